Background: an optimization exercise with open tools, aiming at small area, a short achievable clock period and few clock cycles per item. Do not read the settings as production practice.
Where RTL was checked, it was by simulation tests only, not by an equivalence proof against the original.
Runs are listed by start time; runs that overlapped did not see each other's results, and the first one shown may already differ from the original design.
The series may have gaps, and a smaller design here may also do less where the tests do not look.
The RTL of runs 4, 5, 7 to 9, 11 to 17, 20, 25, 31 and 42 to 45 was laid out without a check of its function.
Power and IR drop assume default switching activity.

===== design/flow/config.mk =====
export PLATFORM = sky130hd
export DESIGN_NAME = sorted_unique_set_engine
export DESIGN_NICKNAME = sorted_unique_set_engine
export VERILOG_FILES = /design/flow/design.v
export SDC_FILE = /design/flow/constraint.sdc
export NUM_CORES = 4
export LEC_CHECK = 0
export CAP_MARGIN = 20
export CORE_MARGIN = 2
export CORE_UTILIZATION = 40
export SLEW_MARGIN = 20

===== design/flow/constraint.sdc =====
create_clock -name core_clock -period 6.0 [get_ports {clk}]
set_input_delay 1.2000 -clock core_clock [delete_from_list [all_inputs] [get_ports {clk}]]
set_output_delay 1.2000 -clock core_clock [all_outputs]
set_load 0.01 [all_outputs]

===== design/flow/design.v =====
`default_nettype none
package sus_pkg;
  localparam int CAPACITY = 16;
  localparam int CNT_W    = $clog2(CAPACITY + 1);
  localparam int VAL_W    = 32;
  localparam logic [1:0] KIND_SEARCH = 2'd0;
  localparam logic [1:0] KIND_INSERT = 2'd1;
  localparam logic [1:0] KIND_DELETE = 2'd2;
  localparam logic [1:0] KIND_SPARE  = 2'd3;
  localparam logic [1:0] ST_DONE  = 2'd0;
  localparam logic [1:0] ST_NOCHG = 2'd1;
  localparam logic [1:0] ST_FULL  = 2'd2;
  typedef logic [VAL_W-1:0] val_t;
  typedef logic [CNT_W-1:0] cnt_t;
endpackage
`default_nettype wire
`default_nettype none
module sus_cell (
  input  wire logic          clk,
  input  wire logic          vld,
  input  wire sus_pkg::val_t key,
  output logic               eq
);
  sus_pkg::val_t val_r;
  assign eq = vld && (val_r == key);
  always_ff @(posedge clk) begin
    if (!vld) val_r <= key;
  end
endmodule
`default_nettype wire
`default_nettype none
module sorted_unique_set_engine (
  input  wire logic        clk,
  input  wire logic        rst_n,
  input  wire logic        in_valid,
  output logic             in_ready,
  input  wire logic [1:0]  in_kind,
  input  wire logic [31:0] in_value,
  output logic             out_valid,
  input  wire logic        out_ready,
  output logic             out_was_present,
  output logic [1:0]       out_status,
  output logic [4:0]       out_entry_count
);
  localparam int N = sus_pkg::CAPACITY;
  logic          s0_vld;
  logic [1:0]    s0_kind;
  sus_pkg::val_t s0_key;
  logic          rdy_r;
  logic [N-1:0]  slot_vld;
  logic [N-1:0]  eq_v;
  sus_pkg::cnt_t cnt_r;
  logic          acc;
  logic          present;
  logic          full;
  logic          is_ins, is_del;
  logic          do_ins, do_del;
  logic [N-1:0]  first_free;
  logic [N-1:0]  slot_vld_nxt;
  sus_pkg::cnt_t cnt_nxt;
  logic [1:0]    status;
  logic [7:0]    res;
  assign in_ready = rdy_r;
  assign acc      = in_valid && rdy_r;
  always_ff @(posedge clk) begin
    s0_vld  <= rst_n && acc;
    s0_kind <= in_kind;
    s0_key  <= in_value;
  end
  for (genvar i = 0; i < N; i++) begin : g_cell
    sus_cell u_cell (
      .clk (clk),
      .vld (slot_vld[i]),
      .key (s0_key),
      .eq  (eq_v[i])
    );
    if (i == 0) begin : g_first
      assign first_free[i] = !slot_vld[i];
    end else begin : g_rest
      assign first_free[i] = !slot_vld[i] && (&slot_vld[i-1:0]);
    end
  end
  assign present = |eq_v;
  assign full    = cnt_r[sus_pkg::CNT_W-1];
  assign is_ins  = s0_vld && (s0_kind == sus_pkg::KIND_INSERT);
  assign is_del  = s0_vld && (s0_kind == sus_pkg::KIND_DELETE);
  assign do_ins  = is_ins && !present && !full;
  assign do_del  = is_del && present;
  assign slot_vld_nxt = (slot_vld & ~({N{is_del}} & eq_v))
                      | ({N{is_ins && !present}} & first_free);
  always_comb begin
    cnt_nxt = cnt_r;
    if (do_ins) cnt_nxt = cnt_r + 1'b1;
    if (do_del) cnt_nxt = cnt_r - 1'b1;
  end
  always_comb begin
    status = sus_pkg::ST_DONE;
    if (s0_kind == sus_pkg::KIND_INSERT) begin
      if (present)   status = sus_pkg::ST_NOCHG;
      else if (full) status = sus_pkg::ST_FULL;
    end else if (s0_kind == sus_pkg::KIND_DELETE) begin
      if (!present)  status = sus_pkg::ST_NOCHG;
    end
  end
  assign res = {present, status, cnt_nxt};
  always_ff @(posedge clk) begin
    if (!rst_n) begin
      slot_vld <= '0;
      cnt_r    <= '0;
    end else begin
      slot_vld <= slot_vld_nxt;
      cnt_r    <= cnt_nxt;
    end
  end
  logic [2:0] q_vld;
  logic [2:0][7:0] q_dat;
  logic       pop;
  logic [2:0] q_sh;      
  logic [2:0] q_vld_nxt;
  assign pop  = q_vld[0] && out_ready;
  assign q_sh = pop ? {1'b0, q_vld[2:1]} : q_vld;
  assign q_vld_nxt = s0_vld ? {q_sh[1:0], 1'b1} : q_sh;
  always_ff @(posedge clk) begin
    if (!rst_n) begin
      q_vld <= '0;
      rdy_r <= 1'b1;
    end else begin
      q_vld <= q_vld_nxt;
      rdy_r <= !q_vld_nxt[2] && !(q_vld_nxt[1] && acc);
    end
  end
  for (genvar p = 0; p < 3; p++) begin : g_q
    logic [7:0] nxt;    
    if (p < 2) begin : g_sh
      assign nxt = pop ? q_dat[p+1] : q_dat[p];
    end else begin : g_last
      assign nxt = q_dat[p];
    end
    always_ff @(posedge clk) begin
      q_dat[p] <= q_sh[p] ? nxt : res;
    end
  end
  assign out_valid       = q_vld[0];
  assign out_was_present = q_dat[0][7];
  assign out_status      = q_dat[0][6:5];
  assign out_entry_count = q_dat[0][4:0];
endmodule
`default_nettype wire

===== design/flow/run.sh =====
#!/bin/bash
# synth_recipe.tcl (not shown) runs the flow's synth.tcl, then flattens the netlist and writes it again
# the make line also repeats each setting of config.mk as NAME=value (left out here)
make -C /OpenROAD-flow-scripts/flow DESIGN_CONFIG=/design/flow/config.mk WORK_HOME=/design/flow/orfs CLKGATE_MAP_FILE= SYNTH_SCRIPT=/design/flow/synth_recipe.tcl finish

==> results of run 1 <==
## cells in the mapped netlist (5+ instances only)
cell and instances:
xnor2_1 291, nand4_1 119, or4_1 5, mux2_2 8
nand4b_1 12, or3_1 6, buf_8 8, dfxtp_1 60
o2111ai_1 6, nor2b_1 6, edfxtp_1 536, nor2_1 49
nand3_1 43, buf_6 31, o221a_2 8, inv_1 38
nor4b_1 8, nor3_1 20, nand2b_1 24, o21ai_0 9
nand2_1 82, a21oi_1 9, buf_4 24, xor2_1 214
and2_1 9, nor4_1 120, clkbuf_1 6
## placed cells by master, fill, tap and decap left out, types with 47 or more instances in the layout
cell and instances:
xnor2_1 291, nor2_1 49, xor2_1 214, nand4_1 119
nand2_1 82, buf_4 59, edfxtp_1 536, clkdlybuf4s50_1 47
clkbuf_16 71, nor4_1 120
## report_power, final
part	switching, mW	internal (mW)	total, mW
logic	0.419	0.291	0.710
clock network	1.63	2.44	4.07
registers	0.201	4.74	4.94
## area by class of cell
cell class	count	area [sq um]
clock buffer	91	1870
clock inverter	29	294
fill	5744	34800
inverter	38	143
multi-input combinational	1106	8080
sequential	596	17300
tap	855	1070
timing repair buffer	108	953
## registers in the layout (all words and copies together) (netlist names)
name,count
cnt_r,5
g_cell.u_cell.val_r,512
q_dat,24
q_vld,3
rdy_r,1
s0_key,32
s0_kind,2
s0_vld,1
slot_vld,16
## routing by layer
layer | wire length [microns] | up-vias | part of all wire [%]
li1 | - | 6946 | -
met3 | 4220 | 120 | 5.9
met4 | 2270 | 0 | 3.2
met5 | 0 | - | 0
met1 | 32300 | 7975 | 45
met2 | 33200 | 602 | 46
## kinds of logic after synthesis
group                    Yosys count  share of synthesized area [%]
XOR/XNOR                         505                           16.9
AO/OA/AOI/OAI                     58                           1.73
adder cells (fa/ha/maj)            2                         0.0954
AND/OR/NAND/NOR                  527                           11.5
multiplexers                      14                          0.611
flip-flops                       596                           66.0
buffers and inverters            110                           3.22
## path summary, 6_finish.rpt
kind                            startpoint           end  slack (ps)
worst min-delay path                 rdy_r        s0_vld         510
worst min register to register       rdy_r        s0_vld         510
worst max-delay path            s0_key[13]  slot_vld[14]        1630
worst max register to register  s0_key[13]  slot_vld[14]        1630
==> impl_metrics.env, run 1 <==
export IMPL_core_sq_um=64600
export IMPL_die_h_microns=260
export IMPL_synth_avg_cell_area_sq_um=14.5
export IMPL_p_leak_nw=10.1
export IMPL_synth_nets=1852
export IMPL_peakVddDrop_mv=0.216
export IMPL_placed_area_sq_um=27600
export IMPL_maxSlewViolCount=0
export IMPL_fin_tns_setup_ps=0
export IMPL_drive_gt1_share_pct=11.0
export IMPL_crit_path_start_kind="flip-flop"
export IMPL_hold_buffers=0
export IMPL_setup_ws_ps=1630
export IMPL_cts_max_level=3
export IMPL_ant_nets=0
export IMPL_p_per_area_nw_per_um2=327
export IMPL_slew_headroom_pct=26.8
export IMPL_rsz0062_at_grt="false"
export IMPL_grt_util_met1_pct=30.1
export IMPL_post_cts_buffers=0
export IMPL_critPathBufInv=2
export IMPL_synth_async_reset_ratio_pct=0
export IMPL_cts_tree="done"
export IMPL_utilization_pct=46.1
export IMPL_syn_to_final_growth_pct=13.4
export IMPL_final_hold_violation_count=0
export IMPL_start_util_pct=40.6
export IMPL_cp_required_ps=6550
export IMPL_vias=15643
export IMPL_arrival_ps=4920
export IMPL_cpMaxStageDelayCell="dfxtp_2"
export IMPL_period_share_pct=72.9
export IMPL_synthFlopType="edfxtp_1"
export IMPL_place_congestion=0.941
export IMPL_syn_inst=1812
export IMPL_grt_overflow_total=0
export IMPL_path_cells="inv_1 -> o211ai_1 -> nor4_1 -> and4_1 -> a2111oi_0 -> nor4bb_4 -> buf_4 -> nand3_2 -> nor4_1 -> o221a_2"
export IMPL_outcome="complete, no violations"
export IMPL_io_buffer_count=47
export IMPL_track_usage_pct=21.4
export IMPL_ys_seq_area_share_pct=66.0
export IMPL_skew_ps=23.9
export IMPL_synth_cell_area_sq_um=26200
export IMPL_critical_path_class="flip-flop to flip-flop"
export IMPL_first_global_vias=15657
export IMPL_min_delay_path_class="flip-flop to flip-flop"
export IMPL_routed_wl_mm=72.0
export IMPL_io_pins=48
export IMPL_ctsResizeCount=0
export IMPL_antenna_found_initial=1
export IMPL_ys_warn_count=2
export IMPL_fmax_ghz=0.229
export IMPL_grt_util_met2_pct=33.7
export IMPL_worstSetupEndpointType="flip-flop"
export IMPL_crit_path_frequent_cell="nor4_1"
export IMPL_crit_path_max_fanout=25
export IMPL_min_path_cells=1
export IMPL_clk_pin_slew_worst_paths_ps=60
export IMPL_drc_errors=0
export IMPL_synth_seq_cells=596
export IMPL_nNetsFinal=1956
export IMPL_critPathMaxStageDelay_ps=890
export IMPL_final_cell_area_sq_um=29800
export IMPL_dr_pass1_iters=5
export IMPL_synth_area_leader_cell="edfxtp_1"
export IMPL_ys_types=61
export IMPL_r2r_cells=10
export IMPL_dp_hpwl_mm=46.1
export IMPL_crit_family="simple AND/OR/NAND/NOR gates"
export IMPL_setup_viol=0
export IMPL_maxCapViolCount=0
export IMPL_n_antenna_cell=0
export IMPL_cts_buffer_depth=3
export IMPL_drtIter0Drc=1503
export IMPL_tightest_slew_ps=1100
export IMPL_rows=93
export IMPL_top_usage_layer="met2"
export IMPL_period_minus_slack_ps=4370
export IMPL_viasPerCell=5.54
export IMPL_synth_edff_count=536
export IMPL_cp_depth=10
export IMPL_wire_per_inst_microns=25.5
export IMPL_whs_ps=508
export IMPL_grt_max_degree=37
export IMPL_grt_pass1_wl_mm=106
export IMPL_numCtsBuffers=66
export IMPL_die_w_microns=260
export IMPL_power_total_mw=9.72
export IMPL_die_area_sq_um=67600
export IMPL_clk_latency_ps=600
export IMPL_root_buffer="clkbuf_16"
export IMPL_cts_sinks=596
export IMPL_ys_top_cells_by_area="edfxtp_1, xnor2_1, xor2_1"
export IMPL_use_met3_pct=3.00
export IMPL_synth_top_area_share_pct=61.4
export IMPL_dp_cells=2703
export IMPL_pre_cts_ws_ps=1730
export IMPL_instances_no_fill=2823
Testbench counts, summed over its fixed seeds: cycles 32,016, items 32,000.
==> run 2, diff against run 1 <==
--- a/design/flow/config.mk
+++ b/design/flow/config.mk
@@ -5,7 +5,9 @@
 export SDC_FILE = /design/flow/constraint.sdc
 export NUM_CORES = 4
 export LEC_CHECK = 0
+export ABC_CLOCK_PERIOD_IN_PS = 2500
 export CAP_MARGIN = 20
 export CORE_MARGIN = 2
 export CORE_UTILIZATION = 40
+export SETUP_SLACK_MARGIN = 3.5
 export SLEW_MARGIN = 20
==> run 2 against run 1 <==
Against the previous run:
- register-to-register slack improved by 1100 ps
- sequential cell count did not move
- total power rose by 0.78%
- sequential power fell by 2%
- maximum frequency rose by 34%
- non-clock buffer count rose by 212
- critical path depth rose by 2
- via count rose by 13%
- design area rose by 13%
==> impl_metrics.env, run 2 <==
export IMPL_rsz0062_at_grt="true"
export IMPL_whs_ps=515
export IMPL_ys_top_cells_by_area="edfxtp_1, xnor2_1, xor2_1"
export IMPL_syn_to_final_growth_pct=28.6
export IMPL_synthFlopType="edfxtp_1"
export IMPL_power_total_mw=9.80
export IMPL_maxCapViolCount=0
export IMPL_final_cell_mix="edfxtp_1, xnor2_1, xor2_1"
export IMPL_largest_reg_flops=512
export IMPL_min_delay_path_class="flip-flop to flip-flop"
export IMPL_top_regs="g_cell.u_cell.val_r x512, s0_key x32, q_dat x24"
export IMPL_nNetsFinal=2168
export IMPL_yosysMostFrequentCell="edfxtp_1"
export IMPL_io_pins=48
export IMPL_die_h_microns=260
export IMPL_r2r_start="s0_key[23]"
export IMPL_vias=17744
export IMPL_setup_viol=0
export IMPL_place_congestion=0.893
export IMPL_synth_top_area_share_pct=61.4
export IMPL_grt_max_degree=34
export IMPL_cts_max_level=2
export IMPL_hold_buffers=0
export IMPL_cts_tree="done"
export IMPL_synth_area_leader_cell="edfxtp_1"
export IMPL_synthTopCellsByCount="edfxtp_1, xnor2_1, xor2_1, nor4_1, nand4_1"
export IMPL_track_usage_pct=27.8
export IMPL_tightest_slew_ps=1200
export IMPL_die_area_sq_um=67600
export IMPL_viasPerCell=5.84
export IMPL_period_minus_slack_ps=3260
export IMPL_synth_seq_cells=596
export IMPL_utilization_pct=52.2
export IMPL_min_delay_start="q_dat[22]"
export IMPL_drc_errors=0
export IMPL_root_buffer="clkbuf_16"
export IMPL_grt_pass1_wl_mm=131
export IMPL_drtIter0Drc=2270
export IMPL_slew_headroom_pct=18.9
export IMPL_worstSetupStartpoint="s0_key[23]"
export IMPL_first_global_vias=17364
export IMPL_final_hold_violation_count=0
export IMPL_arrival_ps=3750
export IMPL_placed_area_sq_um=27400
export IMPL_rows=93
export IMPL_ys_seq_area_share_pct=66.0
export IMPL_drive_gt1_share_pct=26.3
export IMPL_wire_per_inst_microns=31.0
export IMPL_layout_commonest_cell="edfxtp_1"
export IMPL_fin_tns_setup_ps=0
export IMPL_r2r_slack_ps=2740
export IMPL_grt_overflow_total=0
export IMPL_peakVddDrop_mv=0.252
export IMPL_outcome="complete, no violations"
export IMPL_skew_ps=32.3
export IMPL_maxSlewViolCount=0
export IMPL_cts_buffer_depth=3
export IMPL_p_per_area_nw_per_um2=291
export IMPL_ant_nets=0
export IMPL_synth_edff_count=536
export IMPL_io_buffer_count=47
export IMPL_period_share_pct=54.4
export IMPL_critical_path_class="flip-flop to flip-flop"
export IMPL_clk_pin_slew_worst_paths_ps=60
export IMPL_core_sq_um=64600
export IMPL_worstSetupEndpointType="flip-flop"
export IMPL_ys_warn_count=2
export IMPL_numCtsBuffers=60
export IMPL_crit_path_max_fanout=13
export IMPL_fmax_ghz=0.307
export IMPL_synth_avg_cell_area_sq_um=14.5
export IMPL_start_util_pct=40.6
export IMPL_synth_cell_area_sq_um=26200
export IMPL_clk_latency_ps=640
export IMPL_synth_nets=1852
export IMPL_ys_types=61
export IMPL_regMostFlops="g_cell.u_cell.val_r"
export IMPL_cts_sinks=596
export IMPL_final_cell_area_sq_um=33700
export IMPL_synth_async_reset_ratio_pct=0
export IMPL_syn_inst=1812
export IMPL_antenna_found_initial=3
export IMPL_die_w_microns=260
export IMPL_crit_path_start_kind="flip-flop"
export IMPL_dr_pass1_iters=6
export IMPL_cp_required_ps=6490
export IMPL_p_leak_nw=12.0
export IMPL_dp_hpwl_mm=40.3
export IMPL_routed_wl_mm=94.3
run 2: cell counts after synthesis:
No cell type changed its count.
run 2: final timing paths:
path | endpoint | cells after the start
setup reg to reg | q_dat[12] | 12
hold / removal | q_dat[14] | 2
hold reg to reg | q_dat[14] | 2
setup / recovery | q_dat[12] | 12
run 2: layer usage:
| layer | wire [microns] | track usage [%] | up-vias |
|---|---|---|---|
| met5 | 0 | 0 | - |
| met4 | 6140 | 16.5 | 0 |
| met3 | 8330 | 3.85 | 284 |
| met2 | 43900 | 44.4 | 1141 |
| met1 | 36000 | 36.3 | 8960 |
| li1 | - | - | 7359 |
run 2: cells by family (layout without fill, tap and decap cells):
group           Yosys count  in the layout  synth area share, %
simple gates            527            527                 11.5
compound gates           58             58                 1.73
flops                   596            596                 66.0
fa+ha+maj                 2              2               0.0954
xor+xnor                505            505                 16.9
mux                      14             14                0.611
buf+inv                 110            477                 3.22
other cells               0              5                    0
run 2: timing repair:
action	4_1_cts	5_1_grt
resized for setup	213	44
setup endpoints to repair	56	47
cloned	7	0
pin swaps	57	21
setup buffers	234	17
run 2: final cells by class:
| cell class | count | area, sq um |
|---|---|---|
| antenna | 5 | 12.5 |
| clock buffer | 80 | 1660 |
| clock inverter | 33 | 304 |
| fill | 5289 | 30900 |
| inverter | 38 | 171 |
| multi-input combinational | 1106 | 9160 |
| sequential | 596 | 17400 |
| tap | 855 | 1070 |
| timing repair buffer | 320 | 3900 |
| timing repair inverter | 6 | 30.0 |
run 2: power breakdown:
group	switching [mW]	internal (mW)	leakage (nW)	total [mW]
clock network	1.64	2.15	0.969	3.79
registers	0.131	4.73	6.21	4.86
logic	0.665	0.486	4.81	1.15
run 2: critical path, cell delays in order, from the launching register on:
cell	delay, ps
dfxtp_4	360
buf_4	140
buf_12	150
xnor2_1	460
nand3_1	140
nor4_1	300
nand4_1	220
nand4_1	270
nor4bb_4	100
buf_12	170
or4_4	430
a31oi_4	200
mux2_4	180
run 2: per-stage QoR:
| step | setup WS, ps | std cells |
|---|---|---|
| final | 2740 | 3039 |
| after global placement | 1810 | 2663 |
| after global routing | 2700 | 3034 |
| after detailed placement | 1690 | 2663 |
| after CTS | 2820 | 3017 |
| after floorplan | 3140 | 1812 |
==> run 3, diff against run 2 <==
--- a/design/flow/config.mk
+++ b/design/flow/config.mk
@@ -5,7 +5,6 @@
 export SDC_FILE = /design/flow/constraint.sdc
 export NUM_CORES = 4
 export LEC_CHECK = 0
-export ABC_CLOCK_PERIOD_IN_PS = 2500
 export CAP_MARGIN = 20
 export CORE_MARGIN = 2
 export CORE_UTILIZATION = 40
==> run 3 against run 2 <==
Against the previous run:
- sequential cell count unchanged
- clock-buffer cell count unchanged
- critical endpoint unchanged
- die area unchanged
- design area unchanged
- sequential power about the same
- utilization unchanged
- largest cell class unchanged
- still clean
==> impl_metrics.env, run 3 <==
export IMPL_outcome="complete, no violations"
export IMPL_die_h_microns=260
export IMPL_root_buffer="clkbuf_16"
export IMPL_critical_path_class="flip-flop to flip-flop"
export IMPL_path_cells="buf_4 -> buf_12 -> xnor2_1 -> nand3_1 -> nor4_1 -> nand4_1 -> nand4_1 -> nor4bb_4 -> buf_12 -> or4_4 -> a31oi_4 -> mux2_4"
export IMPL_cts_tree="done"
export IMPL_synth_nets=1852
export IMPL_cts_buffer_depth=3
export IMPL_top_regs="g_cell.u_cell.val_r x512, s0_key x32, q_dat x24"
export IMPL_vias=17744
export IMPL_min_delay_start="q_dat[22]"
export IMPL_die_w_microns=260
export IMPL_grt_pass1_wl_mm=131
export IMPL_final_cell_mix="edfxtp_1, xnor2_1, xor2_1"
export IMPL_crit_family="simple AND/OR/NAND/NOR gates"
export IMPL_drive_gt1_share_pct=26.3
export IMPL_clk_pin_slew_worst_paths_ps=60
export IMPL_synth_cell_area_sq_um=26200
export IMPL_multiInputGateArea_sq_um=9160
export IMPL_synth_area_leader_cell="edfxtp_1"
export IMPL_synth_top_area_share_pct=61.4
export IMPL_r2r_slack_ps=2740
export IMPL_largest_reg_flops=512
export IMPL_io_pins=48
export IMPL_core_sq_um=64600
export IMPL_r2r_start="s0_key[23]"
export IMPL_wire_per_inst_microns=31.0
export IMPL_min_path_cells=2
export IMPL_critPathMaxStageDelay_ps=460
export IMPL_cp_depth=12
export IMPL_p_per_area_nw_per_um2=291
export IMPL_rows=93
export IMPL_ys_seq_area_share_pct=66.0
export IMPL_synthFlopType="edfxtp_1"
export IMPL_cp_required_ps=6490
export IMPL_fin_tns_setup_ps=0
export IMPL_slew_headroom_pct=18.9
export IMPL_ys_warn_count=2
export IMPL_numCtsBuffers=60
export IMPL_reg2reg_to="q_dat[12]"
export IMPL_place_congestion=0.893
export IMPL_synth_seq_cells=596
export IMPL_final_hold_violation_count=0
export IMPL_fmax_ghz=0.307
export IMPL_grt_util_met2_pct=44.4
export IMPL_cts_sinks=596
export IMPL_cpMaxStageDelayCell="xnor2_1"
export IMPL_cts_max_level=2
export IMPL_period_minus_slack_ps=3260
export IMPL_crit_path_start_kind="flip-flop"
export IMPL_synth_avg_cell_area_sq_um=14.5
export IMPL_io_buffer_count=47
export IMPL_tightest_slew_ps=1200
export IMPL_ys_types=61
export IMPL_grt_overflow_total=0
export IMPL_rsz0062_at_grt="true"
export IMPL_ant_nets=0
export IMPL_clk_latency_ps=640
export IMPL_die_area_sq_um=67600
export IMPL_drc_errors=0
export IMPL_dr_pass1_iters=6
export IMPL_synth_edff_count=536
export IMPL_nNetsFinal=2168
export IMPL_top_usage_layer="met2"
export IMPL_ys_top_cells_by_area="edfxtp_1, xnor2_1, xor2_1"
export IMPL_first_global_vias=17364
export IMPL_ff_latch_area_sq_um=17400
export IMPL_min_delay_path_class="flip-flop to flip-flop"
export IMPL_critPathBufInv=3
export IMPL_synth_async_reset_ratio_pct=0
export IMPL_crit_path_max_fanout=13
export IMPL_viasPerCell=5.84
export IMPL_maxSlewViolCount=0
export IMPL_syn_to_final_growth_pct=28.6
export IMPL_maxCapViolCount=0
export IMPL_hold_end="q_dat[14]"
export IMPL_arrival_ps=3750
export IMPL_layout_commonest_cell="edfxtp_1"
export IMPL_dp_hpwl_mm=40.3
export IMPL_antenna_found_initial=3
export IMPL_p_leak_nw=12.0
export IMPL_skew_ps=32.3
export IMPL_period_share_pct=54.4
export IMPL_hold_buffers=0
export IMPL_syn_inst=1812
export IMPL_grt_util_met1_pct=36.3
export IMPL_fillCellCount=5289
export IMPL_routed_wl_mm=94.3
export IMPL_r2r_cells=12
export IMPL_worstSetupEndpointType="flip-flop"
export IMPL_setup_viol=0
export IMPL_yosysMostFrequentCell="edfxtp_1"
export IMPL_peakVddDrop_mv=0.252
export IMPL_regMostFlops="g_cell.u_cell.val_r"
export IMPL_start_util_pct=40.6
export IMPL_drtIter0Drc=2270
export IMPL_track_usage_pct=27.8
export IMPL_synthTopCellsByCount="edfxtp_1, xnor2_1, xor2_1, nor4_1, nand4_1"
export IMPL_grt_max_degree=34
export IMPL_use_met3_pct=3.85
export IMPL_power_total_mw=9.80
## run 3: cell counts in the layout (fill, tap and decap cells not counted)
No cell type changed its count.
## run 3: cell type report
| class | count | share of cell area (%) |
|---|---|---|
| Antenna cell | 5 | 0.0371 |
| Sequential cell | 596 | 51.7 |
| Timing Repair inverter | 6 | 0.0891 |
| Timing Repair Buffer | 320 | 11.6 |
| Tap cell | 855 | 3.17 |
| Multi-Input combinational cell | 1106 | 27.2 |
| Clock inverter | 33 | 0.902 |
| Clock buffer | 80 | 4.91 |
| Inverter | 38 | 0.508 |
## run 3: how the worst max path moves through the flow
stage	startpoint	to	slack, ps
after global routing	s0_key[3]	q_dat[12]	2700
after CTS	s0_key[28]	q_dat[4]	2820
after floorplan	slot_vld[7]	q_dat[5]	3140
final	s0_key[23]	q_dat[12]	2740
after detailed placement	s0_key[8]	slot_vld[14]	1690
after global placement	s0_key[16]	slot_vld[14]	1810
## run 3: worst min-delay path, stage by stage (launching register included)
cell      delay (ps)
edfxtp_1         320
nand2_1           40
nand2_1           50
## run 3: what timing repair did
action / CTS / global route
pin swaps: 57 / 21
gates cloned: 7 / 0
setup buffers: 234 / 17
gates resized for setup: 213 / 44
setup endpoints to repair: 56 / 47
## run 3: metal layers
layer | share of wire, % | routed length (microns)
met1 | 38 | 36000
met2 | 47 | 43900
met3 | 8.8 | 8330
met4 | 6.5 | 6140
met5 | 0 | 0
## run 3: logic make-up after synthesis
group,after synthesis,share of synthesized area [%]
DFF,596,66.0
and+or+nand+nor,527,11.5
xor gates and xnor gates,505,16.9
buffers and inverters,110,3.22
AOI/OAI and AO/OA,58,1.73
muxes,14,0.611
adders and majority gates,2,0.0954
## run 3: stage by stage
step | std cells | instance area (sq um) | worst slack (ps) | hold slack [ps] | util (%)
global route | 3034 | 33700 | 2700 | 537 | 52.2
CTS | 3017 | 33300 | 2820 | 516 | 51.6
detailed placement | 2663 | 27400 | 1690 | 500 | 42.4
finish | 3039 | 33700 | 2740 | 515 | 52.2
floorplan | 1812 | 26500 | 3140 | 484 | -
global placement | 2663 | 27400 | 1810 | 489 | 42.4
## run 3: power breakdown
| group | switching [mW] | internal [mW] | leakage [nW] |
|---|---|---|---|
| Combinational | 0.665 | 0.486 | 4.81 |
| Clock | 1.64 | 2.15 | 0.969 |
| Sequential | 0.131 | 4.73 | 6.21 |
==> run 4, diff against run 3 <==
--- a/design/flow/design.v
+++ b/design/flow/design.v
@@ -18,13 +18,14 @@
 module sus_cell (
   input  wire logic          clk,
   input  wire logic          vld,
+  input  wire sus_pkg::val_t wr_key,
   input  wire sus_pkg::val_t key,
   output logic               eq
 );
   sus_pkg::val_t val_r;
   assign eq = vld && (val_r == key);
   always_ff @(posedge clk) begin
-    if (!vld) val_r <= key;
+    if (!vld) val_r <= wr_key;
   end
 endmodule
 `default_nettype wire
@@ -43,51 +44,55 @@
   output logic [4:0]       out_entry_count
 );
   localparam int N = sus_pkg::CAPACITY;
-  logic          s0_vld;
-  logic [1:0]    s0_kind;
-  sus_pkg::val_t s0_key;
   logic          rdy_r;
+  logic          acc;
   logic [N-1:0]  slot_vld;
+  logic [N-1:0]  a_eq;
   logic [N-1:0]  eq_v;
   sus_pkg::cnt_t cnt_r;
-  logic          acc;
+  logic          b_vld;
+  logic          b_ins, b_del;
+  sus_pkg::val_t b_key;
+  logic [N-1:0]  b_match;      
+  logic          same;         
   logic          present;
   logic          full;
-  logic          is_ins, is_del;
   logic          do_ins, do_del;
   logic [N-1:0]  first_free;
-  logic [N-1:0]  slot_vld_nxt;
+  logic [N-1:0]  hit;
   sus_pkg::cnt_t cnt_nxt;
   logic [1:0]    status;
   logic [7:0]    res;
   assign in_ready = rdy_r;
   assign acc      = in_valid && rdy_r;
-  always_ff @(posedge clk) begin
-    s0_vld  <= rst_n && acc;
-    s0_kind <= in_kind;
-    s0_key  <= in_value;
-  end
   for (genvar i = 0; i < N; i++) begin : g_cell
     sus_cell u_cell (
-      .clk (clk),
-      .vld (slot_vld[i]),
-      .key (s0_key),
-      .eq  (eq_v[i])
+      .clk    (clk),
+      .vld    (slot_vld[i]),
+      .wr_key (b_key),
+      .key    (in_value),
+      .eq     (a_eq[i])
     );
+    assign eq_v[i] = a_eq[i] || (first_free[i] && same);
     if (i == 0) begin : g_first
       assign first_free[i] = !slot_vld[i];
     end else begin : g_rest
       assign first_free[i] = !slot_vld[i] && (&slot_vld[i-1:0]);
     end
   end
-  assign present = |eq_v;
+  assign same = in_value == b_key;
+  always_ff @(posedge clk) begin
+    b_vld   <= rst_n && acc;
+    b_ins   <= in_kind == sus_pkg::KIND_INSERT;
+    b_del   <= in_kind == sus_pkg::KIND_DELETE;
+    b_key   <= in_value;
+    b_match <= eq_v;
+  end
+  assign hit     = b_match & slot_vld;
+  assign present = |hit;
   assign full    = cnt_r[sus_pkg::CNT_W-1];
-  assign is_ins  = s0_vld && (s0_kind == sus_pkg::KIND_INSERT);
-  assign is_del  = s0_vld && (s0_kind == sus_pkg::KIND_DELETE);
-  assign do_ins  = is_ins && !present && !full;
-  assign do_del  = is_del && present;
-  assign slot_vld_nxt = (slot_vld & ~({N{is_del}} & eq_v))
-                      | ({N{is_ins && !present}} & first_free);
+  assign do_ins  = b_vld && b_ins && !present && !full;
+  assign do_del  = b_vld && b_del && present;
   always_comb begin
     cnt_nxt = cnt_r;
     if (do_ins) cnt_nxt = cnt_r + 1'b1;
@@ -95,10 +100,10 @@
   end
   always_comb begin
     status = sus_pkg::ST_DONE;
-    if (s0_kind == sus_pkg::KIND_INSERT) begin
+    if (b_ins) begin
       if (present)   status = sus_pkg::ST_NOCHG;
       else if (full) status = sus_pkg::ST_FULL;
-    end else if (s0_kind == sus_pkg::KIND_DELETE) begin
+    end else if (b_del) begin
       if (!present)  status = sus_pkg::ST_NOCHG;
     end
   end
@@ -108,18 +113,19 @@
       slot_vld <= '0;
       cnt_r    <= '0;
     end else begin
-      slot_vld <= slot_vld_nxt;
+      slot_vld <= (slot_vld & ~({N{b_vld && b_del}} & hit))
+                | ({N{b_vld && b_ins && !present}} & first_free);
       cnt_r    <= cnt_nxt;
     end
   end
-  logic [2:0] q_vld;
-  logic [2:0][7:0] q_dat;
-  logic       pop;
-  logic [2:0] q_sh;      
-  logic [2:0] q_vld_nxt;
+  logic [2:0]       q_vld;
+  logic [2:0][7:0]  q_dat;
+  logic             pop;
+  logic [2:0]       q_sh;      
+  logic [2:0]       q_vld_nxt;
   assign pop  = q_vld[0] && out_ready;
   assign q_sh = pop ? {1'b0, q_vld[2:1]} : q_vld;
-  assign q_vld_nxt = s0_vld ? {q_sh[1:0], 1'b1} : q_sh;
+  assign q_vld_nxt = b_vld ? {q_sh[1:0], 1'b1} : q_sh;
   always_ff @(posedge clk) begin
     if (!rst_n) begin
       q_vld <= '0;
==> run 4 against run 3 <==
Against the previous run:
- still clean on timing, DRC and antenna
- final cell count is 12% lower
- first-iteration DRC count decreased by 30%
- worst hold slack got worse by 6.6 ps
- via count shrank 17%
- die area down 4.4%
- clock power is 3% higher
- total power decreased by 1.3%
- setup slack better by 770 ps
- sequential share of layout area up 6.4 points
- critical endpoint is now b_match[2]
- largest cell class unchanged
- highest routed layer unchanged
==> impl_metrics.env, run 4 <==
export IMPL_ys_top_cells_by_area="edfxtp_1, xnor2_1, dfxtp_1"
export IMPL_syn_to_final_growth_pct=21.2
export IMPL_ys_warn_count=2
export IMPL_synth_avg_cell_area_sq_um=15.5
export IMPL_combPwrFrac_pct=8.6
export IMPL_largest_reg_flops=512
export IMPL_place_congestion=0.946
export IMPL_whs_ps=508
export IMPL_ctsResizeCount=264
export IMPL_ant_nets=0
export IMPL_final_cell_mix="edfxtp_1, xnor2_1, xor2_1"
export IMPL_grt_overflow_total=0
export IMPL_fmax_ghz=0.401
export IMPL_critical_path_class="input port to flip-flop"
export IMPL_die_w_microns=254
export IMPL_cts_buffer_depth=3
export IMPL_yosysMostFrequentCell="edfxtp_1"
export IMPL_crit_path_max_fanout=7
export IMPL_root_buffer="clkbuf_16"
export IMPL_final_cell_area_sq_um=30400
export IMPL_die_h_microns=254
export IMPL_fin_tns_setup_ps=0
export IMPL_hold_buffers=0
export IMPL_critPathMaxStageDelay_ps=480
export IMPL_p_sw_mw=2.22
export IMPL_setup_ws_ps=3500
export IMPL_drtIter0Drc=1590
export IMPL_grt_max_degree=36
export IMPL_outcome="complete, no violations"
export IMPL_synth_seq_cells=612
export IMPL_maxCapViolCount=0
export IMPL_synth_top_area_share_pct=64.2
export IMPL_setup_viol=0
export IMPL_rows=91
export IMPL_fillCellCount=5135
export IMPL_synth_cell_area_sq_um=25100
export IMPL_clk_latency_ps=600
export IMPL_period_minus_slack_ps=2500
export IMPL_wire_per_inst_microns=29.8
export IMPL_cp_required_ps=6500
export IMPL_ys_types=43
export IMPL_multiInputGateArea_sq_um=7750
export IMPL_synth_async_reset_ratio_pct=0
export IMPL_io_pins=48
export IMPL_synth_area_leader_cell="edfxtp_1"
export IMPL_synth_nets=1660
export IMPL_regMostFlops="g_cell.u_cell.val_r"
export IMPL_placed_area_sq_um=27100
export IMPL_io_buffer_count=47
export IMPL_post_cts_buffers=43
export IMPL_drive_gt1_share_pct=19.8
export IMPL_core_sq_um=61800
export IMPL_critPathBufInv=2
export IMPL_p_per_area_nw_per_um2=318
export IMPL_crit_path_frequent_cell="nand4_1"
export IMPL_slew_headroom_pct=23.1
export IMPL_final_hold_violation_count=0
export IMPL_clk_pin_slew_worst_paths_ps=60
export IMPL_cpMaxStageDelayCell="nor4_4"
export IMPL_layout_commonest_cell="edfxtp_1"
export IMPL_synthTopCellsByCount="edfxtp_1, xnor2_1, xor2_1, nand4_1, dfxtp_1"
export IMPL_p_int_mw=7.45
export IMPL_power_frac_clock_pct=40.3
export IMPL_cts_max_level=3
export IMPL_period_share_pct=41.6
export IMPL_start_util_pct=40.5
export IMPL_ys_seq_area_share_pct=70.3
export IMPL_cts_sinks=612
export IMPL_die_area_sq_um=64700
export IMPL_seqPwrFrac_pct=51.1
export IMPL_p_leak_nw=10.7
export IMPL_min_delay_path_class="flip-flop to flip-flop"
export IMPL_arrival_ps=3000
export IMPL_crit_family="simple AND/OR/NAND/NOR gates"
export IMPL_tightest_slew_ps=1150
export IMPL_crit_path_start_kind="input port"
export IMPL_ff_latch_area_sq_um=17600
export IMPL_vias=14747
export IMPL_skew_ps=25.3
export IMPL_switching_share_pct=23.0
export IMPL_viasPerCell=5.49
export IMPL_cts_tree="done"
export IMPL_antenna_found_initial=2
export IMPL_top_regs="g_cell.u_cell.val_r x512, b_key x32, q_dat x24"
export IMPL_worstSetupEndpointType="flip-flop"
export IMPL_dp_hpwl_mm=50.1
export IMPL_rsz0062_at_grt="false"
export IMPL_numCtsBuffers=66
export IMPL_dr_pass1_iters=5
export IMPL_synth_edff_count=536
export IMPL_pre_cts_ws_ps=1420
export IMPL_syn_inst=1620
export IMPL_nNetsFinal=1834
export IMPL_routed_wl_mm=80.0
export IMPL_first_global_vias=14480
export IMPL_drc_errors=0
export IMPL_utilization_pct=49.1
export IMPL_path_cells="clkbuf_4 -> buf_4 -> xnor2_1 -> nand4_1 -> nor4_4 -> nand4_1 -> or4_1 -> o41ai_2"
export IMPL_grt_pass1_wl_mm=112
export IMPL_peakVddDrop_mv=0.237
export IMPL_maxSlewViolCount=0
export IMPL_track_usage_pct=25.1
export IMPL_synthFlopType="edfxtp_1"
[run 4: cell types whose count changed after synthesis, moves of 13 or more]
cell / before / now
buf_2: 2 / 15
buf_4: 24 / 1
buf_6: 31 / 2
clkbuf_1: 6 / 42
dfxtp_1: 60 / 76
inv_1: 38 / 25
nand2_1: 82 / 38
nand2b_1: 24 / 1
nand3_1: 43 / 24
nand4_1: 119 / 106
nor2_1: 49 / 14
nor4_1: 120 / 58
xnor2_1: 291 / 374
xor2_1: 214 / 170
[run 4: power by group through the flow]
stage | Combinational, mW | Clock [mW] | Sequential (mW)
5_1_grt | 0.863 | 4.11 | 4.96
2_1_floorplan | 0.437 | 0 | 5.02
3_5_place_dp | 0.739 | 0 | 5.03
6_report | 0.828 | 3.90 | 4.94
3_3_place_gp | 0.740 | 0 | 5.02
4_1_cts | 0.809 | 3.95 | 4.94
[run 4: routing by layer]
metal  GRT usage, %  part of all wire [%]  vias to the layer above  routed length, microns
met5              0                     0                        -                       0
met4           11.6                   4.9                        0                    3940
met3           3.61                   7.5                      155                    5970
met2           41.3                    48                      674                   38500
met1           33.0                    40                     7647                   31600
li1               -                     -                     6271                       -
[run 4: worst paths after layout]
check / startpoint / endpoint / slack [ps] / depth (start not counted)
hold / removal: rdy_r / b_vld / 510 / 1
setup / recovery: in_value[3] / b_match[2] / 3500 / 8
setup reg to reg: slot_vld[2] / slot_vld[13] / 3580 / 6
hold reg to reg: rdy_r / b_vld / 510 / 1
[run 4: final cells by class]
| cell class | count | area share [%] |
|---|---|---|
| clock buffer | 106 | 6.55 |
| tap | 837 | 3.45 |
| inverter | 26 | 0.321 |
| multi-input combinational | 907 | 25.5 |
| timing repair buffer | 181 | 5.91 |
| antenna | 2 | 0.0165 |
| sequential | 612 | 58.0 |
| clock inverter | 14 | 0.214 |
[run 4: logic make-up (layout without fill, tap and decap cells)]
| logic type | after synthesis | count (layout) | share of synthesized area [%] |
|---|---|---|---|
| compound gates | 56 | 56 | 1.54 |
| xor+xnor | 544 | 544 | 19.0 |
| fa+ha+maj | 2 | 2 | 0.0999 |
| buf+inv | 102 | 327 | 1.70 |
| flops | 612 | 612 | 70.3 |
| mux | 18 | 18 | 0.774 |
| other cells | 0 | 2 | 0 |
| simple gates | 286 | 287 | 6.55 |
[run 4: worst register-to-register path: stages (launching register included)]
cell and delay (ps):
dfxtp_1 540, and4_2 380, nand4_1 210, or4_4 590, nor3_2 360, a22oi_1 150
nor2b_1 120
[run 4: stage by stage]
stage | instances | total power [mW]
final | 2685 | 9.67
after global routing | 2683 | 9.93
after CTS | 2679 | 9.70
after detailed placement | 2513 | 5.77
after global placement | 2513 | 5.76
after floorplan | 1620 | 5.46
==> run 5, diff against run 4 <==
--- a/design/flow/config.mk
+++ b/design/flow/config.mk
@@ -8,5 +8,5 @@
 export CAP_MARGIN = 20
 export CORE_MARGIN = 2
 export CORE_UTILIZATION = 40
-export SETUP_SLACK_MARGIN = 3.5
+export SETUP_SLACK_MARGIN = 3.0
 export SLEW_MARGIN = 20
==> run 5 against run 4 <==
Against the previous run:
- sequential cell count unchanged
- still clean
- combinational power is 5.6% lower
- register-to-register slack got worse by 280 ps
==> impl_metrics.env, run 5 <==
export IMPL_outcome="complete, no violations"
export IMPL_synth_simple_area_share_pct=6.55
export IMPL_skew_ps=28.6
export IMPL_synth_async_reset_ratio_pct=0
export IMPL_path_cells="clkdlybuf4s50_1 -> xnor2_1 -> nand4_1 -> nor4_4 -> nand4_1 -> or4_1 -> o41ai_1"
export IMPL_crit_path_frequent_cell="nand4_1"
export IMPL_syn_to_final_growth_pct=17.4
export IMPL_synth_avg_cell_area_sq_um=15.5
export IMPL_switching_share_pct=23.3
export IMPL_crit_path_max_fanout=4
export IMPL_clk_pin_slew_worst_paths_ps=60
export IMPL_dr_pass1_iters=5
export IMPL_start_util_pct=40.5
export IMPL_critPathBufInv=1
export IMPL_wl_met1_mm=30.2
export IMPL_synth_seq_cells=612
export IMPL_viasPerCell=5.46
export IMPL_fin_tns_setup_ps=0
export IMPL_min_delay_path_class="flip-flop to flip-flop"
export IMPL_critPathMaxStageDelay_ps=600
export IMPL_synth_edff_count=536
export IMPL_synth_nets=1660
export IMPL_crit_path_start_kind="input port"
export IMPL_setup_viol=0
export IMPL_synth_compound_area_share_pct=1.54
export IMPL_cpMaxStageDelayCell="clkdlybuf4s50_1"
export IMPL_synth_top_area_share_pct=64.2
export IMPL_maxCapViolCount=0
export IMPL_maxSlewViolCount=0
export IMPL_combPwrFrac_pct=8.4
export IMPL_routed_wl_mm=77.5
export IMPL_top_layer="met5"
export IMPL_vias=14504
export IMPL_dr_wl_met2_mm=36.6
export IMPL_synthMuxAreaShare_pct=0.774
export IMPL_worstSetupEndpointType="flip-flop"
export IMPL_dp_hpwl_mm=46.1
export IMPL_wl_met3_mm=5.93
export IMPL_clk_latency_ps=630
export IMPL_ys_seq_area_share_pct=70.3
export IMPL_synthAdderAreaFrac_pct=0.0999
export IMPL_regMostFlops="g_cell.u_cell.val_r"
export IMPL_core_sq_um=61800
export IMPL_cts_sinks=612
export IMPL_antenna_found_initial=4
export IMPL_p_sw_mw=2.18
export IMPL_fmax_ghz=0.325
export IMPL_slew_headroom_pct=29.5
export IMPL_die_area_sq_um=64700
export IMPL_top_regs="g_cell.u_cell.val_r x512, b_key x32, q_dat x24"
export IMPL_p_leak_nw=10.2
export IMPL_die_w_microns=254
export IMPL_hold_buffers=0
export IMPL_power_frac_clock_pct=38.9
export IMPL_p_int_mw=7.18
export IMPL_synth_area_leader_cell="edfxtp_1"
export IMPL_utilization_pct=47.6
export IMPL_ant_nets=0
export IMPL_peakVddDrop_mv=0.272
export IMPL_synthFlopType="edfxtp_1"
export IMPL_cp_required_ps=6530
export IMPL_io_buffer_count=47
export IMPL_first_global_vias=14049
export IMPL_period_minus_slack_ps=3080
export IMPL_syn_inst=1620
export IMPL_place_congestion=0.897
export IMPL_drc_errors=0
export IMPL_final_cell_mix="edfxtp_1, xnor2_1, xor2_1"
export IMPL_crit_family="simple AND/OR/NAND/NOR gates"
export IMPL_synth_xor_area_share_pct=19.0
export IMPL_cts_max_level=2
export IMPL_arrival_ps=3600
export IMPL_rsz0062_at_grt="true"
export IMPL_drive_gt1_share_pct=13.7
export IMPL_tightest_slew_ps=1030
export IMPL_nNetsFinal=1807
export IMPL_layout_commonest_cell="edfxtp_1"
export IMPL_ys_types=43
export IMPL_track_usage_pct=24.1
export IMPL_ys_warn_count=2
export IMPL_die_h_microns=254
export IMPL_final_hold_violation_count=0
export IMPL_critical_path_class="input port to flip-flop"
export IMPL_synth_comb_area_leader="XOR/XNOR gates"
export IMPL_io_pins=48
export IMPL_synthTopCellsByCount="edfxtp_1, xnor2_1, xor2_1, nand4_1, dfxtp_1"
export IMPL_ys_top_cells_by_area="edfxtp_1, xnor2_1, dfxtp_1"
export IMPL_wire_per_inst_microns=29.2
export IMPL_grt_max_degree=36
export IMPL_numCtsBuffers=61
export IMPL_p_per_area_nw_per_um2=318
export IMPL_period_share_pct=51.3
export IMPL_largest_reg_flops=512
export IMPL_grt_overflow_total=0
export IMPL_synth_cell_area_sq_um=25100
export IMPL_cts_tree="done"
export IMPL_seqPwrFrac_pct=52.7
export IMPL_grt_pass1_wl_mm=107
export IMPL_rows=91
export IMPL_yosysMostFrequentCell="edfxtp_1"
export IMPL_root_buffer="clkbuf_16"
export IMPL_drtIter0Drc=2037
export IMPL_cts_buffer_depth=3
## run 5: final timing paths
check                           slack (ps)  cells past startpoint     endpoint          from
worst max-delay path                  2920                      7   b_match[2]  in_value[16]
worst min-delay path                   500                      1        b_vld         rdy_r
worst min register to register         500                      1        b_vld         rdy_r
worst max register to register        3300                      5  b_match[15]     b_key[25]
## run 5: cell families after synthesis
family / Yosys count
mux: 18
xor+xnor: 544
buf+inv: 102
compound gates: 56
flops: 612
fa+ha+maj: 2
simple gates: 286
## run 5: power groups by stage
stage	Combinational, mW	Sequential [mW]	Clock (mW)
global placement	0.726	5.02	0
global route	0.816	4.95	3.83
finish	0.782	4.93	3.64
floorplan	0.401	5.02	0
CTS	0.742	4.93	3.69
detailed placement	0.727	5.02	0
## run 5: area by class of cell
type | count | area (sq um)
timing repair buffer | 160 | 1590
tap | 837 | 1050
fill | 5270 | 32400
antenna | 1 | 2.50
clock inverter | 31 | 184
multi-input combinational | 906 | 7170
clock buffer | 84 | 1710
inverter | 26 | 97.6
sequential | 612 | 17600
## run 5: timing repair
item	in CTS	in global routing
setup buffers	0	34
gates resized for setup	45	58
setup endpoints to repair	21	16
pin swaps	2	3
## run 5: layer usage
metal	up-vias	GRT usage, %
met5	-	0
met4	2	13.2
met3	195	3.07
met2	712	39.3
met1	7394	31.3
li1	6201	-
## run 5: worst reg2reg max path, cell delays in order, from the launching register on
cell and delay (ps):
dfxtp_1 940, xnor2_1 360, nand4_1 250, nor4_4 470, nand2_4 220, o41ai_1 340
## run 5: through the flow
step	total power, mW	instances	setup slack [ps]	hold slack, ps	cell area [sq um]
after floorplan	5.42	1620	3080	464	25100
after CTS	9.37	2622	2830	506	28900
after global routing	9.60	2657	2940	520	29400
final	9.36	2657	2920	503	29400
after detailed placement	5.75	2507	1750	497	26800
after global placement	5.74	2507	1840	489	26800
==> run 6, diff against run 5 <==
--- a/design/flow/design.v
+++ b/design/flow/design.v
@@ -17,15 +17,14 @@
 `default_nettype none
 module sus_cell (
   input  wire logic          clk,
-  input  wire logic          vld,
-  input  wire sus_pkg::val_t wr_key,
+  input  wire logic          vld_nxt,
   input  wire sus_pkg::val_t key,
   output logic               eq
 );
   sus_pkg::val_t val_r;
-  assign eq = vld && (val_r == key);
+  assign eq = (val_r == key);
   always_ff @(posedge clk) begin
-    if (!vld) val_r <= wr_key;
+    if (!vld_nxt) val_r <= key;
   end
 endmodule
 `default_nettype wire
@@ -47,14 +46,12 @@
   logic          rdy_r;
   logic          acc;
   logic [N-1:0]  slot_vld;
-  logic [N-1:0]  a_eq;
+  logic [N-1:0]  slot_vld_nxt;
   logic [N-1:0]  eq_v;
   sus_pkg::cnt_t cnt_r;
   logic          b_vld;
   logic          b_ins, b_del;
-  sus_pkg::val_t b_key;
   logic [N-1:0]  b_match;      
-  logic          same;         
   logic          present;
   logic          full;
   logic          do_ins, do_del;
@@ -67,25 +64,21 @@
   assign acc      = in_valid && rdy_r;
   for (genvar i = 0; i < N; i++) begin : g_cell
     sus_cell u_cell (
-      .clk    (clk),
-      .vld    (slot_vld[i]),
-      .wr_key (b_key),
-      .key    (in_value),
-      .eq     (a_eq[i])
+      .clk     (clk),
+      .vld_nxt (slot_vld_nxt[i]),
+      .key     (in_value),
+      .eq      (eq_v[i])
     );
-    assign eq_v[i] = a_eq[i] || (first_free[i] && same);
     if (i == 0) begin : g_first
       assign first_free[i] = !slot_vld[i];
     end else begin : g_rest
       assign first_free[i] = !slot_vld[i] && (&slot_vld[i-1:0]);
     end
   end
-  assign same = in_value == b_key;
   always_ff @(posedge clk) begin
     b_vld   <= rst_n && acc;
     b_ins   <= in_kind == sus_pkg::KIND_INSERT;
     b_del   <= in_kind == sus_pkg::KIND_DELETE;
-    b_key   <= in_value;
     b_match <= eq_v;
   end
   assign hit     = b_match & slot_vld;
@@ -93,6 +86,9 @@
   assign full    = cnt_r[sus_pkg::CNT_W-1];
   assign do_ins  = b_vld && b_ins && !present && !full;
   assign do_del  = b_vld && b_del && present;
+  assign slot_vld_nxt = rst_n ? ((slot_vld & ~({N{b_vld && b_del}} & hit))
+                               | ({N{b_vld && b_ins && !present}} & first_free))
+                              : '0;
   always_comb begin
     cnt_nxt = cnt_r;
     if (do_ins) cnt_nxt = cnt_r + 1'b1;
@@ -109,13 +105,11 @@
   end
   assign res = {present, status, cnt_nxt};
   always_ff @(posedge clk) begin
+    slot_vld <= slot_vld_nxt;
     if (!rst_n) begin
-      slot_vld <= '0;
-      cnt_r    <= '0;
+      cnt_r <= '0;
     end else begin
-      slot_vld <= (slot_vld & ~({N{b_vld && b_del}} & hit))
-                | ({N{b_vld && b_ins && !present}} & first_free);
-      cnt_r    <= cnt_nxt;
+      cnt_r <= cnt_nxt;
     end
   end
   logic [2:0]       q_vld;
--- a/design/flow/config.mk
+++ b/design/flow/config.mk
@@ -8,5 +8,5 @@
 export CAP_MARGIN = 20
 export CORE_MARGIN = 2
 export CORE_UTILIZATION = 40
-export SETUP_SLACK_MARGIN = 3.0
+export SETUP_SLACK_MARGIN = 3.9
 export SLEW_MARGIN = 20
==> run 6 against run 5 <==
Against the previous run:
- combinational power is 25% lower
- clock power is 5.5% lower
- final cell count is 4.0% lower
- clock-buffer cell count is 3 lower
- critical path type is now flip-flop to flip-flop
- largest cell class unchanged
==> impl_metrics.env, run 6 <==
export IMPL_drive_gt1_share_pct=24.0
export IMPL_die_area_sq_um=61700
export IMPL_synth_area_leader_cell="edfxtp_1"
export IMPL_clk_latency_ps=620
export IMPL_cts_max_level=2
export IMPL_final_cell_area_sq_um=30200
export IMPL_io_buffer_count=47
export IMPL_grt_util_met1_pct=27.6
export IMPL_tightest_slew_ps=740
export IMPL_die_h_microns=248
export IMPL_synth_avg_cell_area_sq_um=15.8
export IMPL_antenna_found_initial=0
export IMPL_yosysMostFrequentCell="edfxtp_1"
export IMPL_grt_max_degree=47
export IMPL_ys_warn_count=2
export IMPL_root_buffer="clkbuf_16"
export IMPL_start_util_pct=40.5
export IMPL_period_minus_slack_ps=2570
export IMPL_synth_nets=1551
export IMPL_p_leak_nw=11.6
export IMPL_use_met3_pct=2.38
export IMPL_slew_headroom_pct=50.7
export IMPL_critical_path_class="flip-flop to flip-flop"
export IMPL_first_global_vias=13349
export IMPL_ys_top_cells_by_area="edfxtp_1, xor2_1, dfxtp_1"
export IMPL_maxCapViolCount=0
export IMPL_utilization_pct=51.1
export IMPL_regMostFlops="g_cell.u_cell.val_r"
export IMPL_wire_per_inst_microns=25.1
export IMPL_path_cells="nand2_4 -> nand4_1 -> or4_4 -> buf_6 -> nor3_4 -> a21o_1 -> o211ai_1 -> buf_4 -> buf_16"
export IMPL_track_usage_pct=20.6
export IMPL_drc_errors=0
export IMPL_p_sw_mw=1.97
export IMPL_combPwrFrac_pct=6.7
export IMPL_rows=89
export IMPL_io_pins=48
export IMPL_placed_area_sq_um=25600
export IMPL_critPathMaxStageDelay_ps=610
export IMPL_die_w_microns=248
export IMPL_core_sq_um=59000
export IMPL_power_total_mw=8.72
export IMPL_top_usage_layer="met2"
export IMPL_fin_tns_setup_ps=0
export IMPL_routed_wl_mm=63.9
export IMPL_vias=13468
export IMPL_viasPerCell=5.28
export IMPL_synth_seq_cells=580
export IMPL_synth_top_area_share_pct=67.4
export IMPL_synth_async_reset_ratio_pct=0
export IMPL_setup_viol=0
export IMPL_p_per_area_nw_per_um2=289
export IMPL_final_hold_violation_count=0
export IMPL_top_regs="g_cell.u_cell.val_r x512, q_dat x24"
export IMPL_switching_share_pct=22.6
export IMPL_dp_hpwl_mm=33.1
export IMPL_rsz0062_at_grt="true"
export IMPL_crit_path_start_kind="flip-flop"
export IMPL_grt_pass1_wl_mm=91.7
export IMPL_ys_types=39
export IMPL_outcome="complete, no violations"
export IMPL_arrival_ps=2950
export IMPL_maxSlewViolCount=0
export IMPL_whs_ps=510
export IMPL_fillCellCount=4806
export IMPL_grt_util_met2_pct=35.0
export IMPL_ant_nets=0
export IMPL_drtIter0Drc=1098
export IMPL_power_frac_clock_pct=39.5
export IMPL_dr_pass1_iters=5
export IMPL_cts_tree="done"
export IMPL_synth_edff_count=536
export IMPL_p_int_mw=6.75
export IMPL_cp_required_ps=6370
export IMPL_numCtsBuffers=58
export IMPL_fmax_ghz=0.389
export IMPL_nNetsFinal=1774
export IMPL_ys_seq_area_share_pct=71.1
export IMPL_synthFlopType="edfxtp_1"
export IMPL_syn_to_final_growth_pct=26.4
export IMPL_clk_pin_slew_worst_paths_ps=60
export IMPL_largest_reg_flops=512
export IMPL_peakVddDrop_mv=0.213
export IMPL_cts_buffer_depth=3
export IMPL_crit_family="simple AND/OR/NAND/NOR gates"
export IMPL_layout_commonest_cell="edfxtp_1"
export IMPL_period_share_pct=42.9
export IMPL_min_delay_path_class="flip-flop to flip-flop"
export IMPL_cpMaxStageDelayCell="or4_4"
export IMPL_final_cell_mix="edfxtp_1, xor2_1, nor4_1"
export IMPL_worstSetupEndpointType="flip-flop"
export IMPL_syn_inst=1511
export IMPL_cts_sinks=580
export IMPL_n_antenna_cell=0
export IMPL_place_congestion=0.779
export IMPL_synthTopCellsByCount="edfxtp_1, xor2_1, nor4_1, clkbuf_1, dfxtp_1"
export IMPL_synth_cell_area_sq_um=23900
export IMPL_seqPwrFrac_pct=53.8
export IMPL_skew_ps=22.8
export IMPL_grt_overflow_total=0
export IMPL_crit_path_max_fanout=8
export IMPL_critPathBufInv=3
-- run 6: changes by cell type after synthesis, moves of 15 or more --
cell      change
clkbuf_1     +17
buf_2        -15
xor2_1      +344
nand3_1      -21
xnor2_1     -373
nand4_1      -67
dfxtp_1      -32
nor4_1       +71
-- run 6: path summary, 6_finish.rpt --
| kind | start | endpoint | slack (ps) | depth (start not counted) |
|---|---|---|---|---|
| setup / recovery | b_match[11] | g_cell[11].u_cell.val_r[23] | 3430 | 9 |
| hold / removal | q_dat[23] | q_dat[15] | 510 | 2 |
| setup reg to reg | b_match[11] | g_cell[11].u_cell.val_r[23] | 3430 | 9 |
| hold reg to reg | q_dat[23] | q_dat[15] | 510 | 2 |
-- run 6: what timing repair did --
| action | 4_1_cts | 5_1_grt |
|---|---|---|
| setup buffers | 86 | 26 |
| gates resized for setup | 237 | 95 |
| endpoints found under the setup margin | 571 | 581 |
| gates cloned | 29 | 8 |
| hold buffers | 0 | 0 |
| pin swaps | 54 | 33 |
-- run 6: tightest hold or removal path: cells and delay by family, from the launching register on --
kind / cells / cell delay [ps]
flip-flops: 1 / 320
AND/OR/NAND/NOR: 2 / 90
-- run 6: layout make-up --
cell class                      instances  area, sq um  share of cell area [%]
Clock buffer                           81         1600                    5.30
Clock inverter                         24          161                   0.535
Inverter                               13         53.8                   0.178
Multi-Input combinational cell        859         7610                    25.2
Sequential cell                       580        17000                    56.5
Tap cell                              773          967                    3.21
Timing Repair Buffer                  222         2740                    9.09
-- run 6: power groups by stage --
stage	registers, mW	clock network (mW)	logic [mW]
floorplan	4.76	0	0.406
global placement	4.77	0	0.543
detailed placement	4.78	0	0.547
CTS	4.69	3.49	0.579
global route	4.70	3.65	0.635
finish	4.69	3.44	0.588
-- run 6: cell families (layout without fill, tap and decap cells) --
logic type                 Yosys count  count (layout)  synth area share (%)
AOI/OAI and AO/OA                   44              58                  1.45
xor gates and xnor gates           515             515                  18.9
adders and majority gates            2               2                 0.105
buffers and inverters               87             340                  1.43
DFF                                580             580                  71.1
muxes                               13              13                 0.592
and+or+nand+nor                    270             271                  6.43
-- run 6: per-layer routing --
| metal | up-vias | wire length, microns |
|---|---|---|
| met5 | - | 0 |
| met4 | 0 | 1860 |
| met1 | 6990 | 27800 |
| met2 | 337 | 31700 |
| met3 | 96 | 2520 |
| li1 | 6045 | - |
-- run 6: through the flow --
step                cells  setup slack (ps)
floorplan            1511              3160
CTS                  2518              3500
global route         2552              3390
detailed placement   2298              2820
global placement     2293              2870
finish               2552              3430
Testbench counts for the RTL of run 6, summed over its fixed seeds: cycles 32,016, items 32,000.
==> run 7, diff against run 6 <==
--- a/design/flow/design.v
+++ b/design/flow/design.v
@@ -45,6 +45,9 @@
   localparam int N = sus_pkg::CAPACITY;
   logic          rdy_r;
   logic          acc;
+  logic          a_vld;
+  logic [1:0]    a_kind;
+  sus_pkg::val_t a_key;
   logic [N-1:0]  slot_vld;
   logic [N-1:0]  slot_vld_nxt;
   logic [N-1:0]  eq_v;
@@ -66,7 +69,7 @@
     sus_cell u_cell (
       .clk     (clk),
       .vld_nxt (slot_vld_nxt[i]),
-      .key     (in_value),
+      .key     (a_key),
       .eq      (eq_v[i])
     );
     if (i == 0) begin : g_first
@@ -76,9 +79,12 @@
     end
   end
   always_ff @(posedge clk) begin
-    b_vld   <= rst_n && acc;
-    b_ins   <= in_kind == sus_pkg::KIND_INSERT;
-    b_del   <= in_kind == sus_pkg::KIND_DELETE;
+    a_vld   <= rst_n && acc;
+    a_kind  <= in_kind;
+    a_key   <= in_value;
+    b_vld   <= rst_n && a_vld;
+    b_ins   <= a_kind == sus_pkg::KIND_INSERT;
+    b_del   <= a_kind == sus_pkg::KIND_DELETE;
     b_match <= eq_v;
   end
   assign hit     = b_match & slot_vld;
@@ -112,26 +118,29 @@
       cnt_r <= cnt_nxt;
     end
   end
-  logic [2:0]       q_vld;
-  logic [2:0][7:0]  q_dat;
-  logic             pop;
-  logic [2:0]       q_sh;      
-  logic [2:0]       q_vld_nxt;
+  localparam int D = 4;
+  logic [D-1:0]       q_vld;
+  logic [D-1:0][7:0]  q_dat;
+  logic               pop;
+  logic [D-1:0]       q_sh;      
+  logic [D-1:0]       q_vld_nxt;
   assign pop  = q_vld[0] && out_ready;
-  assign q_sh = pop ? {1'b0, q_vld[2:1]} : q_vld;
-  assign q_vld_nxt = b_vld ? {q_sh[1:0], 1'b1} : q_sh;
+  assign q_sh = pop ? {1'b0, q_vld[D-1:1]} : q_vld;
+  assign q_vld_nxt = b_vld ? {q_sh[D-2:0], 1'b1} : q_sh;
   always_ff @(posedge clk) begin
     if (!rst_n) begin
       q_vld <= '0;
       rdy_r <= 1'b1;
     end else begin
       q_vld <= q_vld_nxt;
-      rdy_r <= !q_vld_nxt[2] && !(q_vld_nxt[1] && acc);
+      rdy_r <= !q_vld_nxt[D-1]
+            && !(q_vld_nxt[D-2] && (acc || a_vld))
+            && !(q_vld_nxt[D-3] && acc && a_vld);
     end
   end
-  for (genvar p = 0; p < 3; p++) begin : g_q
+  for (genvar p = 0; p < D; p++) begin : g_q
     logic [7:0] nxt;    
-    if (p < 2) begin : g_sh
+    if (p < D - 1) begin : g_sh
       assign nxt = pop ? q_dat[p+1] : q_dat[p];
     end else begin : g_last
       assign nxt = q_dat[p];
--- a/design/flow/config.mk
+++ b/design/flow/config.mk
@@ -8,5 +8,5 @@
 export CAP_MARGIN = 20
 export CORE_MARGIN = 2
 export CORE_UTILIZATION = 40
-export SETUP_SLACK_MARGIN = 3.9
+export SETUP_SLACK_MARGIN = 3.8
 export SLEW_MARGIN = 20
==> run 7 against run 6 <==
Against the previous run:
- via count up 6.7%
- utilization down 2.1 points
- combinational power down 7.5%
- worst hold slack worse by 97 ps
- setup slack better by 160 ps
- largest cell class unchanged
==> impl_metrics.env, run 7 <==
export IMPL_maxSlewViolCount=0
export IMPL_top_regs="g_cell.u_cell.val_r x512, a_key x32, q_dat x32"
export IMPL_path_cells="a22oi_2 -> nand3_1 -> nor3_4 -> buf_12 -> inv_16 -> or3_4 -> o41a_4"
export IMPL_wl_met1_mm=28.4
export IMPL_peakVddDrop_mv=0.175
export IMPL_synth_cell_area_sq_um=25400
export IMPL_numCtsBuffers=67
export IMPL_synth_top_area_share_pct=64.4
export IMPL_setup_viol=0
export IMPL_rsz0062_at_grt="true"
export IMPL_syn_inst=1655
export IMPL_synth_area_leader_cell="edfxtp_1"
export IMPL_start_util_pct=40.3
export IMPL_dp_hpwl_mm=30.7
export IMPL_final_cell_mix="edfxtp_1, xor2_1, nor4_1"
export IMPL_wl_met3_mm=3.09
export IMPL_drc_errors=0
export IMPL_top_layer="met5"
export IMPL_io_pins=48
export IMPL_track_usage_pct=19.5
export IMPL_power_frac_clock_pct=41.7
export IMPL_grt_max_degree=33
export IMPL_critPathMaxStageDelay_ps=500
export IMPL_min_delay_start="a_kind[0]"
export IMPL_ys_seq_area_share_pct=70.7
export IMPL_seqPwrFrac_pct=52.6
export IMPL_maxCapViolCount=0
export IMPL_synth_avg_cell_area_sq_um=15.3
export IMPL_fin_tns_setup_ps=0
export IMPL_combPwrFrac_pct=5.7
export IMPL_antenna_found_initial=3
export IMPL_arrival_ps=2730
export IMPL_nNetsFinal=1851
export IMPL_r2r_cells=7
export IMPL_cts_buffer_depth=3
export IMPL_ant_nets=0
export IMPL_fmax_ghz=0.415
export IMPL_crit_path_start_kind="flip-flop"
export IMPL_hold_buffers=0
export IMPL_routed_wl_mm=65.8
export IMPL_final_hold_violation_count=0
export IMPL_p_per_area_nw_per_um2=310
export IMPL_skew_ps=24.3
export IMPL_critPathBufInv=2
export IMPL_critical_path_class="flip-flop to flip-flop"
export IMPL_crit_family="simple AND/OR/NAND/NOR gates"
export IMPL_die_area_sq_um=65400
export IMPL_synth_nets=1695
export IMPL_period_minus_slack_ps=2410
export IMPL_period_share_pct=40.2
export IMPL_worstSetupEndpointType="flip-flop"
export IMPL_first_global_vias=14087
export IMPL_whs_ps=414
export IMPL_cpMaxStageDelayCell="o41a_4"
export IMPL_core_sq_um=62900
export IMPL_cts_tree="done"
export IMPL_syn_to_final_growth_pct=21.6
export IMPL_regMostFlops="g_cell.u_cell.val_r"
export IMPL_r2r_start="slot_vld[9]"
export IMPL_synth_edff_count=544
export IMPL_dr_wl_met2_mm=32.7
export IMPL_p_leak_nw=11.4
export IMPL_yosysMostFrequentCell="edfxtp_1"
export IMPL_drtIter0Drc=1050
export IMPL_cp_required_ps=6320
export IMPL_die_w_microns=256
export IMPL_switching_share_pct=21.9
export IMPL_p_sw_mw=2.09
export IMPL_tightest_slew_ps=710
export IMPL_cp_depth=7
export IMPL_outcome="complete, no violations"
export IMPL_dr_pass1_iters=5
export IMPL_placed_area_sq_um=27100
export IMPL_layout_commonest_cell="edfxtp_1"
export IMPL_pre_cts_ws_ps=2810
export IMPL_viasPerCell=5.31
export IMPL_clk_latency_ps=600
export IMPL_cts_max_level=3
export IMPL_die_h_microns=256
export IMPL_place_congestion=0.745
export IMPL_synth_async_reset_ratio_pct=0
export IMPL_root_buffer="clkbuf_16"
export IMPL_wire_per_inst_microns=24.3
export IMPL_grt_overflow_total=0
export IMPL_ys_types=48
export IMPL_min_delay_path_class="flip-flop to flip-flop"
export IMPL_io_buffer_count=47
export IMPL_clk_pin_slew_worst_paths_ps=60
export IMPL_largest_reg_flops=512
export IMPL_cts_sinks=624
export IMPL_vias=14377
export IMPL_final_cell_area_sq_um=30800
export IMPL_synth_seq_cells=624
export IMPL_p_int_mw=7.46
export IMPL_crit_path_max_fanout=16
export IMPL_synthFlopType="edfxtp_1"
export IMPL_setup_ws_ps=3590
export IMPL_min_path_cells=1
export IMPL_grt_pass1_wl_mm=94.6
export IMPL_ys_warn_count=2
export IMPL_ys_top_cells_by_area="edfxtp_1, xor2_1, dfxtp_1"
export IMPL_slew_headroom_pct=52.3
export IMPL_drive_gt1_share_pct=19.1
export IMPL_worstSetupStartpoint="slot_vld[9]"
export IMPL_synthTopCellsByCount="edfxtp_1, xor2_1, nor4_1, dfxtp_1, clkbuf_1"
export IMPL_rows=92
-- run 7: cell types whose count changed after synthesis, moves of 5 or more --
cell      previous run  this run
dfxtp_1             44        80
nand3_1              3        20
o21ai_0              7        22
nand2_1             39        52
nor2_1              26        38
clkbuf_1            59        68
edfxtp_1           536       544
or2_2                0         7
inv_1               13         7
nor3_1               5        11
o221ai_1            12         6
mux2i_1              4         9
-- run 7: worst paths after layout --
check	to	slack, ps
worst min-delay path	b_del	410
worst max register to register	g_cell[11].u_cell.val_r[1]	3590
worst max-delay path	g_cell[11].u_cell.val_r[1]	3590
worst min register to register	b_del	410
-- run 7: cell families after synthesis --
family | after synthesis | synth area share, %
flip-flops | 624 | 70.7
XOR/XNOR | 516 | 17.8
AND/OR/NAND/NOR | 336 | 7.39
buffers and inverters | 93 | 1.40
AO/OA/AOI/OAI | 68 | 1.89
multiplexers | 16 | 0.666
adder cells (fa/ha/maj) | 2 | 0.0987
-- run 7: repair_timing --
action	in CTS	in global routing
gates resized for setup	139	51
setup endpoints to repair	564	552
cloned	31	11
setup buffers	29	16
pin swaps	29	23
-- run 7: per-stage QoR --
step	std cells	total power [mW]	util, %
CTS	2681	9.64	48.2
detailed placement	2501	5.66	43.2
global route	2708	9.86	49.0
global placement	2501	5.64	43.2
finish	2709	9.55	49.0
floorplan	1655	5.44	-
-- run 7: cell type report --
| class | count | area (sq um) |
|---|---|---|
| antenna | 1 | 2.50 |
| clock buffer | 94 | 1860 |
| clock inverter | 26 | 230 |
| fill | 5261 | 32000 |
| inverter | 8 | 46.3 |
| multi-input combinational | 972 | 8150 |
| sequential | 624 | 18000 |
| tap | 846 | 1060 |
| timing repair buffer | 136 | 1420 |
| timing repair inverter | 2 | 20.0 |
-- run 7: worst reg2reg max path, delay by kind of cell, from the launching register on --
family	cells	cell delay [ps]
flops	1	370
simple gates	3	790
buf+inv	2	210
compound gates	2	750
-- run 7: power by group through the flow --
| stage | sequential, mW | combinational, mW | clock (mW) |
|---|---|---|---|
| floorplan | 5.11 | 0.333 | 0 |
| global placement | 5.12 | 0.520 | 0 |
| detailed placement | 5.13 | 0.532 | 0 |
| CTS | 5.03 | 0.548 | 4.06 |
| global route | 5.05 | 0.592 | 4.22 |
| finish | 5.03 | 0.544 | 3.98 |
-- run 7: metal layers --
layer  vias to the layer above  GRT usage (%)
met2                       418           33.3
met4                         2           6.42
met3                       100           2.84
met5                         -              0
li1                       6478              -
met1                      7379           25.7
==> run 8, diff against run 7 <==
--- a/design/flow/design.v
+++ b/design/flow/design.v
@@ -49,7 +49,7 @@
   logic [1:0]    a_kind;
   sus_pkg::val_t a_key;
   logic [N-1:0]  slot_vld;
-  logic [N-1:0]  slot_vld_nxt;
+  logic [N-1:0]  slot_vld_nxt;   
   logic [N-1:0]  eq_v;
   sus_pkg::cnt_t cnt_r;
   logic          b_vld;
@@ -92,9 +92,8 @@
   assign full    = cnt_r[sus_pkg::CNT_W-1];
   assign do_ins  = b_vld && b_ins && !present && !full;
   assign do_del  = b_vld && b_del && present;
-  assign slot_vld_nxt = rst_n ? ((slot_vld & ~({N{b_vld && b_del}} & hit))
-                               | ({N{b_vld && b_ins && !present}} & first_free))
-                              : '0;
+  assign slot_vld_nxt = (slot_vld & ~({N{b_vld && b_del}} & hit))
+                      | ({N{b_vld && b_ins && !present}} & first_free);
   always_comb begin
     cnt_nxt = cnt_r;
     if (do_ins) cnt_nxt = cnt_r + 1'b1;
@@ -111,11 +110,12 @@
   end
   assign res = {present, status, cnt_nxt};
   always_ff @(posedge clk) begin
-    slot_vld <= slot_vld_nxt;
     if (!rst_n) begin
-      cnt_r <= '0;
+      slot_vld <= '0;
+      cnt_r    <= '0;
     end else begin
-      cnt_r <= cnt_nxt;
+      slot_vld <= slot_vld_nxt;
+      cnt_r    <= cnt_nxt;
     end
   end
   localparam int D = 4;
--- a/design/flow/config.mk
+++ b/design/flow/config.mk
@@ -8,5 +8,8 @@
 export CAP_MARGIN = 20
 export CORE_MARGIN = 2
 export CORE_UTILIZATION = 40
+export CTS_BUF_LIST = sky130_fd_sc_hd__clkbuf_8
+export CTS_CLUSTER_DIAMETER = 50
+export CTS_CLUSTER_SIZE = 16
 export SETUP_SLACK_MARGIN = 3.8
 export SLEW_MARGIN = 20
==> run 8 against run 7 <==
Against the previous run:
- critical path type unchanged
- first-iteration DRC count rose by 42%
- sequential share of layout area is 0.47 points higher
- total power down 8.8%
- design area decreased by 0.80%
==> impl_metrics.env, run 8 <==
export IMPL_top_usage_layer="met2"
export IMPL_syn_to_final_growth_pct=22.9
export IMPL_instances_no_fill=2661
export IMPL_cp_required_ps=6330
export IMPL_dp_cells=2409
export IMPL_top_regs="g_cell.u_cell.val_r x512, a_key x32, q_dat x32"
export IMPL_crit_path_frequent_cell="buf_6"
export IMPL_routed_wl_mm=63.3
export IMPL_dr_pass1_iters=5
export IMPL_synth_seq_cells=624
export IMPL_clk_latency_ps=680
export IMPL_power_total_mw=8.71
export IMPL_p_leak_nw=11.4
export IMPL_p_int_mw=6.60
export IMPL_fin_tns_setup_ps=0
export IMPL_hold_buffers=0
export IMPL_n_antenna_cell=0
export IMPL_critPathBufInv=4
export IMPL_synth_async_reset_ratio_pct=0
export IMPL_fmax_ghz=0.378
export IMPL_place_congestion=0.739
export IMPL_synth_nets=1606
export IMPL_die_w_microns=253
export IMPL_ys_types=44
export IMPL_largest_reg_flops=512
export IMPL_wire_per_inst_microns=23.8
export IMPL_dp_hpwl_mm=28.3
export IMPL_use_met3_pct=3.20
export IMPL_crit_path_start_kind="flip-flop"
export IMPL_drtIter0Drc=1495
export IMPL_maxCapViolCount=0
export IMPL_cts_sinks=624
export IMPL_tightest_slew_ps=1180
export IMPL_cts_tree="done"
export IMPL_numCtsBuffers=66
export IMPL_ys_top_cells_by_area="edfxtp_1, xor2_1, dfxtp_1"
export IMPL_synth_edff_count=544
export IMPL_layout_commonest_cell="edfxtp_1"
export IMPL_crit_path_max_fanout=8
export IMPL_synth_avg_cell_area_sq_um=15.9
export IMPL_rows=91
export IMPL_min_delay_path_class="flip-flop to flip-flop"
export IMPL_io_buffer_count=47
export IMPL_nNetsFinal=1812
export IMPL_peakVddDrop_mv=0.174
export IMPL_slew_headroom_pct=20.7
export IMPL_start_util_pct=40.4
export IMPL_io_pins=48
export IMPL_critPathMaxStageDelay_ps=420
export IMPL_p_per_area_nw_per_um2=285
export IMPL_die_area_sq_um=64200
export IMPL_root_buffer="clkbuf_8"
export IMPL_synth_area_leader_cell="edfxtp_1"
export IMPL_p_sw_mw=2.12
export IMPL_vias=13855
export IMPL_path_cells="nand2_4 -> nand3_2 -> nor4_4 -> bufinv_8 -> buf_6 -> or3_4 -> nor3b_4 -> buf_12 -> buf_6 -> nor2_4"
export IMPL_skew_ps=40.2
export IMPL_cts_max_level=3
export IMPL_viasPerCell=5.21
export IMPL_synthFlopType="edfxtp_1"
export IMPL_period_share_pct=44.1
export IMPL_yosysMostFrequentCell="edfxtp_1"
export IMPL_arrival_ps=2980
export IMPL_regMostFlops="g_cell.u_cell.val_r"
export IMPL_core_sq_um=61600
export IMPL_grt_pass1_wl_mm=89.0
export IMPL_grt_max_degree=34
export IMPL_switching_share_pct=24.3
export IMPL_antenna_found_initial=0
export IMPL_power_frac_clock_pct=36.1
export IMPL_die_h_microns=253
export IMPL_clk_pin_slew_worst_paths_ps=110
export IMPL_grt_util_met1_pct=27.5
export IMPL_setup_viol=0
export IMPL_ys_seq_area_share_pct=72.1
export IMPL_worstSetupEndpointType="flip-flop"
export IMPL_drc_errors=0
export IMPL_combPwrFrac_pct=6.2
export IMPL_grt_overflow_total=0
export IMPL_ant_nets=0
export IMPL_syn_inst=1566
export IMPL_final_cell_mix="edfxtp_1, xor2_1, nor4_1"
export IMPL_rsz0062_at_grt="true"
export IMPL_seqPwrFrac_pct=57.7
export IMPL_maxSlewViolCount=0
export IMPL_outcome="complete, no violations"
export IMPL_final_hold_violation_count=0
export IMPL_ys_warn_count=2
export IMPL_grt_util_met2_pct=29.6
export IMPL_first_global_vias=13479
export IMPL_cts_buffer_depth=3
export IMPL_synthTopCellsByCount="edfxtp_1, xor2_1, nor4_1, dfxtp_1, clkbuf_1"
export IMPL_synth_cell_area_sq_um=24900
export IMPL_period_minus_slack_ps=2650
export IMPL_track_usage_pct=19.0
export IMPL_critical_path_class="flip-flop to flip-flop"
export IMPL_crit_family="simple AND/OR/NAND/NOR gates"
export IMPL_synth_top_area_share_pct=65.6
export IMPL_cpMaxStageDelayCell="dfxtp_2"
export IMPL_drive_gt1_share_pct=23.2
==> run 8: cell types whose count changed after synthesis, moves of 6 or more <==
cell and change:
a21oi_1 +9, clkbuf_1 -7, mux2_2 +12, nand2_1 -26, nand3_1 -13, nor2_1 +6, nor3_1 -8, o21ai_0 -14
o221ai_1 -6, o22ai_1 +7, or2_2 -7
==> run 8: final cells by class <==
cell class	count	area (sq um)
fill	5104	31000
clock inverter	47	500
inverter	12	63.8
tap	837	1050
multi-input combinational	887	7850
timing repair buffer	181	2080
clock buffer	73	1000
sequential	624	18000
==> run 8: worst reg2reg max path, cell delays in order (launching register included) <==
cell	delay (ps)
dfxtp_2	420
nand2_4	150
nand3_2	130
nor4_4	310
bufinv_8	250
buf_6	110
or3_4	330
nor3b_4	240
buf_12	170
buf_6	120
nor2_4	80
==> run 8: final timing paths <==
check,from,to,slack (ps),cells past startpoint
max,slot_vld[7],g_cell[8].u_cell.val_r[26],3350,10
min,a_kind[0],b_del,410,1
max reg2reg,slot_vld[7],g_cell[8].u_cell.val_r[26],3350,10
min reg2reg,a_kind[0],b_del,410,1
==> run 8: what timing repair did <==
item                       CTS  global route
setup buffers               45            43
resized for setup          152            88
setup endpoints to repair  582           492
gates cloned                22            19
pin swaps                   26            38
==> run 8: logic make-up after synthesis <==
family                     after synthesis  share of synthesized area [%]
DFF                                    624                           72.1
xor gates and xnor gates               515                           18.1
and+or+nand+nor                        268                           6.10
buffers and inverters                   85                           1.32
AOI/OAI and AO/OA                       47                           1.18
muxes                                   25                           1.11
adders and majority gates                2                          0.101
==> run 8: metrics by stage <==
stage	worst slack [ps]	hold WS (ps)	area (sq um)	util, %
2_1_floorplan	3280	384	25100	-
3_3_place_gp	2730	395	26700	43.3
3_5_place_dp	2660	403	26700	43.4
4_1_cts	3460	419	29400	47.7
5_1_grt	3320	421	30600	49.6
6_report	3350	414	30600	49.6
==> run 8: per-layer routing <==
| metal | vias up | share of wire, % |
|---|---|---|
| met1 | 7170 | 46 |
| li1 | 6190 | - |
| met4 | 0 | 1.8 |
| met2 | 408 | 46 |
| met5 | - | 0 |
| met3 | 87 | 5.6 |
==> run 8: power by group through the flow <==
stage / sequential, mW / combinational [mW] / clock [mW]
after global placement: 5.12 / 0.511 / 0
final: 5.02 / 0.539 / 3.15
after detailed placement: 5.13 / 0.522 / 0
after floorplan: 5.12 / 0.333 / 0
after global routing: 5.05 / 0.591 / 3.37
after CTS: 5.03 / 0.532 / 3.21
==> run 9, diff against run 8 <==
--- a/design/flow/config.mk
+++ b/design/flow/config.mk
@@ -8,8 +8,5 @@
 export CAP_MARGIN = 20
 export CORE_MARGIN = 2
 export CORE_UTILIZATION = 40
-export CTS_BUF_LIST = sky130_fd_sc_hd__clkbuf_8
-export CTS_CLUSTER_DIAMETER = 50
-export CTS_CLUSTER_SIZE = 16
 export SETUP_SLACK_MARGIN = 3.8
 export SLEW_MARGIN = 20
==> run 9 against run 8 <==
Against the previous run:
- largest cell class unchanged
- die area unchanged
- synthesized cell count stayed put
- total power is 10% higher
- non-clock buffer count down 20
- still clean on timing, DRC and antenna
- critical path type unchanged
==> impl_metrics.env, run 9 <==
export IMPL_outcome="complete, no violations"
export IMPL_synthTopCellsByCount="edfxtp_1, xor2_1, nor4_1, dfxtp_1, clkbuf_1"
export IMPL_drc_errors=0
export IMPL_root_buffer="clkbuf_16"
export IMPL_cts_sinks=624
export IMPL_cts_buffer_depth=3
export IMPL_power_frac_clock_pct=41.9
export IMPL_peakVddDrop_mv=0.183
export IMPL_skew_ps=16.2
export IMPL_ys_warn_count=2
export IMPL_synth_edff_count=544
export IMPL_combPwrFrac_pct=5.6
export IMPL_antenna_found_initial=0
export IMPL_drive_gt1_share_pct=21.2
export IMPL_crit_path_start_kind="flip-flop"
export IMPL_dr_pass1_iters=6
export IMPL_power_total_mw=9.59
export IMPL_layout_commonest_cell="edfxtp_1"
export IMPL_ys_types=44
export IMPL_top_regs="g_cell.u_cell.val_r x512, a_key x32, q_dat x32"
export IMPL_final_cell_mix="edfxtp_1, xor2_1, nor4_1"
export IMPL_maxCapViolCount=0
export IMPL_synth_async_reset_ratio_pct=0
export IMPL_clk_pin_slew_worst_paths_ps=60
export IMPL_dp_hpwl_mm=28.3
export IMPL_cts_tree="done"
export IMPL_synth_nets=1606
export IMPL_drtIter0Drc=1297
export IMPL_first_global_vias=13833
export IMPL_synthFlopType="edfxtp_1"
export IMPL_hold_buffers=0
export IMPL_wire_per_inst_microns=23.9
export IMPL_ys_seq_area_share_pct=72.1
export IMPL_p_per_area_nw_per_um2=310
export IMPL_critical_path_class="flip-flop to flip-flop"
export IMPL_ant_nets=0
export IMPL_die_w_microns=253
export IMPL_rows=91
export IMPL_path_cells="a22oi_2 -> nand3_2 -> nor4_4 -> bufinv_8 -> buf_8 -> or3_4 -> nor3b_4 -> buf_6 -> nor2_4"
export IMPL_synth_area_leader_cell="edfxtp_1"
export IMPL_ys_top_cells_by_area="edfxtp_1, xor2_1, dfxtp_1"
export IMPL_grt_max_degree=34
export IMPL_setup_viol=0
export IMPL_synth_cell_area_sq_um=24900
export IMPL_numCtsBuffers=67
export IMPL_rsz0062_at_grt="true"
export IMPL_io_pins=48
export IMPL_crit_path_max_fanout=8
export IMPL_start_util_pct=40.4
export IMPL_final_hold_violation_count=0
export IMPL_core_sq_um=61600
export IMPL_cpMaxStageDelayCell="dfxtp_1"
export IMPL_seqPwrFrac_pct=52.5
export IMPL_cts_max_level=3
export IMPL_viasPerCell=5.26
export IMPL_n_antenna_cell=0
export IMPL_yosysMostFrequentCell="edfxtp_1"
export IMPL_p_sw_mw=2.08
export IMPL_track_usage_pct=19.7
export IMPL_cp_required_ps=6280
export IMPL_slew_headroom_pct=29.2
export IMPL_synth_avg_cell_area_sq_um=15.9
export IMPL_critPathBufInv=3
export IMPL_maxSlewViolCount=0
export IMPL_fmax_ghz=0.403
export IMPL_critPathMaxStageDelay_ps=340
export IMPL_period_share_pct=41.4
export IMPL_synth_seq_cells=624
export IMPL_grt_overflow_total=0
export IMPL_clk_latency_ps=590
export IMPL_synth_top_area_share_pct=65.6
export IMPL_routed_wl_mm=63.4
export IMPL_nNetsFinal=1798
export IMPL_syn_inst=1566
export IMPL_p_leak_nw=11.6
export IMPL_fillCellCount=5014
export IMPL_grt_pass1_wl_mm=92.1
export IMPL_vias=13913
export IMPL_tightest_slew_ps=1060
export IMPL_syn_to_final_growth_pct=24.2
export IMPL_period_minus_slack_ps=2480
export IMPL_largest_reg_flops=512
export IMPL_arrival_ps=2760
export IMPL_regMostFlops="g_cell.u_cell.val_r"
export IMPL_die_h_microns=253
export IMPL_io_buffer_count=47
export IMPL_p_int_mw=7.51
export IMPL_fin_tns_setup_ps=0
export IMPL_crit_family="simple AND/OR/NAND/NOR gates"
export IMPL_place_congestion=0.739
export IMPL_die_area_sq_um=64200
export IMPL_min_delay_path_class="flip-flop to flip-flop"
export IMPL_worstSetupEndpointType="flip-flop"
export IMPL_switching_share_pct=21.7
[run 9: changes by cell type in the layout (fill, tap and decap cells not counted), moves of 4 or more]
cell / change
inv_8: -9
clkinvlp_4: -7
clkbuf_1: +14
clkinv_4: -5
clkinv_2: +4
clkbuf_16: +69
nand2_2: -5
inv_6: -7
clkinv_1: +15
buf_6: -27
clkbuf_8: -69
buf_4: +8
buf_8: +4
inv_1: -4
[run 9: path summary, 6_finish.rpt]
kind | start | to | slack (ps) | depth (start not counted)
max reg2reg | slot_vld[15] | g_cell[8].u_cell.val_r[10] | 3520 | 9
min | a_kind[0] | b_del | 400 | 1
max | slot_vld[15] | g_cell[8].u_cell.val_r[10] | 3520 | 9
min reg2reg | a_kind[0] | b_del | 400 | 1
[run 9: routing by layer]
layer	vias up	routed length, microns	global-route usage, %
met1	7152	28900	28.3
met5	-	0	0
met4	0	1510	4.84
li1	6184	-	-
met2	471	28900	31.0
met3	106	4110	3.60
[run 9: worst reg2reg max path: stages (launching register included)]
cell      delay (ps)
dfxtp_1          340
a22oi_2          210
nand3_2          120
nor4_4           260
bufinv_8         240
buf_8            120
or3_4            340
nor3b_4          190
buf_6            220
nor2_4           120
[run 9: final cells by class]
cell class / instances / area [sq um] / share of cell area [%]
clock buffers: 89 / 1880 / 6.09
clock inverters: 32 / 243 / 0.785
inverters: 12 / 63.8 / 0.206
multi-input cells: 892 / 7890 / 25.5
flip-flops and latches: 624 / 18000 / 58.3
well taps: 837 / 1050 / 3.39
repair buffers: 161 / 1760 / 5.70
[run 9: what timing repair did]
action | in CTS | in global routing
pin swaps | 37 | 24
setup buffers | 63 | 14
gates cloned | 31 | 9
hold endpoints to repair | 0 | 0
setup endpoints to repair | 583 | 396
resized for setup | 177 | 50
[run 9: logic make-up after synthesis]
| family | after synthesis | synth area share [%] |
|---|---|---|
| xor+xnor | 515 | 18.1 |
| mux | 25 | 1.11 |
| buf+inv | 85 | 1.32 |
| fa+ha+maj | 2 | 0.101 |
| simple gates | 268 | 6.10 |
| flops | 624 | 72.1 |
| compound gates | 47 | 1.18 |
[run 9: power by group through the flow]
stage	combinational, mW	sequential, mW	clock, mW
after floorplan	0.333	5.12	0
after global placement	0.511	5.12	0
after detailed placement	0.522	5.13	0
after CTS	0.538	5.04	4.10
after global routing	0.586	5.06	4.26
final	0.534	5.03	4.02
[run 9: through the flow]
stage / hold slack (ps) / util (%) / instance area (sq um) / worst slack (ps) / std cells
5_1_grt: 408 / 50.2 / 30900 / 3460 / 2647
4_1_cts: 414 / 49.3 / 30400 / 3510 / 2624
6_report: 401 / 50.2 / 30900 / 3520 / 2647
2_1_floorplan: 384 / - / 25100 / 3280 / 1566
3_3_place_gp: 395 / 43.3 / 26700 / 2730 / 2407
3_5_place_dp: 403 / 43.4 / 26700 / 2660 / 2409
==> run 10, diff against run 9 <==
==> design/flow/design.v: back to that of run 6 <==
--- a/design/flow/config.mk
+++ b/design/flow/config.mk
@@ -8,5 +8,5 @@
 export CAP_MARGIN = 20
 export CORE_MARGIN = 2
 export CORE_UTILIZATION = 40
-export SETUP_SLACK_MARGIN = 3.8
+export SETUP_SLACK_MARGIN = 3.6
 export SLEW_MARGIN = 20
==> run 10 against run 9 <==
Against the previous run:
- utilization shrank 0.65 points
- register-to-register slack is essentially flat
- first-iteration DRC count shrank 12%
- synthesized area shrank 4.1%
- maximum frequency shrank 0.58%
- non-clock buffer count grew 39
- die area shrank 4.0%
- total power shrank 8.0%
- highest routed layer unchanged
==> impl_metrics.env, run 10 <==
export IMPL_track_usage_pct=19.8
export IMPL_dr_pass1_iters=5
export IMPL_top_regs="g_cell.u_cell.val_r x512, q_dat x24"
export IMPL_placed_area_sq_um=25500
export IMPL_fin_tns_setup_ps=0
export IMPL_rows=89
export IMPL_vias=13163
export IMPL_final_cell_area_sq_um=29200
export IMPL_drtIter0Drc=1139
export IMPL_period_minus_slack_ps=2500
export IMPL_clk_latency_ps=620
export IMPL_maxCapViolCount=0
export IMPL_final_cell_mix="edfxtp_1, xor2_1, nor4_1"
export IMPL_grt_max_degree=43
export IMPL_p_leak_nw=11.2
export IMPL_synth_avg_cell_area_sq_um=15.8
export IMPL_use_met3_pct=3.04
export IMPL_instances_no_fill=2530
export IMPL_critPathMaxStageDelay_ps=600
export IMPL_hold_buffers=0
export IMPL_seqPwrFrac_pct=53.1
export IMPL_drive_gt1_share_pct=21.9
export IMPL_dp_cells=2298
export IMPL_synth_area_leader_cell="edfxtp_1"
export IMPL_p_per_area_nw_per_um2=302
export IMPL_clk_pin_slew_worst_paths_ps=60
export IMPL_skew_ps=18.7
export IMPL_arrival_ps=2880
export IMPL_p_sw_mw=1.96
export IMPL_routed_wl_mm=61.0
export IMPL_die_area_sq_um=61700
export IMPL_synthTopCellsByCount="edfxtp_1, xor2_1, nor4_1, clkbuf_1, dfxtp_1"
export IMPL_cts_tree="done"
export IMPL_viasPerCell=5.20
export IMPL_power_frac_clock_pct=40.6
export IMPL_dp_hpwl_mm=32.5
export IMPL_utilization_pct=49.5
export IMPL_first_global_vias=13064
export IMPL_worstSetupEndpointType="flip-flop"
export IMPL_rsz0062_at_grt="true"
export IMPL_whs_ps=523
export IMPL_min_delay_path_class="flip-flop to flip-flop"
export IMPL_r2r_cells=9
export IMPL_p_int_mw=6.86
export IMPL_synth_edff_count=536
export IMPL_io_buffer_count=47
export IMPL_syn_to_final_growth_pct=22.5
export IMPL_tightest_slew_ps=730
export IMPL_crit_path_start_kind="flip-flop"
export IMPL_layout_commonest_cell="edfxtp_1"
export IMPL_fmax_ghz=0.401
export IMPL_grt_util_met2_pct=33.3
export IMPL_min_path_cells=2
export IMPL_cpMaxStageDelayCell="or4_4"
export IMPL_ys_types=39
export IMPL_cts_max_level=2
export IMPL_combPwrFrac_pct=6.3
export IMPL_nNetsFinal=1749
export IMPL_synth_top_area_share_pct=67.4
export IMPL_regMostFlops="g_cell.u_cell.val_r"
export IMPL_start_util_pct=40.5
export IMPL_yosysMostFrequentCell="edfxtp_1"
export IMPL_die_w_microns=248
export IMPL_grt_pass1_wl_mm=88.4
export IMPL_path_cells="nand2_4 -> nand4_1 -> or4_4 -> buf_6 -> nor2_4 -> and3_4 -> o221ai_4 -> buf_6 -> buf_16"
export IMPL_top_usage_layer="met2"
export IMPL_die_h_microns=248
export IMPL_largest_reg_flops=512
export IMPL_n_antenna_cell=0
export IMPL_core_sq_um=59000
export IMPL_cts_buffer_depth=3
export IMPL_critical_path_class="flip-flop to flip-flop"
export IMPL_crit_path_max_fanout=6
export IMPL_setup_viol=0
export IMPL_root_buffer="clkbuf_16"
export IMPL_outcome="complete, no violations"
export IMPL_peakVddDrop_mv=0.212
export IMPL_grt_util_met1_pct=26.5
export IMPL_maxSlewViolCount=0
export IMPL_ant_nets=0
export IMPL_crit_path_frequent_cell="buf_6"
export IMPL_synthFlopType="edfxtp_1"
export IMPL_cp_required_ps=6390
export IMPL_ys_seq_area_share_pct=71.1
export IMPL_synth_cell_area_sq_um=23900
export IMPL_drc_errors=0
export IMPL_synth_nets=1551
export IMPL_wire_per_inst_microns=24.1
export IMPL_switching_share_pct=22.3
export IMPL_ys_warn_count=2
export IMPL_cts_sinks=580
export IMPL_final_hold_violation_count=0
export IMPL_fillCellCount=4865
export IMPL_period_share_pct=41.6
export IMPL_synth_async_reset_ratio_pct=0
export IMPL_numCtsBuffers=60
export IMPL_place_congestion=0.761
export IMPL_antenna_found_initial=1
export IMPL_io_pins=48
export IMPL_ys_top_cells_by_area="edfxtp_1, xor2_1, dfxtp_1"
export IMPL_synth_seq_cells=580
export IMPL_syn_inst=1511
export IMPL_grt_overflow_total=0
export IMPL_slew_headroom_pct=51.3
[run 10: path summary, 6_finish.rpt]
check | start | endpoint | slack (ps)
setup / recovery | slot_vld[10] | g_cell[4].u_cell.val_r[29] | 3500
hold / removal | q_dat[23] | q_dat[15] | 520
setup reg to reg | slot_vld[10] | g_cell[4].u_cell.val_r[29] | 3500
hold reg to reg | q_dat[23] | q_dat[15] | 520
[run 10: cells by family after synthesis]
kind of cell             Yosys count  synth area share [%]
flip-flops                       580                  71.1
buffers and inverters             87                  1.43
AO/OA/AOI/OAI                     44                  1.45
AND/OR/NAND/NOR                  270                  6.43
XOR/XNOR                         515                  18.9
adder cells (fa/ha/maj)            2                 0.105
multiplexers                      13                 0.592
[run 10: final cells by class]
type	count	area (sq um)	share of cell area [%]
Sequential cell	580	17000	58.3
Multi-Input combinational cell	854	7320	25.0
Timing Repair Buffer	200	1980	6.77
Clock buffer	80	1620	5.53
Tap cell	773	967	3.31
Clock inverter	30	259	0.886
Inverter	13	48.8	0.167
[run 10: per-layer routing]
layer	vias up	part of all wire (%)
li1	5977	-
met3	96	5.1
met5	-	0
met1	6728	43
met4	0	2.7
met2	362	49
[run 10: worst max-delay path: cells and delay by family, from the launching register on]
family          cells  cell delay [ps]
simple gates        5             1170
buf+inv             3              510
flops               1              370
compound gates      1              220
[run 10: power groups by stage]
stage / Sequential [mW] / Combinational, mW / Clock [mW]
floorplan: 4.76 / 0.333 / 0
global placement: 4.77 / 0.540 / 0
detailed placement: 4.78 / 0.547 / 0
CTS: 4.69 / 0.558 / 3.65
global route: 4.70 / 0.608 / 3.82
finish: 4.68 / 0.557 / 3.58
[run 10: what timing repair did]
| item | 4_1_cts | 5_1_grt |
|---|---|---|
| pin swaps | 44 | 25 |
| setup buffers | 61 | 42 |
| cloned | 15 | 2 |
| gates resized for setup | 124 | 71 |
| setup endpoints to repair | 537 | 495 |
[run 10: stage by stage]
step                worst slack (ps)  power (mW)
global placement                2710        5.31
CTS                             3480        8.89
finish                          3500        8.82
detailed placement              2680        5.32
floorplan                       3160        5.09
global route                    3460        9.13
Testbench counts for the RTL of run 10, summed over its fixed seeds: cycles 32,016, items 32,000.
==> run 11, diff against run 10 <==
--- a/design/flow/design.v
+++ b/design/flow/design.v
@@ -45,18 +45,26 @@
   localparam int N = sus_pkg::CAPACITY;
   logic          rdy_r;
   logic          acc;
+  logic          a_vld;
+  logic [1:0]    a_kind;
+  sus_pkg::val_t a_key;
   logic [N-1:0]  slot_vld;
-  logic [N-1:0]  slot_vld_nxt;
+  logic [N-1:0]  slot_vld_nxt;   
   logic [N-1:0]  eq_v;
   sus_pkg::cnt_t cnt_r;
   logic          b_vld;
   logic          b_ins, b_del;
   logic [N-1:0]  b_match;      
+  logic          b_pre;        
+  logic          b_same;       
+  logic [N-1:0]  o_loc;        
+  logic          o_after;      
+  logic          a_pre, a_same;
+  logic [N-1:0]  loc;          
   logic          present;
   logic          full;
   logic          do_ins, do_del;
   logic [N-1:0]  first_free;
-  logic [N-1:0]  hit;
   sus_pkg::cnt_t cnt_nxt;
   logic [1:0]    status;
   logic [7:0]    res;
@@ -66,7 +74,7 @@
     sus_cell u_cell (
       .clk     (clk),
       .vld_nxt (slot_vld_nxt[i]),
-      .key     (in_value),
+      .key     (a_key),
       .eq      (eq_v[i])
     );
     if (i == 0) begin : g_first
@@ -75,20 +83,28 @@
       assign first_free[i] = !slot_vld[i] && (&slot_vld[i-1:0]);
     end
   end
+  assign a_pre  = |(eq_v & slot_vld);
+  assign a_same = b_vld && ((|(eq_v & ~slot_vld)) || (|(eq_v & loc)));
   always_ff @(posedge clk) begin
-    b_vld   <= rst_n && acc;
-    b_ins   <= in_kind == sus_pkg::KIND_INSERT;
-    b_del   <= in_kind == sus_pkg::KIND_DELETE;
-    b_match <= eq_v;
+    a_vld   <= rst_n && acc;
+    a_kind  <= in_kind;
+    a_key   <= in_value;
+    b_vld   <= rst_n && a_vld;
+    b_ins   <= a_kind == sus_pkg::KIND_INSERT;
+    b_del   <= a_kind == sus_pkg::KIND_DELETE;
+    b_match <= eq_v & slot_vld;
+    b_pre   <= a_pre;
+    b_same  <= a_same;
+    o_loc   <= b_del ? '0 : (do_ins ? first_free : loc);
+    o_after <= !b_del && (present || do_ins);
   end
-  assign hit     = b_match & slot_vld;
-  assign present = |hit;
+  assign loc     = b_same ? o_loc : b_match;
+  assign present = b_same ? o_after : b_pre;
   assign full    = cnt_r[sus_pkg::CNT_W-1];
   assign do_ins  = b_vld && b_ins && !present && !full;
   assign do_del  = b_vld && b_del && present;
-  assign slot_vld_nxt = rst_n ? ((slot_vld & ~({N{b_vld && b_del}} & hit))
-                               | ({N{b_vld && b_ins && !present}} & first_free))
-                              : '0;
+  assign slot_vld_nxt = (slot_vld & ~({N{b_vld && b_del}} & loc))
+                      | ({N{do_ins}} & first_free);
   always_comb begin
     cnt_nxt = cnt_r;
     if (do_ins) cnt_nxt = cnt_r + 1'b1;
@@ -105,33 +121,37 @@
   end
   assign res = {present, status, cnt_nxt};
   always_ff @(posedge clk) begin
-    slot_vld <= slot_vld_nxt;
     if (!rst_n) begin
-      cnt_r <= '0;
+      slot_vld <= '0;
+      cnt_r    <= '0;
     end else begin
-      cnt_r <= cnt_nxt;
+      slot_vld <= slot_vld_nxt;
+      cnt_r    <= cnt_nxt;
     end
   end
-  logic [2:0]       q_vld;
-  logic [2:0][7:0]  q_dat;
-  logic             pop;
-  logic [2:0]       q_sh;      
-  logic [2:0]       q_vld_nxt;
+  localparam int D = 4;
+  logic [D-1:0]       q_vld;
+  logic [D-1:0][7:0]  q_dat;
+  logic               pop;
+  logic [D-1:0]       q_sh;      
+  logic [D-1:0]       q_vld_nxt;
   assign pop  = q_vld[0] && out_ready;
-  assign q_sh = pop ? {1'b0, q_vld[2:1]} : q_vld;
-  assign q_vld_nxt = b_vld ? {q_sh[1:0], 1'b1} : q_sh;
+  assign q_sh = pop ? {1'b0, q_vld[D-1:1]} : q_vld;
+  assign q_vld_nxt = b_vld ? {q_sh[D-2:0], 1'b1} : q_sh;
   always_ff @(posedge clk) begin
     if (!rst_n) begin
       q_vld <= '0;
       rdy_r <= 1'b1;
     end else begin
       q_vld <= q_vld_nxt;
-      rdy_r <= !q_vld_nxt[2] && !(q_vld_nxt[1] && acc);
+      rdy_r <= !q_vld_nxt[D-1]
+            && !(q_vld_nxt[D-2] && (acc || a_vld))
+            && !(q_vld_nxt[D-3] && acc && a_vld);
     end
   end
-  for (genvar p = 0; p < 3; p++) begin : g_q
+  for (genvar p = 0; p < D; p++) begin : g_q
     logic [7:0] nxt;    
-    if (p < 2) begin : g_sh
+    if (p < D - 1) begin : g_sh
       assign nxt = pop ? q_dat[p+1] : q_dat[p];
     end else begin : g_last
       assign nxt = q_dat[p];
--- a/design/flow/config.mk
+++ b/design/flow/config.mk
@@ -8,5 +8,5 @@
 export CAP_MARGIN = 20
 export CORE_MARGIN = 2
 export CORE_UTILIZATION = 40
-export SETUP_SLACK_MARGIN = 3.6
+export SETUP_SLACK_MARGIN = 3.8
 export SLEW_MARGIN = 20
==> run 11 against run 10 <==
Against the previous run:
- still clean
- design area rose by 13%
- combinational power rose by 35%
- clock skew rose by 14 ps
- total power rose by 17%
- die area rose by 8.2%
- first-iteration DRC count rose by 42%
- critical path depth fell by 2
- sequential power rose by about 10%
- non-clock buffer count rose by 29
- maximum frequency fell by 1.9%
- setup slack got worse by 49 ps
- synthesized cell count rose by 11%
- critical endpoint is now g_cell[15].u_cell.val_r[9]
- largest power group unchanged
- highest routed layer unchanged
==> impl_metrics.env, run 11 <==
export IMPL_path_cells="mux2i_4 -> inv_4 -> nor4_4 -> nand4_1 -> or4_4 -> nand4bb_4 -> and2_4"
export IMPL_dr_wl_met2_mm=35.5
export IMPL_core_sq_um=64200
export IMPL_track_usage_pct=22.1
export IMPL_dp_hpwl_mm=37.3
export IMPL_reg2reg_to="g_cell[15].u_cell.val_r[9]"
export IMPL_r2r_start="b_same"
export IMPL_nNetsFinal=1970
export IMPL_min_path_cells=1
export IMPL_seqPwrFrac_pct=50.2
export IMPL_rows=93
export IMPL_synth_seq_cells=643
export IMPL_crit_path_start_kind="flip-flop"
export IMPL_viasPerCell=5.36
export IMPL_placed_area_sq_um=27700
export IMPL_n_antenna_cell=0
export IMPL_crit_family="simple AND/OR/NAND/NOR gates"
export IMPL_hold_end="b_del"
export IMPL_cp_required_ps=6350
export IMPL_ys_seq_area_share_pct=70.8
export IMPL_start_util_pct=40.3
export IMPL_period_minus_slack_ps=2550
export IMPL_arrival_ps=2900
export IMPL_worstSetupEndpointType="flip-flop"
export IMPL_critPathMaxStageDelay_ps=500
export IMPL_synth_area_leader_cell="edfxtp_1"
export IMPL_ys_top_cells_by_area="edfxtp_1, xnor2_1, dfxtp_1"
export IMPL_fin_tns_setup_ps=0
export IMPL_p_per_area_nw_per_um2=313
export IMPL_cts_tree="done"
export IMPL_cts_buffer_depth=3
export IMPL_synth_avg_cell_area_sq_um=15.5
export IMPL_wl_met3_mm=4.71
export IMPL_synth_async_reset_ratio_pct=0
export IMPL_p_int_mw=8.03
export IMPL_die_area_sq_um=66700
export IMPL_cts_sinks=643
export IMPL_dr_pass1_iters=5
export IMPL_syn_inst=1673
export IMPL_power_frac_clock_pct=42.5
export IMPL_first_global_vias=14672
export IMPL_switching_share_pct=22.0
export IMPL_ys_warn_count=2
export IMPL_final_cell_mix="edfxtp_1, xnor2_1, xor2_1"
export IMPL_r2r_cells=7
export IMPL_grt_overflow_total=0
export IMPL_tightest_slew_ps=894
export IMPL_r2r_slack_ps=3450
export IMPL_combPwrFrac_pct=7.3
export IMPL_synth_nets=1713
export IMPL_grt_pass1_wl_mm=106
export IMPL_fmax_ghz=0.393
export IMPL_final_cell_area_sq_um=32900
export IMPL_maxSlewViolCount=0
export IMPL_min_delay_path_class="flip-flop to flip-flop"
export IMPL_routed_wl_mm=74.3
export IMPL_p_leak_nw=11.7
export IMPL_synth_top_area_share_pct=63.1
export IMPL_wire_per_inst_microns=26.2
export IMPL_syn_to_final_growth_pct=27.4
export IMPL_yosysMostFrequentCell="edfxtp_1"
export IMPL_rsz0062_at_grt="true"
export IMPL_worstSetupStartpoint="b_same"
export IMPL_p_sw_mw=2.27
export IMPL_crit_path_max_fanout=8
export IMPL_ys_types=47
export IMPL_setup_viol=0
export IMPL_synthFlopType="edfxtp_1"
export IMPL_synth_cell_area_sq_um=25900
export IMPL_numCtsBuffers=71
export IMPL_largest_reg_flops=512
export IMPL_synth_edff_count=544
export IMPL_cpMaxStageDelayCell="or4_4"
export IMPL_place_congestion=0.830
export IMPL_maxCapViolCount=0
export IMPL_hold_buffers=0
export IMPL_io_buffer_count=47
export IMPL_antenna_found_initial=1
export IMPL_top_layer="met4"
export IMPL_skew_ps=32.6
export IMPL_whs_ps=429
export IMPL_layout_commonest_cell="edfxtp_1"
export IMPL_regMostFlops="g_cell.u_cell.val_r"
export IMPL_drc_errors=0
export IMPL_drive_gt1_share_pct=23.7
export IMPL_critPathBufInv=1
export IMPL_period_share_pct=42.4
export IMPL_critical_path_class="flip-flop to flip-flop"
export IMPL_io_pins=48
export IMPL_synthTopCellsByCount="edfxtp_1, xnor2_1, xor2_1, nand4_1, dfxtp_1"
export IMPL_outcome="complete, no violations"
export IMPL_drtIter0Drc=1618
export IMPL_slew_headroom_pct=39.8
export IMPL_die_h_microns=258
export IMPL_peakVddDrop_mv=0.224
export IMPL_final_hold_violation_count=0
export IMPL_min_delay_start="a_kind[0]"
export IMPL_die_w_microns=258
export IMPL_root_buffer="clkbuf_16"
export IMPL_ant_nets=0
export IMPL_cts_max_level=3
export IMPL_top_regs="g_cell.u_cell.val_r x512, a_key x32, q_dat x32"
export IMPL_grt_max_degree=34
export IMPL_clk_latency_ps=620
export IMPL_wl_met1_mm=31.9
export IMPL_clk_pin_slew_worst_paths_ps=60
export IMPL_fillCellCount=5316
export IMPL_vias=15218
## run 11: cell count changes in the layout (fill, tap and decap cells not counted), moves of 20 or more
| cell | delta |
|---|---|
| nand4_1 | +67 |
| buf_2 | -21 |
| a21oi_1 | +22 |
| buf_12 | +28 |
| nor2_1 | +28 |
| o221ai_4 | -20 |
| xnor2_1 | +382 |
| clkdlybuf4s50_1 | +31 |
| dfxtp_1 | +42 |
| xor2_1 | -384 |
| nor4_1 | -96 |
## run 11: cells by family (layout without fill, tap and decap cells)
family,count (synthesis),count (layout),synth area share (%)
mux,35,36,1.52
xor+xnor,515,515,17.4
simple gates,309,318,6.79
compound gates,72,92,1.74
buf+inv,97,379,1.60
flops,643,643,70.8
fa+ha+maj,2,2,0.0967
## run 11: repair_timing
action	in CTS	in global routing
setup buffers	106	31
gates cloned	30	7
pin swaps	29	32
endpoints found under the setup margin	603	443
hold endpoints to repair	0	0
gates resized for setup	212	61
## run 11: per-stage QoR
step,power [mW],instances,utilization (%),setup slack [ps]
final,10.3,2840,51.3,3450
after global routing,10.6,2840,51.3,3390
after detailed placement,5.88,2538,43.1,2730
after CTS,10.3,2802,50.2,3470
after floorplan,5.65,1673,-,3490
after global placement,5.87,2538,43.1,2780
## run 11: how the worst max path moves through the flow
stage               cells past startpoint                     endpoint
global route                            6  g_cell[15].u_cell.val_r[14]
floorplan                               8   g_cell[15].u_cell.val_r[0]
global placement                        7  g_cell[14].u_cell.val_r[24]
CTS                                     7   g_cell[15].u_cell.val_r[9]
finish                                  7   g_cell[15].u_cell.val_r[9]
detailed placement                      7   g_cell[14].u_cell.val_r[4]
## run 11: final cells by class
class | instances | area, sq um | share of cell area, %
multi-input cells | 963 | 8400 | 25.5
flip-flops and latches | 643 | 18400 | 56.0
repair buffers | 229 | 2620 | 7.96
inverters | 21 | 85.1 | 0.258
well taps | 855 | 1070 | 3.25
clock buffers | 101 | 1960 | 5.95
clock inverters | 27 | 357 | 1.08
repair inverters | 1 | 5.00 | 0.0152
## run 11: routing by layer
layer | GRT usage (%) | up-vias
li1 | - | 6688
met3 | 3.10 | 131
met2 | 36.6 | 545
met1 | 30.6 | 7854
met5 | 0 | -
met4 | 5.81 | 0
## run 11: power by group through the flow
stage | Clock [mW] | Sequential [mW] | Combinational, mW
after floorplan | 0 | 5.25 | 0.401
after CTS | 4.44 | 5.19 | 0.706
after global routing | 4.62 | 5.19 | 0.799
final | 4.38 | 5.17 | 0.750
after detailed placement | 0 | 5.34 | 0.539
after global placement | 0 | 5.33 | 0.534
## run 11: worst reg2reg max path, cell delays in order (launching register included)
cell	delay (ps)
dfxtp_4	370
mux2i_4	260
inv_4	70
nor4_4	350
nand4_1	160
or4_4	500
nand4bb_4	290
and2_4	290
==> run 12, diff against run 11 <==
--- a/design/flow/config.mk
+++ b/design/flow/config.mk
@@ -5,6 +5,7 @@
 export SDC_FILE = /design/flow/constraint.sdc
 export NUM_CORES = 4
 export LEC_CHECK = 0
+export ABC_AREA = 1
 export CAP_MARGIN = 20
 export CORE_MARGIN = 2
 export CORE_UTILIZATION = 40
==> run 12 against run 11 <==
Against the previous run:
- total power down 0.56%
- first-iteration DRC count shrank 27%
- synthesized cell count increased by 36%
- global-route usage decreased by 3.6 points
- maximum frequency is 11% higher
==> impl_metrics.env, run 12 <==
export IMPL_outcome="complete, no violations"
export IMPL_synth_top_area_share_pct=58.9
export IMPL_largest_reg_flops=512
export IMPL_drtIter0Drc=1187
export IMPL_grt_pass1_wl_mm=98.4
export IMPL_cts_max_level=3
export IMPL_multiInputGateArea_sq_um=8690
export IMPL_synth_seq_cells=643
export IMPL_rsz0062_at_grt="true"
export IMPL_crit_path_start_kind="flip-flop"
export IMPL_ant_nets=0
export IMPL_cts_buffer_depth=3
export IMPL_first_global_vias=16144
export IMPL_die_area_sq_um=71500
export IMPL_synth_nets=2310
export IMPL_synth_avg_cell_area_sq_um=12.2
export IMPL_drc_errors=0
export IMPL_ys_seq_area_share_pct=66.0
export IMPL_die_w_microns=267
export IMPL_crit_family="flip-flops"
export IMPL_root_buffer="clkbuf_16"
export IMPL_critPathMaxStageDelay_ps=360
export IMPL_nNetsFinal=2457
export IMPL_fillCellCount=6034
export IMPL_period_share_pct=38.3
export IMPL_cts_sinks=643
export IMPL_core_sq_um=68600
export IMPL_cp_required_ps=4800
export IMPL_arrival_ps=1100
export IMPL_vias=16134
export IMPL_cp_depth=1
export IMPL_wire_per_inst_microns=18.9
export IMPL_syn_to_final_growth_pct=17.4
export IMPL_endpoint="out_entry_count[0]"
export IMPL_grt_max_degree=34
export IMPL_top_regs="g_cell.u_cell.val_r x512, a_key x32, q_dat x32"
export IMPL_path_cells="buf_2"
export IMPL_place_congestion=0.843
export IMPL_period_minus_slack_ps=2300
export IMPL_setup_viol=0
export IMPL_syn_inst=2270
export IMPL_min_path_cells=2
export IMPL_cpMaxStageDelayCell="edfxtp_1"
export IMPL_layout_commonest_cell="nand2_1"
export IMPL_fin_tns_setup_ps=0
export IMPL_viasPerCell=4.74
export IMPL_crit_path_max_fanout=1
export IMPL_min_delay_path_class="flip-flop to flip-flop"
export IMPL_grt_overflow_total=0
export IMPL_clk_latency_ps=610
export IMPL_r2r_slack_ps=3790
export IMPL_final_hold_violation_count=0
export IMPL_ff_latch_area_sq_um=18400
export IMPL_io_pins=48
export IMPL_utilization_pct=47.5
export IMPL_numCtsBuffers=71
export IMPL_critPathBufInv=1
export IMPL_synth_edff_count=544
export IMPL_die_h_microns=267
export IMPL_routed_wl_mm=64.4
export IMPL_r2r_start="slot_vld[0]"
export IMPL_antenna_found_initial=0
export IMPL_synthTopCellsByCount="nand2_1, edfxtp_1, xnor2_1, nor2_1, dfxtp_1"
export IMPL_synthFlopType="edfxtp_1"
export IMPL_start_util_pct=40.5
export IMPL_synth_async_reset_ratio_pct=0
export IMPL_p_leak_nw=11.8
export IMPL_worstSetupEndpointType="primary output"
export IMPL_maxCapViolCount=0
export IMPL_yosysMostFrequentCell="nand2_1"
export IMPL_io_buffer_count=47
export IMPL_tightest_slew_ps=612
export IMPL_ys_types=41
export IMPL_synth_cell_area_sq_um=27800
export IMPL_drive_gt1_share_pct=13.6
export IMPL_hold_buffers=0
export IMPL_dp_hpwl_mm=34.0
export IMPL_critical_path_class="flip-flop to primary output"
export IMPL_rows=96
export IMPL_fmax_ghz=0.435
export IMPL_regMostFlops="g_cell.u_cell.val_r"
export IMPL_skew_ps=18.1
export IMPL_r2r_cells=11
export IMPL_synth_area_leader_cell="edfxtp_1"
export IMPL_peakVddDrop_mv=0.225
export IMPL_reg2reg_to="g_cell[12].u_cell.val_r[8]"
export IMPL_p_per_area_nw_per_um2=314
export IMPL_cts_tree="done"
export IMPL_worstSetupStartpoint="q_dat[0]"
export IMPL_track_usage_pct=18.5
export IMPL_ys_warn_count=2
export IMPL_ys_top_cells_by_area="edfxtp_1, xnor2_1, nand2_1"
export IMPL_final_cell_mix="nand2_1, edfxtp_1, xnor2_1"
export IMPL_whs_ps=426
export IMPL_clk_pin_slew_worst_paths_ps=60
export IMPL_slew_headroom_pct=58.9
export IMPL_dr_pass1_iters=5
export IMPL_maxSlewViolCount=0
==> run 12: worst min-delay path by stage <==
stage              start  slack, ps    end
2_1_floorplan  a_kind[0]        390  b_del
3_3_place_gp       a_vld        430  b_vld
3_5_place_dp       a_vld        420  b_vld
4_1_cts            a_vld        430  b_vld
5_1_grt            a_vld        480  b_vld
6_report           a_vld        430  b_vld
==> run 12: metrics by stage <==
step | total power [mW] | std cells | setup slack (ps) | area (sq um)
3_5_place_dp | 5.96 | 3205 | 2550 | 29000
3_3_place_gp | 5.94 | 3203 | 2410 | 29000
2_1_floorplan | 5.78 | 2270 | 3760 | 27900
6_report | 10.2 | 3406 | 3700 | 32600
4_1_cts | 10.3 | 3393 | 3670 | 32300
5_1_grt | 10.6 | 3405 | 3640 | 32600
==> run 12: where the power goes <==
group	internal (mW)	switching, mW
logic	0.325	0.394
clock network	2.60	1.76
registers	5.06	0.103
==> run 12: metal layers <==
metal / vias up / GRT usage [%] / wire (microns)
met5: - / 0 / 0
met4: 0 / 5.83 / 1700
met3: 105 / 2.97 / 2870
met2: 368 / 30.3 / 30000
met1: 7894 / 25.2 / 29800
li1: 7767 / - / -
==> run 12: cell families (layout without fill, tap and decap cells) <==
logic type                 Yosys count  count (layout)  synth area share, %
other                                0               1                    0
DFF                                643             643                 66.0
AOI/OAI and AO/OA                   86              89                 1.67
adders and majority gates            2               2               0.0902
and+or+nand+nor                    878             885                 12.9
xor gates and xnor gates           478             478                 15.1
buffers and inverters              183             377                 4.27
==> run 12: layout make-up <==
| class | instances | area share (%) |
|---|---|---|
| flip-flops and latches | 643 | 56.3 |
| multi-input cells | 1454 | 26.6 |
| clock buffers | 96 | 6.12 |
| repair buffers | 143 | 4.85 |
| well taps | 931 | 3.57 |
| inverters | 104 | 1.44 |
| clock inverters | 34 | 1.05 |
| diodes | 1 | 0.00768 |
==> run 12: repair_timing <==
item | 4_1_cts | 5_1_grt
endpoints found under the setup margin | 606 | 448
resized for setup | 135 | 53
gates cloned | 10 | 2
pin swaps | 24 | 8
setup buffers | 48 | 10
==> run 13, diff against run 12 <==
--- a/design/flow/config.mk
+++ b/design/flow/config.mk
@@ -9,5 +9,5 @@
 export CAP_MARGIN = 20
 export CORE_MARGIN = 2
 export CORE_UTILIZATION = 40
-export SETUP_SLACK_MARGIN = 3.8
+export SETUP_SLACK_MARGIN = 3.4
 export SLEW_MARGIN = 20
==> run 13 against run 12 <==
Against the previous run:
- highest routed layer unchanged
- largest power group unchanged
- sequential cell count unchanged
- combinational power fell by 5.7%
- non-clock buffer count down 34
- global-route usage fell by 0.99 points
- via count decreased by 1.9%
- still clean
==> impl_metrics.env, run 13 <==
export IMPL_clk_pin_slew_worst_paths_ps=60
export IMPL_first_global_vias=15755
export IMPL_p_per_area_nw_per_um2=315
export IMPL_skew_ps=29.1
export IMPL_setup_viol=0
export IMPL_clk_latency_ps=630
export IMPL_switching_share_pct=22.3
export IMPL_ys_types=41
export IMPL_track_usage_pct=17.5
export IMPL_viasPerCell=4.69
export IMPL_start_util_pct=40.5
export IMPL_synth_nets=2310
export IMPL_cpMaxStageDelayCell="dfxtp_1"
export IMPL_io_buffer_count=47
export IMPL_min_delay_path_class="flip-flop to flip-flop"
export IMPL_p_leak_nw=11.5
export IMPL_die_w_microns=267
export IMPL_grt_max_degree=34
export IMPL_synthTopCellsByCount="nand2_1, edfxtp_1, xnor2_1, nor2_1, dfxtp_1"
export IMPL_drtIter0Drc=990
export IMPL_cts_buffer_depth=3
export IMPL_cts_max_level=3
export IMPL_wire_per_inst_microns=18.0
export IMPL_final_cell_mix="nand2_1, edfxtp_1, xnor2_1"
export IMPL_yosysMostFrequentCell="nand2_1"
export IMPL_cp_required_ps=4800
export IMPL_synth_async_reset_ratio_pct=0
export IMPL_critPathMaxStageDelay_ps=380
export IMPL_fmax_ghz=0.402
export IMPL_ant_nets=0
export IMPL_grt_pass1_wl_mm=93.6
export IMPL_crit_path_max_fanout=5
export IMPL_maxSlewViolCount=0
export IMPL_synth_seq_cells=643
export IMPL_worstSetupEndpointType="primary output"
export IMPL_fin_tns_setup_ps=0
export IMPL_largest_reg_flops=512
export IMPL_synth_avg_cell_area_sq_um=12.2
export IMPL_outcome="complete, no violations"
export IMPL_critPathBufInv=1
export IMPL_pre_cts_ws_ps=2420
export IMPL_crit_path_start_kind="flip-flop"
export IMPL_drc_errors=0
export IMPL_syn_to_final_growth_pct=14.9
export IMPL_p_sw_mw=2.24
export IMPL_synth_top_area_share_pct=58.9
export IMPL_power_frac_clock_pct=41.8
export IMPL_core_sq_um=68600
export IMPL_seqPwrFrac_pct=51.5
export IMPL_rsz0062_at_grt="false"
export IMPL_top_regs="g_cell.u_cell.val_r x512, a_key x32, q_dat x32"
export IMPL_setup_ws_ps=3510
export IMPL_regMostFlops="g_cell.u_cell.val_r"
export IMPL_ff_latch_area_sq_um=18300
export IMPL_ys_seq_area_share_pct=66.0
export IMPL_root_buffer="clkbuf_16"
export IMPL_dr_pass1_iters=7
export IMPL_cts_sinks=643
export IMPL_peakVddDrop_mv=0.193
export IMPL_routed_wl_mm=60.8
export IMPL_io_pins=48
export IMPL_numCtsBuffers=71
export IMPL_cts_tree="done"
export IMPL_maxCapViolCount=0
export IMPL_hold_buffers=0
export IMPL_layout_commonest_cell="nand2_1"
export IMPL_period_minus_slack_ps=2490
export IMPL_p_int_mw=7.80
export IMPL_path_cells="dlygate4sd2_1"
export IMPL_ys_warn_count=2
export IMPL_die_area_sq_um=71500
export IMPL_crit_family="flip-flops"
export IMPL_ys_top_cells_by_area="edfxtp_1, xnor2_1, nand2_1"
export IMPL_fillCellCount=6110
export IMPL_instances_no_fill=3374
export IMPL_arrival_ps=1290
export IMPL_multiInputGateArea_sq_um=8580
export IMPL_critical_path_class="flip-flop to primary output"
export IMPL_tightest_slew_ps=831
export IMPL_nNetsFinal=2423
export IMPL_drive_gt1_share_pct=11.1
export IMPL_die_h_microns=267
export IMPL_syn_inst=2270
export IMPL_synthFlopType="edfxtp_1"
export IMPL_rows=96
export IMPL_grt_overflow_total=0
export IMPL_synth_cell_area_sq_um=27800
export IMPL_synth_edff_count=544
export IMPL_slew_headroom_pct=44.6
export IMPL_final_hold_violation_count=0
export IMPL_combPwrFrac_pct=6.8
export IMPL_vias=15821
export IMPL_synth_area_leader_cell="edfxtp_1"
export IMPL_place_congestion=0.826
export IMPL_antenna_found_initial=1
export IMPL_period_share_pct=41.4
export IMPL_dp_hpwl_mm=33.2
export IMPL_whs_ps=448
export IMPL_dp_cells=3203
-- run 13: cell counts after synthesis --
Identical to the previous run, type by type.
-- run 13: cells by family after synthesis --
group,count (synthesis),synth area share [%]
adders and majority gates,2,0.0902
xor gates and xnor gates,478,15.1
and+or+nand+nor,878,12.9
DFF,643,66.0
buffers and inverters,183,4.27
AOI/OAI and AO/OA,86,1.67
-- run 13: area by class of cell --
class                      count  area share (%)
timing repair buffer         109            3.47
tap                          931            3.65
multi-input combinational   1454            26.9
antenna                        2          0.0157
clock buffer                  96            6.22
clock inverter                35           0.899
inverter                     104            1.31
sequential                   643            57.5
-- run 13: path summary, 6_finish.rpt --
path                  from                         to  depth (start not counted)  slack, ps
setup / recovery  q_vld[0]                  out_valid                          1       3510
hold / removal       a_vld                      b_vld                          2        450
setup reg to reg     b_del  g_cell[6].u_cell.val_r[1]                          4       3510
hold reg to reg      a_vld                      b_vld                          2        450
-- run 13: per-stage QoR --
step | total power [mW] | cell area [sq um] | util (%)
2_1_floorplan | 5.78 | 27800 | -
3_5_place_dp | 5.95 | 29000 | 42.2
6_report | 10.0 | 31900 | 46.5
5_1_grt | 10.4 | 31900 | 46.5
4_1_cts | 10.2 | 31700 | 46.2
3_3_place_gp | 5.92 | 28900 | 42.2
-- run 13: power by group through the flow --
stage          registers, mW  clock network (mW)  logic [mW]
2_1_floorplan           5.26                   0       0.519
3_3_place_gp            5.25                   0       0.673
3_5_place_dp            5.26                   0       0.687
4_1_cts                 5.17                4.30       0.689
5_1_grt                 5.19                4.48       0.760
6_report                5.17                4.19       0.678
-- run 13: worst register-to-register path: stages (launching register included) --
cell and delay (ps):
dfxtp_2 610, nand2_1 330, inv_1 430, a21oi_1 290, nor2_4 450
-- run 13: metal layers --
metal  GRT usage (%)  wire [microns]  up-vias
li1                -               -     7697
met1            23.2           27800     7690
met2            29.4           29000      329
met3            2.50            2230      105
met4            6.10            1720        0
met5               0               0        -
-- run 13: timing repair --
item,4_1_cts,5_1_grt
endpoints found under the setup margin,575,365
setup buffers,18,10
gates resized for setup,46,14
hold endpoints to repair,0,0
gates cloned,10,0
pin swaps,12,6
==> run 14, diff against run 13 <==
--- a/design/flow/config.mk
+++ b/design/flow/config.mk
@@ -9,5 +9,5 @@
 export CAP_MARGIN = 20
 export CORE_MARGIN = 2
 export CORE_UTILIZATION = 40
-export SETUP_SLACK_MARGIN = 3.4
+export SETUP_SLACK_MARGIN = 3.65
 export SLEW_MARGIN = 20
==> run 14 against run 13 <==
Against the previous run:
- critical path type is now input port to flip-flop
- total power down 0.94%
- synthesized area unchanged
- utilization about the same
- largest cell class unchanged
- worst hold slack worse by 11 ps
- first-iteration DRC count up 5.3%
- non-clock buffer count up 2
==> impl_metrics.env, run 14 <==
export IMPL_synth_async_reset_ratio_pct=0
export IMPL_p_leak_nw=11.5
export IMPL_ys_warn_count=2
export IMPL_synth_nets=2310
export IMPL_rows=96
export IMPL_critical_path_class="input port to flip-flop"
export IMPL_largest_reg_flops=512
export IMPL_top_usage_layer="met2"
export IMPL_clk_latency_ps=620
export IMPL_routed_wl_mm=57.9
export IMPL_ys_top_cells_by_area="edfxtp_1, xnor2_1, nand2_1"
export IMPL_die_area_sq_um=71500
export IMPL_cts_buffer_depth=3
export IMPL_cts_max_level=3
export IMPL_drtIter0Drc=1042
export IMPL_start_util_pct=40.5
export IMPL_grt_util_met2_pct=28.0
export IMPL_dp_cells=3208
export IMPL_top_regs="g_cell.u_cell.val_r x512, a_key x32, q_dat x32"
export IMPL_synth_seq_cells=643
export IMPL_ys_seq_area_share_pct=66.0
export IMPL_p_per_area_nw_per_um2=312
export IMPL_maxSlewViolCount=0
export IMPL_first_global_vias=15563
export IMPL_fmax_ghz=0.419
export IMPL_synth_area_leader_cell="edfxtp_1"
export IMPL_setup_viol=0
export IMPL_die_h_microns=267
export IMPL_crit_path_max_fanout=17
export IMPL_p_int_mw=7.76
export IMPL_yosysMostFrequentCell="nand2_1"
export IMPL_synthFlopType="edfxtp_1"
export IMPL_regMostFlops="g_cell.u_cell.val_r"
export IMPL_seqPwrFrac_pct=51.9
export IMPL_clk_pin_slew_worst_paths_ps=60
export IMPL_min_delay_path_class="flip-flop to flip-flop"
export IMPL_viasPerCell=4.69
export IMPL_utilization_pct=46.5
export IMPL_power_total_mw=9.94
export IMPL_die_w_microns=267
export IMPL_maxCapViolCount=0
export IMPL_cp_required_ps=6510
export IMPL_synth_cell_area_sq_um=27800
export IMPL_dr_pass1_iters=6
export IMPL_use_met3_pct=2.75
export IMPL_final_hold_violation_count=0
export IMPL_n_antenna_cell=0
export IMPL_tightest_slew_ps=717
export IMPL_synth_top_area_share_pct=58.9
export IMPL_power_frac_clock_pct=41.5
export IMPL_core_sq_um=68600
export IMPL_instances_no_fill=3371
export IMPL_cts_tree="done"
export IMPL_ys_types=41
export IMPL_synthTopCellsByCount="nand2_1, edfxtp_1, xnor2_1, nor2_1, dfxtp_1"
export IMPL_track_usage_pct=16.6
export IMPL_fin_tns_setup_ps=0
export IMPL_rsz0062_at_grt="true"
export IMPL_skew_ps=25.1
export IMPL_fillCellCount=6163
export IMPL_syn_inst=2270
export IMPL_io_pins=48
export IMPL_grt_overflow_total=0
export IMPL_numCtsBuffers=71
export IMPL_vias=15814
export IMPL_grt_max_degree=34
export IMPL_peakVddDrop_mv=0.182
export IMPL_period_minus_slack_ps=2390
export IMPL_p_sw_mw=2.18
export IMPL_combPwrFrac_pct=6.6
export IMPL_antenna_found_initial=0
export IMPL_dp_hpwl_mm=32.6
export IMPL_crit_path_start_kind="input port"
export IMPL_layout_commonest_cell="nand2_1"
export IMPL_io_buffer_count=47
export IMPL_wire_per_inst_microns=17.2
export IMPL_root_buffer="clkbuf_16"
export IMPL_slew_headroom_pct=52.2
export IMPL_nNetsFinal=2423
export IMPL_drc_errors=0
export IMPL_synth_edff_count=544
export IMPL_final_cell_mix="nand2_1, edfxtp_1, xnor2_1"
export IMPL_grt_util_met1_pct=21.6
export IMPL_outcome="complete, no violations"
export IMPL_worstSetupEndpointType="flip-flop"
export IMPL_ant_nets=0
export IMPL_drive_gt1_share_pct=11.1
export IMPL_place_congestion=0.832
export IMPL_cts_sinks=643
export IMPL_period_share_pct=39.8
export IMPL_grt_pass1_wl_mm=89.6
export IMPL_syn_to_final_growth_pct=14.9
export IMPL_switching_share_pct=21.9
export IMPL_arrival_ps=2900
export IMPL_synth_avg_cell_area_sq_um=12.2
[run 14: repair_timing]
action	in CTS	in global routing
hold buffers	0	0
pin swaps	14	5
setup buffers	14	11
gates resized for setup	87	41
setup endpoints to repair	595	344
cloned	8	0
[run 14: per-stage QoR]
step / worst slack, ps / area, sq um / hold WS [ps]
2_1_floorplan: 3650 / 27800 / 389
3_3_place_gp: 2230 / 29000 / 435
3_5_place_dp: 2220 / 29000 / 433
4_1_cts: 3490 / 31600 / 433
5_1_grt: 3560 / 31900 / 443
6_report: 3610 / 31900 / 437
[run 14: kinds of logic (layout without fill, tap and decap cells)]
kind of cell | after synthesis | count (layout) | synth area share (%)
simple gates | 878 | 884 | 12.9
flops | 643 | 643 | 66.0
xor+xnor | 478 | 478 | 15.1
buf+inv | 183 | 345 | 4.27
compound gates | 86 | 88 | 1.67
fa+ha+maj | 2 | 2 | 0.0902
[run 14: path summary, 6_finish.rpt]
check	start	to	slack, ps	cells after the start
max	out_ready	rdy_r	3610	7
min	a_kind[1]	b_ins	440	1
max reg2reg	b_vld	g_cell[2].u_cell.val_r[22]	3740	8
min reg2reg	a_kind[1]	b_ins	440	1
[run 14: layer usage]
layer  vias to the layer above  routed length (microns)
met4                         0                     1700
met1                      7691                    25700
li1                       7690                        -
met5                         -                        0
met3                       101                     2520
met2                       332                    28000
[run 14: power groups by stage]
stage	sequential, mW	clock [mW]	combinational (mW)
floorplan	5.26	0	0.519
global placement	5.24	0	0.642
detailed placement	5.25	0	0.658
CTS	5.16	4.25	0.662
global route	5.18	4.42	0.745
finish	5.16	4.13	0.657
[run 14: final cells by class]
class | count | area, sq um | share of cell area (%)
repair buffers | 111 | 1160 | 3.64
well taps | 931 | 1160 | 3.65
clock inverters | 20 | 180 | 0.565
clock buffers | 110 | 2030 | 6.35
inverters | 104 | 435 | 1.37
flip-flops and latches | 643 | 18300 | 57.5
multi-input cells | 1452 | 8570 | 26.9
[run 14: critical path, stage by stage]
cell             delay [ps]
clkdlybuf4s50_1         550
nand2_2                 160
nand2_2                 240
nand2_2                 230
nor2_1                  180
a211oi_2                 70
a221oi_2                260
==> run 15, diff against run 14 <==
--- a/design/flow/design.v
+++ b/design/flow/design.v
@@ -64,7 +64,8 @@
   logic          present;
   logic          full;
   logic          do_ins, do_del;
-  logic [N-1:0]  first_free;
+  logic [N-1:0]  tgt;          
+  logic [N-1:0]  tgt_nxt;
   sus_pkg::cnt_t cnt_nxt;
   logic [1:0]    status;
   logic [7:0]    res;
@@ -78,9 +79,9 @@
       .eq      (eq_v[i])
     );
     if (i == 0) begin : g_first
-      assign first_free[i] = !slot_vld[i];
+      assign tgt_nxt[i] = !slot_vld_nxt[i];
     end else begin : g_rest
-      assign first_free[i] = !slot_vld[i] && (&slot_vld[i-1:0]);
+      assign tgt_nxt[i] = !slot_vld_nxt[i] && (&slot_vld_nxt[i-1:0]);
     end
   end
   assign a_pre  = |(eq_v & slot_vld);
@@ -95,7 +96,7 @@
     b_match <= eq_v & slot_vld;
     b_pre   <= a_pre;
     b_same  <= a_same;
-    o_loc   <= b_del ? '0 : (do_ins ? first_free : loc);
+    o_loc   <= b_del ? '0 : (do_ins ? tgt : loc);
     o_after <= !b_del && (present || do_ins);
   end
   assign loc     = b_same ? o_loc : b_match;
@@ -104,7 +105,7 @@
   assign do_ins  = b_vld && b_ins && !present && !full;
   assign do_del  = b_vld && b_del && present;
   assign slot_vld_nxt = (slot_vld & ~({N{b_vld && b_del}} & loc))
-                      | ({N{do_ins}} & first_free);
+                      | ({N{do_ins}} & tgt);
   always_comb begin
     cnt_nxt = cnt_r;
     if (do_ins) cnt_nxt = cnt_r + 1'b1;
@@ -123,9 +124,11 @@
   always_ff @(posedge clk) begin
     if (!rst_n) begin
       slot_vld <= '0;
+      tgt      <= N'(1);
       cnt_r    <= '0;
     end else begin
       slot_vld <= slot_vld_nxt;
+      tgt      <= tgt_nxt;
       cnt_r    <= cnt_nxt;
     end
   end
--- a/design/flow/config.mk
+++ b/design/flow/config.mk
@@ -5,9 +5,8 @@
 export SDC_FILE = /design/flow/constraint.sdc
 export NUM_CORES = 4
 export LEC_CHECK = 0
-export ABC_AREA = 1
 export CAP_MARGIN = 20
 export CORE_MARGIN = 2
 export CORE_UTILIZATION = 40
-export SETUP_SLACK_MARGIN = 3.65
+export SETUP_SLACK_MARGIN = 3.8
 export SLEW_MARGIN = 20
==> run 15 against run 14 <==
Against the previous run:
- non-clock buffer count up 169
- synthesized area down 5.0%
- die area down 4.9%
- first-iteration DRC count up 30%
- global-route usage up 4.5 points
- highest routed layer unchanged
- combinational power up 17%
- still clean on timing, DRC and antenna
- maximum frequency down 3.7%
- final cell count down 13%
- critical path depth up 6
- register-to-register slack worse by 220 ps
- synthesized cell count down 24%
- design area up 6.1%
==> impl_metrics.env, run 15 <==
export IMPL_synth_area_leader_cell="edfxtp_1"
export IMPL_outcome="complete, no violations"
export IMPL_fillCellCount=5255
export IMPL_synth_nets=1774
export IMPL_ant_nets=0
export IMPL_root_buffer="clkbuf_16"
export IMPL_min_delay_path_class="flip-flop to flip-flop"
export IMPL_nNetsFinal=2058
export IMPL_drtIter0Drc=1352
export IMPL_final_cell_mix="edfxtp_1, xnor2_1, xor2_1"
export IMPL_critical_path_class="flip-flop to flip-flop"
export IMPL_cts_tree="done"
export IMPL_place_congestion=0.850
export IMPL_p_per_area_nw_per_um2=312
export IMPL_die_area_sq_um=68000
export IMPL_ys_warn_count=2
export IMPL_yosysMostFrequentCell="edfxtp_1"
export IMPL_grt_pass1_wl_mm=102
export IMPL_start_util_pct=40.2
export IMPL_wire_per_inst_microns=25.2
export IMPL_io_pins=48
export IMPL_synth_async_reset_ratio_pct=0
export IMPL_period_minus_slack_ps=2480
export IMPL_synth_cell_area_sq_um=26400
export IMPL_fmax_ghz=0.403
export IMPL_cts_sinks=659
export IMPL_grt_max_degree=38
export IMPL_period_share_pct=41.3
export IMPL_regMostFlops="g_cell.u_cell.val_r"
export IMPL_fin_tns_setup_ps=0
export IMPL_track_usage_pct=21.1
export IMPL_p_leak_nw=12.4
export IMPL_ys_top_cells_by_area="edfxtp_1, dfxtp_1, xnor2_1"
export IMPL_layout_commonest_cell="edfxtp_1"
export IMPL_rows=94
export IMPL_numCtsBuffers=70
export IMPL_die_h_microns=261
export IMPL_syn_to_final_growth_pct=28.3
export IMPL_dr_pass1_iters=5
export IMPL_die_w_microns=261
export IMPL_maxCapViolCount=0
export IMPL_slew_headroom_pct=38.4
export IMPL_arrival_ps=3040
export IMPL_worstSetupEndpointType="flip-flop"
export IMPL_synthTopCellsByCount="edfxtp_1, xnor2_1, xor2_1, dfxtp_1, nor4_1"
export IMPL_cts_max_level=3
export IMPL_synthFlopType="edfxtp_1"
export IMPL_skew_ps=30.5
export IMPL_syn_inst=1734
export IMPL_crit_path_max_fanout=7
export IMPL_largest_reg_flops=512
export IMPL_synth_top_area_share_pct=62.0
export IMPL_n_antenna_cell=0
export IMPL_core_sq_um=65500
export IMPL_vias=15440
export IMPL_cts_buffer_depth=3
export IMPL_clk_pin_slew_worst_paths_ps=60
export IMPL_synth_edff_count=544
export IMPL_final_hold_violation_count=0
export IMPL_drc_errors=0
export IMPL_grt_overflow_total=0
export IMPL_ys_seq_area_share_pct=70.7
export IMPL_whs_ps=432
export IMPL_first_global_vias=14917
export IMPL_clk_latency_ps=630
export IMPL_synth_avg_cell_area_sq_um=15.2
export IMPL_dp_hpwl_mm=36.8
export IMPL_peakVddDrop_mv=0.176
export IMPL_antenna_found_initial=2
export IMPL_cp_required_ps=6560
export IMPL_crit_path_start_kind="flip-flop"
export IMPL_synth_seq_cells=659
export IMPL_maxSlewViolCount=0
export IMPL_ys_types=52
export IMPL_top_regs="g_cell.u_cell.val_r x512, a_key x32, q_dat x32"
export IMPL_setup_viol=0
export IMPL_drive_gt1_share_pct=26.2
export IMPL_io_buffer_count=47
export IMPL_tightest_slew_ps=924
export IMPL_rsz0062_at_grt="true"
export IMPL_routed_wl_mm=74.1
export IMPL_viasPerCell=5.25
-- run 15: cell types whose count changed in the layout (fill, tap and decap cells not counted), sizes merged, moves of 13 or more --
cell    previous run  this run
a21oi             34        47
buf               74       237
clkbuf           110        94
dfxtp             99       115
inv              103        33
mux2               0        28
nand2            577        51
nand3             47         6
nand4              4        81
nor2             239        57
nor4               5        85
o21ai             40        14
xnor2            476       259
xor2               2       256
-- run 15: worst paths after layout --
| path | from | to | slack (ps) | cells after the start |
|---|---|---|---|---|
| setup / recovery | b_same | tgt[15] | 3520 | 13 |
| hold / removal | a_kind[1] | b_ins | 430 | 1 |
| setup reg to reg | b_same | tgt[15] | 3520 | 13 |
| hold reg to reg | a_kind[1] | b_ins | 430 | 1 |
-- run 15: worst max-delay path, stage by stage (launching register included) --
cell and delay, ps:
dfxtp_2 340, buf_12 140, mux2i_4 270, inv_4 70, nor2_8 120, buf_6 120, buf_6 90, buf_8 110
a21oi_4 70, buf_12 140, nor4_4 250, nand2_1 80, or4_4 500, nor3_2 110
-- run 15: power by group --
group	internal, mW	switching, mW	total (mW)
clock	2.68	1.83	4.51
sequential	5.16	0.121	5.28
combinational	0.355	0.414	0.769
total	8.19	2.36	10.6
-- run 15: layer usage --
layer	global-route usage (%)	part of all wire, %	vias to the layer above	wire length, microns
li1	-	-	6861	-
met1	28.2	42	7902	30900
met2	33.9	48	546	35700
met3	4.12	6.4	131	4750
met4	8.40	3.6	0	2700
met5	0	0	-	0
-- run 15: per-stage QoR --
step           power, mW  instance area, sq um  utilization, %  instances  setup slack, ps
2_1_floorplan       5.75                 26600               -       1734             3470
3_3_place_gp        5.95                 28200            43.0       2610             2470
3_5_place_dp        5.97                 28200            43.0       2610             2340
4_1_cts             10.6                 33000            50.4       2905             3400
5_1_grt             10.9                 33800            51.6       2940             3460
6_report            10.6                 33800            51.6       2940             3520
-- run 15: layout make-up --
type | instances | area, sq um | area share (%)
sequential | 659 | 18800 | 55.5
clock buffer | 91 | 1960 | 5.79
timing repair buffer | 280 | 3210 | 9.50
inverter | 33 | 141 | 0.418
tap | 864 | 1080 | 3.20
multi-input combinational | 970 | 8190 | 24.2
clock inverter | 39 | 453 | 1.34
timing repair inverter | 4 | 27.5 | 0.0814
-- run 15: what timing repair did --
action	4_1_cts	5_1_grt
pin swaps	25	28
hold buffers	0	0
gates cloned	15	3
setup endpoints to repair	607	264
gates resized for setup	198	79
setup buffers	150	32
-- run 15: kinds of logic (layout without fill, tap and decap cells) --
kind of cell,count (synthesis),after routing,share of synthesized area (%)
and+or+nand+nor,329,331,6.94
adders and majority gates,2,2,0.0949
buffers and inverters,113,447,1.71
xor gates and xnor gates,515,515,17.1
muxes,35,35,1.51
AOI/OAI and AO/OA,81,87,1.94
DFF,659,659,70.7
==> run 16, diff against run 15 <==
--- a/design/flow/design.v
+++ b/design/flow/design.v
@@ -65,6 +65,8 @@
   logic          full;
   logic          do_ins, do_del;
   logic [N-1:0]  tgt;          
+  logic [N-1:0]  spare;        
+  logic [N-1:0]  spare_first;  
   logic [N-1:0]  tgt_nxt;
   sus_pkg::cnt_t cnt_nxt;
   logic [1:0]    status;
@@ -79,9 +81,9 @@
       .eq      (eq_v[i])
     );
     if (i == 0) begin : g_first
-      assign tgt_nxt[i] = !slot_vld_nxt[i];
+      assign spare_first[i] = spare[i];
     end else begin : g_rest
-      assign tgt_nxt[i] = !slot_vld_nxt[i] && (&slot_vld_nxt[i-1:0]);
+      assign spare_first[i] = spare[i] && !(|spare[i-1:0]);
     end
   end
   assign a_pre  = |(eq_v & slot_vld);
@@ -104,6 +106,9 @@
   assign full    = cnt_r[sus_pkg::CNT_W-1];
   assign do_ins  = b_vld && b_ins && !present && !full;
   assign do_del  = b_vld && b_del && present;
+  assign spare   = ~slot_vld & ~tgt;
+  assign tgt_nxt = do_ins ? spare_first
+                 : ((|tgt) ? tgt : ({N{b_vld && b_del}} & loc));
   assign slot_vld_nxt = (slot_vld & ~({N{b_vld && b_del}} & loc))
                       | ({N{do_ins}} & tgt);
   always_comb begin
==> run 16 against run 15 <==
Against the previous run:
- register-to-register slack better by 300 ps
- combinational power is 2% lower
- critical path depth is 12 lower
- still clean on timing, DRC and antenna
- design area is 1.7% lower
- first-iteration DRC count is 11% higher
- total power is 1.7% lower
- wire length is 3.0% higher
- largest power group unchanged
- die area is 1.3% higher
- sequential power hardly changed
- final cell count stayed put
- sequential cell count stayed put
- global-route usage is 0.87 points higher
==> impl_metrics.env, run 16 <==
export IMPL_cts_tree="done"
export IMPL_hold_end="b_ins"
export IMPL_slew_headroom_pct=57.1
export IMPL_viasPerCell=5.43
export IMPL_final_cell_area_sq_um=33200
export IMPL_fmax_ghz=0.424
export IMPL_fillCellCount=5502
export IMPL_routed_wl_mm=76.3
export IMPL_synth_xor_area_share_pct=16.9
export IMPL_top_regs="g_cell.u_cell.val_r x512, a_key x32, q_dat x32"
export IMPL_drive_gt1_share_pct=22.5
export IMPL_die_h_microns=262
export IMPL_synthMuxAreaShare_pct=1.55
export IMPL_synthFlopType="edfxtp_1"
export IMPL_synth_seq_cells=659
export IMPL_layout_commonest_cell="edfxtp_1"
export IMPL_synthAdderAreaFrac_pct=0.0937
export IMPL_reg2reg_to="b_pre"
export IMPL_period_minus_slack_ps=2360
export IMPL_min_delay_path_class="flip-flop to flip-flop"
export IMPL_synth_area_leader_cell="edfxtp_1"
export IMPL_wire_per_inst_microns=25.9
export IMPL_regMostFlops="g_cell.u_cell.val_r"
export IMPL_place_congestion=0.902
export IMPL_first_global_vias=15708
export IMPL_dp_cells=2657
export IMPL_yosysMostFrequentCell="edfxtp_1"
export IMPL_ys_top_cells_by_area="edfxtp_1, dfxtp_1, xnor2_1"
export IMPL_outcome="complete, no violations"
export IMPL_grt_pass1_wl_mm=110
export IMPL_ys_warn_count=2
export IMPL_synth_cell_area_sq_um=26700
export IMPL_critical_path_class="flip-flop to primary output"
export IMPL_cpMaxStageDelayCell="edfxtp_1"
export IMPL_io_buffer_count=47
export IMPL_r2r_cells=9
export IMPL_grt_overflow_total=0
export IMPL_die_area_sq_um=68900
export IMPL_drtIter0Drc=1501
export IMPL_cp_required_ps=4800
export IMPL_clk_latency_ps=630
export IMPL_dr_pass1_iters=5
export IMPL_maxCapViolCount=0
export IMPL_min_delay_start="a_kind[1]"
export IMPL_path_cells="buf_2"
export IMPL_p_per_area_nw_per_um2=312
export IMPL_syn_to_final_growth_pct=24.4
export IMPL_arrival_ps=1160
export IMPL_min_path_cells=1
export IMPL_dp_hpwl_mm=40.5
export IMPL_skew_ps=30.5
export IMPL_clk_pin_slew_worst_paths_ps=60
export IMPL_cts_buffer_depth=3
export IMPL_synth_avg_cell_area_sq_um=15.0
export IMPL_synth_compound_area_share_pct=2.58
export IMPL_placed_area_sq_um=28500
export IMPL_numCtsBuffers=72
export IMPL_start_util_pct=40.5
export IMPL_instances_no_fill=2940
export IMPL_antenna_found_initial=3
export IMPL_final_hold_violation_count=0
export IMPL_peakVddDrop_mv=0.237
export IMPL_drc_errors=0
export IMPL_ant_nets=0
export IMPL_grt_max_degree=35
export IMPL_crit_family="flip-flops"
export IMPL_track_usage_pct=22.0
export IMPL_critPathMaxStageDelay_ps=390
export IMPL_cts_max_level=3
export IMPL_synth_nets=1825
export IMPL_maxSlewViolCount=0
export IMPL_die_w_microns=262
export IMPL_largest_reg_flops=512
export IMPL_hold_buffers=0
export IMPL_r2r_start="a_key[7]"
export IMPL_tightest_slew_ps=644
export IMPL_setup_viol=0
export IMPL_ys_seq_area_share_pct=69.8
export IMPL_synth_top_area_share_pct=61.1
export IMPL_power_total_mw=10.4
export IMPL_rsz0062_at_grt="true"
export IMPL_fin_tns_setup_ps=0
export IMPL_final_cell_mix="edfxtp_1, xor2_1, xnor2_1"
export IMPL_critPathBufInv=1
export IMPL_synthTopCellsByCount="edfxtp_1, xnor2_1, xor2_1, dfxtp_1, nor4_1"
export IMPL_synth_comb_area_leader="XOR/XNOR gates"
export IMPL_cts_sinks=659
export IMPL_io_pins=48
export IMPL_root_buffer="clkbuf_16"
export IMPL_worstSetupEndpointType="primary output"
export IMPL_ys_types=49
export IMPL_p_leak_nw=12.0
export IMPL_period_share_pct=39.3
export IMPL_crit_path_start_kind="flip-flop"
export IMPL_synth_edff_count=544
export IMPL_synth_async_reset_ratio_pct=0
export IMPL_setup_ws_ps=3640
export IMPL_syn_inst=1785
export IMPL_vias=15960
export IMPL_nNetsFinal=2056
export IMPL_rows=94
export IMPL_core_sq_um=66000
export IMPL_crit_path_max_fanout=1
export IMPL_r2r_slack_ps=3820
export IMPL_synth_simple_area_share_pct=7.28
export IMPL_pre_cts_ws_ps=2520
[run 16: cell count changes after synthesis, moves of 12 or more]
cell,delta
buf_1,-13
inv_1,-12
nor2_1,+23
clkbuf_1,-39
buf_2,+58
nand2_1,-15
[run 16: layout make-up]
cell class / instances / area [sq um] / share of cell area (%)
inverters: 21 / 91.3 / 0.275
diodes: 1 / 2.50 / 0.00753
clock inverters: 39 / 334 / 1.00
well taps: 864 / 1080 / 3.25
clock buffers: 94 / 1980 / 5.94
multi-input cells: 1035 / 8560 / 25.8
repair buffers: 227 / 2430 / 7.31
flip-flops and latches: 659 / 18800 / 56.5
[run 16: logic make-up after synthesis]
| family | after synthesis |
|---|---|
| AO/OA/AOI/OAI | 112 |
| XOR/XNOR | 515 |
| adder cells (fa/ha/maj) | 2 |
| buffers and inverters | 107 |
| flip-flops | 659 |
| multiplexers | 37 |
| AND/OR/NAND/NOR | 353 |
[run 16: layer usage]
layer  vias up  global-route usage [%]  share of wire, %
met5         -                       0             0.022
met3       142                    3.16               6.0
met4         2                    7.41               3.1
met2       605                    37.0                49
li1       7011                       -                 -
met1      8200                    29.2                42
[run 16: worst max path at each step]
stage	start	endpoint	slack [ps]	cells after the start
3_3_place_gp	rst_n	rdy_r	2550	5
6_report	q_dat[1]	out_entry_count[1]	3640	1
4_1_cts	q_dat[1]	out_entry_count[1]	3580	1
3_5_place_dp	rst_n	rdy_r	2520	5
5_1_grt	q_dat[1]	out_entry_count[1]	3580	1
2_1_floorplan	b_same	g_cell[0].u_cell.val_r[0]	3530	6
[run 16: metrics by stage]
stage	hold WS, ps	util, %
after CTS	431	49.7
after global placement	414	43.2
final	417	50.4
after floorplan	384	-
after detailed placement	419	43.2
after global routing	448	50.4
[run 16: what timing repair did]
item | 4_1_cts | 5_1_grt
cloned | 17 | 1
setup buffers | 115 | 16
pin swaps | 14 | 26
gates resized for setup | 184 | 49
endpoints found under the setup margin | 607 | 84
[run 16: report_power, final]
group          internal (mW)  switching, mW  total (mW)
combinational          0.334          0.423       0.757
sequential              5.17          0.126        5.29
clock                   2.51           1.81        4.32
total                   8.01           2.36        10.4
==> run 17, diff against run 16 <==
--- a/design/flow/config.mk
+++ b/design/flow/config.mk
@@ -5,6 +5,7 @@
 export SDC_FILE = /design/flow/constraint.sdc
 export NUM_CORES = 4
 export LEC_CHECK = 0
+export ABC_AREA = 1
 export CAP_MARGIN = 20
 export CORE_MARGIN = 2
 export CORE_UTILIZATION = 40
==> run 17 against run 16 <==
Against the previous run:
- clock power grew 4%
- final cell count up 19%
- first-iteration DRC count is 29% lower
- combinational power shrank 3.7%
- global-route usage fell by 5.7 points
- non-clock buffer count fell by 115
- via count is 2.5% higher
- sequential cell count unchanged
- critical endpoint is now out_entry_count[3]
- clock-buffer cell count is 13 higher
- utilization shrank 4.3 points
- clock skew is 5.6 ps lower
==> impl_metrics.env, run 17 <==
export IMPL_power_total_mw=10.5
export IMPL_grt_pass1_wl_mm=92.8
export IMPL_skew_ps=24.8
export IMPL_final_cell_mix="nand2_1, edfxtp_1, xnor2_1"
export IMPL_ys_top_cells_by_area="edfxtp_1, xnor2_1, dfxtp_1"
export IMPL_synth_cell_area_sq_um=28600
export IMPL_instances_no_fill=3504
export IMPL_wire_per_inst_microns=17.1
export IMPL_core_sq_um=71100
export IMPL_layout_commonest_cell="nand2_1"
export IMPL_die_h_microns=271
export IMPL_final_hold_violation_count=0
export IMPL_pre_cts_ws_ps=2450
export IMPL_synth_avg_cell_area_sq_um=12.0
export IMPL_die_w_microns=271
export IMPL_fmax_ghz=0.426
export IMPL_ys_warn_count=2
export IMPL_synth_seq_cells=659
export IMPL_syn_inst=2384
export IMPL_dp_cells=3346
export IMPL_synthFlopType="edfxtp_1"
export IMPL_cts_tree="done"
export IMPL_crit_path_max_fanout=1
export IMPL_rows=98
export IMPL_tightest_slew_ps=498
export IMPL_crit_family="flip-flops"
export IMPL_viasPerCell=4.67
export IMPL_largest_reg_flops=512
export IMPL_synth_top_area_share_pct=57.1
export IMPL_regMostFlops="g_cell.u_cell.val_r"
export IMPL_cp_required_ps=4800
export IMPL_critPathMaxStageDelay_ps=380
export IMPL_peakVddDrop_mv=0.202
export IMPL_vias=16365
export IMPL_cts_buffer_depth=3
export IMPL_min_delay_path_class="flip-flop to flip-flop"
export IMPL_setup_ws_ps=3650
export IMPL_start_util_pct=40.2
export IMPL_antenna_found_initial=0
export IMPL_synth_async_reset_ratio_pct=0
export IMPL_synth_nets=2424
export IMPL_rsz0062_at_grt="true"
export IMPL_routed_wl_mm=59.9
export IMPL_p_leak_nw=11.9
export IMPL_grt_util_met1_pct=22.1
export IMPL_cts_sinks=659
export IMPL_first_global_vias=15822
export IMPL_hold_buffers=0
export IMPL_drc_errors=0
export IMPL_critical_path_class="flip-flop to primary output"
export IMPL_critPathBufInv=1
export IMPL_numCtsBuffers=75
export IMPL_worstSetupEndpointType="primary output"
export IMPL_top_regs="g_cell.u_cell.val_r x512, a_key x32, q_dat x32"
export IMPL_ys_seq_area_share_pct=65.2
export IMPL_n_antenna_cell=0
export IMPL_arrival_ps=1150
export IMPL_setup_viol=0
export IMPL_yosysMostFrequentCell="nand2_1"
export IMPL_top_usage_layer="met2"
export IMPL_die_area_sq_um=73600
export IMPL_drive_gt1_share_pct=10.6
export IMPL_ys_types=46
export IMPL_crit_path_start_kind="flip-flop"
export IMPL_slew_headroom_pct=66.8
export IMPL_root_buffer="clkbuf_16"
export IMPL_period_share_pct=39.2
export IMPL_clk_pin_slew_worst_paths_ps=60
export IMPL_synthTopCellsByCount="nand2_1, edfxtp_1, xnor2_1, nor2_1, dfxtp_1"
export IMPL_ant_nets=0
export IMPL_path_cells="buf_2"
export IMPL_cts_max_level=3
export IMPL_outcome="complete, no violations"
export IMPL_grt_util_met2_pct=26.4
export IMPL_clk_latency_ps=620
export IMPL_io_buffer_count=47
export IMPL_grt_overflow_total=0
export IMPL_maxSlewViolCount=0
export IMPL_use_met3_pct=2.86
export IMPL_cpMaxStageDelayCell="edfxtp_1"
export IMPL_fin_tns_setup_ps=0
export IMPL_syn_to_final_growth_pct=14.7
export IMPL_place_congestion=0.866
export IMPL_nNetsFinal=2531
export IMPL_drtIter0Drc=1060
export IMPL_synth_edff_count=544
export IMPL_period_minus_slack_ps=2350
export IMPL_dp_hpwl_mm=35.5
export IMPL_p_per_area_nw_per_um2=322
export IMPL_io_pins=48
export IMPL_grt_max_degree=34
export IMPL_dr_pass1_iters=5
export IMPL_synth_area_leader_cell="edfxtp_1"
export IMPL_fillCellCount=6394
export IMPL_maxCapViolCount=0
export IMPL_track_usage_pct=16.3
export IMPL_utilization_pct=46.1
==> run 17: cell count changes after synthesis, moves of 43 or more <==
cell | before | now
buf_2 | 65 | 7
buf_6 | 1 | 56
inv_1 | 20 | 112
nand2_1 | 36 | 565
nand3_1 | 9 | 52
nand4_1 | 81 | 6
nor2_1 | 78 | 224
nor4_1 | 94 | 4
o21ai_0 | 12 | 64
xnor2_1 | 258 | 475
xor2_1 | 257 | 0
==> run 17: path summary, 6_finish.rpt <==
path	slack, ps	to	from	cells past startpoint
hold reg to reg	430	b_del	a_kind[0]	1
setup reg to reg	3790	b_same	a_key[4]	14
setup / recovery	3650	out_entry_count[3]	q_dat[3]	1
hold / removal	430	b_del	a_kind[0]	1
==> run 17: area by class of cell <==
cell class / instances / area (sq um) / share of cell area, %
timing repair inverter: 1 / 8.76 / 0.0267
timing repair buffer: 112 / 1200 / 3.67
clock buffer: 107 / 2080 / 6.34
sequential: 659 / 18700 / 56.9
multi-input combinational: 1518 / 8760 / 26.7
tap: 950 / 1190 / 3.63
clock inverter: 33 / 373 / 1.14
inverter: 124 / 509 / 1.55
==> run 17: kinds of logic (layout without fill, tap and decap cells) <==
family | count (synthesis) | after routing | share of synthesized area, %
AOI/OAI and AO/OA | 128 | 128 | 2.45
xor gates and xnor gates | 477 | 477 | 14.7
adders and majority gates | 2 | 2 | 0.0875
buffers and inverters | 209 | 377 | 4.79
DFF | 659 | 659 | 65.2
and+or+nand+nor | 909 | 911 | 12.8
==> run 17: repair_timing <==
action,4_1_cts,5_1_grt
setup buffers,10,4
endpoints found under the setup margin,601,460
gates cloned,4,0
resized for setup,128,49
pin swaps,5,4
==> run 17: report_power, final <==
part / leakage [nW] / switching [mW] / internal [mW]
Sequential: 6.74 / 0.115 / 5.20
Clock: 1.18 / 1.84 / 2.66
Combinational: 3.96 / 0.389 / 0.340
Total: 11.9 / 2.35 / 8.20
==> run 17: through the flow <==
step,hold slack [ps],instance area (sq um)
3_5_place_dp,418,29800
4_1_cts,424,32600
6_report,430,32800
2_1_floorplan,389,28600
5_1_grt,468,32800
3_3_place_gp,430,29800
==> run 17: layer usage <==
metal / part of all wire [%] / wire (microns)
met1: 45 / 27100
met2: 47 / 28200
met3: 4.7 / 2820
met4: 2.9 / 1720
met5: 0 / 0
==> run 18, diff against run 17 <==
--- a/design/flow/design.v
+++ b/design/flow/design.v
@@ -56,10 +56,6 @@
   logic          b_ins, b_del;
   logic [N-1:0]  b_match;      
   logic          b_pre;        
-  logic          b_same;       
-  logic [N-1:0]  o_loc;        
-  logic          o_after;      
-  logic          a_pre, a_same;
   logic [N-1:0]  loc;          
   logic          present;
   logic          full;
@@ -86,8 +82,6 @@
       assign spare_first[i] = spare[i] && !(|spare[i-1:0]);
     end
   end
-  assign a_pre  = |(eq_v & slot_vld);
-  assign a_same = b_vld && ((|(eq_v & ~slot_vld)) || (|(eq_v & loc)));
   always_ff @(posedge clk) begin
     a_vld   <= rst_n && acc;
     a_kind  <= in_kind;
@@ -95,14 +89,11 @@
     b_vld   <= rst_n && a_vld;
     b_ins   <= a_kind == sus_pkg::KIND_INSERT;
     b_del   <= a_kind == sus_pkg::KIND_DELETE;
-    b_match <= eq_v & slot_vld;
-    b_pre   <= a_pre;
-    b_same  <= a_same;
-    o_loc   <= b_del ? '0 : (do_ins ? tgt : loc);
-    o_after <= !b_del && (present || do_ins);
+    b_match <= eq_v & slot_vld_nxt;
+    b_pre   <= |(eq_v & slot_vld_nxt);
   end
-  assign loc     = b_same ? o_loc : b_match;
-  assign present = b_same ? o_after : b_pre;
+  assign loc     = b_match;
+  assign present = b_pre;
   assign full    = cnt_r[sus_pkg::CNT_W-1];
   assign do_ins  = b_vld && b_ins && !present && !full;
   assign do_del  = b_vld && b_del && present;
--- a/design/flow/config.mk
+++ b/design/flow/config.mk
@@ -9,5 +9,5 @@
 export CAP_MARGIN = 20
 export CORE_MARGIN = 2
 export CORE_UTILIZATION = 40
-export SETUP_SLACK_MARGIN = 3.8
+export SETUP_SLACK_MARGIN = 3.7
 export SLEW_MARGIN = 20
==> run 18 against run 17 <==
Against the previous run:
- clock power shrank 9.1%
- design area decreased by 3.0%
- sequential power decreased by 2%
- critical path type unchanged
- highest routed layer is now met5
- sequential cell count fell by 18
- still clean
- global-route usage is 2.4 points higher
- via count grew 7.1%
- largest cell class unchanged
- critical endpoint is now out_was_present
- synthesized area down 2.3%
- clock-buffer cell count is 10 lower
- combinational power fell by 1%
==> impl_metrics.env, run 18 <==
export IMPL_die_area_sq_um=72000
export IMPL_wl_met1_mm=28.7
export IMPL_clk_latency_ps=610
export IMPL_core_sq_um=68800
export IMPL_layout_commonest_cell="nand2_1"
export IMPL_vias=17532
export IMPL_crit_path_max_fanout=1
export IMPL_p_leak_nw=13.2
export IMPL_synth_cell_area_sq_um=27900
export IMPL_dr_wl_met2_mm=31.6
export IMPL_cts_sinks=641
export IMPL_numCtsBuffers=70
export IMPL_synth_seq_cells=641
export IMPL_cp_required_ps=4800
export IMPL_synth_comb_area_leader="simple AND/OR/NAND/NOR gates"
export IMPL_die_w_microns=268
export IMPL_min_delay_path_class="flip-flop to flip-flop"
export IMPL_cts_buffer_depth=3
export IMPL_multiInputGateArea_sq_um=8130
export IMPL_final_cell_mix="nand2_1, edfxtp_1, nor2_1"
export IMPL_cts_tree="done"
export IMPL_seqPwrFrac_pct=51.9
export IMPL_grt_max_degree=38
export IMPL_grt_overflow_total=0
export IMPL_largest_reg_flops=512
export IMPL_ff_latch_area_sq_um=18300
export IMPL_wl_met3_mm=3.78
export IMPL_crit_path_start_kind="flip-flop"
export IMPL_peakVddDrop_mv=0.206
export IMPL_tightest_slew_ps=823
export IMPL_slew_headroom_pct=44.7
export IMPL_die_h_microns=268
export IMPL_ys_top_cells_by_area="edfxtp_1, nand2_1, xor2_1"
export IMPL_top_regs="g_cell.u_cell.val_r x512, a_key x32, q_dat x32"
export IMPL_p_sw_mw=2.33
export IMPL_viasPerCell=4.75
export IMPL_synth_avg_cell_area_sq_um=10.7
export IMPL_root_buffer="clkbuf_16"
export IMPL_dr_pass1_iters=5
export IMPL_skew_ps=32.5
export IMPL_syn_inst=2606
export IMPL_start_util_pct=40.6
export IMPL_top_layer="met5"
export IMPL_maxSlewViolCount=0
export IMPL_setup_viol=0
export IMPL_crit_family="flip-flops"
export IMPL_placed_area_sq_um=29400
export IMPL_critPathMaxStageDelay_ps=380
export IMPL_ant_nets=0
export IMPL_period_share_pct=38.9
export IMPL_arrival_ps=1140
export IMPL_synth_area_leader_cell="edfxtp_1"
export IMPL_drtIter0Drc=1472
export IMPL_pre_cts_ws_ps=2510
export IMPL_ys_seq_area_share_pct=65.4
export IMPL_path_cells="buf_2"
export IMPL_n_antenna_cell=0
export IMPL_outcome="complete, no violations"
export IMPL_setup_ws_ps=3660
export IMPL_grt_pass1_wl_mm=101
export IMPL_critical_path_class="flip-flop to primary output"
export IMPL_regMostFlops="g_cell.u_cell.val_r"
export IMPL_clk_pin_slew_worst_paths_ps=60
export IMPL_io_buffer_count=47
export IMPL_critPathBufInv=1
export IMPL_yosysMostFrequentCell="nand2_1"
export IMPL_whs_ps=402
export IMPL_io_pins=48
export IMPL_synthAdderAreaFrac_pct=0.0896
export IMPL_first_global_vias=17230
export IMPL_place_congestion=0.893
export IMPL_synth_top_area_share_pct=58.5
export IMPL_p_int_mw=7.67
export IMPL_synth_xor_area_share_pct=10.1
export IMPL_cts_max_level=3
export IMPL_final_hold_violation_count=0
export IMPL_period_minus_slack_ps=2340
export IMPL_ys_types=42
export IMPL_drive_gt1_share_pct=8.27
export IMPL_track_usage_pct=18.7
export IMPL_routed_wl_mm=66.3
export IMPL_synthMuxAreaShare_pct=0
export IMPL_maxCapViolCount=0
export IMPL_switching_share_pct=23.3
export IMPL_synth_simple_area_share_pct=16.1
export IMPL_wire_per_inst_microns=18.0
export IMPL_synth_nets=2646
export IMPL_power_frac_clock_pct=40.9
export IMPL_synthTopCellsByCount="nand2_1, edfxtp_1, nor2_1, inv_1, xor2_1"
export IMPL_p_per_area_nw_per_um2=314
export IMPL_fmax_ghz=0.428
export IMPL_synth_edff_count=544
export IMPL_final_cell_area_sq_um=31800
export IMPL_synth_async_reset_ratio_pct=0
export IMPL_synth_compound_area_share_pct=2.48
export IMPL_combPwrFrac_pct=7.2
export IMPL_rows=96
export IMPL_antenna_found_initial=3
export IMPL_nNetsFinal=2740
export IMPL_fin_tns_setup_ps=0
export IMPL_worstSetupEndpointType="primary output"
export IMPL_cpMaxStageDelayCell="edfxtp_1"
export IMPL_drc_errors=0
export IMPL_fillCellCount=6234
export IMPL_rsz0062_at_grt="true"
export IMPL_ys_warn_count=2
export IMPL_dp_hpwl_mm=40.9
export IMPL_synthFlopType="edfxtp_1"
export IMPL_syn_to_final_growth_pct=13.9
run 18: cell types whose count changed after synthesis, sizes merged, moves of 4 or more:
| cell | delta |
|---|---|
| a21oi | -12 |
| dfxtp | -18 |
| inv | +159 |
| nand2 | +154 |
| nand3 | -10 |
| nand4 | +4 |
| nor2 | +94 |
| nor3 | +25 |
| o21ai | +4 |
| or2 | -15 |
| xnor2 | -391 |
| xor2 | +235 |
run 18: cells by family (layout without fill, tap and decap cells):
kind of cell / count (synthesis) / in the layout
compound gates: 122 / 122
xor+xnor: 321 / 321
fa+ha+maj: 2 / 2
buf+inv: 365 / 515
flops: 641 / 641
simple gates: 1155 / 1156
run 18: cell type report:
class,count,share of cell area [%]
Multi-Input combinational cell,1601,25.6
Inverter,280,3.40
Tap cell,931,3.66
Sequential cell,641,57.5
Clock buffer,97,6.10
Timing Repair Buffer,105,2.99
Clock inverter,32,0.787
Timing Repair inverter,1,0.0236
run 18: layer usage:
| metal | GRT usage (%) | vias up |
|---|---|---|
| met1 | 24.1 | 8437 |
| met2 | 31.2 | 414 |
| met5 | 0 | - |
| li1 | - | 8550 |
| met3 | 3.97 | 125 |
| met4 | 6.63 | 6 |
run 18: worst paths after layout:
check | start | end | slack, ps | depth (start not counted)
setup / recovery | q_dat[7] | out_was_present | 3660 | 1
hold / removal | a_kind[0] | b_del | 400 | 1
setup reg to reg | a_key[24] | b_pre | 3690 | 13
hold reg to reg | a_kind[0] | b_del | 400 | 1
run 18: power groups by stage:
stage	sequential [mW]	combinational (mW)	clock, mW
2_1_floorplan	5.27	0.497	0
3_3_place_gp	5.26	0.700	0
3_5_place_dp	5.27	0.719	0
4_1_cts	5.18	0.727	4.20
5_1_grt	5.21	0.820	4.38
6_report	5.18	0.722	4.09
run 18: per-stage QoR:
step	total power, mW	std cells	util [%]
after floorplan	5.77	2606	-
after global placement	5.96	3545	42.6
after detailed placement	5.99	3546	42.7
after CTS	10.1	3685	46.0
after global routing	10.4	3688	46.2
final	9.99	3688	46.2
run 18: what timing repair did:
| action | 4_1_cts | 5_1_grt |
|---|---|---|
| resized for setup | 79 | 28 |
| setup buffers | 9 | 2 |
| hold buffers | 0 | 0 |
| endpoints found under the hold margin | 0 | 0 |
| setup endpoints to repair | 531 | 380 |
| cloned | 1 | 1 |
Testbench counts for the RTL of run 18, summed over its fixed seeds: cycles 32,024, items 32,000.
==> run 19, diff against run 18 <==
--- a/design/flow/config.mk
+++ b/design/flow/config.mk
@@ -5,7 +5,6 @@
 export SDC_FILE = /design/flow/constraint.sdc
 export NUM_CORES = 4
 export LEC_CHECK = 0
-export ABC_AREA = 1
 export CAP_MARGIN = 20
 export CORE_MARGIN = 2
 export CORE_UTILIZATION = 40
==> run 19 against run 18 <==
Against the previous run:
- still clean
- design area shrank 5.4%
- sequential share of layout area grew 3.5 points
- non-clock buffer count grew 1
- clock power increased by 4%
- register-to-register slack got worse by 40 ps
- via count down 23%
==> impl_metrics.env, run 19 <==
export IMPL_outcome="complete, no violations"
export IMPL_root_buffer="clkbuf_16"
export IMPL_ys_seq_area_share_pct=71.0
export IMPL_worstSetupEndpointType="flip-flop"
export IMPL_critPathMaxStageDelay_ps=530
export IMPL_clk_pin_slew_worst_paths_ps=60
export IMPL_antenna_found_initial=2
export IMPL_p_leak_nw=11.1
export IMPL_place_congestion=0.767
export IMPL_final_cell_area_sq_um=30100
export IMPL_synthFlopType="edfxtp_1"
export IMPL_ant_nets=0
export IMPL_setup_ws_ps=3650
export IMPL_syn_to_final_growth_pct=17.0
export IMPL_drtIter0Drc=1092
export IMPL_clk_latency_ps=600
export IMPL_period_minus_slack_ps=2350
export IMPL_use_met3_pct=2.39
export IMPL_peakVddDrop_mv=0.194
export IMPL_path_cells="buf_6 -> xor2_1 -> nor4_1 -> nand4_1 -> nor3_2 -> nor4_1 -> nand4_1"
export IMPL_p_per_area_nw_per_um2=330
export IMPL_top_regs="g_cell.u_cell.val_r x512, a_key x32, q_dat x32"
export IMPL_dp_cells=2500
export IMPL_crit_path_max_fanout=18
export IMPL_ys_top_cells_by_area="edfxtp_1, xor2_1, dfxtp_1"
export IMPL_critical_path_class="flip-flop to flip-flop"
export IMPL_cts_sinks=641
export IMPL_yosysMostFrequentCell="edfxtp_1"
export IMPL_start_util_pct=40.6
export IMPL_grt_max_degree=44
export IMPL_fmax_ghz=0.426
export IMPL_n_antenna_cell=0
export IMPL_die_h_microns=258
export IMPL_setup_viol=0
export IMPL_first_global_vias=13476
export IMPL_placed_area_sq_um=27400
export IMPL_die_area_sq_um=66400
export IMPL_period_share_pct=39.1
export IMPL_synth_avg_cell_area_sq_um=15.7
export IMPL_grt_pass1_wl_mm=85.2
export IMPL_synth_seq_cells=641
export IMPL_drive_gt1_share_pct=15.8
export IMPL_fin_tns_setup_ps=0
export IMPL_nNetsFinal=1779
export IMPL_die_w_microns=258
export IMPL_wire_per_inst_microns=21.6
export IMPL_pre_cts_ws_ps=2830
export IMPL_skew_ps=23.5
export IMPL_cts_tree="done"
export IMPL_syn_inst=1640
export IMPL_layout_commonest_cell="edfxtp_1"
export IMPL_cts_max_level=3
export IMPL_tightest_slew_ps=716
export IMPL_synth_top_area_share_pct=63.5
export IMPL_cp_required_ps=6510
export IMPL_final_cell_mix="edfxtp_1, xor2_1, nor4_1"
export IMPL_track_usage_pct=17.1
export IMPL_maxSlewViolCount=0
export IMPL_viasPerCell=5.08
export IMPL_fillCellCount=5453
export IMPL_hold_buffers=0
export IMPL_rows=92
export IMPL_io_pins=48
export IMPL_cts_buffer_depth=3
export IMPL_numCtsBuffers=70
export IMPL_whs_ps=405
export IMPL_crit_path_start_kind="flip-flop"
export IMPL_critPathBufInv=1
export IMPL_vias=13419
export IMPL_synth_cell_area_sq_um=25700
export IMPL_synth_async_reset_ratio_pct=0
export IMPL_ys_types=47
export IMPL_maxCapViolCount=0
export IMPL_arrival_ps=2850
export IMPL_drc_errors=0
export IMPL_multiInputGateArea_sq_um=7330
export IMPL_grt_util_met2_pct=28.0
export IMPL_synth_nets=1680
export IMPL_utilization_pct=47.5
export IMPL_grt_util_met1_pct=23.7
export IMPL_synth_edff_count=544
export IMPL_cpMaxStageDelayCell="dfxtp_4"
export IMPL_rsz0062_at_grt="true"
export IMPL_core_sq_um=63300
export IMPL_dp_hpwl_mm=31.2
export IMPL_ff_latch_area_sq_um=18400
export IMPL_crit_family="simple AND/OR/NAND/NOR gates"
export IMPL_largest_reg_flops=512
export IMPL_synthTopCellsByCount="edfxtp_1, xor2_1, nor4_1, dfxtp_1, clkbuf_1"
export IMPL_regMostFlops="g_cell.u_cell.val_r"
export IMPL_io_buffer_count=47
export IMPL_power_total_mw=9.92
export IMPL_instances_no_fill=2641
export IMPL_final_hold_violation_count=0
export IMPL_dr_pass1_iters=5
export IMPL_slew_headroom_pct=52.3
export IMPL_min_delay_path_class="flip-flop to flip-flop"
export IMPL_top_usage_layer="met2"
export IMPL_routed_wl_mm=57.2
export IMPL_grt_overflow_total=0
export IMPL_synth_area_leader_cell="edfxtp_1"
export IMPL_ys_warn_count=2
[run 19: layout make-up]
type / instances / share of cell area (%)
tap: 846 / 3.52
inverter: 7 / 0.0873
clock inverter: 31 / 0.894
clock buffer: 97 / 6.71
multi-input combinational: 913 / 24.4
timing repair buffer: 106 / 3.40
sequential: 641 / 61.0
[run 19: cells by family (layout without fill, tap and decap cells)]
group	Yosys count	in the layout	synth area share, %
AOI/OAI and AO/OA	73	73	1.98
xor gates and xnor gates	515	515	17.5
adders and majority gates	2	2	0.0973
buffers and inverters	88	241	1.53
DFF	641	641	71.0
muxes	20	21	0.866
and+or+nand+nor	301	302	6.95
[run 19: path summary, 6_finish.rpt]
check	from	end	slack [ps]	cells after the start
worst min-delay path	a_kind[1]	b_ins	400	1
worst max-delay path	a_key[9]	b_pre	3650	7
worst min register to register	a_kind[1]	b_ins	400	1
worst max register to register	a_key[9]	b_pre	3650	7
[run 19: layer usage]
| layer | part of all wire (%) | wire length, microns | vias up |
|---|---|---|---|
| li1 | - | - | 6210 |
| met1 | 46 | 26200 | 6810 |
| met2 | 48 | 27300 | 322 |
| met3 | 4.4 | 2510 | 75 |
| met4 | 2.1 | 1180 | 2 |
| met5 | 0.014 | 8 | - |
[run 19: timing repair]
item / in CTS / in global routing
endpoints found under the hold margin: 0 / 0
setup buffers: 4 / 7
endpoints found under the setup margin: 105 / 37
gates cloned: 0 / 2
resized for setup: 69 / 50
pin swaps: 4 / 4
[run 19: where the power goes]
part | switching (mW) | leakage [nW] | internal, mW
clock | 1.71 | 1.12 | 2.53
sequential | 0.130 | 6.61 | 5.04
combinational | 0.302 | 3.36 | 0.212
total | 2.14 | 11.1 | 7.78
==> run 20, diff against run 19 <==
--- a/design/flow/design.v
+++ b/design/flow/design.v
@@ -55,15 +55,11 @@
   logic          b_vld;
   logic          b_ins, b_del;
   logic [N-1:0]  b_match;      
-  logic          b_pre;        
   logic [N-1:0]  loc;          
   logic          present;
   logic          full;
   logic          do_ins, do_del;
-  logic [N-1:0]  tgt;          
-  logic [N-1:0]  spare;        
-  logic [N-1:0]  spare_first;  
-  logic [N-1:0]  tgt_nxt;
+  logic [N-1:0]  first_free;   
   sus_pkg::cnt_t cnt_nxt;
   logic [1:0]    status;
   logic [7:0]    res;
@@ -77,9 +73,9 @@
       .eq      (eq_v[i])
     );
     if (i == 0) begin : g_first
-      assign spare_first[i] = spare[i];
+      assign first_free[i] = !slot_vld[i];
     end else begin : g_rest
-      assign spare_first[i] = spare[i] && !(|spare[i-1:0]);
+      assign first_free[i] = !slot_vld[i] && (&slot_vld[i-1:0]);
     end
   end
   always_ff @(posedge clk) begin
@@ -90,18 +86,14 @@
     b_ins   <= a_kind == sus_pkg::KIND_INSERT;
     b_del   <= a_kind == sus_pkg::KIND_DELETE;
     b_match <= eq_v & slot_vld_nxt;
-    b_pre   <= |(eq_v & slot_vld_nxt);
   end
   assign loc     = b_match;
-  assign present = b_pre;
+  assign present = |b_match;
   assign full    = cnt_r[sus_pkg::CNT_W-1];
   assign do_ins  = b_vld && b_ins && !present && !full;
   assign do_del  = b_vld && b_del && present;
-  assign spare   = ~slot_vld & ~tgt;
-  assign tgt_nxt = do_ins ? spare_first
-                 : ((|tgt) ? tgt : ({N{b_vld && b_del}} & loc));
   assign slot_vld_nxt = (slot_vld & ~({N{b_vld && b_del}} & loc))
-                      | ({N{do_ins}} & tgt);
+                      | ({N{do_ins}} & first_free);
   always_comb begin
     cnt_nxt = cnt_r;
     if (do_ins) cnt_nxt = cnt_r + 1'b1;
@@ -120,11 +112,9 @@
   always_ff @(posedge clk) begin
     if (!rst_n) begin
       slot_vld <= '0;
-      tgt      <= N'(1);
       cnt_r    <= '0;
     end else begin
       slot_vld <= slot_vld_nxt;
-      tgt      <= tgt_nxt;
       cnt_r    <= cnt_nxt;
     end
   end
==> run 20 against run 19 <==
Against the previous run:
- design area shrank 0.36%
- final cell count is 0.57% lower
- total power fell by 3.8%
- clock skew increased by 3.5 ps
- clock-buffer cell count decreased by 5
- global-route usage increased by 2.3 points
- worst hold slack improved by 36 ps
- first-iteration DRC count shrank 12%
- maximum frequency decreased by 6.7%
- synthesized area fell by 3.0%
- utilization rose by 1.1 points
==> impl_metrics.env, run 20 <==
export IMPL_outcome="complete, no violations"
export IMPL_cp_required_ps=6350
export IMPL_min_path_cells=1
export IMPL_syn_inst=1589
export IMPL_r2r_start="b_match[0]"
export IMPL_maxSlewViolCount=0
export IMPL_syn_to_final_growth_pct=20.1
export IMPL_io_pins=48
export IMPL_routed_wl_mm=61.4
export IMPL_critical_path_class="flip-flop to flip-flop"
export IMPL_dp_hpwl_mm=31.9
export IMPL_p_leak_nw=10.8
export IMPL_largest_reg_flops=512
export IMPL_cts_sinks=624
export IMPL_final_cell_mix="edfxtp_1, xor2_1, xnor2_1"
export IMPL_dp_cells=2436
export IMPL_synth_cell_area_sq_um=25000
export IMPL_core_sq_um=61700
export IMPL_dr_wl_met2_mm=30.0
export IMPL_reg2reg_to="g_cell[13].u_cell.val_r[27]"
export IMPL_crit_path_start_kind="flip-flop"
export IMPL_fin_tns_setup_ps=0
export IMPL_regMostFlops="g_cell.u_cell.val_r"
export IMPL_cts_max_level=3
export IMPL_synth_seq_cells=624
export IMPL_maxCapViolCount=0
export IMPL_ys_types=44
export IMPL_clk_latency_ps=610
export IMPL_instances_no_fill=2626
export IMPL_ys_top_cells_by_area="edfxtp_1, xor2_1, xnor2_1"
export IMPL_ys_seq_area_share_pct=71.8
export IMPL_worstSetupEndpointType="flip-flop"
export IMPL_setup_viol=0
export IMPL_final_cell_area_sq_um=30000
export IMPL_hold_buffers=0
export IMPL_synth_async_reset_ratio_pct=0
export IMPL_wl_met3_mm=2.72
export IMPL_crit_path_max_fanout=16
export IMPL_fmax_ghz=0.398
export IMPL_clk_pin_slew_worst_paths_ps=60
export IMPL_viasPerCell=5.09
export IMPL_antenna_found_initial=0
export IMPL_drtIter0Drc=963
export IMPL_track_usage_pct=19.3
export IMPL_synth_top_area_share_pct=65.4
export IMPL_synthFlopType="edfxtp_1"
export IMPL_cts_buffer_depth=3
export IMPL_nNetsFinal=1778
export IMPL_min_delay_start="a_kind[0]"
export IMPL_skew_ps=27.0
export IMPL_power_total_mw=9.54
export IMPL_peakVddDrop_mv=0.209
export IMPL_drc_errors=0
export IMPL_dr_pass1_iters=6
export IMPL_period_minus_slack_ps=2510
export IMPL_hold_end="b_del"
export IMPL_synth_area_leader_cell="edfxtp_1"
export IMPL_tightest_slew_ps=835
export IMPL_numCtsBuffers=68
export IMPL_final_hold_violation_count=0
export IMPL_top_regs="g_cell.u_cell.val_r x512, a_key x32, q_dat x32"
export IMPL_place_congestion=0.811
export IMPL_slew_headroom_pct=44.4
export IMPL_p_per_area_nw_per_um2=318
export IMPL_die_h_microns=254
export IMPL_wire_per_inst_microns=23.4
export IMPL_grt_overflow_total=0
export IMPL_vias=13368
export IMPL_die_w_microns=254
export IMPL_n_antenna_cell=0
export IMPL_ant_nets=0
export IMPL_grt_max_degree=35
export IMPL_fillCellCount=5257
export IMPL_r2r_cells=8
export IMPL_top_layer="met4"
export IMPL_synth_avg_cell_area_sq_um=15.7
export IMPL_die_area_sq_um=64400
export IMPL_rsz0062_at_grt="true"
export IMPL_drive_gt1_share_pct=17.9
export IMPL_cts_tree="done"
export IMPL_r2r_slack_ps=3490
export IMPL_rows=91
export IMPL_grt_pass1_wl_mm=90.0
export IMPL_wl_met1_mm=27.4
export IMPL_arrival_ps=2870
export IMPL_ys_warn_count=2
export IMPL_min_delay_path_class="flip-flop to flip-flop"
export IMPL_io_buffer_count=47
export IMPL_synthTopCellsByCount="edfxtp_1, xor2_1, xnor2_1, nor4_1, dfxtp_1"
export IMPL_synth_edff_count=544
export IMPL_layout_commonest_cell="edfxtp_1"
export IMPL_first_global_vias=13454
export IMPL_placed_area_sq_um=26600
export IMPL_start_util_pct=40.5
export IMPL_utilization_pct=48.6
export IMPL_yosysMostFrequentCell="edfxtp_1"
export IMPL_period_share_pct=41.9
export IMPL_synth_nets=1629
export IMPL_root_buffer="clkbuf_16"
-- run 20: changes by cell type after synthesis, moves of 25 or more --
cell     delta
xor2_1    -192
nand2_1    +25
xnor2_1   +192
nor4_1     -44
nand4_1    +37
buf_2      -33
-- run 20: how the worst max path moves through the flow --
| stage | start | end | slack (ps) |
|---|---|---|---|
| after floorplan | b_match[6] | g_cell[12].u_cell.val_r[0] | 3450 |
| after global placement | b_match[3] | g_cell[13].u_cell.val_r[20] | 2720 |
| after detailed placement | b_match[14] | g_cell[14].u_cell.val_r[18] | 2630 |
| after CTS | b_match[7] | g_cell[11].u_cell.val_r[4] | 3530 |
| after global routing | b_match[7] | g_cell[11].u_cell.val_r[20] | 3460 |
| final | b_match[0] | g_cell[13].u_cell.val_r[27] | 3490 |
-- run 20: repair_timing --
| item | 4_1_cts | 5_1_grt |
|---|---|---|
| pin swaps | 18 | 11 |
| endpoints found under the setup margin | 571 | 449 |
| gates cloned | 17 | 4 |
| resized for setup | 137 | 47 |
| setup buffers | 41 | 6 |
-- run 20: layout make-up --
| class | instances | area [sq um] | area share, % |
|---|---|---|---|
| timing repair inverter | 6 | 45.0 | 0.150 |
| tap | 837 | 1050 | 3.49 |
| timing repair buffer | 134 | 1420 | 4.74 |
| inverter | 17 | 93.8 | 0.313 |
| clock inverter | 29 | 193 | 0.643 |
| clock buffer | 92 | 1910 | 6.38 |
| sequential | 624 | 18000 | 60.1 |
| multi-input combinational | 887 | 7250 | 24.2 |
-- run 20: logic make-up (layout without fill, tap and decap cells) --
kind of cell,Yosys count,count (layout),synth area share (%)
xor gates and xnor gates,515,515,18.1
buffers and inverters,89,278,1.37
muxes,15,15,0.651
adders and majority gates,2,2,0.100
DFF,624,624,71.8
and+or+nand+nor,293,293,6.63
AOI/OAI and AO/OA,51,62,1.35
-- run 20: metal layers --
layer  global-route usage (%)  up-vias
li1                         -     6119
met1                     25.9     6845
met2                     32.4      321
met3                     3.07       83
met4                     5.85        0
met5                        0        -
-- run 20: power breakdown --
| group | switching [mW] | internal, mW |
|---|---|---|
| Combinational | 0.288 | 0.229 |
| Clock | 1.68 | 2.29 |
| Sequential | 0.139 | 4.92 |
| Total | 2.11 | 7.43 |
-- run 20: worst max-delay path: stages, from the launching register on --
cell and delay (ps):
dfxtp_2 340, nor4_4 310, and4_4 330, inv_8 50
or4_4 490, o31ai_4 330, buf_12 160, clkinvlp_4 100
buf_12 160
-- run 20: metrics by stage --
step	hold WS [ps]	setup WS (ps)
6_report	440	3490
5_1_grt	446	3460
4_1_cts	444	3530
3_5_place_dp	416	2630
3_3_place_gp	423	2720
2_1_floorplan	384	3450
==> run 21, diff against run 20 <==
--- a/design/flow/design.v
+++ b/design/flow/design.v
@@ -59,7 +59,10 @@
   logic          present;
   logic          full;
   logic          do_ins, do_del;
-  logic [N-1:0]  first_free;   
+  logic [N-1:0]  tgt;          
+  logic [N-1:0]  spare;        
+  logic [N-1:0]  spare_first;  
+  logic [N-1:0]  tgt_nxt;
   sus_pkg::cnt_t cnt_nxt;
   logic [1:0]    status;
   logic [7:0]    res;
@@ -73,9 +76,9 @@
       .eq      (eq_v[i])
     );
     if (i == 0) begin : g_first
-      assign first_free[i] = !slot_vld[i];
+      assign spare_first[i] = spare[i];
     end else begin : g_rest
-      assign first_free[i] = !slot_vld[i] && (&slot_vld[i-1:0]);
+      assign spare_first[i] = spare[i] && !(|spare[i-1:0]);
     end
   end
   always_ff @(posedge clk) begin
@@ -92,8 +95,11 @@
   assign full    = cnt_r[sus_pkg::CNT_W-1];
   assign do_ins  = b_vld && b_ins && !present && !full;
   assign do_del  = b_vld && b_del && present;
+  assign spare   = ~slot_vld & ~tgt;
+  assign tgt_nxt = do_ins ? spare_first
+                 : ((|tgt) ? tgt : ({N{b_vld && b_del}} & loc));
   assign slot_vld_nxt = (slot_vld & ~({N{b_vld && b_del}} & loc))
-                      | ({N{do_ins}} & first_free);
+                      | ({N{do_ins}} & tgt);
   always_comb begin
     cnt_nxt = cnt_r;
     if (do_ins) cnt_nxt = cnt_r + 1'b1;
@@ -112,9 +118,11 @@
   always_ff @(posedge clk) begin
     if (!rst_n) begin
       slot_vld <= '0;
+      tgt      <= N'(1);
       cnt_r    <= '0;
     end else begin
       slot_vld <= slot_vld_nxt;
+      tgt      <= tgt_nxt;
       cnt_r    <= cnt_nxt;
     end
   end
==> run 21 against run 20 <==
Against the previous run:
- total power increased by 3.8%
- via count increased by 0.76%
- critical path depth decreased by 7
- sequential power increased by 2%
- worst hold slack got worse by 19 ps
- wire length decreased by 6.0%
- combinational power increased by 3%
- global-route usage decreased by 1.8 points
- utilization decreased by 1.3 points
- critical endpoint is now out_entry_count[3]
- highest routed layer unchanged
==> impl_metrics.env, run 21 <==
export IMPL_hold_buffers=0
export IMPL_critical_path_class="flip-flop to primary output"
export IMPL_worstSetupEndpointType="primary output"
export IMPL_synthTopCellsByCount="edfxtp_1, xor2_1, nor4_1, dfxtp_1, clkbuf_1"
export IMPL_instances_no_fill=2650
export IMPL_die_w_microns=257
export IMPL_cts_max_level=3
export IMPL_syn_to_final_growth_pct=16.4
export IMPL_synth_edff_count=544
export IMPL_power_frac_clock_pct=42.7
export IMPL_root_buffer="clkbuf_16"
export IMPL_ys_top_cells_by_area="edfxtp_1, xor2_1, dfxtp_1"
export IMPL_routed_wl_mm=57.8
export IMPL_final_cell_area_sq_um=29900
export IMPL_utilization_pct=47.2
export IMPL_grt_max_degree=35
export IMPL_switching_share_pct=21.7
export IMPL_min_delay_path_class="flip-flop to flip-flop"
export IMPL_period_minus_slack_ps=2330
export IMPL_critPathMaxStageDelay_ps=370
export IMPL_cts_buffer_depth=3
export IMPL_maxCapViolCount=0
export IMPL_synthFlopType="edfxtp_1"
export IMPL_n_antenna_cell=0
export IMPL_p_int_mw=7.75
export IMPL_dp_hpwl_mm=30.5
export IMPL_ys_types=57
export IMPL_arrival_ps=1130
export IMPL_grt_pass1_wl_mm=86.2
export IMPL_synth_nets=1695
export IMPL_start_util_pct=40.6
export IMPL_die_area_sq_um=66200
export IMPL_viasPerCell=5.08
export IMPL_setup_ws_ps=3670
export IMPL_synth_top_area_share_pct=63.7
export IMPL_critPathBufInv=1
export IMPL_period_share_pct=38.9
export IMPL_crit_path_max_fanout=1
export IMPL_pre_cts_ws_ps=2610
export IMPL_numCtsBuffers=69
export IMPL_p_leak_nw=11.0
export IMPL_clk_latency_ps=610
export IMPL_drive_gt1_share_pct=14.4
export IMPL_power_total_mw=9.90
export IMPL_crit_path_start_kind="flip-flop"
export IMPL_final_cell_mix="edfxtp_1, xor2_1, nor4_1"
export IMPL_setup_viol=0
export IMPL_fmax_ghz=0.429
export IMPL_first_global_vias=13441
export IMPL_maxSlewViolCount=0
export IMPL_layout_commonest_cell="edfxtp_1"
export IMPL_regMostFlops="g_cell.u_cell.val_r"
export IMPL_placed_area_sq_um=27400
export IMPL_top_regs="g_cell.u_cell.val_r x512, a_key x32, q_dat x32"
export IMPL_skew_ps=28.3
export IMPL_track_usage_pct=17.6
export IMPL_yosysMostFrequentCell="edfxtp_1"
export IMPL_vias=13470
export IMPL_dr_pass1_iters=5
export IMPL_path_cells="buf_2"
export IMPL_cts_tree="done"
export IMPL_ant_nets=0
export IMPL_slew_headroom_pct=51.7
export IMPL_ys_seq_area_share_pct=71.1
export IMPL_syn_inst=1655
export IMPL_io_pins=48
export IMPL_cpMaxStageDelayCell="edfxtp_1"
export IMPL_drtIter0Drc=1078
export IMPL_crit_family="flip-flops"
export IMPL_synth_cell_area_sq_um=25700
export IMPL_nNetsFinal=1789
export IMPL_wire_per_inst_microns=21.8
export IMPL_cp_required_ps=4800
export IMPL_dp_cells=2517
export IMPL_die_h_microns=257
export IMPL_clk_pin_slew_worst_paths_ps=60
export IMPL_largest_reg_flops=512
export IMPL_synth_area_leader_cell="edfxtp_1"
export IMPL_rsz0062_at_grt="true"
export IMPL_combPwrFrac_pct=5.4
export IMPL_outcome="complete, no violations"
export IMPL_p_sw_mw=2.15
export IMPL_fin_tns_setup_ps=0
export IMPL_rows=92
export IMPL_cts_sinks=640
export IMPL_seqPwrFrac_pct=52.0
export IMPL_tightest_slew_ps=725
export IMPL_synth_avg_cell_area_sq_um=15.5
export IMPL_multiInputGateArea_sq_um=7310
export IMPL_io_buffer_count=47
export IMPL_whs_ps=422
export IMPL_drc_errors=0
export IMPL_final_hold_violation_count=0
export IMPL_p_per_area_nw_per_um2=332
export IMPL_place_congestion=0.822
export IMPL_synth_seq_cells=640
export IMPL_grt_overflow_total=0
export IMPL_ff_latch_area_sq_um=18300
export IMPL_antenna_found_initial=1
export IMPL_core_sq_um=63200
export IMPL_fillCellCount=5366
export IMPL_ys_warn_count=2
export IMPL_peakVddDrop_mv=0.212
export IMPL_synth_async_reset_ratio_pct=0
run 21: cell count changes after synthesis, sizes merged, moves of 6 or more:
cell,previous run,this run
a22oi,0,16
a31oi,2,10
and2,16,10
dfxtp,80,96
inv,17,8
nand2,53,36
nand4,70,33
nor2,17,39
nor3,13,22
nor4,97,138
xnor2,194,2
xor2,321,512
run 21: power groups by stage:
stage	combinational [mW]	sequential, mW	clock, mW
global placement	0.522	5.24	0
floorplan	0.339	5.23	0
detailed placement	0.534	5.25	0
global route	0.586	5.17	4.50
finish	0.533	5.15	4.22
CTS	0.539	5.15	4.32
run 21: what timing repair did:
item | in CTS | in global routing
setup endpoints to repair | 601 | 76
setup buffers | 5 | 0
cloned | 2 | 0
gates resized for setup | 71 | 17
pin swaps | 1 | 3
run 21: area by class of cell:
| class | instances | area share [%] |
|---|---|---|
| Inverter | 8 | 0.113 |
| Multi-Input combinational cell | 930 | 24.5 |
| Timing Repair inverter | 1 | 0.0251 |
| Clock buffer | 92 | 6.42 |
| Tap cell | 846 | 3.54 |
| Clock inverter | 34 | 1.16 |
| Timing Repair Buffer | 99 | 2.90 |
| Sequential cell | 640 | 61.4 |
run 21: kinds of logic after synthesis:
family,Yosys count,share of synthesized area [%]
simple gates,309,6.83
fa+ha+maj,2,0.0975
flops,640,71.1
xor+xnor,514,17.5
compound gates,86,2.24
mux,18,0.765
buf+inv,86,1.38
run 21: worst register-to-register path: stages (launching register included):
cell	delay, ps
dfxtp_1	350
nor4_1	380
and4_4	380
and2_4	200
buf_12	130
a22oi_2	70
buf_4	270
nor3_1	360
run 21: worst paths after layout:
kind	from	end	slack (ps)	cells past startpoint
setup / recovery	q_dat[3]	out_entry_count[3]	3670	1
hold / removal	a_kind[1]	b_ins	420	1
setup reg to reg	b_match[5]	b_match[2]	3720	7
hold reg to reg	a_kind[1]	b_ins	420	1
run 21: routing by layer:
metal  GRT usage [%]  part of all wire (%)  up-vias
met5               0                     0        -
met4            5.88                   2.4        0
met3            2.70                   4.1       75
met2            29.3                    49      266
met1            23.5                    45     6855
li1                -                     -     6274
Testbench counts for the RTL of run 21, summed over its fixed seeds: cycles 32,024, items 32,000.
==> run 22, diff against run 21 <==
--- a/design/flow/config.mk
+++ b/design/flow/config.mk
@@ -8,5 +8,7 @@
 export CAP_MARGIN = 20
 export CORE_MARGIN = 2
 export CORE_UTILIZATION = 40
+export CTS_CLUSTER_DIAMETER = 60
+export CTS_CLUSTER_SIZE = 20
 export SETUP_SLACK_MARGIN = 3.7
 export SLEW_MARGIN = 20
==> run 22 against run 21 <==
Against the previous run:
- sequential power about the same
- global-route usage decreased by 0.26 points
- critical path depth unchanged
- clock skew increased by 1.4 ps
- first-iteration DRC count increased by 2.9%
- register-to-register slack about the same
- combinational power about the same
- sequential cell count unchanged
- clock power decreased by 23%
- highest routed layer unchanged
==> impl_metrics.env, run 22 <==
export IMPL_worstSetupEndpointType="primary output"
export IMPL_fmax_ghz=0.430
export IMPL_pre_cts_ws_ps=2610
export IMPL_yosysMostFrequentCell="edfxtp_1"
export IMPL_ys_top_cells_by_area="edfxtp_1, xor2_1, dfxtp_1"
export IMPL_place_congestion=0.822
export IMPL_cts_buffer_depth=3
export IMPL_drtIter0Drc=1109
export IMPL_skew_ps=29.6
export IMPL_ys_seq_area_share_pct=71.1
export IMPL_synth_seq_cells=640
export IMPL_cts_max_level=2
export IMPL_synth_comb_area_leader="XOR/XNOR gates"
export IMPL_die_w_microns=257
export IMPL_dr_pass1_iters=5
export IMPL_critPathMaxStageDelay_ps=380
export IMPL_syn_inst=1655
export IMPL_crit_path_start_kind="flip-flop"
export IMPL_drive_gt1_share_pct=13.4
export IMPL_final_hold_violation_count=0
export IMPL_largest_reg_flops=512
export IMPL_cp_depth=1
export IMPL_crit_path_max_fanout=1
export IMPL_synth_area_leader_cell="edfxtp_1"
export IMPL_synthTopCellsByCount="edfxtp_1, xor2_1, nor4_1, dfxtp_1, clkbuf_1"
export IMPL_ys_types=57
export IMPL_r2r_slack_ps=3710
export IMPL_period_share_pct=38.8
export IMPL_syn_to_final_growth_pct=13.5
export IMPL_synth_nets=1695
export IMPL_p_leak_nw=10.7
export IMPL_routed_wl_mm=57.5
export IMPL_synth_async_reset_ratio_pct=0
export IMPL_cpMaxStageDelayCell="edfxtp_1"
export IMPL_utilization_pct=46.1
export IMPL_antenna_found_initial=1
export IMPL_crit_family="flip-flops"
export IMPL_synthAdderAreaFrac_pct=0.0975
export IMPL_top_regs="g_cell.u_cell.val_r x512, a_key x32, q_dat x32"
export IMPL_numCtsBuffers=47
export IMPL_clk_pin_slew_worst_paths_ps=70
export IMPL_die_h_microns=257
export IMPL_fillCellCount=5406
export IMPL_reg2reg_to="b_match[2]"
export IMPL_path_cells="buf_2"
export IMPL_n_antenna_cell=0
export IMPL_min_delay_path_class="flip-flop to flip-flop"
export IMPL_grt_max_degree=35
export IMPL_synth_compound_area_share_pct=2.24
export IMPL_clk_latency_ps=620
export IMPL_r2r_start="b_match[6]"
export IMPL_first_global_vias=13161
export IMPL_nNetsFinal=1768
export IMPL_final_cell_mix="edfxtp_1, xor2_1, nor4_1"
export IMPL_synth_simple_area_share_pct=6.83
export IMPL_hold_buffers=0
export IMPL_synth_xor_area_share_pct=17.5
export IMPL_grt_overflow_total=0
export IMPL_tightest_slew_ps=722
export IMPL_dp_hpwl_mm=30.5
export IMPL_whs_ps=424
export IMPL_drc_errors=0
export IMPL_io_pins=48
export IMPL_slew_headroom_pct=51.8
export IMPL_worstSetupStartpoint="q_dat[1]"
export IMPL_synth_avg_cell_area_sq_um=15.5
export IMPL_track_usage_pct=17.3
export IMPL_arrival_ps=1130
export IMPL_wire_per_inst_microns=22.0
export IMPL_r2r_cells=7
export IMPL_setup_ws_ps=3670
export IMPL_maxCapViolCount=0
export IMPL_vias=13301
export IMPL_synth_cell_area_sq_um=25700
export IMPL_p_per_area_nw_per_um2=305
export IMPL_viasPerCell=5.09
export IMPL_grt_pass1_wl_mm=85.4
export IMPL_rows=92
export IMPL_maxSlewViolCount=0
export IMPL_synth_edff_count=544
export IMPL_period_minus_slack_ps=2330
export IMPL_critical_path_class="flip-flop to primary output"
export IMPL_peakVddDrop_mv=0.171
export IMPL_cp_required_ps=4800
export IMPL_synthMuxAreaShare_pct=0.765
export IMPL_cts_sinks=640
export IMPL_critPathBufInv=1
export IMPL_core_sq_um=63200
export IMPL_regMostFlops="g_cell.u_cell.val_r"
export IMPL_synth_top_area_share_pct=63.7
export IMPL_start_util_pct=40.6
export IMPL_setup_viol=0
export IMPL_ys_warn_count=2
export IMPL_root_buffer="clkbuf_16"
export IMPL_outcome="complete, no violations"
export IMPL_io_buffer_count=47
export IMPL_rsz0062_at_grt="true"
export IMPL_fin_tns_setup_ps=0
export IMPL_cts_tree="done"
export IMPL_synthFlopType="edfxtp_1"
export IMPL_endpoint="out_entry_count[1]"
export IMPL_ant_nets=0
export IMPL_layout_commonest_cell="edfxtp_1"
export IMPL_die_area_sq_um=66200
==> run 22: cell counts after synthesis <==
Identical to the previous run, type by type.
==> run 22: routing by layer <==
| metal | vias up | global-route usage, % | share of wire (%) |
|---|---|---|---|
| met2 | 205 | 29.5 | 49 |
| met3 | 68 | 2.40 | 3.0 |
| met4 | 0 | 3.74 | 1.8 |
| met5 | - | 0 | 0 |
| li1 | 6210 | - | - |
| met1 | 6818 | 23.7 | 46 |
==> run 22: cells by family (layout without fill, tap and decap cells) <==
family	Yosys count	in the layout
flip-flops	640	640
XOR/XNOR	514	514
AND/OR/NAND/NOR	309	310
AO/OA/AOI/OAI	86	86
buffers and inverters	86	196
multiplexers	18	18
adder cells (fa/ha/maj)	2	2
==> run 22: report_power, final <==
group	leakage, nW	switching [mW]	internal, mW
Sequential	6.60	0.112	5.03
Clock	0.755	1.65	1.58
Combinational	3.30	0.328	0.205
==> run 22: area by class of cell <==
type	count	area, sq um	area share, %
Multi-Input combinational cell	930	7300	25.1
Clock inverter	30	308	1.06
Timing Repair inverter	1	7.51	0.0258
Tap cell	846	1060	3.63
Sequential cell	640	18300	62.9
Timing Repair Buffer	100	873	3.00
Inverter	8	33.8	0.116
Clock buffer	57	1230	4.23
==> run 22: worst reg2reg max path, stage by stage, from the launching register on <==
cell     delay, ps
dfxtp_1        350
nor4_1         420
and4_4         370
and2_4         200
buf_12         130
a22oi_2         70
buf_4          270
nor3_1         360
==> run 22: worst min path at each step <==
stage / from / end / slack (ps) / cells past startpoint
2_1_floorplan: a_kind[0] / b_del / 380 / 1
3_3_place_gp: a_kind[1] / b_ins / 400 / 1
3_5_place_dp: a_kind[1] / b_ins / 410 / 1
4_1_cts: a_kind[1] / b_ins / 420 / 1
5_1_grt: a_kind[1] / b_ins / 430 / 1
6_report: a_kind[1] / b_ins / 420 / 1
==> run 22: metrics by stage <==
step	instance area, sq um	instances	power, mW
final	29100	2612	8.90
after global routing	29100	2612	9.22
after CTS	29000	2611	8.99
after detailed placement	27400	2517	5.78
after global placement	27400	2517	5.76
after floorplan	25800	1655	5.56
==> run 22: repair_timing <==
action,4_1_cts,5_1_grt
gates cloned,2,0
resized for setup,71,16
endpoints found under the setup margin,601,56
endpoints found under the hold margin,0,0
pin swaps,1,3
setup buffers,5,1
==> run 23, diff against run 22 <==
==> design/flow/flow/run.sh (new file) <==
#!/bin/bash
# The standard layout (standard.sh), with one change at clock tree
# synthesis: larger sink clusters and no dummy loads, for a smaller clock tree.
# Everything else (synthesis, floorplan, power grid, placement, routing) is the
# standard flow's. make's full output goes to flow_make.log.
set -euo pipefail
CTS="-sink_clustering_enable -repair_clock_nets -sink_clustering_size 25 -sink_clustering_max_diameter 70 -dont_use_dummy_load"
sed "s|\"\${@:-finish}\"|CTS_ARGS=\"$CTS\" \"\${@:-finish}\"|" standard.sh > lean_cts.sh
grep -q "CTS_ARGS=" lean_cts.sh
bash lean_cts.sh > flow_make.log 2>&1
==> design/flow/standard.sh (new file) <==
#!/bin/bash
# synth_recipe.tcl (not shown) runs the flow's synth.tcl, then flattens the netlist and writes it again
# the make line also repeats each setting of config.mk as NAME=value (left out here)
make -C /OpenROAD-flow-scripts/flow DESIGN_CONFIG=/design/flow/config.mk WORK_HOME=/design/flow/orfs CLKGATE_MAP_FILE= SYNTH_SCRIPT=/design/flow/synth_recipe.tcl "${@:-finish}"
--- a/design/flow/config.mk
+++ b/design/flow/config.mk
@@ -8,7 +8,5 @@
 export CAP_MARGIN = 20
 export CORE_MARGIN = 2
 export CORE_UTILIZATION = 40
-export CTS_CLUSTER_DIAMETER = 60
-export CTS_CLUSTER_SIZE = 20
 export SETUP_SLACK_MARGIN = 3.7
 export SLEW_MARGIN = 20
removed: design/flow/run.sh
==> run 23 against run 22 <==
Against the previous run:
- utilization decreased by 0.91 points
- worst hold slack got worse by 4.9 ps
- design area decreased by 2.0%
- highest routed layer unchanged
- clock power shrank 24%
- register-to-register slack got worse by 20 ps
- sequential power hardly changed
- largest power group unchanged
- still clean
- maximum frequency increased by 0.90%
==> impl_metrics.env, run 23 <==
export IMPL_outcome="complete, no violations"
export IMPL_core_sq_um=63200
export IMPL_maxSlewViolCount=0
export IMPL_slew_headroom_pct=52.6
export IMPL_cts_buffer_depth=3
export IMPL_setup_ws_ps=3690
export IMPL_synth_async_reset_ratio_pct=0
export IMPL_die_h_microns=257
export IMPL_crit_family="simple AND/OR/NAND/NOR gates"
export IMPL_p_per_area_nw_per_um2=285
export IMPL_yosysMostFrequentCell="edfxtp_1"
export IMPL_pre_cts_ws_ps=2610
export IMPL_path_cells="nor4_2 -> and4_4 -> and2_4 -> a22oi_2 -> buf_4 -> nor3_1"
export IMPL_drive_gt1_share_pct=11.9
export IMPL_first_global_vias=12982
export IMPL_setup_viol=0
export IMPL_ant_nets=0
export IMPL_synthFlopType="edfxtp_1"
export IMPL_ys_top_cells_by_area="edfxtp_1, xor2_1, dfxtp_1"
export IMPL_largest_reg_flops=512
export IMPL_synth_nets=1695
export IMPL_wire_per_inst_microns=22.2
export IMPL_p_leak_nw=10.4
export IMPL_synth_avg_cell_area_sq_um=15.5
export IMPL_rows=92
export IMPL_clk_latency_ps=580
export IMPL_fin_tns_setup_ps=0
export IMPL_nNetsFinal=1763
export IMPL_r2r_start="b_match[5]"
export IMPL_top_regs="g_cell.u_cell.val_r x512, a_key x32, q_dat x32"
export IMPL_synth_edff_count=544
export IMPL_r2r_slack_ps=3690
export IMPL_synth_top_area_share_pct=63.7
export IMPL_place_congestion=0.822
export IMPL_ys_types=57
export IMPL_maxCapViolCount=0
export IMPL_r2r_cells=6
export IMPL_viasPerCell=5.15
export IMPL_multiInputGateArea_sq_um=7320
export IMPL_arrival_ps=2740
export IMPL_io_buffer_count=47
export IMPL_tightest_slew_ps=711
export IMPL_n_antenna_cell=0
export IMPL_min_delay_path_class="flip-flop to flip-flop"
export IMPL_crit_path_start_kind="flip-flop"
export IMPL_routed_wl_mm=57.0
export IMPL_synthTopCellsByCount="edfxtp_1, xor2_1, nor4_1, dfxtp_1, clkbuf_1"
export IMPL_cp_required_ps=6430
export IMPL_track_usage_pct=17.1
export IMPL_ff_latch_area_sq_um=18300
export IMPL_peakVddDrop_mv=0.157
export IMPL_dp_hpwl_mm=30.5
export IMPL_regMostFlops="g_cell.u_cell.val_r"
export IMPL_drtIter0Drc=989
export IMPL_cpMaxStageDelayCell="dfxtp_1"
export IMPL_antenna_found_initial=1
export IMPL_grt_overflow_total=0
export IMPL_die_w_microns=257
export IMPL_min_path_cells=1
export IMPL_layout_commonest_cell="edfxtp_1"
export IMPL_worstSetupEndpointType="flip-flop"
export IMPL_final_cell_mix="edfxtp_1, xor2_1, nor4_1"
export IMPL_rsz0062_at_grt="true"
export IMPL_numCtsBuffers=38
export IMPL_syn_inst=1655
export IMPL_critical_path_class="flip-flop to flip-flop"
export IMPL_grt_max_degree=35
export IMPL_cts_sinks=640
export IMPL_crit_path_max_fanout=34
export IMPL_fillCellCount=5457
export IMPL_skew_ps=74.9
export IMPL_ys_warn_count=2
export IMPL_reg2reg_to="b_match[2]"
export IMPL_final_hold_violation_count=0
export IMPL_critPathBufInv=1
export IMPL_vias=13222
export IMPL_ys_seq_area_share_pct=71.1
export IMPL_period_share_pct=38.4
export IMPL_root_buffer="clkbuf_16"
export IMPL_min_delay_start="a_kind[1]"
export IMPL_power_total_mw=8.14
export IMPL_synth_cell_area_sq_um=25700
export IMPL_io_pins=48
export IMPL_die_area_sq_um=66200
export IMPL_critPathMaxStageDelay_ps=370
export IMPL_period_minus_slack_ps=2310
export IMPL_start_util_pct=40.6
export IMPL_drc_errors=0
export IMPL_fmax_ghz=0.434
export IMPL_clk_pin_slew_worst_paths_ps=80
export IMPL_synth_seq_cells=640
export IMPL_dr_pass1_iters=5
export IMPL_cts_tree="done"
export IMPL_synth_area_leader_cell="edfxtp_1"
export IMPL_grt_pass1_wl_mm=84.3
export IMPL_cts_max_level=2
export IMPL_syn_to_final_growth_pct=11.3
export IMPL_hold_end="b_ins"
==> run 23: final cells by class <==
type                       count  area share (%)
clock buffer                  38            3.33
inverter                       8           0.118
multi-input combinational    930            25.6
sequential                   640            64.1
tap                          846            3.71
timing repair buffer         104            3.06
timing repair inverter         1          0.0263
==> run 23: worst max path at each step <==
stage	startpoint	endpoint	slack [ps]	cells after the start
after CTS	b_match[6]	b_match[7]	3650	6
after detailed placement	rst_n	tgt[9]	2610	4
final	b_match[5]	b_match[2]	3690	6
after global placement	rst_n	tgt[9]	2710	4
after global routing	b_match[6]	tgt[12]	3650	6
after floorplan	b_vld	g_cell[12].u_cell.val_r[0]	3540	6
==> run 23: repair_timing <==
action,in CTS,in global routing
pin swaps,1,4
hold buffers,0,0
setup endpoints to repair,603,110
gates cloned,2,0
gates resized for setup,68,23
endpoints found under the hold margin,0,0
setup buffers,4,6
==> run 23: kinds of logic (layout without fill, tap and decap cells) <==
logic type	after synthesis	after routing	synth area share, %
AO/OA/AOI/OAI	86	86	2.24
XOR/XNOR	514	514	17.5
adder cells (fa/ha/maj)	2	2	0.0975
buffers and inverters	86	151	1.38
flip-flops	640	640	71.1
multiplexers	18	18	0.765
AND/OR/NAND/NOR	309	310	6.83
==> run 23: through the flow <==
| step | hold WS, ps | util (%) | cell area, sq um | cells |
|---|---|---|---|---|
| 3_5_place_dp | 405 | 43.3 | 27400 | 2517 |
| 5_1_grt | 429 | 45.2 | 28600 | 2567 |
| 3_3_place_gp | 397 | 43.3 | 27400 | 2517 |
| 6_report | 419 | 45.2 | 28600 | 2567 |
| 4_1_cts | 418 | 44.9 | 28400 | 2561 |
| 2_1_floorplan | 384 | - | 25800 | 1655 |
==> run 23: power by group <==
group          total, mW  switching [mW]  internal [mW]
clock               2.47            1.34           1.13
combinational      0.532           0.327          0.205
sequential          5.14           0.112           5.03
==> run 23: per-layer routing <==
layer	up-vias	global-route usage (%)	part of all wire [%]
li1	6154	-	-
met1	6799	23.3	46
met5	-	0	0
met2	200	29.1	49
met3	69	2.32	3.2
met4	0	4.00	2.2
==> run 24, diff against run 23 <==
--- a/design/flow/config.mk
+++ b/design/flow/config.mk
@@ -7,6 +7,6 @@
 export LEC_CHECK = 0
 export CAP_MARGIN = 20
 export CORE_MARGIN = 2
-export CORE_UTILIZATION = 40
+export CORE_UTILIZATION = 55
 export SETUP_SLACK_MARGIN = 3.7
 export SLEW_MARGIN = 20
==> run 24 against run 23 <==
Against the previous run:
- still clean
- final cell count shrank 9.0%
- worst hold slack improved by 6.2 ps
- total power is 0.32% lower
- first-iteration DRC count grew 23%
- synthesized cell count stayed put
- global-route usage is 7.4 points higher
- design area decreased by 0.80%
- sequential power increased by 1%
- via count increased by 0.67%
- sequential cell count did not move
- clock power hardly changed
- wire length grew 2.2%
- highest routed layer unchanged
==> impl_metrics.env, run 24 <==
export IMPL_antenna_found_initial=5
export IMPL_regMostFlops="g_cell.u_cell.val_r"
export IMPL_tightest_slew_ps=701
export IMPL_final_cell_mix="edfxtp_1, xor2_1, nor4_1"
export IMPL_r2r_slack_ps=3750
export IMPL_arrival_ps=1140
export IMPL_io_buffer_count=47
export IMPL_numCtsBuffers=37
export IMPL_hold_buffers=0
export IMPL_rsz0062_at_grt="true"
export IMPL_synth_nets=1695
export IMPL_routed_wl_mm=58.3
export IMPL_cts_tree="done"
export IMPL_grt_max_degree=35
export IMPL_synth_async_reset_ratio_pct=0
export IMPL_ant_nets=0
export IMPL_nNetsFinal=1770
export IMPL_ys_top_cells_by_area="edfxtp_1, xor2_1, dfxtp_1"
export IMPL_cts_sinks=640
export IMPL_peakVddDrop_mv=0.283
export IMPL_cp_depth=1
export IMPL_largest_reg_flops=512
export IMPL_dp_cells=2280
export IMPL_synth_simple_area_share_pct=6.83
export IMPL_whs_ps=425
export IMPL_pre_cts_ws_ps=2540
export IMPL_final_hold_violation_count=0
export IMPL_synthTopCellsByCount="edfxtp_1, xor2_1, nor4_1, dfxtp_1, clkbuf_1"
export IMPL_root_buffer="clkbuf_16"
export IMPL_layout_commonest_cell="edfxtp_1"
export IMPL_maxSlewViolCount=0
export IMPL_drtIter0Drc=1217
export IMPL_clk_pin_slew_worst_paths_ps=90
export IMPL_n_antenna_cell=0
export IMPL_p_int_mw=6.33
export IMPL_period_share_pct=39.0
export IMPL_fillCellCount=3460
export IMPL_cts_max_level=2
export IMPL_synth_top_area_share_pct=63.7
export IMPL_drive_gt1_share_pct=12.2
export IMPL_setup_ws_ps=3660
export IMPL_wire_per_inst_microns=25.0
export IMPL_crit_path_max_fanout=1
export IMPL_instances_no_fill=2335
export IMPL_grt_util_met1_pct=34.7
export IMPL_power_total_mw=8.11
export IMPL_viasPerCell=5.70
export IMPL_start_util_pct=55.5
export IMPL_synthMuxAreaShare_pct=0.765
export IMPL_track_usage_pct=24.5
export IMPL_syn_inst=1655
export IMPL_die_area_sq_um=48400
export IMPL_synth_edff_count=544
export IMPL_synthAdderAreaFrac_pct=0.0975
export IMPL_fin_tns_setup_ps=0
export IMPL_synth_compound_area_share_pct=2.24
export IMPL_critical_path_class="flip-flop to primary output"
export IMPL_rows=79
export IMPL_top_regs="g_cell.u_cell.val_r x512, a_key x32, q_dat x32"
export IMPL_cts_buffer_depth=3
export IMPL_top_usage_layer="met2"
export IMPL_syn_to_final_growth_pct=10.4
export IMPL_first_global_vias=12890
export IMPL_synth_comb_area_leader="XOR/XNOR gates"
export IMPL_synthFlopType="edfxtp_1"
export IMPL_synth_avg_cell_area_sq_um=15.5
export IMPL_use_met3_pct=2.97
export IMPL_crit_path_start_kind="flip-flop"
export IMPL_r2r_cells=7
export IMPL_grt_pass1_wl_mm=84.4
export IMPL_slew_headroom_pct=53.3
export IMPL_min_path_cells=1
export IMPL_ys_types=57
export IMPL_skew_ps=60.4
export IMPL_synth_area_leader_cell="edfxtp_1"
export IMPL_critPathMaxStageDelay_ps=400
export IMPL_setup_viol=0
export IMPL_ys_seq_area_share_pct=71.1
export IMPL_outcome="complete, no violations"
export IMPL_core_sq_um=46300
export IMPL_critPathBufInv=1
export IMPL_synth_seq_cells=640
export IMPL_dr_pass1_iters=5
export IMPL_switching_share_pct=22.0
export IMPL_cp_required_ps=4800
export IMPL_crit_family="flip-flops"
export IMPL_grt_util_met2_pct=40.5
export IMPL_power_frac_clock_pct=30.1
export IMPL_utilization_pct=61.3
export IMPL_fmax_ghz=0.427
export IMPL_p_leak_nw=10.4
export IMPL_maxCapViolCount=0
export IMPL_combPwrFrac_pct=6.0
export IMPL_p_sw_mw=1.78
export IMPL_die_w_microns=220
export IMPL_drc_errors=0
export IMPL_clk_latency_ps=600
export IMPL_p_per_area_nw_per_um2=286
export IMPL_synth_xor_area_share_pct=17.5
export IMPL_period_minus_slack_ps=2340
export IMPL_final_cell_area_sq_um=28300
export IMPL_seqPwrFrac_pct=64.0
export IMPL_path_cells="buf_2"
export IMPL_placed_area_sq_um=27100
export IMPL_min_delay_path_class="flip-flop to flip-flop"
export IMPL_grt_overflow_total=0
export IMPL_synth_cell_area_sq_um=25700
export IMPL_die_h_microns=220
export IMPL_vias=13310
export IMPL_place_congestion=0.846
export IMPL_yosysMostFrequentCell="edfxtp_1"
export IMPL_ys_warn_count=2
export IMPL_dp_hpwl_mm=34.8
export IMPL_io_pins=48
export IMPL_cpMaxStageDelayCell="edfxtp_1"
export IMPL_worstSetupEndpointType="primary output"
-- run 24: cell counts after synthesis --
No cell type changed its count.
-- run 24: layout make-up --
cell class	instances	area (sq um)	area share, %
timing repair inverter	1	7.51	0.0265
inverter	8	33.8	0.119
clock buffer	37	926	3.27
multi-input combinational	930	7310	25.8
tap	607	759	2.68
sequential	640	18400	64.8
timing repair buffer	112	947	3.34
-- run 24: final timing paths --
check        startpoint              end
max            q_dat[7]  out_was_present
min reg2reg   a_kind[1]            b_ins
min           a_kind[1]            b_ins
max reg2reg  b_match[9]        q_dat[20]
-- run 24: power groups by stage --
stage,clock network (mW),registers (mW),logic [mW]
2_1_floorplan,0,5.23,0.339
3_3_place_gp,0,5.29,0.476
3_5_place_dp,0,5.30,0.484
4_1_cts,2.49,5.20,0.489
5_1_grt,2.63,5.22,0.533
6_report,2.44,5.19,0.484
-- run 24: layer usage --
metal  routed length (microns)  share of wire [%]
met5                         0                  0
met3                      2410                4.1
met4                      1330                2.3
met2                     28000                 48
met1                     26600                 46
-- run 24: cells by family (layout without fill, tap and decap cells) --
family	after synthesis	count (layout)
AO/OA/AOI/OAI	86	86
buffers and inverters	86	158
adder cells (fa/ha/maj)	2	2
multiplexers	18	18
flip-flops	640	640
AND/OR/NAND/NOR	309	310
XOR/XNOR	514	514
-- run 24: what timing repair did --
item                                    4_1_cts  5_1_grt
pin swaps                                     2        5
setup buffers                                11        5
endpoints found under the setup margin      599      401
gates resized for setup                      82       26
gates cloned                                  2        0
==> run 25, diff against run 24 <==
--- a/design/flow/design.v
+++ b/design/flow/design.v
@@ -59,10 +59,7 @@
   logic          present;
   logic          full;
   logic          do_ins, do_del;
-  logic [N-1:0]  tgt;          
-  logic [N-1:0]  spare;        
-  logic [N-1:0]  spare_first;  
-  logic [N-1:0]  tgt_nxt;
+  logic [N-1:0]  first_free;   
   sus_pkg::cnt_t cnt_nxt;
   logic [1:0]    status;
   logic [7:0]    res;
@@ -76,9 +73,9 @@
       .eq      (eq_v[i])
     );
     if (i == 0) begin : g_first
-      assign spare_first[i] = spare[i];
+      assign first_free[i] = !slot_vld[i];
     end else begin : g_rest
-      assign spare_first[i] = spare[i] && !(|spare[i-1:0]);
+      assign first_free[i] = !slot_vld[i] && (&slot_vld[i-1:0]);
     end
   end
   always_ff @(posedge clk) begin
@@ -95,11 +92,8 @@
   assign full    = cnt_r[sus_pkg::CNT_W-1];
   assign do_ins  = b_vld && b_ins && !present && !full;
   assign do_del  = b_vld && b_del && present;
-  assign spare   = ~slot_vld & ~tgt;
-  assign tgt_nxt = do_ins ? spare_first
-                 : ((|tgt) ? tgt : ({N{b_vld && b_del}} & loc));
   assign slot_vld_nxt = (slot_vld & ~({N{b_vld && b_del}} & loc))
-                      | ({N{do_ins}} & tgt);
+                      | ({N{do_ins}} & first_free);
   always_comb begin
     cnt_nxt = cnt_r;
     if (do_ins) cnt_nxt = cnt_r + 1'b1;
@@ -118,11 +112,9 @@
   always_ff @(posedge clk) begin
     if (!rst_n) begin
       slot_vld <= '0;
-      tgt      <= N'(1);
       cnt_r    <= '0;
     end else begin
       slot_vld <= slot_vld_nxt;
-      tgt      <= tgt_nxt;
       cnt_r    <= cnt_nxt;
     end
   end
--- a/design/flow/config.mk
+++ b/design/flow/config.mk
@@ -7,6 +7,6 @@
 export LEC_CHECK = 0
 export CAP_MARGIN = 20
 export CORE_MARGIN = 2
-export CORE_UTILIZATION = 55
+export CORE_UTILIZATION = 40
 export SETUP_SLACK_MARGIN = 3.7
 export SLEW_MARGIN = 20
==> run 25 against run 24 <==
Against the previous run:
- still clean
- die area up 33%
- sequential share of layout area down 1.3 points
- final cell count up 8.1%
- wire length down 1.2%
- first-iteration DRC count down 28%
- non-clock buffer count up 12
- worst hold slack better by 5.4 ps
- sequential power down 3%
- synthesized area down 2.7%
- critical endpoint is now g_cell[13].u_cell.val_r[10]
- largest power group unchanged
==> impl_metrics.env, run 25 <==
export IMPL_ys_top_cells_by_area="edfxtp_1, xor2_1, xnor2_1"
export IMPL_synth_avg_cell_area_sq_um=15.7
export IMPL_reg2reg_to="g_cell[13].u_cell.val_r[10]"
export IMPL_place_congestion=0.811
export IMPL_synth_async_reset_ratio_pct=0
export IMPL_ys_seq_area_share_pct=71.8
export IMPL_crit_path_max_fanout=16
export IMPL_p_per_area_nw_per_um2=282
export IMPL_p_leak_nw=10.0
export IMPL_synth_edff_count=544
export IMPL_synth_seq_cells=624
export IMPL_synth_top_area_share_pct=65.4
export IMPL_routed_wl_mm=57.6
export IMPL_maxSlewViolCount=0
export IMPL_cts_max_level=2
export IMPL_final_hold_violation_count=0
export IMPL_yosysMostFrequentCell="edfxtp_1"
export IMPL_r2r_cells=8
export IMPL_wl_met3_mm=2.65
export IMPL_period_minus_slack_ps=2500
export IMPL_rows=91
export IMPL_track_usage_pct=18.1
export IMPL_min_path_cells=1
export IMPL_grt_max_degree=35
export IMPL_cts_tree="done"
export IMPL_clk_pin_slew_worst_paths_ps=90
export IMPL_skew_ps=52.8
export IMPL_min_delay_start="a_kind[1]"
export IMPL_largest_reg_flops=512
export IMPL_synth_cell_area_sq_um=25000
export IMPL_regMostFlops="g_cell.u_cell.val_r"
export IMPL_viasPerCell=5.08
export IMPL_synth_area_leader_cell="edfxtp_1"
export IMPL_r2r_slack_ps=3500
export IMPL_maxCapViolCount=0
export IMPL_drtIter0Drc=882
export IMPL_top_layer="met4"
export IMPL_nNetsFinal=1729
export IMPL_start_util_pct=40.5
export IMPL_min_delay_path_class="flip-flop to flip-flop"
export IMPL_synth_nets=1629
export IMPL_vias=12817
export IMPL_hold_buffers=0
export IMPL_setup_viol=0
export IMPL_layout_commonest_cell="edfxtp_1"
export IMPL_cp_required_ps=6310
export IMPL_slew_headroom_pct=40.2
export IMPL_r2r_start="b_match[0]"
export IMPL_cts_sinks=624
export IMPL_wl_met1_mm=25.6
export IMPL_outcome="complete, no violations"
export IMPL_ys_types=44
export IMPL_utilization_pct=46.0
export IMPL_grt_overflow_total=0
export IMPL_drc_errors=0
export IMPL_cts_buffer_depth=3
export IMPL_first_global_vias=12743
export IMPL_core_sq_um=61700
export IMPL_drive_gt1_share_pct=13.9
export IMPL_synthTopCellsByCount="edfxtp_1, xor2_1, xnor2_1, nor4_1, dfxtp_1"
export IMPL_clk_latency_ps=580
export IMPL_hold_end="b_ins"
export IMPL_n_antenna_cell=0
export IMPL_tightest_slew_ps=897
export IMPL_critPathMaxStageDelay_ps=490
export IMPL_fillCellCount=5397
export IMPL_peakVddDrop_mv=0.172
export IMPL_die_h_microns=254
export IMPL_critical_path_class="flip-flop to flip-flop"
export IMPL_grt_pass1_wl_mm=84.2
export IMPL_dr_pass1_iters=5
export IMPL_syn_inst=1589
export IMPL_die_w_microns=254
export IMPL_arrival_ps=2810
export IMPL_top_regs="g_cell.u_cell.val_r x512, a_key x32, q_dat x32"
export IMPL_crit_path_start_kind="flip-flop"
export IMPL_ys_warn_count=2
export IMPL_ant_nets=0
export IMPL_root_buffer="clkbuf_16"
export IMPL_cpMaxStageDelayCell="or4_4"
export IMPL_io_buffer_count=47
export IMPL_synthFlopType="edfxtp_1"
export IMPL_fmax_ghz=0.401
export IMPL_numCtsBuffers=38
export IMPL_path_cells="nor4_4 -> and4_4 -> inv_8 -> or4_4 -> o31ai_4 -> buf_12 -> clkinvlp_4 -> buf_6"
export IMPL_antenna_found_initial=0
export IMPL_syn_to_final_growth_pct=13.6
export IMPL_period_share_pct=41.6
export IMPL_rsz0062_at_grt="true"
export IMPL_dr_wl_met2_mm=28.0
export IMPL_dp_hpwl_mm=31.9
export IMPL_worstSetupEndpointType="flip-flop"
export IMPL_die_area_sq_um=64400
export IMPL_final_cell_mix="edfxtp_1, xor2_1, xnor2_1"
export IMPL_wire_per_inst_microns=22.8
export IMPL_io_pins=48
export IMPL_fin_tns_setup_ps=0
[run 25: timing repair]
item / in CTS / in global routing
endpoints found under the setup margin: 577 / 439
pin swaps: 9 / 5
gates cloned: 8 / 1
gates resized for setup: 107 / 28
setup buffers: 35 / 5
[run 25: stage by stage]
| step | cell area (sq um) | setup WS, ps | total power, mW | std cells | hold WS, ps |
|---|---|---|---|---|---|
| after global routing | 28400 | 3430 | 8.29 | 2524 | 426 |
| after CTS | 28200 | 3510 | 8.10 | 2517 | 422 |
| after global placement | 26600 | 2720 | 5.65 | 2436 | 423 |
| final | 28400 | 3500 | 8.00 | 2524 | 430 |
| after floorplan | 25000 | 3450 | 5.45 | 1589 | 384 |
| after detailed placement | 26600 | 2630 | 5.67 | 2436 | 416 |
[run 25: critical path: cells and delay by family, from the launching register on]
kind | cells | cell delay [ps]
AOI/OAI and AO/OA | 1 | 320
and+or+nand+nor | 3 | 1110
buffers and inverters | 4 | 430
DFF | 1 | 350
[run 25: worst max path at each step]
stage / start / end / slack, ps / cells past startpoint
2_1_floorplan: b_match[6] / g_cell[12].u_cell.val_r[0] / 3450 / 7
3_3_place_gp: b_match[3] / g_cell[13].u_cell.val_r[20] / 2720 / 6
3_5_place_dp: b_match[14] / g_cell[14].u_cell.val_r[18] / 2630 / 6
4_1_cts: b_match[0] / g_cell[11].u_cell.val_r[21] / 3510 / 8
5_1_grt: b_match[0] / g_cell[13].u_cell.val_r[1] / 3430 / 8
6_report: b_match[0] / g_cell[13].u_cell.val_r[10] / 3500 / 8
[run 25: logic make-up after synthesis]
group | count (synthesis) | synth area share (%)
muxes | 15 | 0.651
xor gates and xnor gates | 515 | 18.1
DFF | 624 | 71.8
adders and majority gates | 2 | 0.100
and+or+nand+nor | 293 | 6.63
AOI/OAI and AO/OA | 51 | 1.35
buffers and inverters | 89 | 1.37
[run 25: power by group]
part / internal, mW / switching [mW] / total [mW]
sequential: 4.91 / 0.137 / 5.05
combinational: 0.228 / 0.283 / 0.511
clock: 1.13 / 1.31 / 2.44
[run 25: layout make-up]
type | count | area [sq um] | area share [%]
Sequential cell | 624 | 18000 | 63.5
Inverter | 17 | 93.8 | 0.331
Multi-Input combinational cell | 878 | 7060 | 24.9
Clock buffer | 38 | 951 | 3.35
Timing Repair inverter | 6 | 45.0 | 0.159
Timing Repair Buffer | 124 | 1170 | 4.12
Tap cell | 837 | 1050 | 3.69
[run 25: metal layers]
metal	vias up	GRT usage (%)
met4	0	5.41
met3	76	2.92
li1	5926	-
met5	-	0
met1	6534	24.4
met2	281	30.2
==> run 26, diff against run 25 <==
--- a/design/flow/design.v
+++ b/design/flow/design.v
@@ -59,7 +59,10 @@
   logic          present;
   logic          full;
   logic          do_ins, do_del;
-  logic [N-1:0]  first_free;   
+  logic [N-1:0]  tgt;          
+  logic [N-1:0]  spare;        
+  logic [N-1:0]  spare_first;  
+  logic [N-1:0]  tgt_nxt;
   sus_pkg::cnt_t cnt_nxt;
   logic [1:0]    status;
   logic [7:0]    res;
@@ -73,9 +76,9 @@
       .eq      (eq_v[i])
     );
     if (i == 0) begin : g_first
-      assign first_free[i] = !slot_vld[i];
+      assign spare_first[i] = spare[i];
     end else begin : g_rest
-      assign first_free[i] = !slot_vld[i] && (&slot_vld[i-1:0]);
+      assign spare_first[i] = spare[i] && !(|spare[i-1:0]);
     end
   end
   always_ff @(posedge clk) begin
@@ -92,8 +95,11 @@
   assign full    = cnt_r[sus_pkg::CNT_W-1];
   assign do_ins  = b_vld && b_ins && !present && !full;
   assign do_del  = b_vld && b_del && present;
+  assign spare   = ~slot_vld & ~tgt;
+  assign tgt_nxt = do_ins ? spare_first
+                 : ((|tgt) ? tgt : ({N{b_vld && b_del}} & loc));
   assign slot_vld_nxt = (slot_vld & ~({N{b_vld && b_del}} & loc))
-                      | ({N{do_ins}} & first_free);
+                      | ({N{do_ins}} & tgt);
   always_comb begin
     cnt_nxt = cnt_r;
     if (do_ins) cnt_nxt = cnt_r + 1'b1;
@@ -112,18 +118,24 @@
   always_ff @(posedge clk) begin
     if (!rst_n) begin
       slot_vld <= '0;
+      tgt      <= N'(1);
       cnt_r    <= '0;
     end else begin
       slot_vld <= slot_vld_nxt;
+      tgt      <= tgt_nxt;
       cnt_r    <= cnt_nxt;
     end
   end
   localparam int D = 4;
   logic [D-1:0]       q_vld;
-  logic [D-1:0][7:0]  q_dat;
+  logic [7:0]         h_dat;     
+  logic [D-1:1][3:0]  q_dat;     
   logic               pop;
   logic [D-1:0]       q_sh;      
   logic [D-1:0]       q_vld_nxt;
+  logic [3:0]         res_s;     
+  logic [4:0]         nxt_cnt;   
+  assign res_s = {res[7:5], do_ins || do_del};
   assign pop  = q_vld[0] && out_ready;
   assign q_sh = pop ? {1'b0, q_vld[D-1:1]} : q_vld;
   assign q_vld_nxt = b_vld ? {q_sh[D-2:0], 1'b1} : q_sh;
@@ -138,20 +150,28 @@
             && !(q_vld_nxt[D-3] && acc && a_vld);
     end
   end
-  for (genvar p = 0; p < D; p++) begin : g_q
-    logic [7:0] nxt;    
+  always_comb begin
+    nxt_cnt = h_dat[4:0];
+    if (q_dat[1][0]) nxt_cnt = q_dat[1][3] ? h_dat[4:0] - 1'b1 : h_dat[4:0] + 1'b1;
+  end
+  always_ff @(posedge clk) begin
+    if (!q_sh[0])  h_dat <= res;
+    else if (pop)  h_dat <= {q_dat[1][3:1], nxt_cnt};
+  end
+  for (genvar p = 1; p < D; p++) begin : g_q
+    logic [3:0] nxt;    
     if (p < D - 1) begin : g_sh
       assign nxt = pop ? q_dat[p+1] : q_dat[p];
     end else begin : g_last
       assign nxt = q_dat[p];
     end
     always_ff @(posedge clk) begin
-      q_dat[p] <= q_sh[p] ? nxt : res;
+      q_dat[p] <= q_sh[p] ? nxt : res_s;
     end
   end
   assign out_valid       = q_vld[0];
-  assign out_was_present = q_dat[0][7];
-  assign out_status      = q_dat[0][6:5];
-  assign out_entry_count = q_dat[0][4:0];
+  assign out_was_present = h_dat[7];
+  assign out_status      = h_dat[6:5];
+  assign out_entry_count = h_dat[4:0];
 endmodule
 `default_nettype wire
==> run 26 against run 25 <==
Against the previous run:
- still clean on timing, DRC and antenna
- sequential cell count up 4
- die area grew 2.5%
- synthesized cell count up 3.2%
- first-iteration DRC count grew 18%
- utilization decreased by 0.28 points
- sequential power hardly changed
- non-clock buffer count grew 13
- register-to-register slack improved by 240 ps
- combinational power grew 13%
- worst hold slack worse by 14 ps
- synthesized area is 2.6% higher
- maximum frequency grew 8.1%
- highest routed layer unchanged
==> impl_metrics.env, run 26 <==
export IMPL_die_area_sq_um=66100
export IMPL_numCtsBuffers=39
export IMPL_setup_viol=0
export IMPL_fin_tns_setup_ps=0
export IMPL_p_per_area_nw_per_um2=281
export IMPL_ys_warn_count=2
export IMPL_synth_avg_cell_area_sq_um=15.6
export IMPL_synth_cell_area_sq_um=25600
export IMPL_nNetsFinal=1794
export IMPL_critPathMaxStageDelay_ps=410
export IMPL_cts_buffer_depth=3
export IMPL_synth_nets=1684
export IMPL_top_regs="g_cell.u_cell.val_r x512, a_key x32"
export IMPL_final_cell_area_sq_um=28900
export IMPL_regMostFlops="g_cell.u_cell.val_r"
export IMPL_grt_pass1_wl_mm=87.4
export IMPL_p_sw_mw=1.79
export IMPL_min_delay_path_class="flip-flop to flip-flop"
export IMPL_period_share_pct=38.5
export IMPL_syn_inst=1640
export IMPL_wire_per_inst_microns=22.8
export IMPL_core_sq_um=63200
export IMPL_cpMaxStageDelayCell="edfxtp_1"
export IMPL_largest_reg_flops=512
export IMPL_syn_to_final_growth_pct=12.8
export IMPL_io_buffer_count=47
export IMPL_r2r_slack_ps=3740
export IMPL_arrival_ps=1110
export IMPL_n_antenna_cell=0
export IMPL_layout_commonest_cell="edfxtp_1"
export IMPL_cts_tree="done"
export IMPL_peakVddDrop_mv=0.158
export IMPL_dp_cells=2493
export IMPL_final_hold_violation_count=0
export IMPL_multiInputGateArea_sq_um=7510
export IMPL_synth_seq_cells=628
export IMPL_viasPerCell=5.16
export IMPL_ys_top_cells_by_area="edfxtp_1, xor2_1, dfxtp_1"
export IMPL_critical_path_class="flip-flop to primary output"
export IMPL_clk_latency_ps=580
export IMPL_synth_async_reset_ratio_pct=0
export IMPL_synthTopCellsByCount="edfxtp_1, xor2_1, nor4_1, dfxtp_1, nor2_1"
export IMPL_yosysMostFrequentCell="edfxtp_1"
export IMPL_synth_area_leader_cell="edfxtp_1"
export IMPL_drtIter0Drc=1037
export IMPL_root_buffer="clkbuf_16"
export IMPL_cts_sinks=628
export IMPL_cp_required_ps=4800
export IMPL_synthFlopType="edfxtp_1"
export IMPL_ys_seq_area_share_pct=69.9
export IMPL_cts_max_level=2
export IMPL_maxCapViolCount=0
export IMPL_start_util_pct=40.5
export IMPL_instances_no_fill=2594
export IMPL_crit_path_start_kind="flip-flop"
export IMPL_fillCellCount=5495
export IMPL_power_frac_clock_pct=30.6
export IMPL_drive_gt1_share_pct=14.0
export IMPL_ff_latch_area_sq_um=17900
export IMPL_dp_hpwl_mm=29.6
export IMPL_drc_errors=0
export IMPL_crit_path_max_fanout=2
export IMPL_grt_max_degree=35
export IMPL_maxSlewViolCount=0
export IMPL_power_total_mw=8.11
export IMPL_ys_types=55
export IMPL_placed_area_sq_um=27100
export IMPL_hold_buffers=0
export IMPL_io_pins=48
export IMPL_whs_ps=417
export IMPL_first_global_vias=13395
export IMPL_rsz0062_at_grt="true"
export IMPL_die_w_microns=257
export IMPL_rows=92
export IMPL_critPathBufInv=1
export IMPL_switching_share_pct=22.0
export IMPL_synth_top_area_share_pct=62.4
export IMPL_p_leak_nw=10.6
export IMPL_tightest_slew_ps=693
export IMPL_slew_headroom_pct=53.8
export IMPL_ant_nets=0
export IMPL_antenna_found_initial=0
export IMPL_outcome="complete, no violations"
export IMPL_combPwrFrac_pct=7.1
export IMPL_die_h_microns=257
export IMPL_synth_edff_count=532
export IMPL_seqPwrFrac_pct=62.3
export IMPL_fmax_ghz=0.433
export IMPL_final_cell_mix="edfxtp_1, xor2_1, nor4_1"
export IMPL_vias=13397
export IMPL_p_int_mw=6.33
export IMPL_path_cells="buf_2"
export IMPL_period_minus_slack_ps=2310
export IMPL_routed_wl_mm=59.2
export IMPL_clk_pin_slew_worst_paths_ps=90
export IMPL_skew_ps=47.0
export IMPL_track_usage_pct=17.8
export IMPL_grt_overflow_total=0
export IMPL_dr_pass1_iters=5
export IMPL_worstSetupEndpointType="primary output"
export IMPL_crit_family="flip-flops"
export IMPL_place_congestion=0.770
run 26: cells by family after synthesis:
family	after synthesis	synth area share [%]
DFF	628	69.9
AOI/OAI and AO/OA	78	2.58
muxes	14	0.645
xor gates and xnor gates	519	17.8
adders and majority gates	6	0.323
and+or+nand+nor	305	7.16
buffers and inverters	90	1.64
run 26: worst paths after layout:
kind / startpoint / to / cells past startpoint
max: h_dat[1] / out_entry_count[1] / 1
min: a_kind[0] / b_del / 1
max reg2reg: b_match[6] / b_match[15] / 8
min reg2reg: a_kind[0] / b_del / 1
run 26: timing repair:
item                                    4_1_cts  5_1_grt
pin swaps                                    22       10
gates resized for setup                      54       12
hold endpoints to repair                      0        0
endpoints found under the setup margin      586      178
cloned                                       11        0
setup buffers                                35       16
run 26: metrics by stage:
stage	util, %	worst slack, ps
floorplan	-	3700
global placement	42.9	2610
detailed placement	43.0	2610
CTS	45.3	3550
global route	45.7	3640
finish	45.7	3690
run 26: routing by layer:
metal  share of wire (%)  vias to the layer above  wire (microns)  GRT usage, %
li1                    -                     6206               -             -
met1                  45                     6873           26800          24.1
met5                   0                        -               0             0
met2                  50                      257           29400          30.7
met4                 1.6                        0             959          3.75
met3                 3.5                       61            2060          2.46
run 26: power groups by stage:
stage	Sequential (mW)	Clock, mW	Combinational [mW]
finish	5.05	2.48	0.577
detailed placement	5.15	0	0.574
CTS	5.05	2.56	0.583
floorplan	5.14	0	0.358
global placement	5.14	0	0.557
global route	5.07	2.70	0.636
run 26: area by class of cell:
| class | instances | area share, % |
|---|---|---|
| multi-input cells | 933 | 26.0 |
| inverters | 11 | 0.169 |
| repair buffers | 137 | 4.64 |
| clock buffers | 39 | 3.38 |
| well taps | 846 | 3.67 |
| flip-flops and latches | 628 | 62.1 |
run 26: worst reg2reg max path, cell delays in order (launching register included):
cell     delay, ps
dfxtp_1        390
nor4_1         310
and4_4         340
inv_8           80
nor2_8         130
buf_12         220
a22oi_2        130
buf_4          270
nor3_2         300
Testbench counts for the RTL of run 26, summed over its fixed seeds: cycles 32,024, items 32,000.
==> run 27, diff against run 26 <==
--- a/design/flow/design.v
+++ b/design/flow/design.v
@@ -128,14 +128,10 @@
   end
   localparam int D = 4;
   logic [D-1:0]       q_vld;
-  logic [7:0]         h_dat;     
-  logic [D-1:1][3:0]  q_dat;     
+  logic [D-1:0][7:0]  q_dat;
   logic               pop;
   logic [D-1:0]       q_sh;      
   logic [D-1:0]       q_vld_nxt;
-  logic [3:0]         res_s;     
-  logic [4:0]         nxt_cnt;   
-  assign res_s = {res[7:5], do_ins || do_del};
   assign pop  = q_vld[0] && out_ready;
   assign q_sh = pop ? {1'b0, q_vld[D-1:1]} : q_vld;
   assign q_vld_nxt = b_vld ? {q_sh[D-2:0], 1'b1} : q_sh;
@@ -150,28 +146,20 @@
             && !(q_vld_nxt[D-3] && acc && a_vld);
     end
   end
-  always_comb begin
-    nxt_cnt = h_dat[4:0];
-    if (q_dat[1][0]) nxt_cnt = q_dat[1][3] ? h_dat[4:0] - 1'b1 : h_dat[4:0] + 1'b1;
-  end
-  always_ff @(posedge clk) begin
-    if (!q_sh[0])  h_dat <= res;
-    else if (pop)  h_dat <= {q_dat[1][3:1], nxt_cnt};
-  end
-  for (genvar p = 1; p < D; p++) begin : g_q
-    logic [3:0] nxt;    
+  for (genvar p = 0; p < D; p++) begin : g_q
+    logic [7:0] nxt;    
     if (p < D - 1) begin : g_sh
       assign nxt = pop ? q_dat[p+1] : q_dat[p];
     end else begin : g_last
       assign nxt = q_dat[p];
     end
     always_ff @(posedge clk) begin
-      q_dat[p] <= q_sh[p] ? nxt : res_s;
+      q_dat[p] <= q_sh[p] ? nxt : res;
     end
   end
   assign out_valid       = q_vld[0];
-  assign out_was_present = h_dat[7];
-  assign out_status      = h_dat[6:5];
-  assign out_entry_count = h_dat[4:0];
+  assign out_was_present = q_dat[0][7];
+  assign out_status      = q_dat[0][6:5];
+  assign out_entry_count = q_dat[0][4:0];
 endmodule
 `default_nettype wire
==> design/flow/flow/run.sh (replaced) <==
#!/bin/bash
# The standard layout (standard.sh) with two changes: clock tree synthesis
# uses larger sink clusters and no dummy loads, for a smaller clock tree; and
# the buffers that the standard flow puts on every input and output port are
# buf_2 cells instead of delay buffers. Everything else (synthesis, floorplan,
# power grid, placement, routing) is the standard flow's. make's full output
# goes to flow_make.log.
set -euo pipefail
CTS="-sink_clustering_enable -repair_clock_nets -sink_clustering_size 25 -sink_clustering_max_diameter 70 -dont_use_dummy_load"
BUF="-buffer_cell sky130_fd_sc_hd__buf_2"
sed "s|\"\${@:-finish}\"|CTS_ARGS=\"$CTS\" BUFFER_PORTS_ARGS=\"$BUF\" \"\${@:-finish}\"|" standard.sh > lean.sh
grep -q "CTS_ARGS=" lean.sh
bash lean.sh > flow_make.log 2>&1
==> run 27 against run 26 <==
Against the previous run:
- final cell count down 1.1%
- via count decreased by 0.69%
- first-iteration DRC count increased by 15%
- maximum frequency fell by 2.2%
- wire length is 1.9% lower
- sequential power increased by 1%
- largest cell class unchanged
- largest power group unchanged
==> impl_metrics.env, run 27 <==
export IMPL_crit_family="flip-flops"
export IMPL_synth_edff_count=544
export IMPL_largest_reg_flops=512
export IMPL_synthFlopType="edfxtp_1"
export IMPL_synthMuxAreaShare_pct=0.765
export IMPL_drtIter0Drc=1191
export IMPL_grt_overflow_total=0
export IMPL_regMostFlops="g_cell.u_cell.val_r"
export IMPL_place_congestion=0.818
export IMPL_ys_warn_count=2
export IMPL_routed_wl_mm=58.1
export IMPL_io_pins=48
export IMPL_fillCellCount=5501
export IMPL_hold_buffers=0
export IMPL_period_minus_slack_ps=2360
export IMPL_rows=92
export IMPL_synth_async_reset_ratio_pct=0
export IMPL_root_buffer="clkbuf_16"
export IMPL_setup_viol=0
export IMPL_synth_nets=1695
export IMPL_die_w_microns=257
export IMPL_r2r_cells=6
export IMPL_core_sq_um=63200
export IMPL_grt_pass1_wl_mm=85.8
export IMPL_yosysMostFrequentCell="edfxtp_1"
export IMPL_rsz0062_at_grt="true"
export IMPL_p_leak_nw=10.3
export IMPL_cp_required_ps=4800
export IMPL_critPathBufInv=1
export IMPL_synth_top_area_share_pct=63.7
export IMPL_dp_cells=2518
export IMPL_ys_seq_area_share_pct=71.1
export IMPL_min_path_cells=1
export IMPL_ant_nets=0
export IMPL_critPathMaxStageDelay_ps=410
export IMPL_synth_compound_area_share_pct=2.24
export IMPL_clk_latency_ps=590
export IMPL_n_antenna_cell=0
export IMPL_ys_top_cells_by_area="edfxtp_1, xor2_1, dfxtp_1"
export IMPL_cp_depth=1
export IMPL_cts_tree="done"
export IMPL_track_usage_pct=17.5
export IMPL_synth_cell_area_sq_um=25700
export IMPL_p_per_area_nw_per_um2=288
export IMPL_fin_tns_setup_ps=0
export IMPL_die_h_microns=257
export IMPL_syn_to_final_growth_pct=10.0
export IMPL_path_cells="buf_2"
export IMPL_wire_per_inst_microns=22.6
export IMPL_nNetsFinal=1762
export IMPL_drive_gt1_share_pct=13.1
export IMPL_grt_max_degree=35
export IMPL_synth_avg_cell_area_sq_um=15.5
export IMPL_syn_inst=1655
export IMPL_top_regs="g_cell.u_cell.val_r x512, a_key x32, q_dat x32"
export IMPL_ys_types=57
export IMPL_fmax_ghz=0.424
export IMPL_outcome="complete, no violations"
export IMPL_final_cell_mix="edfxtp_1, xor2_1, nor4_1"
export IMPL_cts_sinks=640
export IMPL_synth_area_leader_cell="edfxtp_1"
export IMPL_final_hold_violation_count=0
export IMPL_worstSetupEndpointType="primary output"
export IMPL_cpMaxStageDelayCell="edfxtp_1"
export IMPL_maxSlewViolCount=0
export IMPL_io_buffer_count=47
export IMPL_vias=13305
export IMPL_tightest_slew_ps=879
export IMPL_dr_pass1_iters=5
export IMPL_start_util_pct=40.6
export IMPL_numCtsBuffers=38
export IMPL_synthAdderAreaFrac_pct=0.0975
export IMPL_layout_commonest_cell="edfxtp_1"
export IMPL_drc_errors=0
export IMPL_synth_comb_area_leader="XOR/XNOR gates"
export IMPL_cts_max_level=2
export IMPL_slew_headroom_pct=41.4
export IMPL_synthTopCellsByCount="edfxtp_1, xor2_1, nor4_1, dfxtp_1, clkbuf_1"
export IMPL_arrival_ps=1160
export IMPL_instances_no_fill=2566
export IMPL_clk_pin_slew_worst_paths_ps=100
export IMPL_viasPerCell=5.19
export IMPL_crit_path_start_kind="flip-flop"
export IMPL_dp_hpwl_mm=30.6
export IMPL_skew_ps=61.1
export IMPL_synth_xor_area_share_pct=17.5
export IMPL_maxCapViolCount=0
export IMPL_period_share_pct=39.3
export IMPL_synth_simple_area_share_pct=6.83
export IMPL_min_delay_path_class="flip-flop to flip-flop"
export IMPL_die_area_sq_um=66200
export IMPL_peakVddDrop_mv=0.178
export IMPL_critical_path_class="flip-flop to primary output"
export IMPL_first_global_vias=13118
export IMPL_crit_path_max_fanout=1
export IMPL_antenna_found_initial=0
export IMPL_cts_buffer_depth=3
export IMPL_synth_seq_cells=640
## run 27: final timing paths
path | from | to | slack, ps
setup / recovery | q_dat[1] | out_entry_count[1] | 3640
hold / removal | a_kind[1] | b_ins | 410
setup reg to reg | b_match[14] | q_dat[16] | 3770
hold reg to reg | a_kind[1] | b_ins | 410
## run 27: power by group
group          switching (mW)  internal (mW)  total, mW
combinational           0.347          0.192      0.539
clock                    1.35           1.13       2.48
sequential             0.0940           5.03       5.12
## run 27: stage by stage
step / total power, mW / hold slack, ps / instance area, sq um / setup WS, ps / utilization (%)
floorplan: 5.56 / 384 / 25800 / 3540 / -
global placement: 5.75 / 397 / 27100 / 3270 / 42.9
detailed placement: 5.77 / 410 / 27100 / 3250 / 42.9
CTS: 8.23 / 428 / 28200 / 3570 / 44.6
global route: 8.43 / 446 / 28200 / 3570 / 44.7
finish: 8.14 / 413 / 28200 / 3640 / 44.7
## run 27: layout make-up
type	count	area [sq um]	share of cell area, %
flip-flops and latches	640	18300	64.8
multi-input cells	931	7220	25.6
well taps	846	1060	3.75
clock buffers	38	951	3.37
repair buffers	103	668	2.37
inverters	8	30.0	0.106
## run 27: cells by family after synthesis
| group | count (synthesis) |
|---|---|
| XOR/XNOR | 514 |
| multiplexers | 18 |
| flip-flops | 640 |
| AND/OR/NAND/NOR | 309 |
| AO/OA/AOI/OAI | 86 |
| adder cells (fa/ha/maj) | 2 |
| buffers and inverters | 86 |
## run 27: repair_timing
item / 4_1_cts / 5_1_grt
gates cloned: 1 / 1
pin swaps: 1 / 1
resized for setup: 13 / 10
setup buffers: 5 / 3
endpoints found under the setup margin: 596 / 256
## run 27: metal layers
metal	global-route usage [%]	wire length, microns	up-vias
li1	-	-	6154
met1	23.3	25700	6806
met2	29.8	28500	265
met3	2.38	2360	80
met4	4.87	1500	0
met5	0	0	-
Testbench counts for the RTL of run 27, summed over its fixed seeds: cycles 32,024, items 32,000.
==> run 28, diff against run 27 <==
--- a/design/flow/design.v
+++ b/design/flow/design.v
@@ -128,10 +128,14 @@
   end
   localparam int D = 4;
   logic [D-1:0]       q_vld;
-  logic [D-1:0][7:0]  q_dat;
+  logic [7:0]         h_dat;     
+  logic [D-1:1][3:0]  q_dat;     
   logic               pop;
   logic [D-1:0]       q_sh;      
   logic [D-1:0]       q_vld_nxt;
+  logic [3:0]         res_s;     
+  logic [4:0]         nxt_cnt;   
+  assign res_s = {res[7:5], do_ins || do_del};
   assign pop  = q_vld[0] && out_ready;
   assign q_sh = pop ? {1'b0, q_vld[D-1:1]} : q_vld;
   assign q_vld_nxt = b_vld ? {q_sh[D-2:0], 1'b1} : q_sh;
@@ -146,20 +150,28 @@
             && !(q_vld_nxt[D-3] && acc && a_vld);
     end
   end
-  for (genvar p = 0; p < D; p++) begin : g_q
-    logic [7:0] nxt;    
+  always_comb begin
+    nxt_cnt = h_dat[4:0];
+    if (q_dat[1][0]) nxt_cnt = q_dat[1][3] ? h_dat[4:0] - 1'b1 : h_dat[4:0] + 1'b1;
+  end
+  always_ff @(posedge clk) begin
+    if (!q_sh[0])  h_dat <= res;
+    else if (pop)  h_dat <= {q_dat[1][3:1], nxt_cnt};
+  end
+  for (genvar p = 1; p < D; p++) begin : g_q
+    logic [3:0] nxt;    
     if (p < D - 1) begin : g_sh
       assign nxt = pop ? q_dat[p+1] : q_dat[p];
     end else begin : g_last
       assign nxt = q_dat[p];
     end
     always_ff @(posedge clk) begin
-      q_dat[p] <= q_sh[p] ? nxt : res;
+      q_dat[p] <= q_sh[p] ? nxt : res_s;
     end
   end
   assign out_valid       = q_vld[0];
-  assign out_was_present = q_dat[0][7];
-  assign out_status      = q_dat[0][6:5];
-  assign out_entry_count = q_dat[0][4:0];
+  assign out_was_present = h_dat[7];
+  assign out_status      = h_dat[6:5];
+  assign out_entry_count = h_dat[4:0];
 endmodule
 `default_nettype wire
==> run 28 against run 27 <==
Against the previous run:
- utilization increased by 0.31 points
- largest cell class unchanged
- final cell count increased by 0.55%
- combinational power increased by 5.4%
- sequential cell count decreased by 12
- largest power group unchanged
- clock-buffer cell count unchanged
- highest routed layer unchanged
==> impl_metrics.env, run 28 <==
export IMPL_cts_buffer_depth=3
export IMPL_critical_path_class="flip-flop to primary output"
export IMPL_synth_avg_cell_area_sq_um=15.6
export IMPL_drc_errors=0
export IMPL_ant_nets=0
export IMPL_n_antenna_cell=0
export IMPL_ys_top_cells_by_area="edfxtp_1, xor2_1, dfxtp_1"
export IMPL_synthTopCellsByCount="edfxtp_1, xor2_1, nor4_1, dfxtp_1, nor2_1"
export IMPL_slew_headroom_pct=52.8
export IMPL_setup_viol=0
export IMPL_synth_xor_area_share_pct=17.8
export IMPL_p_sw_mw=1.79
export IMPL_synthAdderAreaFrac_pct=0.323
export IMPL_synth_cell_area_sq_um=25600
export IMPL_path_cells="buf_2"
export IMPL_cts_tree="done"
export IMPL_synthFlopType="edfxtp_1"
export IMPL_largest_reg_flops=512
export IMPL_regMostFlops="g_cell.u_cell.val_r"
export IMPL_final_hold_violation_count=0
export IMPL_top_regs="g_cell.u_cell.val_r x512, a_key x32"
export IMPL_synth_top_area_share_pct=62.4
export IMPL_peakVddDrop_mv=0.158
export IMPL_multiInputGateArea_sq_um=7470
export IMPL_setup_ws_ps=3700
export IMPL_min_delay_path_class="flip-flop to flip-flop"
export IMPL_p_per_area_nw_per_um2=284
export IMPL_cp_required_ps=4800
export IMPL_worstSetupEndpointType="primary output"
export IMPL_drtIter0Drc=1142
export IMPL_crit_path_start_kind="flip-flop"
export IMPL_die_area_sq_um=66100
export IMPL_ys_warn_count=2
export IMPL_synth_seq_cells=628
export IMPL_skew_ps=43.5
export IMPL_synth_edff_count=532
export IMPL_nNetsFinal=1780
export IMPL_yosysMostFrequentCell="edfxtp_1"
export IMPL_track_usage_pct=18.1
export IMPL_fillCellCount=5501
export IMPL_rows=92
export IMPL_whs_ps=417
export IMPL_drive_gt1_share_pct=15.2
export IMPL_hold_end="b_ins"
export IMPL_outcome="complete, no violations"
export IMPL_start_util_pct=40.5
export IMPL_core_sq_um=63200
export IMPL_critPathMaxStageDelay_ps=390
export IMPL_r2r_slack_ps=3770
export IMPL_power_total_mw=8.07
export IMPL_fmax_ghz=0.435
export IMPL_wire_per_inst_microns=23.5
export IMPL_io_pins=48
export IMPL_cts_sinks=628
export IMPL_fin_tns_setup_ps=0
export IMPL_root_buffer="clkbuf_16"
export IMPL_first_global_vias=13351
export IMPL_crit_path_max_fanout=2
export IMPL_period_minus_slack_ps=2300
export IMPL_ys_seq_area_share_pct=69.9
export IMPL_crit_family="flip-flops"
export IMPL_die_h_microns=257
export IMPL_routed_wl_mm=60.5
export IMPL_die_w_microns=257
export IMPL_p_int_mw=6.28
export IMPL_place_congestion=0.786
export IMPL_reg2reg_to="slot_vld[3]"
export IMPL_ys_types=55
export IMPL_r2r_cells=10
export IMPL_maxCapViolCount=0
export IMPL_grt_overflow_total=0
export IMPL_viasPerCell=5.26
export IMPL_syn_to_final_growth_pct=11.0
export IMPL_maxSlewViolCount=0
export IMPL_synth_comb_area_leader="XOR/XNOR gates"
export IMPL_vias=13563
export IMPL_switching_share_pct=22.2
export IMPL_rsz0062_at_grt="true"
export IMPL_pre_cts_ws_ps=2560
export IMPL_min_delay_start="a_kind[1]"
export IMPL_hold_buffers=0
export IMPL_ff_latch_area_sq_um=17900
export IMPL_final_cell_mix="edfxtp_1, xor2_1, nor4_1"
export IMPL_synth_simple_area_share_pct=7.16
export IMPL_clk_latency_ps=580
export IMPL_io_buffer_count=47
export IMPL_synth_nets=1684
export IMPL_layout_commonest_cell="edfxtp_1"
export IMPL_grt_max_degree=35
export IMPL_grt_pass1_wl_mm=88.9
export IMPL_synthMuxAreaShare_pct=0.645
export IMPL_p_leak_nw=10.4
export IMPL_synth_area_leader_cell="edfxtp_1"
export IMPL_combPwrFrac_pct=7.0
export IMPL_arrival_ps=1100
export IMPL_cts_max_level=2
export IMPL_r2r_start="b_match[5]"
export IMPL_power_frac_clock_pct=30.4
export IMPL_tightest_slew_ps=709
export IMPL_syn_inst=1640
export IMPL_period_share_pct=38.3
export IMPL_cpMaxStageDelayCell="edfxtp_1"
export IMPL_antenna_found_initial=0
export IMPL_numCtsBuffers=38
export IMPL_seqPwrFrac_pct=62.5
export IMPL_min_path_cells=1
export IMPL_synth_async_reset_ratio_pct=0
export IMPL_clk_pin_slew_worst_paths_ps=90
export IMPL_synth_compound_area_share_pct=2.58
export IMPL_dp_hpwl_mm=29.9
export IMPL_critPathBufInv=1
export IMPL_dr_pass1_iters=5
## run 28: changes by cell type in the layout (fill, tap and decap cells not counted), moves of 6 or more
| cell | delta |
|---|---|
| mux2_2 | -6 |
| nor3_2 | +13 |
| nor3_1 | -9 |
| a21oi_1 | +10 |
| o21ai_0 | -6 |
| a22oi_4 | +10 |
| buf_12 | +10 |
| edfxtp_1 | -12 |
| buf_4 | +10 |
| nand2_1 | -8 |
## run 28: per-stage QoR
stage | area [sq um] | util, % | cells
floorplan | 25700 | - | 1640
global placement | 26900 | 42.5 | 2492
detailed placement | 26900 | 42.5 | 2492
CTS | 28300 | 44.7 | 2572
global route | 28400 | 45.0 | 2580
finish | 28400 | 45.0 | 2580
## run 28: layout make-up
class	instances	share of cell area, %
flip-flops and latches	628	63.1
clock buffers	38	3.34
multi-input cells	933	26.3
well taps	846	3.72
inverters	11	0.189
repair buffers	124	3.34
## run 28: kinds of logic after synthesis
kind of cell | Yosys count
xor+xnor | 519
fa+ha+maj | 6
buf+inv | 90
compound gates | 78
simple gates | 305
mux | 14
flops | 628
## run 28: per-layer routing
layer	vias up	GRT usage, %	wire (microns)
met5	-	0	0
met4	0	3.49	888
met3	57	2.40	2470
met2	292	30.2	29300
met1	7030	25.5	27900
li1	6184	-	-
## run 28: power by group through the flow
stage | clock (mW) | sequential [mW] | combinational [mW]
final | 2.45 | 5.05 | 0.568
after global routing | 2.66 | 5.07 | 0.623
after CTS | 2.52 | 5.05 | 0.576
after detailed placement | 0 | 5.15 | 0.565
after global placement | 0 | 5.14 | 0.551
after floorplan | 0 | 5.14 | 0.358
## run 28: worst max path at each step
stage | startpoint | endpoint | slack [ps] | cells past startpoint
final | h_dat[2] | out_entry_count[2] | 3700 | 1
after global routing | h_dat[2] | out_entry_count[2] | 3630 | 1
after CTS | b_vld | g_cell[2].u_cell.val_r[25] | 3600 | 4
after detailed placement | rst_n | rdy_r | 2560 | 5
after global placement | rst_n | rdy_r | 2570 | 5
after floorplan | b_vld | g_cell[11].u_cell.val_r[0] | 3700 | 5
## run 28: repair_timing
action	in CTS	in global routing
endpoints found under the hold margin	0	0
setup endpoints to repair	571	371
pin swaps	18	7
gates cloned	8	3
setup buffers	34	5
gates resized for setup	7	4
Testbench counts for the RTL of run 28, summed over its fixed seeds: cycles 32,024, items 32,000.
==> run 29, diff against run 28 <==
--- a/design/flow/design.v
+++ b/design/flow/design.v
@@ -55,6 +55,7 @@
   logic          b_vld;
   logic          b_ins, b_del;
   logic [N-1:0]  b_match;      
+  logic [N/4-1:0] b_grp;       
   logic [N-1:0]  loc;          
   logic          present;
   logic          full;
@@ -89,9 +90,10 @@
     b_ins   <= a_kind == sus_pkg::KIND_INSERT;
     b_del   <= a_kind == sus_pkg::KIND_DELETE;
     b_match <= eq_v & slot_vld_nxt;
+    for (int g = 0; g < N / 4; g++) b_grp[g] <= |(eq_v[4*g +: 4] & slot_vld_nxt[4*g +: 4]);
   end
   assign loc     = b_match;
-  assign present = |b_match;
+  assign present = |b_grp;
   assign full    = cnt_r[sus_pkg::CNT_W-1];
   assign do_ins  = b_vld && b_ins && !present && !full;
   assign do_del  = b_vld && b_del && present;
--- a/design/flow/config.mk
+++ b/design/flow/config.mk
@@ -5,8 +5,8 @@
 export SDC_FILE = /design/flow/constraint.sdc
 export NUM_CORES = 4
 export LEC_CHECK = 0
-export CAP_MARGIN = 20
+export CAP_MARGIN = 10
 export CORE_MARGIN = 2
 export CORE_UTILIZATION = 40
 export SETUP_SLACK_MARGIN = 3.7
-export SLEW_MARGIN = 20
+export SLEW_MARGIN = 10
==> run 29 against run 28 <==
Against the previous run:
- largest cell class unchanged
- synthesized cell count rose by 0.18%
- design area barely moved
- highest routed layer unchanged
- via count fell by 3.9%
- die area fell by 0.18%
- global-route usage fell by 1.4 points
- sequential power rose by 0.8%
- sequential share of layout area rose by 0.39 points
- final cell count fell by 0.81%
- utilization barely moved
- maximum frequency rose by 0.81%
- critical endpoint unchanged
- combinational power fell by 4.6%
==> impl_metrics.env, run 29 <==
export IMPL_worstSetupEndpointType="primary output"
export IMPL_antenna_found_initial=0
export IMPL_cpMaxStageDelayCell="edfxtp_1"
export IMPL_place_congestion=0.757
export IMPL_cp_required_ps=4800
export IMPL_synth_nets=1687
export IMPL_critPathMaxStageDelay_ps=390
export IMPL_io_buffer_count=47
export IMPL_syn_to_final_growth_pct=11.2
export IMPL_synth_seq_cells=632
export IMPL_die_area_sq_um=65900
export IMPL_ys_warn_count=2
export IMPL_syn_inst=1643
export IMPL_maxSlewViolCount=0
export IMPL_synth_cell_area_sq_um=25600
export IMPL_n_antenna_cell=0
export IMPL_synth_area_leader_cell="edfxtp_1"
export IMPL_die_h_microns=257
export IMPL_core_sq_um=63100
export IMPL_top_regs="g_cell.u_cell.val_r x512, a_key x32"
export IMPL_setup_viol=0
export IMPL_crit_path_max_fanout=2
export IMPL_tightest_slew_ps=801
export IMPL_maxCapViolCount=0
export IMPL_rsz0062_at_grt="true"
export IMPL_final_hold_violation_count=0
export IMPL_path_cells="buf_2"
export IMPL_p_per_area_nw_per_um2=285
export IMPL_arrival_ps=1080
export IMPL_rows=92
export IMPL_final_cell_mix="edfxtp_1, xor2_1, nor4_1"
export IMPL_track_usage_pct=16.7
export IMPL_period_share_pct=38.0
export IMPL_power_total_mw=8.11
export IMPL_ys_types=55
export IMPL_regMostFlops="g_cell.u_cell.val_r"
export IMPL_dp_hpwl_mm=29.9
export IMPL_min_delay_start="a_kind[0]"
export IMPL_min_delay_path_class="flip-flop to flip-flop"
export IMPL_cts_sinks=632
export IMPL_crit_family="flip-flops"
export IMPL_ant_nets=0
export IMPL_drc_errors=0
export IMPL_hold_end="b_del"
export IMPL_numCtsBuffers=39
export IMPL_hold_buffers=0
export IMPL_synth_top_area_share_pct=62.5
export IMPL_fillCellCount=5601
export IMPL_grt_overflow_total=0
export IMPL_outcome="complete, no violations"
export IMPL_peakVddDrop_mv=0.179
export IMPL_wire_per_inst_microns=21.7
export IMPL_min_path_cells=1
export IMPL_root_buffer="clkbuf_16"
export IMPL_synth_async_reset_ratio_pct=0
export IMPL_p_leak_nw=10.5
export IMPL_slew_headroom_pct=46.6
export IMPL_r2r_start="b_grp[3]"
export IMPL_r2r_cells=9
export IMPL_cts_buffer_depth=3
export IMPL_grt_max_degree=45
export IMPL_cts_tree="done"
export IMPL_clk_latency_ps=590
export IMPL_critPathBufInv=1
export IMPL_synthTopCellsByCount="edfxtp_1, xor2_1, nor4_1, dfxtp_1, buf_2"
export IMPL_dr_pass1_iters=5
export IMPL_ys_top_cells_by_area="edfxtp_1, xor2_1, dfxtp_1"
export IMPL_start_util_pct=40.5
export IMPL_period_minus_slack_ps=2280
export IMPL_clk_pin_slew_worst_paths_ps=80
export IMPL_layout_commonest_cell="edfxtp_1"
export IMPL_reg2reg_to="b_grp[0]"
export IMPL_fin_tns_setup_ps=0
export IMPL_viasPerCell=5.09
export IMPL_critical_path_class="flip-flop to primary output"
export IMPL_largest_reg_flops=512
export IMPL_cts_max_level=2
export IMPL_skew_ps=74.2
export IMPL_routed_wl_mm=55.5
export IMPL_crit_path_start_kind="flip-flop"
export IMPL_io_pins=48
export IMPL_fmax_ghz=0.438
export IMPL_vias=13033
export IMPL_synth_edff_count=532
export IMPL_first_global_vias=13094
export IMPL_ys_seq_area_share_pct=70.3
export IMPL_drtIter0Drc=1003
export IMPL_die_w_microns=257
export IMPL_grt_pass1_wl_mm=83.1
export IMPL_yosysMostFrequentCell="edfxtp_1"
export IMPL_synthFlopType="edfxtp_1"
export IMPL_r2r_slack_ps=3780
export IMPL_nNetsFinal=1759
export IMPL_drive_gt1_share_pct=14.6
export IMPL_synth_avg_cell_area_sq_um=15.6
run 29: cell types whose count changed after synthesis, moves of 12 or more:
cell and change:
buf_2 +27, nor2b_1 +17, nor2_1 -16, a22oi_1 +15, clkbuf_1 -30, nor3_2 -12
run 29: report_power, final:
group | internal, mW | switching (mW)
logic | 0.208 | 0.334
registers | 4.97 | 0.116
clock network | 1.16 | 1.33
run 29: kinds of logic after synthesis:
group | Yosys count | synth area share [%]
adder cells (fa/ha/maj) | 6 | 0.323
buffers and inverters | 92 | 1.84
AO/OA/AOI/OAI | 81 | 2.18
multiplexers | 12 | 0.504
flip-flops | 632 | 70.3
AND/OR/NAND/NOR | 301 | 7.03
XOR/XNOR | 519 | 17.8
run 29: worst max-delay path by stage:
stage,startpoint,endpoint,slack (ps),cells past startpoint
after floorplan,cnt_r[4],b_grp[0],3510,6
after global placement,b_grp[1],b_grp[2],3190,8
after detailed placement,b_grp[1],b_grp[2],3110,8
after CTS,h_dat[2],out_entry_count[2],3680,1
after global routing,h_dat[0],out_entry_count[0],3650,1
final,h_dat[2],out_entry_count[2],3720,1
run 29: per-stage QoR:
stage | hold slack, ps | cell area, sq um | cells | worst slack (ps) | utilization (%)
after floorplan | 384 | 25700 | 1643 | 3510 | -
after global placement | 446 | 27000 | 2504 | 3190 | 42.7
after detailed placement | 437 | 27000 | 2504 | 3110 | 42.7
after CTS | 403 | 28000 | 2549 | 3680 | 44.4
after global routing | 419 | 28400 | 2559 | 3650 | 45.0
final | 396 | 28400 | 2559 | 3720 | 45.0
run 29: per-layer routing:
layer	track usage (%)	wire length [microns]
met2	28.8	27700
met5	0	0
met1	22.3	25200
met4	4.43	1130
met3	1.92	1560
run 29: layout make-up:
type | instances | area, sq um | area share (%)
flip-flops and latches | 632 | 18000 | 63.5
multi-input cells | 919 | 7290 | 25.7
well taps | 846 | 1060 | 3.73
repair buffers | 111 | 995 | 3.50
clock buffers | 39 | 976 | 3.44
inverters | 12 | 45.0 | 0.159
run 29: timing repair:
action,4_1_cts,5_1_grt
gates cloned,0,4
endpoints found under the setup margin,562,25
pin swaps,1,5
resized for setup,20,68
setup buffers,6,6
Testbench counts for the RTL of run 29, summed over its fixed seeds: cycles 32,024, items 32,000.
==> run 30, diff against run 29 <==
--- a/design/flow/config.mk
+++ b/design/flow/config.mk
@@ -5,8 +5,8 @@
 export SDC_FILE = /design/flow/constraint.sdc
 export NUM_CORES = 4
 export LEC_CHECK = 0
-export CAP_MARGIN = 10
+export CAP_MARGIN = 20
 export CORE_MARGIN = 2
 export CORE_UTILIZATION = 40
 export SETUP_SLACK_MARGIN = 3.7
-export SLEW_MARGIN = 10
+export SLEW_MARGIN = 20
==> run 30 against run 29 <==
Against the previous run:
- still clean on timing, DRC and antenna
- clock power about the same
- sequential power about the same
- sequential cell count unchanged
- first-iteration DRC count unchanged
- maximum frequency unchanged
- final cell count unchanged
- combinational power about the same
- clock skew unchanged
- worst hold slack unchanged
- sequential share of layout area unchanged
- critical path depth unchanged
- synthesized cell count unchanged
==> impl_metrics.env, run 30 <==
export IMPL_fillCellCount=5601
export IMPL_clk_latency_ps=590
export IMPL_maxSlewViolCount=0
export IMPL_seqPwrFrac_pct=62.7
export IMPL_outcome="complete, no violations"
export IMPL_crit_path_max_fanout=2
export IMPL_synth_xor_area_share_pct=17.8
export IMPL_period_share_pct=38.0
export IMPL_fmax_ghz=0.438
export IMPL_top_regs="g_cell.u_cell.val_r x512, a_key x32"
export IMPL_cp_required_ps=4800
export IMPL_ys_top_cells_by_area="edfxtp_1, xor2_1, dfxtp_1"
export IMPL_maxCapViolCount=0
export IMPL_drc_errors=0
export IMPL_synth_async_reset_ratio_pct=0
export IMPL_fin_tns_setup_ps=0
export IMPL_core_sq_um=63100
export IMPL_power_frac_clock_pct=30.6
export IMPL_multiInputGateArea_sq_um=7290
export IMPL_p_leak_nw=10.5
export IMPL_grt_pass1_wl_mm=83.1
export IMPL_cts_sinks=632
export IMPL_routed_wl_mm=55.5
export IMPL_largest_reg_flops=512
export IMPL_root_buffer="clkbuf_16"
export IMPL_viasPerCell=5.09
export IMPL_synth_top_area_share_pct=62.5
export IMPL_crit_path_start_kind="flip-flop"
export IMPL_nNetsFinal=1759
export IMPL_n_antenna_cell=0
export IMPL_io_buffer_count=47
export IMPL_start_util_pct=40.5
export IMPL_setup_viol=0
export IMPL_min_delay_path_class="flip-flop to flip-flop"
export IMPL_synthFlopType="edfxtp_1"
export IMPL_clk_pin_slew_worst_paths_ps=80
export IMPL_syn_to_final_growth_pct=11.2
export IMPL_wire_per_inst_microns=21.7
export IMPL_tightest_slew_ps=801
export IMPL_synth_cell_area_sq_um=25600
export IMPL_final_cell_mix="edfxtp_1, xor2_1, nor4_1"
export IMPL_drive_gt1_share_pct=14.6
export IMPL_synthAdderAreaFrac_pct=0.323
export IMPL_rsz0062_at_grt="true"
export IMPL_io_pins=48
export IMPL_dp_hpwl_mm=29.9
export IMPL_arrival_ps=1080
export IMPL_crit_family="flip-flops"
export IMPL_synth_edff_count=532
export IMPL_die_area_sq_um=65900
export IMPL_path_cells="buf_2"
export IMPL_yosysMostFrequentCell="edfxtp_1"
export IMPL_ff_latch_area_sq_um=18000
export IMPL_grt_overflow_total=0
export IMPL_synth_comb_area_leader="XOR/XNOR gates"
export IMPL_ant_nets=0
export IMPL_die_h_microns=257
export IMPL_slew_headroom_pct=46.6
export IMPL_cts_max_level=2
export IMPL_hold_buffers=0
export IMPL_cpMaxStageDelayCell="edfxtp_1"
export IMPL_worstSetupEndpointType="primary output"
export IMPL_dr_pass1_iters=5
export IMPL_cts_tree="done"
export IMPL_grt_max_degree=45
export IMPL_combPwrFrac_pct=6.7
export IMPL_numCtsBuffers=39
export IMPL_critPathMaxStageDelay_ps=390
export IMPL_synth_avg_cell_area_sq_um=15.6
export IMPL_switching_share_pct=21.9
export IMPL_p_int_mw=6.33
export IMPL_antenna_found_initial=0
export IMPL_critPathBufInv=1
export IMPL_die_w_microns=257
export IMPL_layout_commonest_cell="edfxtp_1"
export IMPL_synth_simple_area_share_pct=7.03
export IMPL_ys_types=55
export IMPL_synthTopCellsByCount="edfxtp_1, xor2_1, nor4_1, dfxtp_1, buf_2"
export IMPL_syn_inst=1643
export IMPL_utilization_pct=45.0
export IMPL_first_global_vias=13094
export IMPL_synth_area_leader_cell="edfxtp_1"
export IMPL_drtIter0Drc=1003
export IMPL_p_per_area_nw_per_um2=285
export IMPL_synthMuxAreaShare_pct=0.504
export IMPL_p_sw_mw=1.78
export IMPL_synth_seq_cells=632
export IMPL_regMostFlops="g_cell.u_cell.val_r"
export IMPL_ys_warn_count=2
export IMPL_track_usage_pct=16.7
export IMPL_skew_ps=74.2
export IMPL_peakVddDrop_mv=0.179
export IMPL_synth_nets=1687
export IMPL_period_minus_slack_ps=2280
export IMPL_final_hold_violation_count=0
export IMPL_synth_compound_area_share_pct=2.18
export IMPL_critical_path_class="flip-flop to primary output"
export IMPL_rows=92
export IMPL_ys_seq_area_share_pct=70.3
export IMPL_place_congestion=0.757
export IMPL_vias=13033
export IMPL_cts_buffer_depth=3
run 30: cell counts in the layout (fill, tap and decap cells not counted):
Identical to the previous run, type by type.
run 30: power groups by stage:
| stage | clock [mW] | sequential (mW) | combinational [mW] |
|---|---|---|---|
| 6_report | 2.48 | 5.09 | 0.542 |
| 5_1_grt | 2.71 | 5.11 | 0.598 |
| 4_1_cts | 2.56 | 5.09 | 0.547 |
| 3_5_place_dp | 0 | 5.19 | 0.540 |
| 3_3_place_gp | 0 | 5.18 | 0.530 |
| 2_1_floorplan | 0 | 5.17 | 0.359 |
run 30: worst paths after layout:
check / start / endpoint / slack, ps / cells after the start
worst max-delay path: h_dat[2] / out_entry_count[2] / 3720 / 1
worst min-delay path: a_kind[0] / b_del / 400 / 1
worst max register to register: b_grp[3] / b_grp[0] / 3780 / 9
worst min register to register: a_kind[0] / b_del / 400 / 1
run 30: routing by layer:
| metal | up-vias | share of wire [%] | GRT usage (%) |
|---|---|---|---|
| li1 | 6092 | - | - |
| met1 | 6675 | 45 | 22.3 |
| met2 | 210 | 50 | 28.8 |
| met3 | 56 | 2.8 | 1.92 |
| met4 | 0 | 2.0 | 4.43 |
| met5 | - | 0 | 0 |
run 30: cell families after synthesis:
| logic type | after synthesis |
|---|---|
| fa+ha+maj | 6 |
| mux | 12 |
| simple gates | 301 |
| compound gates | 81 |
| buf+inv | 92 |
| xor+xnor | 519 |
| flops | 632 |
run 30: area by class of cell:
class                           instances  share of cell area, %
Clock buffer                           39                   3.44
Inverter                               12                  0.159
Multi-Input combinational cell        919                   25.7
Sequential cell                       632                   63.5
Tap cell                              846                   3.73
Timing Repair Buffer                  111                   3.50
run 30: per-stage QoR:
stage	hold WS, ps	instance area, sq um	worst slack, ps	total power, mW	std cells
3_3_place_gp	446	27000	3190	5.71	2504
3_5_place_dp	437	27000	3110	5.73	2504
6_report	396	28400	3720	8.11	2559
2_1_floorplan	384	25700	3510	5.53	1643
4_1_cts	403	28000	3680	8.20	2549
5_1_grt	419	28400	3650	8.42	2559
run 30: what timing repair did:
item	CTS	global route
setup buffers	6	6
gates cloned	0	4
pin swaps	1	5
setup endpoints to repair	562	25
endpoints found under the hold margin	0	0
resized for setup	20	68
==> run 31, diff against run 30 <==
--- a/design/flow/design.v
+++ b/design/flow/design.v
@@ -45,9 +45,6 @@
   localparam int N = sus_pkg::CAPACITY;
   logic          rdy_r;
   logic          acc;
-  logic          a_vld;
-  logic [1:0]    a_kind;
-  sus_pkg::val_t a_key;
   logic [N-1:0]  slot_vld;
   logic [N-1:0]  slot_vld_nxt;   
   logic [N-1:0]  eq_v;
@@ -73,7 +70,7 @@
     sus_cell u_cell (
       .clk     (clk),
       .vld_nxt (slot_vld_nxt[i]),
-      .key     (a_key),
+      .key     (in_value),
       .eq      (eq_v[i])
     );
     if (i == 0) begin : g_first
@@ -83,12 +80,9 @@
     end
   end
   always_ff @(posedge clk) begin
-    a_vld   <= rst_n && acc;
-    a_kind  <= in_kind;
-    a_key   <= in_value;
-    b_vld   <= rst_n && a_vld;
-    b_ins   <= a_kind == sus_pkg::KIND_INSERT;
-    b_del   <= a_kind == sus_pkg::KIND_DELETE;
+    b_vld   <= rst_n && acc;
+    b_ins   <= in_kind == sus_pkg::KIND_INSERT;
+    b_del   <= in_kind == sus_pkg::KIND_DELETE;
     b_match <= eq_v & slot_vld_nxt;
     for (int g = 0; g < N / 4; g++) b_grp[g] <= |(eq_v[4*g +: 4] & slot_vld_nxt[4*g +: 4]);
   end
@@ -128,7 +122,7 @@
       cnt_r    <= cnt_nxt;
     end
   end
-  localparam int D = 4;
+  localparam int D = 3;
   logic [D-1:0]       q_vld;
   logic [7:0]         h_dat;     
   logic [D-1:1][3:0]  q_dat;     
@@ -147,9 +141,7 @@
       rdy_r <= 1'b1;
     end else begin
       q_vld <= q_vld_nxt;
-      rdy_r <= !q_vld_nxt[D-1]
-            && !(q_vld_nxt[D-2] && (acc || a_vld))
-            && !(q_vld_nxt[D-3] && acc && a_vld);
+      rdy_r <= !q_vld_nxt[D-1] && !(q_vld_nxt[D-2] && acc);
     end
   end
   always_comb begin
==> run 31 against run 30 <==
Against the previous run:
- combinational power increased by 35%
- synthesized area fell by 3.5%
- setup slack got worse by 79 ps
- utilization rose by 1.8 points
- clock skew increased by 11 ps
- final cell count shrank 2.5%
==> impl_metrics.env, run 31 <==
export IMPL_synth_async_reset_ratio_pct=0
export IMPL_final_cell_area_sq_um=28700
export IMPL_period_minus_slack_ps=2360
export IMPL_fmax_ghz=0.424
export IMPL_p_int_mw=6.10
export IMPL_synth_top_area_share_pct=64.3
export IMPL_ys_warn_count=2
export IMPL_core_sq_um=61400
export IMPL_n_antenna_cell=0
export IMPL_hold_end="b_vld"
export IMPL_start_util_pct=40.2
export IMPL_dp_cells=2403
export IMPL_clk_pin_slew_worst_paths_ps=90
export IMPL_largest_reg_flops=512
export IMPL_drive_gt1_share_pct=17.9
export IMPL_pre_cts_ws_ps=2150
export IMPL_r2r_cells=9
export IMPL_synth_area_leader_cell="edfxtp_1"
export IMPL_viasPerCell=5.29
export IMPL_ys_top_cells_by_area="edfxtp_1, xor2_1, dfxtp_1"
export IMPL_p_per_area_nw_per_um2=275
export IMPL_die_h_microns=252
export IMPL_peakVddDrop_mv=0.294
export IMPL_min_delay_path_class="flip-flop to flip-flop"
export IMPL_final_hold_violation_count=0
export IMPL_rows=91
export IMPL_first_global_vias=12956
export IMPL_ant_nets=0
export IMPL_syn_to_final_growth_pct=16.5
export IMPL_wire_per_inst_microns=24.6
export IMPL_track_usage_pct=18.7
export IMPL_arrival_ps=1160
export IMPL_slew_headroom_pct=44.8
export IMPL_dp_hpwl_mm=36.1
export IMPL_cp_required_ps=4800
export IMPL_synthTopCellsByCount="edfxtp_1, xor2_1, nor4_1, buf_2, dfxtp_1"
export IMPL_maxCapViolCount=0
export IMPL_critPathBufInv=1
export IMPL_min_delay_start="rdy_r"
export IMPL_grt_max_degree=42
export IMPL_path_cells="buf_2"
export IMPL_worstSetupEndpointType="primary output"
export IMPL_power_frac_clock_pct=29.9
export IMPL_regMostFlops="g_cell.u_cell.val_r"
export IMPL_utilization_pct=46.8
export IMPL_critical_path_class="flip-flop to primary output"
export IMPL_p_leak_nw=10.7
export IMPL_drtIter0Drc=1180
export IMPL_synth_cell_area_sq_um=24700
export IMPL_nNetsFinal=1752
export IMPL_routed_wl_mm=61.4
export IMPL_p_sw_mw=1.81
export IMPL_crit_family="flip-flops"
export IMPL_synth_nets=1630
export IMPL_seqPwrFrac_pct=60.8
export IMPL_r2r_start="b_grp[3]"
export IMPL_fin_tns_setup_ps=0
export IMPL_crit_path_start_kind="flip-flop"
export IMPL_synth_seq_cells=592
export IMPL_synth_avg_cell_area_sq_um=15.6
export IMPL_critPathMaxStageDelay_ps=430
export IMPL_tightest_slew_ps=821
export IMPL_period_share_pct=39.3
export IMPL_grt_pass1_wl_mm=87.4
export IMPL_cts_buffer_depth=3
export IMPL_syn_inst=1586
export IMPL_antenna_found_initial=1
export IMPL_min_path_cells=1
export IMPL_reg2reg_to="b_grp[1]"
export IMPL_ys_types=58
export IMPL_maxSlewViolCount=0
export IMPL_cts_sinks=592
export IMPL_rsz0062_at_grt="true"
export IMPL_outcome="complete, no violations"
export IMPL_instances_no_fill=2496
export IMPL_setup_ws_ps=3640
export IMPL_cp_depth=1
export IMPL_grt_overflow_total=0
export IMPL_root_buffer="clkbuf_16"
export IMPL_synth_edff_count=528
export IMPL_skew_ps=85.3
export IMPL_drc_errors=0
export IMPL_combPwrFrac_pct=9.3
export IMPL_final_cell_mix="edfxtp_1, xor2_1, nor4_1"
export IMPL_setup_viol=0
export IMPL_die_w_microns=252
export IMPL_die_area_sq_um=63700
export IMPL_vias=13196
export IMPL_io_pins=48
export IMPL_hold_buffers=0
export IMPL_numCtsBuffers=37
export IMPL_io_buffer_count=47
export IMPL_clk_latency_ps=600
export IMPL_dr_pass1_iters=5
export IMPL_ys_seq_area_share_pct=69.5
export IMPL_switching_share_pct=22.9
export IMPL_cpMaxStageDelayCell="edfxtp_1"
export IMPL_crit_path_max_fanout=3
export IMPL_yosysMostFrequentCell="edfxtp_1"
export IMPL_layout_commonest_cell="edfxtp_1"
export IMPL_r2r_slack_ps=3750
export IMPL_place_congestion=0.779
export IMPL_cts_tree="done"
export IMPL_synthFlopType="edfxtp_1"
export IMPL_cts_max_level=2
export IMPL_placed_area_sq_um=26000
==> run 31: logic make-up (layout without fill, tap and decap cells) <==
family	Yosys count	in the layout	synth area share (%)
flip-flops	592	592	69.5
buffers and inverters	88	206	1.95
XOR/XNOR	519	519	18.4
AND/OR/NAND/NOR	298	300	7.05
AO/OA/AOI/OAI	70	70	2.19
multiplexers	13	13	0.563
adder cells (fa/ha/maj)	6	6	0.335
==> run 31: power by group through the flow <==
stage               clock (mW)  combinational, mW  sequential [mW]
floorplan                    0              0.417             4.89
global route              2.55              0.795             4.83
global placement             0              0.611             4.90
detailed placement           0              0.618             4.90
CTS                       2.43              0.678             4.81
finish                    2.37              0.733             4.81
==> run 31: how the worst max path moves through the flow <==
stage,startpoint,to,slack [ps]
floorplan,b_vld,b_grp[3],3450
global placement,in_value[26],b_grp[0],2140
detailed placement,in_value[26],b_grp[0],2150
CTS,h_dat[1],out_entry_count[1],3610
global route,h_dat[1],out_entry_count[1],3590
finish,h_dat[1],out_entry_count[1],3640
==> run 31: per-layer routing <==
layer | vias to the layer above | wire [microns] | global-route usage [%]
met4 | 2 | 1280 | 5.19
met1 | 6755 | 27500 | 26.7
met3 | 61 | 3060 | 2.38
li1 | 6007 | - | -
met2 | 371 | 29600 | 30.4
met5 | - | 13 | 0
==> run 31: timing repair <==
action	4_1_cts	5_1_grt
pin swaps	31	32
setup buffers	15	31
setup endpoints to repair	579	61
gates resized for setup	181	104
gates cloned	3	7
==> run 31: worst register-to-register path, cell delays in order, from the launching register on <==
cell and delay (ps):
dfxtp_1 450, nor4_4 80, buf_4 180, inv_4 130, nor2_4 90, buf_4 170, a22oi_2 190, buf_8 320
nor3_4 100, or4_1 460
==> run 31: stage by stage <==
step	hold slack, ps	total power, mW
floorplan	452	5.30
global placement	465	5.51
detailed placement	487	5.52
CTS	442	7.92
global route	472	8.18
finish	440	7.91
==> run 31: final cells by class <==
type                            instances  area, sq um
Multi-Input combinational cell        908         7670
Tap cell                              790          988
Fill cell                            5215        32600
Inverter                               11         43.8
Clock buffer                           37          926
Timing Repair Buffer                  158         1960
Sequential cell                       592        17100
==> run 32, diff against run 31 <==
--- a/design/flow/design.v
+++ b/design/flow/design.v
@@ -45,6 +45,9 @@
   localparam int N = sus_pkg::CAPACITY;
   logic          rdy_r;
   logic          acc;
+  logic          a_vld;
+  logic [1:0]    a_kind;
+  sus_pkg::val_t a_key;
   logic [N-1:0]  slot_vld;
   logic [N-1:0]  slot_vld_nxt;   
   logic [N-1:0]  eq_v;
@@ -70,7 +73,7 @@
     sus_cell u_cell (
       .clk     (clk),
       .vld_nxt (slot_vld_nxt[i]),
-      .key     (in_value),
+      .key     (a_key),
       .eq      (eq_v[i])
     );
     if (i == 0) begin : g_first
@@ -80,9 +83,12 @@
     end
   end
   always_ff @(posedge clk) begin
-    b_vld   <= rst_n && acc;
-    b_ins   <= in_kind == sus_pkg::KIND_INSERT;
-    b_del   <= in_kind == sus_pkg::KIND_DELETE;
+    a_vld   <= rst_n && acc;
+    a_kind  <= in_kind;
+    a_key   <= in_value;
+    b_vld   <= rst_n && a_vld;
+    b_ins   <= a_kind == sus_pkg::KIND_INSERT;
+    b_del   <= a_kind == sus_pkg::KIND_DELETE;
     b_match <= eq_v & slot_vld_nxt;
     for (int g = 0; g < N / 4; g++) b_grp[g] <= |(eq_v[4*g +: 4] & slot_vld_nxt[4*g +: 4]);
   end
@@ -122,7 +128,7 @@
       cnt_r    <= cnt_nxt;
     end
   end
-  localparam int D = 3;
+  localparam int D = 4;
   logic [D-1:0]       q_vld;
   logic [7:0]         h_dat;     
   logic [D-1:1][3:0]  q_dat;     
@@ -141,7 +147,9 @@
       rdy_r <= 1'b1;
     end else begin
       q_vld <= q_vld_nxt;
-      rdy_r <= !q_vld_nxt[D-1] && !(q_vld_nxt[D-2] && acc);
+      rdy_r <= !q_vld_nxt[D-1]
+            && !(q_vld_nxt[D-2] && (acc || a_vld))
+            && !(q_vld_nxt[D-3] && acc && a_vld);
     end
   end
   always_comb begin
--- a/design/flow/config.mk
+++ b/design/flow/config.mk
@@ -8,5 +8,5 @@
 export CAP_MARGIN = 20
 export CORE_MARGIN = 2
 export CORE_UTILIZATION = 40
-export SETUP_SLACK_MARGIN = 3.7
+export SETUP_SLACK_MARGIN = 3.75
 export SLEW_MARGIN = 20
==> run 32 against run 31 <==
Against the previous run:
- final cell count up 2.4%
- synthesized area grew 3.6%
- worst hold slack barely moved
- maximum frequency grew 2.4%
- wire length is 11% lower
- non-clock buffer count down 51
- largest cell class unchanged
- via count down 1.8%
==> impl_metrics.env, run 32 <==
export IMPL_worstSetupStartpoint="h_dat[3]"
export IMPL_die_w_microns=257
export IMPL_whs_ps=441
export IMPL_synth_cell_area_sq_um=25600
export IMPL_p_per_area_nw_per_um2=288
export IMPL_critPathBufInv=1
export IMPL_synth_simple_area_share_pct=7.03
export IMPL_cts_sinks=632
export IMPL_place_congestion=0.753
export IMPL_synth_area_leader_cell="edfxtp_1"
export IMPL_die_area_sq_um=65900
export IMPL_ant_nets=0
export IMPL_top_regs="g_cell.u_cell.val_r x512, a_key x32"
export IMPL_tightest_slew_ps=816
export IMPL_placed_area_sq_um=27000
export IMPL_cp_required_ps=4800
export IMPL_critical_path_class="flip-flop to primary output"
export IMPL_final_hold_violation_count=0
export IMPL_setup_viol=0
export IMPL_synthFlopType="edfxtp_1"
export IMPL_p_leak_nw=10.3
export IMPL_io_pins=48
export IMPL_io_buffer_count=47
export IMPL_clk_pin_slew_worst_paths_ps=70
export IMPL_cts_tree="done"
export IMPL_critPathMaxStageDelay_ps=400
export IMPL_numCtsBuffers=40
export IMPL_cp_depth=1
export IMPL_root_buffer="clkbuf_16"
export IMPL_grt_max_degree=45
export IMPL_clk_latency_ps=580
export IMPL_synth_xor_area_share_pct=17.8
export IMPL_nNetsFinal=1756
export IMPL_synth_compound_area_share_pct=2.18
export IMPL_crit_path_max_fanout=2
export IMPL_synth_edff_count=532
export IMPL_die_h_microns=257
export IMPL_start_util_pct=40.5
export IMPL_min_delay_path_class="flip-flop to flip-flop"
export IMPL_viasPerCell=5.07
export IMPL_grt_pass1_wl_mm=81.9
export IMPL_ys_top_cells_by_area="edfxtp_1, xor2_1, dfxtp_1"
export IMPL_crit_path_start_kind="flip-flop"
export IMPL_largest_reg_flops=512
export IMPL_first_global_vias=13159
export IMPL_outcome="complete, no violations"
export IMPL_cts_buffer_depth=3
export IMPL_crit_family="flip-flops"
export IMPL_routed_wl_mm=54.5
export IMPL_drive_gt1_share_pct=14.4
export IMPL_reg2reg_to="b_grp[0]"
export IMPL_synth_comb_area_leader="XOR/XNOR gates"
export IMPL_final_cell_mix="edfxtp_1, xor2_1, nor4_1"
export IMPL_layout_commonest_cell="edfxtp_1"
export IMPL_path_cells="buf_2"
export IMPL_arrival_ps=1110
export IMPL_skew_ps=61.1
export IMPL_setup_ws_ps=3690
export IMPL_yosysMostFrequentCell="edfxtp_1"
export IMPL_synth_top_area_share_pct=62.5
export IMPL_instances_no_fill=2556
export IMPL_endpoint="out_entry_count[3]"
export IMPL_ys_seq_area_share_pct=70.3
export IMPL_synthAdderAreaFrac_pct=0.323
export IMPL_dr_pass1_iters=5
export IMPL_maxSlewViolCount=0
export IMPL_worstSetupEndpointType="primary output"
export IMPL_rsz0062_at_grt="true"
export IMPL_synth_nets=1687
export IMPL_ys_warn_count=2
export IMPL_cpMaxStageDelayCell="edfxtp_1"
export IMPL_hold_buffers=0
export IMPL_syn_to_final_growth_pct=10.6
export IMPL_synth_avg_cell_area_sq_um=15.6
export IMPL_period_share_pct=38.4
export IMPL_fmax_ghz=0.434
export IMPL_syn_inst=1643
export IMPL_vias=12960
export IMPL_synth_seq_cells=632
export IMPL_ys_types=55
export IMPL_n_antenna_cell=0
export IMPL_regMostFlops="g_cell.u_cell.val_r"
export IMPL_power_total_mw=8.13
export IMPL_synthTopCellsByCount="edfxtp_1, xor2_1, nor4_1, dfxtp_1, buf_2"
export IMPL_r2r_slack_ps=3800
export IMPL_final_cell_area_sq_um=28300
export IMPL_dp_cells=2504
export IMPL_fin_tns_setup_ps=0
export IMPL_drc_errors=0
export IMPL_peakVddDrop_mv=0.212
export IMPL_maxCapViolCount=0
export IMPL_period_minus_slack_ps=2310
export IMPL_dp_hpwl_mm=28.9
export IMPL_core_sq_um=63100
export IMPL_wire_per_inst_microns=21.3
export IMPL_utilization_pct=44.8
export IMPL_track_usage_pct=16.5
export IMPL_cts_max_level=2
export IMPL_drtIter0Drc=922
export IMPL_pre_cts_ws_ps=3130
export IMPL_r2r_start="b_grp[3]"
export IMPL_synthMuxAreaShare_pct=0.504
export IMPL_r2r_cells=8
export IMPL_slew_headroom_pct=45.6
export IMPL_rows=92
export IMPL_synth_async_reset_ratio_pct=0
export IMPL_grt_overflow_total=0
export IMPL_antenna_found_initial=0
## run 32: logic make-up after synthesis
logic type,Yosys count
xor gates and xnor gates,519
muxes,12
and+or+nand+nor,301
adders and majority gates,6
AOI/OAI and AO/OA,81
buffers and inverters,92
DFF,632
## run 32: worst min-delay path by stage
stage,start,to,depth (start not counted)
4_1_cts,a_kind[1],b_ins,1
3_5_place_dp,a_vld,rdy_r,1
3_3_place_gp,a_vld,rdy_r,1
5_1_grt,a_kind[1],b_ins,1
2_1_floorplan,a_kind[0],b_del,1
6_report,a_kind[0],b_del,1
## run 32: per-layer routing
layer  GRT usage [%]  part of all wire (%)  vias to the layer above
met5               0                     0                        -
met4            4.49                   2.1                        0
met3            2.06                   3.3                       58
met2            28.2                    49                      229
met1            22.3                    46                     6580
li1                -                     -                     6093
## run 32: cell type report
class,count,area [sq um]
timing repair buffer,107,830
fill,5621,34800
multi-input combinational,919,7300
clock buffer,40,1000
sequential,632,18000
inverter,12,45.0
tap,846,1060
## run 32: power breakdown
part           internal, mW  switching (mW)
combinational         0.211           0.344
sequential             4.97           0.101
clock                  1.18            1.32
total                  6.37            1.77
## run 32: timing repair
item / in CTS / in global routing
setup buffers: 7 / 5
endpoints found under the setup margin: 577 / 17
gates resized for setup: 26 / 31
pin swaps: 3 / 0
Testbench counts for the RTL of run 32, summed over its fixed seeds: cycles 32,024, items 32,000.
==> run 33, diff against run 32 <==
--- a/design/flow/config.mk
+++ b/design/flow/config.mk
@@ -7,6 +7,6 @@
 export LEC_CHECK = 0
 export CAP_MARGIN = 20
 export CORE_MARGIN = 2
-export CORE_UTILIZATION = 40
-export SETUP_SLACK_MARGIN = 3.75
+export CORE_UTILIZATION = 50
+export SETUP_SLACK_MARGIN = 3.7
 export SLEW_MARGIN = 20
==> run 33 against run 32 <==
Against the previous run:
- via count is 0.89% higher
- utilization grew 11 points
- sequential cell count unchanged
- combinational power decreased by 1%
- critical path type unchanged
- largest cell class unchanged
==> impl_metrics.env, run 33 <==
export IMPL_outcome="complete, no violations"
export IMPL_peakVddDrop_mv=0.204
export IMPL_min_delay_start="a_kind[0]"
export IMPL_whs_ps=409
export IMPL_rsz0062_at_grt="true"
export IMPL_synth_cell_area_sq_um=25600
export IMPL_multiInputGateArea_sq_um=7290
export IMPL_fin_tns_setup_ps=0
export IMPL_setup_viol=0
export IMPL_dr_pass1_iters=7
export IMPL_syn_to_final_growth_pct=9.48
export IMPL_critPathMaxStageDelay_ps=390
export IMPL_switching_share_pct=22.0
export IMPL_synthFlopType="edfxtp_1"
export IMPL_critical_path_class="flip-flop to primary output"
export IMPL_cts_max_level=2
export IMPL_regMostFlops="g_cell.u_cell.val_r"
export IMPL_yosysMostFrequentCell="edfxtp_1"
export IMPL_crit_path_max_fanout=2
export IMPL_cts_tree="done"
export IMPL_io_pins=48
export IMPL_synth_avg_cell_area_sq_um=15.6
export IMPL_arrival_ps=1120
export IMPL_synth_top_area_share_pct=62.5
export IMPL_ys_top_cells_by_area="edfxtp_1, xor2_1, dfxtp_1"
export IMPL_nNetsFinal=1754
export IMPL_drc_errors=0
export IMPL_drtIter0Drc=1161
export IMPL_ant_nets=0
export IMPL_worstSetupEndpointType="primary output"
export IMPL_clk_latency_ps=590
export IMPL_grt_max_degree=45
export IMPL_rows=82
export IMPL_hold_buffers=0
export IMPL_n_antenna_cell=0
export IMPL_cts_buffer_depth=3
export IMPL_slew_headroom_pct=40.5
export IMPL_fillCellCount=3975
export IMPL_die_w_microns=230
export IMPL_final_cell_area_sq_um=28000
export IMPL_synth_seq_cells=632
export IMPL_vias=13075
export IMPL_tightest_slew_ps=892
export IMPL_p_int_mw=6.28
export IMPL_grt_overflow_total=0
export IMPL_min_delay_path_class="flip-flop to flip-flop"
export IMPL_routed_wl_mm=55.5
export IMPL_drive_gt1_share_pct=14.1
export IMPL_period_minus_slack_ps=2320
export IMPL_die_h_microns=230
export IMPL_place_congestion=0.780
export IMPL_wire_per_inst_microns=23.3
export IMPL_combPwrFrac_pct=6.8
export IMPL_r2r_start="a_key[8]"
export IMPL_top_regs="g_cell.u_cell.val_r x512, a_key x32"
export IMPL_ff_latch_area_sq_um=18000
export IMPL_antenna_found_initial=1
export IMPL_synth_edff_count=532
export IMPL_critPathBufInv=1
export IMPL_skew_ps=48.1
export IMPL_worstSetupStartpoint="h_dat[2]"
export IMPL_ys_warn_count=2
export IMPL_ys_types=55
export IMPL_power_frac_clock_pct=30.1
export IMPL_crit_family="flip-flops"
export IMPL_crit_path_start_kind="flip-flop"
export IMPL_viasPerCell=5.49
export IMPL_first_global_vias=12934
export IMPL_die_area_sq_um=52900
export IMPL_period_share_pct=38.6
export IMPL_path_cells="buf_2"
export IMPL_p_per_area_nw_per_um2=288
export IMPL_clk_pin_slew_worst_paths_ps=90
export IMPL_largest_reg_flops=512
export IMPL_final_cell_mix="edfxtp_1, xor2_1, nor4_1"
export IMPL_p_leak_nw=10.3
export IMPL_synth_async_reset_ratio_pct=0
export IMPL_synth_nets=1687
export IMPL_layout_commonest_cell="edfxtp_1"
export IMPL_cp_required_ps=4800
export IMPL_cpMaxStageDelayCell="edfxtp_1"
export IMPL_cts_sinks=632
export IMPL_ys_seq_area_share_pct=70.3
export IMPL_grt_pass1_wl_mm=83.1
export IMPL_root_buffer="clkbuf_16"
export IMPL_start_util_pct=50.8
export IMPL_placed_area_sq_um=26700
export IMPL_syn_inst=1643
export IMPL_seqPwrFrac_pct=63.1
export IMPL_maxCapViolCount=0
export IMPL_final_hold_violation_count=0
export IMPL_io_buffer_count=47
export IMPL_track_usage_pct=21.3
export IMPL_p_sw_mw=1.78
export IMPL_dp_hpwl_mm=29.5
export IMPL_maxSlewViolCount=0
export IMPL_fmax_ghz=0.432
export IMPL_numCtsBuffers=37
export IMPL_pre_cts_ws_ps=3060
export IMPL_core_sq_um=50300
export IMPL_synth_area_leader_cell="edfxtp_1"
export IMPL_setup_ws_ps=3680
export IMPL_synthTopCellsByCount="edfxtp_1, xor2_1, nor4_1, dfxtp_1, buf_2"
==> run 33: layout make-up <==
type,count,area share (%)
Sequential cell,632,64.5
Clock buffer,37,3.31
Multi-Input combinational cell,920,26.0
Tap cell,672,3.01
Inverter,12,0.161
Timing Repair Buffer,107,3.02
==> run 33: routing by layer <==
| metal | track usage, % | wire (microns) | vias to the layer above |
|---|---|---|---|
| met1 | 31.5 | 26200 | 6680 |
| li1 | - | - | 6085 |
| met4 | 4.96 | 1060 | 0 |
| met3 | 2.77 | 2180 | 59 |
| met2 | 33.7 | 26000 | 251 |
| met5 | 0 | 0 | - |
==> run 33: worst paths after layout <==
| kind | endpoint | slack [ps] | cells after the start |
|---|---|---|---|
| worst max-delay path | out_entry_count[2] | 3680 | 1 |
| worst min-delay path | b_del | 410 | 1 |
| worst max register to register | b_grp[0] | 3720 | 6 |
| worst min register to register | b_del | 410 | 1 |
==> run 33: timing repair <==
action | 4_1_cts | 5_1_grt
endpoints found under the hold margin | 0 | 0
gates resized for setup | 23 | 35
pin swaps | 2 | 2
cloned | 1 | 1
setup buffers | 6 | 5
setup endpoints to repair | 570 | 24
==> run 33: power by group through the flow <==
stage	Sequential [mW]	Combinational [mW]	Clock (mW)
after floorplan	5.17	0.359	0
after global placement	5.18	0.532	0
after detailed placement	5.19	0.542	0
after CTS	5.09	0.551	2.49
after global routing	5.11	0.605	2.63
final	5.09	0.547	2.42
==> run 33: worst reg2reg max path, stage by stage, from the launching register on <==
cell and delay [ps]:
dfxtp_2 310, buf_4 510, xor2_1 180, nor4_1 530
nand4_1 250, nor3_2 230, or4_1 210
==> run 33: metrics by stage <==
step	utilization [%]	power, mW	instances
after global routing	55.7	8.35	2380
after floorplan	-	5.53	1643
final	55.7	8.06	2380
after detailed placement	53.2	5.73	2330
after CTS	55.3	8.13	2374
after global placement	53.2	5.71	2330
==> run 33: logic make-up after synthesis <==
logic type,after synthesis,share of synthesized area [%]
mux,12,0.504
flops,632,70.3
compound gates,81,2.18
buf+inv,92,1.84
xor+xnor,519,17.8
fa+ha+maj,6,0.323
simple gates,301,7.03
==> run 34, diff against run 33 <==
--- a/design/flow/config.mk
+++ b/design/flow/config.mk
@@ -7,6 +7,7 @@
 export LEC_CHECK = 0
 export CAP_MARGIN = 20
 export CORE_MARGIN = 2
-export CORE_UTILIZATION = 50
+export CORE_UTILIZATION = 40
+export PLACE_DENSITY = 0.8
 export SETUP_SLACK_MARGIN = 3.7
 export SLEW_MARGIN = 20
==> run 34 against run 33 <==
Against the previous run:
- critical endpoint unchanged
- clock power shrank 3%
- still clean
- utilization shrank 11 points
- wire length shrank 4.6%
==> impl_metrics.env, run 34 <==
export IMPL_io_pins=48
export IMPL_n_antenna_cell=0
export IMPL_wire_per_inst_microns=20.7
export IMPL_antenna_found_initial=0
export IMPL_numCtsBuffers=36
export IMPL_switching_share_pct=21.6
export IMPL_setup_ws_ps=3680
export IMPL_regMostFlops="g_cell.u_cell.val_r"
export IMPL_syn_inst=1643
export IMPL_grt_pass1_wl_mm=79.2
export IMPL_pre_cts_ws_ps=3130
export IMPL_critical_path_class="flip-flop to primary output"
export IMPL_crit_path_start_kind="flip-flop"
export IMPL_ant_nets=0
export IMPL_critPathBufInv=1
export IMPL_track_usage_pct=15.6
export IMPL_synth_top_area_share_pct=62.5
export IMPL_dr_pass1_iters=5
export IMPL_drtIter0Drc=1095
export IMPL_cts_tree="done"
export IMPL_r2r_slack_ps=3730
export IMPL_first_global_vias=13585
export IMPL_core_sq_um=63100
export IMPL_seqPwrFrac_pct=63.7
export IMPL_worstSetupStartpoint="h_dat[2]"
export IMPL_synth_async_reset_ratio_pct=0
export IMPL_period_share_pct=38.6
export IMPL_rows=92
export IMPL_skew_ps=83.2
export IMPL_cts_sinks=632
export IMPL_power_frac_clock_pct=29.3
export IMPL_routed_wl_mm=52.9
export IMPL_die_area_sq_um=65900
export IMPL_synth_compound_area_share_pct=2.18
export IMPL_grt_overflow_total=0
export IMPL_nNetsFinal=1758
export IMPL_cpMaxStageDelayCell="edfxtp_1"
export IMPL_whs_ps=410
export IMPL_rsz0062_at_grt="true"
export IMPL_synth_area_leader_cell="edfxtp_1"
export IMPL_fin_tns_setup_ps=0
export IMPL_cp_depth=1
export IMPL_final_hold_violation_count=0
export IMPL_synth_edff_count=532
export IMPL_hold_buffers=0
export IMPL_dp_cells=2504
export IMPL_clk_pin_slew_worst_paths_ps=70
export IMPL_period_minus_slack_ps=2320
export IMPL_drc_errors=0
export IMPL_drive_gt1_share_pct=13.0
export IMPL_die_h_microns=257
export IMPL_setup_viol=0
export IMPL_die_w_microns=257
export IMPL_cts_buffer_depth=3
export IMPL_synth_xor_area_share_pct=17.8
export IMPL_viasPerCell=5.23
export IMPL_synth_comb_area_leader="XOR/XNOR gates"
export IMPL_peakVddDrop_mv=0.148
export IMPL_crit_family="flip-flops"
export IMPL_io_buffer_count=47
export IMPL_synthAdderAreaFrac_pct=0.323
export IMPL_cts_max_level=2
export IMPL_arrival_ps=1120
export IMPL_synthFlopType="edfxtp_1"
export IMPL_synth_cell_area_sq_um=25600
export IMPL_dp_hpwl_mm=28.7
export IMPL_yosysMostFrequentCell="edfxtp_1"
export IMPL_ys_seq_area_share_pct=70.3
export IMPL_clk_latency_ps=590
export IMPL_final_cell_mix="edfxtp_1, xor2_1, nor4_1"
export IMPL_r2r_start="b_grp[3]"
export IMPL_tightest_slew_ps=781
export IMPL_synthMuxAreaShare_pct=0.504
export IMPL_synth_simple_area_share_pct=7.03
export IMPL_r2r_cells=9
export IMPL_synth_nets=1687
export IMPL_syn_to_final_growth_pct=10.5
export IMPL_combPwrFrac_pct=6.9
export IMPL_reg2reg_to="b_grp[1]"
export IMPL_top_regs="g_cell.u_cell.val_r x512, a_key x32"
export IMPL_min_delay_path_class="flip-flop to flip-flop"
export IMPL_root_buffer="clkbuf_16"
export IMPL_endpoint="out_entry_count[2]"
export IMPL_ys_top_cells_by_area="edfxtp_1, xor2_1, dfxtp_1"
export IMPL_synth_avg_cell_area_sq_um=15.6
export IMPL_p_int_mw=6.25
export IMPL_critPathMaxStageDelay_ps=420
export IMPL_synth_seq_cells=632
export IMPL_outcome="complete, no violations"
export IMPL_slew_headroom_pct=48.0
export IMPL_largest_reg_flops=512
export IMPL_synthTopCellsByCount="edfxtp_1, xor2_1, nor4_1, dfxtp_1, buf_2"
export IMPL_path_cells="buf_2"
export IMPL_maxSlewViolCount=0
export IMPL_maxCapViolCount=0
export IMPL_vias=13373
export IMPL_crit_path_max_fanout=2
export IMPL_layout_commonest_cell="edfxtp_1"
export IMPL_cp_required_ps=4800
export IMPL_worstSetupEndpointType="primary output"
export IMPL_fmax_ghz=0.432
export IMPL_ys_warn_count=2
export IMPL_ys_types=55
export IMPL_start_util_pct=40.5
export IMPL_p_leak_nw=10.4
export IMPL_p_sw_mw=1.72
export IMPL_place_congestion=0.803
export IMPL_instances_no_fill=2558
export IMPL_p_per_area_nw_per_um2=282
export IMPL_grt_max_degree=45
[run 34: cell counts after synthesis]
Identical to the previous run, type by type.
[run 34: worst min path at each step]
stage,to,cells past startpoint,slack (ps),start
finish,b_del,1,410,a_kind[0]
global route,b_del,1,430,a_kind[0]
CTS,b_del,1,420,a_kind[0]
detailed placement,b_del,1,390,a_kind[0]
global placement,b_del,1,410,a_kind[0]
floorplan,b_del,1,380,a_kind[0]
[run 34: logic make-up after synthesis]
kind of cell | count (synthesis)
compound gates | 81
xor+xnor | 519
fa+ha+maj | 6
buf+inv | 92
flops | 632
mux | 12
simple gates | 301
[run 34: cell type report]
cell class,count,area (sq um)
multi-input combinational,919,7250
timing repair buffer,113,981
sequential,632,18000
clock buffer,36,901
inverter,12,45.0
tap,846,1060
fill,5443,34800
[run 34: what timing repair did]
item,in CTS,in global routing
gates resized for setup,19,45
setup buffers,7,7
gates cloned,0,4
pin swaps,1,4
setup endpoints to repair,573,18
hold endpoints to repair,0,0
[run 34: power groups by stage]
stage	registers, mW	clock network (mW)	logic (mW)
floorplan	5.17	0	0.359
global placement	5.16	0	0.517
detailed placement	5.18	0	0.544
CTS	5.08	2.40	0.553
global route	5.10	2.53	0.602
finish	5.08	2.34	0.552
[run 34: routing by layer]
metal / track usage (%) / share of wire, %
met1: 19.9 / 42
met2: 27.3 / 50
met3: 2.18 / 5.0
met4: 5.33 / 3.1
met5: 0 / 0
[run 34: per-stage QoR]
step	utilization (%)	instance area, sq um	total power [mW]
final	44.8	28200	7.97
after global routing	44.8	28200	8.24
after CTS	44.3	27900	8.03
after detailed placement	42.7	26900	5.72
after global placement	42.7	26900	5.68
after floorplan	-	25700	5.53
==> run 35, diff against run 34 <==
--- a/design/flow/design.v
+++ b/design/flow/design.v
@@ -61,9 +61,6 @@
   logic          full;
   logic          do_ins, do_del;
   logic [N-1:0]  tgt;          
-  logic [N-1:0]  spare;        
-  logic [N-1:0]  spare_first;  
-  logic [N-1:0]  tgt_nxt;
   sus_pkg::cnt_t cnt_nxt;
   logic [1:0]    status;
   logic [7:0]    res;
@@ -77,9 +74,9 @@
       .eq      (eq_v[i])
     );
     if (i == 0) begin : g_first
-      assign spare_first[i] = spare[i];
+      assign tgt[i] = !slot_vld[i];
     end else begin : g_rest
-      assign spare_first[i] = spare[i] && !(|spare[i-1:0]);
+      assign tgt[i] = !slot_vld[i] && (&slot_vld[i-1:0]);
     end
   end
   always_ff @(posedge clk) begin
@@ -97,9 +94,6 @@
   assign full    = cnt_r[sus_pkg::CNT_W-1];
   assign do_ins  = b_vld && b_ins && !present && !full;
   assign do_del  = b_vld && b_del && present;
-  assign spare   = ~slot_vld & ~tgt;
-  assign tgt_nxt = do_ins ? spare_first
-                 : ((|tgt) ? tgt : ({N{b_vld && b_del}} & loc));
   assign slot_vld_nxt = (slot_vld & ~({N{b_vld && b_del}} & loc))
                       | ({N{do_ins}} & tgt);
   always_comb begin
@@ -120,11 +114,9 @@
   always_ff @(posedge clk) begin
     if (!rst_n) begin
       slot_vld <= '0;
-      tgt      <= N'(1);
       cnt_r    <= '0;
     end else begin
       slot_vld <= slot_vld_nxt;
-      tgt      <= tgt_nxt;
       cnt_r    <= cnt_nxt;
     end
   end
--- a/design/flow/config.mk
+++ b/design/flow/config.mk
@@ -8,6 +8,5 @@
 export CAP_MARGIN = 20
 export CORE_MARGIN = 2
 export CORE_UTILIZATION = 40
-export PLACE_DENSITY = 0.8
 export SETUP_SLACK_MARGIN = 3.7
 export SLEW_MARGIN = 20
==> run 35 against run 34 <==
Against the previous run:
- final cell count decreased by 3.8%
- still clean on timing, DRC and antenna
- sequential cell count fell by 16
- highest routed layer unchanged
- clock-buffer cell count unchanged
- clock power about the same
- combinational power is 3% lower
- total power down 1.0%
- critical path depth stayed put
- register-to-register slack better by 20 ps
==> impl_metrics.env, run 35 <==
export IMPL_use_met3_pct=2.56
export IMPL_io_pins=48
export IMPL_n_antenna_cell=0
export IMPL_p_per_area_nw_per_um2=284
export IMPL_core_sq_um=61400
export IMPL_grt_pass1_wl_mm=79.8
export IMPL_path_cells="buf_2"
export IMPL_cts_buffer_depth=3
export IMPL_skew_ps=60.4
export IMPL_critPathBufInv=1
export IMPL_nNetsFinal=1717
export IMPL_antenna_found_initial=0
export IMPL_pre_cts_ws_ps=2780
export IMPL_regMostFlops="g_cell.u_cell.val_r"
export IMPL_synth_nets=1616
export IMPL_drc_errors=0
export IMPL_ant_nets=0
export IMPL_fin_tns_setup_ps=0
export IMPL_cts_tree="done"
export IMPL_drive_gt1_share_pct=15.0
export IMPL_period_minus_slack_ps=2330
export IMPL_p_leak_nw=9.91
export IMPL_root_buffer="clkbuf_16"
export IMPL_syn_inst=1572
export IMPL_min_delay_start="a_kind[0]"
export IMPL_wire_per_inst_microns=21.4
export IMPL_track_usage_pct=16.8
export IMPL_viasPerCell=5.08
export IMPL_final_cell_mix="edfxtp_1, xor2_1, xnor2_1"
export IMPL_start_util_pct=40.2
export IMPL_synth_async_reset_ratio_pct=0
export IMPL_synthFlopType="edfxtp_1"
export IMPL_ys_top_cells_by_area="edfxtp_1, xor2_1, xnor2_1"
export IMPL_place_congestion=0.762
export IMPL_top_regs="g_cell.u_cell.val_r x512, a_key x32"
export IMPL_grt_max_degree=36
export IMPL_routed_wl_mm=52.7
export IMPL_ys_types=49
export IMPL_setup_viol=0
export IMPL_die_w_microns=252
export IMPL_grt_util_met2_pct=28.4
export IMPL_numCtsBuffers=36
export IMPL_r2r_start="slot_vld[7]"
export IMPL_slew_headroom_pct=31.8
export IMPL_power_total_mw=7.88
export IMPL_top_usage_layer="met2"
export IMPL_critPathMaxStageDelay_ps=400
export IMPL_cts_sinks=616
export IMPL_clk_pin_slew_worst_paths_ps=80
export IMPL_maxSlewViolCount=0
export IMPL_ys_seq_area_share_pct=71.5
export IMPL_setup_ws_ps=3670
export IMPL_whs_ps=441
export IMPL_die_h_microns=252
export IMPL_worstSetupEndpointType="primary output"
export IMPL_dp_hpwl_mm=29.8
export IMPL_fmax_ghz=0.429
export IMPL_synth_edff_count=532
export IMPL_critical_path_class="flip-flop to primary output"
export IMPL_worstSetupStartpoint="h_dat[2]"
export IMPL_peakVddDrop_mv=0.170
export IMPL_synthTopCellsByCount="edfxtp_1, xor2_1, xnor2_1, nor4_1, dfxtp_1"
export IMPL_first_global_vias=12573
export IMPL_cpMaxStageDelayCell="edfxtp_1"
export IMPL_tightest_slew_ps=1020
export IMPL_grt_overflow_total=0
export IMPL_io_buffer_count=47
export IMPL_final_hold_violation_count=0
export IMPL_rsz0062_at_grt="true"
export IMPL_vias=12505
export IMPL_syn_to_final_growth_pct=12.4
export IMPL_synth_top_area_share_pct=64.7
export IMPL_synth_seq_cells=616
export IMPL_layout_commonest_cell="edfxtp_1"
export IMPL_ys_warn_count=2
export IMPL_synth_avg_cell_area_sq_um=15.7
export IMPL_die_area_sq_um=63700
export IMPL_arrival_ps=1130
export IMPL_crit_path_start_kind="flip-flop"
export IMPL_period_share_pct=38.9
export IMPL_drtIter0Drc=773
export IMPL_cts_max_level=2
export IMPL_maxCapViolCount=0
export IMPL_synth_cell_area_sq_um=24700
export IMPL_clk_latency_ps=590
export IMPL_outcome="complete, no violations"
export IMPL_min_delay_path_class="flip-flop to flip-flop"
export IMPL_rows=91
export IMPL_grt_util_met1_pct=23.0
export IMPL_yosysMostFrequentCell="edfxtp_1"
export IMPL_synth_area_leader_cell="edfxtp_1"
export IMPL_largest_reg_flops=512
export IMPL_dr_pass1_iters=5
export IMPL_crit_path_max_fanout=2
export IMPL_crit_family="flip-flops"
export IMPL_cp_required_ps=4800
run 35: cells by family (layout without fill, tap and decap cells):
family	count (synthesis)	in the layout	share of synthesized area, %
mux	9	9	0.395
compound gates	59	66	1.55
fa+ha+maj	6	6	0.334
buf+inv	97	189	1.49
flops	616	616	71.5
xor+xnor	519	519	18.4
simple gates	266	266	6.32
run 35: path summary, 6_finish.rpt:
path | end | depth (start not counted) | slack, ps
worst max-delay path | out_entry_count[2] | 1 | 3670
worst min-delay path | b_del | 1 | 440
worst max register to register | b_grp[3] | 6 | 3750
worst min register to register | b_del | 1 | 440
run 35: per-stage QoR:
step                utilization [%]  area, sq um  instances
finish                         45.2        27800       2461
global route                   45.2        27800       2461
CTS                            44.8        27500       2439
detailed placement             42.7        26200       2381
global placement               42.6        26100       2378
floorplan                         -        24800       1572
run 35: worst register-to-register path: stages (launching register included):
cell and delay (ps):
dfxtp_1 550, and4_1 400, nor2b_1 320, a31oi_4 160, buf_16 180, or3_1 380, o2111ai_4 150
run 35: where the power goes:
part	internal, mW	leakage, nW	switching [mW]
logic	0.241	3.11	0.292
registers	4.85	6.36	0.130
clock network	1.07	0.444	1.30
run 35: final cells by class:
type	count	area (sq um)
fillers	5346	33600
flip-flops and latches	616	17800
multi-input cells	866	7040
well taps	790	988
repair buffers	126	977
clock buffers	36	901
inverters	27	104
run 35: metal layers:
layer | vias to the layer above | wire [microns]
met3 | 59 | 1780
met5 | - | 0
met1 | 6352 | 24000
li1 | 5885 | -
met2 | 209 | 26000
met4 | 0 | 956
run 35: repair_timing:
| item | in CTS | in global routing |
|---|---|---|
| setup buffers | 15 | 22 |
| resized for setup | 49 | 29 |
| gates cloned | 7 | 0 |
| setup endpoints to repair | 466 | 65 |
| hold buffers | 0 | 0 |
| pin swaps | 7 | 3 |
Testbench counts for the RTL of run 35, summed over its fixed seeds: cycles 32,024, items 32,000.
==> run 36, diff against run 35 <==
--- a/design/flow/flow/run.sh
+++ b/design/flow/flow/run.sh
@@ -8,6 +8,6 @@
 set -euo pipefail
 CTS="-sink_clustering_enable -repair_clock_nets -sink_clustering_size 25 -sink_clustering_max_diameter 70 -dont_use_dummy_load"
 BUF="-buffer_cell sky130_fd_sc_hd__buf_2"
-sed "s|\"\${@:-finish}\"|CTS_ARGS=\"$CTS\" BUFFER_PORTS_ARGS=\"$BUF\" \"\${@:-finish}\"|" standard.sh > lean.sh
+sed "s|\"\${@:-finish}\"|CTS_ARGS=\"$CTS\" BUFFER_PORTS_ARGS=\"$BUF\" SETUP_MOVE_SEQUENCE=unbuffer,sizeup,swap \"\${@:-finish}\"|" standard.sh > lean.sh
 grep -q "CTS_ARGS=" lean.sh
 bash lean.sh > flow_make.log 2>&1
==> run 36 against run 35 <==
Against the previous run:
- critical path type is now flip-flop to flip-flop
- total power decreased by 0.27%
- combinational power shrank 4.9%
- utilization is 0.63 points lower
- design area decreased by 1.4%
- critical path depth grew 7
- die area unchanged
- sequential power about the same
- global-route usage fell by 0.61 points
- maximum frequency is 15% lower
- synthesized cell count is the same
==> impl_metrics.env, run 36 <==
export IMPL_whs_ps=435
export IMPL_largest_reg_flops=512
export IMPL_instances_no_fill=2422
export IMPL_synth_area_leader_cell="edfxtp_1"
export IMPL_path_cells="nor4_4 -> inv_4 -> nor4_4 -> buf_6 -> a31oi_4 -> clkbuf_16 -> or3_4 -> o2111ai_4"
export IMPL_regMostFlops="g_cell.u_cell.val_r"
export IMPL_min_delay_path_class="flip-flop to flip-flop"
export IMPL_peakVddDrop_mv=0.164
export IMPL_synth_edff_count=532
export IMPL_final_cell_mix="edfxtp_1, xor2_1, xnor2_1"
export IMPL_die_h_microns=252
export IMPL_seqPwrFrac_pct=63.5
export IMPL_skew_ps=58.0
export IMPL_min_path_cells=1
export IMPL_r2r_cells=8
export IMPL_cts_sinks=616
export IMPL_utilization_pct=44.6
export IMPL_vias=12112
export IMPL_clk_pin_slew_worst_paths_ps=80
export IMPL_synthFlopType="edfxtp_1"
export IMPL_p_sw_mw=1.71
export IMPL_synth_seq_cells=616
export IMPL_ys_types=49
export IMPL_pre_cts_ws_ps=2780
export IMPL_maxCapViolCount=0
export IMPL_maxSlewViolCount=0
export IMPL_grt_max_degree=36
export IMPL_critPathMaxStageDelay_ps=670
export IMPL_syn_to_final_growth_pct=10.9
export IMPL_power_frac_clock_pct=30.1
export IMPL_placed_area_sq_um=26200
export IMPL_synthTopCellsByCount="edfxtp_1, xor2_1, xnor2_1, nor4_1, dfxtp_1"
export IMPL_core_sq_um=61400
export IMPL_drc_errors=0
export IMPL_root_buffer="clkbuf_16"
export IMPL_antenna_found_initial=0
export IMPL_p_leak_nw=9.77
export IMPL_synth_avg_cell_area_sq_um=15.7
export IMPL_top_regs="g_cell.u_cell.val_r x512, a_key x32"
export IMPL_crit_path_max_fanout=18
export IMPL_n_antenna_cell=0
export IMPL_switching_share_pct=21.7
export IMPL_track_usage_pct=16.2
export IMPL_clk_latency_ps=580
export IMPL_ys_seq_area_share_pct=71.5
export IMPL_setup_viol=0
export IMPL_combPwrFrac_pct=6.5
export IMPL_fin_tns_setup_ps=0
export IMPL_dp_cells=2381
export IMPL_slew_headroom_pct=28.7
export IMPL_cp_required_ps=6470
export IMPL_nNetsFinal=1678
export IMPL_ant_nets=0
export IMPL_cts_max_level=2
export IMPL_final_cell_area_sq_um=27400
export IMPL_p_per_area_nw_per_um2=287
export IMPL_synth_nets=1616
export IMPL_die_w_microns=252
export IMPL_routed_wl_mm=50.4
export IMPL_syn_inst=1572
export IMPL_start_util_pct=40.2
export IMPL_drtIter0Drc=840
export IMPL_synth_cell_area_sq_um=24700
export IMPL_die_area_sq_um=63700
export IMPL_ys_warn_count=2
export IMPL_final_hold_violation_count=0
export IMPL_place_congestion=0.762
export IMPL_arrival_ps=3210
export IMPL_critical_path_class="flip-flop to flip-flop"
export IMPL_grt_pass1_wl_mm=77.3
export IMPL_period_share_pct=45.6
export IMPL_grt_overflow_total=0
export IMPL_yosysMostFrequentCell="edfxtp_1"
export IMPL_critPathBufInv=3
export IMPL_viasPerCell=5.00
export IMPL_first_global_vias=12330
export IMPL_cts_tree="done"
export IMPL_numCtsBuffers=36
export IMPL_dp_hpwl_mm=29.8
export IMPL_fmax_ghz=0.365
export IMPL_worstSetupEndpointType="flip-flop"
export IMPL_rsz0062_at_grt="true"
export IMPL_outcome="complete, no violations"
export IMPL_synth_async_reset_ratio_pct=0
export IMPL_tightest_slew_ps=1070
export IMPL_wire_per_inst_microns=20.8
export IMPL_layout_commonest_cell="edfxtp_1"
export IMPL_cts_buffer_depth=3
export IMPL_crit_family="simple AND/OR/NAND/NOR gates"
export IMPL_dr_pass1_iters=5
export IMPL_crit_path_start_kind="flip-flop"
export IMPL_p_int_mw=6.16
export IMPL_io_buffer_count=47
export IMPL_post_cts_buffers=0
export IMPL_power_total_mw=7.86
export IMPL_period_minus_slack_ps=2740
export IMPL_rows=91
export IMPL_synth_top_area_share_pct=64.7
export IMPL_io_pins=48
export IMPL_r2r_slack_ps=3260
export IMPL_drive_gt1_share_pct=12.9
export IMPL_ys_top_cells_by_area="edfxtp_1, xor2_1, xnor2_1"
export IMPL_setup_ws_ps=3260
export IMPL_crit_path_frequent_cell="nor4_4"
export IMPL_cp_depth=8
export IMPL_cpMaxStageDelayCell="nor4_4"
==> run 36: cell types whose count changed in the layout (fill, tap and decap cells not counted), sizes merged <==
cell,delta
a21oi,-1
a31oi,-3
buf,-33
clkbuf,+1
o21ai,-3
==> run 36: path summary, 6_finish.rpt <==
| check | endpoint | from |
|---|---|---|
| min | b_del | a_kind[0] |
| max | b_grp[3] | b_grp[1] |
| max reg2reg | b_grp[3] | b_grp[1] |
| min reg2reg | b_del | a_kind[0] |
==> run 36: power groups by stage <==
stage	combinational, mW	sequential [mW]	clock (mW)
2_1_floorplan	0.368	5.05	0
3_3_place_gp	0.504	5.09	0
3_5_place_dp	0.512	5.10	0
4_1_cts	0.517	5.00	2.43
5_1_grt	0.567	5.02	2.58
6_report	0.507	4.99	2.36
==> run 36: cell type report <==
class,count,area (sq um)
Clock buffer,36,901
Fill cell,5355,34000
Inverter,27,104
Multi-Input combinational cell,859,6940
Sequential cell,616,17700
Tap cell,790,988
Timing Repair Buffer,94,733
==> run 36: timing repair <==
| action | CTS | global route |
|---|---|---|
| pin swaps | 8 | 4 |
| hold buffers | 0 | 0 |
| resized for setup | 24 | 15 |
| setup endpoints to repair | 466 | 470 |
==> run 36: cell families (layout without fill, tap and decap cells) <==
| logic type | count (synthesis) | count (layout) | share of synthesized area [%] |
|---|---|---|---|
| xor+xnor | 519 | 519 | 18.4 |
| flops | 616 | 616 | 71.5 |
| fa+ha+maj | 6 | 6 | 0.334 |
| mux | 9 | 9 | 0.395 |
| simple gates | 266 | 266 | 6.32 |
| compound gates | 59 | 59 | 1.55 |
| buf+inv | 97 | 157 | 1.49 |
==> run 36: metal layers <==
metal / share of wire, % / track usage [%] / up-vias / wire length (microns)
li1: - / - / 5778 / -
met4: 1.6 / 3.21 / 0 / 813
met1: 46 / 22.3 / 6096 / 23200
met2: 49 / 27.2 / 181 / 24600
met5: 0 / 0 / - / 0
met3: 3.5 / 2.67 / 57 / 1740
==> run 37, diff against run 36 <==
--- a/design/flow/design.v
+++ b/design/flow/design.v
@@ -61,6 +61,9 @@
   logic          full;
   logic          do_ins, do_del;
   logic [N-1:0]  tgt;          
+  logic [N-1:0]  spare;        
+  logic [N-1:0]  spare_first;  
+  logic [N-1:0]  tgt_nxt;
   sus_pkg::cnt_t cnt_nxt;
   logic [1:0]    status;
   logic [7:0]    res;
@@ -74,9 +77,9 @@
       .eq      (eq_v[i])
     );
     if (i == 0) begin : g_first
-      assign tgt[i] = !slot_vld[i];
+      assign spare_first[i] = spare[i];
     end else begin : g_rest
-      assign tgt[i] = !slot_vld[i] && (&slot_vld[i-1:0]);
+      assign spare_first[i] = spare[i] && !(|spare[i-1:0]);
     end
   end
   always_ff @(posedge clk) begin
@@ -94,6 +97,9 @@
   assign full    = cnt_r[sus_pkg::CNT_W-1];
   assign do_ins  = b_vld && b_ins && !present && !full;
   assign do_del  = b_vld && b_del && present;
+  assign spare   = ~slot_vld & ~tgt;
+  assign tgt_nxt = do_ins ? spare_first
+                 : ((|tgt) ? tgt : ({N{b_vld && b_del}} & loc));
   assign slot_vld_nxt = (slot_vld & ~({N{b_vld && b_del}} & loc))
                       | ({N{do_ins}} & tgt);
   always_comb begin
@@ -114,9 +120,11 @@
   always_ff @(posedge clk) begin
     if (!rst_n) begin
       slot_vld <= '0;
+      tgt      <= N'(1);
       cnt_r    <= '0;
     end else begin
       slot_vld <= slot_vld_nxt;
+      tgt      <= tgt_nxt;
       cnt_r    <= cnt_nxt;
     end
   end
==> run 37 against run 36 <==
Against the previous run:
- clock-buffer cell count grew 3
- setup slack gained 390 ps
- combinational power up 5.5%
- final cell count up 5.0%
- register-to-register slack better by 440 ps
- critical path depth fell by 7
- sequential power increased by 2%
- critical path type is now flip-flop to primary output
==> impl_metrics.env, run 37 <==
export IMPL_die_area_sq_um=65900
export IMPL_layout_commonest_cell="edfxtp_1"
export IMPL_seqPwrFrac_pct=62.7
export IMPL_cts_sinks=632
export IMPL_rsz0062_at_grt="true"
export IMPL_track_usage_pct=16.7
export IMPL_maxCapViolCount=0
export IMPL_first_global_vias=13047
export IMPL_ys_types=55
export IMPL_critPathMaxStageDelay_ps=430
export IMPL_fmax_ghz=0.427
export IMPL_numCtsBuffers=39
export IMPL_die_w_microns=257
export IMPL_ys_top_cells_by_area="edfxtp_1, xor2_1, dfxtp_1"
export IMPL_arrival_ps=1140
export IMPL_final_cell_area_sq_um=28300
export IMPL_routed_wl_mm=55.0
export IMPL_clk_pin_slew_worst_paths_ps=80
export IMPL_n_antenna_cell=0
export IMPL_wire_per_inst_microns=21.6
export IMPL_rows=92
export IMPL_root_buffer="clkbuf_16"
export IMPL_synth_seq_cells=632
export IMPL_cts_tree="done"
export IMPL_dr_pass1_iters=5
export IMPL_tightest_slew_ps=803
export IMPL_cp_required_ps=4800
export IMPL_syn_inst=1643
export IMPL_drtIter0Drc=921
export IMPL_start_util_pct=40.5
export IMPL_synth_avg_cell_area_sq_um=15.6
export IMPL_placed_area_sq_um=27000
export IMPL_syn_to_final_growth_pct=10.7
export IMPL_synth_area_leader_cell="edfxtp_1"
export IMPL_synth_edff_count=532
export IMPL_final_hold_violation_count=0
export IMPL_cts_buffer_depth=3
export IMPL_cts_max_level=2
export IMPL_grt_pass1_wl_mm=83.0
export IMPL_yosysMostFrequentCell="edfxtp_1"
export IMPL_ys_seq_area_share_pct=70.3
export IMPL_fillCellCount=5610
export IMPL_p_leak_nw=10.5
export IMPL_synth_async_reset_ratio_pct=0
export IMPL_post_cts_buffers=0
export IMPL_die_h_microns=257
export IMPL_antenna_found_initial=0
export IMPL_drc_errors=0
export IMPL_p_sw_mw=1.78
export IMPL_skew_ps=76.6
export IMPL_clk_latency_ps=600
export IMPL_synth_cell_area_sq_um=25600
export IMPL_grt_overflow_total=0
export IMPL_dp_hpwl_mm=29.9
export IMPL_peakVddDrop_mv=0.176
export IMPL_io_pins=48
export IMPL_crit_path_max_fanout=4
export IMPL_io_buffer_count=47
export IMPL_fin_tns_setup_ps=0
export IMPL_core_sq_um=63100
export IMPL_regMostFlops="g_cell.u_cell.val_r"
export IMPL_combPwrFrac_pct=6.6
export IMPL_viasPerCell=5.08
export IMPL_critPathBufInv=1
export IMPL_dp_cells=2504
export IMPL_p_per_area_nw_per_um2=287
export IMPL_crit_path_start_kind="flip-flop"
export IMPL_drive_gt1_share_pct=14.3
export IMPL_outcome="complete, no violations"
export IMPL_worstSetupEndpointType="primary output"
export IMPL_synth_top_area_share_pct=62.5
export IMPL_synthFlopType="edfxtp_1"
export IMPL_cpMaxStageDelayCell="edfxtp_1"
export IMPL_ant_nets=0
export IMPL_final_cell_mix="edfxtp_1, xor2_1, nor4_1"
export IMPL_path_cells="buf_2"
export IMPL_p_int_mw=6.33
export IMPL_critical_path_class="flip-flop to primary output"
export IMPL_switching_share_pct=21.9
export IMPL_period_share_pct=39.1
export IMPL_grt_max_degree=45
export IMPL_top_regs="g_cell.u_cell.val_r x512, a_key x32"
export IMPL_maxSlewViolCount=0
export IMPL_min_delay_path_class="flip-flop to flip-flop"
export IMPL_setup_viol=0
export IMPL_power_frac_clock_pct=30.7
export IMPL_period_minus_slack_ps=2340
export IMPL_nNetsFinal=1743
export IMPL_ys_warn_count=2
export IMPL_ff_latch_area_sq_um=18000
export IMPL_slew_headroom_pct=46.4
export IMPL_place_congestion=0.757
export IMPL_crit_family="flip-flops"
export IMPL_instances_no_fill=2543
export IMPL_largest_reg_flops=512
export IMPL_synth_nets=1687
export IMPL_multiInputGateArea_sq_um=7410
export IMPL_synthTopCellsByCount="edfxtp_1, xor2_1, nor4_1, dfxtp_1, buf_2"
export IMPL_vias=12927
==> run 37: per-stage QoR <==
stage / util, % / setup WS (ps) / hold slack [ps] / power (mW)
2_1_floorplan: - / 3510 / 384 / 5.53
3_3_place_gp: 42.7 / 3190 / 446 / 5.71
3_5_place_dp: 42.7 / 3110 / 437 / 5.73
4_1_cts: 44.5 / 3600 / 403 / 8.20
5_1_grt: 44.8 / 3530 / 419 / 8.42
6_report: 44.8 / 3660 / 395 / 8.11
==> run 37: cell families (layout without fill, tap and decap cells) <==
group	count (synthesis)	in the layout	synth area share (%)
flops	632	632	70.3
xor+xnor	519	519	17.8
simple gates	301	301	7.03
buf+inv	92	146	1.84
compound gates	81	81	2.18
mux	12	12	0.504
fa+ha+maj	6	6	0.323
==> run 37: power groups by stage <==
| stage | registers [mW] | clock network, mW | logic, mW |
|---|---|---|---|
| 5_1_grt | 5.11 | 2.71 | 0.592 |
| 3_3_place_gp | 5.18 | 0 | 0.530 |
| 2_1_floorplan | 5.17 | 0 | 0.359 |
| 6_report | 5.09 | 2.49 | 0.535 |
| 3_5_place_dp | 5.19 | 0 | 0.540 |
| 4_1_cts | 5.09 | 2.56 | 0.545 |
==> run 37: area by class of cell <==
| cell class | count | share of cell area [%] |
|---|---|---|
| Tap cell | 846 | 3.74 |
| Timing Repair Buffer | 95 | 2.67 |
| Multi-Input combinational cell | 919 | 26.2 |
| Inverter | 12 | 0.159 |
| Sequential cell | 632 | 63.8 |
| Clock buffer | 39 | 3.45 |
==> run 37: worst paths after layout <==
check	slack, ps	cells after the start	from	end
worst max-delay path	3660	1	h_dat[0]	out_entry_count[0]
worst min-delay path	400	1	a_kind[0]	b_del
worst max register to register	3700	6	a_key[24]	b_grp[2]
worst min register to register	400	1	a_kind[0]	b_del
==> run 37: timing repair <==
action | 4_1_cts | 5_1_grt
pin swaps | 1 | 6
resized for setup | 44 | 50
hold buffers | 0 | 0
endpoints found under the setup margin | 562 | 324
==> run 37: metal layers <==
layer,vias to the layer above,wire length [microns],global-route usage [%]
met4,0,944,4.25
li1,6061,-,-
met2,187,27500,28.8
met1,6631,25000,22.4
met5,-,0,0
met3,48,1500,1.92
Testbench counts for the RTL of run 37, summed over its fixed seeds: cycles 32,024, items 32,000.
==> run 38, diff against run 37 <==
==> design/flow/flow/run.sh (replaced) <==
#!/bin/bash
# The standard layout (standard.sh) with two changes: clock tree synthesis
# uses larger sink clusters, clkbuf_8 sink buffers and no dummy loads, for a
# smaller clock tree; and
# the buffers that the standard flow puts on every input and output port are
# buf_2 cells instead of delay buffers. Everything else (synthesis, floorplan,
# power grid, placement, routing) is the standard flow's. make's full output
# goes to flow_make.log.
set -euo pipefail
CTS="-sink_clustering_enable -repair_clock_nets -sink_clustering_size 20 -sink_clustering_max_diameter 60 -dont_use_dummy_load -buf_list {sky130_fd_sc_hd__clkbuf_8 sky130_fd_sc_hd__clkbuf_16} -sink_clustering_buffer sky130_fd_sc_hd__clkbuf_8"
BUF="-buffer_cell sky130_fd_sc_hd__buf_2"
sed "s|\"\${@:-finish}\"|CTS_ARGS=\"$CTS\" BUFFER_PORTS_ARGS=\"$BUF\" \"\${@:-finish}\"|" standard.sh > lean.sh
grep -q "CTS_ARGS=" lean.sh
bash lean.sh > flow_make.log 2>&1
==> run 38 against run 37 <==
Against the previous run:
- still clean on timing, DRC and antenna
- combinational power up 0.9%
- utilization shrank 0.41 points
- sequential cell count unchanged
- final cell count grew 0.71%
- register-to-register slack better by 70 ps
- synthesized cell count is the same
- sequential power is essentially flat
- setup slack better by 40 ps
- global-route usage rose by 0.13 points
- worst hold slack better by 23 ps
- clock-buffer cell count up 7
- sequential share of layout area up 0.60 points
==> impl_metrics.env, run 38 <==
export IMPL_power_total_mw=7.70
export IMPL_crit_path_start_kind="flip-flop"
export IMPL_critPathBufInv=1
export IMPL_nNetsFinal=1761
export IMPL_yosysMostFrequentCell="edfxtp_1"
export IMPL_p_per_area_nw_per_um2=275
export IMPL_cp_required_ps=4800
export IMPL_clk_pin_slew_worst_paths_ps=110
export IMPL_dr_pass1_iters=5
export IMPL_critical_path_class="flip-flop to primary output"
export IMPL_maxCapViolCount=0
export IMPL_fmax_ghz=0.434
export IMPL_synth_comb_area_leader="XOR/XNOR gates"
export IMPL_grt_util_met1_pct=22.4
export IMPL_tightest_slew_ps=796
export IMPL_grt_overflow_total=0
export IMPL_rsz0062_at_grt="true"
export IMPL_synthTopCellsByCount="edfxtp_1, xor2_1, nor4_1, dfxtp_1, buf_2"
export IMPL_instances_no_fill=2561
export IMPL_routed_wl_mm=55.6
export IMPL_io_pins=48
export IMPL_arrival_ps=1100
export IMPL_synth_xor_area_share_pct=17.8
export IMPL_synth_seq_cells=632
export IMPL_placed_area_sq_um=27000
export IMPL_p_leak_nw=10.3
export IMPL_place_congestion=0.757
export IMPL_final_cell_area_sq_um=28000
export IMPL_grt_util_met2_pct=28.7
export IMPL_synth_edff_count=532
export IMPL_synth_async_reset_ratio_pct=0
export IMPL_dp_hpwl_mm=29.9
export IMPL_maxSlewViolCount=0
export IMPL_first_global_vias=13169
export IMPL_min_delay_path_class="flip-flop to flip-flop"
export IMPL_final_hold_violation_count=0
export IMPL_top_usage_layer="met2"
export IMPL_numCtsBuffers=46
export IMPL_grt_pass1_wl_mm=83.5
export IMPL_clk_latency_ps=580
export IMPL_die_area_sq_um=65900
export IMPL_outcome="complete, no violations"
export IMPL_die_w_microns=257
export IMPL_die_h_microns=257
export IMPL_synth_compound_area_share_pct=2.18
export IMPL_start_util_pct=40.5
export IMPL_ys_warn_count=2
export IMPL_grt_max_degree=45
export IMPL_drive_gt1_share_pct=14.7
export IMPL_hold_buffers=0
export IMPL_vias=13053
export IMPL_skew_ps=81.4
export IMPL_crit_family="flip-flops"
export IMPL_wire_per_inst_microns=21.7
export IMPL_core_sq_um=63100
export IMPL_final_cell_mix="edfxtp_1, xor2_1, nor4_1"
export IMPL_slew_headroom_pct=46.9
export IMPL_top_regs="g_cell.u_cell.val_r x512, a_key x32"
export IMPL_period_minus_slack_ps=2300
export IMPL_io_buffer_count=47
export IMPL_dp_cells=2504
export IMPL_synthMuxAreaShare_pct=0.504
export IMPL_largest_reg_flops=512
export IMPL_n_antenna_cell=0
export IMPL_cts_buffer_depth=3
export IMPL_ys_seq_area_share_pct=70.3
export IMPL_rows=92
export IMPL_root_buffer="clkbuf_16"
export IMPL_use_met3_pct=1.77
export IMPL_cts_sinks=632
export IMPL_critPathMaxStageDelay_ps=390
export IMPL_worstSetupEndpointType="primary output"
export IMPL_synth_area_leader_cell="edfxtp_1"
export IMPL_ant_nets=0
export IMPL_cts_tree="done"
export IMPL_layout_commonest_cell="edfxtp_1"
export IMPL_utilization_pct=44.4
export IMPL_regMostFlops="g_cell.u_cell.val_r"
export IMPL_fin_tns_setup_ps=0
export IMPL_antenna_found_initial=0
export IMPL_syn_inst=1643
export IMPL_synthFlopType="edfxtp_1"
export IMPL_setup_viol=0
export IMPL_synth_simple_area_share_pct=7.03
export IMPL_drc_errors=0
export IMPL_synthAdderAreaFrac_pct=0.323
export IMPL_track_usage_pct=16.8
export IMPL_cts_max_level=2
export IMPL_synth_cell_area_sq_um=25600
export IMPL_crit_path_max_fanout=1
export IMPL_cpMaxStageDelayCell="edfxtp_1"
export IMPL_synth_avg_cell_area_sq_um=15.6
export IMPL_ys_top_cells_by_area="edfxtp_1, xor2_1, dfxtp_1"
export IMPL_path_cells="buf_2"
export IMPL_period_share_pct=38.4
export IMPL_synth_top_area_share_pct=62.5
export IMPL_drtIter0Drc=887
export IMPL_peakVddDrop_mv=0.188
export IMPL_viasPerCell=5.10
export IMPL_ys_types=55
export IMPL_synth_nets=1687
export IMPL_syn_to_final_growth_pct=9.67
[run 38: changes by cell type in the layout (fill, tap and decap cells not counted), moves of 7 or more]
cell / change
nor3_4: -8
clkbuf_16: -32
buf_6: +13
clkbuf_8: +41
nor3_1: +7
[run 38: power by group]
part	internal, mW	switching, mW
sequential	4.97	0.116
combinational	0.207	0.333
clock	0.769	1.30
total	5.94	1.75
[run 38: what timing repair did]
action,in CTS,in global routing
gates resized for setup,18,60
setup buffers,6,3
endpoints found under the setup margin,570,17
gates cloned,0,2
pin swaps,1,3
[run 38: cells by family after synthesis]
group / Yosys count
flops: 632
xor+xnor: 519
simple gates: 301
buf+inv: 92
compound gates: 81
mux: 12
fa+ha+maj: 6
[run 38: worst paths after layout]
check	cells after the start	end	slack, ps	from
min	1	b_del	420	a_kind[0]
max	1	out_status[1]	3700	h_dat[6]
max reg2reg	9	b_grp[1]	3770	b_grp[3]
min reg2reg	1	b_del	420	a_kind[0]
[run 38: area by class of cell]
cell class                 instances  area (sq um)
sequential                       632         18000
fill                            5644         35100
timing repair buffer             106           892
inverter                          12          45.0
tap                              846          1060
multi-input combinational        919          7300
clock buffer                      46           689
[run 38: through the flow]
step                hold WS (ps)  setup slack [ps]
floorplan                    384              3510
global placement             446              3190
detailed placement           437              3110
CTS                          429              3660
global route                 457              3650
finish                       418              3700
[run 38: per-layer routing]
| metal | up-vias | routed length [microns] |
|---|---|---|
| met5 | - | 0 |
| met4 | 0 | 1480 |
| met3 | 73 | 1540 |
| met2 | 203 | 27400 |
| met1 | 6697 | 25200 |
| li1 | 6080 | - |
==> run 39, diff against run 38 <==
--- a/design/flow/design.v
+++ b/design/flow/design.v
@@ -61,9 +61,6 @@
   logic          full;
   logic          do_ins, do_del;
   logic [N-1:0]  tgt;          
-  logic [N-1:0]  spare;        
-  logic [N-1:0]  spare_first;  
-  logic [N-1:0]  tgt_nxt;
   sus_pkg::cnt_t cnt_nxt;
   logic [1:0]    status;
   logic [7:0]    res;
@@ -77,9 +74,9 @@
       .eq      (eq_v[i])
     );
     if (i == 0) begin : g_first
-      assign spare_first[i] = spare[i];
+      assign tgt[i] = !slot_vld[i];
     end else begin : g_rest
-      assign spare_first[i] = spare[i] && !(|spare[i-1:0]);
+      assign tgt[i] = !slot_vld[i] && (&slot_vld[i-1:0]);
     end
   end
   always_ff @(posedge clk) begin
@@ -97,9 +94,6 @@
   assign full    = cnt_r[sus_pkg::CNT_W-1];
   assign do_ins  = b_vld && b_ins && !present && !full;
   assign do_del  = b_vld && b_del && present;
-  assign spare   = ~slot_vld & ~tgt;
-  assign tgt_nxt = do_ins ? spare_first
-                 : ((|tgt) ? tgt : ({N{b_vld && b_del}} & loc));
   assign slot_vld_nxt = (slot_vld & ~({N{b_vld && b_del}} & loc))
                       | ({N{do_ins}} & tgt);
   always_comb begin
@@ -120,11 +114,9 @@
   always_ff @(posedge clk) begin
     if (!rst_n) begin
       slot_vld <= '0;
-      tgt      <= N'(1);
       cnt_r    <= '0;
     end else begin
       slot_vld <= slot_vld_nxt;
-      tgt      <= tgt_nxt;
       cnt_r    <= cnt_nxt;
     end
   end
==> run 39 against run 38 <==
Against the previous run:
- still clean on timing, DRC and antenna
- utilization increased by 0.34 points
- clock power decreased by 2%
- largest power group unchanged
- design area decreased by 2.0%
==> impl_metrics.env, run 39 <==
export IMPL_synth_nets=1616
export IMPL_viasPerCell=5.07
export IMPL_synth_edff_count=532
export IMPL_period_minus_slack_ps=2320
export IMPL_fillCellCount=5372
export IMPL_synthTopCellsByCount="edfxtp_1, xor2_1, xnor2_1, nor4_1, dfxtp_1"
export IMPL_fin_tns_setup_ps=0
export IMPL_p_sw_mw=1.69
export IMPL_syn_inst=1572
export IMPL_cts_max_level=2
export IMPL_cts_sinks=616
export IMPL_track_usage_pct=16.8
export IMPL_grt_max_degree=36
export IMPL_switching_share_pct=22.4
export IMPL_dr_pass1_iters=5
export IMPL_root_buffer="clkbuf_16"
export IMPL_rows=91
export IMPL_critical_path_class="flip-flop to primary output"
export IMPL_grt_pass1_wl_mm=79.7
export IMPL_synth_area_leader_cell="edfxtp_1"
export IMPL_io_pins=48
export IMPL_synth_avg_cell_area_sq_um=15.7
export IMPL_drtIter0Drc=793
export IMPL_p_int_mw=5.84
export IMPL_die_w_microns=252
export IMPL_syn_to_final_growth_pct=11.3
export IMPL_final_hold_violation_count=0
export IMPL_drc_errors=0
export IMPL_combPwrFrac_pct=7.0
export IMPL_multiInputGateArea_sq_um=7050
export IMPL_tightest_slew_ps=1020
export IMPL_synth_top_area_share_pct=64.7
export IMPL_antenna_found_initial=0
export IMPL_ys_seq_area_share_pct=71.5
export IMPL_worstSetupEndpointType="primary output"
export IMPL_fmax_ghz=0.431
export IMPL_cts_buffer_depth=3
export IMPL_clk_latency_ps=580
export IMPL_regMostFlops="g_cell.u_cell.val_r"
export IMPL_die_area_sq_um=63700
export IMPL_grt_overflow_total=0
export IMPL_skew_ps=73.9
export IMPL_ys_top_cells_by_area="edfxtp_1, xor2_1, xnor2_1"
export IMPL_core_sq_um=61400
export IMPL_ys_warn_count=2
export IMPL_crit_path_max_fanout=2
export IMPL_synthFlopType="edfxtp_1"
export IMPL_n_antenna_cell=0
export IMPL_first_global_vias=12619
export IMPL_die_h_microns=252
export IMPL_maxSlewViolCount=0
export IMPL_top_regs="g_cell.u_cell.val_r x512, a_key x32"
export IMPL_peakVddDrop_mv=0.170
export IMPL_critPathMaxStageDelay_ps=410
export IMPL_crit_family="flip-flops"
export IMPL_cts_tree="done"
export IMPL_layout_commonest_cell="edfxtp_1"
export IMPL_numCtsBuffers=45
export IMPL_nNetsFinal=1717
export IMPL_ys_types=49
export IMPL_ant_nets=0
export IMPL_setup_viol=0
export IMPL_setup_ws_ps=3680
export IMPL_start_util_pct=40.2
export IMPL_routed_wl_mm=52.8
export IMPL_ff_latch_area_sq_um=17800
export IMPL_largest_reg_flops=512
export IMPL_io_buffer_count=47
export IMPL_dp_hpwl_mm=29.8
export IMPL_cp_required_ps=4800
export IMPL_pre_cts_ws_ps=2780
export IMPL_cpMaxStageDelayCell="edfxtp_1"
export IMPL_maxCapViolCount=0
export IMPL_period_share_pct=38.6
export IMPL_p_leak_nw=9.77
export IMPL_crit_path_start_kind="flip-flop"
export IMPL_arrival_ps=1120
export IMPL_min_delay_path_class="flip-flop to flip-flop"
export IMPL_final_cell_mix="edfxtp_1, xor2_1, xnor2_1"
export IMPL_path_cells="buf_2"
export IMPL_slew_headroom_pct=31.8
export IMPL_critPathBufInv=1
export IMPL_p_per_area_nw_per_um2=274
export IMPL_power_total_mw=7.53
export IMPL_synth_async_reset_ratio_pct=0
export IMPL_place_congestion=0.762
export IMPL_rsz0062_at_grt="true"
export IMPL_clk_pin_slew_worst_paths_ps=110
export IMPL_drive_gt1_share_pct=15.0
export IMPL_wire_per_inst_microns=21.5
export IMPL_seqPwrFrac_pct=66.2
export IMPL_yosysMostFrequentCell="edfxtp_1"
export IMPL_synth_seq_cells=616
export IMPL_synth_cell_area_sq_um=24700
export IMPL_vias=12483
export IMPL_outcome="complete, no violations"
export IMPL_power_frac_clock_pct=26.8
==> run 39: changes by cell type after synthesis, moves of 9 or more <==
cell / delta
nor4_1: -43
clkbuf_1: +47
buf_1: +14
dfxtp_1: -16
a22oi_1: -16
xor2_1: -202
nor3_1: -13
nand4_1: +36
o221a_2: -9
inv_1: +16
buf_2: -62
xnor2_1: +202
nor2_1: +9
nor2b_1: -16
==> run 39: repair_timing <==
action                                  in CTS  in global routing
setup buffers                               13                 15
gates resized for setup                     52                 22
pin swaps                                    7                  3
endpoints found under the setup margin     469                 67
hold buffers                                 0                  0
cloned                                       7                  0
==> run 39: kinds of logic after synthesis <==
group,synth area share [%]
multiplexers,0.395
AO/OA/AOI/OAI,1.55
adder cells (fa/ha/maj),0.334
buffers and inverters,1.49
XOR/XNOR,18.4
AND/OR/NAND/NOR,6.32
flip-flops,71.5
==> run 39: metrics by stage <==
| stage | cell area [sq um] | util, % | hold slack (ps) | cells |
|---|---|---|---|---|
| after floorplan | 24800 | - | 384 | 1572 |
| after CTS | 27300 | 44.4 | 397 | 2446 |
| final | 27500 | 44.8 | 378 | 2461 |
| after global routing | 27500 | 44.8 | 401 | 2461 |
| after global placement | 26100 | 42.6 | 431 | 2378 |
| after detailed placement | 26200 | 42.7 | 428 | 2381 |
==> run 39: power by group through the flow <==
stage	sequential, mW	combinational [mW]	clock, mW
after floorplan	5.05	0.368	0
after global placement	5.09	0.504	0
after detailed placement	5.10	0.512	0
after CTS	4.99	0.527	2.09
after global routing	5.01	0.584	2.23
final	4.98	0.527	2.02
==> run 39: layout make-up <==
| cell class | count | share of cell area (%) |
|---|---|---|
| timing repair buffer | 117 | 3.28 |
| multi-input combinational | 866 | 25.7 |
| tap | 790 | 3.60 |
| clock buffer | 45 | 2.46 |
| sequential | 616 | 64.6 |
| inverter | 27 | 0.378 |
==> run 39: worst paths after layout <==
| path | start | endpoint | slack, ps | depth (start not counted) |
|---|---|---|---|---|
| worst max-delay path | h_dat[2] | out_entry_count[2] | 3680 | 1 |
| worst min-delay path | a_kind[1] | b_ins | 380 | 1 |
| worst max register to register | a_key[24] | b_grp[0] | 3750 | 6 |
| worst min register to register | a_kind[1] | b_ins | 380 | 1 |
==> run 39: metal layers <==
metal	vias to the layer above	global-route usage, %	wire length [microns]
li1	5864	-	-
met3	74	2.17	1480
met1	6361	22.9	24300
met5	-	0	0
met2	184	28.3	25800
met4	0	4.90	1270
Testbench counts for the RTL of run 39, summed over its fixed seeds: cycles 32,024, items 32,000.
==> run 40, diff against run 39 <==
--- a/design/flow/config.mk
+++ b/design/flow/config.mk
@@ -8,5 +8,5 @@
 export CAP_MARGIN = 20
 export CORE_MARGIN = 2
 export CORE_UTILIZATION = 40
-export SETUP_SLACK_MARGIN = 3.7
+export SETUP_SLACK_MARGIN = 3.75
 export SLEW_MARGIN = 20
==> run 40 against run 39 <==
Against the previous run:
- clock power decreased by 2%
- via count increased by 4.0%
- largest cell class unchanged
- sequential power about the same
- register-to-register slack got worse by 130 ps
- sequential share of layout area decreased by 1.5 points
- combinational power increased by 11%
- total power increased by 0.19%
- first-iteration DRC count increased by 23%
==> impl_metrics.env, run 40 <==
export IMPL_io_pins=48
export IMPL_ys_seq_area_share_pct=71.5
export IMPL_grt_overflow_total=0
export IMPL_seqPwrFrac_pct=65.9
export IMPL_syn_to_final_growth_pct=13.9
export IMPL_power_total_mw=7.55
export IMPL_yosysMostFrequentCell="edfxtp_1"
export IMPL_r2r_start="b_vld"
export IMPL_outcome="complete, no violations"
export IMPL_combPwrFrac_pct=7.8
export IMPL_p_sw_mw=1.72
export IMPL_crit_path_max_fanout=18
export IMPL_drtIter0Drc=975
export IMPL_peakVddDrop_mv=0.150
export IMPL_grt_pass1_wl_mm=83.7
export IMPL_regMostFlops="g_cell.u_cell.val_r"
export IMPL_grt_max_degree=36
export IMPL_die_area_sq_um=63700
export IMPL_worstSetupStartpoint="b_vld"
export IMPL_drc_errors=0
export IMPL_root_buffer="clkbuf_16"
export IMPL_routed_wl_mm=59.0
export IMPL_vias=12987
export IMPL_ys_top_cells_by_area="edfxtp_1, xor2_1, xnor2_1"
export IMPL_first_global_vias=12971
export IMPL_synth_area_leader_cell="edfxtp_1"
export IMPL_min_delay_path_class="flip-flop to flip-flop"
export IMPL_syn_inst=1572
export IMPL_ys_warn_count=2
export IMPL_top_regs="g_cell.u_cell.val_r x512, a_key x32"
export IMPL_final_cell_mix="edfxtp_1, xor2_1, xnor2_1"
export IMPL_slew_headroom_pct=4.36
export IMPL_io_buffer_count=47
export IMPL_placed_area_sq_um=26200
export IMPL_wl_met3_mm=2.31
export IMPL_synth_cell_area_sq_um=24700
export IMPL_min_delay_start="a_kind[1]"
export IMPL_dr_wl_met2_mm=28.8
export IMPL_tightest_slew_ps=1420
export IMPL_setup_viol=0
export IMPL_ant_nets=0
export IMPL_cts_sinks=616
export IMPL_final_cell_area_sq_um=28100
export IMPL_nNetsFinal=1764
export IMPL_arrival_ps=2860
export IMPL_cts_buffer_depth=3
export IMPL_fillCellCount=5307
export IMPL_whs_ps=429
export IMPL_synth_top_area_share_pct=64.7
export IMPL_place_congestion=0.770
export IMPL_p_leak_nw=10.1
export IMPL_synthTopCellsByCount="edfxtp_1, xor2_1, xnor2_1, nor4_1, dfxtp_1"
export IMPL_viasPerCell=5.18
export IMPL_switching_share_pct=22.8
export IMPL_synth_nets=1616
export IMPL_die_w_microns=252
export IMPL_crit_path_start_kind="flip-flop"
export IMPL_maxSlewViolCount=0
export IMPL_core_sq_um=61400
export IMPL_skew_ps=50.9
export IMPL_cts_max_level=2
export IMPL_cp_required_ps=6480
export IMPL_numCtsBuffers=42
export IMPL_p_per_area_nw_per_um2=268
export IMPL_synth_async_reset_ratio_pct=0
export IMPL_largest_reg_flops=512
export IMPL_die_h_microns=252
export IMPL_top_layer="met4"
export IMPL_p_int_mw=5.82
export IMPL_rsz0062_at_grt="true"
export IMPL_ys_types=49
export IMPL_wl_met1_mm=26.3
export IMPL_antenna_found_initial=1
export IMPL_period_minus_slack_ps=2380
export IMPL_fmax_ghz=0.420
export IMPL_cts_tree="done"
export IMPL_period_share_pct=39.7
export IMPL_clk_pin_slew_worst_paths_ps=110
export IMPL_drive_gt1_share_pct=17.9
export IMPL_fin_tns_setup_ps=0
export IMPL_start_util_pct=40.2
export IMPL_synthFlopType="edfxtp_1"
export IMPL_track_usage_pct=17.8
export IMPL_dp_hpwl_mm=29.8
export IMPL_maxCapViolCount=0
export IMPL_critical_path_class="flip-flop to flip-flop"
export IMPL_rows=91
export IMPL_wire_per_inst_microns=23.5
export IMPL_synth_avg_cell_area_sq_um=15.7
export IMPL_synth_edff_count=532
export IMPL_clk_latency_ps=580
export IMPL_dr_pass1_iters=4
export IMPL_worstSetupEndpointType="flip-flop"
export IMPL_layout_commonest_cell="edfxtp_1"
export IMPL_synth_seq_cells=616
export IMPL_power_frac_clock_pct=26.3
export IMPL_final_hold_violation_count=0
[run 40: cell counts after synthesis]
Identical to the previous run, type by type.
[run 40: routing by layer]
layer,GRT usage [%],vias to the layer above
met5,0,-
met2,29.9,253
met4,5.05,0
li1,-,5972
met1,24.0,6681
met3,2.88,81
[run 40: cell families after synthesis]
kind of cell / after synthesis / share of synthesized area, %
simple gates: 266 / 6.32
flops: 616 / 71.5
xor+xnor: 519 / 18.4
fa+ha+maj: 6 / 0.334
buf+inv: 97 / 1.49
compound gates: 59 / 1.55
mux: 9 / 0.395
[run 40: final timing paths]
| kind | depth (start not counted) | to | slack [ps] |
|---|---|---|---|
| min reg2reg | 1 | b_ins | 430 |
| min | 1 | b_ins | 430 |
| max | 5 | b_grp[3] | 3620 |
| max reg2reg | 5 | b_grp[3] | 3620 |
[run 40: stage by stage]
stage / utilization (%) / setup WS [ps] / std cells
final: 45.8 / 3620 / 2509
after global routing: 45.8 / 3590 / 2508
after CTS: 44.8 / 3610 / 2459
after detailed placement: 42.6 / 2750 / 2376
after global placement: 42.6 / 2840 / 2375
after floorplan: - / 3240 / 1572
[run 40: critical path, cell delays in order, from the launching register on]
cell	delay (ps)
dfxtp_2	370
and2_4	260
a21boi_0	1130
a31oi_4	20
nand4b_1	330
o2111ai_4	200
[run 40: what timing repair did]
action,in CTS,in global routing
hold buffers,0,0
gates cloned,6,7
setup buffers,35,42
setup endpoints to repair,524,137
gates resized for setup,70,34
pin swaps,6,6
[run 40: area by class of cell]
class / count / area [sq um] / area share (%)
repair inverters: 1 / 7.51 / 0.0267
inverters: 27 / 108 / 0.382
well taps: 790 / 988 / 3.51
repair buffers: 163 / 1480 / 5.27
clock buffers: 42 / 634 / 2.25
flip-flops and latches: 616 / 17800 / 63.1
diodes: 1 / 2.50 / 0.00889
multi-input cells: 869 / 7160 / 25.4
[run 40: power groups by stage]
stage	sequential (mW)	combinational, mW	clock (mW)
after floorplan	5.05	0.370	0
after global routing	5.00	0.642	2.19
after CTS	4.99	0.554	2.05
final	4.98	0.587	1.98
after global placement	5.10	0.486	0
after detailed placement	5.11	0.496	0
==> run 41, diff against run 40 <==
--- a/design/flow/config.mk
+++ b/design/flow/config.mk
@@ -8,5 +8,5 @@
 export CAP_MARGIN = 20
 export CORE_MARGIN = 2
 export CORE_UTILIZATION = 40
-export SETUP_SLACK_MARGIN = 3.75
+export SETUP_SLACK_MARGIN = 3.65
 export SLEW_MARGIN = 20
==> run 41 against run 40 <==
Against the previous run:
- clock power rose by 5%
- global-route usage fell by 0.54 points
- synthesized area did not move
- critical path depth fell by 4
- register-to-register slack improved by 130 ps
- sequential power barely moved
- synthesized cell count did not move
- highest routed layer unchanged
- largest power group unchanged
- sequential cell count did not move
- die area did not move
==> impl_metrics.env, run 41 <==
export IMPL_outcome="complete, no violations"
export IMPL_fmax_ghz=0.429
export IMPL_drive_gt1_share_pct=15.1
export IMPL_track_usage_pct=17.3
export IMPL_maxCapViolCount=0
export IMPL_syn_inst=1572
export IMPL_viasPerCell=5.10
export IMPL_ant_nets=0
export IMPL_cts_buffer_depth=3
export IMPL_dp_hpwl_mm=30.0
export IMPL_grt_overflow_total=0
export IMPL_slew_headroom_pct=34.0
export IMPL_ys_top_cells_by_area="edfxtp_1, xor2_1, xnor2_1"
export IMPL_critPathBufInv=1
export IMPL_clk_latency_ps=590
export IMPL_ys_seq_area_share_pct=71.5
export IMPL_skew_ps=78.1
export IMPL_synth_avg_cell_area_sq_um=15.7
export IMPL_path_cells="buf_2"
export IMPL_cts_tree="done"
export IMPL_synth_area_leader_cell="edfxtp_1"
export IMPL_vias=12553
export IMPL_top_regs="g_cell.u_cell.val_r x512, a_key x32"
export IMPL_crit_path_start_kind="flip-flop"
export IMPL_p_sw_mw=1.70
export IMPL_seqPwrFrac_pct=65.6
export IMPL_synth_async_reset_ratio_pct=0
export IMPL_die_h_microns=252
export IMPL_syn_to_final_growth_pct=11.5
export IMPL_setup_viol=0
export IMPL_synth_cell_area_sq_um=24700
export IMPL_final_cell_mix="edfxtp_1, xor2_1, xnor2_1"
export IMPL_regMostFlops="g_cell.u_cell.val_r"
export IMPL_die_area_sq_um=63700
export IMPL_core_sq_um=61400
export IMPL_layout_commonest_cell="edfxtp_1"
export IMPL_ys_warn_count=2
export IMPL_clk_pin_slew_worst_paths_ps=100
export IMPL_power_total_mw=7.59
export IMPL_maxSlewViolCount=0
export IMPL_cts_max_level=2
export IMPL_critical_path_class="flip-flop to primary output"
export IMPL_synth_nets=1616
export IMPL_arrival_ps=1130
export IMPL_drtIter0Drc=804
export IMPL_tightest_slew_ps=990
export IMPL_fillCellCount=5360
export IMPL_synth_top_area_share_pct=64.7
export IMPL_synth_edff_count=532
export IMPL_p_per_area_nw_per_um2=276
export IMPL_rsz0062_at_grt="true"
export IMPL_place_congestion=0.747
export IMPL_yosysMostFrequentCell="edfxtp_1"
export IMPL_cts_sinks=616
export IMPL_crit_family="flip-flops"
export IMPL_period_minus_slack_ps=2330
export IMPL_period_share_pct=38.8
export IMPL_cp_required_ps=4800
export IMPL_multiInputGateArea_sq_um=7080
export IMPL_io_pins=48
export IMPL_numCtsBuffers=48
export IMPL_utilization_pct=44.8
export IMPL_worstSetupEndpointType="primary output"
export IMPL_die_w_microns=252
export IMPL_largest_reg_flops=512
export IMPL_min_delay_path_class="flip-flop to flip-flop"
export IMPL_first_global_vias=12950
export IMPL_synthFlopType="edfxtp_1"
export IMPL_grt_max_degree=36
export IMPL_synth_seq_cells=616
export IMPL_hold_buffers=0
export IMPL_rows=91
export IMPL_grt_pass1_wl_mm=81.7
export IMPL_final_hold_violation_count=0
export IMPL_whs_ps=448
export IMPL_ff_latch_area_sq_um=17700
export IMPL_critPathMaxStageDelay_ps=410
export IMPL_crit_path_max_fanout=2
export IMPL_synthTopCellsByCount="edfxtp_1, xor2_1, xnor2_1, nor4_1, dfxtp_1"
export IMPL_antenna_found_initial=0
export IMPL_p_leak_nw=9.79
export IMPL_drc_errors=0
export IMPL_cpMaxStageDelayCell="edfxtp_1"
export IMPL_fin_tns_setup_ps=0
export IMPL_routed_wl_mm=54.4
export IMPL_peakVddDrop_mv=0.154
export IMPL_wire_per_inst_microns=22.1
export IMPL_io_buffer_count=47
export IMPL_power_frac_clock_pct=27.3
export IMPL_ys_types=49
export IMPL_start_util_pct=40.2
export IMPL_switching_share_pct=22.4
export IMPL_dr_pass1_iters=5
export IMPL_combPwrFrac_pct=7.0
export IMPL_nNetsFinal=1718
export IMPL_p_int_mw=5.89
export IMPL_root_buffer="clkbuf_16"
## run 41: cell counts after synthesis
No cell type changed its count.
## run 41: path summary, 6_finish.rpt
check	from	end	slack [ps]	cells past startpoint
worst max-delay path	h_dat[1]	out_entry_count[1]	3670	1
worst min-delay path	a_key[12]	g_cell[12].u_cell.val_r[12]	450	0
worst max register to register	cnt_r[4]	b_grp[1]	3750	8
worst min register to register	a_key[12]	g_cell[12].u_cell.val_r[12]	450	0
## run 41: through the flow
| step | std cells | setup WS (ps) | area (sq um) |
|---|---|---|---|
| floorplan | 1572 | 3240 | 24800 |
| global placement | 2377 | 2790 | 26100 |
| detailed placement | 2377 | 2700 | 26100 |
| CTS | 2444 | 3580 | 27200 |
| global route | 2462 | 3610 | 27500 |
| finish | 2463 | 3670 | 27500 |
## run 41: repair_timing
| action | in CTS | in global routing |
|---|---|---|
| pin swaps | 5 | 3 |
| endpoints found under the setup margin | 476 | 136 |
| gates resized for setup | 46 | 27 |
| setup buffers | 12 | 17 |
| cloned | 7 | 1 |
| hold endpoints to repair | 0 | 0 |
## run 41: power groups by stage
stage                     Sequential, mW  Clock, mW  Combinational [mW]
after global routing                5.01       2.30               0.594
after global placement              5.08          0               0.507
after detailed placement            5.09          0               0.519
after floorplan                     5.05          0               0.368
after CTS                           4.99       2.16               0.533
final                               4.98       2.07               0.534
## run 41: metal layers
layer  vias up  track usage [%]  part of all wire (%)
met5         -                0                     0
met4         0             5.65                   2.9
met3        84             2.33                   3.6
met2       213             29.2                    49
met1      6387             23.1                    44
li1       5869                -                     -
## run 41: cell type report
type / instances / area share (%)
inverter: 27 / 0.377
timing repair buffer: 114 / 3.25
tap: 790 / 3.59
antenna: 1 / 0.00909
clock buffer: 48 / 2.60
sequential: 616 / 64.5
multi-input combinational: 867 / 25.7
## run 41: kinds of logic after synthesis
kind of cell | after synthesis | synth area share (%)
AOI/OAI and AO/OA | 59 | 1.55
xor gates and xnor gates | 519 | 18.4
adders and majority gates | 6 | 0.334
buffers and inverters | 97 | 1.49
DFF | 616 | 71.5
muxes | 9 | 0.395
and+or+nand+nor | 266 | 6.32
==> run 42, diff against run 41 <==
--- a/design/flow/design.v
+++ b/design/flow/design.v
@@ -45,9 +45,6 @@
   localparam int N = sus_pkg::CAPACITY;
   logic          rdy_r;
   logic          acc;
-  logic          a_vld;
-  logic [1:0]    a_kind;
-  sus_pkg::val_t a_key;
   logic [N-1:0]  slot_vld;
   logic [N-1:0]  slot_vld_nxt;   
   logic [N-1:0]  eq_v;
@@ -70,7 +67,7 @@
     sus_cell u_cell (
       .clk     (clk),
       .vld_nxt (slot_vld_nxt[i]),
-      .key     (a_key),
+      .key     (in_value),
       .eq      (eq_v[i])
     );
     if (i == 0) begin : g_first
@@ -80,12 +77,9 @@
     end
   end
   always_ff @(posedge clk) begin
-    a_vld   <= rst_n && acc;
-    a_kind  <= in_kind;
-    a_key   <= in_value;
-    b_vld   <= rst_n && a_vld;
-    b_ins   <= a_kind == sus_pkg::KIND_INSERT;
-    b_del   <= a_kind == sus_pkg::KIND_DELETE;
+    b_vld   <= rst_n && acc;
+    b_ins   <= in_kind == sus_pkg::KIND_INSERT;
+    b_del   <= in_kind == sus_pkg::KIND_DELETE;
     b_match <= eq_v & slot_vld_nxt;
     for (int g = 0; g < N / 4; g++) b_grp[g] <= |(eq_v[4*g +: 4] & slot_vld_nxt[4*g +: 4]);
   end
@@ -120,7 +114,7 @@
       cnt_r    <= cnt_nxt;
     end
   end
-  localparam int D = 4;
+  localparam int D = 3;
   logic [D-1:0]       q_vld;
   logic [7:0]         h_dat;     
   logic [D-1:1][3:0]  q_dat;     
@@ -139,9 +133,7 @@
       rdy_r <= 1'b1;
     end else begin
       q_vld <= q_vld_nxt;
-      rdy_r <= !q_vld_nxt[D-1]
-            && !(q_vld_nxt[D-2] && (acc || a_vld))
-            && !(q_vld_nxt[D-3] && acc && a_vld);
+      rdy_r <= !q_vld_nxt[D-1] && !(q_vld_nxt[D-2] && acc);
     end
   end
   always_comb begin
--- a/design/flow/config.mk
+++ b/design/flow/config.mk
@@ -8,5 +8,5 @@
 export CAP_MARGIN = 20
 export CORE_MARGIN = 2
 export CORE_UTILIZATION = 40
-export SETUP_SLACK_MARGIN = 3.65
+export SETUP_SLACK_MARGIN = 3.6
 export SLEW_MARGIN = 20
==> run 42 against run 41 <==
Against the previous run:
- largest cell class unchanged
- utilization up 0.10 points
- register-to-register slack worse by 130 ps
- critical path type is now input port to flip-flop
- combinational power up 14%
- largest power group unchanged
==> impl_metrics.env, run 42 <==
export IMPL_place_congestion=0.835
export IMPL_crit_path_start_kind="input port"
export IMPL_io_pins=48
export IMPL_cp_required_ps=6500
export IMPL_synth_seq_cells=576
export IMPL_slew_headroom_pct=51.9
export IMPL_synthFlopType="edfxtp_1"
export IMPL_cts_sinks=576
export IMPL_die_area_sq_um=61600
export IMPL_top_usage_layer="met1"
export IMPL_ys_seq_area_share_pct=70.5
export IMPL_use_met3_pct=3.22
export IMPL_synth_avg_cell_area_sq_um=15.7
export IMPL_cts_max_level=2
export IMPL_nNetsFinal=1612
export IMPL_synthTopCellsByCount="edfxtp_1, xor2_1, xnor2_1, nor4_1, nand4_1"
export IMPL_synth_cell_area_sq_um=23900
export IMPL_period_share_pct=40.4
export IMPL_drive_gt1_share_pct=13.3
export IMPL_p_per_area_nw_per_um2=270
export IMPL_die_w_microns=248
export IMPL_critical_path_class="input port to flip-flop"
export IMPL_drtIter0Drc=1033
export IMPL_grt_util_met2_pct=24.5
export IMPL_rows=89
export IMPL_layout_commonest_cell="edfxtp_1"
export IMPL_drc_errors=0
export IMPL_largest_reg_flops=512
export IMPL_rsz0062_at_grt="true"
export IMPL_root_buffer="clkbuf_16"
export IMPL_syn_inst=1517
export IMPL_ys_types=49
export IMPL_dr_pass1_iters=5
export IMPL_viasPerCell=5.16
export IMPL_final_hold_violation_count=0
export IMPL_top_regs="g_cell.u_cell.val_r x512, b_match x16, slot_vld x16"
export IMPL_maxCapViolCount=0
export IMPL_syn_to_final_growth_pct=11.2
export IMPL_vias=12079
export IMPL_regMostFlops="g_cell.u_cell.val_r"
export IMPL_ys_top_cells_by_area="edfxtp_1, xor2_1, xnor2_1"
export IMPL_tightest_slew_ps=722
export IMPL_hold_buffers=0
export IMPL_synth_top_area_share_pct=66.5
export IMPL_period_minus_slack_ps=2420
export IMPL_grt_pass1_wl_mm=75.8
export IMPL_grt_overflow_total=0
export IMPL_fmax_ghz=0.413
export IMPL_cts_buffer_depth=3
export IMPL_setup_viol=0
export IMPL_cpMaxStageDelayCell="or4_4"
export IMPL_synth_nets=1561
export IMPL_dp_hpwl_mm=31.7
export IMPL_arrival_ps=2920
export IMPL_clk_latency_ps=600
export IMPL_track_usage_pct=16.8
export IMPL_skew_ps=88.9
export IMPL_final_cell_mix="edfxtp_1, xor2_1, xnor2_1"
export IMPL_p_leak_nw=9.19
export IMPL_io_buffer_count=47
export IMPL_worstSetupEndpointType="flip-flop"
export IMPL_crit_path_max_fanout=12
export IMPL_outcome="complete, no violations"
export IMPL_fin_tns_setup_ps=0
export IMPL_core_sq_um=59000
export IMPL_ant_nets=0
export IMPL_routed_wl_mm=53.6
export IMPL_grt_max_degree=36
export IMPL_clk_pin_slew_worst_paths_ps=120
export IMPL_fillCellCount=5080
export IMPL_synth_async_reset_ratio_pct=0
export IMPL_start_util_pct=40.4
export IMPL_yosysMostFrequentCell="edfxtp_1"
export IMPL_numCtsBuffers=41
export IMPL_ys_warn_count=2
export IMPL_peakVddDrop_mv=0.141
export IMPL_synth_area_leader_cell="edfxtp_1"
export IMPL_first_global_vias=11262
export IMPL_wire_per_inst_microns=22.9
export IMPL_path_cells="buf_4 -> buf_12 -> xnor2_1 -> nand4_1 -> or4_4 -> nor3_2 -> or4_1"
export IMPL_die_h_microns=248
export IMPL_critPathMaxStageDelay_ps=550
export IMPL_synth_edff_count=528
export IMPL_min_delay_path_class="flip-flop to flip-flop"
export IMPL_grt_util_met1_pct=25.3
export IMPL_antenna_found_initial=1
export IMPL_whs_ps=527
export IMPL_cts_tree="done"
export IMPL_maxSlewViolCount=0
-- run 42: stage by stage --
stage	instance area (sq um)	setup WS, ps	utilization (%)	cells	total power, mW
floorplan	24600	3570	-	1517	5.16
global placement	24900	2270	42.2	2284	5.28
detailed placement	24900	2310	42.2	2284	5.29
CTS	26100	3480	44.2	2328	7.20
global route	26500	3540	44.9	2339	7.43
finish	26500	3580	45.0	2340	7.16
-- run 42: critical path: cells and delay by family --
family | cells | cell delay, ps
buffers and inverters | 2 | 440
XOR/XNOR | 1 | 130
AND/OR/NAND/NOR | 4 | 1130
-- run 42: final cells by class --
class                           instances  area, sq um  area share (%)
Sequential cell                       576        16800            63.4
Multi-Input combinational cell        854         7300            27.5
Tap cell                              773          967            3.65
Timing Repair Buffer                   75          742            2.80
Clock buffer                           41          621            2.34
Inverter                               19         73.8           0.278
Timing Repair inverter                  1         5.00          0.0189
Antenna cell                            1         2.50         0.00943
-- run 42: cells by family after synthesis --
logic type / after synthesis / share of synthesized area, %
buf+inv: 89 / 1.80
simple gates: 276 / 6.70
fa+ha+maj: 6 / 0.346
compound gates: 41 / 1.15
mux: 9 / 0.409
xor+xnor: 520 / 19.1
flops: 576 / 70.5
-- run 42: final timing paths --
check / start / end / slack (ps) / cells past startpoint
min: rdy_r / b_vld / 530 / 1
max: in_value[1] / b_grp[1] / 3580 / 7
max reg2reg: b_grp[3] / g_cell[11].u_cell.val_r[7] / 3620 / 4
min reg2reg: rdy_r / b_vld / 530 / 1
-- run 42: metal layers --
| metal | wire length [microns] | part of all wire, % |
|---|---|---|
| met4 | 1400 | 2.6 |
| met5 | 0 | 0 |
| met2 | 23400 | 44 |
| met3 | 3070 | 5.7 |
| met1 | 25700 | 48 |
-- run 42: power by group --
part / internal (mW) / total (mW) / switching, mW
logic: 0.247 / 0.611 / 0.365
registers: 4.57 / 4.65 / 0.0845
clock network: 0.696 / 1.89 / 1.20
total: 5.51 / 7.16 / 1.65
-- run 42: what timing repair did --
action	4_1_cts	5_1_grt
pin swaps	6	12
setup buffers	3	7
gates resized for setup	117	52
endpoints found under the setup margin	346	92
gates cloned	0	4
==> run 43, diff against run 42 <==
==> design/flow/flow/run.sh (replaced) <==
#!/bin/bash
# The standard layout (standard.sh) with two changes: clock tree synthesis
# uses larger sink clusters and no dummy loads, for a smaller clock tree; and
# the buffers that the standard flow puts on every input and output port are
# buf_2 cells instead of delay buffers. Everything else (synthesis, floorplan,
# power grid, placement, routing) is the standard flow's. make's full output
# goes to flow_make.log.
set -euo pipefail
CTS="-sink_clustering_enable -repair_clock_nets -sink_clustering_size 25 -sink_clustering_max_diameter 70 -dont_use_dummy_load"
BUF="-buffer_cell sky130_fd_sc_hd__buf_2"
sed "s|\"\${@:-finish}\"|CTS_ARGS=\"$CTS\" BUFFER_PORTS_ARGS=\"$BUF\" \"\${@:-finish}\"|" standard.sh > lean.sh
grep -q "CTS_ARGS=" lean.sh
bash lean.sh > flow_make.log 2>&1
--- a/design/flow/config.mk
+++ b/design/flow/config.mk
@@ -8,5 +8,5 @@
 export CAP_MARGIN = 20
 export CORE_MARGIN = 2
 export CORE_UTILIZATION = 40
-export SETUP_SLACK_MARGIN = 3.6
+export SETUP_SLACK_MARGIN = 3.7
 export SLEW_MARGIN = 20
==> run 43 against run 42 <==
Against the previous run:
- largest cell class unchanged
- setup slack gained 61 ps
- synthesized area unchanged
- via count increased by 1.5%
- highest routed layer unchanged
- still clean on timing, DRC and antenna
- critical endpoint unchanged
==> impl_metrics.env, run 43 <==
export IMPL_outcome="complete, no violations"
export IMPL_first_global_vias=11557
export IMPL_die_w_microns=248
export IMPL_grt_util_met1_pct=27.1
export IMPL_critical_path_class="input port to flip-flop"
export IMPL_arrival_ps=2910
export IMPL_vias=12266
export IMPL_tightest_slew_ps=770
export IMPL_crit_family="simple AND/OR/NAND/NOR gates"
export IMPL_cts_max_level=1
export IMPL_largest_reg_flops=512
export IMPL_regMostFlops="g_cell.u_cell.val_r"
export IMPL_top_regs="g_cell.u_cell.val_r x512, b_match x16, slot_vld x16"
export IMPL_ys_types=49
export IMPL_track_usage_pct=17.5
export IMPL_peakVddDrop_mv=0.236
export IMPL_p_sw_mw=1.65
export IMPL_synthFlopType="edfxtp_1"
export IMPL_critPathMaxStageDelay_ps=410
export IMPL_syn_to_final_growth_pct=13.8
export IMPL_fmax_ghz=0.424
export IMPL_synth_nets=1561
export IMPL_cpMaxStageDelayCell="nor4_4"
export IMPL_fin_tns_setup_ps=0
export IMPL_yosysMostFrequentCell="edfxtp_1"
export IMPL_p_int_mw=5.75
export IMPL_hold_buffers=0
export IMPL_io_buffer_count=47
export IMPL_drc_errors=0
export IMPL_drtIter0Drc=1105
export IMPL_combPwrFrac_pct=8.6
export IMPL_maxSlewViolCount=0
export IMPL_ys_warn_count=2
export IMPL_critPathBufInv=4
export IMPL_nNetsFinal=1630
export IMPL_ys_seq_area_share_pct=70.5
export IMPL_slew_headroom_pct=48.7
export IMPL_power_frac_clock_pct=28.5
export IMPL_p_leak_nw=9.51
export IMPL_period_minus_slack_ps=2360
export IMPL_crit_path_start_kind="input port"
export IMPL_cp_required_ps=6540
export IMPL_synth_edff_count=528
export IMPL_crit_path_frequent_cell="buf_12"
export IMPL_synthTopCellsByCount="edfxtp_1, xor2_1, xnor2_1, nor4_1, nand4_1"
export IMPL_skew_ps=58.4
export IMPL_setup_viol=0
export IMPL_power_total_mw=7.40
export IMPL_path_cells="buf_12 -> buf_12 -> buf_12 -> buf_8 -> xor2_1 -> nor4_4 -> nand4_1 -> nor3_2 -> or4_1"
export IMPL_rsz0062_at_grt="true"
export IMPL_wire_per_inst_microns=23.3
export IMPL_syn_inst=1517
export IMPL_viasPerCell=5.20
export IMPL_use_met3_pct=1.92
export IMPL_top_usage_layer="met1"
export IMPL_core_sq_um=59000
export IMPL_dp_hpwl_mm=31.9
export IMPL_layout_commonest_cell="edfxtp_1"
export IMPL_synth_avg_cell_area_sq_um=15.7
export IMPL_dr_pass1_iters=5
export IMPL_antenna_found_initial=2
export IMPL_switching_share_pct=22.3
export IMPL_p_per_area_nw_per_um2=273
export IMPL_cts_sinks=576
export IMPL_clk_latency_ps=610
export IMPL_grt_pass1_wl_mm=79.5
export IMPL_fillCellCount=5061
export IMPL_crit_path_max_fanout=6
export IMPL_clk_pin_slew_worst_paths_ps=90
export IMPL_synth_area_leader_cell="edfxtp_1"
export IMPL_synth_top_area_share_pct=66.5
export IMPL_seqPwrFrac_pct=62.9
export IMPL_place_congestion=0.814
export IMPL_die_h_microns=248
export IMPL_synth_async_reset_ratio_pct=0
export IMPL_numCtsBuffers=31
export IMPL_cts_tree="done"
export IMPL_final_hold_violation_count=0
export IMPL_start_util_pct=40.4
export IMPL_ant_nets=0
export IMPL_worstSetupEndpointType="flip-flop"
export IMPL_io_pins=48
export IMPL_root_buffer="clkbuf_16"
export IMPL_die_area_sq_um=61600
export IMPL_period_share_pct=39.3
export IMPL_synth_cell_area_sq_um=23900
export IMPL_routed_wl_mm=55.1
export IMPL_grt_overflow_total=0
export IMPL_grt_max_degree=35
export IMPL_min_delay_path_class="flip-flop to flip-flop"
export IMPL_synth_seq_cells=576
export IMPL_cts_buffer_depth=3
export IMPL_drive_gt1_share_pct=15.4
export IMPL_grt_util_met2_pct=26.6
export IMPL_rows=89
export IMPL_ys_top_cells_by_area="edfxtp_1, xor2_1, xnor2_1"
export IMPL_final_cell_mix="edfxtp_1, xor2_1, xnor2_1"
export IMPL_maxCapViolCount=0
## run 43: cell counts after synthesis
No cell type changed its count.
## run 43: repair_timing
| item | in CTS | in global routing |
|---|---|---|
| setup buffers | 16 | 16 |
| resized for setup | 166 | 37 |
| cloned | 4 | 2 |
| pin swaps | 15 | 17 |
| setup endpoints to repair | 492 | 202 |
## run 43: stage by stage
step	cells	worst slack (ps)	hold WS, ps	utilization (%)	cell area, sq um
global route	2357	3610	509	46.0	27100
CTS	2338	3590	482	45.4	26800
floorplan	1517	3570	454	-	24600
global placement	2287	2270	513	42.3	25000
detailed placement	2287	2220	490	42.3	25000
finish	2359	3640	490	46.0	27200
## run 43: worst paths after layout
| check | startpoint | end | slack [ps] | depth (start not counted) |
|---|---|---|---|---|
| max reg2reg | slot_vld[2] | g_cell[10].u_cell.val_r[12] | 3700 | 5 |
| max | in_value[31] | b_grp[1] | 3640 | 9 |
| min | slot_vld[15] | b_match[15] | 490 | 2 |
| min reg2reg | slot_vld[15] | b_match[15] | 490 | 2 |
## run 43: power by group through the flow
| stage | logic [mW] | registers, mW | clock network, mW |
|---|---|---|---|
| after floorplan | 0.432 | 4.73 | 0 |
| after global placement | 0.540 | 4.74 | 0 |
| after detailed placement | 0.549 | 4.75 | 0 |
| after CTS | 0.625 | 4.66 | 2.16 |
| after global routing | 0.691 | 4.68 | 2.29 |
| final | 0.635 | 4.66 | 2.11 |
## run 43: layout make-up
| type | instances | area [sq um] | area share [%] |
|---|---|---|---|
| Inverter | 19 | 72.6 | 0.267 |
| Multi-Input combinational cell | 857 | 7470 | 27.5 |
| Sequential cell | 576 | 16800 | 61.9 |
| Antenna cell | 2 | 5.00 | 0.0184 |
| Clock buffer | 31 | 776 | 2.86 |
| Tap cell | 773 | 967 | 3.56 |
| Timing Repair Buffer | 101 | 1040 | 3.83 |
## run 43: layer usage
layer | part of all wire (%) | vias to the layer above | routed length, microns
li1 | - | 5635 | -
met1 | 47 | 6284 | 26000
met2 | 45 | 300 | 25000
met3 | 5.5 | 47 | 3030
met4 | 1.8 | 0 | 992
met5 | 0 | - | 0
## run 43: tightest hold or removal path: cells and delay by family, from the launching register on
family	cells	cell delay (ps)
compound gates	1	70
flops	1	320
simple gates	1	80
## run 43: cells by family after synthesis
| family | count (synthesis) | synth area share (%) |
|---|---|---|
| buffers and inverters | 89 | 1.80 |
| AOI/OAI and AO/OA | 41 | 1.15 |
| xor gates and xnor gates | 520 | 19.1 |
| and+or+nand+nor | 276 | 6.70 |
| DFF | 576 | 70.5 |
| adders and majority gates | 6 | 0.346 |
| muxes | 9 | 0.409 |
==> run 44, diff against run 43 <==
--- a/design/flow/design.v
+++ b/design/flow/design.v
@@ -52,7 +52,6 @@
   logic          b_vld;
   logic          b_ins, b_del;
   logic [N-1:0]  b_match;      
-  logic [N/4-1:0] b_grp;       
   logic [N-1:0]  loc;          
   logic          present;
   logic          full;
@@ -80,11 +79,10 @@
     b_vld   <= rst_n && acc;
     b_ins   <= in_kind == sus_pkg::KIND_INSERT;
     b_del   <= in_kind == sus_pkg::KIND_DELETE;
-    b_match <= eq_v & slot_vld_nxt;
-    for (int g = 0; g < N / 4; g++) b_grp[g] <= |(eq_v[4*g +: 4] & slot_vld_nxt[4*g +: 4]);
+    b_match <= eq_v;
   end
-  assign loc     = b_match;
-  assign present = |b_grp;
+  assign loc     = b_match & slot_vld;
+  assign present = |loc;
   assign full    = cnt_r[sus_pkg::CNT_W-1];
   assign do_ins  = b_vld && b_ins && !present && !full;
   assign do_del  = b_vld && b_del && present;
==> run 44 against run 43 <==
Against the previous run:
- wire length up 11%
- clock-buffer cell count did not move
- register-to-register slack lost 80 ps
- synthesized cell count is 0.99% lower
- largest power group unchanged
- non-clock buffer count up 45
==> impl_metrics.env, run 44 <==
export IMPL_cp_required_ps=4800
export IMPL_multiInputGateArea_sq_um=7290
export IMPL_die_h_microns=247
export IMPL_cts_tree="done"
export IMPL_cts_buffer_depth=3
export IMPL_r2r_start="b_match[14]"
export IMPL_synth_nets=1546
export IMPL_routed_wl_mm=61.4
export IMPL_clk_latency_ps=620
export IMPL_min_delay_start="rdy_r"
export IMPL_yosysMostFrequentCell="edfxtp_1"
export IMPL_drive_gt1_share_pct=16.2
export IMPL_io_pins=48
export IMPL_critPathBufInv=1
export IMPL_drc_errors=0
export IMPL_maxSlewViolCount=0
export IMPL_nNetsFinal=1671
export IMPL_viasPerCell=5.39
export IMPL_slew_headroom_pct=36.6
export IMPL_p_per_area_nw_per_um2=268
export IMPL_synthMuxAreaShare_pct=0.682
export IMPL_synth_async_reset_ratio_pct=0
export IMPL_root_buffer="clkbuf_16"
export IMPL_io_buffer_count=47
export IMPL_peakVddDrop_mv=0.215
export IMPL_path_cells="buf_2"
export IMPL_ant_nets=0
export IMPL_antenna_found_initial=1
export IMPL_dr_pass1_iters=5
export IMPL_synth_avg_cell_area_sq_um=15.8
export IMPL_die_w_microns=247
export IMPL_hold_end="b_vld"
export IMPL_cts_max_level=1
export IMPL_tightest_slew_ps=943
export IMPL_crit_family="flip-flops"
export IMPL_synth_area_leader_cell="edfxtp_1"
export IMPL_synth_xor_area_share_pct=19.2
export IMPL_whs_ps=502
export IMPL_dp_hpwl_mm=32.7
export IMPL_worstSetupEndpointType="primary output"
export IMPL_synthFlopType="edfxtp_1"
export IMPL_grt_pass1_wl_mm=88.7
export IMPL_cts_sinks=572
export IMPL_vias=12937
export IMPL_synth_simple_area_share_pct=6.20
export IMPL_track_usage_pct=20.0
export IMPL_r2r_slack_ps=3620
export IMPL_skew_ps=28.9
export IMPL_final_hold_violation_count=0
export IMPL_place_congestion=0.789
export IMPL_period_share_pct=40.2
export IMPL_rsz0062_at_grt="true"
export IMPL_fillCellCount=5088
export IMPL_outcome="complete, no violations"
export IMPL_fmax_ghz=0.415
export IMPL_largest_reg_flops=512
export IMPL_critical_path_class="flip-flop to primary output"
export IMPL_min_delay_path_class="flip-flop to flip-flop"
export IMPL_regMostFlops="g_cell.u_cell.val_r"
export IMPL_synthTopCellsByCount="edfxtp_1, xor2_1, nor4_1, dfxtp_1, nor2_1"
export IMPL_layout_commonest_cell="edfxtp_1"
export IMPL_power_total_mw=7.33
export IMPL_first_global_vias=12771
export IMPL_start_util_pct=40.3
export IMPL_numCtsBuffers=31
export IMPL_cpMaxStageDelayCell="edfxtp_1"
export IMPL_die_area_sq_um=61100
export IMPL_maxCapViolCount=0
export IMPL_crit_path_max_fanout=3
export IMPL_n_antenna_cell=0
export IMPL_synth_seq_cells=572
export IMPL_clk_pin_slew_worst_paths_ps=90
export IMPL_rows=89
export IMPL_setup_viol=0
export IMPL_min_path_cells=1
export IMPL_r2r_cells=8
export IMPL_crit_path_start_kind="flip-flop"
export IMPL_final_cell_mix="edfxtp_1, xor2_1, nor4_1"
export IMPL_ys_warn_count=2
export IMPL_syn_to_final_growth_pct=15.6
export IMPL_grt_max_degree=34
export IMPL_synthAdderAreaFrac_pct=0.349
export IMPL_arrival_ps=1210
export IMPL_synth_edff_count=528
export IMPL_ys_top_cells_by_area="edfxtp_1, xor2_1, dfxtp_1"
export IMPL_ys_types=49
export IMPL_synth_cell_area_sq_um=23700
export IMPL_p_leak_nw=10.1
export IMPL_ff_latch_area_sq_um=16800
export IMPL_drtIter0Drc=1382
export IMPL_critPathMaxStageDelay_ps=430
export IMPL_fin_tns_setup_ps=0
export IMPL_core_sq_um=58800
export IMPL_top_regs="g_cell.u_cell.val_r x512, b_match x16, slot_vld x16"
export IMPL_dp_cells=2292
export IMPL_instances_no_fill=2398
export IMPL_period_minus_slack_ps=2410
export IMPL_reg2reg_to="g_cell[13].u_cell.val_r[7]"
export IMPL_synth_comb_area_leader="XOR/XNOR gates"
export IMPL_synth_top_area_share_pct=67.0
export IMPL_synth_compound_area_share_pct=1.37
export IMPL_grt_overflow_total=0
export IMPL_wire_per_inst_microns=25.6
export IMPL_syn_inst=1502
export IMPL_ys_seq_area_share_pct=70.7
==> run 44: changes by cell type after synthesis, sizes merged, moves of 6 or more <==
cell | previous run | this run
buf | 67 | 33
clkbuf | 3 | 36
nand3 | 14 | 6
nand4 | 74 | 36
nor2 | 31 | 41
nor3 | 13 | 4
nor4 | 86 | 130
or4 | 7 | 1
xnor2 | 227 | 4
xor2 | 293 | 515
==> run 44: layout make-up <==
class,count,share of cell area [%]
clock buffer,31,2.83
tap,773,3.53
timing repair buffer,146,5.49
sequential,572,61.3
multi-input combinational,860,26.6
inverter,16,0.247
==> run 44: cells by family after synthesis <==
family,count (synthesis)
flops,572
xor+xnor,519
simple gates,257
buf+inv,85
compound gates,48
mux,15
fa+ha+maj,6
==> run 44: what timing repair did <==
item                       CTS  global route
pin swaps                   27            11
resized for setup           88            45
setup endpoints to repair  568           395
gates cloned                13            11
setup buffers               43             8
hold buffers                 0             0
==> run 44: where the power goes <==
group | switching, mW | internal [mW]
logic | 0.379 | 0.210
registers | 0.0867 | 4.54
clock network | 1.20 | 0.913
==> run 44: worst max-delay path by stage <==
stage | depth (start not counted) | slack [ps] | start | endpoint
final | 1 | 3590 | h_dat[1] | out_entry_count[1]
after global routing | 1 | 3530 | h_dat[1] | out_entry_count[1]
after CTS | 1 | 3540 | h_dat[1] | out_entry_count[1]
after detailed placement | 6 | 2630 | b_match[14] | g_cell[4].u_cell.val_r[17]
after global placement | 6 | 2690 | b_match[14] | g_cell[7].u_cell.val_r[0]
after floorplan | 7 | 3040 | slot_vld[8] | g_cell[9].u_cell.val_r[0]
==> run 44: metal layers <==
metal	GRT usage [%]	wire, microns
met5	0	0
met4	4.05	964
met3	1.99	3260
met2	32.4	29100
met1	29.3	28000
==> run 44: per-stage QoR <==
step | setup slack (ps) | cell area [sq um] | utilization [%]
after floorplan | 3040 | 23900 | -
after global placement | 2690 | 25000 | 42.6
after detailed placement | 2630 | 25100 | 42.6
after CTS | 3540 | 26900 | 45.7
after global routing | 3530 | 27400 | 46.5
final | 3590 | 27400 | 46.5
==> run 45, diff against run 44 <==
==> design/flow/flow/run.sh (replaced) <==
#!/bin/bash
# The standard layout (standard.sh) with two changes: clock tree synthesis
# uses larger sink clusters, clkbuf_8 sink buffers and no dummy loads, for a
# smaller clock tree; and
# the buffers that the standard flow puts on every input and output port are
# buf_2 cells instead of delay buffers. Everything else (synthesis, floorplan,
# power grid, placement, routing) is the standard flow's. make's full output
# goes to flow_make.log.
set -euo pipefail
CTS="-sink_clustering_enable -repair_clock_nets -sink_clustering_size 20 -sink_clustering_max_diameter 60 -dont_use_dummy_load -buf_list {sky130_fd_sc_hd__clkbuf_8 sky130_fd_sc_hd__clkbuf_16} -sink_clustering_buffer sky130_fd_sc_hd__clkbuf_8"
BUF="-buffer_cell sky130_fd_sc_hd__buf_2"
sed "s|\"\${@:-finish}\"|CTS_ARGS=\"$CTS\" BUFFER_PORTS_ARGS=\"$BUF\" \"\${@:-finish}\"|" standard.sh > lean.sh
grep -q "CTS_ARGS=" lean.sh
bash lean.sh > flow_make.log 2>&1
==> run 45 against run 44 <==
Against the previous run:
- critical endpoint is now g_cell[3].u_cell.val_r[21]
- largest power group unchanged
- critical path type is now flip-flop to flip-flop
- synthesized cell count did not move
- die area unchanged
- critical path depth is 9 higher
- combinational power hardly changed
- clock skew grew 53 ps
- largest cell class unchanged
- worst hold slack improved by 3.2 ps
==> impl_metrics.env, run 45 <==
export IMPL_synth_cell_area_sq_um=23700
export IMPL_layout_commonest_cell="edfxtp_1"
export IMPL_crit_path_max_fanout=17
export IMPL_synth_area_leader_cell="edfxtp_1"
export IMPL_nNetsFinal=1688
export IMPL_p_per_area_nw_per_um2=261
export IMPL_maxCapViolCount=0
export IMPL_die_area_sq_um=61100
export IMPL_drive_gt1_share_pct=17.2
export IMPL_cts_max_level=2
export IMPL_viasPerCell=5.39
export IMPL_track_usage_pct=20.2
export IMPL_routed_wl_mm=61.7
export IMPL_slew_headroom_pct=29.0
export IMPL_fmax_ghz=0.410
export IMPL_top_regs="g_cell.u_cell.val_r x512, b_match x16, slot_vld x16"
export IMPL_synthFlopType="edfxtp_1"
export IMPL_vias=13007
export IMPL_cts_sinks=572
export IMPL_maxSlewViolCount=0
export IMPL_period_share_pct=40.7
export IMPL_die_w_microns=247
export IMPL_synth_async_reset_ratio_pct=0
export IMPL_place_congestion=0.789
export IMPL_antenna_found_initial=1
export IMPL_die_h_microns=247
export IMPL_ys_top_cells_by_area="edfxtp_1, xor2_1, dfxtp_1"
export IMPL_first_global_vias=12783
export IMPL_yosysMostFrequentCell="edfxtp_1"
export IMPL_final_hold_violation_count=0
export IMPL_outcome="complete, no violations"
export IMPL_worstSetupEndpointType="flip-flop"
export IMPL_synth_edff_count=528
export IMPL_io_buffer_count=47
export IMPL_grt_overflow_total=0
export IMPL_ys_seq_area_share_pct=70.7
export IMPL_ys_warn_count=2
export IMPL_clk_latency_ps=570
export IMPL_grt_max_degree=34
export IMPL_io_pins=48
export IMPL_skew_ps=81.8
export IMPL_syn_to_final_growth_pct=14.8
export IMPL_fin_tns_setup_ps=0
export IMPL_critical_path_class="flip-flop to flip-flop"
export IMPL_dp_hpwl_mm=32.7
export IMPL_peakVddDrop_mv=0.210
export IMPL_dr_pass1_iters=5
export IMPL_min_delay_path_class="flip-flop to flip-flop"
export IMPL_tightest_slew_ps=1060
export IMPL_root_buffer="clkbuf_16"
export IMPL_synth_avg_cell_area_sq_um=15.8
export IMPL_clk_pin_slew_worst_paths_ps=110
export IMPL_largest_reg_flops=512
export IMPL_p_leak_nw=10.1
export IMPL_synth_nets=1546
export IMPL_arrival_ps=2740
export IMPL_cp_required_ps=6300
export IMPL_wire_per_inst_microns=25.5
export IMPL_whs_ps=506
export IMPL_grt_pass1_wl_mm=89.1
export IMPL_crit_path_start_kind="flip-flop"
export IMPL_drc_errors=0
export IMPL_ys_types=49
export IMPL_synth_seq_cells=572
export IMPL_cts_tree="done"
export IMPL_cts_buffer_depth=3
export IMPL_ant_nets=0
export IMPL_start_util_pct=40.3
export IMPL_rsz0062_at_grt="true"
export IMPL_regMostFlops="g_cell.u_cell.val_r"
export IMPL_final_cell_mix="edfxtp_1, xor2_1, nor4_1"
export IMPL_synthTopCellsByCount="edfxtp_1, xor2_1, nor4_1, dfxtp_1, nor2_1"
export IMPL_n_antenna_cell=0
export IMPL_period_minus_slack_ps=2440
export IMPL_numCtsBuffers=40
export IMPL_drtIter0Drc=1300
export IMPL_setup_viol=0
export IMPL_synth_top_area_share_pct=67.0
export IMPL_syn_inst=1502
export IMPL_core_sq_um=58800
export IMPL_rows=89
-- run 45: final cells by class --
cell class / count / area (sq um)
Fill cell: 5119 / 31600
Sequential cell: 572 / 16800
Multi-Input combinational cell: 859 / 7190
Timing Repair Buffer: 155 / 1560
Tap cell: 773 / 967
Clock buffer: 40 / 607
Inverter: 16 / 72.6
-- run 45: path summary, 6_finish.rpt --
path         depth (start not counted)                          to        from  slack [ps]
min                                  1                       b_vld       rdy_r         510
max reg2reg                         10  g_cell[3].u_cell.val_r[21]  b_match[5]        3560
max                                 10  g_cell[3].u_cell.val_r[21]  b_match[5]        3560
min reg2reg                          1                       b_vld       rdy_r         510
-- run 45: report_power, final --
part / leakage (nW) / internal [mW] / switching (mW)
sequential: 5.97 / 4.54 / 0.0863
clock: 0.313 / 0.681 / 1.18
combinational: 3.83 / 0.211 / 0.380
-- run 45: metal layers --
layer  wire length [microns]  track usage (%)
met5                       0                0
met4                    1110             4.17
met3                    3780             2.76
met2                   28800             32.5
met1                   28000             29.4
-- run 45: cell families (layout without fill, tap and decap cells) --
| logic type | count (synthesis) | count (layout) | synth area share [%] |
|---|---|---|---|
| DFF | 572 | 572 | 70.7 |
| xor gates and xnor gates | 519 | 519 | 19.2 |
| and+or+nand+nor | 257 | 257 | 6.20 |
| buffers and inverters | 85 | 211 | 1.50 |
| AOI/OAI and AO/OA | 48 | 62 | 1.37 |
| muxes | 15 | 15 | 0.682 |
| adders and majority gates | 6 | 6 | 0.349 |
-- run 45: repair_timing --
item                       4_1_cts  5_1_grt
cloned                          15       11
setup endpoints to repair      565      411
pin swaps                       24       10
hold buffers                     0        0
setup buffers                   44       13
resized for setup               90       43
-- run 45: through the flow --
| step | area, sq um | utilization, % | power [mW] | std cells | setup slack [ps] |
|---|---|---|---|---|---|
| CTS | 26700 | 45.4 | 7.14 | 2391 | 3590 |
| finish | 27200 | 46.2 | 7.08 | 2415 | 3560 |
| floorplan | 23900 | - | 5.07 | 1502 | 3040 |
| global route | 27200 | 46.2 | 7.34 | 2415 | 3500 |
| global placement | 25000 | 42.6 | 5.29 | 2291 | 2690 |
| detailed placement | 25100 | 42.6 | 5.30 | 2292 | 2630 |
-- run 45: critical path, cell delays in order (launching register included) --
cell	delay, ps
dfxtp_1	390
a22oi_1	190
nand3_1	180
nor4_4	300
buf_4	210
clkinv_8	70
buf_4	140
nor3_4	210
buf_6	190
o21ai_4	80
buf_12	190
==> run 46, diff against run 45 <==
--- a/design/flow/design.v
+++ b/design/flow/design.v
@@ -45,6 +45,9 @@
   localparam int N = sus_pkg::CAPACITY;
   logic          rdy_r;
   logic          acc;
+  logic          a_vld;
+  logic [1:0]    a_kind;
+  sus_pkg::val_t a_key;
   logic [N-1:0]  slot_vld;
   logic [N-1:0]  slot_vld_nxt;   
   logic [N-1:0]  eq_v;
@@ -52,6 +55,7 @@
   logic          b_vld;
   logic          b_ins, b_del;
   logic [N-1:0]  b_match;      
+  logic [N/4-1:0] b_grp;       
   logic [N-1:0]  loc;          
   logic          present;
   logic          full;
@@ -66,7 +70,7 @@
     sus_cell u_cell (
       .clk     (clk),
       .vld_nxt (slot_vld_nxt[i]),
-      .key     (in_value),
+      .key     (a_key),
       .eq      (eq_v[i])
     );
     if (i == 0) begin : g_first
@@ -76,13 +80,17 @@
     end
   end
   always_ff @(posedge clk) begin
-    b_vld   <= rst_n && acc;
-    b_ins   <= in_kind == sus_pkg::KIND_INSERT;
-    b_del   <= in_kind == sus_pkg::KIND_DELETE;
-    b_match <= eq_v;
+    a_vld   <= rst_n && acc;
+    a_kind  <= in_kind;
+    a_key   <= in_value;
+    b_vld   <= rst_n && a_vld;
+    b_ins   <= a_kind == sus_pkg::KIND_INSERT;
+    b_del   <= a_kind == sus_pkg::KIND_DELETE;
+    b_match <= eq_v & slot_vld_nxt;
+    for (int g = 0; g < N / 4; g++) b_grp[g] <= |(eq_v[4*g +: 4] & slot_vld_nxt[4*g +: 4]);
   end
-  assign loc     = b_match & slot_vld;
-  assign present = |loc;
+  assign loc     = b_match;
+  assign present = |b_grp;
   assign full    = cnt_r[sus_pkg::CNT_W-1];
   assign do_ins  = b_vld && b_ins && !present && !full;
   assign do_del  = b_vld && b_del && present;
@@ -112,7 +120,7 @@
       cnt_r    <= cnt_nxt;
     end
   end
-  localparam int D = 3;
+  localparam int D = 4;
   logic [D-1:0]       q_vld;
   logic [7:0]         h_dat;     
   logic [D-1:1][3:0]  q_dat;     
@@ -131,7 +139,9 @@
       rdy_r <= 1'b1;
     end else begin
       q_vld <= q_vld_nxt;
-      rdy_r <= !q_vld_nxt[D-1] && !(q_vld_nxt[D-2] && acc);
+      rdy_r <= !q_vld_nxt[D-1]
+            && !(q_vld_nxt[D-2] && (acc || a_vld))
+            && !(q_vld_nxt[D-3] && acc && a_vld);
     end
   end
   always_comb begin
--- a/design/flow/config.mk
+++ b/design/flow/config.mk
@@ -8,5 +8,6 @@
 export CAP_MARGIN = 20
 export CORE_MARGIN = 2
 export CORE_UTILIZATION = 40
+export GPL_ROUTABILITY_DRIVEN = 0
 export SETUP_SLACK_MARGIN = 3.7
 export SLEW_MARGIN = 20
==> run 46 against run 45 <==
Against the previous run:
- global-route usage shrank 3.4 points
- utilization fell by 1.4 points
- via count fell by 4.0%
- largest power group unchanged
- non-clock buffer count down 38
- sequential power rose by 7.6%
- design area is 1.1% higher
- setup slack improved by 120 ps
- maximum frequency grew 5.2%
- sequential share of layout area up 2.9 points
- first-iteration DRC count down 39%
- total power grew 6.4%
- largest cell class unchanged
- sequential cell count grew 44
- still clean
==> impl_metrics.env, run 46 <==
export IMPL_crit_path_start_kind="flip-flop"
export IMPL_start_util_pct=40.2
export IMPL_worstSetupEndpointType="primary output"
export IMPL_first_global_vias=12619
export IMPL_grt_overflow_total=0
export IMPL_tightest_slew_ps=1020
export IMPL_p_per_area_nw_per_um2=274
export IMPL_cts_sinks=616
export IMPL_min_delay_path_class="flip-flop to flip-flop"
export IMPL_rows=91
export IMPL_synth_nets=1616
export IMPL_crit_path_max_fanout=2
export IMPL_cts_tree="done"
export IMPL_skew_ps=73.9
export IMPL_die_h_microns=252
export IMPL_final_hold_violation_count=0
export IMPL_grt_max_degree=36
export IMPL_crit_family="flip-flops"
export IMPL_ys_seq_area_share_pct=71.5
export IMPL_maxCapViolCount=0
export IMPL_routed_wl_mm=52.8
export IMPL_rsz0062_at_grt="true"
export IMPL_outcome="complete, no violations"
export IMPL_peakVddDrop_mv=0.170
export IMPL_cp_required_ps=4800
export IMPL_numCtsBuffers=45
export IMPL_synth_edff_count=532
export IMPL_synthFlopType="edfxtp_1"
export IMPL_layout_commonest_cell="edfxtp_1"
export IMPL_final_cell_area_sq_um=27500
export IMPL_fin_tns_setup_ps=0
export IMPL_critical_path_class="flip-flop to primary output"
export IMPL_synth_top_area_share_pct=64.7
export IMPL_ys_types=49
export IMPL_cpMaxStageDelayCell="edfxtp_1"
export IMPL_synth_seq_cells=616
export IMPL_critPathBufInv=1
export IMPL_cts_buffer_depth=3
export IMPL_n_antenna_cell=0
export IMPL_p_leak_nw=9.77
export IMPL_drc_errors=0
export IMPL_maxSlewViolCount=0
export IMPL_fmax_ghz=0.431
export IMPL_cts_max_level=2
export IMPL_io_buffer_count=47
export IMPL_synthTopCellsByCount="edfxtp_1, xor2_1, xnor2_1, nor4_1, dfxtp_1"
export IMPL_period_minus_slack_ps=2320
export IMPL_slew_headroom_pct=31.8
export IMPL_track_usage_pct=16.8
export IMPL_setup_viol=0
export IMPL_grt_pass1_wl_mm=79.7
export IMPL_synth_area_leader_cell="edfxtp_1"
export IMPL_top_regs="g_cell.u_cell.val_r x512, a_key x32"
export IMPL_synth_avg_cell_area_sq_um=15.7
export IMPL_die_w_microns=252
export IMPL_drtIter0Drc=793
export IMPL_die_area_sq_um=63700
export IMPL_wire_per_inst_microns=21.5
export IMPL_period_share_pct=38.6
export IMPL_drive_gt1_share_pct=15.0
export IMPL_regMostFlops="g_cell.u_cell.val_r"
export IMPL_synth_async_reset_ratio_pct=0
export IMPL_core_sq_um=61400
export IMPL_vias=12483
export IMPL_path_cells="buf_2"
export IMPL_dp_hpwl_mm=29.8
export IMPL_ys_warn_count=2
export IMPL_syn_inst=1572
export IMPL_largest_reg_flops=512
export IMPL_critPathMaxStageDelay_ps=410
export IMPL_viasPerCell=5.07
export IMPL_antenna_found_initial=0
export IMPL_final_cell_mix="edfxtp_1, xor2_1, xnor2_1"
export IMPL_yosysMostFrequentCell="edfxtp_1"
export IMPL_hold_buffers=0
export IMPL_synth_cell_area_sq_um=24700
export IMPL_root_buffer="clkbuf_16"
export IMPL_arrival_ps=1120
export IMPL_placed_area_sq_um=26200
export IMPL_ys_top_cells_by_area="edfxtp_1, xor2_1, xnor2_1"
export IMPL_power_total_mw=7.53
export IMPL_clk_latency_ps=580
export IMPL_syn_to_final_growth_pct=11.3
export IMPL_ant_nets=0
export IMPL_nNetsFinal=1717
export IMPL_dr_pass1_iters=5
export IMPL_io_pins=48
export IMPL_clk_pin_slew_worst_paths_ps=110
==> run 46: power breakdown <==
part	leakage [nW]	switching (mW)	internal (mW)	total [mW]
Sequential	6.36	0.131	4.85	4.98
Clock	0.349	1.27	0.754	2.02
Combinational	3.07	0.290	0.237	0.527
==> run 46: metrics by stage <==
stage	worst slack [ps]	instances	util, %	hold WS [ps]
global placement	2780	2378	42.6	431
finish	3680	2461	44.8	378
floorplan	3240	1572	-	384
CTS	3660	2446	44.4	397
global route	3630	2461	44.8	401
detailed placement	2780	2381	42.7	428
==> run 46: worst register-to-register path: stages (launching register included) <==
cell and delay [ps]:
dfxtp_4 540, buf_4 390, xor2_1 150, nor4_1 360
nand4_1 170, or3_1 400, o2111ai_1 150
==> run 46: final cells by class <==
type / instances / area [sq um]
fill: 5372 / 33900
inverter: 27 / 104
clock buffer: 45 / 676
tap: 790 / 988
timing repair buffer: 117 / 902
sequential: 616 / 17800
multi-input combinational: 866 / 7050
==> run 46: what timing repair did <==
action                     4_1_cts  5_1_grt
setup endpoints to repair      469       67
pin swaps                        7        3
gates resized for setup         52       22
setup buffers                   13       15
gates cloned                     7        0
==> run 46: cell families after synthesis <==
| kind of cell | after synthesis | share of synthesized area (%) |
|---|---|---|
| xor+xnor | 519 | 18.4 |
| compound gates | 59 | 1.55 |
| flops | 616 | 71.5 |
| simple gates | 266 | 6.32 |
| mux | 9 | 0.395 |
| buf+inv | 97 | 1.49 |
| fa+ha+maj | 6 | 0.334 |
==> run 46: layer usage <==
metal	vias to the layer above	GRT usage, %	wire [microns]
li1	5864	-	-
met1	6361	22.9	24300
met2	184	28.3	25800
met3	74	2.17	1480
met4	0	4.90	1270
met5	-	0	0
==> run 46: path summary, 6_finish.rpt <==
kind                  start                 end  slack, ps  depth (start not counted)
setup / recovery   h_dat[2]  out_entry_count[2]       3680                          1
hold / removal    a_kind[1]               b_ins        380                          1
setup reg to reg  a_key[24]            b_grp[0]       3750                          6
hold reg to reg   a_kind[1]               b_ins        380                          1
Testbench counts for the RTL of run 46, summed over its fixed seeds: cycles 32,024, items 32,000.
==> run 47, diff against run 46 <==
--- a/design/flow/design.v
+++ b/design/flow/design.v
@@ -61,6 +61,9 @@
   logic          full;
   logic          do_ins, do_del;
   logic [N-1:0]  tgt;          
+  logic [N-1:0]  spare;        
+  logic [N-1:0]  spare_first;  
+  logic [N-1:0]  tgt_nxt;
   sus_pkg::cnt_t cnt_nxt;
   logic [1:0]    status;
   logic [7:0]    res;
@@ -74,9 +77,9 @@
       .eq      (eq_v[i])
     );
     if (i == 0) begin : g_first
-      assign tgt[i] = !slot_vld[i];
+      assign spare_first[i] = spare[i];
     end else begin : g_rest
-      assign tgt[i] = !slot_vld[i] && (&slot_vld[i-1:0]);
+      assign spare_first[i] = spare[i] && !(|spare[i-1:0]);
     end
   end
   always_ff @(posedge clk) begin
@@ -94,6 +97,9 @@
   assign full    = cnt_r[sus_pkg::CNT_W-1];
   assign do_ins  = b_vld && b_ins && !present && !full;
   assign do_del  = b_vld && b_del && present;
+  assign spare   = ~slot_vld & ~tgt;
+  assign tgt_nxt = do_ins ? spare_first
+                 : ((|tgt) ? tgt : ({N{b_vld && b_del}} & loc));
   assign slot_vld_nxt = (slot_vld & ~({N{b_vld && b_del}} & loc))
                       | ({N{do_ins}} & tgt);
   always_comb begin
@@ -114,9 +120,11 @@
   always_ff @(posedge clk) begin
     if (!rst_n) begin
       slot_vld <= '0;
+      tgt      <= N'(1);
       cnt_r    <= '0;
     end else begin
       slot_vld <= slot_vld_nxt;
+      tgt      <= tgt_nxt;
       cnt_r    <= cnt_nxt;
     end
   end
--- a/design/flow/flow/run.sh
+++ b/design/flow/flow/run.sh
@@ -7,7 +7,7 @@
 # power grid, placement, routing) is the standard flow's. make's full output
 # goes to flow_make.log.
 set -euo pipefail
-CTS="-sink_clustering_enable -repair_clock_nets -sink_clustering_size 20 -sink_clustering_max_diameter 60 -dont_use_dummy_load -buf_list {sky130_fd_sc_hd__clkbuf_8 sky130_fd_sc_hd__clkbuf_16} -sink_clustering_buffer sky130_fd_sc_hd__clkbuf_8"
+CTS="-sink_clustering_enable -repair_clock_nets -sink_clustering_size 18 -sink_clustering_max_diameter 60 -dont_use_dummy_load -buf_list {sky130_fd_sc_hd__clkbuf_8 sky130_fd_sc_hd__clkbuf_16} -sink_clustering_buffer sky130_fd_sc_hd__clkbuf_8"
 BUF="-buffer_cell sky130_fd_sc_hd__buf_2"
 sed "s|\"\${@:-finish}\"|CTS_ARGS=\"$CTS\" BUFFER_PORTS_ARGS=\"$BUF\" \"\${@:-finish}\"|" standard.sh > lean.sh
 grep -q "CTS_ARGS=" lean.sh
--- a/design/flow/config.mk
+++ b/design/flow/config.mk
@@ -8,6 +8,5 @@
 export CAP_MARGIN = 20
 export CORE_MARGIN = 2
 export CORE_UTILIZATION = 40
-export GPL_ROUTABILITY_DRIVEN = 0
 export SETUP_SLACK_MARGIN = 3.7
 export SLEW_MARGIN = 20
==> run 47 against run 46 <==
Against the previous run:
- maximum frequency rose by 0.82%
- clock-buffer cell count rose by 3
- design area increased by 2.1%
- combinational power up 2%
- wire length grew 5.3%
- largest power group unchanged
- total power rose by 2.6%
- non-clock buffer count is 10 lower
- still clean on timing, DRC and antenna
- synthesized cell count rose by 4.5%
- utilization fell by 0.28 points
==> impl_metrics.env, run 47 <==
export IMPL_outcome="complete, no violations"
export IMPL_worstSetupEndpointType="primary output"
export IMPL_fin_tns_setup_ps=0
export IMPL_drc_errors=0
export IMPL_multiInputGateArea_sq_um=7290
export IMPL_numCtsBuffers=48
export IMPL_first_global_vias=13227
export IMPL_root_buffer="clkbuf_16"
export IMPL_ys_seq_area_share_pct=70.3
export IMPL_r2r_cells=9
export IMPL_arrival_ps=1100
export IMPL_p_int_mw=5.97
export IMPL_place_congestion=0.757
export IMPL_io_pins=48
export IMPL_grt_max_degree=45
export IMPL_crit_path_max_fanout=1
export IMPL_ys_warn_count=2
export IMPL_largest_reg_flops=512
export IMPL_die_h_microns=257
export IMPL_cts_max_level=2
export IMPL_maxSlewViolCount=0
export IMPL_die_area_sq_um=65900
export IMPL_min_path_cells=1
export IMPL_synth_edff_count=532
export IMPL_rsz0062_at_grt="true"
export IMPL_cp_depth=1
export IMPL_skew_ps=67.5
export IMPL_maxCapViolCount=0
export IMPL_antenna_found_initial=0
export IMPL_n_antenna_cell=0
export IMPL_r2r_start="b_grp[3]"
export IMPL_dr_pass1_iters=5
export IMPL_yosysMostFrequentCell="edfxtp_1"
export IMPL_grt_overflow_total=0
export IMPL_cpMaxStageDelayCell="edfxtp_1"
export IMPL_min_delay_path_class="flip-flop to flip-flop"
export IMPL_grt_pass1_wl_mm=83.5
export IMPL_period_minus_slack_ps=2300
export IMPL_utilization_pct=44.5
export IMPL_clk_pin_slew_worst_paths_ps=110
export IMPL_synth_seq_cells=632
export IMPL_tightest_slew_ps=802
export IMPL_synth_nets=1687
export IMPL_worstSetupStartpoint="h_dat[6]"
export IMPL_drive_gt1_share_pct=14.8
export IMPL_start_util_pct=40.5
export IMPL_synth_top_area_share_pct=62.5
export IMPL_drtIter0Drc=945
export IMPL_core_sq_um=63100
export IMPL_crit_path_start_kind="flip-flop"
export IMPL_routed_wl_mm=55.6
export IMPL_switching_share_pct=22.7
export IMPL_ys_types=55
export IMPL_fmax_ghz=0.435
export IMPL_viasPerCell=5.10
export IMPL_min_delay_start="a_kind[1]"
export IMPL_die_w_microns=257
export IMPL_critPathMaxStageDelay_ps=390
export IMPL_ys_top_cells_by_area="edfxtp_1, xor2_1, dfxtp_1"
export IMPL_syn_to_final_growth_pct=9.81
export IMPL_io_buffer_count=47
export IMPL_use_met3_pct=1.85
export IMPL_clk_latency_ps=570
export IMPL_track_usage_pct=16.8
export IMPL_r2r_slack_ps=3780
export IMPL_synthTopCellsByCount="edfxtp_1, xor2_1, nor4_1, dfxtp_1, buf_2"
export IMPL_regMostFlops="g_cell.u_cell.val_r"
export IMPL_critical_path_class="flip-flop to primary output"
export IMPL_rows=92
export IMPL_top_regs="g_cell.u_cell.val_r x512, a_key x32"
export IMPL_whs_ps=368
export IMPL_hold_buffers=0
export IMPL_final_cell_mix="edfxtp_1, xor2_1, nor4_1"
export IMPL_layout_commonest_cell="edfxtp_1"
export IMPL_power_frac_clock_pct=27.2
export IMPL_p_sw_mw=1.75
export IMPL_cts_buffer_depth=3
export IMPL_period_share_pct=38.3
export IMPL_syn_inst=1643
export IMPL_p_leak_nw=10.3
export IMPL_setup_viol=0
export IMPL_peakVddDrop_mv=0.193
export IMPL_cp_required_ps=4800
export IMPL_nNetsFinal=1764
export IMPL_cts_tree="done"
export IMPL_path_cells="buf_2"
export IMPL_cts_sinks=632
export IMPL_synth_cell_area_sq_um=25600
export IMPL_combPwrFrac_pct=7.0
export IMPL_ant_nets=0
export IMPL_grt_util_met1_pct=22.3
export IMPL_p_per_area_nw_per_um2=275
export IMPL_synth_avg_cell_area_sq_um=15.6
export IMPL_critPathBufInv=1
export IMPL_crit_family="flip-flops"
export IMPL_slew_headroom_pct=46.6
export IMPL_final_hold_violation_count=0
export IMPL_synth_async_reset_ratio_pct=0
export IMPL_ff_latch_area_sq_um=18000
export IMPL_top_usage_layer="met2"
export IMPL_seqPwrFrac_pct=65.8
export IMPL_dp_hpwl_mm=29.9
export IMPL_synthFlopType="edfxtp_1"
export IMPL_vias=13073
export IMPL_grt_util_met2_pct=28.8
export IMPL_fillCellCount=5636
export IMPL_synth_area_leader_cell="edfxtp_1"
export IMPL_wire_per_inst_microns=21.7
-- run 47: through the flow --
stage	cell area, sq um	total power, mW	instances	setup WS, ps
floorplan	25700	5.53	1643	3510
global placement	27000	5.71	2504	3190
detailed placement	27000	5.73	2504	3110
CTS	27800	7.82	2559	3650
global route	28100	8.03	2564	3640
finish	28100	7.72	2564	3700
-- run 47: final cells by class --
class	count	area share (%)
repair buffers	107	3.22
flip-flops and latches	632	64.3
inverters	12	0.160
well taps	846	3.77
multi-input cells	919	26.0
clock buffers	48	2.55
-- run 47: metal layers --
layer | routed length [microns] | share of wire, % | up-vias
met5 | 0 | 0 | -
met4 | 1340 | 2.4 | 0
met3 | 1560 | 2.8 | 72
met2 | 27600 | 50 | 199
met1 | 25200 | 45 | 6714
li1 | - | - | 6088
-- run 47: logic make-up (layout without fill, tap and decap cells) --
family / count (synthesis) / in the layout / share of synthesized area, %
buf+inv: 92 / 167 / 1.84
flops: 632 / 632 / 70.3
compound gates: 81 / 81 / 2.18
fa+ha+maj: 6 / 6 / 0.323
simple gates: 301 / 301 / 7.03
mux: 12 / 12 / 0.504
xor+xnor: 519 / 519 / 17.8
-- run 47: timing repair --
item,in CTS,in global routing
pin swaps,1,3
gates cloned,0,2
setup buffers,7,3
gates resized for setup,23,56
setup endpoints to repair,573,15
-- run 47: power by group through the flow --
stage          clock (mW)  combinational [mW]  sequential, mW
2_1_floorplan           0               0.359            5.17
5_1_grt              2.32               0.597            5.11
3_5_place_dp            0               0.540            5.19
3_3_place_gp            0               0.530            5.18
6_report             2.10               0.540            5.09
4_1_cts              2.18               0.548            5.09
-- run 47: worst paths after layout --
check                                     end
worst max-delay path            out_status[1]
worst min-delay path                    b_ins
worst max register to register       b_grp[0]
worst min register to register          b_ins
Testbench counts for the RTL of run 47, summed over its fixed seeds: cycles 32,024, items 32,000.
==> run 48, diff against run 47 <==
--- a/design/flow/design.v
+++ b/design/flow/design.v
@@ -61,9 +61,6 @@
   logic          full;
   logic          do_ins, do_del;
   logic [N-1:0]  tgt;          
-  logic [N-1:0]  spare;        
-  logic [N-1:0]  spare_first;  
-  logic [N-1:0]  tgt_nxt;
   sus_pkg::cnt_t cnt_nxt;
   logic [1:0]    status;
   logic [7:0]    res;
@@ -77,9 +74,9 @@
       .eq      (eq_v[i])
     );
     if (i == 0) begin : g_first
-      assign spare_first[i] = spare[i];
+      assign tgt[i] = !slot_vld[i];
     end else begin : g_rest
-      assign spare_first[i] = spare[i] && !(|spare[i-1:0]);
+      assign tgt[i] = !slot_vld[i] && (&slot_vld[i-1:0]);
     end
   end
   always_ff @(posedge clk) begin
@@ -97,9 +94,6 @@
   assign full    = cnt_r[sus_pkg::CNT_W-1];
   assign do_ins  = b_vld && b_ins && !present && !full;
   assign do_del  = b_vld && b_del && present;
-  assign spare   = ~slot_vld & ~tgt;
-  assign tgt_nxt = do_ins ? spare_first
-                 : ((|tgt) ? tgt : ({N{b_vld && b_del}} & loc));
   assign slot_vld_nxt = (slot_vld & ~({N{b_vld && b_del}} & loc))
                       | ({N{do_ins}} & tgt);
   always_comb begin
@@ -120,11 +114,9 @@
   always_ff @(posedge clk) begin
     if (!rst_n) begin
       slot_vld <= '0;
-      tgt      <= N'(1);
       cnt_r    <= '0;
     end else begin
       slot_vld <= slot_vld_nxt;
-      tgt      <= tgt_nxt;
       cnt_r    <= cnt_nxt;
     end
   end
==> run 48 against run 47 <==
Against the previous run:
- global-route usage increased by 0.16 points
- combinational power decreased by 1%
- design area decreased by 1.7%
==> impl_metrics.env, run 48 <==
export IMPL_outcome="complete, no violations"
export IMPL_antenna_found_initial=0
export IMPL_grt_util_met2_pct=28.3
export IMPL_core_sq_um=61400
export IMPL_min_delay_path_class="flip-flop to flip-flop"
export IMPL_top_usage_layer="met2"
export IMPL_synthFlopType="edfxtp_1"
export IMPL_root_buffer="clkbuf_16"
export IMPL_numCtsBuffers=46
export IMPL_io_pins=48
export IMPL_syn_inst=1572
export IMPL_synth_async_reset_ratio_pct=0
export IMPL_hold_end="b_ins"
export IMPL_cpMaxStageDelayCell="edfxtp_1"
export IMPL_synth_avg_cell_area_sq_um=15.7
export IMPL_synth_nets=1616
export IMPL_track_usage_pct=16.9
export IMPL_hold_buffers=0
export IMPL_cts_tree="done"
export IMPL_period_minus_slack_ps=2320
export IMPL_tightest_slew_ps=1030
export IMPL_routed_wl_mm=53.5
export IMPL_maxSlewViolCount=0
export IMPL_rows=91
export IMPL_grt_util_met1_pct=23.0
export IMPL_io_buffer_count=47
export IMPL_die_w_microns=252
export IMPL_dp_cells=2381
export IMPL_n_antenna_cell=0
export IMPL_r2r_start="b_vld"
export IMPL_cts_max_level=2
export IMPL_grt_max_degree=36
export IMPL_critPathBufInv=1
export IMPL_rsz0062_at_grt="true"
export IMPL_reg2reg_to="b_grp[3]"
export IMPL_min_path_cells=1
export IMPL_clk_pin_slew_worst_paths_ps=110
export IMPL_synth_edff_count=532
export IMPL_ys_top_cells_by_area="edfxtp_1, xor2_1, xnor2_1"
export IMPL_dr_pass1_iters=5
export IMPL_ant_nets=0
export IMPL_skew_ps=86.0
export IMPL_p_int_mw=5.86
export IMPL_die_h_microns=252
export IMPL_crit_family="flip-flops"
export IMPL_fin_tns_setup_ps=0
export IMPL_final_cell_mix="edfxtp_1, xor2_1, xnor2_1"
export IMPL_r2r_slack_ps=3780
export IMPL_start_util_pct=40.2
export IMPL_crit_path_start_kind="flip-flop"
export IMPL_first_global_vias=12640
export IMPL_use_met3_pct=2.20
export IMPL_p_leak_nw=9.82
export IMPL_power_frac_clock_pct=27.0
export IMPL_seqPwrFrac_pct=65.9
export IMPL_p_sw_mw=1.69
export IMPL_whs_ps=438
export IMPL_synth_seq_cells=616
export IMPL_ys_warn_count=2
export IMPL_ys_types=49
export IMPL_setup_viol=0
export IMPL_ys_seq_area_share_pct=71.5
export IMPL_synth_top_area_share_pct=64.7
export IMPL_utilization_pct=44.9
export IMPL_arrival_ps=1120
export IMPL_drtIter0Drc=831
export IMPL_place_congestion=0.762
export IMPL_clk_latency_ps=580
export IMPL_regMostFlops="g_cell.u_cell.val_r"
export IMPL_layout_commonest_cell="edfxtp_1"
export IMPL_drive_gt1_share_pct=15.4
export IMPL_peakVddDrop_mv=0.157
export IMPL_synth_area_leader_cell="edfxtp_1"
export IMPL_critical_path_class="flip-flop to primary output"
export IMPL_vias=12514
export IMPL_path_cells="buf_2"
export IMPL_fmax_ghz=0.430
export IMPL_die_area_sq_um=63700
export IMPL_p_per_area_nw_per_um2=274
export IMPL_slew_headroom_pct=30.9
export IMPL_grt_pass1_wl_mm=80.1
export IMPL_cp_required_ps=4800
export IMPL_worstSetupStartpoint="h_dat[2]"
export IMPL_wire_per_inst_microns=21.7
export IMPL_cts_sinks=616
export IMPL_critPathMaxStageDelay_ps=400
export IMPL_period_share_pct=38.7
export IMPL_top_regs="g_cell.u_cell.val_r x512, a_key x32"
export IMPL_synthTopCellsByCount="edfxtp_1, xor2_1, xnor2_1, nor4_1, dfxtp_1"
export IMPL_maxCapViolCount=0
export IMPL_cts_buffer_depth=3
export IMPL_yosysMostFrequentCell="edfxtp_1"
export IMPL_synth_cell_area_sq_um=24700
export IMPL_nNetsFinal=1724
export IMPL_grt_overflow_total=0
export IMPL_crit_path_max_fanout=2
export IMPL_combPwrFrac_pct=7.1
export IMPL_instances_no_fill=2468
export IMPL_r2r_cells=5
export IMPL_final_hold_violation_count=0
export IMPL_min_delay_start="a_kind[1]"
export IMPL_switching_share_pct=22.4
export IMPL_worstSetupEndpointType="primary output"
export IMPL_drc_errors=0
export IMPL_viasPerCell=5.07
export IMPL_largest_reg_flops=512
export IMPL_syn_to_final_growth_pct=11.7
export IMPL_dp_hpwl_mm=29.8
run 48: cell types whose count changed in the layout (fill, tap and decap cells not counted), moves of 16 or more:
cell	delta
buf_4	+16
dfxtp_1	-16
nor2b_1	-16
nor4_1	-48
nand4_1	+36
inv_1	+16
xor2_1	-202
xnor2_1	+202
run 48: worst max path at each step:
stage                               to  depth (start not counted)  slack, ps
global placement              b_grp[1]                          6       2780
floorplan                     b_grp[3]                          6       3240
CTS                 out_entry_count[2]                          1       3650
detailed placement            b_grp[3]                          5       2780
global route        out_entry_count[3]                          1       3620
finish              out_entry_count[2]                          1       3680
run 48: layout make-up:
type                       instances  area [sq um]
clock buffer                      46           689
inverter                          27           104
timing repair buffer             122           976
multi-input combinational        867          7070
tap                              790           988
fill                            5365         33800
sequential                       616         17800
run 48: logic make-up (layout without fill, tap and decap cells):
| group | count (synthesis) | in the layout | share of synthesized area, % |
|---|---|---|---|
| adders and majority gates | 6 | 6 | 0.334 |
| muxes | 9 | 9 | 0.395 |
| AOI/OAI and AO/OA | 59 | 66 | 1.55 |
| and+or+nand+nor | 266 | 267 | 6.32 |
| DFF | 616 | 616 | 71.5 |
| xor gates and xnor gates | 519 | 519 | 18.4 |
| buffers and inverters | 97 | 195 | 1.49 |
run 48: power groups by stage:
stage / Clock, mW / Sequential, mW / Combinational, mW
2_1_floorplan: 0 / 5.05 / 0.368
3_3_place_gp: 0 / 5.09 / 0.504
3_5_place_dp: 0 / 5.10 / 0.512
4_1_cts: 2.12 / 4.99 / 0.533
5_1_grt: 2.26 / 5.01 / 0.591
6_report: 2.04 / 4.98 / 0.534
run 48: what timing repair did:
action | in CTS | in global routing
cloned | 7 | 1
setup endpoints to repair | 467 | 87
setup buffers | 16 | 17
resized for setup | 52 | 31
pin swaps | 7 | 4
run 48: through the flow:
step	power, mW	setup slack, ps	instance area [sq um]
after floorplan	5.42	3240	24800
after global placement	5.59	2780	26100
after detailed placement	5.61	2780	26200
after CTS	7.64	3650	27300
after global routing	7.86	3620	27600
final	7.55	3680	27600
run 48: routing by layer:
| layer | part of all wire [%] | wire, microns | vias up |
|---|---|---|---|
| li1 | - | - | 5886 |
| met1 | 46 | 24400 | 6347 |
| met2 | 49 | 26000 | 203 |
| met3 | 3.1 | 1660 | 78 |
| met4 | 2.6 | 1390 | 0 |
| met5 | 0 | 0 | - |
Testbench counts for the RTL of run 48, summed over its fixed seeds: cycles 32,024, items 32,000.

[what the ideal ports hide]
The flow's constraints put no driver on any port. The routed layouts listed below were extracted and timed again, unchanged, in two steps.
Step 1 (the two cells are an assumption about what drives the block):
set clk [get_ports {clk}]
set_driving_cell -lib_cell sky130_fd_sc_hd__clkbuf_16 $clk
set_driving_cell -lib_cell sky130_fd_sc_hd__buf_2 [delete_from_list [all_inputs] $clk]
Step 2 moves the port delays by t, midway between the first and last clock arrival at a register: inputs arrive t later, outputs are due t later. That takes back most of the time a late clock gives input paths.
a / b / c = ideal / step 1 / step 2; a / b = the first two.
run	shift t [ns]	slack for setup (ns)	pins driven straight from the clock port
run 1	0.650	1.625 / 1.625 / 1.625	1
run 2	0.686	2.737 / 2.737 / 2.737	1
run 3	0.686	2.737 / 2.737 / 2.737	1
run 4	0.648	3.504 / 3.503 / 2.892	1
run 5	0.679	2.923 / 2.956 / 2.277	1
run 6	0.669	3.428 / 3.428 / 2.909	1
run 7	0.653	3.590 / 3.590 / 3.213	1
run 8	0.711	3.353 / 3.353 / 3.170	1
run 9	0.648	3.518 / 3.518 / 3.313	1
run 10	0.667	3.503 / 3.503 / 3.022	1
run 11	0.657	3.454 / 3.454 / 3.256	1
run 12	0.664	3.702 / 3.641 / 3.354	1
run 13	0.676	3.513 / 3.455 / 2.916	1
run 14	0.669	3.613 / 3.620 / 2.974	1
run 15	0.676	3.520 / 3.520 / 2.986	1
run 16	0.681	3.643 / 3.578 / 3.306	1
run 17	0.671	3.650 / 3.589 / 3.263	1
run 18	0.659	3.663 / 3.602 / 3.113	1
run 19	0.641	3.655 / 3.640 / 3.107	1
run 20	0.659	3.486 / 3.486 / 3.140	1
run 21	0.652	3.669 / 3.609 / 3.178	1
run 22	0.659	3.673 / 3.612 / 3.154	1
run 23	0.605	3.694 / 3.667 / 3.326	1
run 24	0.625	3.659 / 3.601 / 3.316	1
run 25	0.617	3.504 / 3.504 / 3.129	1
run 26	0.618	3.691 / 3.633 / 3.316	1
run 27	0.618	3.639 / 3.581 / 3.306	1
run 28	0.621	3.700 / 3.639 / 3.289	1
run 29	0.612	3.719 / 3.656 / 3.306	1
run 30	0.612	3.719 / 3.656 / 3.306	1
run 31	0.615	3.640 / 3.583 / 3.053	1
run 32	0.613	3.695 / 3.636 / 3.438	1
run 33	0.623	3.685 / 3.624 / 3.353	1
run 34	0.607	3.684 / 3.626 / 3.353	1
run 35	0.615	3.668 / 3.608 / 3.405	1
run 36	0.615	3.262 / 3.262 / 3.262	1
run 37	0.609	3.656 / 3.597 / 3.309	1
run 38	0.607	3.696 / 3.639 / 3.313	1
run 39	0.605	3.681 / 3.623 / 3.398	1
run 40	0.619	3.618 / 3.610 / 3.355	1
run 41	0.611	3.672 / 3.613 / 3.324	1
run 42	0.607	3.578 / 3.610 / 3.002	1
run 43	0.641	3.639 / 3.593 / 3.008	1
run 44	0.663	3.589 / 3.529 / 3.108	1
run 45	0.589	3.561 / 3.561 / 3.186	1
run 46	0.605	3.681 / 3.623 / 3.398	1
run 47	0.600	3.700 / 3.641 / 3.343	1
run 48	0.594	3.675 / 3.616 / 3.425	1
After both steps every run listed still meets setup and hold. The setup slack of run 5, which loses most, moves by +0.033 ns with the drivers and by -0.646 ns with both steps.
